This is an optimization exercise on Yosys and OpenROAD, whose aim is small area, a short achievable clock period and few clock cycles per item, not a production implementation.
Only simulation tests tie the RTL to the original design; equivalence was not proved.
Runs are listed by start time; runs that overlapped did not see each other's results, and the first one shown may already differ from the original design.
The series may have gaps, and a smaller design here may also do less where the tests do not look.
No activity file was given, so power comes from the tool's default toggle rates.

==> flow/config.mk <==
export PLATFORM = sky130hd
export DESIGN_NAME = iir_biquad_tdm
export DESIGN_NICKNAME = iir_biquad_tdm
export VERILOG_FILES = /design/flow/design.v
export SDC_FILE = /design/flow/constraint.sdc
export NUM_CORES = 4
export LEC_CHECK = 0
export CAP_MARGIN = 20
export CORE_MARGIN = 2
export CORE_UTILIZATION = 40
export SLEW_MARGIN = 20
==> flow/run.sh <==
#!/bin/bash
# synth_recipe.tcl (not shown) runs the flow's synth.tcl, then flattens the netlist and writes it again
# the make line also repeats each setting of config.mk as NAME=value (left out here)
make -C /OpenROAD-flow-scripts/flow DESIGN_CONFIG=/design/flow/config.mk WORK_HOME=/design/flow/orfs CLKGATE_MAP_FILE= SYNTH_SCRIPT=/design/flow/synth_recipe.tcl finish
==> flow/design.v <==
package iir_pkg;
  typedef enum logic [2:0] {
    COEF_B0 = 3'd0,
    COEF_B1 = 3'd1,
    COEF_B2 = 3'd2,
    COEF_A1 = 3'd3,
    COEF_A2 = 3'd4
  } coef_e;
  typedef enum logic [1:0] {
    ST_IDLE,
    ST_MAC,
    ST_OUT
  } state_e;
  function automatic integer ch_w(input integer n);
    ch_w = (n > 1) ? $clog2(n) : 1;
  endfunction
  function automatic integer op_w(input integer win, input integer wout);
    op_w = (win > wout) ? win : wout;
  endfunction
  function automatic integer prod_w(input integer win, input integer wout,
                                input integer wc);
    prod_w = op_w(win, wout) + wc;
  endfunction
  function automatic integer acc_w(input integer win, input integer wout,
                               input integer wc, input integer g);
    acc_w = prod_w(win, wout, wc) + g;
  endfunction
endpackage
module iir_mac #(
  parameter int OPW   = 17,
  parameter int WCOEF = 17,
  parameter int GUARD = 4,
  parameter int FRAC  = 16,
  parameter int WOUT  = 17
) (
  input  logic                    clk,
  input  logic                    reset,
  input  logic                    clr_i,
  input  logic                    en_i,
  input  logic                    sub_i,
  input  logic signed [OPW-1:0]   op_i,
  input  logic signed [WCOEF-1:0] coef_i,
  output logic signed [WOUT-1:0]  q_o,
  output logic                    ovf_o
);
  localparam int PW = OPW + WCOEF;
  localparam int AW = PW + GUARD;
  localparam int SW = AW - FRAC;
  logic signed [PW-1:0] prod;
  logic signed [AW-1:0] prod_x;
  logic signed [AW-1:0] acc_q, acc_d;
  logic [SW-1:0]        sh;
  logic                 fits;
  assign prod   = op_i * coef_i;
  assign prod_x = {{GUARD{prod[PW-1]}}, prod};
  always_comb begin
    acc_d = acc_q;
    if (clr_i) acc_d = '0;
    else if (en_i && sub_i) acc_d = acc_q - prod_x;
    else if (en_i) acc_d = acc_q + prod_x;
  end
  always_ff @(posedge clk) begin
    if (reset) acc_q <= '0;
    else       acc_q <= acc_d;
  end
  assign sh    = acc_q[AW-1:FRAC];
  assign fits  = (&sh[SW-1:WOUT-1]) | ~(|sh[SW-1:WOUT-1]);
  assign ovf_o = ~fits;
  assign q_o = sh[WOUT-1:0];
endmodule
module iir_biquad_tdm #(
  parameter int WORD_LEN_IN    = 17,
  parameter int WORD_FRAC_IN   = 16,
  parameter int WORD_LEN_OUT   = 17,
  parameter int WORD_FRAC_OUT  = 16,
  parameter int WORD_LEN_COEF  = 17,
  parameter int WORD_FRAC_COEF = 16,
  parameter int ACC_GUARD      = 4,
  parameter int NUM_CH         = 4,
  localparam int CH_W          = (NUM_CH > 1) ? $clog2(NUM_CH) : 1
) (
  input  logic                             clk,
  input  logic                             reset,
  input  logic                             in_valid,
  output logic                             in_ready,
  input  logic [CH_W-1:0]                  in_ch,
  input  logic signed [WORD_LEN_IN-1:0]    x,
  input  logic                             coef_we,
  input  logic [2:0]                       coef_sel,
  input  logic signed [WORD_LEN_COEF-1:0]  coef_data,
  output logic                             out_valid,
  output logic [CH_W-1:0]                  out_ch,
  output logic signed [WORD_LEN_OUT-1:0]   y,
  output logic                             ovf
);
  localparam int OPW  = iir_pkg::op_w(WORD_LEN_IN, WORD_LEN_OUT);
  localparam logic [CH_W:0] NCH = (CH_W+1)'(NUM_CH);
  if (WORD_FRAC_OUT != WORD_FRAC_IN) begin : g_frac_chk
    $error("WORD_FRAC_OUT must equal WORD_FRAC_IN");
  end
  if (NUM_CH < 1) begin : g_nch_chk
    $error("NUM_CH must be at least 1");
  end
  iir_pkg::state_e state_q, state_d;
  iir_pkg::coef_e  tap_q, tap_d;
  logic [CH_W-1:0]                 ch_q, idx, out_ch_q;
  logic signed [WORD_LEN_IN-1:0]   x_q;
  logic signed [WORD_LEN_COEF-1:0] coef_q [5];
  logic signed [WORD_LEN_IN-1:0]   x1_q [NUM_CH];
  logic signed [WORD_LEN_IN-1:0]   x2_q [NUM_CH];
  logic signed [WORD_LEN_OUT-1:0]  y1_q [NUM_CH];
  logic signed [WORD_LEN_OUT-1:0]  y2_q [NUM_CH];
  logic signed [WORD_LEN_OUT-1:0]  y_q, mac_q;
  logic signed [OPW-1:0]           op;
  logic signed [WORD_LEN_COEF-1:0] cf;
  logic accept, ch_ok, sub;
  logic out_valid_q, ovf_q, mac_ovf;
  assign in_ready = (state_q == iir_pkg::ST_IDLE);
  assign accept   = in_ready && in_valid;
  assign ch_ok    = ({1'b0, ch_q} < NCH);
  assign idx      = ch_ok ? ch_q : '0;
  always_comb begin
    state_d = state_q;
    tap_d   = tap_q;
    unique case (state_q)
      iir_pkg::ST_IDLE: if (in_valid) begin
        state_d = iir_pkg::ST_MAC;
        tap_d   = iir_pkg::COEF_B0;
      end
      iir_pkg::ST_MAC: begin
        tap_d = iir_pkg::coef_e'(tap_q + 3'd1);
        if (tap_q == iir_pkg::COEF_A2) begin
          state_d = iir_pkg::ST_OUT;
          tap_d   = iir_pkg::COEF_B0;
        end
      end
      iir_pkg::ST_OUT:  state_d = iir_pkg::ST_IDLE;
      default: state_d = iir_pkg::ST_IDLE;
    endcase
  end
  always_comb begin
    op  = '0;
    cf  = '0;
    sub = 1'b0;
    unique case (tap_q)
      iir_pkg::COEF_B0: begin op = x_q; cf = coef_q[0]; end
      iir_pkg::COEF_B1: begin
        op = ch_ok ? x1_q[idx] : '0;
        cf = coef_q[1];
      end
      iir_pkg::COEF_B2: begin
        op = ch_ok ? x2_q[idx] : '0;
        cf = coef_q[2];
      end
      iir_pkg::COEF_A1: begin
        op  = ch_ok ? y1_q[idx] : '0;
        cf  = coef_q[3];
        sub = 1'b1;
      end
      iir_pkg::COEF_A2: begin
        op  = ch_ok ? y2_q[idx] : '0;
        cf  = coef_q[4];
        sub = 1'b1;
      end
      default: ;
    endcase
  end
  iir_mac #(
    .OPW   (OPW),
    .WCOEF (WORD_LEN_COEF),
    .GUARD (ACC_GUARD),
    .FRAC  (WORD_FRAC_COEF),
    .WOUT  (WORD_LEN_OUT)
  ) u_mac (
    .clk    (clk),
    .reset  (reset),
    .clr_i  (accept),
    .en_i   (state_q == iir_pkg::ST_MAC),
    .sub_i  (sub),
    .op_i   (op),
    .coef_i (cf),
    .q_o    (mac_q),
    .ovf_o  (mac_ovf)
  );
  always_ff @(posedge clk) begin
    if (reset) begin
      state_q     <= iir_pkg::ST_IDLE;
      tap_q       <= iir_pkg::COEF_B0;
      ch_q        <= '0;
      x_q         <= '0;
      out_valid_q <= 1'b0;
      out_ch_q    <= '0;
      y_q         <= '0;
      ovf_q       <= 1'b0;
      for (int i = 0; i < 5; i++) coef_q[i] <= '0;
      for (int c = 0; c < NUM_CH; c++) begin
        x1_q[c] <= '0;
        x2_q[c] <= '0;
        y1_q[c] <= '0;
        y2_q[c] <= '0;
      end
    end else begin
      state_q     <= state_d;
      tap_q       <= tap_d;
      out_valid_q <= 1'b0;
      if (accept) begin
        ch_q <= in_ch;
        x_q  <= x;
      end
      if (in_ready && coef_we && coef_sel <= 3'd4)
        coef_q[coef_sel] <= coef_data;
      if (state_q == iir_pkg::ST_OUT && ch_ok) begin
        x2_q[idx]   <= x1_q[idx];
        x1_q[idx]   <= x_q;
        y2_q[idx]   <= y1_q[idx];
        y1_q[idx]   <= mac_q;
        y_q         <= mac_q;
        ovf_q       <= mac_ovf;
        out_ch_q    <= ch_q;
        out_valid_q <= 1'b1;
      end
    end
  end
  assign out_valid = out_valid_q;
  assign out_ch    = out_ch_q;
  assign y         = y_q;
  assign ovf       = ovf_q;
endmodule
==> flow/constraint.sdc <==
create_clock -name core_clock -period 13.0 [get_ports {clk}]
set_input_delay 2.6000 -clock core_clock [delete_from_list [all_inputs] [get_ports {clk}]]
set_output_delay 2.6000 -clock core_clock [all_outputs]
set_load 0.01 [all_outputs]
==> metrics.log, run 1 <==
INFO  metric cp-start-kind = register
INFO  metric max_slew_margin = 0.221
INFO  metric drt_first_pass_iters = 6
INFO  metric rrSetupSlack = between 0.7 and 0.8 ns
INFO  metric layout_worst_path_cycle_share = 0.940
INFO  metric cts.root.buffer_cell = sky130_fd_sc_hd__clkbuf_16
INFO  metric grt_use_met2 = 0.365
INFO  metric cts.sinks = 440
INFO  metric dr.first_iter.drc_count = between 1,500 and 2,000
INFO  metric grt_start_max_net_pins = 95
INFO  metric vdd_ir_drop_max = 0.211 mV
INFO  metric timing.final.crit_period = between 10 and 15 ns
INFO  metric rsz0062_at_grt = false
INFO  metric routed_wirelength = 92,200 um
INFO  metric yosys_warnings = 2
INFO  metric intPower = 0.00395 W
INFO  metric power-per-cell-area = roughly 200 mW/mm^2
INFO  metric maxCapViolations = 0
INFO  metric clock_tree_from_tritoncts = done
INFO  metric synth.yosys.seq_area_share = 0.383
INFO  metric fin_setup_tns = 0 ns
INFO  metric final-seq-area = 0.0124 sq mm
INFO  metric cts_max_path_buffers = 3
INFO  metric drive_above_1_share = 0.0885
INFO  metric result_of_the_run = finished clean
INFO  metric p_sw = 0.00321 W
INFO  metric postSynthAreaPerCell = 10.9 sq um
INFO  metric synthCells = around 3,000
INFO  metric chipHeight = 288 um
INFO  metric track_usage = 0.227
INFO  metric p_total = 0.00716 W
INFO  metric layout_commonest_cell = sky130_fd_sc_hd__edfxtp_1
INFO  metric routed_via_density = 5.50
INFO  metric critical-path-max-stage-delay = 0.59 ns
INFO  metric grt_pass1_vias = 23,800
INFO  metric worst-endpoint-required = 13.53 ns
INFO  metric std_cell_rows = approximately 100
INFO  metric syn_nets = 3,444
INFO  metric post-route-drc-count = 0
INFO  metric worst_pin_slew = 1.16 ns
INFO  metric global_route.overflow_total = 0
INFO  metric hpwlAfterDp = 65,000 um
INFO  metric final_net_count = around 3,500
INFO  metric gr-max-usage-layer = met2
INFO  metric seq_power_share = 0.235
INFO  metric worstPathMaxFanout = 19
INFO  metric floorplan.initialDensity = 0.402
INFO  metric filler_cell_count = between 7,000 and 8,000
INFO  metric worstHoldPathType = reg2reg
INFO  metric met3_track_demand_over_resource = 0.0317
INFO  metric startpoint_of_the_lowest_slack_hold_path = out_ch_q[0]
INFO  metric rr_endpoint = u_mac.acc_q[37]
INFO  metric worstReg2RegStart = tap_q[0]
INFO  metric cts_inserted_buffers = 48
INFO  metric number_of_distinct_library_cells_after_synthesis = 84
INFO  metric timing.critical_path.mode_cell = sky130_fd_sc_hd__fa_1
INFO  metric comb_power_share = 0.568
INFO  metric avgRoutedWirePerCell = 22.6 um
INFO  metric drt.antenna.violating_nets = 0
INFO  metric worstHoldEndpoint = out_ch_q[0]
INFO  metric reg_clk_slew_reported_paths = 0.07 ns
INFO  metric die_w = 288 um
INFO  metric clock_power_share = 0.197
INFO  metric max_freq = 81.8 MHz
INFO  metric floorplan.io_pins = 65
INFO  metric synth_edf_count = roughly 360
INFO  metric vias = 22,500
INFO  metric gr-usage-met1 = 0.324
INFO  metric portBuffers = between 60 and 70
INFO  metric postLayoutCoreUtil = 0.447
INFO  metric asyncSetResetFlopFracSynth = 0
INFO  metric clk_latency = about 0.60 ns
INFO  metric finalClockSkew = ~0.036 ns
INFO  metric yosys_register_bits = 440
INFO  metric design.die.area = 0.0831 sq mm
INFO  metric sw_frac_of_total = 0.448
INFO  metric timing_max_transition_violations_final = 0
INFO  metric finalSetupViolations = 0
INFO  metric syn-cell-area = ~0.032 sq mm
INFO  metric cp_slowest_cell = sky130_fd_sc_hd__fa_1
INFO  metric worstSetupEndpointType = register
INFO  metric worst_ep_arrival_time = 12.75 ns
INFO  metric wire_length_of_the_first_global_routing_pass = between 100,000 and 150,000 um
INFO  metric cts.htree.levels = 2
INFO  metric gp_routability_congestion = 0.945
INFO  metric setup.worst_path.class = reg2reg
INFO  metric antenna_found_initial = 0
INFO  metric leakagePower = 15.3 nW
INFO  metric layout_common_cells = sky130_fd_sc_hd__edfxtp_1, sky130_fd_sc_hd__inv_1, sky130_fd_sc_hd__and2_1
INFO  metric finalHoldViolCount = 0
INFO  metric multiInputGateArea = roughly 0.018 sq mm
INFO  metric placeableCoreArea = 0.0803 sq mm
INFO  metric synthFlopType = sky130_fd_sc_hd__edfxtp_1
INFO  metric flow.area_growth_from_synthesis = 11.0%
INFO  metric min_delay_path_depth = 2
INFO  metric worst-r2r-cell-count = 39
==> per-stage QoR <==
step | std cells | instance area, sq um | worst slack (ns) | hold slack [ns]
6_report | 4088 | 35900 | 0.779 | 0.446
5_1_grt | 4087 | 35900 | 0.145 | 0.474
4_1_cts | 4086 | 35800 | 0.467 | 0.453
3_5_place_dp | 3997 | 34200 | 0.532 | 0.438
3_3_place_gp | 3997 | 34200 | 0.621 | 0.435
2_1_floorplan | 2975 | 32300 | 1.97 | 0.436
==> cells in the mapped netlist (all sizes together), types with 6 or more instances <==
master  count  share of area
a211oi     22         0.0058
a21o       39         0.0091
a21oi     114          0.018
a222oi     11         0.0034
a22oi      38         0.0088
a31oi      10         0.0021
and2      303          0.059
and3       78          0.015
and4       16         0.0044
buf        19         0.0031
clkbuf    134          0.016
dfxtp      83          0.051
edfxtp    357           0.33
fa        298           0.18
ha        128          0.050
inv       318          0.037
mux4       67          0.047
nand2     277          0.032
nand2b     27         0.0052
nand3      41         0.0064
nand4      18         0.0035
nor2      241          0.028
nor2b      16         0.0031
nor3       19         0.0029
nor4        8         0.0020
o21a       10         0.0023
o21ai      51         0.0082
o21bai     14         0.0033
o31ai      13         0.0030
or2        19         0.0037
or3         6         0.0012
xnor2      60          0.016
xor2       31         0.0084
==> power by group through the flow <==
stage	registers, W	logic [W]	clock network [W]
after detailed placement	0.00172	0.00398	0
final	0.00168	0.00407	0.00141
after floorplan	0.00166	0.00289	0
after global placement	0.00171	0.00397	0
after global routing	0.00169	0.00450	0.00149
after CTS	0.00169	0.00404	0.00144
==> registers in the layout, indices dropped and copies added, names as in the netlist <==
signal,count
out_ch_q,2
y2_q,68
y_q,17
x2_q,68
u_mac.acc_q,38
y1_q,68
coef_q,85
ovf_q,1
ch_q,2
x_q,17
tap_q,3
out_valid_q,1
x1_q,68
state_q,2
==> cell type report <==
cell class,count,area share
antenna,1,0.0000698
inverter,318,0.0333
clock buffer,62,0.0366
multi-input combinational,2064,0.510
sequential,440,0.345
timing repair buffer,116,0.0293
clock inverter,27,0.00872
tap,1060,0.0370
==> metal layers <==
metal / vias up / share of wire
met5: - / 0
met4: 0 / 0.027
met3: 144 / 0.065
met2: 779 / 0.46
met1: 11400 / 0.45
li1: 10100 / -
==> critical path: cells and delay by family, from the launching register on <==
kind            cells  cell delay (ns)
flops               1             0.35
buf+inv             7             1.19
compound gates     10             2.85
fa+ha+maj           9             3.96
simple gates       12             3.48
xor+xnor            1             0.25
==> kinds of logic (layout without fill, tap and decap cells) <==
family	Yosys count	in the layout	share of synthesized area
adders and majority gates	426	426	0.234
DFF	440	440	0.383
buffers and inverters	471	523	0.0556
xor gates and xnor gates	91	91	0.0247
muxes	74	74	0.0490
and+or+nand+nor	1090	1090	0.172
AOI/OAI and AO/OA	383	383	0.0810
other	0	1	0
==> worst max-delay path by stage <==
stage                     startpoint              end  slack, ns  cells after the start
after floorplan              ch_q[0]  u_mac.acc_q[37]       1.97                     42
after global placement       ch_q[0]  u_mac.acc_q[37]       0.62                     36
after detailed placement     ch_q[0]  u_mac.acc_q[37]       0.53                     36
after CTS                    ch_q[0]  u_mac.acc_q[37]       0.47                     36
after global routing        tap_q[0]  u_mac.acc_q[37]       0.14                     44
final                       tap_q[0]  u_mac.acc_q[37]       0.78                     39
==> timing repair <==
action                                  4_1_cts  5_1_grt
endpoints found under the setup margin        0        1
hold buffers                                  0        0
gates resized for setup                       0       11
setup buffers                                 0        1
Testbench counts, summed over its fixed seeds: cycles 28,688, items 4,096.
==> run 2: changes to the inputs <==
==> flow/design.v (replaced) <==
package iir_pkg;
  localparam int W   = 17;    
  localparam int AW  = 36;    
  localparam int FRAC = 16;
endpackage
module iir_mac;
endmodule
module iir_biquad_tdm (
  input  logic               clk,
  input  logic               reset,
  input  logic               in_valid,
  output logic               in_ready,
  input  logic [1:0]         in_ch,
  input  logic signed [16:0] x,
  input  logic               coef_we,
  input  logic [2:0]         coef_sel,
  input  logic signed [16:0] coef_data,
  output logic               out_valid,
  output logic [1:0]         out_ch,
  output logic signed [16:0] y,
  output logic               ovf
);
  logic signed [16:0] b0, b1, b2, a1, a2;
  logic               pa_v, pa_sel;
  logic signed [16:0] pa_d;
  logic signed [16:0] hx1 [4], hx2 [4], hy1 [4], hy2 [4];
  logic               rdy_q, v0, v1, v2;
  logic [1:0]         c0, c1, c2;
  logic signed [16:0] x0;
  logic signed [35:0] s1, s2, s1_d, s2_d;
  logic               issue, cw;
  assign in_ready = rdy_q;
  assign issue    = v0 & rdy_q;
  assign cw       = rdy_q & coef_we;
  assign s1_d = b0 * x0 + b1 * hx1[c0] + b2 * hx2[c0];
  assign s2_d = s1 - a1 * hy1[c1] - a2 * hy2[c1];
  always_ff @(posedge clk) begin
    pa_d <= coef_data;
    c1 <= c0; s1 <= s1_d;
    c2 <= c1; s2 <= s2_d;
    out_ch <= c2;
    y      <= s2[32:16];
    ovf    <= ~((&s2[35:32]) | ~(|s2[35:32]));
    if (reset) begin
      rdy_q <= 1'b1;
      v0 <= 1'b0; v1 <= 1'b0; v2 <= 1'b0; out_valid <= 1'b0;
      pa_v <= 1'b0;
      b0 <= '0; b1 <= '0; b2 <= '0; a1 <= '0; a2 <= '0;
      for (int c = 0; c < 4; c++) begin
        hx1[c] <= '0; hx2[c] <= '0; hy1[c] <= '0; hy2[c] <= '0;
      end
    end else begin
      rdy_q <= ~(rdy_q & in_valid & issue & (in_ch == c0));
      if (rdy_q) begin
        v0 <= in_valid;
        c0 <= in_ch;
        x0 <= x;
      end
      if (cw && coef_sel == 3'd0) b0 <= coef_data;
      if (cw && coef_sel == 3'd1) b1 <= coef_data;
      if (cw && coef_sel == 3'd2) b2 <= coef_data;
      pa_v   <= cw & (coef_sel == 3'd3 | coef_sel == 3'd4);
      pa_sel <= coef_sel[2];
      if (pa_v & ~pa_sel) a1 <= pa_d;
      if (pa_v &  pa_sel) a2 <= pa_d;
      v1 <= issue;
      if (issue) begin
        hx1[c0] <= x0;
        hx2[c0] <= hx1[c0];
      end
      v2 <= v1;
      out_valid <= v2;
      if (v2) begin
        hy1[c2] <= s2[32:16];
        hy2[c2] <= hy1[c2];
      end
    end
  end
endmodule
==> metrics.log, run 2 <==
INFO  metric result_of_the_run = finished clean
INFO  metric cts_hold_buffers = 0
INFO  metric final-seq-area = 0.0126 sq mm
INFO  metric rrSetupSlack = around 3.0 ns
INFO  metric finalClockSkew = 0.0306 ns
INFO  metric rsz0062_at_grt = false
INFO  metric maxCapViolations = 0
INFO  metric filler_cell_count = 17,700
INFO  metric drt_first_pass_iters = 5
INFO  metric clk_latency = 0.69 ns
INFO  metric worstHoldPathType = reg2reg
INFO  metric cts_setup_buffers = 0
INFO  metric finalHoldViolCount = 0
INFO  metric clock_tree_from_tritoncts = done
INFO  metric placeableCoreArea = around 0.19 sq mm
INFO  metric syn-cell-area = 0.0744 sq mm
INFO  metric gp_routability_congestion = 0.932
INFO  metric dp_cells = 9,345
INFO  metric worst_ep_arrival_time = 10.59 ns
INFO  metric cts_max_path_buffers = 3
INFO  metric die_w = 435 um
INFO  metric floorplan.io_pins = 65
INFO  metric yosys-top-cells-area = sky130_fd_sc_hd__fa_1, sky130_fd_sc_hd__edfxtp_1, sky130_fd_sc_hd__and2_1
INFO  metric worstPathMaxFanout = 28
INFO  metric grt_start_max_net_pins = a little over 70
INFO  metric number_of_distinct_library_cells_after_synthesis = 63
INFO  metric yosys.area.top_type_share = 0.470
INFO  metric cts.root.buffer_cell = sky130_fd_sc_hd__clkbuf_16
INFO  metric post-route-drc-count = 0
INFO  metric wire_length_of_the_first_global_routing_pass = 319,000 um
INFO  metric fin_setup_tns = 0 ns
INFO  metric dr.first_iter.drc_count = 2,981
INFO  metric worst_hold_slack = 0.395 ns
INFO  metric leakagePower = 37.6 nW
INFO  metric drive_above_1_share = 0.0426
INFO  metric cp_slowest_cell = sky130_fd_sc_hd__dfxtp_2
INFO  metric worst-endpoint-required = 13.62 ns
INFO  metric reg_clk_slew_reported_paths = 0.06 ns
INFO  metric critical-path-max-stage-delay = just under 0.9 ns
INFO  metric synth_area_leader_cell = sky130_fd_sc_hd__fa_1
INFO  metric cts_inserted_buffers = 56
INFO  metric layout_commonest_cell = sky130_fd_sc_hd__fa_1
INFO  metric setup.worst_path.class = reg2reg
INFO  metric synthFlopType = sky130_fd_sc_hd__edfxtp_1
INFO  metric synth.yosys.seq_area_share = 0.169
INFO  metric most_common_cell_in_the_synthesized_netlist = sky130_fd_sc_hd__fa_1
INFO  metric timing.final.crit_period = 9.97 ns
INFO  metric avgRoutedWirePerCell = 21.2 um
INFO  metric floorplan.initialDensity = 0.402
INFO  metric yosys_warnings = 1
INFO  metric max_slew_margin = 0.208
INFO  metric yosys_register_bits = 482
INFO  metric finalNonFillerCells = around 9,500
INFO  metric cts.sinks = 482
INFO  metric layout_worst_path_cycle_share = 0.767
INFO  metric antenna_found_initial = 4
INFO  metric cp-start-kind = register
INFO  metric cts.htree.levels = 2
INFO  metric drt.antenna.violating_nets = 0
INFO  metric layout_common_cells = sky130_fd_sc_hd__fa_1, sky130_fd_sc_hd__inv_1, sky130_fd_sc_hd__and2_1
INFO  metric vdd_ir_drop_max = a little over 0.4 mV
INFO  metric track_usage = 0.221
INFO  metric std_cell_rows = 158
INFO  metric portBuffers = 64
INFO  metric hpwlAfterDp = about 160,000 um
INFO  metric synth_edf_count = 292
INFO  metric final_net_count = 9,106
INFO  metric max_freq = ~100 MHz
INFO  metric worst_pin_slew = 1.19 ns
INFO  metric routed_via_density = 5.00
INFO  metric timing.critical_path.mode_cell = sky130_fd_sc_hd__fa_1
INFO  metric finalSetupViolations = 0
INFO  metric asyncSetResetFlopFracSynth = 0
INFO  metric chipHeight = 435 um
INFO  metric number_of_resized_instances_in_the_post_cts_repair_step = 0
INFO  metric synthCells = 7,019
INFO  metric vias = 47,300
INFO  metric routed_wirelength = approximately 200,000 um
INFO  metric multiInputGateArea = 0.0546 sq mm
INFO  metric design.die.area = 0.189 sq mm
INFO  metric syn_nets = 9,202
INFO  metric grt_pass1_vias = 53,300
INFO  metric power-per-cell-area = roughly 160 mW/mm^2
INFO  metric postSynthAreaPerCell = 10.6 sq um
INFO  metric synthTopCellsByCount = sky130_fd_sc_hd__fa_1, sky130_fd_sc_hd__inv_1, sky130_fd_sc_hd__and2_1
INFO  metric worstSetupEndpointType = register
INFO  metric flow.area_growth_from_synthesis = 7.05%
INFO  metric global_route.overflow_total = 0
INFO  metric timing_max_transition_violations_final = 0
==> run 2: cell types whose count changed after synthesis, sizes merged, moves of 129 or more <==
cell    previous run  this run
fa               298      1744
clkbuf           134       263
nand2            277       801
and2             303       997
inv              318      1648
nor2             241       106
ha               128       396
==> run 2: cells by family (layout without fill, tap and decap cells) <==
logic type / Yosys count / after routing / synth area share
compound gates: 234 / 234 / 0.0188
xor+xnor: 88 / 88 / 0.0104
fa+ha+maj: 2140 / 2140 / 0.536
buf+inv: 1937 / 1887 / 0.0979
flops: 482 / 482 / 0.169
mux: 92 / 92 / 0.0261
other cells: 0 / 1 / 0
simple gates: 2046 / 2046 / 0.142
==> run 2: metrics by stage <==
| step | utilization | power (W) | worst slack (ns) | instance area [sq um] |
|---|---|---|---|---|
| after global placement | 0.419 | 0.0105 | 3.18 | 77600 |
| after detailed placement | 0.419 | 0.0106 | 3.09 | 77600 |
| after CTS | 0.430 | 0.0124 | 3.03 | 79600 |
| after floorplan | - | 0.00802 | 3.70 | 74400 |
| final | 0.430 | 0.0124 | 3.03 | 79600 |
| after global routing | 0.430 | 0.0135 | 2.48 | 79600 |
==> run 2: critical path: cells and delay by family, from the launching register on <==
| family | cells | cell delay [ns] |
|---|---|---|
| adders and majority gates | 10 | 5.20 |
| AOI/OAI and AO/OA | 5 | 1.09 |
| and+or+nand+nor | 5 | 1.11 |
| DFF | 1 | 0.87 |
| muxes | 1 | 0.50 |
| buffers and inverters | 8 | 1.08 |
==> run 2: worst paths after layout <==
check             startpoint  cells past startpoint     end
setup / recovery    register                     29  s1[35]
hold reg to reg       s2[17]                      0    y[1]
setup reg to reg    register                     29  s1[35]
hold / removal        s2[17]                      0    y[1]
==> run 2: metal layers <==
metal | GRT usage | vias to the layer above | wire length [um]
met5 | 0 | - | 13
met4 | 0.0928 | 2 | 10200
met3 | 0.0321 | 348 | 12000
met2 | 0.371 | 1439 | 98700
met1 | 0.285 | 25100 | 79600
li1 | - | 20400 | -
==> run 2: cell type report <==
class                           instances  area share
Antenna cell                            1   0.0000314
Clock buffer                           80      0.0210
Clock inverter                         24     0.00402
Inverter                             1648      0.0777
Multi-Input combinational cell       4600       0.686
Sequential cell                       482       0.158
Tap cell                             2480      0.0390
Timing Repair Buffer                  135      0.0147
==> run 2: report_power, final <==
| part | switching [W] | internal [W] | total (W) |
|---|---|---|---|
| clock | 0.000721 | 0.000986 | 0.00171 |
| combinational | 0.00516 | 0.00344 | 0.00860 |
| sequential | 0.000164 | 0.00191 | 0.00207 |
| total | 0.00605 | 0.00634 | 0.0124 |
Testbench counts for the RTL of run 2, summed over its fixed seeds: cycles 4,160, items 4,096.
==> run 3: changes to the inputs <==
==> flow/design.v (replaced) <==
package iir_pkg;
  localparam int W    = 17;   
  localparam int AW   = 36;   
  localparam int EW   = 26;   
endpackage
module iir_st0 (
  input  logic [25:0] c,
  input  logic [16:0] d,
  output logic [35:0] out_a,
  output logic [35:0] out_b
);
  wire w0 = ((c[0] & d[0]) | (c[9] & 1'b0)) ^ c[17];
  wire w1 = ((c[0] & d[1]) | (c[9] & d[0])) ^ c[17];
  wire w2 = ((c[0] & d[2]) | (c[9] & d[1])) ^ c[17];
  wire w3 = ((c[0] & d[3]) | (c[9] & d[2])) ^ c[17];
  wire w4 = ((c[0] & d[4]) | (c[9] & d[3])) ^ c[17];
  wire w5 = ((c[0] & d[5]) | (c[9] & d[4])) ^ c[17];
  wire w6 = ((c[0] & d[6]) | (c[9] & d[5])) ^ c[17];
  wire w7 = ((c[0] & d[7]) | (c[9] & d[6])) ^ c[17];
  wire w8 = ((c[0] & d[8]) | (c[9] & d[7])) ^ c[17];
  wire w9 = ((c[0] & d[9]) | (c[9] & d[8])) ^ c[17];
  wire w10 = ((c[0] & d[10]) | (c[9] & d[9])) ^ c[17];
  wire w11 = ((c[0] & d[11]) | (c[9] & d[10])) ^ c[17];
  wire w12 = ((c[0] & d[12]) | (c[9] & d[11])) ^ c[17];
  wire w13 = ((c[0] & d[13]) | (c[9] & d[12])) ^ c[17];
  wire w14 = ((c[0] & d[14]) | (c[9] & d[13])) ^ c[17];
  wire w15 = ((c[0] & d[15]) | (c[9] & d[14])) ^ c[17];
  wire w16 = ((c[0] & d[16]) | (c[9] & d[15])) ^ c[17];
  wire w17 = ~(((c[0] & d[16]) | (c[9] & d[16])) ^ c[17]);
  wire w18 = ((c[1] & d[0]) | (c[10] & 1'b0)) ^ c[18];
  wire w19 = ((c[1] & d[1]) | (c[10] & d[0])) ^ c[18];
  wire w20 = ((c[1] & d[2]) | (c[10] & d[1])) ^ c[18];
  wire w21 = ((c[1] & d[3]) | (c[10] & d[2])) ^ c[18];
  wire w22 = ((c[1] & d[4]) | (c[10] & d[3])) ^ c[18];
  wire w23 = ((c[1] & d[5]) | (c[10] & d[4])) ^ c[18];
  wire w24 = ((c[1] & d[6]) | (c[10] & d[5])) ^ c[18];
  wire w25 = ((c[1] & d[7]) | (c[10] & d[6])) ^ c[18];
  wire w26 = ((c[1] & d[8]) | (c[10] & d[7])) ^ c[18];
  wire w27 = ((c[1] & d[9]) | (c[10] & d[8])) ^ c[18];
  wire w28 = ((c[1] & d[10]) | (c[10] & d[9])) ^ c[18];
  wire w29 = ((c[1] & d[11]) | (c[10] & d[10])) ^ c[18];
  wire w30 = ((c[1] & d[12]) | (c[10] & d[11])) ^ c[18];
  wire w31 = ((c[1] & d[13]) | (c[10] & d[12])) ^ c[18];
  wire w32 = ((c[1] & d[14]) | (c[10] & d[13])) ^ c[18];
  wire w33 = ((c[1] & d[15]) | (c[10] & d[14])) ^ c[18];
  wire w34 = ((c[1] & d[16]) | (c[10] & d[15])) ^ c[18];
  wire w35 = ~(((c[1] & d[16]) | (c[10] & d[16])) ^ c[18]);
  wire w36 = ((c[2] & d[0]) | (c[11] & 1'b0)) ^ c[19];
  wire w37 = ((c[2] & d[1]) | (c[11] & d[0])) ^ c[19];
  wire w38 = ((c[2] & d[2]) | (c[11] & d[1])) ^ c[19];
  wire w39 = ((c[2] & d[3]) | (c[11] & d[2])) ^ c[19];
  wire w40 = ((c[2] & d[4]) | (c[11] & d[3])) ^ c[19];
  wire w41 = ((c[2] & d[5]) | (c[11] & d[4])) ^ c[19];
  wire w42 = ((c[2] & d[6]) | (c[11] & d[5])) ^ c[19];
  wire w43 = ((c[2] & d[7]) | (c[11] & d[6])) ^ c[19];
  wire w44 = ((c[2] & d[8]) | (c[11] & d[7])) ^ c[19];
  wire w45 = ((c[2] & d[9]) | (c[11] & d[8])) ^ c[19];
  wire w46 = ((c[2] & d[10]) | (c[11] & d[9])) ^ c[19];
  wire w47 = ((c[2] & d[11]) | (c[11] & d[10])) ^ c[19];
  wire w48 = ((c[2] & d[12]) | (c[11] & d[11])) ^ c[19];
  wire w49 = ((c[2] & d[13]) | (c[11] & d[12])) ^ c[19];
  wire w50 = ((c[2] & d[14]) | (c[11] & d[13])) ^ c[19];
  wire w51 = ((c[2] & d[15]) | (c[11] & d[14])) ^ c[19];
  wire w52 = ((c[2] & d[16]) | (c[11] & d[15])) ^ c[19];
  wire w53 = ~(((c[2] & d[16]) | (c[11] & d[16])) ^ c[19]);
  wire w54 = ((c[3] & d[0]) | (c[12] & 1'b0)) ^ c[20];
  wire w55 = ((c[3] & d[1]) | (c[12] & d[0])) ^ c[20];
  wire w56 = ((c[3] & d[2]) | (c[12] & d[1])) ^ c[20];
  wire w57 = ((c[3] & d[3]) | (c[12] & d[2])) ^ c[20];
  wire w58 = ((c[3] & d[4]) | (c[12] & d[3])) ^ c[20];
  wire w59 = ((c[3] & d[5]) | (c[12] & d[4])) ^ c[20];
  wire w60 = ((c[3] & d[6]) | (c[12] & d[5])) ^ c[20];
  wire w61 = ((c[3] & d[7]) | (c[12] & d[6])) ^ c[20];
  wire w62 = ((c[3] & d[8]) | (c[12] & d[7])) ^ c[20];
  wire w63 = ((c[3] & d[9]) | (c[12] & d[8])) ^ c[20];
  wire w64 = ((c[3] & d[10]) | (c[12] & d[9])) ^ c[20];
  wire w65 = ((c[3] & d[11]) | (c[12] & d[10])) ^ c[20];
  wire w66 = ((c[3] & d[12]) | (c[12] & d[11])) ^ c[20];
  wire w67 = ((c[3] & d[13]) | (c[12] & d[12])) ^ c[20];
  wire w68 = ((c[3] & d[14]) | (c[12] & d[13])) ^ c[20];
  wire w69 = ((c[3] & d[15]) | (c[12] & d[14])) ^ c[20];
  wire w70 = ((c[3] & d[16]) | (c[12] & d[15])) ^ c[20];
  wire w71 = ~(((c[3] & d[16]) | (c[12] & d[16])) ^ c[20]);
  wire w72 = ((c[4] & d[0]) | (c[13] & 1'b0)) ^ c[21];
  wire w73 = ((c[4] & d[1]) | (c[13] & d[0])) ^ c[21];
  wire w74 = ((c[4] & d[2]) | (c[13] & d[1])) ^ c[21];
  wire w75 = ((c[4] & d[3]) | (c[13] & d[2])) ^ c[21];
  wire w76 = ((c[4] & d[4]) | (c[13] & d[3])) ^ c[21];
  wire w77 = ((c[4] & d[5]) | (c[13] & d[4])) ^ c[21];
  wire w78 = ((c[4] & d[6]) | (c[13] & d[5])) ^ c[21];
  wire w79 = ((c[4] & d[7]) | (c[13] & d[6])) ^ c[21];
  wire w80 = ((c[4] & d[8]) | (c[13] & d[7])) ^ c[21];
  wire w81 = ((c[4] & d[9]) | (c[13] & d[8])) ^ c[21];
  wire w82 = ((c[4] & d[10]) | (c[13] & d[9])) ^ c[21];
  wire w83 = ((c[4] & d[11]) | (c[13] & d[10])) ^ c[21];
  wire w84 = ((c[4] & d[12]) | (c[13] & d[11])) ^ c[21];
  wire w85 = ((c[4] & d[13]) | (c[13] & d[12])) ^ c[21];
  wire w86 = ((c[4] & d[14]) | (c[13] & d[13])) ^ c[21];
  wire w87 = ((c[4] & d[15]) | (c[13] & d[14])) ^ c[21];
  wire w88 = ((c[4] & d[16]) | (c[13] & d[15])) ^ c[21];
  wire w89 = ~(((c[4] & d[16]) | (c[13] & d[16])) ^ c[21]);
  wire w90 = ((c[5] & d[0]) | (c[14] & 1'b0)) ^ c[22];
  wire w91 = ((c[5] & d[1]) | (c[14] & d[0])) ^ c[22];
  wire w92 = ((c[5] & d[2]) | (c[14] & d[1])) ^ c[22];
  wire w93 = ((c[5] & d[3]) | (c[14] & d[2])) ^ c[22];
  wire w94 = ((c[5] & d[4]) | (c[14] & d[3])) ^ c[22];
  wire w95 = ((c[5] & d[5]) | (c[14] & d[4])) ^ c[22];
  wire w96 = ((c[5] & d[6]) | (c[14] & d[5])) ^ c[22];
  wire w97 = ((c[5] & d[7]) | (c[14] & d[6])) ^ c[22];
  wire w98 = ((c[5] & d[8]) | (c[14] & d[7])) ^ c[22];
  wire w99 = ((c[5] & d[9]) | (c[14] & d[8])) ^ c[22];
  wire w100 = ((c[5] & d[10]) | (c[14] & d[9])) ^ c[22];
  wire w101 = ((c[5] & d[11]) | (c[14] & d[10])) ^ c[22];
  wire w102 = ((c[5] & d[12]) | (c[14] & d[11])) ^ c[22];
  wire w103 = ((c[5] & d[13]) | (c[14] & d[12])) ^ c[22];
  wire w104 = ((c[5] & d[14]) | (c[14] & d[13])) ^ c[22];
  wire w105 = ((c[5] & d[15]) | (c[14] & d[14])) ^ c[22];
  wire w106 = ((c[5] & d[16]) | (c[14] & d[15])) ^ c[22];
  wire w107 = ~(((c[5] & d[16]) | (c[14] & d[16])) ^ c[22]);
  wire w108 = ((c[6] & d[0]) | (c[15] & 1'b0)) ^ c[23];
  wire w109 = ((c[6] & d[1]) | (c[15] & d[0])) ^ c[23];
  wire w110 = ((c[6] & d[2]) | (c[15] & d[1])) ^ c[23];
  wire w111 = ((c[6] & d[3]) | (c[15] & d[2])) ^ c[23];
  wire w112 = ((c[6] & d[4]) | (c[15] & d[3])) ^ c[23];
  wire w113 = ((c[6] & d[5]) | (c[15] & d[4])) ^ c[23];
  wire w114 = ((c[6] & d[6]) | (c[15] & d[5])) ^ c[23];
  wire w115 = ((c[6] & d[7]) | (c[15] & d[6])) ^ c[23];
  wire w116 = ((c[6] & d[8]) | (c[15] & d[7])) ^ c[23];
  wire w117 = ((c[6] & d[9]) | (c[15] & d[8])) ^ c[23];
  wire w118 = ((c[6] & d[10]) | (c[15] & d[9])) ^ c[23];
  wire w119 = ((c[6] & d[11]) | (c[15] & d[10])) ^ c[23];
  wire w120 = ((c[6] & d[12]) | (c[15] & d[11])) ^ c[23];
  wire w121 = ((c[6] & d[13]) | (c[15] & d[12])) ^ c[23];
  wire w122 = ((c[6] & d[14]) | (c[15] & d[13])) ^ c[23];
  wire w123 = ((c[6] & d[15]) | (c[15] & d[14])) ^ c[23];
  wire w124 = ((c[6] & d[16]) | (c[15] & d[15])) ^ c[23];
  wire w125 = ~(((c[6] & d[16]) | (c[15] & d[16])) ^ c[23]);
  wire w126 = ((c[7] & d[0]) | (c[16] & 1'b0)) ^ c[24];
  wire w127 = ((c[7] & d[1]) | (c[16] & d[0])) ^ c[24];
  wire w128 = ((c[7] & d[2]) | (c[16] & d[1])) ^ c[24];
  wire w129 = ((c[7] & d[3]) | (c[16] & d[2])) ^ c[24];
  wire w130 = ((c[7] & d[4]) | (c[16] & d[3])) ^ c[24];
  wire w131 = ((c[7] & d[5]) | (c[16] & d[4])) ^ c[24];
  wire w132 = ((c[7] & d[6]) | (c[16] & d[5])) ^ c[24];
  wire w133 = ((c[7] & d[7]) | (c[16] & d[6])) ^ c[24];
  wire w134 = ((c[7] & d[8]) | (c[16] & d[7])) ^ c[24];
  wire w135 = ((c[7] & d[9]) | (c[16] & d[8])) ^ c[24];
  wire w136 = ((c[7] & d[10]) | (c[16] & d[9])) ^ c[24];
  wire w137 = ((c[7] & d[11]) | (c[16] & d[10])) ^ c[24];
  wire w138 = ((c[7] & d[12]) | (c[16] & d[11])) ^ c[24];
  wire w139 = ((c[7] & d[13]) | (c[16] & d[12])) ^ c[24];
  wire w140 = ((c[7] & d[14]) | (c[16] & d[13])) ^ c[24];
  wire w141 = ((c[7] & d[15]) | (c[16] & d[14])) ^ c[24];
  wire w142 = ((c[7] & d[16]) | (c[16] & d[15])) ^ c[24];
  wire w143 = ~(((c[7] & d[16]) | (c[16] & d[16])) ^ c[24]);
  wire w144 = (c[8] & d[0]) ^ c[25];
  wire w145 = (c[8] & d[1]) ^ c[25];
  wire w146 = (c[8] & d[2]) ^ c[25];
  wire w147 = (c[8] & d[3]) ^ c[25];
  wire w148 = (c[8] & d[4]) ^ c[25];
  wire w149 = (c[8] & d[5]) ^ c[25];
  wire w150 = (c[8] & d[6]) ^ c[25];
  wire w151 = (c[8] & d[7]) ^ c[25];
  wire w152 = (c[8] & d[8]) ^ c[25];
  wire w153 = (c[8] & d[9]) ^ c[25];
  wire w154 = (c[8] & d[10]) ^ c[25];
  wire w155 = (c[8] & d[11]) ^ c[25];
  wire w156 = (c[8] & d[12]) ^ c[25];
  wire w157 = (c[8] & d[13]) ^ c[25];
  wire w158 = (c[8] & d[14]) ^ c[25];
  wire w159 = (c[8] & d[15]) ^ c[25];
  wire w160 = (c[8] & d[16]) ^ c[25];
  wire w161 = ~((c[8] & d[16]) ^ c[25]);
  wire w162 = w16 ^ w32;
  wire w163 = w16 & w32;
  wire w164 = 1'b1 ^ w17 ^ w33;
  wire w165 = (1'b1 & w17) | (1'b1 & w33) | (w17 & w33);
  wire w166 = 1'b1 ^ w34;
  wire w167 = 1'b1 & w34;
  wire w168 = 1'b1 ^ w35;
  wire w169 = 1'b1 & w35;
  wire w170 = w10 ^ w26;
  wire w171 = w10 & w26;
  wire w172 = w11 ^ w27;
  wire w173 = w11 & w27;
  wire w174, w175;
  assign {w175, w174} = {1'b0, w12} + {1'b0, w28} + {1'b0, w44};
  wire w176 = w60 ^ w76;
  wire w177 = w60 & w76;
  wire w178, w179;
  assign {w179, w178} = {1'b0, w13} + {1'b0, w29} + {1'b0, w45};
  wire w180 = w61 ^ w77;
  wire w181 = w61 & w77;
  wire w182, w183;
  assign {w183, w182} = {1'b0, w14} + {1'b0, w30} + {1'b0, w46};
  wire w184, w185;
  assign {w185, w184} = {1'b0, w62} + {1'b0, w78} + {1'b0, w94};
  wire w186 = w110 ^ w126;
  wire w187 = w110 & w126;
  wire w188, w189;
  assign {w189, w188} = {1'b0, w15} + {1'b0, w31} + {1'b0, w47};
  wire w190, w191;
  assign {w191, w190} = {1'b0, w63} + {1'b0, w79} + {1'b0, w95};
  wire w192 = w111 ^ w127;
  wire w193 = w111 & w127;
  wire w194, w195;
  assign {w195, w194} = {1'b0, w48} + {1'b0, w64} + {1'b0, w80};
  wire w196, w197;
  assign {w197, w196} = {1'b0, w96} + {1'b0, w112} + {1'b0, w128};
  wire w198, w199;
  assign {w199, w198} = {1'b0, w144} + {1'b0, c[25]} + {1'b0, w162};
  wire w200, w201;
  assign {w201, w200} = {1'b0, w49} + {1'b0, w65} + {1'b0, w81};
  wire w202, w203;
  assign {w203, w202} = {1'b0, w97} + {1'b0, w113} + {1'b0, w129};
  wire w204, w205;
  assign {w205, w204} = {1'b0, w145} + {1'b0, w163} + {1'b0, w164};
  wire w206, w207;
  assign {w207, w206} = {1'b0, w50} + {1'b0, w66} + {1'b0, w82};
  wire w208, w209;
  assign {w209, w208} = {1'b0, w98} + {1'b0, w114} + {1'b0, w130};
  wire w210, w211;
  assign {w211, w210} = {1'b0, w146} + {1'b0, w166} + {1'b0, w165};
  wire w212, w213;
  assign {w213, w212} = {1'b0, w51} + {1'b0, w67} + {1'b0, w83};
  wire w214, w215;
  assign {w215, w214} = {1'b0, w99} + {1'b0, w115} + {1'b0, w131};
  wire w216, w217;
  assign {w217, w216} = {1'b0, w147} + {1'b0, w167} + {1'b0, w168};
  wire w218, w219;
  assign {w219, w218} = {1'b0, w52} + {1'b0, w68} + {1'b0, w84};
  wire w220, w221;
  assign {w221, w220} = {1'b0, w100} + {1'b0, w116} + {1'b0, w132};
  wire w222 = w148 ^ w169;
  wire w223 = w148 & w169;
  wire w224 = 1'b1 ^ w53 ^ w69;
  wire w225 = (1'b1 & w53) | (1'b1 & w69) | (w53 & w69);
  wire w226, w227;
  assign {w227, w226} = {1'b0, w85} + {1'b0, w101} + {1'b0, w117};
  wire w228 = w133 ^ w149;
  wire w229 = w133 & w149;
  wire w230, w231;
  assign {w231, w230} = {1'b0, w70} + {1'b0, w86} + {1'b0, w102};
  wire w232 = w118 ^ w134;
  wire w233 = w118 & w134;
  wire w234 = 1'b1 ^ w71 ^ w87;
  wire w235 = (1'b1 & w71) | (1'b1 & w87) | (w71 & w87);
  wire w236 = w103 ^ w119;
  wire w237 = w103 & w119;
  wire w238 = w88 ^ w104;
  wire w239 = w88 & w104;
  wire w240 = 1'b1 ^ w89;
  wire w241 = 1'b1 & w89;
  wire w242 = w6 ^ w22;
  wire w243 = w6 & w22;
  wire w244 = w7 ^ w23;
  wire w245 = w7 & w23;
  wire w246, w247;
  assign {w247, w246} = {1'b0, w8} + {1'b0, w24} + {1'b0, w40};
  wire w248 = w56 ^ w72;
  wire w249 = w56 & w72;
  wire w250, w251;
  assign {w251, w250} = {1'b0, w9} + {1'b0, w25} + {1'b0, w41};
  wire w252 = w57 ^ w73;
  wire w253 = w57 & w73;
  wire w254, w255;
  assign {w255, w254} = {1'b0, w42} + {1'b0, w58} + {1'b0, w74};
  wire w256, w257;
  assign {w257, w256} = {1'b0, w90} + {1'b0, c[22]} + {1'b0, w170};
  wire w258, w259;
  assign {w259, w258} = {1'b0, w43} + {1'b0, w59} + {1'b0, w75};
  wire w260, w261;
  assign {w261, w260} = {1'b0, w91} + {1'b0, w171} + {1'b0, w172};
  wire w262, w263;
  assign {w263, w262} = {1'b0, w92} + {1'b0, w108} + {1'b0, c[23]};
  wire w264, w265;
  assign {w265, w264} = {1'b0, w173} + {1'b0, w176} + {1'b0, w174};
  wire w266, w267;
  assign {w267, w266} = {1'b0, w93} + {1'b0, w109} + {1'b0, w177};
  wire w268, w269;
  assign {w269, w268} = {1'b0, w180} + {1'b0, w175} + {1'b0, w178};
  wire w270, w271;
  assign {w271, w270} = {1'b0, c[24]} + {1'b0, w181} + {1'b0, w186};
  wire w272, w273;
  assign {w273, w272} = {1'b0, w179} + {1'b0, w182} + {1'b0, w184};
  wire w274, w275;
  assign {w275, w274} = {1'b0, w187} + {1'b0, w192} + {1'b0, w183};
  wire w276, w277;
  assign {w277, w276} = {1'b0, w185} + {1'b0, w188} + {1'b0, w190};
  wire w278, w279;
  assign {w279, w278} = {1'b0, w193} + {1'b0, w189} + {1'b0, w191};
  wire w280, w281;
  assign {w281, w280} = {1'b0, w194} + {1'b0, w196} + {1'b0, w198};
  wire w282, w283;
  assign {w283, w282} = {1'b0, w195} + {1'b0, w197} + {1'b0, w200};
  wire w284, w285;
  assign {w285, w284} = {1'b0, w202} + {1'b0, w199} + {1'b0, w204};
  wire w286, w287;
  assign {w287, w286} = {1'b0, w201} + {1'b0, w203} + {1'b0, w206};
  wire w288, w289;
  assign {w289, w288} = {1'b0, w208} + {1'b0, w205} + {1'b0, w210};
  wire w290, w291;
  assign {w291, w290} = {1'b0, w207} + {1'b0, w209} + {1'b0, w212};
  wire w292, w293;
  assign {w293, w292} = {1'b0, w214} + {1'b0, w216} + {1'b0, w211};
  wire w294, w295;
  assign {w295, w294} = {1'b0, w213} + {1'b0, w215} + {1'b0, w218};
  wire w296, w297;
  assign {w297, w296} = {1'b0, w220} + {1'b0, w222} + {1'b0, w217};
  wire w298, w299;
  assign {w299, w298} = {1'b0, w228} + {1'b0, w219} + {1'b0, w221};
  wire w300, w301;
  assign {w301, w300} = {1'b0, w223} + {1'b0, w224} + {1'b0, w226};
  wire w302, w303;
  assign {w303, w302} = {1'b0, w150} + {1'b0, w229} + {1'b0, w232};
  wire w304, w305;
  assign {w305, w304} = {1'b0, w225} + {1'b0, w227} + {1'b0, w230};
  wire w306, w307;
  assign {w307, w306} = {1'b0, w135} + {1'b0, w151} + {1'b0, w233};
  wire w308, w309;
  assign {w309, w308} = {1'b0, w236} + {1'b0, w231} + {1'b0, w234};
  wire w310, w311;
  assign {w311, w310} = {1'b0, w120} + {1'b0, w136} + {1'b0, w152};
  wire w312, w313;
  assign {w313, w312} = {1'b0, w237} + {1'b0, w238} + {1'b0, w235};
  wire w314, w315;
  assign {w315, w314} = {1'b0, w105} + {1'b0, w121} + {1'b0, w137};
  wire w316, w317;
  assign {w317, w316} = {1'b0, w153} + {1'b0, w239} + {1'b0, w240};
  wire w318, w319;
  assign {w319, w318} = {1'b0, w106} + {1'b0, w122} + {1'b0, w138};
  wire w320 = w154 ^ w241;
  wire w321 = w154 & w241;
  wire w322 = 1'b1 ^ w107 ^ w123;
  wire w323 = (1'b1 & w107) | (1'b1 & w123) | (w107 & w123);
  wire w324 = w139 ^ w155;
  wire w325 = w139 & w155;
  wire w326 = w124 ^ w140;
  wire w327 = w124 & w140;
  wire w328 = 1'b1 ^ w125;
  wire w329 = 1'b1 & w125;
  wire w330 = w4 ^ w20;
  wire w331 = w4 & w20;
  wire w332 = w5 ^ w21;
  wire w333 = w5 & w21;
  wire w334, w335;
  assign {w335, w334} = {1'b0, w38} + {1'b0, w54} + {1'b0, c[20]};
  wire w336, w337;
  assign {w337, w336} = {1'b0, w39} + {1'b0, w55} + {1'b0, w243};
  wire w338, w339;
  assign {w339, w338} = {1'b0, c[21]} + {1'b0, w245} + {1'b0, w248};
  wire w340, w341;
  assign {w341, w340} = {1'b0, w249} + {1'b0, w252} + {1'b0, w247};
  wire w342, w343;
  assign {w343, w342} = {1'b0, w253} + {1'b0, w251} + {1'b0, w254};
  wire w344, w345;
  assign {w345, w344} = {1'b0, w255} + {1'b0, w258} + {1'b0, w257};
  wire w346, w347;
  assign {w347, w346} = {1'b0, w259} + {1'b0, w262} + {1'b0, w261};
  wire w348, w349;
  assign {w349, w348} = {1'b0, w263} + {1'b0, w266} + {1'b0, w265};
  wire w350, w351;
  assign {w351, w350} = {1'b0, w267} + {1'b0, w270} + {1'b0, w269};
  wire w352, w353;
  assign {w353, w352} = {1'b0, w271} + {1'b0, w273} + {1'b0, w274};
  wire w354, w355;
  assign {w355, w354} = {1'b0, w275} + {1'b0, w277} + {1'b0, w278};
  wire w356, w357;
  assign {w357, w356} = {1'b0, w279} + {1'b0, w282} + {1'b0, w281};
  wire w358, w359;
  assign {w359, w358} = {1'b0, w283} + {1'b0, w286} + {1'b0, w285};
  wire w360, w361;
  assign {w361, w360} = {1'b0, w287} + {1'b0, w290} + {1'b0, w289};
  wire w362, w363;
  assign {w363, w362} = {1'b0, w291} + {1'b0, w294} + {1'b0, w296};
  wire w364, w365;
  assign {w365, w364} = {1'b0, w295} + {1'b0, w298} + {1'b0, w300};
  wire w366, w367;
  assign {w367, w366} = {1'b0, w302} + {1'b0, w299} + {1'b0, w301};
  wire w368, w369;
  assign {w369, w368} = {1'b0, w303} + {1'b0, w306} + {1'b0, w305};
  wire w370, w371;
  assign {w371, w370} = {1'b0, w310} + {1'b0, w307} + {1'b0, w309};
  wire w372, w373;
  assign {w373, w372} = {1'b0, w311} + {1'b0, w314} + {1'b0, w316};
  wire w374, w375;
  assign {w375, w374} = {1'b0, w315} + {1'b0, w318} + {1'b0, w320};
  wire w376, w377;
  assign {w377, w376} = {1'b0, w324} + {1'b0, w319} + {1'b0, w321};
  wire w378, w379;
  assign {w379, w378} = {1'b0, w156} + {1'b0, w325} + {1'b0, w326};
  wire w380, w381;
  assign {w381, w380} = {1'b0, w141} + {1'b0, w157} + {1'b0, w327};
  wire w382 = w142 ^ w158;
  wire w383 = w142 & w158;
  wire w384 = 1'b1 ^ w143;
  wire w385 = 1'b1 & w143;
  wire w386 = w2 ^ w18;
  wire w387 = w2 & w18;
  wire w388 = w3 ^ w19;
  wire w389 = w3 & w19;
  wire w390, w391;
  assign {w391, w390} = {1'b0, w36} + {1'b0, c[19]} + {1'b0, w330};
  wire w392, w393;
  assign {w393, w392} = {1'b0, w37} + {1'b0, w331} + {1'b0, w332};
  wire w394, w395;
  assign {w395, w394} = {1'b0, w333} + {1'b0, w242} + {1'b0, w334};
  wire w396, w397;
  assign {w397, w396} = {1'b0, w244} + {1'b0, w335} + {1'b0, w336};
  wire w398, w399;
  assign {w399, w398} = {1'b0, w246} + {1'b0, w337} + {1'b0, w338};
  wire w400, w401;
  assign {w401, w400} = {1'b0, w250} + {1'b0, w339} + {1'b0, w340};
  wire w402, w403;
  assign {w403, w402} = {1'b0, w256} + {1'b0, w341} + {1'b0, w342};
  wire w404, w405;
  assign {w405, w404} = {1'b0, w260} + {1'b0, w343} + {1'b0, w344};
  wire w406, w407;
  assign {w407, w406} = {1'b0, w264} + {1'b0, w345} + {1'b0, w346};
  wire w408, w409;
  assign {w409, w408} = {1'b0, w268} + {1'b0, w347} + {1'b0, w348};
  wire w410, w411;
  assign {w411, w410} = {1'b0, w272} + {1'b0, w349} + {1'b0, w350};
  wire w412, w413;
  assign {w413, w412} = {1'b0, w276} + {1'b0, w351} + {1'b0, w352};
  wire w414, w415;
  assign {w415, w414} = {1'b0, w280} + {1'b0, w353} + {1'b0, w354};
  wire w416, w417;
  assign {w417, w416} = {1'b0, w355} + {1'b0, w284} + {1'b0, w356};
  wire w418, w419;
  assign {w419, w418} = {1'b0, w288} + {1'b0, w357} + {1'b0, w358};
  wire w420, w421;
  assign {w421, w420} = {1'b0, w292} + {1'b0, w359} + {1'b0, w360};
  wire w422, w423;
  assign {w423, w422} = {1'b0, w293} + {1'b0, w362} + {1'b0, w361};
  wire w424, w425;
  assign {w425, w424} = {1'b0, w297} + {1'b0, w364} + {1'b0, w363};
  wire w426, w427;
  assign {w427, w426} = {1'b0, w304} + {1'b0, w365} + {1'b0, w366};
  wire w428, w429;
  assign {w429, w428} = {1'b0, w308} + {1'b0, w367} + {1'b0, w368};
  wire w430, w431;
  assign {w431, w430} = {1'b0, w312} + {1'b0, w369} + {1'b0, w370};
  wire w432, w433;
  assign {w433, w432} = {1'b0, w313} + {1'b0, w372} + {1'b0, w371};
  wire w434, w435;
  assign {w435, w434} = {1'b0, w317} + {1'b0, w374} + {1'b0, w373};
  wire w436, w437;
  assign {w437, w436} = {1'b0, w322} + {1'b0, w375} + {1'b0, w376};
  wire w438, w439;
  assign {w439, w438} = {1'b0, w323} + {1'b0, w378} + {1'b0, w377};
  wire w440, w441;
  assign {w441, w440} = {1'b0, w328} + {1'b0, w379} + {1'b0, w380};
  wire w442, w443;
  assign {w443, w442} = {1'b0, w329} + {1'b0, w382} + {1'b0, w381};
  wire w444, w445;
  assign {w445, w444} = {1'b0, w159} + {1'b0, w383} + {1'b0, w384};
  wire w446 = w160 ^ w385;
  wire w447 = w160 & w385;
  wire w448 = 1'b1 ^ w161;
  wire w449 = 1'b1 & w161;
  wire [35:0] ra = {1'b0, w449, w447, w445, w443, w441, w439, w437, w435, w433, w431, w429, w427, w425, w423, w421, w419, w417, w415, w413, w411, w409, w407, w405, w403, w401, w399, w397, w395, w393, w391, w389, w387, w386, w1, w0};
  wire [35:0] rb = {1'b0, 1'b0, w448, w446, w444, w442, w440, w438, w436, w434, w432, w430, w428, w426, w424, w422, w420, w418, w416, w414, w412, w410, w408, w406, w404, w402, w400, w398, w396, w394, w392, w390, w388, c[18], 1'b0, c[17]};
  assign out_a = ra;
  assign out_b = rb;
endmodule
module iir_stm (
  input  logic [25:0] c,
  input  logic [16:0] d,
  input  logic [35:0] in_a,
  input  logic [35:0] in_b,
  output logic [35:0] out_a,
  output logic [35:0] out_b
);
  wire w0 = ((c[0] & d[0]) | (c[9] & 1'b0)) ^ c[17];
  wire w1 = ((c[0] & d[1]) | (c[9] & d[0])) ^ c[17];
  wire w2 = ((c[0] & d[2]) | (c[9] & d[1])) ^ c[17];
  wire w3 = ((c[0] & d[3]) | (c[9] & d[2])) ^ c[17];
  wire w4 = ((c[0] & d[4]) | (c[9] & d[3])) ^ c[17];
  wire w5 = ((c[0] & d[5]) | (c[9] & d[4])) ^ c[17];
  wire w6 = ((c[0] & d[6]) | (c[9] & d[5])) ^ c[17];
  wire w7 = ((c[0] & d[7]) | (c[9] & d[6])) ^ c[17];
  wire w8 = ((c[0] & d[8]) | (c[9] & d[7])) ^ c[17];
  wire w9 = ((c[0] & d[9]) | (c[9] & d[8])) ^ c[17];
  wire w10 = ((c[0] & d[10]) | (c[9] & d[9])) ^ c[17];
  wire w11 = ((c[0] & d[11]) | (c[9] & d[10])) ^ c[17];
  wire w12 = ((c[0] & d[12]) | (c[9] & d[11])) ^ c[17];
  wire w13 = ((c[0] & d[13]) | (c[9] & d[12])) ^ c[17];
  wire w14 = ((c[0] & d[14]) | (c[9] & d[13])) ^ c[17];
  wire w15 = ((c[0] & d[15]) | (c[9] & d[14])) ^ c[17];
  wire w16 = ((c[0] & d[16]) | (c[9] & d[15])) ^ c[17];
  wire w17 = ~(((c[0] & d[16]) | (c[9] & d[16])) ^ c[17]);
  wire w18 = ((c[1] & d[0]) | (c[10] & 1'b0)) ^ c[18];
  wire w19 = ((c[1] & d[1]) | (c[10] & d[0])) ^ c[18];
  wire w20 = ((c[1] & d[2]) | (c[10] & d[1])) ^ c[18];
  wire w21 = ((c[1] & d[3]) | (c[10] & d[2])) ^ c[18];
  wire w22 = ((c[1] & d[4]) | (c[10] & d[3])) ^ c[18];
  wire w23 = ((c[1] & d[5]) | (c[10] & d[4])) ^ c[18];
  wire w24 = ((c[1] & d[6]) | (c[10] & d[5])) ^ c[18];
  wire w25 = ((c[1] & d[7]) | (c[10] & d[6])) ^ c[18];
  wire w26 = ((c[1] & d[8]) | (c[10] & d[7])) ^ c[18];
  wire w27 = ((c[1] & d[9]) | (c[10] & d[8])) ^ c[18];
  wire w28 = ((c[1] & d[10]) | (c[10] & d[9])) ^ c[18];
  wire w29 = ((c[1] & d[11]) | (c[10] & d[10])) ^ c[18];
  wire w30 = ((c[1] & d[12]) | (c[10] & d[11])) ^ c[18];
  wire w31 = ((c[1] & d[13]) | (c[10] & d[12])) ^ c[18];
  wire w32 = ((c[1] & d[14]) | (c[10] & d[13])) ^ c[18];
  wire w33 = ((c[1] & d[15]) | (c[10] & d[14])) ^ c[18];
  wire w34 = ((c[1] & d[16]) | (c[10] & d[15])) ^ c[18];
  wire w35 = ~(((c[1] & d[16]) | (c[10] & d[16])) ^ c[18]);
  wire w36 = ((c[2] & d[0]) | (c[11] & 1'b0)) ^ c[19];
  wire w37 = ((c[2] & d[1]) | (c[11] & d[0])) ^ c[19];
  wire w38 = ((c[2] & d[2]) | (c[11] & d[1])) ^ c[19];
  wire w39 = ((c[2] & d[3]) | (c[11] & d[2])) ^ c[19];
  wire w40 = ((c[2] & d[4]) | (c[11] & d[3])) ^ c[19];
  wire w41 = ((c[2] & d[5]) | (c[11] & d[4])) ^ c[19];
  wire w42 = ((c[2] & d[6]) | (c[11] & d[5])) ^ c[19];
  wire w43 = ((c[2] & d[7]) | (c[11] & d[6])) ^ c[19];
  wire w44 = ((c[2] & d[8]) | (c[11] & d[7])) ^ c[19];
  wire w45 = ((c[2] & d[9]) | (c[11] & d[8])) ^ c[19];
  wire w46 = ((c[2] & d[10]) | (c[11] & d[9])) ^ c[19];
  wire w47 = ((c[2] & d[11]) | (c[11] & d[10])) ^ c[19];
  wire w48 = ((c[2] & d[12]) | (c[11] & d[11])) ^ c[19];
  wire w49 = ((c[2] & d[13]) | (c[11] & d[12])) ^ c[19];
  wire w50 = ((c[2] & d[14]) | (c[11] & d[13])) ^ c[19];
  wire w51 = ((c[2] & d[15]) | (c[11] & d[14])) ^ c[19];
  wire w52 = ((c[2] & d[16]) | (c[11] & d[15])) ^ c[19];
  wire w53 = ~(((c[2] & d[16]) | (c[11] & d[16])) ^ c[19]);
  wire w54 = ((c[3] & d[0]) | (c[12] & 1'b0)) ^ c[20];
  wire w55 = ((c[3] & d[1]) | (c[12] & d[0])) ^ c[20];
  wire w56 = ((c[3] & d[2]) | (c[12] & d[1])) ^ c[20];
  wire w57 = ((c[3] & d[3]) | (c[12] & d[2])) ^ c[20];
  wire w58 = ((c[3] & d[4]) | (c[12] & d[3])) ^ c[20];
  wire w59 = ((c[3] & d[5]) | (c[12] & d[4])) ^ c[20];
  wire w60 = ((c[3] & d[6]) | (c[12] & d[5])) ^ c[20];
  wire w61 = ((c[3] & d[7]) | (c[12] & d[6])) ^ c[20];
  wire w62 = ((c[3] & d[8]) | (c[12] & d[7])) ^ c[20];
  wire w63 = ((c[3] & d[9]) | (c[12] & d[8])) ^ c[20];
  wire w64 = ((c[3] & d[10]) | (c[12] & d[9])) ^ c[20];
  wire w65 = ((c[3] & d[11]) | (c[12] & d[10])) ^ c[20];
  wire w66 = ((c[3] & d[12]) | (c[12] & d[11])) ^ c[20];
  wire w67 = ((c[3] & d[13]) | (c[12] & d[12])) ^ c[20];
  wire w68 = ((c[3] & d[14]) | (c[12] & d[13])) ^ c[20];
  wire w69 = ((c[3] & d[15]) | (c[12] & d[14])) ^ c[20];
  wire w70 = ((c[3] & d[16]) | (c[12] & d[15])) ^ c[20];
  wire w71 = ~(((c[3] & d[16]) | (c[12] & d[16])) ^ c[20]);
  wire w72 = ((c[4] & d[0]) | (c[13] & 1'b0)) ^ c[21];
  wire w73 = ((c[4] & d[1]) | (c[13] & d[0])) ^ c[21];
  wire w74 = ((c[4] & d[2]) | (c[13] & d[1])) ^ c[21];
  wire w75 = ((c[4] & d[3]) | (c[13] & d[2])) ^ c[21];
  wire w76 = ((c[4] & d[4]) | (c[13] & d[3])) ^ c[21];
  wire w77 = ((c[4] & d[5]) | (c[13] & d[4])) ^ c[21];
  wire w78 = ((c[4] & d[6]) | (c[13] & d[5])) ^ c[21];
  wire w79 = ((c[4] & d[7]) | (c[13] & d[6])) ^ c[21];
  wire w80 = ((c[4] & d[8]) | (c[13] & d[7])) ^ c[21];
  wire w81 = ((c[4] & d[9]) | (c[13] & d[8])) ^ c[21];
  wire w82 = ((c[4] & d[10]) | (c[13] & d[9])) ^ c[21];
  wire w83 = ((c[4] & d[11]) | (c[13] & d[10])) ^ c[21];
  wire w84 = ((c[4] & d[12]) | (c[13] & d[11])) ^ c[21];
  wire w85 = ((c[4] & d[13]) | (c[13] & d[12])) ^ c[21];
  wire w86 = ((c[4] & d[14]) | (c[13] & d[13])) ^ c[21];
  wire w87 = ((c[4] & d[15]) | (c[13] & d[14])) ^ c[21];
  wire w88 = ((c[4] & d[16]) | (c[13] & d[15])) ^ c[21];
  wire w89 = ~(((c[4] & d[16]) | (c[13] & d[16])) ^ c[21]);
  wire w90 = ((c[5] & d[0]) | (c[14] & 1'b0)) ^ c[22];
  wire w91 = ((c[5] & d[1]) | (c[14] & d[0])) ^ c[22];
  wire w92 = ((c[5] & d[2]) | (c[14] & d[1])) ^ c[22];
  wire w93 = ((c[5] & d[3]) | (c[14] & d[2])) ^ c[22];
  wire w94 = ((c[5] & d[4]) | (c[14] & d[3])) ^ c[22];
  wire w95 = ((c[5] & d[5]) | (c[14] & d[4])) ^ c[22];
  wire w96 = ((c[5] & d[6]) | (c[14] & d[5])) ^ c[22];
  wire w97 = ((c[5] & d[7]) | (c[14] & d[6])) ^ c[22];
  wire w98 = ((c[5] & d[8]) | (c[14] & d[7])) ^ c[22];
  wire w99 = ((c[5] & d[9]) | (c[14] & d[8])) ^ c[22];
  wire w100 = ((c[5] & d[10]) | (c[14] & d[9])) ^ c[22];
  wire w101 = ((c[5] & d[11]) | (c[14] & d[10])) ^ c[22];
  wire w102 = ((c[5] & d[12]) | (c[14] & d[11])) ^ c[22];
  wire w103 = ((c[5] & d[13]) | (c[14] & d[12])) ^ c[22];
  wire w104 = ((c[5] & d[14]) | (c[14] & d[13])) ^ c[22];
  wire w105 = ((c[5] & d[15]) | (c[14] & d[14])) ^ c[22];
  wire w106 = ((c[5] & d[16]) | (c[14] & d[15])) ^ c[22];
  wire w107 = ~(((c[5] & d[16]) | (c[14] & d[16])) ^ c[22]);
  wire w108 = ((c[6] & d[0]) | (c[15] & 1'b0)) ^ c[23];
  wire w109 = ((c[6] & d[1]) | (c[15] & d[0])) ^ c[23];
  wire w110 = ((c[6] & d[2]) | (c[15] & d[1])) ^ c[23];
  wire w111 = ((c[6] & d[3]) | (c[15] & d[2])) ^ c[23];
  wire w112 = ((c[6] & d[4]) | (c[15] & d[3])) ^ c[23];
  wire w113 = ((c[6] & d[5]) | (c[15] & d[4])) ^ c[23];
  wire w114 = ((c[6] & d[6]) | (c[15] & d[5])) ^ c[23];
  wire w115 = ((c[6] & d[7]) | (c[15] & d[6])) ^ c[23];
  wire w116 = ((c[6] & d[8]) | (c[15] & d[7])) ^ c[23];
  wire w117 = ((c[6] & d[9]) | (c[15] & d[8])) ^ c[23];
  wire w118 = ((c[6] & d[10]) | (c[15] & d[9])) ^ c[23];
  wire w119 = ((c[6] & d[11]) | (c[15] & d[10])) ^ c[23];
  wire w120 = ((c[6] & d[12]) | (c[15] & d[11])) ^ c[23];
  wire w121 = ((c[6] & d[13]) | (c[15] & d[12])) ^ c[23];
  wire w122 = ((c[6] & d[14]) | (c[15] & d[13])) ^ c[23];
  wire w123 = ((c[6] & d[15]) | (c[15] & d[14])) ^ c[23];
  wire w124 = ((c[6] & d[16]) | (c[15] & d[15])) ^ c[23];
  wire w125 = ~(((c[6] & d[16]) | (c[15] & d[16])) ^ c[23]);
  wire w126 = ((c[7] & d[0]) | (c[16] & 1'b0)) ^ c[24];
  wire w127 = ((c[7] & d[1]) | (c[16] & d[0])) ^ c[24];
  wire w128 = ((c[7] & d[2]) | (c[16] & d[1])) ^ c[24];
  wire w129 = ((c[7] & d[3]) | (c[16] & d[2])) ^ c[24];
  wire w130 = ((c[7] & d[4]) | (c[16] & d[3])) ^ c[24];
  wire w131 = ((c[7] & d[5]) | (c[16] & d[4])) ^ c[24];
  wire w132 = ((c[7] & d[6]) | (c[16] & d[5])) ^ c[24];
  wire w133 = ((c[7] & d[7]) | (c[16] & d[6])) ^ c[24];
  wire w134 = ((c[7] & d[8]) | (c[16] & d[7])) ^ c[24];
  wire w135 = ((c[7] & d[9]) | (c[16] & d[8])) ^ c[24];
  wire w136 = ((c[7] & d[10]) | (c[16] & d[9])) ^ c[24];
  wire w137 = ((c[7] & d[11]) | (c[16] & d[10])) ^ c[24];
  wire w138 = ((c[7] & d[12]) | (c[16] & d[11])) ^ c[24];
  wire w139 = ((c[7] & d[13]) | (c[16] & d[12])) ^ c[24];
  wire w140 = ((c[7] & d[14]) | (c[16] & d[13])) ^ c[24];
  wire w141 = ((c[7] & d[15]) | (c[16] & d[14])) ^ c[24];
  wire w142 = ((c[7] & d[16]) | (c[16] & d[15])) ^ c[24];
  wire w143 = ~(((c[7] & d[16]) | (c[16] & d[16])) ^ c[24]);
  wire w144 = (c[8] & d[0]) ^ c[25];
  wire w145 = (c[8] & d[1]) ^ c[25];
  wire w146 = (c[8] & d[2]) ^ c[25];
  wire w147 = (c[8] & d[3]) ^ c[25];
  wire w148 = (c[8] & d[4]) ^ c[25];
  wire w149 = (c[8] & d[5]) ^ c[25];
  wire w150 = (c[8] & d[6]) ^ c[25];
  wire w151 = (c[8] & d[7]) ^ c[25];
  wire w152 = (c[8] & d[8]) ^ c[25];
  wire w153 = (c[8] & d[9]) ^ c[25];
  wire w154 = (c[8] & d[10]) ^ c[25];
  wire w155 = (c[8] & d[11]) ^ c[25];
  wire w156 = (c[8] & d[12]) ^ c[25];
  wire w157 = (c[8] & d[13]) ^ c[25];
  wire w158 = (c[8] & d[14]) ^ c[25];
  wire w159 = (c[8] & d[15]) ^ c[25];
  wire w160 = (c[8] & d[16]) ^ c[25];
  wire w161 = ~((c[8] & d[16]) ^ c[25]);
  wire w162 = in_a[12] ^ in_b[12];
  wire w163 = in_a[12] & in_b[12];
  wire w164 = in_a[13] ^ in_b[13];
  wire w165 = in_a[13] & in_b[13];
  wire w166, w167;
  assign {w167, w166} = {1'b0, in_a[14]} + {1'b0, in_b[14]} + {1'b0, w14};
  wire w168 = w30 ^ w46;
  wire w169 = w30 & w46;
  wire w170, w171;
  assign {w171, w170} = {1'b0, in_a[15]} + {1'b0, in_b[15]} + {1'b0, w15};
  wire w172 = w31 ^ w47;
  wire w173 = w31 & w47;
  wire w174, w175;
  assign {w175, w174} = {1'b0, in_a[16]} + {1'b0, in_b[16]} + {1'b0, w16};
  wire w176, w177;
  assign {w177, w176} = {1'b0, w32} + {1'b0, w48} + {1'b0, w64};
  wire w178 = w80 ^ w96;
  wire w179 = w80 & w96;
  wire w180, w181;
  assign {w181, w180} = {1'b0, in_a[17]} + {1'b0, in_b[17]} + {1'b0, w17};
  wire w182, w183;
  assign {w183, w182} = {1'b0, w33} + {1'b0, w49} + {1'b0, w65};
  wire w184 = w81 ^ w97;
  wire w185 = w81 & w97;
  wire w186, w187;
  assign {w187, w186} = {1'b0, in_a[18]} + {1'b0, in_b[18]} + {1'b0, w34};
  wire w188, w189;
  assign {w189, w188} = {1'b0, w50} + {1'b0, w66} + {1'b0, w82};
  wire w190, w191;
  assign {w191, w190} = {1'b0, in_a[19]} + {1'b0, in_b[19]} + {1'b0, w35};
  wire w192 = w51 ^ w67;
  wire w193 = w51 & w67;
  wire w194, w195;
  assign {w195, w194} = {1'b0, in_a[20]} + {1'b0, in_b[20]} + {1'b0, w52};
  wire w196 = in_a[21] ^ in_b[21];
  wire w197 = in_a[21] & in_b[21];
  wire w198 = in_a[6] ^ in_b[6];
  wire w199 = in_a[6] & in_b[6];
  wire w200 = in_a[7] ^ in_b[7];
  wire w201 = in_a[7] & in_b[7];
  wire w202, w203;
  assign {w203, w202} = {1'b0, in_a[8]} + {1'b0, in_b[8]} + {1'b0, w8};
  wire w204 = w24 ^ w40;
  wire w205 = w24 & w40;
  wire w206, w207;
  assign {w207, w206} = {1'b0, in_a[9]} + {1'b0, in_b[9]} + {1'b0, w9};
  wire w208 = w25 ^ w41;
  wire w209 = w25 & w41;
  wire w210, w211;
  assign {w211, w210} = {1'b0, in_a[10]} + {1'b0, in_b[10]} + {1'b0, w10};
  wire w212, w213;
  assign {w213, w212} = {1'b0, w26} + {1'b0, w42} + {1'b0, w58};
  wire w214 = w74 ^ w90;
  wire w215 = w74 & w90;
  wire w216, w217;
  assign {w217, w216} = {1'b0, in_a[11]} + {1'b0, in_b[11]} + {1'b0, w11};
  wire w218, w219;
  assign {w219, w218} = {1'b0, w27} + {1'b0, w43} + {1'b0, w59};
  wire w220 = w75 ^ w91;
  wire w221 = w75 & w91;
  wire w222, w223;
  assign {w223, w222} = {1'b0, w162} + {1'b0, w12} + {1'b0, w28};
  wire w224, w225;
  assign {w225, w224} = {1'b0, w44} + {1'b0, w60} + {1'b0, w76};
  wire w226, w227;
  assign {w227, w226} = {1'b0, w92} + {1'b0, w108} + {1'b0, c[23]};
  wire w228, w229;
  assign {w229, w228} = {1'b0, w163} + {1'b0, w164} + {1'b0, w13};
  wire w230, w231;
  assign {w231, w230} = {1'b0, w29} + {1'b0, w45} + {1'b0, w61};
  wire w232, w233;
  assign {w233, w232} = {1'b0, w77} + {1'b0, w93} + {1'b0, w109};
  wire w234, w235;
  assign {w235, w234} = {1'b0, w165} + {1'b0, w62} + {1'b0, w78};
  wire w236, w237;
  assign {w237, w236} = {1'b0, w94} + {1'b0, w110} + {1'b0, w126};
  wire w238, w239;
  assign {w239, w238} = {1'b0, c[24]} + {1'b0, w168} + {1'b0, w166};
  wire w240, w241;
  assign {w241, w240} = {1'b0, w63} + {1'b0, w79} + {1'b0, w95};
  wire w242, w243;
  assign {w243, w242} = {1'b0, w111} + {1'b0, w127} + {1'b0, w169};
  wire w244, w245;
  assign {w245, w244} = {1'b0, w172} + {1'b0, w167} + {1'b0, w170};
  wire w246, w247;
  assign {w247, w246} = {1'b0, w112} + {1'b0, w128} + {1'b0, w144};
  wire w248, w249;
  assign {w249, w248} = {1'b0, c[25]} + {1'b0, w173} + {1'b0, w178};
  wire w250, w251;
  assign {w251, w250} = {1'b0, w171} + {1'b0, w174} + {1'b0, w176};
  wire w252, w253;
  assign {w253, w252} = {1'b0, w113} + {1'b0, w129} + {1'b0, w145};
  wire w254, w255;
  assign {w255, w254} = {1'b0, w179} + {1'b0, w184} + {1'b0, w175};
  wire w256, w257;
  assign {w257, w256} = {1'b0, w177} + {1'b0, w180} + {1'b0, w182};
  wire w258, w259;
  assign {w259, w258} = {1'b0, w98} + {1'b0, w114} + {1'b0, w130};
  wire w260, w261;
  assign {w261, w260} = {1'b0, w146} + {1'b0, w185} + {1'b0, w181};
  wire w262, w263;
  assign {w263, w262} = {1'b0, w183} + {1'b0, w186} + {1'b0, w188};
  wire w264, w265;
  assign {w265, w264} = {1'b0, w83} + {1'b0, w99} + {1'b0, w115};
  wire w266, w267;
  assign {w267, w266} = {1'b0, w131} + {1'b0, w147} + {1'b0, w192};
  wire w268, w269;
  assign {w269, w268} = {1'b0, w187} + {1'b0, w189} + {1'b0, w190};
  wire w270, w271;
  assign {w271, w270} = {1'b0, w68} + {1'b0, w84} + {1'b0, w100};
  wire w272, w273;
  assign {w273, w272} = {1'b0, w116} + {1'b0, w132} + {1'b0, w148};
  wire w274, w275;
  assign {w275, w274} = {1'b0, w193} + {1'b0, w191} + {1'b0, w194};
  wire w276, w277;
  assign {w277, w276} = {1'b0, w196} + {1'b0, w53} + {1'b0, w69};
  wire w278, w279;
  assign {w279, w278} = {1'b0, w85} + {1'b0, w101} + {1'b0, w117};
  wire w280, w281;
  assign {w281, w280} = {1'b0, w133} + {1'b0, w149} + {1'b0, w195};
  wire w282, w283;
  assign {w283, w282} = {1'b0, in_a[22]} + {1'b0, in_b[22]} + {1'b0, w197};
  wire w284, w285;
  assign {w285, w284} = {1'b0, w70} + {1'b0, w86} + {1'b0, w102};
  wire w286, w287;
  assign {w287, w286} = {1'b0, w118} + {1'b0, w134} + {1'b0, w150};
  wire w288, w289;
  assign {w289, w288} = {1'b0, in_a[23]} + {1'b0, in_b[23]} + {1'b0, w71};
  wire w290, w291;
  assign {w291, w290} = {1'b0, w87} + {1'b0, w103} + {1'b0, w119};
  wire w292 = w135 ^ w151;
  wire w293 = w135 & w151;
  wire w294, w295;
  assign {w295, w294} = {1'b0, in_a[24]} + {1'b0, in_b[24]} + {1'b0, w88};
  wire w296, w297;
  assign {w297, w296} = {1'b0, w104} + {1'b0, w120} + {1'b0, w136};
  wire w298, w299;
  assign {w299, w298} = {1'b0, in_a[25]} + {1'b0, in_b[25]} + {1'b0, w89};
  wire w300 = w105 ^ w121;
  wire w301 = w105 & w121;
  wire w302, w303;
  assign {w303, w302} = {1'b0, in_a[26]} + {1'b0, in_b[26]} + {1'b0, w106};
  wire w304 = in_a[27] ^ in_b[27];
  wire w305 = in_a[27] & in_b[27];
  wire w306 = in_a[2] ^ in_b[2];
  wire w307 = in_a[2] & in_b[2];
  wire w308 = in_a[3] ^ in_b[3];
  wire w309 = in_a[3] & in_b[3];
  wire w310, w311;
  assign {w311, w310} = {1'b0, in_a[4]} + {1'b0, in_b[4]} + {1'b0, w4};
  wire w312 = w20 ^ w36;
  wire w313 = w20 & w36;
  wire w314, w315;
  assign {w315, w314} = {1'b0, in_a[5]} + {1'b0, in_b[5]} + {1'b0, w5};
  wire w316 = w21 ^ w37;
  wire w317 = w21 & w37;
  wire w318, w319;
  assign {w319, w318} = {1'b0, w198} + {1'b0, w6} + {1'b0, w22};
  wire w320, w321;
  assign {w321, w320} = {1'b0, w38} + {1'b0, w54} + {1'b0, c[20]};
  wire w322, w323;
  assign {w323, w322} = {1'b0, w199} + {1'b0, w200} + {1'b0, w7};
  wire w324, w325;
  assign {w325, w324} = {1'b0, w23} + {1'b0, w39} + {1'b0, w55};
  wire w326, w327;
  assign {w327, w326} = {1'b0, w201} + {1'b0, w56} + {1'b0, w72};
  wire w328, w329;
  assign {w329, w328} = {1'b0, c[21]} + {1'b0, w204} + {1'b0, w202};
  wire w330, w331;
  assign {w331, w330} = {1'b0, w57} + {1'b0, w73} + {1'b0, w205};
  wire w332, w333;
  assign {w333, w332} = {1'b0, w208} + {1'b0, w203} + {1'b0, w206};
  wire w334, w335;
  assign {w335, w334} = {1'b0, c[22]} + {1'b0, w209} + {1'b0, w214};
  wire w336, w337;
  assign {w337, w336} = {1'b0, w207} + {1'b0, w210} + {1'b0, w212};
  wire w338, w339;
  assign {w339, w338} = {1'b0, w215} + {1'b0, w220} + {1'b0, w211};
  wire w340, w341;
  assign {w341, w340} = {1'b0, w213} + {1'b0, w216} + {1'b0, w218};
  wire w342, w343;
  assign {w343, w342} = {1'b0, w221} + {1'b0, w217} + {1'b0, w219};
  wire w344, w345;
  assign {w345, w344} = {1'b0, w222} + {1'b0, w224} + {1'b0, w226};
  wire w346, w347;
  assign {w347, w346} = {1'b0, w223} + {1'b0, w225} + {1'b0, w227};
  wire w348, w349;
  assign {w349, w348} = {1'b0, w228} + {1'b0, w230} + {1'b0, w232};
  wire w350, w351;
  assign {w351, w350} = {1'b0, w229} + {1'b0, w231} + {1'b0, w233};
  wire w352, w353;
  assign {w353, w352} = {1'b0, w234} + {1'b0, w236} + {1'b0, w238};
  wire w354, w355;
  assign {w355, w354} = {1'b0, w235} + {1'b0, w237} + {1'b0, w240};
  wire w356, w357;
  assign {w357, w356} = {1'b0, w242} + {1'b0, w239} + {1'b0, w244};
  wire w358, w359;
  assign {w359, w358} = {1'b0, w241} + {1'b0, w246} + {1'b0, w243};
  wire w360, w361;
  assign {w361, w360} = {1'b0, w248} + {1'b0, w245} + {1'b0, w250};
  wire w362, w363;
  assign {w363, w362} = {1'b0, w247} + {1'b0, w252} + {1'b0, w249};
  wire w364, w365;
  assign {w365, w364} = {1'b0, w251} + {1'b0, w254} + {1'b0, w256};
  wire w366, w367;
  assign {w367, w366} = {1'b0, w253} + {1'b0, w258} + {1'b0, w255};
  wire w368, w369;
  assign {w369, w368} = {1'b0, w257} + {1'b0, w260} + {1'b0, w262};
  wire w370, w371;
  assign {w371, w370} = {1'b0, w259} + {1'b0, w264} + {1'b0, w266};
  wire w372, w373;
  assign {w373, w372} = {1'b0, w261} + {1'b0, w263} + {1'b0, w268};
  wire w374, w375;
  assign {w375, w374} = {1'b0, w265} + {1'b0, w270} + {1'b0, w272};
  wire w376, w377;
  assign {w377, w376} = {1'b0, w267} + {1'b0, w269} + {1'b0, w274};
  wire w378, w379;
  assign {w379, w378} = {1'b0, w271} + {1'b0, w273} + {1'b0, w276};
  wire w380, w381;
  assign {w381, w380} = {1'b0, w278} + {1'b0, w275} + {1'b0, w280};
  wire w382, w383;
  assign {w383, w382} = {1'b0, w282} + {1'b0, w277} + {1'b0, w279};
  wire w384, w385;
  assign {w385, w384} = {1'b0, w284} + {1'b0, w286} + {1'b0, w281};
  wire w386, w387;
  assign {w387, w386} = {1'b0, w283} + {1'b0, w292} + {1'b0, w285};
  wire w388, w389;
  assign {w389, w388} = {1'b0, w287} + {1'b0, w288} + {1'b0, w290};
  wire w390, w391;
  assign {w391, w390} = {1'b0, w152} + {1'b0, w293} + {1'b0, w289};
  wire w392, w393;
  assign {w393, w392} = {1'b0, w291} + {1'b0, w294} + {1'b0, w296};
  wire w394, w395;
  assign {w395, w394} = {1'b0, w137} + {1'b0, w153} + {1'b0, w300};
  wire w396, w397;
  assign {w397, w396} = {1'b0, w295} + {1'b0, w297} + {1'b0, w298};
  wire w398, w399;
  assign {w399, w398} = {1'b0, w122} + {1'b0, w138} + {1'b0, w154};
  wire w400, w401;
  assign {w401, w400} = {1'b0, w301} + {1'b0, w299} + {1'b0, w302};
  wire w402, w403;
  assign {w403, w402} = {1'b0, w304} + {1'b0, w107} + {1'b0, w123};
  wire w404, w405;
  assign {w405, w404} = {1'b0, w139} + {1'b0, w155} + {1'b0, w303};
  wire w406, w407;
  assign {w407, w406} = {1'b0, in_a[28]} + {1'b0, in_b[28]} + {1'b0, w305};
  wire w408, w409;
  assign {w409, w408} = {1'b0, w124} + {1'b0, w140} + {1'b0, w156};
  wire w410, w411;
  assign {w411, w410} = {1'b0, in_a[29]} + {1'b0, in_b[29]} + {1'b0, w125};
  wire w412 = w141 ^ w157;
  wire w413 = w141 & w157;
  wire w414, w415;
  assign {w415, w414} = {1'b0, in_a[30]} + {1'b0, in_b[30]} + {1'b0, w142};
  wire w416 = in_a[31] ^ in_b[31];
  wire w417 = in_a[31] & in_b[31];
  wire w418 = in_a[0] ^ in_b[0];
  wire w419 = in_a[0] & in_b[0];
  wire w420 = in_a[1] ^ in_b[1];
  wire w421 = in_a[1] & in_b[1];
  wire w422, w423;
  assign {w423, w422} = {1'b0, w306} + {1'b0, w2} + {1'b0, w18};
  wire w424, w425;
  assign {w425, w424} = {1'b0, w307} + {1'b0, w308} + {1'b0, w3};
  wire w426, w427;
  assign {w427, w426} = {1'b0, w309} + {1'b0, c[19]} + {1'b0, w312};
  wire w428, w429;
  assign {w429, w428} = {1'b0, w313} + {1'b0, w316} + {1'b0, w311};
  wire w430, w431;
  assign {w431, w430} = {1'b0, w317} + {1'b0, w315} + {1'b0, w318};
  wire w432, w433;
  assign {w433, w432} = {1'b0, w319} + {1'b0, w321} + {1'b0, w322};
  wire w434, w435;
  assign {w435, w434} = {1'b0, w323} + {1'b0, w325} + {1'b0, w326};
  wire w436, w437;
  assign {w437, w436} = {1'b0, w327} + {1'b0, w330} + {1'b0, w329};
  wire w438, w439;
  assign {w439, w438} = {1'b0, w331} + {1'b0, w334} + {1'b0, w333};
  wire w440, w441;
  assign {w441, w440} = {1'b0, w335} + {1'b0, w337} + {1'b0, w338};
  wire w442, w443;
  assign {w443, w442} = {1'b0, w339} + {1'b0, w341} + {1'b0, w342};
  wire w444, w445;
  assign {w445, w444} = {1'b0, w343} + {1'b0, w345} + {1'b0, w346};
  wire w446, w447;
  assign {w447, w446} = {1'b0, w347} + {1'b0, w349} + {1'b0, w350};
  wire w448, w449;
  assign {w449, w448} = {1'b0, w351} + {1'b0, w354} + {1'b0, w353};
  wire w450, w451;
  assign {w451, w450} = {1'b0, w355} + {1'b0, w358} + {1'b0, w357};
  wire w452, w453;
  assign {w453, w452} = {1'b0, w359} + {1'b0, w362} + {1'b0, w361};
  wire w454, w455;
  assign {w455, w454} = {1'b0, w363} + {1'b0, w366} + {1'b0, w365};
  wire w456, w457;
  assign {w457, w456} = {1'b0, w367} + {1'b0, w370} + {1'b0, w369};
  wire w458, w459;
  assign {w459, w458} = {1'b0, w374} + {1'b0, w371} + {1'b0, w373};
  wire w460, w461;
  assign {w461, w460} = {1'b0, w375} + {1'b0, w378} + {1'b0, w377};
  wire w462, w463;
  assign {w463, w462} = {1'b0, w379} + {1'b0, w382} + {1'b0, w381};
  wire w464, w465;
  assign {w465, w464} = {1'b0, w383} + {1'b0, w386} + {1'b0, w388};
  wire w466, w467;
  assign {w467, w466} = {1'b0, w387} + {1'b0, w389} + {1'b0, w390};
  wire w468, w469;
  assign {w469, w468} = {1'b0, w394} + {1'b0, w391} + {1'b0, w393};
  wire w470, w471;
  assign {w471, w470} = {1'b0, w398} + {1'b0, w395} + {1'b0, w397};
  wire w472, w473;
  assign {w473, w472} = {1'b0, w399} + {1'b0, w402} + {1'b0, w401};
  wire w474, w475;
  assign {w475, w474} = {1'b0, w406} + {1'b0, w403} + {1'b0, w408};
  wire w476, w477;
  assign {w477, w476} = {1'b0, w407} + {1'b0, w412} + {1'b0, w409};
  wire w478, w479;
  assign {w479, w478} = {1'b0, w158} + {1'b0, w413} + {1'b0, w411};
  wire w480, w481;
  assign {w481, w480} = {1'b0, w416} + {1'b0, w143} + {1'b0, w159};
  wire w482, w483;
  assign {w483, w482} = {1'b0, in_a[32]} + {1'b0, in_b[32]} + {1'b0, w417};
  wire w484 = in_a[33] ^ in_b[33];
  wire w485 = in_a[33] & in_b[33];
  wire w486 = w418 ^ w0;
  wire w487 = w418 & w0;
  wire w488, w489;
  assign {w489, w488} = {1'b0, w419} + {1'b0, w420} + {1'b0, w1};
  wire w490, w491;
  assign {w491, w490} = {1'b0, w421} + {1'b0, c[18]} + {1'b0, w422};
  wire w492, w493;
  assign {w493, w492} = {1'b0, w19} + {1'b0, w423} + {1'b0, w424};
  wire w494, w495;
  assign {w495, w494} = {1'b0, w425} + {1'b0, w310} + {1'b0, w426};
  wire w496, w497;
  assign {w497, w496} = {1'b0, w314} + {1'b0, w427} + {1'b0, w428};
  wire w498, w499;
  assign {w499, w498} = {1'b0, w320} + {1'b0, w429} + {1'b0, w430};
  wire w500, w501;
  assign {w501, w500} = {1'b0, w324} + {1'b0, w431} + {1'b0, w432};
  wire w502, w503;
  assign {w503, w502} = {1'b0, w433} + {1'b0, w434} + {1'b0, w328};
  wire w504, w505;
  assign {w505, w504} = {1'b0, w435} + {1'b0, w332} + {1'b0, w436};
  wire w506, w507;
  assign {w507, w506} = {1'b0, w336} + {1'b0, w437} + {1'b0, w438};
  wire w508, w509;
  assign {w509, w508} = {1'b0, w340} + {1'b0, w439} + {1'b0, w440};
  wire w510, w511;
  assign {w511, w510} = {1'b0, w344} + {1'b0, w441} + {1'b0, w442};
  wire w512, w513;
  assign {w513, w512} = {1'b0, w348} + {1'b0, w443} + {1'b0, w444};
  wire w514, w515;
  assign {w515, w514} = {1'b0, w445} + {1'b0, w446} + {1'b0, w352};
  wire w516, w517;
  assign {w517, w516} = {1'b0, w447} + {1'b0, w356} + {1'b0, w448};
  wire w518, w519;
  assign {w519, w518} = {1'b0, w360} + {1'b0, w449} + {1'b0, w450};
  wire w520, w521;
  assign {w521, w520} = {1'b0, w364} + {1'b0, w451} + {1'b0, w452};
  wire w522, w523;
  assign {w523, w522} = {1'b0, w368} + {1'b0, w453} + {1'b0, w454};
  wire w524, w525;
  assign {w525, w524} = {1'b0, w372} + {1'b0, w455} + {1'b0, w456};
  wire w526, w527;
  assign {w527, w526} = {1'b0, w376} + {1'b0, w457} + {1'b0, w458};
  wire w528, w529;
  assign {w529, w528} = {1'b0, w380} + {1'b0, w459} + {1'b0, w460};
  wire w530, w531;
  assign {w531, w530} = {1'b0, w384} + {1'b0, w461} + {1'b0, w462};
  wire w532, w533;
  assign {w533, w532} = {1'b0, w385} + {1'b0, w464} + {1'b0, w463};
  wire w534, w535;
  assign {w535, w534} = {1'b0, w392} + {1'b0, w465} + {1'b0, w466};
  wire w536, w537;
  assign {w537, w536} = {1'b0, w396} + {1'b0, w467} + {1'b0, w468};
  wire w538, w539;
  assign {w539, w538} = {1'b0, w400} + {1'b0, w469} + {1'b0, w470};
  wire w540, w541;
  assign {w541, w540} = {1'b0, w404} + {1'b0, w471} + {1'b0, w472};
  wire w542, w543;
  assign {w543, w542} = {1'b0, w405} + {1'b0, w474} + {1'b0, w473};
  wire w544, w545;
  assign {w545, w544} = {1'b0, w410} + {1'b0, w475} + {1'b0, w476};
  wire w546, w547;
  assign {w547, w546} = {1'b0, w414} + {1'b0, w477} + {1'b0, w478};
  wire w548, w549;
  assign {w549, w548} = {1'b0, w415} + {1'b0, w480} + {1'b0, w479};
  wire w550, w551;
  assign {w551, w550} = {1'b0, w160} + {1'b0, w482} + {1'b0, w481};
  wire w552, w553;
  assign {w553, w552} = {1'b0, w484} + {1'b0, w161} + {1'b0, w483};
  wire w554, w555;
  assign {w555, w554} = {1'b0, in_a[34]} + {1'b0, in_b[34]} + {1'b0, w485};
  wire w556 = in_a[35] ^ in_b[35];
  wire w557 = in_a[35] & in_b[35];
  wire [35:0] ra = {w555, w553, w551, w549, w547, w545, w543, w541, w539, w537, w535, w533, w531, w529, w527, w525, w523, w521, w519, w517, w515, w513, w511, w509, w507, w505, w503, w501, w499, w497, w495, w493, w491, w489, w487, w486};
  wire [35:0] rb = {w556, w554, w552, w550, w548, w546, w544, w542, w540, w538, w536, w534, w532, w530, w528, w526, w524, w522, w520, w518, w516, w514, w512, w510, w508, w506, w504, w502, w500, w498, w496, w494, w492, w490, w488, c[17]};
  assign out_a = ra;
  assign out_b = rb;
endmodule
module iir_stf (
  input  logic [35:0] in_a,
  input  logic [35:0] in_b,
  output logic [16:0] y_o,
  output logic ovf_o
);
  wire [35:0] ra = {in_a[35], in_a[34], in_a[33], in_a[32], in_a[31], in_a[30], in_a[29], in_a[28], in_a[27], in_a[26], in_a[25], in_a[24], in_a[23], in_a[22], in_a[21], in_a[20], in_a[19], in_a[18], in_a[17], in_a[16], in_a[15], in_a[14], in_a[13], in_a[12], in_a[11], in_a[10], in_a[9], in_a[8], in_a[7], in_a[6], in_a[5], in_a[4], in_a[3], in_a[2], in_a[1], in_a[0]};
  wire [35:0] rb = {in_b[35], in_b[34], in_b[33], in_b[32], in_b[31], in_b[30], in_b[29], in_b[28], in_b[27], in_b[26], in_b[25], in_b[24], in_b[23], in_b[22], in_b[21], in_b[20], in_b[19], in_b[18], in_b[17], in_b[16], in_b[15], in_b[14], in_b[13], in_b[12], in_b[11], in_b[10], in_b[9], in_b[8], in_b[7], in_b[6], in_b[5], in_b[4], in_b[3], in_b[2], in_b[1], in_b[0]};
  wire [35:0] acc = ra + rb;
  assign y_o   = acc[32:16];
  assign ovf_o = ~((&acc[35:32]) | ~(|acc[35:32]));
endmodule
module iir_biquad_tdm (
  input  logic               clk,
  input  logic               reset,
  input  logic               in_valid,
  output logic               in_ready,
  input  logic [1:0]         in_ch,
  input  logic [16:0]        x,
  input  logic               coef_we,
  input  logic [2:0]         coef_sel,
  input  logic [16:0]        coef_data,
  output logic               out_valid,
  output logic [1:0]         out_ch,
  output logic [16:0]        y,
  output logic               ovf
);
  logic [1:0]  slot;
  logic        rdy_q, v0;
  logic [1:0]  c0;
  logic [16:0] x0, x0d;
  logic [25:0] cb0, cb1, cb2, ca1, ca2;
  logic        pv;
  logic [2:0]  psel;
  logic [1:0]  pcnt;
  logic [16:0] pdata;
  logic [16:0] rx1 [4], rx2 [4], ry1 [4], ry2 [4];
  logic        vs1, vs2, vs3, vs4, vs5;
  logic [35:0] p1a, p1b, p2a, p2b, p3a, p3b, p4a, p4b, p5a, p5b;
  logic [35:0] q1a, q1b, q2a, q2b, q3a, q3b, q4a, q4b, q5a, q5b;
  logic [16:0] y_d;
  logic        ovf_d;
  logic        issue, cw, cw_d, apply, v0_n, pv_n, rdy_n;
  logic [1:0]  c0_n, pcnt_n;
  logic [2:0]  psel_n;
  function automatic logic [25:0] booth_enc(input logic [16:0] c,
                                              input logic negate);
    logic [8:0] one, neg;
    logic [7:0] two;
    logic hi, mid, lo;
    for (int k = 0; k < 9; k++) begin
      hi  = c[(2*k+1 > 16) ? 16 : 2*k+1];
      mid = c[2*k];
      lo  = (k == 0) ? 1'b0 : c[2*k-1];
      one[k] = mid ^ lo;
      if (k < 8) two[k] = (hi & ~mid & ~lo) | (~hi & mid & lo);
      neg[k] = negate ? (~hi & (mid | lo)) : (hi & ~(mid & lo));
    end
    booth_enc = {neg, two, one};
  endfunction
  function automatic logic [1:0] lat(input logic [2:0] sel);
    case (sel)
      3'd0:    lat = 2'd1;    
      3'd2:    lat = 2'd0;    
      3'd4:    lat = 2'd2;    
      default: lat = 2'd3;    
    endcase
  endfunction
  assign in_ready = rdy_q;
  assign issue    = v0 & (c0 == slot);
  assign cw       = rdy_q & coef_we;
  assign cw_d     = cw & (coef_sel == 3'd0 | coef_sel == 3'd2 |
                          coef_sel == 3'd3 | coef_sel == 3'd4);
  assign apply    = pv & (pcnt == lat(psel));
  assign v0_n   = rdy_q ? in_valid : (v0 & ~issue);
  assign c0_n   = rdy_q ? in_ch : c0;
  assign pv_n   = cw_d | (pv & ~apply);
  assign psel_n = cw_d ? coef_sel : psel;
  assign pcnt_n = cw_d ? 2'd0 : pcnt + 2'd1;
  assign rdy_n  = (~v0_n | (c0_n == slot + 2'd1)) &
                  (~pv_n | (pcnt_n == lat(psel_n)));
  iir_st0 u_s0 (.c(cb1), .d(rx1[0]), .out_a(q1a), .out_b(q1b));
  iir_stm u_s1 (.c(cb2), .d(rx2[3]), .in_a(p1a), .in_b(p1b), .out_a(q2a), .out_b(q2b));
  iir_stm u_s2 (.c(cb0), .d(rx1[2]), .in_a(p2a), .in_b(p2b), .out_a(q3a), .out_b(q3b));
  iir_stm u_s3 (.c(ca2), .d(ry2[1]), .in_a(p3a), .in_b(p3b), .out_a(q4a), .out_b(q4b));
  iir_stm u_s4 (.c(ca1), .d(ry1[0]), .in_a(p4a), .in_b(p4b), .out_a(q5a), .out_b(q5b));
  iir_stf u_s5 (.in_a(p5a), .in_b(p5b), .y_o(y_d), .ovf_o(ovf_d));
  always_ff @(posedge clk) begin
    x0d <= x0;
    p1a <= q1a; p1b <= q1b;
    p2a <= q2a; p2b <= q2b;
    p3a <= q3a; p3b <= q3b;
    p4a <= q4a; p4b <= q4b;
    p5a <= q5a; p5b <= q5b;
    y   <= y_d;
    ovf <= ovf_d;
    out_ch <= slot - 2'd1;
    if (rdy_q) begin
      c0 <= in_ch;
      x0 <= x;
    end
    if (cw_d) begin
      psel  <= coef_sel;
      pdata <= coef_data;
    end
    pcnt <= pcnt_n;
    if (reset) begin
      slot  <= 2'd0;
      rdy_q <= 1'b1;
      v0    <= 1'b0;
      pv    <= 1'b0;
      vs1 <= 1'b0; vs2 <= 1'b0; vs3 <= 1'b0; vs4 <= 1'b0; vs5 <= 1'b0;
      out_valid <= 1'b0;
      cb0 <= '0; cb1 <= '0; cb2 <= '0; ca1 <= '0; ca2 <= '0;
      for (int k = 0; k < 4; k++) begin
        rx1[k] <= '0; rx2[k] <= '0; ry1[k] <= '0; ry2[k] <= '0;
      end
    end else begin
      slot  <= slot + 2'd1;
      rdy_q <= rdy_n;
      v0    <= v0_n;
      pv    <= pv_n;
      vs1 <= issue; vs2 <= vs1; vs3 <= vs2; vs4 <= vs3; vs5 <= vs4;
      out_valid <= vs5;
      if (cw && coef_sel == 3'd1) cb1 <= booth_enc(coef_data, 1'b0);
      if (apply) begin
        case (psel)
          3'd0:    cb0 <= booth_enc(pdata, 1'b0);
          3'd2:    cb2 <= booth_enc(pdata, 1'b0);
          3'd3:    ca1 <= booth_enc(pdata, 1'b1);
          default: ca2 <= booth_enc(pdata, 1'b1);
        endcase
      end
      for (int k = 0; k < 4; k++) begin
        rx1[k] <= rx1[(k + 1) % 4];
        rx2[k] <= rx2[(k + 1) % 4];
        ry1[k] <= ry1[(k + 1) % 4];
        ry2[k] <= ry2[(k + 1) % 4];
      end
      if (vs1) begin
        rx1[2] <= x0d;
        rx2[2] <= rx1[3];
      end
      if (vs5) begin
        ry1[2] <= y_d;
        ry2[2] <= ry1[3];
      end
    end
  end
endmodule
==> metrics.log, run 3 <==
INFO  metric timing_max_transition_violations_final = 0
INFO  metric worstPathCellList = buf_4, clkdlybuf4s50_1
INFO  metric cts.sinks = 846
INFO  metric global_route.overflow_total = 0
INFO  metric gp_routability_congestion = 0.875
INFO  metric synth.yosys.seq_area_share = 0.293
INFO  metric worst-endpoint-required = around 10 ns
INFO  metric cts_setup_buffers = 0
INFO  metric clock_tree_from_tritoncts = done
INFO  metric die_w = around 390 um
INFO  metric design.die.area = 0.150 sq mm
INFO  metric yosys_warnings = 9
INFO  metric drive_above_1_share = 0.0489
INFO  metric floorplan.initialDensity = 0.403
INFO  metric post-route-drc-count = 0
INFO  metric flow.area_growth_from_synthesis = 7.96%
INFO  metric most_common_cell_in_the_synthesized_netlist = sky130_fd_sc_hd__inv_1
INFO  metric layout_worst_path_cycle_share = 0.352
INFO  metric hpwlAfterDp = 115,000 um
INFO  metric chipHeight = 388 um
INFO  metric final_net_count = 6,591
INFO  metric worst_pin_slew = 1.17 ns
INFO  metric vdd_ir_drop_max = 0.114 mV
INFO  metric synthTopCellsByCount = sky130_fd_sc_hd__inv_1, sky130_fd_sc_hd__dfxtp_1, sky130_fd_sc_hd__fa_1
INFO  metric placed_area = 0.0607 sq mm
INFO  metric wire_length_of_the_first_global_routing_pass = ~240,000 um
INFO  metric finish.instance_area = 0.0636 sq mm
INFO  metric layout_commonest_cell = sky130_fd_sc_hd__inv_1
INFO  metric min_delay_path_depth = 0
INFO  metric grt_pass1_vias = 41,100
INFO  metric drt_first_pass_iters = 9
INFO  metric portBuffers = 64
INFO  metric grt_start_max_net_pins = 122
INFO  metric max_freq = 219 MHz
INFO  metric synthFlopType = sky130_fd_sc_hd__dfxtp_1
INFO  metric fin_setup_tns = 0 ns
INFO  metric finalSetupViolations = 0
INFO  metric antenna_found_initial = 2
INFO  metric yosys-top-cells-area = sky130_fd_sc_hd__dfxtp_1, sky130_fd_sc_hd__fa_1, sky130_fd_sc_hd__a22oi_1
INFO  metric cts_max_path_buffers = 3
INFO  metric cts_inserted_buffers = between 80 and 90
INFO  metric layout_common_cells = sky130_fd_sc_hd__inv_1, sky130_fd_sc_hd__dfxtp_1, sky130_fd_sc_hd__fa_1
INFO  metric synth_edf_count = 34
INFO  metric finalHoldViolCount = 0
INFO  metric worstReg2RegStart = ca1[18]
INFO  metric placeableCoreArea = 0.146 sq mm
INFO  metric postSynthAreaPerCell = slightly above 10 sq um
INFO  metric worstHoldPathType = reg2reg
INFO  metric drt.antenna.violating_nets = 0
INFO  metric worstPathMaxFanout = 24
INFO  metric worst-r2r-cell-count = 8
INFO  metric std_cell_rows = 140
INFO  metric clk_latency = 0.67 ns
INFO  metric max_slew_margin = 0.217
INFO  metric yosys.area.top_type_share = 0.276
INFO  metric setup.worst_path.class = reg2out
INFO  metric cp-start-kind = register
INFO  metric reg_clk_slew_reported_paths = 0.06 ns
INFO  metric postLayoutCoreUtil = 0.436
INFO  metric asyncSetResetFlopFracSynth = 0
INFO  metric synthCells = between 5,000 and 6,000
INFO  metric avgRoutedWirePerCell = ~20 um
INFO  metric dr.first_iter.drc_count = 2,920
INFO  metric worst_ep_arrival_time = 1.97 ns
INFO  metric power-per-cell-area = approximately 120 mW/mm^2
INFO  metric syn-cell-area = 0.0589 sq mm
INFO  metric yosys_register_bits = around 850
INFO  metric finalClockSkew = 0.0332 ns
INFO  metric synth_area_leader_cell = sky130_fd_sc_hd__dfxtp_1
INFO  metric maxCapViolations = 0
INFO  metric result_of_the_run = finished clean
INFO  metric floorplan.io_pins = 65
INFO  metric cp_slowest_cell = sky130_fd_sc_hd__clkdlybuf4s50_1
INFO  metric critical-path-max-stage-delay = 0.63 ns
INFO  metric worstSetupEndpointType = output port
INFO  metric worstHoldEndpoint = p3b[35]
INFO  metric rsz0062_at_grt = false
INFO  metric rr_endpoint = p5b[18]
INFO  metric p_total = 0.00747 W
INFO  metric routed_wirelength = 152,000 um
INFO  metric syn_nets = 6,858
INFO  metric rrSetupSlack = 8.56 ns
INFO  metric track_usage = 0.203
INFO  metric number_of_resized_instances_in_the_post_cts_repair_step = 0
INFO  metric filler_cell_count = 13,800
INFO  metric routed_via_density = between 5 and 6
INFO  metric startpoint_of_the_lowest_slack_hold_path = p2a[35]
INFO  metric cts_hold_buffers = 0
INFO  metric timing.final.crit_period = 4.57 ns
INFO  metric cts.root.buffer_cell = sky130_fd_sc_hd__clkbuf_16
INFO  metric cts.htree.levels = 3
INFO  metric worst_hold_slack = 0.327 ns
INFO  metric leakagePower = 24.3 nW
INFO  metric vias = 39,200
INFO  metric number_of_distinct_library_cells_after_synthesis = 67
run 3: cell count changes in the layout (fill, tap and decap cells not counted), moves of 207 or more:
cell / previous run / this run
sky130_fd_sc_hd__a22oi_1: 0 / 640
sky130_fd_sc_hd__and2_1: 997 / 4
sky130_fd_sc_hd__dfxtp_1: 186 / 807
sky130_fd_sc_hd__edfxtp_1: 292 / 34
sky130_fd_sc_hd__fa_1: 1744 / 774
sky130_fd_sc_hd__inv_1: 1648 / 890
sky130_fd_sc_hd__nand2_1: 801 / 302
sky130_fd_sc_hd__nor2b_1: 6 / 213
sky130_fd_sc_hd__xnor2_1: 67 / 413
sky130_fd_sc_hd__xor2_1: 21 / 418
run 3: metrics by stage:
step / worst slack [ns] / cells
5_1_grt: 8.33 / 7565
4_1_cts: 8.35 / 7563
3_3_place_gp: 7.65 / 7408
2_1_floorplan: 8.22 / 5845
6_report: 8.43 / 7565
3_5_place_dp: 7.74 / 7408
run 3: worst max-delay path, delay by kind of cell (launching register included):
| family | cells | cell delay, ns |
|---|---|---|
| buffers and inverters | 2 | 0.99 |
| DFF | 1 | 0.31 |
run 3: how the worst max path moves through the flow:
| stage | slack (ns) | startpoint | cells after the start | to |
|---|---|---|---|---|
| 2_1_floorplan | 8.22 | coef_sel[1] | 9 | rdy_q |
| 3_3_place_gp | 7.65 | coef_sel[1] | 10 | rdy_q |
| 3_5_place_dp | 7.74 | coef_sel[1] | 10 | rdy_q |
| 4_1_cts | 8.35 | rdy_q | 2 | in_ready |
| 5_1_grt | 8.33 | rdy_q | 2 | in_ready |
| 6_report | 8.43 | rdy_q | 2 | in_ready |
run 3: power by group:
part	switching, W	internal [W]
logic	0.00112	0.000743
clock network	0.00107	0.00141
registers	0.000199	0.00294
total	0.00238	0.00509
run 3: cell type report:
cell class / count / area (sq um) / share of cell area
Timing Repair Buffer: 162 / 1390 / 0.0219
Multi-Input combinational cell: 3588 / 36300 / 0.571
Inverter: 896 / 3360 / 0.0529
Tap cell: 1917 / 2400 / 0.0377
Antenna cell: 1 / 2.50 / 0.0000394
Sequential cell: 846 / 17300 / 0.272
Clock buffer: 108 / 2300 / 0.0362
Clock inverter: 47 / 509 / 0.00801
run 3: layer usage:
layer / GRT usage / up-vias / part of all wire
met1: 0.283 / 19800 / 0.46
met5: 0 / - / 0.0012
met4: 0.0633 / 2 / 0.027
met3: 0.0325 / 305 / 0.058
met2: 0.323 / 1304 / 0.45
li1: - / 17800 / -
run 3: kinds of logic after synthesis:
family          Yosys count  synth area share
compound gates          925             0.111
buf+inv                1411            0.0904
flops                   846             0.293
simple gates            785            0.0635
mux                      77            0.0133
xor+xnor                831             0.124
fa+ha+maj               970             0.305
Testbench counts for the RTL of run 3, summed over its fixed seeds: cycles 4,240, items 4,096.
==> run 4: changes to the inputs <==
--- a/flow/design.v
+++ b/flow/design.v
@@ -1067,3 +1067,3 @@
   logic [1:0]  c0;
-  logic [16:0] x0, x0d;
+  logic [16:0] x0;
   logic [25:0] cb0, cb1, cb2, ca1, ca2;
@@ -1099,4 +1099,4 @@
     case (sel)
+      3'd1:    lat = 2'd0;    
       3'd0:    lat = 2'd1;    
-      3'd2:    lat = 2'd0;    
       3'd4:    lat = 2'd2;    
@@ -1108,3 +1108,3 @@
   assign cw       = rdy_q & coef_we;
-  assign cw_d     = cw & (coef_sel == 3'd0 | coef_sel == 3'd2 |
+  assign cw_d     = cw & (coef_sel == 3'd0 | coef_sel == 3'd1 |
                           coef_sel == 3'd3 | coef_sel == 3'd4);
@@ -1118,4 +1118,4 @@
                   (~pv_n | (pcnt_n == lat(psel_n)));
-  iir_st0 u_s0 (.c(cb1), .d(rx1[0]), .out_a(q1a), .out_b(q1b));
-  iir_stm u_s1 (.c(cb2), .d(rx2[3]), .in_a(p1a), .in_b(p1b), .out_a(q2a), .out_b(q2b));
+  iir_st0 u_s0 (.c(cb2), .d(rx2[0]), .out_a(q1a), .out_b(q1b));
+  iir_stm u_s1 (.c(cb1), .d(rx2[3]), .in_a(p1a), .in_b(p1b), .out_a(q2a), .out_b(q2b));
   iir_stm u_s2 (.c(cb0), .d(rx1[2]), .in_a(p2a), .in_b(p2b), .out_a(q3a), .out_b(q3b));
@@ -1125,3 +1125,2 @@
   always_ff @(posedge clk) begin
-    x0d <= x0;
     p1a <= q1a; p1b <= q1b;
@@ -1161,3 +1160,3 @@
       out_valid <= vs5;
-      if (cw && coef_sel == 3'd1) cb1 <= booth_enc(coef_data, 1'b0);
+      if (cw && coef_sel == 3'd2) cb2 <= booth_enc(coef_data, 1'b0);
       if (apply) begin
@@ -1165,3 +1164,3 @@
           3'd0:    cb0 <= booth_enc(pdata, 1'b0);
-          3'd2:    cb2 <= booth_enc(pdata, 1'b0);
+          3'd1:    cb1 <= booth_enc(pdata, 1'b0);
           3'd3:    ca1 <= booth_enc(pdata, 1'b1);
@@ -1176,5 +1175,5 @@
       end
-      if (vs1) begin
-        rx1[2] <= x0d;
-        rx2[2] <= rx1[3];
+      if (issue) begin
+        rx1[3] <= x0;
+        rx2[3] <= rx1[0];
       end
--- a/flow/config.mk
+++ b/flow/config.mk
@@ -7,2 +7,3 @@
 export LEC_CHECK = 0
+export ABC_AREA = 1
 export CAP_MARGIN = 20
==> metrics.log, run 4 <==
INFO  metric maxCapViolations = 0
INFO  metric wire_length_of_the_first_global_routing_pass = 271,000 um
INFO  metric drt_first_pass_iters = 6
INFO  metric die_w = around 390 um
INFO  metric finish.instance_area = approximately 0.063 sq mm
INFO  metric grt_start_max_net_pins = 73
INFO  metric avgRoutedWirePerCell = 22.1 um
INFO  metric post-route-drc-count = 0
INFO  metric fin_setup_tns = 0 ns
INFO  metric finalNonFillerCells = 8,147
INFO  metric synthTopCellsByCount = sky130_fd_sc_hd__inv_1, sky130_fd_sc_hd__xor2_1, sky130_fd_sc_hd__dfxtp_1
INFO  metric synthFlopType = sky130_fd_sc_hd__dfxtp_1
INFO  metric timing_max_transition_violations_final = 0
INFO  metric timing.final.crit_period = 4.62 ns
INFO  metric worstPathMaxFanout = 22
INFO  metric reg_clk_slew_reported_paths = 0.06 ns
INFO  metric most_common_cell_in_the_synthesized_netlist = sky130_fd_sc_hd__inv_1
INFO  metric dp_worst_setup_slack = 7.50 ns
INFO  metric yosys-top-cells-area = sky130_fd_sc_hd__dfxtp_1, sky130_fd_sc_hd__fa_1, sky130_fd_sc_hd__xor2_1
INFO  metric postSynthAreaPerCell = 9.25 sq um
INFO  metric setup.worst_path.class = reg2out
INFO  metric dr.first_iter.drc_count = between 3,000 and 4,000
INFO  metric layout_setup_ws = between 8 and 9 ns
INFO  metric syn_nets = 7,338
INFO  metric vias = 42,600
INFO  metric placeableCoreArea = 0.145 sq mm
INFO  metric cp-start-kind = register
INFO  metric design.die.area = 0.149 sq mm
INFO  metric dp_cells = 7,987
INFO  metric yosys.area.top_type_share = 0.272
INFO  metric gp_routability_congestion = 0.945
INFO  metric routed_via_density = 5.22
INFO  metric finalClockSkew = 0.0493 ns
INFO  metric max_freq = 216 MHz
INFO  metric portBuffers = 64
INFO  metric synthCells = between 6,000 and 7,000
INFO  metric floorplan.io_pins = 65
INFO  metric worst-endpoint-required = 10.40 ns
INFO  metric track_usage = 0.240
INFO  metric chipHeight = 386 um
INFO  metric finalHoldViolCount = 0
INFO  metric flow.area_growth_from_synthesis = 8.22%
INFO  metric cts_max_path_buffers = 3
INFO  metric rrSetupSlack = 8.40 ns
INFO  metric worst_pin_slew = ~1.1 ns
INFO  metric cts.htree.levels = 3
INFO  metric cts_setup_buffers = 0
INFO  metric rsz0062_at_grt = false
INFO  metric synth_area_leader_cell = sky130_fd_sc_hd__dfxtp_1
INFO  metric result_of_the_run = finished clean
INFO  metric number_of_resized_instances_in_the_post_cts_repair_step = 0
INFO  metric vdd_ir_drop_max = about 0.12 mV
INFO  metric max_slew_margin = 0.260
INFO  metric yosys_register_bits = 829
INFO  metric postLayoutCoreUtil = 0.435
INFO  metric grt_pass1_vias = 43,200
INFO  metric synth_edf_count = 34
INFO  metric clock_tree_from_tritoncts = done
INFO  metric global_route.overflow_total = 0
INFO  metric cts_hold_buffers = 0
INFO  metric worstHoldPathType = reg2reg
INFO  metric finalSetupViolations = 0
INFO  metric layout_common_cells = sky130_fd_sc_hd__inv_1, sky130_fd_sc_hd__xor2_1, sky130_fd_sc_hd__dfxtp_1
INFO  metric asyncSetResetFlopFracSynth = 0
INFO  metric drt.antenna.violating_nets = 0
INFO  metric placed_area = 0.0604 sq mm
INFO  metric cts.sinks = 829
INFO  metric worst_ep_arrival_time = a little over 2 ns
INFO  metric leakagePower = 26.4 nW
INFO  metric antenna-diode-count = 0
INFO  metric final_net_count = 7,173
INFO  metric routed_wirelength = between 150,000 and 200,000 um
INFO  metric yosys_warnings = 9
INFO  metric synth.yosys.seq_area_share = 0.289
INFO  metric clk_latency = 0.72 ns
INFO  metric layout_commonest_cell = sky130_fd_sc_hd__inv_1
INFO  metric cts.root.buffer_cell = sky130_fd_sc_hd__clkbuf_16
INFO  metric power-per-cell-area = 153 mW/mm^2
INFO  metric antenna_found_initial = 3
INFO  metric syn-cell-area = between 0.05 and 0.06 sq mm
INFO  metric worstSetupEndpointType = output port
INFO  metric drive_above_1_share = 0.0326
INFO  metric floorplan.initialDensity = 0.402
INFO  metric cts_inserted_buffers = 88
INFO  metric hpwlAfterDp = 138,000 um
INFO  metric layout_worst_path_cycle_share = 0.356
INFO  metric std_cell_rows = 140
INFO  metric number_of_distinct_library_cells_after_synthesis = 39
==> run 4: cell types whose count changed in the layout (fill, tap and decap cells not counted), sizes merged, moves of 154 or more <==
cell    change
a22oi     -640
nor2      +176
clkinv    +154
o21ai     +183
xnor2     -400
nor2b     -213
o22ai     +639
xor2      +387
inv       +359
==> run 4: kinds of logic after synthesis <==
kind of cell | Yosys count | share of synthesized area
and+or+nand+nor | 810 | 0.0541
muxes | 2 | 0.000385
AOI/OAI and AO/OA | 1134 | 0.112
adders and majority gates | 970 | 0.307
buffers and inverters | 1762 | 0.115
xor gates and xnor gates | 818 | 0.122
DFF | 829 | 0.289
==> run 4: final cells by class <==
type                    count  area (sq um)
fillers                 14200         82100
inverters                1415          5320
clock buffers             115          2370
multi-input cells        3734         34900
well taps                1917          2400
repair buffers             92           856
flip-flops and latches    829         16900
clock inverters            45           571
==> run 4: per-layer routing <==
layer / global-route usage / up-vias / routed length [um]
met3: 0.0331 / 414 / 11100
met4: 0.117 / 2 / 10100
li1: - / 19200 / -
met5: 0 / - / 7
met2: 0.398 / 1628 / 85200
met1: 0.308 / 21300 / 73700
==> run 4: per-stage QoR <==
step	hold WS, ns	power, W
after detailed placement	0.314	0.00715
after CTS	0.332	0.00973
final	0.328	0.00966
after global placement	0.311	0.00707
after global routing	0.349	0.0103
after floorplan	0.310	0.00552
==> run 4: path summary, 6_finish.rpt <==
check / end / startpoint / cells after the start
hold / removal: p3b[35] / p2a[35] / 0
hold reg to reg: p3b[35] / p2a[35] / 0
setup / recovery: in_ready / rdy_q / 2
setup reg to reg: p4b[17] / ca2[18] / 8
==> run 4: report_power, final <==
part / total [W] / internal, W / leakage, nW / switching (W)
logic: 0.00378 / 0.00137 / 18.1 / 0.00241
clock network: 0.00260 / 0.00148 / 1.40 / 0.00112
registers: 0.00328 / 0.00303 / 6.81 / 0.000251
==> run 4: critical path, stage by stage (launching register included) <==
cell and delay (ns):
sky130_fd_sc_hd__dfxtp_1 0.30, sky130_fd_sc_hd__buf_4 0.40, sky130_fd_sc_hd__clkdlybuf4s50_1 0.63
Testbench counts for the RTL of run 4, summed over its fixed seeds: cycles 4,240, items 4,096.
==> run 5: changes to the inputs <==
--- a/flow/design.v
+++ b/flow/design.v
@@ -1065,3 +1065,3 @@
   logic [1:0]  slot;
-  logic        rdy_q, v0;
+  logic        rdy_q, busy_q, rdy, v0;
   logic [1:0]  c0;
@@ -1106,4 +1106,5 @@
   assign in_ready = rdy_q;
+  assign rdy      = ~busy_q;
   assign issue    = v0 & (c0 == slot);
-  assign cw       = rdy_q & coef_we;
+  assign cw       = rdy & coef_we;
   assign cw_d     = cw & (coef_sel == 3'd0 | coef_sel == 3'd1 |
@@ -1111,4 +1112,4 @@
   assign apply    = pv & (pcnt == lat(psel));
-  assign v0_n   = rdy_q ? in_valid : (v0 & ~issue);
-  assign c0_n   = rdy_q ? in_ch : c0;
+  assign v0_n   = rdy ? in_valid : (v0 & ~issue);
+  assign c0_n   = rdy ? in_ch : c0;
   assign pv_n   = cw_d | (pv & ~apply);
@@ -1133,3 +1134,3 @@
     out_ch <= slot - 2'd1;
-    if (rdy_q) begin
+    if (rdy) begin
       c0 <= in_ch;
@@ -1145,2 +1146,3 @@
       rdy_q <= 1'b1;
+      busy_q <= 1'b0;
       v0    <= 1'b0;
@@ -1156,2 +1158,3 @@
       rdy_q <= rdy_n;
+      busy_q <= ~rdy_n;
       v0    <= v0_n;
==> flow/flow/run.sh (new file) <==
#!/bin/bash
# Standard ORFS layout, with two changes to how it is made: the port
# buffers use a plain buffer cell instead of the delay buffer the resizer
# picks by default, and the timing repair aims below the clock period.
set -euo pipefail
cd "$(dirname "$0")/.."
bash standard.sh \
  BUFFER_PORTS_ARGS="-buffer_cell sky130_fd_sc_hd__buf_4" \
  SETUP_SLACK_MARGIN=9.3 \
  finish > flow_make.log 2>&1
==> flow/standard.sh (new file) <==
#!/bin/bash
# synth_recipe.tcl (not shown) runs the flow's synth.tcl, then flattens the netlist and writes it again
# the make line also repeats each setting of config.mk as NAME=value (left out here)
make -C /OpenROAD-flow-scripts/flow DESIGN_CONFIG=/design/flow/config.mk WORK_HOME=/design/flow/orfs CLKGATE_MAP_FILE= SYNTH_SCRIPT=/design/flow/synth_recipe.tcl "${@:-finish}"
removed: flow/run.sh
==> metrics.log, run 5 <==
INFO  metric asyncSetResetFlopFracSynth = 0
INFO  metric rsz0062_at_grt = true
INFO  metric cts.root.buffer_cell = sky130_fd_sc_hd__clkbuf_16
INFO  metric sw_frac_of_total = 0.388
INFO  metric timing_max_transition_violations_final = 0
INFO  metric cts_hold_buffers = 0
INFO  metric max_slew_margin = 0.306
INFO  metric timing.final.crit_period = 3.73 ns
INFO  metric postSynthAreaPerCell = 9.31 sq um
INFO  metric rrSetupSlack = 9.33 ns
INFO  metric worst_pin_slew = 1.04 ns
INFO  metric synth_area_leader_cell = sky130_fd_sc_hd__dfxtp_1
INFO  metric cts.htree.levels = 3
INFO  metric drive_above_1_share = 0.117
INFO  metric floorplan.initialDensity = 0.403
INFO  metric synth-simple-area-share = 0.0543
INFO  metric layout_worst_path_cycle_share = 0.287
INFO  metric seq_power_share = 0.340
INFO  metric drt_first_pass_iters = 6
INFO  metric worstPathMaxFanout = 1
INFO  metric synthTopCellsByCount = sky130_fd_sc_hd__inv_1, sky130_fd_sc_hd__xor2_1, sky130_fd_sc_hd__dfxtp_1
INFO  metric critical-path-max-stage-delay = 0.33 ns
INFO  metric result_of_the_run = finished clean
INFO  metric routed_wirelength = 186,000 um
INFO  metric worstSetupEndpointType = output port
INFO  metric synth_edf_count = 34
INFO  metric fin_setup_tns = 0 ns
INFO  metric syn-cell-area = 0.0587 sq mm
INFO  metric area_fraction_in_compound_gates_after_synthesis = 0.113
INFO  metric number_of_distinct_library_cells_after_synthesis = 42
INFO  metric drt.antenna.violating_nets = 0
INFO  metric path_buf_inv = 1
INFO  metric track_usage = 0.245
INFO  metric layout_commonest_cell = sky130_fd_sc_hd__inv_1
INFO  metric avgRoutedWirePerCell = 22.5 um
INFO  metric comb_power_share = 0.389
INFO  metric maxCapViolations = 0
INFO  metric postLayoutCoreUtil = 0.451
INFO  metric hpwlAfterDp = 140,000 um
INFO  metric critical-path-top-delay-family = flip-flops
INFO  metric cts.sinks = 830
INFO  metric intPower = 0.00595 W
INFO  metric synthFlopType = sky130_fd_sc_hd__dfxtp_1
INFO  metric grt_start_max_net_pins = between 100 and 150
INFO  metric most_common_cell_in_the_synthesized_netlist = sky130_fd_sc_hd__inv_1
INFO  metric layout_setup_ws = 9.27 ns
INFO  metric clock_tree_from_tritoncts = done
INFO  metric antenna_found_initial = 9
INFO  metric post-route-drc-count = 0
INFO  metric worst_hold_slack = 0.328 ns
INFO  metric clock_power_share = 0.271
INFO  metric leakagePower = 27.4 nW
INFO  metric p_sw = around 0.0038 W
INFO  metric routed_via_density = 5.28
INFO  metric finalHoldViolCount = 0
INFO  metric portBuffers = 64
INFO  metric clk_latency = about 0.7 ns
INFO  metric finish.instance_area = 0.0656 sq mm
INFO  metric floorplan.io_pins = 65
INFO  metric worst_ep_arrival_time = 1.13 ns
INFO  metric final_net_count = approximately 7,300
INFO  metric vias = 43,800
INFO  metric cts_inserted_buffers = 88
INFO  metric synth.yosys.seq_area_share = 0.289
INFO  metric vdd_ir_drop_max = 0.127 mV
INFO  metric std_cell_rows = 140
INFO  metric layout_common_cells = sky130_fd_sc_hd__inv_1, sky130_fd_sc_hd__xor2_1, sky130_fd_sc_hd__fa_1
INFO  metric cp_slowest_cell = sky130_fd_sc_hd__dfxtp_2
INFO  metric syn_nets = roughly 7,300
INFO  metric gp_routability_congestion = 0.952
INFO  metric combinational_family_with_the_most_area_after_synthesis = adder cells
INFO  metric worstHoldPathType = reg2reg
INFO  metric flow.area_growth_from_synthesis = 11.8%
INFO  metric yosys.area.top_type_share = 0.272
INFO  metric yosys-top-cells-area = sky130_fd_sc_hd__dfxtp_1, sky130_fd_sc_hd__fa_1, sky130_fd_sc_hd__xor2_1
INFO  metric finalClockSkew = 0.0281 ns
INFO  metric grt_pass1_vias = 43,700
INFO  metric dp_worst_setup_slack = 7.95 ns
INFO  metric global_route.overflow_total = 0
INFO  metric placeableCoreArea = 0.146 sq mm
INFO  metric yosys_warnings = 9
INFO  metric antenna-diode-count = 0
INFO  metric die_w = approximately 390 um
INFO  metric synthCells = 6,303
INFO  metric worstPathCellList = buf_6
INFO  metric power-per-cell-area = 148 mW/mm^2
INFO  metric cp-start-kind = register
INFO  metric worst-endpoint-required = 10.40 ns
INFO  metric chipHeight = 387 um
INFO  metric finalSetupViolations = 0
INFO  metric dr.first_iter.drc_count = 4,105
INFO  metric reg_clk_slew_reported_paths = 0.06 ns
INFO  metric setup.worst_path.class = reg2out
INFO  metric design.die.area = 0.150 sq mm
INFO  metric yosys_register_bits = 830
INFO  metric max_freq = 268 MHz
INFO  metric placed_area = between 0.06 and 0.07 sq mm
INFO  metric synth_adder_area_share = 0.306
INFO  metric synth-xor-area-share = 0.123
INFO  metric cts_max_path_buffers = 3
INFO  metric synth_mux_area_frac = 0.00115
INFO  metric wire_length_of_the_first_global_routing_pass = between 200,000 and 300,000 um
==> run 5: kinds of logic (layout without fill, tap and decap cells) <==
| group | after synthesis | after routing |
|---|---|---|
| AND/OR/NAND/NOR | 799 | 799 |
| AO/OA/AOI/OAI | 1124 | 1124 |
| buffers and inverters | 1753 | 1826 |
| multiplexers | 6 | 6 |
| flip-flops | 830 | 830 |
| adder cells (fa/ha/maj) | 970 | 970 |
| XOR/XNOR | 821 | 821 |
==> run 5: metal layers <==
metal	wire, um	global-route usage	share of wire
met5	43	0	0.00023
met4	9870	0.112	0.053
met3	14900	0.0432	0.080
met2	86500	0.394	0.46
met1	75100	0.321	0.40
==> run 5: worst paths after layout <==
kind	start	to	depth (start not counted)
max	y[0]	y[0]	1
min	p2a[35]	p3b[35]	0
max reg2reg	ca1[13]	p5b[19]	9
min reg2reg	p2a[35]	p3b[35]	0
==> run 5: layout make-up <==
| type | instances | area [sq um] |
|---|---|---|
| repair buffers | 256 | 2080 |
| well taps | 1917 | 2400 |
| inverters | 1409 | 5840 |
| multi-input cells | 3720 | 35200 |
| clock inverters | 41 | 515 |
| fillers | 13900 | 80000 |
| clock buffers | 115 | 2470 |
| repair inverters | 5 | 25.0 |
| flip-flops and latches | 830 | 17100 |
==> run 5: power groups by stage <==
stage               clock, W  combinational (W)  sequential (W)
finish               0.00263            0.00378         0.00330
global route         0.00276            0.00420         0.00334
CTS                  0.00267            0.00375         0.00330
detailed placement         0            0.00371         0.00333
global placement           0            0.00365         0.00333
floorplan                  0            0.00230         0.00323
==> run 5: through the flow <==
| step | cells | total power (W) |
|---|---|---|
| 4_1_cts | 8166 | 0.00972 |
| 3_5_place_dp | 7969 | 0.00705 |
| 2_1_floorplan | 6303 | 0.00553 |
| 3_3_place_gp | 7969 | 0.00699 |
| 5_1_grt | 8293 | 0.0103 |
| 6_report | 8293 | 0.00972 |
==> run 5: timing repair <==
| action | CTS | global route |
|---|---|---|
| pin swaps | 5 | 26 |
| setup endpoints to repair | 271 | 190 |
| gates cloned | 0 | 5 |
| hold endpoints to repair | 0 | 0 |
| gates resized for setup | 280 | 125 |
| setup buffers | 41 | 121 |
Testbench counts for the RTL of run 5, summed over its fixed seeds: cycles 4,240, items 4,096.
==> run 6: changes to the inputs <==
==> flow/flow/run.sh (replaced) <==
#!/bin/bash
# Standard ORFS layout with three changes to how it is made:
#  - after the standard synthesis, flow/invopt.py re-chooses the polarity of
#    each full adder (and of some two-level gates) to cancel the inverters
#    synthesis leaves between adders; the logic and registers are unchanged;
#  - the port buffers use a plain buffer cell instead of a delay buffer;
#  - the timing repair aims below the clock period (setup margin).
# Each tool's output goes to a log file of its own in this folder.
set -euo pipefail
cd "$(dirname "$0")/.."
KNOBS=(BUFFER_PORTS_ARGS="-buffer_cell sky130_fd_sc_hd__buf_4" SETUP_SLACK_MARGIN=9.4)
RES="$PWD/orfs/results/sky130hd/iir_biquad_tdm/base"
bash standard.sh "${KNOBS[@]}" "$RES/1_2_yosys.v" > flow_synth.log 2>&1
cp "$RES/1_2_yosys.v" yosys_netlist.v
python3 flow/invopt.py yosys_netlist.v "$RES/1_2_yosys.v" > invopt.log 2>&1
bash standard.sh "${KNOBS[@]}" finish > flow_make.log 2>&1
==> flow/flow/invopt.py (new file) <==
#!/usr/bin/env python3
"""Remove inverters around full adders in a flat Yosys netlist.

A full adder is self-dual: FA(~a, ~b, ~c) = (~cout, ~sum).  Choosing for each
adder whether it works on true or complemented signals (and whether each
xor2/xnor2 gate is an xor or an xnor) changes nothing the circuit computes, but
can cancel most inverters that synthesis leaves between adders.  This script
picks those polarities greedily to minimise the number of inverters, then
rewrites the netlist with one inverter per signal that still needs one.
Registers and ports are untouched.

usage: invopt.py IN.v OUT.v
"""
import re, sys
from collections import defaultdict

OUTPINS = {"X", "Y", "Q", "Q_N", "SUM", "COUT", "HI", "LO"}
INV_RE = re.compile(r"sky130_fd_sc_hd__(inv|clkinv)_\d+$")
FA_RE = re.compile(r"sky130_fd_sc_hd__fa_\d+$")
PAIRS = {"xor2": ("xnor2", "X", "Y"), "xnor2": ("xor2", "Y", "X"),
         "nand2": ("and2", "Y", "X"), "and2": ("nand2", "X", "Y"),
         "nor2": ("or2", "Y", "X"), "or2": ("nor2", "X", "Y"),
         "nand3": ("and3", "Y", "X"), "and3": ("nand3", "X", "Y"),
         "nor3": ("or3", "Y", "X"), "or3": ("nor3", "X", "Y"),
         "a21oi": ("a21o", "Y", "X"), "a21o": ("a21oi", "X", "Y"),
         "a22oi": ("a22o", "Y", "X"), "a22o": ("a22oi", "X", "Y"),
         "o21ai": ("o21a", "Y", "X"), "o21a": ("o21ai", "X", "Y"),
         "mux2i": ("mux2", "Y", "X"), "mux2": ("mux2i", "X", "Y")}
XOR_RE = re.compile(r"sky130_fd_sc_hd__(" + "|".join(PAIRS) + r")_(\d+)$")
LIB = "/OpenROAD-flow-scripts/flow/platforms/sky130hd/lib/sky130_fd_sc_hd__tt_025C_1v80.lib"
AREA = {}
for mm in re.finditer(r'cell \("?(sky130_fd_sc_hd__\w+)"?\)\s*\{.*?area\s*:\s*([\d.]+)', open(LIB).read(), re.S):
    AREA[mm.group(1)] = float(mm.group(2))
INV_AREA = 3.7536

def partner(t):
    mm = XOR_RE.match(t)
    o, pin_from, pin_to = PAIRS[mm.group(1)]
    for d in (mm.group(2), "1", "0", "2"):
        cand = f"sky130_fd_sc_hd__{o}_{d}"
        if cand in AREA:
            return cand, pin_from, pin_to
    return None

src = open(sys.argv[1]).read()
m = re.search(r"^module\s+(\S+)\s*\((.*?)\);", src, re.S | re.M)
body_start = m.end()
body_end = src.rindex("endmodule")
head, body, tail = src[:body_start], src[body_start:body_end], src[body_end:]

# split body into statements
cell_re = re.compile(r"^\s*(sky130_fd_sc_hd__\w+)\s+(\S+)\s*\((.*?)\);\s*$", re.S | re.M)
pin_re = re.compile(r"\.(\w+)\(\s*(.*?)\s*\)\s*(?:,|$)", re.S)

cells = []
for cm in cell_re.finditer(body):
    typ, name, conns = cm.group(1), cm.group(2), cm.group(3)
    pins = {}
    for pm in pin_re.finditer(conns):
        pins[pm.group(1)] = pm.group(2).strip()
    cells.append({"type": typ, "name": name, "pins": pins, "span": cm.span()})

other = cell_re.sub("", body)
# nets used in assign statements or as ports are left alone
port_names = set()
for decl in re.finditer(r"^\s*(input|output|inout)\s+(?:\[\d+:\d+\]\s*)?([^;]+);", other, re.M):
    for n in decl.group(2).split(","):
        port_names.add(n.strip())
assign_text = " ".join(re.findall(r"^\s*assign\s+.*?;", other, re.M | re.S))

def base(net):
    n = net.strip()
    if n.startswith("\\"):
        n = n.split()[0]
        return n[1:].split("[")[0] if False else n
    return re.sub(r"\[\d+\]$", "", n)

def protected(net):
    b = base(net)
    if b in port_names:
        return True
    if net in assign_text or (b and b in assign_text.split()):
        return True
    return False

driver = {}
for i, c in enumerate(cells):
    for p, n in c["pins"].items():
        if p in OUTPINS:
            driver[n] = (i, p)

def is_inv(c):
    return INV_RE.match(c["type"]) is not None

# inverters we may remove: input and output nets not protected
removable = set()
for i, c in enumerate(cells):
    if is_inv(c) and not protected(c["pins"]["Y"]) and not protected(c["pins"]["A"]):
        removable.add(i)

def root(net):
    par = 0
    seen = 0
    while net in driver and driver[net][0] in removable and seen < 100:
        net = cells[driver[net][0]]["pins"]["A"]
        par ^= 1
        seen += 1
    return net, par

# consumers: (root, parity, cell index, pin)
cons = defaultdict(list)
for i, c in enumerate(cells):
    if i in removable:
        continue
    for p, n in c["pins"].items():
        if p in OUTPINS or n.startswith("1'b") or n == "":
            continue
        r, par = root(n)
        cons[r].append((par, i, p))
# nets used by assigns / ports consumed through removable inverters: keep parity 0 use
for i in removable:
    pass

flip = defaultdict(int)            # cell index -> 0/1
def rootflip(r):
    d = driver.get(r)
    if d is None:
        return 0
    return flip[d[0]]

def need_inv(r):
    f = rootflip(r)
    for par, i, p in cons[r]:
        fi = flip[i] if FA_RE.match(cells[i]["type"]) else 0
        if par ^ fi ^ f:
            return 1
    return 0

flippable = [i for i, c in enumerate(cells)
             if FA_RE.match(c["type"]) or (XOR_RE.match(c["type"]) and partner(c["type"]))]
def adelta(i):
    c = cells[i]
    if not flip[i] or FA_RE.match(c["type"]):
        return 0.0
    return AREA[partner(c["type"])[0]] - AREA[c["type"]]
# roots touched by a flip of cell i
def touched(i):
    c = cells[i]
    rs = set()
    for p, n in c["pins"].items():
        if p in OUTPINS:
            rs.add(n)
        elif FA_RE.match(c["type"]) and not n.startswith("1'b"):
            rs.add(root(n)[0])
    return rs

touch = {i: touched(i) for i in flippable}
before = sum(need_inv(r) for r in list(cons))
for it in range(20):
    changed = 0
    for i in flippable:
        rs = touch[i]
        old = INV_AREA * sum(need_inv(r) for r in rs) + adelta(i)
        flip[i] ^= 1
        new = INV_AREA * sum(need_inv(r) for r in rs) + adelta(i)
        if new < old:
            changed += 1
        else:
            flip[i] ^= 1
    if not changed:
        break
import random, math
rng = random.Random(1)
def cost_of(i):
    return INV_AREA * sum(need_inv(r) for r in touch[i]) + adelta(i)
cur = INV_AREA * sum(need_inv(r) for r in list(cons)) + sum(adelta(i) for i in flippable)
best = cur
best_flip = dict(flip)
T0, NIT = 2.0, 400000
for it in range(NIT):
    T = T0 * (1 - it / NIT) + 1e-3
    i = flippable[rng.randrange(len(flippable))]
    old = cost_of(i)
    flip[i] ^= 1
    d = cost_of(i) - old
    if d <= 0 or rng.random() < math.exp(-d / T):
        cur += d
        if cur < best - 1e-9:
            best = cur
            best_flip = dict(flip)
    else:
        flip[i] ^= 1
flip.clear()
flip.update(best_flip)
after = sum(need_inv(r) for r in list(cons))
sys.stderr.write(f"inverters: {len(removable)} removable; signals needing one: {before} -> {after}\n")

# rewrite
def esc(n):
    return n + " " if n.startswith("\\") else n

newinv = {}
extra_cells = []
extra_wires = []
def inv_of(r):
    if r not in newinv:
        w = f"_invopt_{len(newinv)}_"
        newinv[r] = w
        extra_wires.append(f"  wire {w};")
        extra_cells.append(f"  sky130_fd_sc_hd__inv_1 {w}cell (\n    .A({esc(r)}),\n    .Y({w})\n  );")
    return newinv[r]

for r, lst in cons.items():
    f = rootflip(r)
    for par, i, p in lst:
        fi = flip[i] if FA_RE.match(cells[i]["type"]) else 0
        cells[i]["pins"][p] = inv_of(r) if (par ^ fi ^ f) else r
for i in flippable:
    if flip[i] and XOR_RE.match(cells[i]["type"]):
        nt, pf, pt = partner(cells[i]["type"])
        cells[i]["type"] = nt
        pins = cells[i]["pins"]
        pins[pt] = pins.pop(pf)

out = []
pos = 0
for i, c in enumerate(cells):
    s, e = c["span"]
    out.append(body[pos:s])
    pos = e
    if i in removable:
        continue
    pins = ",\n".join(f"    .{p}({esc(n)})" for p, n in c["pins"].items())
    out.append(f"  {c['type']} {c['name']} (\n{pins}\n  );")
out.append(body[pos:])
newbody = "".join(out)
newbody = "\n".join(extra_wires) + "\n" + newbody + "\n" + "\n".join(extra_cells) + "\n"
open(sys.argv[2], "w").write(head + newbody + tail)
==> metrics.log, run 6 <==
INFO  metric grt_pass1_vias = 42,800
INFO  metric avgRoutedWirePerCell = 24.2 um
INFO  metric wire_length_of_the_first_global_routing_pass = 272,000 um
INFO  metric dp_worst_setup_slack = 7.70 ns
INFO  metric drt_first_pass_iters = 5
INFO  metric leakagePower = 27.9 nW
INFO  metric timing_max_transition_violations_final = 0
INFO  metric hpwlAfterDp = between 100,000 and 150,000 um
INFO  metric postLayoutCoreUtil = 0.477
INFO  metric critical-path-max-stage-delay = approximately 0.32 ns
INFO  metric finalHoldViolCount = 0
INFO  metric finalNonFillerCells = 7,559
INFO  metric synthCells = 5,410
INFO  metric clk_latency = around 0.7 ns
INFO  metric cts_hold_buffers = 0
INFO  metric syn-cell-area = 0.0554 sq mm
INFO  metric fin_setup_tns = 0 ns
INFO  metric max_freq = 267 MHz
INFO  metric finish.instance_area = 0.0656 sq mm
INFO  metric cp_slowest_cell = sky130_fd_sc_hd__dfxtp_2
INFO  metric max_slew_margin = 0.350
INFO  metric rsz0062_at_grt = true
INFO  metric placed_area = ~0.057 sq mm
INFO  metric cts.sinks = 830
INFO  metric dr.first_iter.drc_count = 3,483
INFO  metric drive_above_1_share = 0.192
INFO  metric filler_cell_count = 12,500
INFO  metric dp_cells = 6,965
INFO  metric post-route-drc-count = 0
INFO  metric cp-start-kind = register
INFO  metric routed_via_density = ~5.5
INFO  metric floorplan.initialDensity = 0.403
INFO  metric cts.htree.levels = 3
INFO  metric syn_nets = 6,423
INFO  metric setup.worst_path.start = y[2]
INFO  metric worstSetupEndpointType = output port
INFO  metric cts_inserted_buffers = about 90
INFO  metric track_usage = 0.256
INFO  metric layout_commonest_cell = sky130_fd_sc_hd__fa_1
INFO  metric worstReg2RegStart = cb1[11]
INFO  metric multiInputGateArea = 0.0359 sq mm
INFO  metric clock_tree_from_tritoncts = done
INFO  metric yosys_warnings = 9
INFO  metric timing.final.crit_period = approximately 3.8 ns
INFO  metric placeableCoreArea = 0.137 sq mm
INFO  metric floorplan.io_pins = between 60 and 70
INFO  metric worst_ep_arrival_time = 1.15 ns
INFO  metric final_net_count = 6,704
INFO  metric std_cell_rows = around 140
INFO  metric maxCapViolations = 0
INFO  metric worst_pin_slew = 0.972 ns
INFO  metric postSynthAreaPerCell = 10.2 sq um
INFO  metric antenna_found_initial = 1
INFO  metric cts.root.buffer_cell = sky130_fd_sc_hd__clkbuf_16
INFO  metric reg_clk_slew_reported_paths = 0.06 ns
INFO  metric setup.worst_path.class = reg2out
INFO  metric flow.area_growth_from_synthesis = 18.6%
INFO  metric worstPathCellList = buf_6
INFO  metric worstHoldPathType = reg2reg
INFO  metric vias = 41,400
INFO  metric layout_setup_ws = 9.25 ns
INFO  metric power-per-cell-area = 145 mW/mm^2
INFO  metric portBuffers = 64
INFO  metric layout_common_cells = sky130_fd_sc_hd__fa_1, sky130_fd_sc_hd__dfxtp_1, sky130_fd_sc_hd__o22ai_1
INFO  metric drt.antenna.violating_nets = 0
INFO  metric path_buf_inv = 1
INFO  metric worst-endpoint-required = ~10 ns
INFO  metric design.die.area = roughly 0.14 sq mm
INFO  metric grt_start_max_net_pins = 90
INFO  metric critical-path-top-delay-family = flip-flops
INFO  metric cts_max_path_buffers = 3
INFO  metric result_of_the_run = finished clean
INFO  metric layout_worst_path_cycle_share = 0.289
INFO  metric worstPathMaxFanout = 1
INFO  metric global_route.overflow_total = 0
INFO  metric gp_routability_congestion = 0.928
INFO  metric finalClockSkew = between 0.04 and 0.05 ns
INFO  metric die_w = 376 um
INFO  metric startpoint_of_the_lowest_slack_hold_path = p2a[35]
INFO  metric finalSetupViolations = 0
INFO  metric chipHeight = 376 um
INFO  metric final-seq-area = 0.0171 sq mm
INFO  metric routed_wirelength = between 150,000 and 200,000 um
INFO  metric vdd_ir_drop_max = 0.109 mV
-- run 6: path summary, 6_finish.rpt --
| check | slack (ns) | endpoint | cells past startpoint |
|---|---|---|---|
| worst min register to register | 0.33 | p3b[35] | 0 |
| worst max-delay path | 9.25 | y[2] | 1 |
| worst max register to register | 9.32 | p2b[20] | 9 |
| worst min-delay path | 0.33 | p3b[35] | 0 |
-- run 6: per-layer routing --
metal | share of wire | GRT usage | up-vias
li1 | - | - | 18300
met1 | 0.40 | 0.317 | 20600
met2 | 0.47 | 0.421 | 1939
met3 | 0.065 | 0.0388 | 561
met4 | 0.071 | 0.157 | 0
met5 | 0 | 0 | -
-- run 6: power by group --
group | switching (W) | leakage (nW) | total (W) | internal, W
clock network | 0.00114 | 1.56 | 0.00279 | 0.00165
registers | 0.000279 | 6.86 | 0.00332 | 0.00304
logic | 0.00195 | 19.5 | 0.00340 | 0.00144
-- run 6: metrics by stage --
step           hold slack (ns)  power, W
6_report                 0.327   0.00951
5_1_grt                  0.332    0.0101
4_1_cts                  0.330   0.00946
3_5_place_dp             0.315   0.00652
3_3_place_gp             0.314   0.00645
2_1_floorplan            0.310   0.00538
-- run 6: area by class of cell --
cell class	instances	share of cell area
repair inverters	3	0.000324
clock buffers	116	0.0381
clock inverters	48	0.0112
inverters	516	0.0381
flip-flops and latches	830	0.261
repair buffers	531	0.0709
well taps	1794	0.0342
multi-input cells	3720	0.546
diodes	1	0.0000381
-- run 6: repair_timing --
item                       4_1_cts  5_1_grt
gates cloned                     1        2
pin swaps                       85      143
setup buffers                  291      134
setup endpoints to repair      394      218
gates resized for setup        307      182
==> run 7: changes to the inputs <==
--- a/flow/design.v
+++ b/flow/design.v
@@ -1081,2 +1081,3 @@
   logic [1:0]  c0_n, pcnt_n;
+  logic [25:0] enc_in, enc_p;
   logic [2:0]  psel_n;
@@ -1117,4 +1118,16 @@
   assign pcnt_n = cw_d ? 2'd0 : pcnt + 2'd1;
-  assign rdy_n  = (~v0_n | (c0_n == slot + 2'd1)) &
-                  (~pv_n | (pcnt_n == lat(psel_n)));
+  assign rdy_n  = rdy ? (~(in_valid & (in_ch != slot + 2'd1)) &
+                         ~(coef_we & (coef_sel == 3'd0 | coef_sel == 3'd3 |
+                                      coef_sel == 3'd4)))
+                      : ((~v0_n | (c0 == slot + 2'd1)) &
+                         (~pv_n | (pcnt_n == lat(psel_n))));
+  assign enc_in = booth_enc(coef_data, 1'b0) & {26{~reset}};
+  assign enc_p  = booth_enc(pdata, psel[2] | psel[1]) & {26{~reset}};
+  always_ff @(posedge clk) begin
+    if (reset | (cw & (coef_sel == 3'd2)))  cb2 <= enc_in;
+    if (reset | (apply & (psel == 3'd0)))   cb0 <= enc_p;
+    if (reset | (apply & (psel == 3'd1)))   cb1 <= enc_p;
+    if (reset | (apply & (psel == 3'd3)))   ca1 <= enc_p;
+    if (reset | (apply & (psel == 3'd4)))   ca2 <= enc_p;
+  end
   iir_st0 u_s0 (.c(cb2), .d(rx2[0]), .out_a(q1a), .out_b(q1b));
@@ -1151,3 +1164,2 @@
       out_valid <= 1'b0;
-      cb0 <= '0; cb1 <= '0; cb2 <= '0; ca1 <= '0; ca2 <= '0;
       for (int k = 0; k < 4; k++) begin
@@ -1163,11 +1175,2 @@
       out_valid <= vs5;
-      if (cw && coef_sel == 3'd2) cb2 <= booth_enc(coef_data, 1'b0);
-      if (apply) begin
-        case (psel)
-          3'd0:    cb0 <= booth_enc(pdata, 1'b0);
-          3'd1:    cb1 <= booth_enc(pdata, 1'b0);
-          3'd3:    ca1 <= booth_enc(pdata, 1'b1);
-          default: ca2 <= booth_enc(pdata, 1'b1);
-        endcase
-      end
       for (int k = 0; k < 4; k++) begin
--- a/flow/flow/run.sh
+++ b/flow/flow/run.sh
@@ -10,3 +10,3 @@
 cd "$(dirname "$0")/.."
-KNOBS=(BUFFER_PORTS_ARGS="-buffer_cell sky130_fd_sc_hd__buf_4" SETUP_SLACK_MARGIN=9.4)
+KNOBS=(BUFFER_PORTS_ARGS="-buffer_cell sky130_fd_sc_hd__buf_4" SETUP_SLACK_MARGIN=9.3)
 RES="$PWD/orfs/results/sky130hd/iir_biquad_tdm/base"
--- a/flow/config.mk
+++ b/flow/config.mk
@@ -7,3 +7,2 @@
 export LEC_CHECK = 0
-export ABC_AREA = 1
 export CAP_MARGIN = 20
==> metrics.log, run 7 <==
INFO  metric finalNonFillerCells = between 6,000 and 7,000
INFO  metric cts_inserted_buffers = 87
INFO  metric fin_setup_tns = 0 ns
INFO  metric worstSetupEndpointType = output port
INFO  metric critical-path-max-stage-delay = 0.36 ns
INFO  metric routed_wirelength = 152,000 um
INFO  metric clock_tree_from_tritoncts = done
INFO  metric finalSetupViolations = 0
INFO  metric syn_nets = 5,708
INFO  metric cp_slowest_cell = sky130_fd_sc_hd__dfxtp_4
INFO  metric cp-start-kind = register
INFO  metric worst_hold_slack = 0.328 ns
INFO  metric cts.root.buffer_cell = sky130_fd_sc_hd__clkbuf_16
INFO  metric leakagePower = 22.7 nW
INFO  metric wire_length_of_the_first_global_routing_pass = 233,000 um
INFO  metric vdd_ir_drop_max = 0.124 mV
INFO  metric antenna_found_initial = 2
INFO  metric reg_clk_slew_reported_paths = ~0.06 ns
INFO  metric routed_via_density = 5.52
INFO  metric setup.worst_path.class = reg2out
INFO  metric worstHoldPathType = reg2reg
INFO  metric cts_hold_buffers = 0
INFO  metric die_w = about 380 um
INFO  metric dp_cells = roughly 6,200
INFO  metric cts.sinks = 830
INFO  metric post-route-drc-count = 0
INFO  metric track_usage = 0.215
INFO  metric layout_commonest_cell = sky130_fd_sc_hd__fa_1
INFO  metric avgRoutedWirePerCell = ~23 um
INFO  metric max_slew_margin = 0.253
INFO  metric max_freq = 264 MHz
INFO  metric global_route.overflow_total = 0
INFO  metric synthCells = 4,695
INFO  metric worst_pin_slew = 1.12 ns
INFO  metric timing.final.crit_period = 3.78 ns
INFO  metric worstPathMaxFanout = 1
INFO  metric placeableCoreArea = 0.137 sq mm
INFO  metric hpwlAfterDp = 108,000 um
INFO  metric timing_max_transition_violations_final = 0
INFO  metric design.die.area = 0.141 sq mm
INFO  metric portBuffers = 64
INFO  metric dr.first_iter.drc_count = 3,254
INFO  metric syn-cell-area = 0.0551 sq mm
INFO  metric finalClockSkew = 0.0639 ns
INFO  metric critical-path-top-delay-family = flip-flops
INFO  metric drive_above_1_share = 0.129
INFO  metric std_cell_rows = 136
INFO  metric cts_max_path_buffers = 3
INFO  metric vias = 36,000
INFO  metric grt_pass1_vias = 37,300
INFO  metric flow.area_growth_from_synthesis = 12.9%
INFO  metric rsz0062_at_grt = true
INFO  metric chipHeight = 375 um
INFO  metric floorplan.io_pins = 65
INFO  metric worst_ep_arrival_time = ~1.2 ns
INFO  metric postSynthAreaPerCell = 11.7 sq um
INFO  metric grt_start_max_net_pins = 114
INFO  metric layout_worst_path_cycle_share = 0.291
INFO  metric clk_latency = 0.71 ns
INFO  metric floorplan.initialDensity = 0.402
INFO  metric layout_common_cells = sky130_fd_sc_hd__fa_1, sky130_fd_sc_hd__xnor2_1, sky130_fd_sc_hd__a22oi_1
INFO  metric maxCapViolations = 0
INFO  metric path_buf_inv = 1
INFO  metric finalHoldViolCount = 0
INFO  metric cts.htree.levels = 3
INFO  metric final_net_count = approximately 5,700
INFO  metric yosys_warnings = 9
INFO  metric drt_first_pass_iters = 6
INFO  metric worstPathCellList = buf_6
INFO  metric gp_routability_congestion = ~0.9
INFO  metric power-per-cell-area = 226 mW/mm^2
INFO  metric drt.antenna.violating_nets = 0
INFO  metric worst-endpoint-required = ~10 ns
INFO  metric result_of_the_run = finished clean
==> run 7: area by class of cell <==
type / count / area, sq um
inverter: 89 / 383
clock buffer: 120 / 2570
timing repair buffer: 351 / 3220
fill: 12500 / 75000
tap: 1794 / 2240
multi-input combinational: 3296 / 34900
clock inverter: 41 / 548
antenna: 1 / 2.50
sequential: 830 / 18400
==> run 7: repair_timing <==
item | in CTS | in global routing
gates resized for setup | 83 | 51
setup buffers | 146 | 64
endpoints found under the setup margin | 149 | 83
hold endpoints to repair | 0 | 0
pin swaps | 0 | 22
==> run 7: stage by stage <==
stage	setup slack, ns	area [sq um]	utilization	power (W)
after floorplan	8.71	55200	-	0.00886
after global placement	8.31	56700	0.413	0.0111
after detailed placement	8.30	56700	0.413	0.0114
after CTS	9.19	61400	0.448	0.0142
after global routing	9.17	62200	0.453	0.0154
final	9.22	62200	0.453	0.0141
==> run 7: power breakdown <==
part	total [W]	switching (W)	leakage, nW	internal (W)
logic	0.00755	0.00412	14.0	0.00344
registers	0.00387	0.000369	7.19	0.00350
clock network	0.00266	0.00112	1.52	0.00154
total	0.0141	0.00560	22.7	0.00848
==> run 7: path summary, 6_finish.rpt <==
| kind | cells past startpoint | to | from | slack (ns) |
|---|---|---|---|---|
| min | 0 | p3b[35] | p2a[35] | 0.33 |
| max | 1 | y[8] | y[8] | 9.22 |
| max reg2reg | 8 | p5b[22] | ca1[19] | 9.34 |
| min reg2reg | 0 | p3b[35] | p2a[35] | 0.33 |
==> run 7: per-layer routing <==
| metal | track usage | wire length (um) |
|---|---|---|
| met1 | 0.304 | 66700 |
| met2 | 0.335 | 68800 |
| met3 | 0.0421 | 12300 |
| met4 | 0.0621 | 3950 |
| met5 | 0.000343 | 0 |
Testbench counts for the RTL of run 7, summed over its fixed seeds: cycles 4,240, items 4,096.
==> run 8: changes to the inputs <==
--- a/flow/design.v
+++ b/flow/design.v
@@ -1064,3 +1064,3 @@
 );
-  logic [1:0]  slot;
+  logic [1:0]  slot, zc;
   logic        rdy_q, busy_q, rdy, v0;
@@ -1122,3 +1122,3 @@
                       : ((~v0_n | (c0 == slot + 2'd1)) &
-                         (~pv_n | (pcnt_n == lat(psel_n))));
+                         (~pv_n | (pcnt_n == lat(psel_n))) & (zc[1] == 1'b0));
   assign enc_in = booth_enc(coef_data, 1'b0) & {26{~reset}};
@@ -1158,4 +1158,5 @@
       slot  <= 2'd0;
-      rdy_q <= 1'b1;
-      busy_q <= 1'b0;
+      zc    <= 2'd3;
+      rdy_q <= 1'b0;
+      busy_q <= 1'b1;
       v0    <= 1'b0;
@@ -1164,7 +1165,5 @@
       out_valid <= 1'b0;
-      for (int k = 0; k < 4; k++) begin
-        rx1[k] <= '0; rx2[k] <= '0; ry1[k] <= '0; ry2[k] <= '0;
-      end
     end else begin
       slot  <= slot + 2'd1;
+      if (zc != 2'd0) zc <= zc - 2'd1;
       rdy_q <= rdy_n;
@@ -1175,16 +1174,23 @@
       out_valid <= vs5;
-      for (int k = 0; k < 4; k++) begin
-        rx1[k] <= rx1[(k + 1) % 4];
-        rx2[k] <= rx2[(k + 1) % 4];
-        ry1[k] <= ry1[(k + 1) % 4];
-        ry2[k] <= ry2[(k + 1) % 4];
-      end
-      if (issue) begin
-        rx1[3] <= x0;
-        rx2[3] <= rx1[0];
-      end
-      if (vs5) begin
-        ry1[2] <= y_d;
-        ry2[2] <= ry1[3];
-      end
+    end
+  end
+  always_ff @(posedge clk) begin
+    for (int k = 0; k < 4; k++) begin
+      rx1[k] <= rx1[(k + 1) % 4];
+      rx2[k] <= rx2[(k + 1) % 4];
+      ry1[k] <= ry1[(k + 1) % 4];
+      ry2[k] <= ry2[(k + 1) % 4];
+    end
+    if (reset || zc != 2'd0) begin
+      rx1[3] <= '0;
+      rx2[3] <= '0;
+      ry1[3] <= '0;
+      ry2[3] <= '0;
+    end else if (issue) begin
+      rx1[3] <= x0;
+      rx2[3] <= rx1[0];
+    end
+    if (vs5 && !reset) begin
+      ry1[2] <= y_d;
+      ry2[2] <= ry1[3];
     end
==> metrics.log, run 8 <==
INFO  metric rsz0062_at_grt = true
INFO  metric finalSetupViolations = 0
INFO  metric dr.first_iter.drc_count = 3,301
INFO  metric path_buf_inv = 1
INFO  metric finalClockSkew = 0.0225 ns
INFO  metric worst-endpoint-required = 10.40 ns
INFO  metric wire_length_of_the_first_global_routing_pass = 227,000 um
INFO  metric floorplan.initialDensity = 0.402
INFO  metric max_freq = ~270 MHz
INFO  metric timing_max_transition_violations_final = 0
INFO  metric final-seq-area = 0.0184 sq mm
INFO  metric cts.htree.levels = 3
INFO  metric portBuffers = 64
INFO  metric placeableCoreArea = 0.135 sq mm
INFO  metric worst_ep_arrival_time = 1.11 ns
INFO  metric layout_worst_path_cycle_share = 0.285
INFO  metric p_sw = 0.00596 W
INFO  metric worstPathMaxFanout = 1
INFO  metric intPower = between 0.008 and 0.009 W
INFO  metric final_net_count = about 5,500
INFO  metric result_of_the_run = finished clean
INFO  metric cts.sinks = 832
INFO  metric cts_inserted_buffers = 84
INFO  metric layout_setup_ws = approximately 9.3 ns
INFO  metric cts_max_path_buffers = 3
INFO  metric comb_power_share = 0.566
INFO  metric worst_hold_slack = 0.318 ns
INFO  metric floorplan.io_pins = 65
INFO  metric vdd_ir_drop_max = 0.117 mV
INFO  metric worstPathCellList = buf_6
INFO  metric rr_endpoint = p4b[17]
INFO  metric maxCapViolations = 0
INFO  metric avgRoutedWirePerCell = 23.4 um
INFO  metric synthCells = 4,536
INFO  metric antenna_found_initial = 4
INFO  metric power-per-cell-area = 245 mW/mm^2
INFO  metric design.die.area = 0.139 sq mm
INFO  metric dp_worst_setup_slack = 8.20 ns
INFO  metric timing.critical_path.to = in_ready
INFO  metric cp-start-kind = register
INFO  metric gp_routability_congestion = roughly 0.90
INFO  metric critical-path-max-stage-delay = 0.33 ns
INFO  metric std_cell_rows = between 100 and 150
INFO  metric timing.final.crit_period = 3.71 ns
INFO  metric chipHeight = 372 um
INFO  metric sw_frac_of_total = 0.401
INFO  metric worst-r2r-cell-count = 7
INFO  metric setup.worst_path.class = reg2out
INFO  metric layout_commonest_cell = sky130_fd_sc_hd__fa_1
INFO  metric postSynthAreaPerCell = ~12 sq um
INFO  metric clk_latency = between 0.6 and 0.7 ns
INFO  metric filler_cell_count = 12,400
INFO  metric clock_power_share = 0.171
INFO  metric seq_power_share = 0.263
INFO  metric setup.worst_path.start = rdy_q
INFO  metric leakagePower = 22.0 nW
INFO  metric worstHoldPathType = reg2reg
INFO  metric worst_pin_slew = 1.19 ns
INFO  metric critical-path-top-delay-family = flip-flops
INFO  metric cts.root.buffer_cell = sky130_fd_sc_hd__clkbuf_16
INFO  metric vias = 34,700
INFO  metric max_slew_margin = 0.204
INFO  metric routed_via_density = 5.51
INFO  metric grt_start_max_net_pins = 65
INFO  metric routed_wirelength = around 150,000 um
INFO  metric track_usage = 0.214
INFO  metric min_delay_path_depth = 0
INFO  metric grt_pass1_vias = roughly 36,000
INFO  metric drt_first_pass_iters = 6
INFO  metric flow.area_growth_from_synthesis = 11.8%
INFO  metric fin_setup_tns = 0 ns
INFO  metric multiInputGateArea = 0.0341 sq mm
INFO  metric cp_slowest_cell = sky130_fd_sc_hd__dfxtp_2
INFO  metric finalHoldViolCount = 0
INFO  metric rrSetupSlack = 9.30 ns
INFO  metric worstReg2RegStart = ry2[1][8]
INFO  metric clock_tree_from_tritoncts = done
INFO  metric drive_above_1_share = 0.132
INFO  metric global_route.overflow_total = 0
INFO  metric hpwlAfterDp = 107,000 um
INFO  metric die_w = 372 um
INFO  metric drt.antenna.violating_nets = 0
INFO  metric layout_common_cells = sky130_fd_sc_hd__fa_1, sky130_fd_sc_hd__xnor2_1, sky130_fd_sc_hd__a22oi_1
INFO  metric syn-cell-area = 0.0543 sq mm
INFO  metric cp_num_cells = 1
INFO  metric reg_clk_slew_reported_paths = 0.06 ns
INFO  metric yosys_warnings = 9
INFO  metric worstSetupEndpointType = output port
INFO  metric syn_nets = 5,550
INFO  metric post-route-drc-count = 0
-- run 8: repair_timing --
action / CTS / global route
setup endpoints to repair: 191 / 103
hold buffers: 0 / 0
setup buffers: 99 / 39
gates resized for setup: 81 / 85
gates cloned: 1 / 0
pin swaps: 1 / 25
-- run 8: per-layer routing --
layer,share of wire,up-vias,track usage
li1,-,15000,-
met1,0.44,17800,0.298
met2,0.46,1529,0.340
met3,0.069,296,0.0314
met4,0.035,0,0.0772
met5,0,-,0
-- run 8: worst register-to-register path: cells and delay by family (launching register included) --
| family | cells | cell delay, ns |
|---|---|---|
| adder cells (fa/ha/maj) | 5 | 2.24 |
| XOR/XNOR | 1 | 0.18 |
| AO/OA/AOI/OAI | 1 | 0.24 |
| flip-flops | 1 | 0.93 |
-- run 8: worst min path at each step --
stage                           from         end
after global placement     rx2[1][5]   rx2[0][5]
final                      rx1[1][1]   rx1[0][1]
after global routing      rx1[1][14]  rx1[0][14]
after detailed placement   ry2[2][3]   ry2[1][3]
after CTS                  rx1[1][1]   rx1[0][1]
after floorplan              p2a[35]     p3b[35]
-- run 8: layout make-up --
cell class | instances | area share
repair inverters | 1 | 0.0000825
well taps | 1781 | 0.0367
repair buffers | 281 | 0.0419
clock inverters | 40 | 0.00829
flip-flops and latches | 832 | 0.304
diodes | 2 | 0.0000825
inverters | 101 | 0.00709
multi-input cells | 3147 | 0.562
clock buffers | 117 | 0.0403
-- run 8: power groups by stage --
stage	clock, W	sequential, W	combinational, W
CTS	0.00259	0.00394	0.00843
floorplan	0	0.00382	0.00576
detailed placement	0	0.00401	0.00832
global placement	0	0.00400	0.00798
global route	0.00270	0.00397	0.00964
finish	0.00254	0.00391	0.00842
-- run 8: through the flow --
stage / cells / power, W / util / cell area (sq um)
2_1_floorplan: 4536 / 0.00958 / - / 54400
3_3_place_gp: 6004 / 0.0120 / 0.414 / 56000
3_5_place_dp: 6004 / 0.0123 / 0.414 / 56000
4_1_cts: 6261 / 0.0150 / 0.444 / 60000
5_1_grt: 6300 / 0.0163 / 0.449 / 60700
6_report: 6302 / 0.0149 / 0.449 / 60700
Testbench counts for the RTL of run 8, summed over its fixed seeds: cycles 4,256, items 4,096.
==> run 9: changes to the inputs <==
--- a/flow/config.mk
+++ b/flow/config.mk
@@ -10,2 +10,4 @@
 export CORE_UTILIZATION = 40
+export CTS_CLUSTER_DIAMETER = 80
+export CTS_CLUSTER_SIZE = 26
 export SLEW_MARGIN = 20
==> metrics.log, run 9 <==
INFO  metric result_of_the_run = finished clean
INFO  metric worstPathMaxFanout = 1
INFO  metric vias = 34,400
INFO  metric critical-path-max-stage-delay = ~0.34 ns
INFO  metric grt_pass1_vias = approximately 36,000
INFO  metric floorplan.initialDensity = 0.402
INFO  metric setup.worst_path.start = rdy_q
INFO  metric cp_slowest_cell = sky130_fd_sc_hd__dfxtp_2
INFO  metric rsz0062_at_grt = true
INFO  metric clock_tree_from_tritoncts = done
INFO  metric cts_hold_buffers = 0
INFO  metric cts_max_path_buffers = 3
INFO  metric hpwlAfterDp = around 110,000 um
INFO  metric timing.final.crit_period = 3.72 ns
INFO  metric worstReg2RegStart = ca1[19]
INFO  metric vdd_ir_drop_max = 0.119 mV
INFO  metric routed_wirelength = ~150,000 um
INFO  metric cts.htree.levels = 2
INFO  metric cts_inserted_buffers = 45
INFO  metric clk_latency = 0.67 ns
INFO  metric avgRoutedWirePerCell = 23.6 um
INFO  metric finalHoldViolCount = 0
INFO  metric post-route-drc-count = 0
INFO  metric finalClockSkew = 0.0590 ns
INFO  metric worst-r2r-cell-count = 7
INFO  metric maxCapViolations = 0
INFO  metric layout_setup_ws = 9.28 ns
INFO  metric global_route.overflow_total = 0
INFO  metric worstSetupEndpointType = output port
INFO  metric worst_ep_arrival_time = 1.12 ns
INFO  metric drive_above_1_share = 0.127
INFO  metric track_usage = 0.212
INFO  metric postSynthAreaPerCell = 12.0 sq um
INFO  metric gp_routability_congestion = 0.896
INFO  metric layout_worst_path_cycle_share = 0.286
INFO  metric path_buf_inv = 1
INFO  metric flow.area_growth_from_synthesis = 9.68%
INFO  metric cp-start-kind = register
INFO  metric chipHeight = ~370 um
INFO  metric drt_first_pass_iters = 8
INFO  metric leakagePower = 21.4 nW
INFO  metric startpoint_of_the_lowest_slack_hold_path = rx1[1][14]
INFO  metric die_w = 372 um
INFO  metric fin_setup_tns = 0 ns
INFO  metric design.die.area = around 0.14 sq mm
INFO  metric timing_max_transition_violations_final = 0
INFO  metric cts.root.buffer_cell = sky130_fd_sc_hd__clkbuf_16
INFO  metric cts.sinks = approximately 830
INFO  metric std_cell_rows = 135
INFO  metric filler_cell_count = approximately 12,000
INFO  metric cp_num_cells = 1
INFO  metric setup.worst_path.class = reg2out
INFO  metric dr.first_iter.drc_count = ~3,400
INFO  metric max_slew_margin = 0.229
INFO  metric met3_track_demand_over_resource = 0.0249
INFO  metric worst_pin_slew = 1.16 ns
INFO  metric critical-path-top-delay-family = flip-flops
INFO  metric layout_commonest_cell = sky130_fd_sc_hd__fa_1
INFO  metric syn-cell-area = ~0.054 sq mm
INFO  metric worst-endpoint-required = 10.40 ns
INFO  metric placeableCoreArea = 0.135 sq mm
INFO  metric dp_worst_setup_slack = around 8.2 ns
INFO  metric power-per-cell-area = 235 mW/mm^2
INFO  metric final_net_count = 5,436
INFO  metric gr-usage-met1 = 0.299
INFO  metric routed_via_density = between 5 and 6
INFO  metric wire_length_of_the_first_global_routing_pass = approximately 230,000 um
INFO  metric grt_start_max_net_pins = 65
INFO  metric grt_use_met2 = 0.339
INFO  metric yosys_warnings = 9
INFO  metric max_freq = 269 MHz
INFO  metric gr-max-usage-layer = met2
INFO  metric portBuffers = 64
INFO  metric floorplan.io_pins = 65
INFO  metric worstPathCellList = buf_6
INFO  metric finalSetupViolations = 0
INFO  metric layout_common_cells = sky130_fd_sc_hd__fa_1, sky130_fd_sc_hd__xnor2_1, sky130_fd_sc_hd__a22oi_1
INFO  metric synthCells = 4,536
INFO  metric worstHoldPathType = reg2reg
INFO  metric min_delay_path_depth = 0
INFO  metric reg_clk_slew_reported_paths = 0.10 ns
INFO  metric syn_nets = 5,550
INFO  metric drt.antenna.violating_nets = 0
INFO  metric antenna_found_initial = 4
==> run 9: area by class of cell <==
cell class | instances | area, sq um | area share
inverters | 101 | 434 | 0.00729
repair inverters | 1 | 5.00 | 0.0000840
diodes | 1 | 2.50 | 0.0000420
flip-flops and latches | 832 | 18400 | 0.310
well taps | 1781 | 2230 | 0.0374
clock inverters | 22 | 317 | 0.00532
clock buffers | 59 | 1200 | 0.0201
repair buffers | 294 | 2710 | 0.0456
multi-input cells | 3147 | 34200 | 0.574
==> run 9: what timing repair did <==
| item | CTS | global route |
|---|---|---|
| endpoints found under the setup margin | 196 | 90 |
| gates resized for setup | 90 | 105 |
| pin swaps | 3 | 35 |
| endpoints found under the hold margin | 0 | 0 |
| setup buffers | 106 | 45 |
| cloned | 1 | 0 |
==> run 9: layer usage <==
metal	part of all wire	wire length (um)	up-vias
met4	0.034	5010	0
met2	0.46	67100	1510
met3	0.069	10100	259
li1	-	-	14900
met1	0.44	64800	17700
met5	0	0	-
==> run 9: power breakdown <==
group	total [W]	internal (W)	switching, W
logic	0.00844	0.00388	0.00456
clock network	0.00165	0.000716	0.000933
registers	0.00390	0.00354	0.000361
total	0.0140	0.00813	0.00585
==> run 9: path summary, 6_finish.rpt <==
kind                                   end  slack (ns)
worst min register to register  rx1[0][14]        0.32
worst max-delay path              in_ready        9.28
worst min-delay path            rx1[0][14]        0.32
worst max register to register     p5b[19]        9.37
==> run 9: metrics by stage <==
stage / hold WS (ns) / std cells / utilization / area [sq um] / power (W)
after floorplan: 0.310 / 4536 / - / 54400 / 0.00958
after global placement: 0.310 / 6004 / 0.414 / 56000 / 0.0120
after detailed placement: 0.312 / 6004 / 0.414 / 56000 / 0.0123
after CTS: 0.323 / 6192 / 0.434 / 58700 / 0.0140
after global routing: 0.319 / 6237 / 0.441 / 59500 / 0.0154
final: 0.321 / 6238 / 0.441 / 59500 / 0.0140
==> run 10: changes to the inputs <==
--- a/flow/config.mk
+++ b/flow/config.mk
@@ -9,5 +9,6 @@
 export CORE_MARGIN = 2
-export CORE_UTILIZATION = 40
+export CORE_UTILIZATION = 55
 export CTS_CLUSTER_DIAMETER = 80
 export CTS_CLUSTER_SIZE = 26
+export PLACE_DENSITY = 0.7
 export SLEW_MARGIN = 20
==> metrics.log, run 10 <==
INFO  metric timing.final.crit_period = 3.72 ns
INFO  metric filler_cell_count = roughly 7,800
INFO  metric finalSetupViolations = 0
INFO  metric path_buf_inv = 1
INFO  metric fin_setup_tns = 0 ns
INFO  metric wire_length_of_the_first_global_routing_pass = 223,000 um
INFO  metric cp_slowest_cell = sky130_fd_sc_hd__dfxtp_2
INFO  metric grt_start_max_net_pins = 65
INFO  metric startpoint_of_the_lowest_slack_hold_path = rx1[3][15]
INFO  metric grt_pass1_vias = 36,300
INFO  metric syn_nets = 5,550
INFO  metric cts.root.buffer_cell = sky130_fd_sc_hd__clkbuf_16
INFO  metric die_w = roughly 320 um
INFO  metric dr.first_iter.drc_count = around 3,100
INFO  metric drt_first_pass_iters = 6
INFO  metric worstPathCellList = buf_6
INFO  metric result_of_the_run = finished clean
INFO  metric max_freq = 269 MHz
INFO  metric finalNonFillerCells = 5,748
INFO  metric drive_above_1_share = 0.122
INFO  metric power-per-cell-area = 237 mW/mm^2
INFO  metric placeableCoreArea = 0.0981 sq mm
INFO  metric cts.sinks = 832
INFO  metric layout_commonest_cell = sky130_fd_sc_hd__fa_1
INFO  metric rsz0062_at_grt = true
INFO  metric dp_cells = 5,518
INFO  metric rr_endpoint = p2b[19]
INFO  metric worstHoldEndpoint = rx1[2][15]
INFO  metric clock_tree_from_tritoncts = done
INFO  metric avgRoutedWirePerCell = 25.1 um
INFO  metric std_cell_rows = 115
INFO  metric track_usage = 0.285
INFO  metric floorplan.initialDensity = 0.553
INFO  metric cp-start-kind = register
INFO  metric maxCapViolations = 0
INFO  metric routed_via_density = 6.07
INFO  metric antenna_found_initial = 3
INFO  metric max_slew_margin = 0.237
INFO  metric setup.worst_path.class = reg2out
INFO  metric vias = ~35,000
INFO  metric cts.htree.levels = 2
INFO  metric worst-endpoint-required = 10.40 ns
INFO  metric post-route-drc-count = 0
INFO  metric finalHoldViolCount = 0
INFO  metric leakagePower = 21.5 nW
INFO  metric portBuffers = 64
INFO  metric hpwlAfterDp = 105,000 um
INFO  metric gp_routability_congestion = 0.891
INFO  metric worst-r2r-cell-count = 7
INFO  metric cts_inserted_buffers = 47
INFO  metric syn-cell-area = 0.0543 sq mm
INFO  metric yosys_warnings = 9
INFO  metric rrSetupSlack = 9.35 ns
INFO  metric worst_ep_arrival_time = 1.12 ns
INFO  metric chipHeight = 318 um
INFO  metric worst_pin_slew = approximately 1.1 ns
INFO  metric worstPathMaxFanout = 1
INFO  metric layout_setup_ws = 9.28 ns
INFO  metric critical-path-max-stage-delay = 0.34 ns
INFO  metric postSynthAreaPerCell = 12.0 sq um
INFO  metric routed_wirelength = 144,000 um
INFO  metric reg_clk_slew_reported_paths = 0.10 ns
INFO  metric design.die.area = 0.101 sq mm
INFO  metric flow.area_growth_from_synthesis = 8.42%
INFO  metric dp_worst_setup_slack = 8.18 ns
INFO  metric final_net_count = approximately 5,400
INFO  metric finalClockSkew = 0.0518 ns
INFO  metric cts_max_path_buffers = 3
INFO  metric layout_common_cells = sky130_fd_sc_hd__fa_1, sky130_fd_sc_hd__xnor2_1, sky130_fd_sc_hd__a22oi_1
INFO  metric worstSetupEndpointType = output port
INFO  metric min_delay_path_depth = 0
INFO  metric floorplan.io_pins = 65
INFO  metric timing_max_transition_violations_final = 0
INFO  metric critical-path-top-delay-family = flip-flops
INFO  metric vdd_ir_drop_max = 0.134 mV
INFO  metric drt.antenna.violating_nets = 0
INFO  metric global_route.overflow_total = 0
INFO  metric layout_worst_path_cycle_share = 0.286
INFO  metric synthCells = 4,536
INFO  metric worstReg2RegStart = cb1[19]
INFO  metric clk_latency = 0.66 ns
INFO  metric worstHoldPathType = reg2reg
INFO  metric cp_num_cells = 1
INFO  metric cts_hold_buffers = 0
## run 10: layout make-up
type | instances | area [sq um] | area share
Antenna cell | 5 | 12.5 | 0.000213
Sequential cell | 832 | 18400 | 0.313
Inverter | 101 | 427 | 0.00725
Timing Repair Buffer | 293 | 2570 | 0.0437
Clock buffer | 58 | 1240 | 0.0210
Timing Repair inverter | 1 | 5.00 | 0.0000850
Clock inverter | 24 | 394 | 0.00670
Multi-Input combinational cell | 3147 | 34200 | 0.580
Tap cell | 1287 | 1610 | 0.0274
## run 10: where the power goes
| group | switching, W | internal [W] |
|---|---|---|
| clock network | 0.000955 | 0.000772 |
| registers | 0.000380 | 0.00353 |
| logic | 0.00449 | 0.00382 |
## run 10: timing repair
action,in CTS,in global routing
pin swaps,0,42
setup buffers,99,42
setup endpoints to repair,185,97
cloned,1,0
gates resized for setup,84,83
## run 10: metal layers
layer / wire length [um] / track usage
met4: 6200 / 0.120
met5: 0 / 0
met1: 57300 / 0.378
met3: 11500 / 0.0443
met2: 69100 / 0.469
## run 10: worst max-delay path by stage
| stage | from | slack [ns] | to |
|---|---|---|---|
| 3_3_place_gp | reset | 8.21 | ry1[2][1] |
| 6_report | y[3] | 9.28 | y[3] |
| 3_5_place_dp | reset | 8.18 | ry1[2][5] |
| 2_1_floorplan | coef_sel[0] | 8.67 | busy_q |
| 4_1_cts | y[4] | 9.25 | y[4] |
| 5_1_grt | y[4] | 9.25 | y[4] |
## run 10: metrics by stage
| stage | instance area, sq um | hold slack [ns] | total power, W | utilization |
|---|---|---|---|---|
| after floorplan | 54400 | 0.310 | 0.00958 | - |
| after global placement | 55400 | 0.310 | 0.0119 | 0.565 |
| after detailed placement | 55400 | 0.312 | 0.0122 | 0.565 |
| after CTS | 58200 | 0.321 | 0.0140 | 0.593 |
| after global routing | 58800 | 0.323 | 0.0153 | 0.600 |
| final | 58900 | 0.319 | 0.0140 | 0.600 |
==> run 11: changes to the inputs <==
--- a/flow/design.v
+++ b/flow/design.v
@@ -173,22 +173,22 @@
   wire w161 = ~((c[8] & d[16]) ^ c[25]);
-  wire w162 = w16 ^ w32;
-  wire w163 = w16 & w32;
+  wire w162, w163;
+  assign {w163, w162} = {1'b0, w16} + {1'b0, w32} + {1'b0, w48};
   wire w164 = 1'b1 ^ w17 ^ w33;
   wire w165 = (1'b1 & w17) | (1'b1 & w33) | (w17 & w33);
-  wire w166 = 1'b1 ^ w34;
-  wire w167 = 1'b1 & w34;
-  wire w168 = 1'b1 ^ w35;
-  wire w169 = 1'b1 & w35;
-  wire w170 = w10 ^ w26;
-  wire w171 = w10 & w26;
-  wire w172 = w11 ^ w27;
-  wire w173 = w11 & w27;
+  wire w166 = 1'b1 ^ w34 ^ w50;
+  wire w167 = (1'b1 & w34) | (1'b1 & w50) | (w34 & w50);
+  wire w168 = 1'b1 ^ w35 ^ w51;
+  wire w169 = (1'b1 & w35) | (1'b1 & w51) | (w35 & w51);
+  wire w170, w171;
+  assign {w171, w170} = {1'b0, w10} + {1'b0, w26} + {1'b0, w42};
+  wire w172, w173;
+  assign {w173, w172} = {1'b0, w11} + {1'b0, w27} + {1'b0, w43};
   wire w174, w175;
   assign {w175, w174} = {1'b0, w12} + {1'b0, w28} + {1'b0, w44};
-  wire w176 = w60 ^ w76;
-  wire w177 = w60 & w76;
+  wire w176, w177;
+  assign {w177, w176} = {1'b0, w60} + {1'b0, w76} + {1'b0, w92};
   wire w178, w179;
   assign {w179, w178} = {1'b0, w13} + {1'b0, w29} + {1'b0, w45};
-  wire w180 = w61 ^ w77;
-  wire w181 = w61 & w77;
+  wire w180, w181;
+  assign {w181, w180} = {1'b0, w61} + {1'b0, w77} + {1'b0, w93};
   wire w182, w183;
@@ -197,4 +197,4 @@
   assign {w185, w184} = {1'b0, w62} + {1'b0, w78} + {1'b0, w94};
-  wire w186 = w110 ^ w126;
-  wire w187 = w110 & w126;
+  wire w186, w187;
+  assign {w187, w186} = {1'b0, w110} + {1'b0, w126} + {1'b0, c[24]};
   wire w188, w189;
@@ -206,7 +206,7 @@
   wire w194, w195;
-  assign {w195, w194} = {1'b0, w48} + {1'b0, w64} + {1'b0, w80};
+  assign {w195, w194} = {1'b0, w64} + {1'b0, w80} + {1'b0, w96};
   wire w196, w197;
-  assign {w197, w196} = {1'b0, w96} + {1'b0, w112} + {1'b0, w128};
-  wire w198, w199;
-  assign {w199, w198} = {1'b0, w144} + {1'b0, c[25]} + {1'b0, w162};
+  assign {w197, w196} = {1'b0, w112} + {1'b0, w128} + {1'b0, w144};
+  wire w198 = c[25] ^ w162;
+  wire w199 = c[25] & w162;
   wire w200, w201;
@@ -218,13 +218,13 @@
   wire w206, w207;
-  assign {w207, w206} = {1'b0, w50} + {1'b0, w66} + {1'b0, w82};
+  assign {w207, w206} = {1'b0, w66} + {1'b0, w82} + {1'b0, w98};
   wire w208, w209;
-  assign {w209, w208} = {1'b0, w98} + {1'b0, w114} + {1'b0, w130};
-  wire w210, w211;
-  assign {w211, w210} = {1'b0, w146} + {1'b0, w166} + {1'b0, w165};
+  assign {w209, w208} = {1'b0, w114} + {1'b0, w130} + {1'b0, w146};
+  wire w210 = w165 ^ w166;
+  wire w211 = w165 & w166;
   wire w212, w213;
-  assign {w213, w212} = {1'b0, w51} + {1'b0, w67} + {1'b0, w83};
+  assign {w213, w212} = {1'b0, w67} + {1'b0, w83} + {1'b0, w99};
   wire w214, w215;
-  assign {w215, w214} = {1'b0, w99} + {1'b0, w115} + {1'b0, w131};
-  wire w216, w217;
-  assign {w217, w216} = {1'b0, w147} + {1'b0, w167} + {1'b0, w168};
+  assign {w215, w214} = {1'b0, w115} + {1'b0, w131} + {1'b0, w147};
+  wire w216 = w167 ^ w168;
+  wire w217 = w167 & w168;
   wire w218, w219;
@@ -243,20 +243,20 @@
   assign {w231, w230} = {1'b0, w70} + {1'b0, w86} + {1'b0, w102};
-  wire w232 = w118 ^ w134;
-  wire w233 = w118 & w134;
+  wire w232, w233;
+  assign {w233, w232} = {1'b0, w118} + {1'b0, w134} + {1'b0, w150};
   wire w234 = 1'b1 ^ w71 ^ w87;
   wire w235 = (1'b1 & w71) | (1'b1 & w87) | (w71 & w87);
-  wire w236 = w103 ^ w119;
-  wire w237 = w103 & w119;
-  wire w238 = w88 ^ w104;
-  wire w239 = w88 & w104;
-  wire w240 = 1'b1 ^ w89;
-  wire w241 = 1'b1 & w89;
-  wire w242 = w6 ^ w22;
-  wire w243 = w6 & w22;
-  wire w244 = w7 ^ w23;
-  wire w245 = w7 & w23;
+  wire w236, w237;
+  assign {w237, w236} = {1'b0, w103} + {1'b0, w119} + {1'b0, w135};
+  wire w238, w239;
+  assign {w239, w238} = {1'b0, w88} + {1'b0, w104} + {1'b0, w120};
+  wire w240 = 1'b1 ^ w89 ^ w105;
+  wire w241 = (1'b1 & w89) | (1'b1 & w105) | (w89 & w105);
+  wire w242, w243;
+  assign {w243, w242} = {1'b0, w6} + {1'b0, w22} + {1'b0, w38};
+  wire w244, w245;
+  assign {w245, w244} = {1'b0, w7} + {1'b0, w23} + {1'b0, w39};
   wire w246, w247;
   assign {w247, w246} = {1'b0, w8} + {1'b0, w24} + {1'b0, w40};
-  wire w248 = w56 ^ w72;
-  wire w249 = w56 & w72;
+  wire w248, w249;
+  assign {w249, w248} = {1'b0, w56} + {1'b0, w72} + {1'b0, c[21]};
   wire w250, w251;
@@ -266,25 +266,25 @@
   wire w254, w255;
-  assign {w255, w254} = {1'b0, w42} + {1'b0, w58} + {1'b0, w74};
-  wire w256, w257;
-  assign {w257, w256} = {1'b0, w90} + {1'b0, c[22]} + {1'b0, w170};
+  assign {w255, w254} = {1'b0, w58} + {1'b0, w74} + {1'b0, w90};
+  wire w256 = c[22] ^ w170;
+  wire w257 = c[22] & w170;
   wire w258, w259;
-  assign {w259, w258} = {1'b0, w43} + {1'b0, w59} + {1'b0, w75};
-  wire w260, w261;
-  assign {w261, w260} = {1'b0, w91} + {1'b0, w171} + {1'b0, w172};
+  assign {w259, w258} = {1'b0, w59} + {1'b0, w75} + {1'b0, w91};
+  wire w260 = w171 ^ w172;
+  wire w261 = w171 & w172;
   wire w262, w263;
-  assign {w263, w262} = {1'b0, w92} + {1'b0, w108} + {1'b0, c[23]};
-  wire w264, w265;
-  assign {w265, w264} = {1'b0, w173} + {1'b0, w176} + {1'b0, w174};
+  assign {w263, w262} = {1'b0, w108} + {1'b0, c[23]} + {1'b0, w173};
+  wire w264 = w174 ^ w176;
+  wire w265 = w174 & w176;
   wire w266, w267;
-  assign {w267, w266} = {1'b0, w93} + {1'b0, w109} + {1'b0, w177};
-  wire w268, w269;
-  assign {w269, w268} = {1'b0, w180} + {1'b0, w175} + {1'b0, w178};
+  assign {w267, w266} = {1'b0, w109} + {1'b0, w175} + {1'b0, w177};
+  wire w268 = w178 ^ w180;
+  wire w269 = w178 & w180;
   wire w270, w271;
-  assign {w271, w270} = {1'b0, c[24]} + {1'b0, w181} + {1'b0, w186};
-  wire w272, w273;
-  assign {w273, w272} = {1'b0, w179} + {1'b0, w182} + {1'b0, w184};
+  assign {w271, w270} = {1'b0, w179} + {1'b0, w181} + {1'b0, w182};
+  wire w272 = w184 ^ w186;
+  wire w273 = w184 & w186;
   wire w274, w275;
-  assign {w275, w274} = {1'b0, w187} + {1'b0, w192} + {1'b0, w183};
+  assign {w275, w274} = {1'b0, w192} + {1'b0, w183} + {1'b0, w185};
   wire w276, w277;
-  assign {w277, w276} = {1'b0, w185} + {1'b0, w188} + {1'b0, w190};
+  assign {w277, w276} = {1'b0, w187} + {1'b0, w188} + {1'b0, w190};
   wire w278, w279;
@@ -300,3 +300,3 @@
   wire w288, w289;
-  assign {w289, w288} = {1'b0, w208} + {1'b0, w205} + {1'b0, w210};
+  assign {w289, w288} = {1'b0, w208} + {1'b0, w210} + {1'b0, w205};
   wire w290, w291;
@@ -304,3 +304,3 @@
   wire w292, w293;
-  assign {w293, w292} = {1'b0, w214} + {1'b0, w216} + {1'b0, w211};
+  assign {w293, w292} = {1'b0, w214} + {1'b0, w211} + {1'b0, w216};
   wire w294, w295;
@@ -308,3 +308,3 @@
   wire w296, w297;
-  assign {w297, w296} = {1'b0, w220} + {1'b0, w222} + {1'b0, w217};
+  assign {w297, w296} = {1'b0, w220} + {1'b0, w217} + {1'b0, w222};
   wire w298, w299;
@@ -312,19 +312,19 @@
   wire w300, w301;
-  assign {w301, w300} = {1'b0, w223} + {1'b0, w224} + {1'b0, w226};
+  assign {w301, w300} = {1'b0, w224} + {1'b0, w226} + {1'b0, w223};
   wire w302, w303;
-  assign {w303, w302} = {1'b0, w150} + {1'b0, w229} + {1'b0, w232};
-  wire w304, w305;
-  assign {w305, w304} = {1'b0, w225} + {1'b0, w227} + {1'b0, w230};
+  assign {w303, w302} = {1'b0, w229} + {1'b0, w225} + {1'b0, w227};
+  wire w304 = w230 ^ w232;
+  wire w305 = w230 & w232;
   wire w306, w307;
-  assign {w307, w306} = {1'b0, w135} + {1'b0, w151} + {1'b0, w233};
-  wire w308, w309;
-  assign {w309, w308} = {1'b0, w236} + {1'b0, w231} + {1'b0, w234};
+  assign {w307, w306} = {1'b0, w151} + {1'b0, w231} + {1'b0, w233};
+  wire w308 = w234 ^ w236;
+  wire w309 = w234 & w236;
   wire w310, w311;
-  assign {w311, w310} = {1'b0, w120} + {1'b0, w136} + {1'b0, w152};
-  wire w312, w313;
-  assign {w313, w312} = {1'b0, w237} + {1'b0, w238} + {1'b0, w235};
+  assign {w311, w310} = {1'b0, w136} + {1'b0, w152} + {1'b0, w235};
+  wire w312 = w237 ^ w238;
+  wire w313 = w237 & w238;
   wire w314, w315;
-  assign {w315, w314} = {1'b0, w105} + {1'b0, w121} + {1'b0, w137};
-  wire w316, w317;
-  assign {w317, w316} = {1'b0, w153} + {1'b0, w239} + {1'b0, w240};
+  assign {w315, w314} = {1'b0, w121} + {1'b0, w137} + {1'b0, w153};
+  wire w316 = w239 ^ w240;
+  wire w317 = w239 & w240;
   wire w318, w319;
@@ -337,18 +337,18 @@
   wire w325 = w139 & w155;
-  wire w326 = w124 ^ w140;
-  wire w327 = w124 & w140;
-  wire w328 = 1'b1 ^ w125;
-  wire w329 = 1'b1 & w125;
-  wire w330 = w4 ^ w20;
-  wire w331 = w4 & w20;
-  wire w332 = w5 ^ w21;
-  wire w333 = w5 & w21;
+  wire w326, w327;
+  assign {w327, w326} = {1'b0, w124} + {1'b0, w140} + {1'b0, w156};
+  wire w328 = 1'b1 ^ w125 ^ w141;
+  wire w329 = (1'b1 & w125) | (1'b1 & w141) | (w125 & w141);
+  wire w330, w331;
+  assign {w331, w330} = {1'b0, w4} + {1'b0, w20} + {1'b0, w36};
+  wire w332, w333;
+  assign {w333, w332} = {1'b0, w5} + {1'b0, w21} + {1'b0, w37};
   wire w334, w335;
-  assign {w335, w334} = {1'b0, w38} + {1'b0, w54} + {1'b0, c[20]};
+  assign {w335, w334} = {1'b0, w54} + {1'b0, c[20]} + {1'b0, w242};
   wire w336, w337;
-  assign {w337, w336} = {1'b0, w39} + {1'b0, w55} + {1'b0, w243};
+  assign {w337, w336} = {1'b0, w55} + {1'b0, w243} + {1'b0, w244};
   wire w338, w339;
-  assign {w339, w338} = {1'b0, c[21]} + {1'b0, w245} + {1'b0, w248};
+  assign {w339, w338} = {1'b0, w245} + {1'b0, w246} + {1'b0, w248};
   wire w340, w341;
-  assign {w341, w340} = {1'b0, w249} + {1'b0, w252} + {1'b0, w247};
+  assign {w341, w340} = {1'b0, w252} + {1'b0, w247} + {1'b0, w249};
   wire w342, w343;
@@ -358,9 +358,9 @@
   wire w346, w347;
-  assign {w347, w346} = {1'b0, w259} + {1'b0, w262} + {1'b0, w261};
+  assign {w347, w346} = {1'b0, w259} + {1'b0, w261} + {1'b0, w264};
   wire w348, w349;
-  assign {w349, w348} = {1'b0, w263} + {1'b0, w266} + {1'b0, w265};
+  assign {w349, w348} = {1'b0, w265} + {1'b0, w268} + {1'b0, w263};
   wire w350, w351;
-  assign {w351, w350} = {1'b0, w267} + {1'b0, w270} + {1'b0, w269};
+  assign {w351, w350} = {1'b0, w269} + {1'b0, w272} + {1'b0, w267};
   wire w352, w353;
-  assign {w353, w352} = {1'b0, w271} + {1'b0, w273} + {1'b0, w274};
+  assign {w353, w352} = {1'b0, w273} + {1'b0, w271} + {1'b0, w274};
   wire w354, w355;
@@ -372,41 +372,41 @@
   wire w360, w361;
-  assign {w361, w360} = {1'b0, w287} + {1'b0, w290} + {1'b0, w289};
+  assign {w361, w360} = {1'b0, w287} + {1'b0, w290} + {1'b0, w292};
   wire w362, w363;
-  assign {w363, w362} = {1'b0, w291} + {1'b0, w294} + {1'b0, w296};
+  assign {w363, w362} = {1'b0, w291} + {1'b0, w294} + {1'b0, w293};
   wire w364, w365;
-  assign {w365, w364} = {1'b0, w295} + {1'b0, w298} + {1'b0, w300};
+  assign {w365, w364} = {1'b0, w295} + {1'b0, w298} + {1'b0, w297};
   wire w366, w367;
-  assign {w367, w366} = {1'b0, w302} + {1'b0, w299} + {1'b0, w301};
+  assign {w367, w366} = {1'b0, w304} + {1'b0, w299} + {1'b0, w302};
   wire w368, w369;
-  assign {w369, w368} = {1'b0, w303} + {1'b0, w306} + {1'b0, w305};
+  assign {w369, w368} = {1'b0, w305} + {1'b0, w308} + {1'b0, w303};
   wire w370, w371;
-  assign {w371, w370} = {1'b0, w310} + {1'b0, w307} + {1'b0, w309};
+  assign {w371, w370} = {1'b0, w309} + {1'b0, w312} + {1'b0, w307};
   wire w372, w373;
-  assign {w373, w372} = {1'b0, w311} + {1'b0, w314} + {1'b0, w316};
+  assign {w373, w372} = {1'b0, w314} + {1'b0, w313} + {1'b0, w316};
   wire w374, w375;
-  assign {w375, w374} = {1'b0, w315} + {1'b0, w318} + {1'b0, w320};
+  assign {w375, w374} = {1'b0, w315} + {1'b0, w318} + {1'b0, w317};
   wire w376, w377;
-  assign {w377, w376} = {1'b0, w324} + {1'b0, w319} + {1'b0, w321};
+  assign {w377, w376} = {1'b0, w324} + {1'b0, w319} + {1'b0, w322};
   wire w378, w379;
-  assign {w379, w378} = {1'b0, w156} + {1'b0, w325} + {1'b0, w326};
+  assign {w379, w378} = {1'b0, w325} + {1'b0, w323} + {1'b0, w326};
   wire w380, w381;
-  assign {w381, w380} = {1'b0, w141} + {1'b0, w157} + {1'b0, w327};
-  wire w382 = w142 ^ w158;
-  wire w383 = w142 & w158;
-  wire w384 = 1'b1 ^ w143;
-  wire w385 = 1'b1 & w143;
-  wire w386 = w2 ^ w18;
-  wire w387 = w2 & w18;
+  assign {w381, w380} = {1'b0, w157} + {1'b0, w327} + {1'b0, w328};
+  wire w382, w383;
+  assign {w383, w382} = {1'b0, w142} + {1'b0, w158} + {1'b0, w329};
+  wire w384 = 1'b1 ^ w143 ^ w159;
+  wire w385 = (1'b1 & w143) | (1'b1 & w159) | (w143 & w159);
+  wire w386, w387;
+  assign {w387, w386} = {1'b0, w2} + {1'b0, w18} + {1'b0, c[18]};
   wire w388 = w3 ^ w19;
   wire w389 = w3 & w19;
-  wire w390, w391;
-  assign {w391, w390} = {1'b0, w36} + {1'b0, c[19]} + {1'b0, w330};
-  wire w392, w393;
-  assign {w393, w392} = {1'b0, w37} + {1'b0, w331} + {1'b0, w332};
-  wire w394, w395;
-  assign {w395, w394} = {1'b0, w333} + {1'b0, w242} + {1'b0, w334};
-  wire w396, w397;
-  assign {w397, w396} = {1'b0, w244} + {1'b0, w335} + {1'b0, w336};
-  wire w398, w399;
-  assign {w399, w398} = {1'b0, w246} + {1'b0, w337} + {1'b0, w338};
+  wire w390 = c[19] ^ w330;
+  wire w391 = c[19] & w330;
+  wire w392 = w331 ^ w332;
+  wire w393 = w331 & w332;
+  wire w394 = w333 ^ w334;
+  wire w395 = w333 & w334;
+  wire w396 = w335 ^ w336;
+  wire w397 = w335 & w336;
+  wire w398 = w337 ^ w338;
+  wire w399 = w337 & w338;
   wire w400, w401;
@@ -418,7 +418,7 @@
   wire w406, w407;
-  assign {w407, w406} = {1'b0, w264} + {1'b0, w345} + {1'b0, w346};
+  assign {w407, w406} = {1'b0, w262} + {1'b0, w345} + {1'b0, w346};
   wire w408, w409;
-  assign {w409, w408} = {1'b0, w268} + {1'b0, w347} + {1'b0, w348};
+  assign {w409, w408} = {1'b0, w266} + {1'b0, w347} + {1'b0, w348};
   wire w410, w411;
-  assign {w411, w410} = {1'b0, w272} + {1'b0, w349} + {1'b0, w350};
+  assign {w411, w410} = {1'b0, w270} + {1'b0, w349} + {1'b0, w350};
   wire w412, w413;
@@ -432,27 +432,27 @@
   wire w420, w421;
-  assign {w421, w420} = {1'b0, w292} + {1'b0, w359} + {1'b0, w360};
+  assign {w421, w420} = {1'b0, w289} + {1'b0, w360} + {1'b0, w359};
   wire w422, w423;
-  assign {w423, w422} = {1'b0, w293} + {1'b0, w362} + {1'b0, w361};
+  assign {w423, w422} = {1'b0, w296} + {1'b0, w361} + {1'b0, w362};
   wire w424, w425;
-  assign {w425, w424} = {1'b0, w297} + {1'b0, w364} + {1'b0, w363};
+  assign {w425, w424} = {1'b0, w300} + {1'b0, w363} + {1'b0, w364};
   wire w426, w427;
-  assign {w427, w426} = {1'b0, w304} + {1'b0, w365} + {1'b0, w366};
+  assign {w427, w426} = {1'b0, w301} + {1'b0, w366} + {1'b0, w365};
   wire w428, w429;
-  assign {w429, w428} = {1'b0, w308} + {1'b0, w367} + {1'b0, w368};
+  assign {w429, w428} = {1'b0, w306} + {1'b0, w367} + {1'b0, w368};
   wire w430, w431;
-  assign {w431, w430} = {1'b0, w312} + {1'b0, w369} + {1'b0, w370};
+  assign {w431, w430} = {1'b0, w310} + {1'b0, w369} + {1'b0, w370};
   wire w432, w433;
-  assign {w433, w432} = {1'b0, w313} + {1'b0, w372} + {1'b0, w371};
+  assign {w433, w432} = {1'b0, w311} + {1'b0, w371} + {1'b0, w372};
   wire w434, w435;
-  assign {w435, w434} = {1'b0, w317} + {1'b0, w374} + {1'b0, w373};
+  assign {w435, w434} = {1'b0, w320} + {1'b0, w373} + {1'b0, w374};
   wire w436, w437;
-  assign {w437, w436} = {1'b0, w322} + {1'b0, w375} + {1'b0, w376};
-  wire w438, w439;
-  assign {w439, w438} = {1'b0, w323} + {1'b0, w378} + {1'b0, w377};
-  wire w440, w441;
-  assign {w441, w440} = {1'b0, w328} + {1'b0, w379} + {1'b0, w380};
-  wire w442, w443;
-  assign {w443, w442} = {1'b0, w329} + {1'b0, w382} + {1'b0, w381};
-  wire w444, w445;
-  assign {w445, w444} = {1'b0, w159} + {1'b0, w383} + {1'b0, w384};
+  assign {w437, w436} = {1'b0, w321} + {1'b0, w376} + {1'b0, w375};
+  wire w438 = w377 ^ w378;
+  wire w439 = w377 & w378;
+  wire w440 = w379 ^ w380;
+  wire w441 = w379 & w380;
+  wire w442 = w381 ^ w382;
+  wire w443 = w381 & w382;
+  wire w444 = w384 ^ w383;
+  wire w445 = w384 & w383;
   wire w446 = w160 ^ w385;
@@ -462,3 +462,3 @@
   wire [35:0] ra = {1'b0, w449, w447, w445, w443, w441, w439, w437, w435, w433, w431, w429, w427, w425, w423, w421, w419, w417, w415, w413, w411, w409, w407, w405, w403, w401, w399, w397, w395, w393, w391, w389, w387, w386, w1, w0};
-  wire [35:0] rb = {1'b0, 1'b0, w448, w446, w444, w442, w440, w438, w436, w434, w432, w430, w428, w426, w424, w422, w420, w418, w416, w414, w412, w410, w408, w406, w404, w402, w400, w398, w396, w394, w392, w390, w388, c[18], 1'b0, c[17]};
+  wire [35:0] rb = {1'b0, 1'b0, w448, w446, w444, w442, w440, w438, w436, w434, w432, w430, w428, w426, w424, w422, w420, w418, w416, w414, w412, w410, w408, w406, w404, w402, w400, w398, w396, w394, w392, w390, w388, 1'b0, 1'b0, c[17]};
   assign out_a = ra;
@@ -636,14 +636,14 @@
   wire w161 = ~((c[8] & d[16]) ^ c[25]);
-  wire w162 = in_a[12] ^ in_b[12];
-  wire w163 = in_a[12] & in_b[12];
-  wire w164 = in_a[13] ^ in_b[13];
-  wire w165 = in_a[13] & in_b[13];
+  wire w162, w163;
+  assign {w163, w162} = {1'b0, in_a[12]} + {1'b0, in_b[12]} + {1'b0, w12};
+  wire w164, w165;
+  assign {w165, w164} = {1'b0, in_a[13]} + {1'b0, in_b[13]} + {1'b0, w13};
   wire w166, w167;
   assign {w167, w166} = {1'b0, in_a[14]} + {1'b0, in_b[14]} + {1'b0, w14};
-  wire w168 = w30 ^ w46;
-  wire w169 = w30 & w46;
+  wire w168, w169;
+  assign {w169, w168} = {1'b0, w30} + {1'b0, w46} + {1'b0, w62};
   wire w170, w171;
   assign {w171, w170} = {1'b0, in_a[15]} + {1'b0, in_b[15]} + {1'b0, w15};
-  wire w172 = w31 ^ w47;
-  wire w173 = w31 & w47;
+  wire w172, w173;
+  assign {w173, w172} = {1'b0, w31} + {1'b0, w47} + {1'b0, w63};
   wire w174, w175;
@@ -652,4 +652,4 @@
   assign {w177, w176} = {1'b0, w32} + {1'b0, w48} + {1'b0, w64};
-  wire w178 = w80 ^ w96;
-  wire w179 = w80 & w96;
+  wire w178, w179;
+  assign {w179, w178} = {1'b0, w80} + {1'b0, w96} + {1'b0, w112};
   wire w180, w181;
@@ -658,4 +658,4 @@
   assign {w183, w182} = {1'b0, w33} + {1'b0, w49} + {1'b0, w65};
-  wire w184 = w81 ^ w97;
-  wire w185 = w81 & w97;
+  wire w184, w185;
+  assign {w185, w184} = {1'b0, w81} + {1'b0, w97} + {1'b0, w113};
   wire w186, w187;
@@ -666,20 +666,20 @@
   assign {w191, w190} = {1'b0, in_a[19]} + {1'b0, in_b[19]} + {1'b0, w35};
-  wire w192 = w51 ^ w67;
-  wire w193 = w51 & w67;
+  wire w192, w193;
+  assign {w193, w192} = {1'b0, w51} + {1'b0, w67} + {1'b0, w83};
   wire w194, w195;
   assign {w195, w194} = {1'b0, in_a[20]} + {1'b0, in_b[20]} + {1'b0, w52};
-  wire w196 = in_a[21] ^ in_b[21];
-  wire w197 = in_a[21] & in_b[21];
-  wire w198 = in_a[6] ^ in_b[6];
-  wire w199 = in_a[6] & in_b[6];
-  wire w200 = in_a[7] ^ in_b[7];
-  wire w201 = in_a[7] & in_b[7];
+  wire w196, w197;
+  assign {w197, w196} = {1'b0, in_a[21]} + {1'b0, in_b[21]} + {1'b0, w53};
+  wire w198, w199;
+  assign {w199, w198} = {1'b0, in_a[6]} + {1'b0, in_b[6]} + {1'b0, w6};
+  wire w200, w201;
+  assign {w201, w200} = {1'b0, in_a[7]} + {1'b0, in_b[7]} + {1'b0, w7};
   wire w202, w203;
   assign {w203, w202} = {1'b0, in_a[8]} + {1'b0, in_b[8]} + {1'b0, w8};
-  wire w204 = w24 ^ w40;
-  wire w205 = w24 & w40;
+  wire w204, w205;
+  assign {w205, w204} = {1'b0, w24} + {1'b0, w40} + {1'b0, w56};
   wire w206, w207;
   assign {w207, w206} = {1'b0, in_a[9]} + {1'b0, in_b[9]} + {1'b0, w9};
-  wire w208 = w25 ^ w41;
-  wire w209 = w25 & w41;
+  wire w208, w209;
+  assign {w209, w208} = {1'b0, w25} + {1'b0, w41} + {1'b0, w57};
   wire w210, w211;
@@ -688,4 +688,4 @@
   assign {w213, w212} = {1'b0, w26} + {1'b0, w42} + {1'b0, w58};
-  wire w214 = w74 ^ w90;
-  wire w215 = w74 & w90;
+  wire w214, w215;
+  assign {w215, w214} = {1'b0, w74} + {1'b0, w90} + {1'b0, c[22]};
   wire w216, w217;
@@ -697,37 +697,37 @@
   wire w222, w223;
-  assign {w223, w222} = {1'b0, w162} + {1'b0, w12} + {1'b0, w28};
+  assign {w223, w222} = {1'b0, w28} + {1'b0, w44} + {1'b0, w60};
   wire w224, w225;
-  assign {w225, w224} = {1'b0, w44} + {1'b0, w60} + {1'b0, w76};
-  wire w226, w227;
-  assign {w227, w226} = {1'b0, w92} + {1'b0, w108} + {1'b0, c[23]};
+  assign {w225, w224} = {1'b0, w76} + {1'b0, w92} + {1'b0, w108};
+  wire w226 = c[23] ^ w162;
+  wire w227 = c[23] & w162;
   wire w228, w229;
-  assign {w229, w228} = {1'b0, w163} + {1'b0, w164} + {1'b0, w13};
+  assign {w229, w228} = {1'b0, w29} + {1'b0, w45} + {1'b0, w61};
   wire w230, w231;
-  assign {w231, w230} = {1'b0, w29} + {1'b0, w45} + {1'b0, w61};
-  wire w232, w233;
-  assign {w233, w232} = {1'b0, w77} + {1'b0, w93} + {1'b0, w109};
+  assign {w231, w230} = {1'b0, w77} + {1'b0, w93} + {1'b0, w109};
+  wire w232 = w163 ^ w164;
+  wire w233 = w163 & w164;
   wire w234, w235;
-  assign {w235, w234} = {1'b0, w165} + {1'b0, w62} + {1'b0, w78};
+  assign {w235, w234} = {1'b0, w78} + {1'b0, w94} + {1'b0, w110};
   wire w236, w237;
-  assign {w237, w236} = {1'b0, w94} + {1'b0, w110} + {1'b0, w126};
-  wire w238, w239;
-  assign {w239, w238} = {1'b0, c[24]} + {1'b0, w168} + {1'b0, w166};
+  assign {w237, w236} = {1'b0, w126} + {1'b0, c[24]} + {1'b0, w165};
+  wire w238 = w166 ^ w168;
+  wire w239 = w166 & w168;
   wire w240, w241;
-  assign {w241, w240} = {1'b0, w63} + {1'b0, w79} + {1'b0, w95};
+  assign {w241, w240} = {1'b0, w79} + {1'b0, w95} + {1'b0, w111};
   wire w242, w243;
-  assign {w243, w242} = {1'b0, w111} + {1'b0, w127} + {1'b0, w169};
-  wire w244, w245;
-  assign {w245, w244} = {1'b0, w172} + {1'b0, w167} + {1'b0, w170};
+  assign {w243, w242} = {1'b0, w127} + {1'b0, w167} + {1'b0, w169};
+  wire w244 = w170 ^ w172;
+  wire w245 = w170 & w172;
   wire w246, w247;
-  assign {w247, w246} = {1'b0, w112} + {1'b0, w128} + {1'b0, w144};
+  assign {w247, w246} = {1'b0, w128} + {1'b0, w144} + {1'b0, c[25]};
   wire w248, w249;
-  assign {w249, w248} = {1'b0, c[25]} + {1'b0, w173} + {1'b0, w178};
-  wire w250, w251;
-  assign {w251, w250} = {1'b0, w171} + {1'b0, w174} + {1'b0, w176};
+  assign {w249, w248} = {1'b0, w171} + {1'b0, w173} + {1'b0, w174};
+  wire w250 = w176 ^ w178;
+  wire w251 = w176 & w178;
   wire w252, w253;
-  assign {w253, w252} = {1'b0, w113} + {1'b0, w129} + {1'b0, w145};
+  assign {w253, w252} = {1'b0, w129} + {1'b0, w145} + {1'b0, w175};
   wire w254, w255;
-  assign {w255, w254} = {1'b0, w179} + {1'b0, w184} + {1'b0, w175};
-  wire w256, w257;
-  assign {w257, w256} = {1'b0, w177} + {1'b0, w180} + {1'b0, w182};
+  assign {w255, w254} = {1'b0, w177} + {1'b0, w179} + {1'b0, w180};
+  wire w256 = w182 ^ w184;
+  wire w257 = w182 & w184;
   wire w258, w259;
@@ -735,11 +735,11 @@
   wire w260, w261;
-  assign {w261, w260} = {1'b0, w146} + {1'b0, w185} + {1'b0, w181};
+  assign {w261, w260} = {1'b0, w146} + {1'b0, w181} + {1'b0, w183};
   wire w262, w263;
-  assign {w263, w262} = {1'b0, w183} + {1'b0, w186} + {1'b0, w188};
+  assign {w263, w262} = {1'b0, w185} + {1'b0, w186} + {1'b0, w188};
   wire w264, w265;
-  assign {w265, w264} = {1'b0, w83} + {1'b0, w99} + {1'b0, w115};
+  assign {w265, w264} = {1'b0, w99} + {1'b0, w115} + {1'b0, w131};
   wire w266, w267;
-  assign {w267, w266} = {1'b0, w131} + {1'b0, w147} + {1'b0, w192};
-  wire w268, w269;
-  assign {w269, w268} = {1'b0, w187} + {1'b0, w189} + {1'b0, w190};
+  assign {w267, w266} = {1'b0, w147} + {1'b0, w187} + {1'b0, w189};
+  wire w268 = w190 ^ w192;
+  wire w269 = w190 & w192;
   wire w270, w271;
@@ -749,15 +749,15 @@
   wire w274, w275;
-  assign {w275, w274} = {1'b0, w193} + {1'b0, w191} + {1'b0, w194};
+  assign {w275, w274} = {1'b0, w191} + {1'b0, w193} + {1'b0, w194};
   wire w276, w277;
-  assign {w277, w276} = {1'b0, w196} + {1'b0, w53} + {1'b0, w69};
+  assign {w277, w276} = {1'b0, w69} + {1'b0, w85} + {1'b0, w101};
   wire w278, w279;
-  assign {w279, w278} = {1'b0, w85} + {1'b0, w101} + {1'b0, w117};
-  wire w280, w281;
-  assign {w281, w280} = {1'b0, w133} + {1'b0, w149} + {1'b0, w195};
+  assign {w279, w278} = {1'b0, w117} + {1'b0, w133} + {1'b0, w149};
+  wire w280 = w195 ^ w196;
+  wire w281 = w195 & w196;
   wire w282, w283;
-  assign {w283, w282} = {1'b0, in_a[22]} + {1'b0, in_b[22]} + {1'b0, w197};
+  assign {w283, w282} = {1'b0, in_a[22]} + {1'b0, in_b[22]} + {1'b0, w70};
   wire w284, w285;
-  assign {w285, w284} = {1'b0, w70} + {1'b0, w86} + {1'b0, w102};
+  assign {w285, w284} = {1'b0, w86} + {1'b0, w102} + {1'b0, w118};
   wire w286, w287;
-  assign {w287, w286} = {1'b0, w118} + {1'b0, w134} + {1'b0, w150};
+  assign {w287, w286} = {1'b0, w134} + {1'b0, w150} + {1'b0, w197};
   wire w288, w289;
@@ -774,16 +774,16 @@
   assign {w299, w298} = {1'b0, in_a[25]} + {1'b0, in_b[25]} + {1'b0, w89};
-  wire w300 = w105 ^ w121;
-  wire w301 = w105 & w121;
+  wire w300, w301;
+  assign {w301, w300} = {1'b0, w105} + {1'b0, w121} + {1'b0, w137};
   wire w302, w303;
   assign {w303, w302} = {1'b0, in_a[26]} + {1'b0, in_b[26]} + {1'b0, w106};
-  wire w304 = in_a[27] ^ in_b[27];
-  wire w305 = in_a[27] & in_b[27];
-  wire w306 = in_a[2] ^ in_b[2];
-  wire w307 = in_a[2] & in_b[2];
-  wire w308 = in_a[3] ^ in_b[3];
-  wire w309 = in_a[3] & in_b[3];
+  wire w304, w305;
+  assign {w305, w304} = {1'b0, in_a[27]} + {1'b0, in_b[27]} + {1'b0, w107};
+  wire w306, w307;
+  assign {w307, w306} = {1'b0, in_a[2]} + {1'b0, in_b[2]} + {1'b0, w2};
+  wire w308, w309;
+  assign {w309, w308} = {1'b0, in_a[3]} + {1'b0, in_b[3]} + {1'b0, w3};
   wire w310, w311;
   assign {w311, w310} = {1'b0, in_a[4]} + {1'b0, in_b[4]} + {1'b0, w4};
-  wire w312 = w20 ^ w36;
-  wire w313 = w20 & w36;
+  wire w312, w313;
+  assign {w313, w312} = {1'b0, w20} + {1'b0, w36} + {1'b0, c[19]};
   wire w314, w315;
@@ -793,25 +793,25 @@
   wire w318, w319;
-  assign {w319, w318} = {1'b0, w198} + {1'b0, w6} + {1'b0, w22};
-  wire w320, w321;
-  assign {w321, w320} = {1'b0, w38} + {1'b0, w54} + {1'b0, c[20]};
+  assign {w319, w318} = {1'b0, w22} + {1'b0, w38} + {1'b0, w54};
+  wire w320 = c[20] ^ w198;
+  wire w321 = c[20] & w198;
   wire w322, w323;
-  assign {w323, w322} = {1'b0, w199} + {1'b0, w200} + {1'b0, w7};
-  wire w324, w325;
-  assign {w325, w324} = {1'b0, w23} + {1'b0, w39} + {1'b0, w55};
+  assign {w323, w322} = {1'b0, w23} + {1'b0, w39} + {1'b0, w55};
+  wire w324 = w199 ^ w200;
+  wire w325 = w199 & w200;
   wire w326, w327;
-  assign {w327, w326} = {1'b0, w201} + {1'b0, w56} + {1'b0, w72};
-  wire w328, w329;
-  assign {w329, w328} = {1'b0, c[21]} + {1'b0, w204} + {1'b0, w202};
+  assign {w327, w326} = {1'b0, w72} + {1'b0, c[21]} + {1'b0, w201};
+  wire w328 = w202 ^ w204;
+  wire w329 = w202 & w204;
   wire w330, w331;
-  assign {w331, w330} = {1'b0, w57} + {1'b0, w73} + {1'b0, w205};
-  wire w332, w333;
-  assign {w333, w332} = {1'b0, w208} + {1'b0, w203} + {1'b0, w206};
+  assign {w331, w330} = {1'b0, w73} + {1'b0, w203} + {1'b0, w205};
+  wire w332 = w206 ^ w208;
+  wire w333 = w206 & w208;
   wire w334, w335;
-  assign {w335, w334} = {1'b0, c[22]} + {1'b0, w209} + {1'b0, w214};
-  wire w336, w337;
-  assign {w337, w336} = {1'b0, w207} + {1'b0, w210} + {1'b0, w212};
+  assign {w335, w334} = {1'b0, w207} + {1'b0, w209} + {1'b0, w210};
+  wire w336 = w212 ^ w214;
+  wire w337 = w212 & w214;
   wire w338, w339;
-  assign {w339, w338} = {1'b0, w215} + {1'b0, w220} + {1'b0, w211};
+  assign {w339, w338} = {1'b0, w220} + {1'b0, w211} + {1'b0, w213};
   wire w340, w341;
-  assign {w341, w340} = {1'b0, w213} + {1'b0, w216} + {1'b0, w218};
+  assign {w341, w340} = {1'b0, w215} + {1'b0, w216} + {1'b0, w218};
   wire w342, w343;
@@ -821,29 +821,29 @@
   wire w346, w347;
-  assign {w347, w346} = {1'b0, w223} + {1'b0, w225} + {1'b0, w227};
+  assign {w347, w346} = {1'b0, w223} + {1'b0, w225} + {1'b0, w228};
   wire w348, w349;
-  assign {w349, w348} = {1'b0, w228} + {1'b0, w230} + {1'b0, w232};
+  assign {w349, w348} = {1'b0, w230} + {1'b0, w227} + {1'b0, w232};
   wire w350, w351;
-  assign {w351, w350} = {1'b0, w229} + {1'b0, w231} + {1'b0, w233};
+  assign {w351, w350} = {1'b0, w229} + {1'b0, w231} + {1'b0, w234};
   wire w352, w353;
-  assign {w353, w352} = {1'b0, w234} + {1'b0, w236} + {1'b0, w238};
+  assign {w353, w352} = {1'b0, w233} + {1'b0, w238} + {1'b0, w236};
   wire w354, w355;
-  assign {w355, w354} = {1'b0, w235} + {1'b0, w237} + {1'b0, w240};
+  assign {w355, w354} = {1'b0, w235} + {1'b0, w240} + {1'b0, w239};
   wire w356, w357;
-  assign {w357, w356} = {1'b0, w242} + {1'b0, w239} + {1'b0, w244};
+  assign {w357, w356} = {1'b0, w244} + {1'b0, w237} + {1'b0, w242};
   wire w358, w359;
-  assign {w359, w358} = {1'b0, w241} + {1'b0, w246} + {1'b0, w243};
+  assign {w359, w358} = {1'b0, w241} + {1'b0, w246} + {1'b0, w245};
   wire w360, w361;
-  assign {w361, w360} = {1'b0, w248} + {1'b0, w245} + {1'b0, w250};
+  assign {w361, w360} = {1'b0, w250} + {1'b0, w243} + {1'b0, w248};
   wire w362, w363;
-  assign {w363, w362} = {1'b0, w247} + {1'b0, w252} + {1'b0, w249};
+  assign {w363, w362} = {1'b0, w247} + {1'b0, w251} + {1'b0, w256};
   wire w364, w365;
-  assign {w365, w364} = {1'b0, w251} + {1'b0, w254} + {1'b0, w256};
+  assign {w365, w364} = {1'b0, w249} + {1'b0, w252} + {1'b0, w254};
   wire w366, w367;
-  assign {w367, w366} = {1'b0, w253} + {1'b0, w258} + {1'b0, w255};
+  assign {w367, w366} = {1'b0, w258} + {1'b0, w257} + {1'b0, w253};
   wire w368, w369;
-  assign {w369, w368} = {1'b0, w257} + {1'b0, w260} + {1'b0, w262};
+  assign {w369, w368} = {1'b0, w255} + {1'b0, w260} + {1'b0, w262};
   wire w370, w371;
-  assign {w371, w370} = {1'b0, w259} + {1'b0, w264} + {1'b0, w266};
+  assign {w371, w370} = {1'b0, w259} + {1'b0, w264} + {1'b0, w268};
   wire w372, w373;
-  assign {w373, w372} = {1'b0, w261} + {1'b0, w263} + {1'b0, w268};
+  assign {w373, w372} = {1'b0, w261} + {1'b0, w263} + {1'b0, w266};
   wire w374, w375;
@@ -851,3 +851,3 @@
   wire w376, w377;
-  assign {w377, w376} = {1'b0, w267} + {1'b0, w269} + {1'b0, w274};
+  assign {w377, w376} = {1'b0, w269} + {1'b0, w267} + {1'b0, w274};
   wire w378, w379;
@@ -855,11 +855,11 @@
   wire w380, w381;
-  assign {w381, w380} = {1'b0, w278} + {1'b0, w275} + {1'b0, w280};
+  assign {w381, w380} = {1'b0, w278} + {1'b0, w280} + {1'b0, w275};
   wire w382, w383;
-  assign {w383, w382} = {1'b0, w282} + {1'b0, w277} + {1'b0, w279};
+  assign {w383, w382} = {1'b0, w277} + {1'b0, w279} + {1'b0, w282};
   wire w384, w385;
-  assign {w385, w384} = {1'b0, w284} + {1'b0, w286} + {1'b0, w281};
+  assign {w385, w384} = {1'b0, w284} + {1'b0, w281} + {1'b0, w286};
   wire w386, w387;
-  assign {w387, w386} = {1'b0, w283} + {1'b0, w292} + {1'b0, w285};
+  assign {w387, w386} = {1'b0, w292} + {1'b0, w283} + {1'b0, w285};
   wire w388, w389;
-  assign {w389, w388} = {1'b0, w287} + {1'b0, w288} + {1'b0, w290};
+  assign {w389, w388} = {1'b0, w288} + {1'b0, w290} + {1'b0, w287};
   wire w390, w391;
@@ -869,5 +869,5 @@
   wire w394, w395;
-  assign {w395, w394} = {1'b0, w137} + {1'b0, w153} + {1'b0, w300};
-  wire w396, w397;
-  assign {w397, w396} = {1'b0, w295} + {1'b0, w297} + {1'b0, w298};
+  assign {w395, w394} = {1'b0, w153} + {1'b0, w295} + {1'b0, w297};
+  wire w396 = w298 ^ w300;
+  wire w397 = w298 & w300;
   wire w398, w399;
@@ -875,11 +875,11 @@
   wire w400, w401;
-  assign {w401, w400} = {1'b0, w301} + {1'b0, w299} + {1'b0, w302};
+  assign {w401, w400} = {1'b0, w299} + {1'b0, w301} + {1'b0, w302};
   wire w402, w403;
-  assign {w403, w402} = {1'b0, w304} + {1'b0, w107} + {1'b0, w123};
-  wire w404, w405;
-  assign {w405, w404} = {1'b0, w139} + {1'b0, w155} + {1'b0, w303};
+  assign {w403, w402} = {1'b0, w123} + {1'b0, w139} + {1'b0, w155};
+  wire w404 = w303 ^ w304;
+  wire w405 = w303 & w304;
   wire w406, w407;
-  assign {w407, w406} = {1'b0, in_a[28]} + {1'b0, in_b[28]} + {1'b0, w305};
+  assign {w407, w406} = {1'b0, in_a[28]} + {1'b0, in_b[28]} + {1'b0, w124};
   wire w408, w409;
-  assign {w409, w408} = {1'b0, w124} + {1'b0, w140} + {1'b0, w156};
+  assign {w409, w408} = {1'b0, w140} + {1'b0, w156} + {1'b0, w305};
   wire w410, w411;
@@ -890,16 +890,16 @@
   assign {w415, w414} = {1'b0, in_a[30]} + {1'b0, in_b[30]} + {1'b0, w142};
-  wire w416 = in_a[31] ^ in_b[31];
-  wire w417 = in_a[31] & in_b[31];
-  wire w418 = in_a[0] ^ in_b[0];
-  wire w419 = in_a[0] & in_b[0];
-  wire w420 = in_a[1] ^ in_b[1];
-  wire w421 = in_a[1] & in_b[1];
+  wire w416, w417;
+  assign {w417, w416} = {1'b0, in_a[31]} + {1'b0, in_b[31]} + {1'b0, w143};
+  wire w418, w419;
+  assign {w419, w418} = {1'b0, in_a[0]} + {1'b0, in_b[0]} + {1'b0, w0};
+  wire w420, w421;
+  assign {w421, w420} = {1'b0, in_a[1]} + {1'b0, in_b[1]} + {1'b0, w1};
   wire w422, w423;
-  assign {w423, w422} = {1'b0, w306} + {1'b0, w2} + {1'b0, w18};
+  assign {w423, w422} = {1'b0, w18} + {1'b0, c[18]} + {1'b0, w306};
   wire w424, w425;
-  assign {w425, w424} = {1'b0, w307} + {1'b0, w308} + {1'b0, w3};
+  assign {w425, w424} = {1'b0, w19} + {1'b0, w307} + {1'b0, w308};
   wire w426, w427;
-  assign {w427, w426} = {1'b0, w309} + {1'b0, c[19]} + {1'b0, w312};
+  assign {w427, w426} = {1'b0, w309} + {1'b0, w310} + {1'b0, w312};
   wire w428, w429;
-  assign {w429, w428} = {1'b0, w313} + {1'b0, w316} + {1'b0, w311};
+  assign {w429, w428} = {1'b0, w316} + {1'b0, w311} + {1'b0, w313};
   wire w430, w431;
@@ -907,11 +907,11 @@
   wire w432, w433;
-  assign {w433, w432} = {1'b0, w319} + {1'b0, w321} + {1'b0, w322};
+  assign {w433, w432} = {1'b0, w319} + {1'b0, w322} + {1'b0, w321};
   wire w434, w435;
-  assign {w435, w434} = {1'b0, w323} + {1'b0, w325} + {1'b0, w326};
+  assign {w435, w434} = {1'b0, w323} + {1'b0, w325} + {1'b0, w328};
   wire w436, w437;
-  assign {w437, w436} = {1'b0, w327} + {1'b0, w330} + {1'b0, w329};
+  assign {w437, w436} = {1'b0, w329} + {1'b0, w332} + {1'b0, w327};
   wire w438, w439;
-  assign {w439, w438} = {1'b0, w331} + {1'b0, w334} + {1'b0, w333};
+  assign {w439, w438} = {1'b0, w333} + {1'b0, w336} + {1'b0, w331};
   wire w440, w441;
-  assign {w441, w440} = {1'b0, w335} + {1'b0, w337} + {1'b0, w338};
+  assign {w441, w440} = {1'b0, w337} + {1'b0, w335} + {1'b0, w338};
   wire w442, w443;
@@ -919,5 +919,5 @@
   wire w444, w445;
-  assign {w445, w444} = {1'b0, w343} + {1'b0, w345} + {1'b0, w346};
+  assign {w445, w444} = {1'b0, w343} + {1'b0, w346} + {1'b0, w345};
   wire w446, w447;
-  assign {w447, w446} = {1'b0, w347} + {1'b0, w349} + {1'b0, w350};
+  assign {w447, w446} = {1'b0, w347} + {1'b0, w350} + {1'b0, w349};
   wire w448, w449;
@@ -939,15 +939,15 @@
   wire w464, w465;
-  assign {w465, w464} = {1'b0, w383} + {1'b0, w386} + {1'b0, w388};
+  assign {w465, w464} = {1'b0, w383} + {1'b0, w386} + {1'b0, w385};
   wire w466, w467;
-  assign {w467, w466} = {1'b0, w387} + {1'b0, w389} + {1'b0, w390};
+  assign {w467, w466} = {1'b0, w387} + {1'b0, w390} + {1'b0, w392};
   wire w468, w469;
-  assign {w469, w468} = {1'b0, w394} + {1'b0, w391} + {1'b0, w393};
+  assign {w469, w468} = {1'b0, w396} + {1'b0, w391} + {1'b0, w393};
   wire w470, w471;
-  assign {w471, w470} = {1'b0, w398} + {1'b0, w395} + {1'b0, w397};
+  assign {w471, w470} = {1'b0, w398} + {1'b0, w397} + {1'b0, w395};
   wire w472, w473;
-  assign {w473, w472} = {1'b0, w399} + {1'b0, w402} + {1'b0, w401};
+  assign {w473, w472} = {1'b0, w399} + {1'b0, w402} + {1'b0, w404};
   wire w474, w475;
-  assign {w475, w474} = {1'b0, w406} + {1'b0, w403} + {1'b0, w408};
+  assign {w475, w474} = {1'b0, w403} + {1'b0, w406} + {1'b0, w405};
   wire w476, w477;
-  assign {w477, w476} = {1'b0, w407} + {1'b0, w412} + {1'b0, w409};
+  assign {w477, w476} = {1'b0, w412} + {1'b0, w407} + {1'b0, w410};
   wire w478, w479;
@@ -955,81 +955,71 @@
   wire w480, w481;
-  assign {w481, w480} = {1'b0, w416} + {1'b0, w143} + {1'b0, w159};
+  assign {w481, w480} = {1'b0, w159} + {1'b0, w415} + {1'b0, w416};
   wire w482, w483;
-  assign {w483, w482} = {1'b0, in_a[32]} + {1'b0, in_b[32]} + {1'b0, w417};
-  wire w484 = in_a[33] ^ in_b[33];
-  wire w485 = in_a[33] & in_b[33];
-  wire w486 = w418 ^ w0;
-  wire w487 = w418 & w0;
+  assign {w483, w482} = {1'b0, in_a[32]} + {1'b0, in_b[32]} + {1'b0, w160};
+  wire w484, w485;
+  assign {w485, w484} = {1'b0, in_a[33]} + {1'b0, in_b[33]} + {1'b0, w161};
+  wire w486, w487;
+  assign {w487, w486} = {1'b0, w314} + {1'b0, w427} + {1'b0, w428};
   wire w488, w489;
-  assign {w489, w488} = {1'b0, w419} + {1'b0, w420} + {1'b0, w1};
+  assign {w489, w488} = {1'b0, w320} + {1'b0, w429} + {1'b0, w430};
   wire w490, w491;
-  assign {w491, w490} = {1'b0, w421} + {1'b0, c[18]} + {1'b0, w422};
+  assign {w491, w490} = {1'b0, w324} + {1'b0, w431} + {1'b0, w432};
   wire w492, w493;
-  assign {w493, w492} = {1'b0, w19} + {1'b0, w423} + {1'b0, w424};
+  assign {w493, w492} = {1'b0, w326} + {1'b0, w433} + {1'b0, w434};
   wire w494, w495;
-  assign {w495, w494} = {1'b0, w425} + {1'b0, w310} + {1'b0, w426};
+  assign {w495, w494} = {1'b0, w330} + {1'b0, w435} + {1'b0, w436};
   wire w496, w497;
-  assign {w497, w496} = {1'b0, w314} + {1'b0, w427} + {1'b0, w428};
+  assign {w497, w496} = {1'b0, w334} + {1'b0, w437} + {1'b0, w438};
   wire w498, w499;
-  assign {w499, w498} = {1'b0, w320} + {1'b0, w429} + {1'b0, w430};
+  assign {w499, w498} = {1'b0, w340} + {1'b0, w439} + {1'b0, w440};
   wire w500, w501;
-  assign {w501, w500} = {1'b0, w324} + {1'b0, w431} + {1'b0, w432};
+  assign {w501, w500} = {1'b0, w344} + {1'b0, w441} + {1'b0, w442};
   wire w502, w503;
-  assign {w503, w502} = {1'b0, w433} + {1'b0, w434} + {1'b0, w328};
+  assign {w503, w502} = {1'b0, w348} + {1'b0, w443} + {1'b0, w444};
   wire w504, w505;
-  assign {w505, w504} = {1'b0, w435} + {1'b0, w332} + {1'b0, w436};
+  assign {w505, w504} = {1'b0, w352} + {1'b0, w445} + {1'b0, w446};
   wire w506, w507;
-  assign {w507, w506} = {1'b0, w336} + {1'b0, w437} + {1'b0, w438};
+  assign {w507, w506} = {1'b0, w356} + {1'b0, w447} + {1'b0, w448};
   wire w508, w509;
-  assign {w509, w508} = {1'b0, w340} + {1'b0, w439} + {1'b0, w440};
+  assign {w509, w508} = {1'b0, w360} + {1'b0, w449} + {1'b0, w450};
   wire w510, w511;
-  assign {w511, w510} = {1'b0, w344} + {1'b0, w441} + {1'b0, w442};
+  assign {w511, w510} = {1'b0, w364} + {1'b0, w451} + {1'b0, w452};
   wire w512, w513;
-  assign {w513, w512} = {1'b0, w348} + {1'b0, w443} + {1'b0, w444};
+  assign {w513, w512} = {1'b0, w368} + {1'b0, w453} + {1'b0, w454};
   wire w514, w515;
-  assign {w515, w514} = {1'b0, w445} + {1'b0, w446} + {1'b0, w352};
+  assign {w515, w514} = {1'b0, w372} + {1'b0, w455} + {1'b0, w456};
   wire w516, w517;
-  assign {w517, w516} = {1'b0, w447} + {1'b0, w356} + {1'b0, w448};
+  assign {w517, w516} = {1'b0, w376} + {1'b0, w457} + {1'b0, w458};
   wire w518, w519;
-  assign {w519, w518} = {1'b0, w360} + {1'b0, w449} + {1'b0, w450};
+  assign {w519, w518} = {1'b0, w380} + {1'b0, w459} + {1'b0, w460};
   wire w520, w521;
-  assign {w521, w520} = {1'b0, w364} + {1'b0, w451} + {1'b0, w452};
+  assign {w521, w520} = {1'b0, w384} + {1'b0, w461} + {1'b0, w462};
   wire w522, w523;
-  assign {w523, w522} = {1'b0, w368} + {1'b0, w453} + {1'b0, w454};
+  assign {w523, w522} = {1'b0, w388} + {1'b0, w463} + {1'b0, w464};
   wire w524, w525;
-  assign {w525, w524} = {1'b0, w372} + {1'b0, w455} + {1'b0, w456};
+  assign {w525, w524} = {1'b0, w389} + {1'b0, w466} + {1'b0, w465};
   wire w526, w527;
-  assign {w527, w526} = {1'b0, w376} + {1'b0, w457} + {1'b0, w458};
+  assign {w527, w526} = {1'b0, w394} + {1'b0, w467} + {1'b0, w468};
   wire w528, w529;
-  assign {w529, w528} = {1'b0, w380} + {1'b0, w459} + {1'b0, w460};
+  assign {w529, w528} = {1'b0, w400} + {1'b0, w469} + {1'b0, w470};
   wire w530, w531;
-  assign {w531, w530} = {1'b0, w384} + {1'b0, w461} + {1'b0, w462};
+  assign {w531, w530} = {1'b0, w401} + {1'b0, w471} + {1'b0, w472};
   wire w532, w533;
-  assign {w533, w532} = {1'b0, w385} + {1'b0, w464} + {1'b0, w463};
+  assign {w533, w532} = {1'b0, w408} + {1'b0, w473} + {1'b0, w474};
   wire w534, w535;
-  assign {w535, w534} = {1'b0, w392} + {1'b0, w465} + {1'b0, w466};
+  assign {w535, w534} = {1'b0, w409} + {1'b0, w476} + {1'b0, w475};
   wire w536, w537;
-  assign {w537, w536} = {1'b0, w396} + {1'b0, w467} + {1'b0, w468};
-  wire w538, w539;
-  assign {w539, w538} = {1'b0, w400} + {1'b0, w469} + {1'b0, w470};
+  assign {w537, w536} = {1'b0, w414} + {1'b0, w477} + {1'b0, w478};
+  wire w538 = w479 ^ w480;
+  wire w539 = w479 & w480;
   wire w540, w541;
-  assign {w541, w540} = {1'b0, w404} + {1'b0, w471} + {1'b0, w472};
-  wire w542, w543;
-  assign {w543, w542} = {1'b0, w405} + {1'b0, w474} + {1'b0, w473};
+  assign {w541, w540} = {1'b0, w417} + {1'b0, w482} + {1'b0, w481};
+  wire w542 = w483 ^ w484;
+  wire w543 = w483 & w484;
   wire w544, w545;
-  assign {w545, w544} = {1'b0, w410} + {1'b0, w475} + {1'b0, w476};
-  wire w546, w547;
-  assign {w547, w546} = {1'b0, w414} + {1'b0, w477} + {1'b0, w478};
-  wire w548, w549;
-  assign {w549, w548} = {1'b0, w415} + {1'b0, w480} + {1'b0, w479};
-  wire w550, w551;
-  assign {w551, w550} = {1'b0, w160} + {1'b0, w482} + {1'b0, w481};
-  wire w552, w553;
-  assign {w553, w552} = {1'b0, w484} + {1'b0, w161} + {1'b0, w483};
-  wire w554, w555;
-  assign {w555, w554} = {1'b0, in_a[34]} + {1'b0, in_b[34]} + {1'b0, w485};
-  wire w556 = in_a[35] ^ in_b[35];
-  wire w557 = in_a[35] & in_b[35];
-  wire [35:0] ra = {w555, w553, w551, w549, w547, w545, w543, w541, w539, w537, w535, w533, w531, w529, w527, w525, w523, w521, w519, w517, w515, w513, w511, w509, w507, w505, w503, w501, w499, w497, w495, w493, w491, w489, w487, w486};
-  wire [35:0] rb = {w556, w554, w552, w550, w548, w546, w544, w542, w540, w538, w536, w534, w532, w530, w528, w526, w524, w522, w520, w518, w516, w514, w512, w510, w508, w506, w504, w502, w500, w498, w496, w494, w492, w490, w488, c[17]};
+  assign {w545, w544} = {1'b0, in_a[34]} + {1'b0, in_b[34]} + {1'b0, w485};
+  wire w546 = in_a[35] ^ in_b[35];
+  wire w547 = in_a[35] & in_b[35];
+  wire [35:0] ra = {w545, w543, w541, w539, w537, w535, w533, w531, w529, w527, w525, w523, w521, w519, w517, w515, w513, w511, w509, w507, w505, w503, w501, w499, w497, w495, w493, w491, w489, w487, w486, w425, w423, w421, w419, c[17]};
+  wire [35:0] rb = {w546, w544, w542, w540, w538, w536, w534, w532, w530, w528, w526, w524, w522, w520, w518, w516, w514, w512, w510, w508, w506, w504, w502, w500, w498, w496, w494, w492, w490, w488, 1'b0, w426, w424, w422, w420, w418};
   assign out_a = ra;
@@ -1064,3 +1054,3 @@
 );
-  logic [1:0]  slot, zc;
+  logic [1:0]  slot, slot1, zc;
   logic        rdy_q, busy_q, rdy, v0;
@@ -1118,7 +1108,8 @@
   assign pcnt_n = cw_d ? 2'd0 : pcnt + 2'd1;
-  assign rdy_n  = rdy ? (~(in_valid & (in_ch != slot + 2'd1)) &
+  assign rdy_n  = rdy ? (~(in_valid & (in_ch != slot1)) &
                          ~(coef_we & (coef_sel == 3'd0 | coef_sel == 3'd3 |
                                       coef_sel == 3'd4)))
-                      : ((~v0_n | (c0 == slot + 2'd1)) &
-                         (~pv_n | (pcnt_n == lat(psel_n))) & (zc[1] == 1'b0));
+                      : ((~(v0 & ~issue) | (c0 == slot1)) &
+                         (~(pv & ~apply) | (pcnt + 2'd1 == lat(psel))) &
+                         (zc[1] == 1'b0));
   assign enc_in = booth_enc(coef_data, 1'b0) & {26{~reset}};
@@ -1158,2 +1149,3 @@
       slot  <= 2'd0;
+      slot1 <= 2'd1;
       zc    <= 2'd3;
@@ -1167,2 +1159,3 @@
       slot  <= slot + 2'd1;
+      slot1 <= slot1 + 2'd1;
       if (zc != 2'd0) zc <= zc - 2'd1;
--- a/flow/config.mk
+++ b/flow/config.mk
@@ -9,6 +9,5 @@
 export CORE_MARGIN = 2
-export CORE_UTILIZATION = 55
+export CORE_UTILIZATION = 40
 export CTS_CLUSTER_DIAMETER = 80
 export CTS_CLUSTER_SIZE = 26
-export PLACE_DENSITY = 0.7
 export SLEW_MARGIN = 20
==> metrics.log, run 11 <==
INFO  metric result_of_the_run = finished clean
INFO  metric finish.instance_area = slightly below 0.06 sq mm
INFO  metric clock_tree_from_tritoncts = done
INFO  metric maxCapViolations = 0
INFO  metric cts.sinks = 829
INFO  metric antenna_found_initial = 5
INFO  metric synthCells = 4,533
INFO  metric dp_cells = 6,000
INFO  metric dr.first_iter.drc_count = 3,068
INFO  metric reg_clk_slew_reported_paths = 0.11 ns
INFO  metric power-per-cell-area = 191 mW/mm^2
INFO  metric worstHoldPathType = reg2reg
INFO  metric gp_routability_congestion = just under 0.9
INFO  metric cp-start-kind = register
INFO  metric syn-cell-area = 0.0537 sq mm
INFO  metric min_delay_path_depth = 0
INFO  metric die_w = 370 um
INFO  metric worst_ep_arrival_time = 1.10 ns
INFO  metric final_net_count = 5,430
INFO  metric placed_area = 0.0555 sq mm
INFO  metric rrSetupSlack = 9.37 ns
INFO  metric flow.area_growth_from_synthesis = 9.90%
INFO  metric drt_first_pass_iters = 6
INFO  metric cp_num_cells = 1
INFO  metric layout_commonest_cell = sky130_fd_sc_hd__xnor2_1
INFO  metric critical-path-top-delay-family = flip-flops
INFO  metric routed_via_density = 5.48
INFO  metric vias = 34,300
INFO  metric layout_worst_path_cycle_share = 0.284
INFO  metric postSynthAreaPerCell = 11.9 sq um
INFO  metric grt_pass1_vias = 36,300
INFO  metric drive_above_1_share = 0.115
INFO  metric critical-path-max-stage-delay = 0.33 ns
INFO  metric rsz0062_at_grt = true
INFO  metric worstPathCellList = buf_6
INFO  metric finalHoldViolCount = 0
INFO  metric routed_wirelength = 141,000 um
INFO  metric yosys_warnings = 9
INFO  metric worst-r2r-cell-count = 7
INFO  metric worst-endpoint-required = 10.40 ns
INFO  metric chipHeight = 370 um
INFO  metric timing_max_transition_violations_final = 0
INFO  metric clk_latency = 0.67 ns
INFO  metric cts.htree.levels = 2
INFO  metric worstPathMaxFanout = 1
INFO  metric setup.worst_path.class = reg2out
INFO  metric leakagePower = 21.3 nW
INFO  metric finalSetupViolations = 0
INFO  metric worstSetupEndpointType = output port
INFO  metric grt_start_max_net_pins = 66
INFO  metric max_freq = between 200 and 300 MHz
INFO  metric timing.final.crit_period = 3.70 ns
INFO  metric worst_pin_slew = about 1.1 ns
INFO  metric avgRoutedWirePerCell = 22.6 um
INFO  metric path_buf_inv = 1
INFO  metric drt.antenna.violating_nets = 0
INFO  metric post-route-drc-count = 0
INFO  metric rr_endpoint = p3b[17]
INFO  metric cts_inserted_buffers = 45
INFO  metric startpoint_of_the_lowest_slack_hold_path = rx1[3][12]
INFO  metric placeableCoreArea = 0.133 sq mm
INFO  metric setup.worst_path.start = out_ch[1]
INFO  metric syn_nets = between 5,000 and 6,000
INFO  metric track_usage = 0.206
INFO  metric fin_setup_tns = 0 ns
INFO  metric global_route.overflow_total = 0
INFO  metric timing.critical_path.to = out_ch[1]
INFO  metric layout_common_cells = sky130_fd_sc_hd__xnor2_1, sky130_fd_sc_hd__fa_1, sky130_fd_sc_hd__a22oi_1
INFO  metric cts_hold_buffers = 0
INFO  metric finalClockSkew = 0.0581 ns
INFO  metric floorplan.initialDensity = 0.403
INFO  metric wire_length_of_the_first_global_routing_pass = 221,000 um
INFO  metric hpwlAfterDp = 102,000 um
INFO  metric finalNonFillerCells = 6,248
INFO  metric worstReg2RegStart = cb0[9]
INFO  metric max_slew_margin = 0.252
INFO  metric design.die.area = 0.137 sq mm
INFO  metric floorplan.io_pins = 65
INFO  metric cp_slowest_cell = sky130_fd_sc_hd__dfxtp_2
INFO  metric vdd_ir_drop_max = 0.105 mV
INFO  metric portBuffers = 64
INFO  metric std_cell_rows = around 130
INFO  metric filler_cell_count = 12,200
INFO  metric cts_max_path_buffers = 3
INFO  metric cts.root.buffer_cell = sky130_fd_sc_hd__clkbuf_16
==> run 11: power breakdown <==
part	switching, W	internal, W
Sequential	0.000346	0.00338
Combinational	0.00319	0.00273
Clock	0.000921	0.000721
Total	0.00446	0.00683
==> run 11: how the worst min path moves through the flow <==
stage,endpoint
finish,rx1[2][12]
global route,rx1[2][12]
CTS,rx1[2][12]
detailed placement,rx1[0][11]
global placement,ry1[1][5]
floorplan,p3b[35]
==> run 11: final cells by class <==
type	instances	area, sq um	area share
Multi-Input combinational cell	3164	33500	0.568
Sequential cell	829	18400	0.312
Timing Repair Buffer	331	3050	0.0516
Tap cell	1768	2210	0.0375
Clock buffer	58	1250	0.0211
Inverter	76	290	0.00492
Clock inverter	21	278	0.00470
Antenna cell	1	2.50	0.0000424
==> run 11: metrics by stage <==
step / power [W] / utilization / setup slack [ns] / hold WS, ns
floorplan: 0.00776 / - / 9.13 / 0.310
global placement: 0.00954 / 0.416 / 7.86 / 0.310
detailed placement: 0.00971 / 0.416 / 7.82 / 0.312
CTS: 0.0114 / 0.441 / 9.27 / 0.298
global route: 0.0124 / 0.442 / 9.25 / 0.311
finish: 0.0113 / 0.442 / 9.30 / 0.291
==> run 11: timing repair <==
item                                    in CTS  in global routing
resized for setup                           80                 55
endpoints found under the hold margin        0                  0
setup buffers                              159                  5
pin swaps                                    0                 11
endpoints found under the setup margin     260                 67
==> run 11: per-layer routing <==
layer	vias up	global-route usage	share of wire
met4	0	0.0694	0.031
li1	15000	-	-
met5	-	0	0
met2	1496	0.330	0.46
met3	284	0.0315	0.073
met1	17500	0.287	0.44
Testbench counts for the RTL of run 11, summed over its fixed seeds: cycles 4,256, items 4,096.
==> run 12: changes to the inputs <==
--- a/flow/flow/run.sh
+++ b/flow/flow/run.sh
@@ -10,3 +10,3 @@
 cd "$(dirname "$0")/.."
-KNOBS=(BUFFER_PORTS_ARGS="-buffer_cell sky130_fd_sc_hd__buf_4" SETUP_SLACK_MARGIN=9.3)
+KNOBS=(BUFFER_PORTS_ARGS="-buffer_cell sky130_fd_sc_hd__buf_4" SETUP_SLACK_MARGIN=9.4)
 RES="$PWD/orfs/results/sky130hd/iir_biquad_tdm/base"
==> metrics.log, run 12 <==
INFO  metric rsz0062_at_grt = true
INFO  metric syn-cell-area = 0.0537 sq mm
INFO  metric setup.worst_path.class = reg2out
INFO  metric gp_routability_congestion = 0.883
INFO  metric finalClockSkew = 0.0543 ns
INFO  metric cts.root.buffer_cell = sky130_fd_sc_hd__clkbuf_16
INFO  metric cp-start-kind = register
INFO  metric layout_setup_ws = about 9.3 ns
INFO  metric result_of_the_run = finished clean
INFO  metric p_sw = 0.00448 W
INFO  metric finalSetupViolations = 0
INFO  metric placeableCoreArea = 0.133 sq mm
INFO  metric dp_worst_setup_slack = ~7.8 ns
INFO  metric worstPathCellList = buf_6
INFO  metric path_buf_inv = 1
INFO  metric worst_pin_slew = 1.10 ns
INFO  metric dr.first_iter.drc_count = 3,017
INFO  metric power-per-cell-area = between 150 and 200 mW/mm^2
INFO  metric clock_tree_from_tritoncts = done
INFO  metric antenna_found_initial = 5
INFO  metric yosys_warnings = 9
INFO  metric seq_power_share = 0.327
INFO  metric std_cell_rows = between 100 and 150
INFO  metric reg_clk_slew_reported_paths = about 0.1 ns
INFO  metric timing_max_transition_violations_final = 0
INFO  metric gr-max-usage-layer = met2
INFO  metric worst-endpoint-required = ~10 ns
INFO  metric die_w = between 300 and 400 um
INFO  metric critical-path-max-stage-delay = 0.33 ns
INFO  metric clk_latency = 0.65 ns
INFO  metric synthCells = 4,533
INFO  metric layout_commonest_cell = sky130_fd_sc_hd__xnor2_1
INFO  metric layout_common_cells = sky130_fd_sc_hd__xnor2_1, sky130_fd_sc_hd__fa_1, sky130_fd_sc_hd__a22oi_1
INFO  metric wire_length_of_the_first_global_routing_pass = ~220,000 um
INFO  metric max_slew_margin = 0.261
INFO  metric avgRoutedWirePerCell = 22.6 um
INFO  metric flow.area_growth_from_synthesis = 10.8%
INFO  metric worstSetupEndpointType = output port
INFO  metric sw_frac_of_total = 0.394
INFO  metric routed_wirelength = roughly 140,000 um
INFO  metric cts_inserted_buffers = 46
INFO  metric placed_area = 0.0555 sq mm
INFO  metric drive_above_1_share = 0.133
INFO  metric p_total = 0.0114 W
INFO  metric cts.htree.levels = 2
INFO  metric chipHeight = 370 um
INFO  metric cp_slowest_cell = sky130_fd_sc_hd__dfxtp_2
INFO  metric global_route.overflow_total = 0
INFO  metric track_usage = 0.206
INFO  metric floorplan.io_pins = between 60 and 70
INFO  metric drt_first_pass_iters = 6
INFO  metric worstHoldPathType = reg2reg
INFO  metric critical-path-top-delay-family = flip-flops
INFO  metric drt.antenna.violating_nets = 0
INFO  metric design.die.area = 0.137 sq mm
INFO  metric vdd_ir_drop_max = 0.0979 mV
INFO  metric comb_power_share = 0.529
INFO  metric worst_ep_arrival_time = 1.08 ns
INFO  metric syn_nets = 5,516
INFO  metric max_freq = 271 MHz
INFO  metric postLayoutCoreUtil = 0.446
INFO  metric grt_pass1_vias = between 30,000 and 40,000
INFO  metric met3_track_demand_over_resource = 0.0272
INFO  metric grt_use_met2 = 0.328
INFO  metric layout_worst_path_cycle_share = 0.283
INFO  metric grt_start_max_net_pins = 66
INFO  metric post-route-drc-count = 0
INFO  metric vias = 34,200
INFO  metric fin_setup_tns = 0 ns
INFO  metric portBuffers = 64
INFO  metric clock_power_share = 0.144
INFO  metric hpwlAfterDp = approximately 100,000 um
INFO  metric postSynthAreaPerCell = 11.9 sq um
INFO  metric timing.final.crit_period = ~3.7 ns
INFO  metric final_net_count = 5,446
INFO  metric worstPathMaxFanout = 1
INFO  metric floorplan.initialDensity = 0.403
INFO  metric finish.instance_area = around 0.060 sq mm
INFO  metric cts.sinks = 829
INFO  metric intPower = 0.00689 W
INFO  metric routed_via_density = 5.45
INFO  metric maxCapViolations = 0
INFO  metric gr-usage-met1 = 0.287
INFO  metric leakagePower = 21.4 nW
INFO  metric cts_max_path_buffers = 3
INFO  metric finalHoldViolCount = 0
[run 12: final cells by class]
cell class                      count  area, sq um
Timing Repair Buffer              346         3270
Inverter                           76          295
Clock buffer                       59         1230
Clock inverter                     21          287
Antenna cell                        4         10.0
Multi-Input combinational cell   3164        33800
Sequential cell                   829        18500
Tap cell                         1768         2210
Fill cell                       12200        73900
[run 12: power groups by stage]
stage / registers (W) / clock network [W] / logic, W
final: 0.00372 / 0.00164 / 0.00602
after global routing: 0.00379 / 0.00177 / 0.00692
after CTS: 0.00375 / 0.00169 / 0.00602
after detailed placement: 0.00386 / 0 / 0.00589
after global placement: 0.00385 / 0 / 0.00571
after floorplan: 0.00369 / 0 / 0.00407
[run 12: what timing repair did]
action                                  in CTS  in global routing
setup buffers                              158                 29
pin swaps                                    3                 51
gates resized for setup                    112                110
endpoints found under the setup margin     277                116
hold endpoints to repair                     0                  0
hold buffers                                 0                  0
[run 12: path summary, 6_finish.rpt]
check              from    endpoint  slack (ns)  cells after the start
min reg2reg  rx1[1][15]  rx1[0][15]        0.32                      0
max reg2reg     cb1[11]     p2b[17]        9.44                      9
max               y[15]       y[15]        9.32                      1
min          rx1[1][15]  rx1[0][15]        0.32                      0
[run 12: metal layers]
layer  wire, um  vias up  part of all wire
met2      64500     1492              0.46
met1      62300    17400              0.44
met4       5040        0             0.036
met5          0        -                 0
met3       9640      279             0.068
li1           -    15000                 -
[run 12: stage by stage]
step                instances  hold slack (ns)
finish                   6267            0.320
global route             6263            0.322
floorplan                4533            0.310
global placement         5992            0.310
detailed placement       5992            0.312
CTS                      6230            0.325
==> run 13: changes to the inputs <==
--- a/flow/flow/run.sh
+++ b/flow/flow/run.sh
@@ -10,3 +10,3 @@
 cd "$(dirname "$0")/.."
-KNOBS=(BUFFER_PORTS_ARGS="-buffer_cell sky130_fd_sc_hd__buf_4" SETUP_SLACK_MARGIN=9.4)
+KNOBS=(BUFFER_PORTS_ARGS="-buffer_cell sky130_fd_sc_hd__buf_4" SETUP_SLACK_MARGIN=9.3)
 RES="$PWD/orfs/results/sky130hd/iir_biquad_tdm/base"
--- a/flow/config.mk
+++ b/flow/config.mk
@@ -10,4 +10,4 @@
 export CORE_UTILIZATION = 40
-export CTS_CLUSTER_DIAMETER = 80
-export CTS_CLUSTER_SIZE = 26
+export CTS_CLUSTER_DIAMETER = 90
+export CTS_CLUSTER_SIZE = 30
 export SLEW_MARGIN = 20
==> metrics.log, run 13 <==
INFO  metric layout_commonest_cell = sky130_fd_sc_hd__xnor2_1
INFO  metric placeableCoreArea = roughly 0.13 sq mm
INFO  metric drt.antenna.violating_nets = 0
INFO  metric chipHeight = 370 um
INFO  metric finalHoldViolCount = 0
INFO  metric reg_clk_slew_reported_paths = 0.12 ns
INFO  metric cts_max_path_buffers = 3
INFO  metric leakagePower = 21.2 nW
INFO  metric layout_common_cells = sky130_fd_sc_hd__xnor2_1, sky130_fd_sc_hd__fa_1, sky130_fd_sc_hd__a22oi_1
INFO  metric p_total = 0.0112 W
INFO  metric critical-path-max-stage-delay = about 0.34 ns
INFO  metric cts.root.buffer_cell = sky130_fd_sc_hd__clkbuf_16
INFO  metric multiInputGateArea = 0.0335 sq mm
INFO  metric maxCapViolations = 0
INFO  metric cts.sinks = a little over 800
INFO  metric timing_max_transition_violations_final = 0
INFO  metric finalNonFillerCells = 6,237
INFO  metric clk_latency = roughly 0.65 ns
INFO  metric routed_wirelength = 141,000 um
INFO  metric layout_worst_path_cycle_share = 0.284
INFO  metric fin_setup_tns = 0 ns
INFO  metric worstPathMaxFanout = 1
INFO  metric synthCells = 4,533
INFO  metric worst-r2r-cell-count = 8
INFO  metric portBuffers = 64
INFO  metric worstSetupEndpointType = output port
INFO  metric result_of_the_run = finished clean
INFO  metric floorplan.initialDensity = 0.403
INFO  metric routed_via_density = 5.48
INFO  metric drt_first_pass_iters = 6
INFO  metric dp_cells = roughly 6,000
INFO  metric path_buf_inv = 1
INFO  metric clock_tree_from_tritoncts = done
INFO  metric gp_routability_congestion = 0.884
INFO  metric final_net_count = 5,422
INFO  metric worstPathCellList = buf_6
INFO  metric timing.final.crit_period = 3.69 ns
INFO  metric cts_inserted_buffers = 39
INFO  metric finalClockSkew = 0.0501 ns
INFO  metric filler_cell_count = around 12,000
INFO  metric setup.worst_path.start = y[10]
INFO  metric cp-start-kind = register
INFO  metric worstReg2RegStart = ry2[1][14]
INFO  metric rsz0062_at_grt = true
INFO  metric critical-path-top-delay-family = flip-flops
INFO  metric cts.htree.levels = 2
INFO  metric cp_num_cells = 1
INFO  metric setup.worst_path.class = reg2out
INFO  metric hpwlAfterDp = 102,000 um
INFO  metric die_w = around 370 um
INFO  metric drive_above_1_share = 0.111
INFO  metric design.die.area = ~0.14 sq mm
INFO  metric postSynthAreaPerCell = 11.9 sq um
INFO  metric grt_start_max_net_pins = 36
INFO  metric worst_pin_slew = 1.10 ns
INFO  metric std_cell_rows = 134
INFO  metric global_route.overflow_total = 0
INFO  metric yosys_warnings = 9
INFO  metric wire_length_of_the_first_global_routing_pass = 221,000 um
INFO  metric cts_hold_buffers = 0
INFO  metric syn-cell-area = 0.0537 sq mm
INFO  metric post-route-drc-count = 0
INFO  metric max_freq = 271 MHz
INFO  metric worst_ep_arrival_time = around 1.1 ns
INFO  metric max_slew_margin = 0.265
INFO  metric dr.first_iter.drc_count = 2,901
INFO  metric cp_slowest_cell = sky130_fd_sc_hd__dfxtp_2
INFO  metric final-seq-area = 0.0184 sq mm
INFO  metric postLayoutCoreUtil = 0.441
INFO  metric vias = 34,200
INFO  metric antenna_found_initial = 7
INFO  metric vdd_ir_drop_max = 0.105 mV
INFO  metric finish.instance_area = 0.0589 sq mm
INFO  metric grt_pass1_vias = 36,200
INFO  metric avgRoutedWirePerCell = 22.6 um
INFO  metric rr_endpoint = p4b[19]
INFO  metric rrSetupSlack = 9.39 ns
INFO  metric flow.area_growth_from_synthesis = 9.58%
INFO  metric finalSetupViolations = 0
INFO  metric worstHoldPathType = reg2reg
INFO  metric track_usage = 0.206
INFO  metric syn_nets = 5,516
INFO  metric timing.critical_path.to = y[10]
INFO  metric floorplan.io_pins = 65
INFO  metric power-per-cell-area = 190 mW/mm^2
INFO  metric worst-endpoint-required = 10.40 ns
INFO  metric placed_area = 0.0555 sq mm
==> run 13: report_power, final <==
part	internal [W]	total, W	switching, W
Clock	0.000652	0.00154	0.000893
Combinational	0.00273	0.00592	0.00319
Sequential	0.00338	0.00373	0.000346
Total	0.00676	0.0112	0.00443
==> run 13: area by class of cell <==
class,count,area share
clock inverters,16,0.00442
clock buffers,53,0.0184
well taps,1768,0.0376
repair buffers,329,0.0519
multi-input cells,3164,0.570
diodes,2,0.0000850
flip-flops and latches,829,0.313
inverters,76,0.00493
==> run 13: per-stage QoR <==
stage	setup WS, ns	hold slack, ns
final	9.31	0.304
after global routing	9.26	0.313
after CTS	9.26	0.310
after detailed placement	7.82	0.312
after global placement	7.86	0.310
after floorplan	9.13	0.310
==> run 13: worst min-delay path by stage <==
stage / end / slack [ns] / cells after the start / start
floorplan: p3b[35] / 0.31 / 0 / p2a[35]
global placement: ry1[1][5] / 0.31 / 0 / ry1[2][5]
detailed placement: rx1[0][11] / 0.31 / 0 / rx1[1][11]
CTS: rx1[2][12] / 0.31 / 0 / rx1[3][12]
global route: rx1[2][12] / 0.31 / 0 / rx1[3][12]
finish: rx1[2][12] / 0.30 / 0 / rx1[3][12]
==> run 13: layer usage <==
metal  up-vias  global-route usage  share of wire
met1     17500               0.288           0.44
met4         0              0.0668          0.029
met5         -                   0              0
met3       272              0.0292          0.074
li1      15000                   -              -
met2      1485               0.331           0.46
==> run 13: repair_timing <==
action | 4_1_cts | 5_1_grt
pin swaps | 0 | 11
setup buffers | 156 | 5
setup endpoints to repair | 256 | 60
cloned | 1 | 0
resized for setup | 70 | 59
==> run 14: changes to the inputs <==
--- a/flow/config.mk
+++ b/flow/config.mk
@@ -7,7 +7,7 @@
 export LEC_CHECK = 0
-export CAP_MARGIN = 20
+export CAP_MARGIN = 5
 export CORE_MARGIN = 2
 export CORE_UTILIZATION = 40
-export CTS_CLUSTER_DIAMETER = 90
-export CTS_CLUSTER_SIZE = 30
-export SLEW_MARGIN = 20
+export CTS_CLUSTER_DIAMETER = 80
+export CTS_CLUSTER_SIZE = 26
+export SLEW_MARGIN = 5
==> metrics.log, run 14 <==
INFO  metric cts.root.buffer_cell = sky130_fd_sc_hd__clkbuf_16
INFO  metric finish.instance_area = 0.0591 sq mm
INFO  metric floorplan.initialDensity = 0.403
INFO  metric syn_nets = 5,516
INFO  metric gp_routability_congestion = 0.884
INFO  metric timing.final.crit_period = between 3 and 4 ns
INFO  metric leakagePower = 21.4 nW
INFO  metric hpwlAfterDp = 102,000 um
INFO  metric post-route-drc-count = 0
INFO  metric worst_pin_slew = between 1 and 1.5 ns
INFO  metric worst-endpoint-required = 10.40 ns
INFO  metric finalHoldViolCount = 0
INFO  metric vias = 34,300
INFO  metric portBuffers = between 60 and 70
INFO  metric rr_endpoint = p2b[17]
INFO  metric global_route.overflow_total = 0
INFO  metric flow.area_growth_from_synthesis = 10.1%
INFO  metric cts.sinks = a little over 800
INFO  metric chipHeight = roughly 370 um
INFO  metric setup.worst_path.start = out_ch[1]
INFO  metric final_net_count = 5,440
INFO  metric clk_latency = ~0.66 ns
INFO  metric rrSetupSlack = 9.40 ns
INFO  metric yosys_warnings = 9
INFO  metric postLayoutCoreUtil = 0.443
INFO  metric setup.worst_path.class = reg2out
INFO  metric postSynthAreaPerCell = about 12 sq um
INFO  metric vdd_ir_drop_max = 0.0979 mV
INFO  metric worst-r2r-cell-count = 9
INFO  metric routed_wirelength = 142,000 um
INFO  metric grt_pass1_vias = 35,900
INFO  metric path_buf_inv = 1
INFO  metric layout_setup_ws = 9.30 ns
INFO  metric clock_tree_from_tritoncts = done
INFO  metric maxCapViolations = 0
INFO  metric power-per-cell-area = 192 mW/mm^2
INFO  metric grt_start_max_net_pins = 66
INFO  metric finalSetupViolations = 0
INFO  metric layout_common_cells = sky130_fd_sc_hd__xnor2_1, sky130_fd_sc_hd__fa_1, sky130_fd_sc_hd__a22oi_1
INFO  metric critical-path-max-stage-delay = approximately 0.33 ns
INFO  metric worstHoldPathType = reg2reg
INFO  metric worstSetupEndpointType = output port
INFO  metric result_of_the_run = finished clean
INFO  metric synthCells = 4,533
INFO  metric std_cell_rows = 134
INFO  metric rsz0062_at_grt = true
INFO  metric layout_commonest_cell = sky130_fd_sc_hd__xnor2_1
INFO  metric antenna_found_initial = 7
INFO  metric cts.htree.levels = 2
INFO  metric finalClockSkew = between 0.06 and 0.07 ns
INFO  metric syn-cell-area = 0.0537 sq mm
INFO  metric drive_above_1_share = 0.117
INFO  metric cts_hold_buffers = 0
INFO  metric wire_length_of_the_first_global_routing_pass = about 220,000 um
INFO  metric max_freq = 271 MHz
INFO  metric worst_ep_arrival_time = 1.10 ns
INFO  metric track_usage = 0.207
INFO  metric cts_inserted_buffers = 45
INFO  metric cp_num_cells = 1
INFO  metric fin_setup_tns = 0 ns
INFO  metric filler_cell_count = roughly 12,000
INFO  metric max_slew_margin = 0.215
INFO  metric cts_max_path_buffers = 3
INFO  metric floorplan.io_pins = 65
INFO  metric cp_slowest_cell = sky130_fd_sc_hd__dfxtp_2
INFO  metric avgRoutedWirePerCell = 22.6 um
INFO  metric timing.critical_path.to = out_ch[1]
INFO  metric design.die.area = 0.137 sq mm
INFO  metric placed_area = between 0.05 and 0.06 sq mm
INFO  metric cp-start-kind = register
INFO  metric worstReg2RegStart = cb1[0]
INFO  metric placeableCoreArea = between 0.1 and 0.15 sq mm
INFO  metric worst_hold_slack = 0.318 ns
INFO  metric drt.antenna.violating_nets = 0
INFO  metric die_w = about 370 um
INFO  metric dr.first_iter.drc_count = 2,938
INFO  metric dp_worst_setup_slack = 7.81 ns
INFO  metric timing_max_transition_violations_final = 0
INFO  metric routed_via_density = 5.48
INFO  metric layout_worst_path_cycle_share = 0.284
INFO  metric reg_clk_slew_reported_paths = about 0.1 ns
INFO  metric critical-path-top-delay-family = flip-flops
INFO  metric worstPathMaxFanout = 1
INFO  metric drt_first_pass_iters = 6
INFO  metric worstPathCellList = buf_6
run 14: power breakdown:
part / total (W) / switching, W / internal, W
clock: 0.00165 / 0.000920 / 0.000731
sequential: 0.00373 / 0.000343 / 0.00338
combinational: 0.00595 / 0.00321 / 0.00275
total: 0.0113 / 0.00447 / 0.00686
run 14: cell type report:
cell class	count	area, sq um	area share
diodes	3	7.51	0.000127
clock buffers	61	1270	0.0215
clock inverters	19	269	0.00455
inverters	76	290	0.00491
multi-input cells	3164	33600	0.567
flip-flops and latches	829	18400	0.312
well taps	1768	2210	0.0374
repair buffers	341	3100	0.0524
run 14: layer usage:
layer,vias to the layer above,share of wire,GRT usage
met5,-,0,0
met1,17500,0.44,0.288
met4,0,0.033,0.0696
met3,282,0.069,0.0310
met2,1470,0.46,0.331
li1,15000,-,-
run 14: worst min-delay path by stage:
stage / from / to / slack [ns] / cells after the start
after floorplan: p2a[35] / p3b[35] / 0.31 / 0
after global placement: ry1[2][5] / ry1[1][5] / 0.31 / 0
after detailed placement: rx1[1][11] / rx1[0][11] / 0.31 / 0
after CTS: rx2[2][8] / rx2[1][8] / 0.32 / 0
after global routing: rx1[3][15] / rx1[2][15] / 0.33 / 0
final: rx2[2][8] / rx2[1][8] / 0.32 / 0
run 14: stage by stage:
| step | cells | total power [W] |
|---|---|---|
| 2_1_floorplan | 4533 | 0.00776 |
| 3_3_place_gp | 5999 | 0.00954 |
| 3_5_place_dp | 5999 | 0.00971 |
| 4_1_cts | 6237 | 0.0115 |
| 5_1_grt | 6258 | 0.0124 |
| 6_report | 6261 | 0.0113 |
run 14: repair_timing:
action	in CTS	in global routing
setup buffers	158	21
gates resized for setup	81	61
pin swaps	0	13
setup endpoints to repair	260	70
==> run 15: changes to the inputs <==
--- a/flow/design.v
+++ b/flow/design.v
@@ -11,164 +11,164 @@
 );
-  wire w0 = ((c[0] & d[0]) | (c[9] & 1'b0)) ^ c[17];
-  wire w1 = ((c[0] & d[1]) | (c[9] & d[0])) ^ c[17];
-  wire w2 = ((c[0] & d[2]) | (c[9] & d[1])) ^ c[17];
-  wire w3 = ((c[0] & d[3]) | (c[9] & d[2])) ^ c[17];
-  wire w4 = ((c[0] & d[4]) | (c[9] & d[3])) ^ c[17];
-  wire w5 = ((c[0] & d[5]) | (c[9] & d[4])) ^ c[17];
-  wire w6 = ((c[0] & d[6]) | (c[9] & d[5])) ^ c[17];
-  wire w7 = ((c[0] & d[7]) | (c[9] & d[6])) ^ c[17];
-  wire w8 = ((c[0] & d[8]) | (c[9] & d[7])) ^ c[17];
-  wire w9 = ((c[0] & d[9]) | (c[9] & d[8])) ^ c[17];
-  wire w10 = ((c[0] & d[10]) | (c[9] & d[9])) ^ c[17];
-  wire w11 = ((c[0] & d[11]) | (c[9] & d[10])) ^ c[17];
-  wire w12 = ((c[0] & d[12]) | (c[9] & d[11])) ^ c[17];
-  wire w13 = ((c[0] & d[13]) | (c[9] & d[12])) ^ c[17];
-  wire w14 = ((c[0] & d[14]) | (c[9] & d[13])) ^ c[17];
-  wire w15 = ((c[0] & d[15]) | (c[9] & d[14])) ^ c[17];
-  wire w16 = ((c[0] & d[16]) | (c[9] & d[15])) ^ c[17];
-  wire w17 = ~(((c[0] & d[16]) | (c[9] & d[16])) ^ c[17]);
-  wire w18 = ((c[1] & d[0]) | (c[10] & 1'b0)) ^ c[18];
-  wire w19 = ((c[1] & d[1]) | (c[10] & d[0])) ^ c[18];
-  wire w20 = ((c[1] & d[2]) | (c[10] & d[1])) ^ c[18];
-  wire w21 = ((c[1] & d[3]) | (c[10] & d[2])) ^ c[18];
-  wire w22 = ((c[1] & d[4]) | (c[10] & d[3])) ^ c[18];
-  wire w23 = ((c[1] & d[5]) | (c[10] & d[4])) ^ c[18];
-  wire w24 = ((c[1] & d[6]) | (c[10] & d[5])) ^ c[18];
-  wire w25 = ((c[1] & d[7]) | (c[10] & d[6])) ^ c[18];
-  wire w26 = ((c[1] & d[8]) | (c[10] & d[7])) ^ c[18];
-  wire w27 = ((c[1] & d[9]) | (c[10] & d[8])) ^ c[18];
-  wire w28 = ((c[1] & d[10]) | (c[10] & d[9])) ^ c[18];
-  wire w29 = ((c[1] & d[11]) | (c[10] & d[10])) ^ c[18];
-  wire w30 = ((c[1] & d[12]) | (c[10] & d[11])) ^ c[18];
-  wire w31 = ((c[1] & d[13]) | (c[10] & d[12])) ^ c[18];
-  wire w32 = ((c[1] & d[14]) | (c[10] & d[13])) ^ c[18];
-  wire w33 = ((c[1] & d[15]) | (c[10] & d[14])) ^ c[18];
-  wire w34 = ((c[1] & d[16]) | (c[10] & d[15])) ^ c[18];
-  wire w35 = ~(((c[1] & d[16]) | (c[10] & d[16])) ^ c[18]);
-  wire w36 = ((c[2] & d[0]) | (c[11] & 1'b0)) ^ c[19];
-  wire w37 = ((c[2] & d[1]) | (c[11] & d[0])) ^ c[19];
-  wire w38 = ((c[2] & d[2]) | (c[11] & d[1])) ^ c[19];
-  wire w39 = ((c[2] & d[3]) | (c[11] & d[2])) ^ c[19];
-  wire w40 = ((c[2] & d[4]) | (c[11] & d[3])) ^ c[19];
-  wire w41 = ((c[2] & d[5]) | (c[11] & d[4])) ^ c[19];
-  wire w42 = ((c[2] & d[6]) | (c[11] & d[5])) ^ c[19];
-  wire w43 = ((c[2] & d[7]) | (c[11] & d[6])) ^ c[19];
-  wire w44 = ((c[2] & d[8]) | (c[11] & d[7])) ^ c[19];
-  wire w45 = ((c[2] & d[9]) | (c[11] & d[8])) ^ c[19];
-  wire w46 = ((c[2] & d[10]) | (c[11] & d[9])) ^ c[19];
-  wire w47 = ((c[2] & d[11]) | (c[11] & d[10])) ^ c[19];
-  wire w48 = ((c[2] & d[12]) | (c[11] & d[11])) ^ c[19];
-  wire w49 = ((c[2] & d[13]) | (c[11] & d[12])) ^ c[19];
-  wire w50 = ((c[2] & d[14]) | (c[11] & d[13])) ^ c[19];
-  wire w51 = ((c[2] & d[15]) | (c[11] & d[14])) ^ c[19];
-  wire w52 = ((c[2] & d[16]) | (c[11] & d[15])) ^ c[19];
-  wire w53 = ~(((c[2] & d[16]) | (c[11] & d[16])) ^ c[19]);
-  wire w54 = ((c[3] & d[0]) | (c[12] & 1'b0)) ^ c[20];
-  wire w55 = ((c[3] & d[1]) | (c[12] & d[0])) ^ c[20];
-  wire w56 = ((c[3] & d[2]) | (c[12] & d[1])) ^ c[20];
-  wire w57 = ((c[3] & d[3]) | (c[12] & d[2])) ^ c[20];
-  wire w58 = ((c[3] & d[4]) | (c[12] & d[3])) ^ c[20];
-  wire w59 = ((c[3] & d[5]) | (c[12] & d[4])) ^ c[20];
-  wire w60 = ((c[3] & d[6]) | (c[12] & d[5])) ^ c[20];
-  wire w61 = ((c[3] & d[7]) | (c[12] & d[6])) ^ c[20];
-  wire w62 = ((c[3] & d[8]) | (c[12] & d[7])) ^ c[20];
-  wire w63 = ((c[3] & d[9]) | (c[12] & d[8])) ^ c[20];
-  wire w64 = ((c[3] & d[10]) | (c[12] & d[9])) ^ c[20];
-  wire w65 = ((c[3] & d[11]) | (c[12] & d[10])) ^ c[20];
-  wire w66 = ((c[3] & d[12]) | (c[12] & d[11])) ^ c[20];
-  wire w67 = ((c[3] & d[13]) | (c[12] & d[12])) ^ c[20];
-  wire w68 = ((c[3] & d[14]) | (c[12] & d[13])) ^ c[20];
-  wire w69 = ((c[3] & d[15]) | (c[12] & d[14])) ^ c[20];
-  wire w70 = ((c[3] & d[16]) | (c[12] & d[15])) ^ c[20];
-  wire w71 = ~(((c[3] & d[16]) | (c[12] & d[16])) ^ c[20]);
-  wire w72 = ((c[4] & d[0]) | (c[13] & 1'b0)) ^ c[21];
-  wire w73 = ((c[4] & d[1]) | (c[13] & d[0])) ^ c[21];
-  wire w74 = ((c[4] & d[2]) | (c[13] & d[1])) ^ c[21];
-  wire w75 = ((c[4] & d[3]) | (c[13] & d[2])) ^ c[21];
-  wire w76 = ((c[4] & d[4]) | (c[13] & d[3])) ^ c[21];
-  wire w77 = ((c[4] & d[5]) | (c[13] & d[4])) ^ c[21];
-  wire w78 = ((c[4] & d[6]) | (c[13] & d[5])) ^ c[21];
-  wire w79 = ((c[4] & d[7]) | (c[13] & d[6])) ^ c[21];
-  wire w80 = ((c[4] & d[8]) | (c[13] & d[7])) ^ c[21];
-  wire w81 = ((c[4] & d[9]) | (c[13] & d[8])) ^ c[21];
-  wire w82 = ((c[4] & d[10]) | (c[13] & d[9])) ^ c[21];
-  wire w83 = ((c[4] & d[11]) | (c[13] & d[10])) ^ c[21];
-  wire w84 = ((c[4] & d[12]) | (c[13] & d[11])) ^ c[21];
-  wire w85 = ((c[4] & d[13]) | (c[13] & d[12])) ^ c[21];
-  wire w86 = ((c[4] & d[14]) | (c[13] & d[13])) ^ c[21];
-  wire w87 = ((c[4] & d[15]) | (c[13] & d[14])) ^ c[21];
-  wire w88 = ((c[4] & d[16]) | (c[13] & d[15])) ^ c[21];
-  wire w89 = ~(((c[4] & d[16]) | (c[13] & d[16])) ^ c[21]);
-  wire w90 = ((c[5] & d[0]) | (c[14] & 1'b0)) ^ c[22];
-  wire w91 = ((c[5] & d[1]) | (c[14] & d[0])) ^ c[22];
-  wire w92 = ((c[5] & d[2]) | (c[14] & d[1])) ^ c[22];
-  wire w93 = ((c[5] & d[3]) | (c[14] & d[2])) ^ c[22];
-  wire w94 = ((c[5] & d[4]) | (c[14] & d[3])) ^ c[22];
-  wire w95 = ((c[5] & d[5]) | (c[14] & d[4])) ^ c[22];
-  wire w96 = ((c[5] & d[6]) | (c[14] & d[5])) ^ c[22];
-  wire w97 = ((c[5] & d[7]) | (c[14] & d[6])) ^ c[22];
-  wire w98 = ((c[5] & d[8]) | (c[14] & d[7])) ^ c[22];
-  wire w99 = ((c[5] & d[9]) | (c[14] & d[8])) ^ c[22];
-  wire w100 = ((c[5] & d[10]) | (c[14] & d[9])) ^ c[22];
-  wire w101 = ((c[5] & d[11]) | (c[14] & d[10])) ^ c[22];
-  wire w102 = ((c[5] & d[12]) | (c[14] & d[11])) ^ c[22];
-  wire w103 = ((c[5] & d[13]) | (c[14] & d[12])) ^ c[22];
-  wire w104 = ((c[5] & d[14]) | (c[14] & d[13])) ^ c[22];
-  wire w105 = ((c[5] & d[15]) | (c[14] & d[14])) ^ c[22];
-  wire w106 = ((c[5] & d[16]) | (c[14] & d[15])) ^ c[22];
-  wire w107 = ~(((c[5] & d[16]) | (c[14] & d[16])) ^ c[22]);
-  wire w108 = ((c[6] & d[0]) | (c[15] & 1'b0)) ^ c[23];
-  wire w109 = ((c[6] & d[1]) | (c[15] & d[0])) ^ c[23];
-  wire w110 = ((c[6] & d[2]) | (c[15] & d[1])) ^ c[23];
-  wire w111 = ((c[6] & d[3]) | (c[15] & d[2])) ^ c[23];
-  wire w112 = ((c[6] & d[4]) | (c[15] & d[3])) ^ c[23];
-  wire w113 = ((c[6] & d[5]) | (c[15] & d[4])) ^ c[23];
-  wire w114 = ((c[6] & d[6]) | (c[15] & d[5])) ^ c[23];
-  wire w115 = ((c[6] & d[7]) | (c[15] & d[6])) ^ c[23];
-  wire w116 = ((c[6] & d[8]) | (c[15] & d[7])) ^ c[23];
-  wire w117 = ((c[6] & d[9]) | (c[15] & d[8])) ^ c[23];
-  wire w118 = ((c[6] & d[10]) | (c[15] & d[9])) ^ c[23];
-  wire w119 = ((c[6] & d[11]) | (c[15] & d[10])) ^ c[23];
-  wire w120 = ((c[6] & d[12]) | (c[15] & d[11])) ^ c[23];
-  wire w121 = ((c[6] & d[13]) | (c[15] & d[12])) ^ c[23];
-  wire w122 = ((c[6] & d[14]) | (c[15] & d[13])) ^ c[23];
-  wire w123 = ((c[6] & d[15]) | (c[15] & d[14])) ^ c[23];
-  wire w124 = ((c[6] & d[16]) | (c[15] & d[15])) ^ c[23];
-  wire w125 = ~(((c[6] & d[16]) | (c[15] & d[16])) ^ c[23]);
-  wire w126 = ((c[7] & d[0]) | (c[16] & 1'b0)) ^ c[24];
-  wire w127 = ((c[7] & d[1]) | (c[16] & d[0])) ^ c[24];
-  wire w128 = ((c[7] & d[2]) | (c[16] & d[1])) ^ c[24];
-  wire w129 = ((c[7] & d[3]) | (c[16] & d[2])) ^ c[24];
-  wire w130 = ((c[7] & d[4]) | (c[16] & d[3])) ^ c[24];
-  wire w131 = ((c[7] & d[5]) | (c[16] & d[4])) ^ c[24];
-  wire w132 = ((c[7] & d[6]) | (c[16] & d[5])) ^ c[24];
-  wire w133 = ((c[7] & d[7]) | (c[16] & d[6])) ^ c[24];
-  wire w134 = ((c[7] & d[8]) | (c[16] & d[7])) ^ c[24];
-  wire w135 = ((c[7] & d[9]) | (c[16] & d[8])) ^ c[24];
-  wire w136 = ((c[7] & d[10]) | (c[16] & d[9])) ^ c[24];
-  wire w137 = ((c[7] & d[11]) | (c[16] & d[10])) ^ c[24];
-  wire w138 = ((c[7] & d[12]) | (c[16] & d[11])) ^ c[24];
-  wire w139 = ((c[7] & d[13]) | (c[16] & d[12])) ^ c[24];
-  wire w140 = ((c[7] & d[14]) | (c[16] & d[13])) ^ c[24];
-  wire w141 = ((c[7] & d[15]) | (c[16] & d[14])) ^ c[24];
-  wire w142 = ((c[7] & d[16]) | (c[16] & d[15])) ^ c[24];
-  wire w143 = ~(((c[7] & d[16]) | (c[16] & d[16])) ^ c[24]);
-  wire w144 = (c[8] & d[0]) ^ c[25];
-  wire w145 = (c[8] & d[1]) ^ c[25];
-  wire w146 = (c[8] & d[2]) ^ c[25];
-  wire w147 = (c[8] & d[3]) ^ c[25];
-  wire w148 = (c[8] & d[4]) ^ c[25];
-  wire w149 = (c[8] & d[5]) ^ c[25];
-  wire w150 = (c[8] & d[6]) ^ c[25];
-  wire w151 = (c[8] & d[7]) ^ c[25];
-  wire w152 = (c[8] & d[8]) ^ c[25];
-  wire w153 = (c[8] & d[9]) ^ c[25];
-  wire w154 = (c[8] & d[10]) ^ c[25];
-  wire w155 = (c[8] & d[11]) ^ c[25];
-  wire w156 = (c[8] & d[12]) ^ c[25];
-  wire w157 = (c[8] & d[13]) ^ c[25];
-  wire w158 = (c[8] & d[14]) ^ c[25];
-  wire w159 = (c[8] & d[15]) ^ c[25];
-  wire w160 = (c[8] & d[16]) ^ c[25];
-  wire w161 = ~((c[8] & d[16]) ^ c[25]);
+  wire w0 = ((~c[0] & ~d[0]) | (~c[9] & 1'b0)) ^ c[17];
+  wire w1 = ((~c[0] & ~d[1]) | (~c[9] & ~d[0])) ^ c[17];
+  wire w2 = ((~c[0] & ~d[2]) | (~c[9] & ~d[1])) ^ c[17];
+  wire w3 = ((~c[0] & ~d[3]) | (~c[9] & ~d[2])) ^ c[17];
+  wire w4 = ((~c[0] & ~d[4]) | (~c[9] & ~d[3])) ^ c[17];
+  wire w5 = ((~c[0] & ~d[5]) | (~c[9] & ~d[4])) ^ c[17];
+  wire w6 = ((~c[0] & ~d[6]) | (~c[9] & ~d[5])) ^ c[17];
+  wire w7 = ((~c[0] & ~d[7]) | (~c[9] & ~d[6])) ^ c[17];
+  wire w8 = ((~c[0] & ~d[8]) | (~c[9] & ~d[7])) ^ c[17];
+  wire w9 = ((~c[0] & ~d[9]) | (~c[9] & ~d[8])) ^ c[17];
+  wire w10 = ((~c[0] & ~d[10]) | (~c[9] & ~d[9])) ^ c[17];
+  wire w11 = ((~c[0] & ~d[11]) | (~c[9] & ~d[10])) ^ c[17];
+  wire w12 = ((~c[0] & ~d[12]) | (~c[9] & ~d[11])) ^ c[17];
+  wire w13 = ((~c[0] & ~d[13]) | (~c[9] & ~d[12])) ^ c[17];
+  wire w14 = ((~c[0] & ~d[14]) | (~c[9] & ~d[13])) ^ c[17];
+  wire w15 = ((~c[0] & ~d[15]) | (~c[9] & ~d[14])) ^ c[17];
+  wire w16 = ((~c[0] & ~d[16]) | (~c[9] & ~d[15])) ^ c[17];
+  wire w17 = ~(((~c[0] & ~d[16]) | (~c[9] & ~d[16])) ^ c[17]);
+  wire w18 = ((~c[1] & ~d[0]) | (~c[10] & 1'b0)) ^ c[18];
+  wire w19 = ((~c[1] & ~d[1]) | (~c[10] & ~d[0])) ^ c[18];
+  wire w20 = ((~c[1] & ~d[2]) | (~c[10] & ~d[1])) ^ c[18];
+  wire w21 = ((~c[1] & ~d[3]) | (~c[10] & ~d[2])) ^ c[18];
+  wire w22 = ((~c[1] & ~d[4]) | (~c[10] & ~d[3])) ^ c[18];
+  wire w23 = ((~c[1] & ~d[5]) | (~c[10] & ~d[4])) ^ c[18];
+  wire w24 = ((~c[1] & ~d[6]) | (~c[10] & ~d[5])) ^ c[18];
+  wire w25 = ((~c[1] & ~d[7]) | (~c[10] & ~d[6])) ^ c[18];
+  wire w26 = ((~c[1] & ~d[8]) | (~c[10] & ~d[7])) ^ c[18];
+  wire w27 = ((~c[1] & ~d[9]) | (~c[10] & ~d[8])) ^ c[18];
+  wire w28 = ((~c[1] & ~d[10]) | (~c[10] & ~d[9])) ^ c[18];
+  wire w29 = ((~c[1] & ~d[11]) | (~c[10] & ~d[10])) ^ c[18];
+  wire w30 = ((~c[1] & ~d[12]) | (~c[10] & ~d[11])) ^ c[18];
+  wire w31 = ((~c[1] & ~d[13]) | (~c[10] & ~d[12])) ^ c[18];
+  wire w32 = ((~c[1] & ~d[14]) | (~c[10] & ~d[13])) ^ c[18];
+  wire w33 = ((~c[1] & ~d[15]) | (~c[10] & ~d[14])) ^ c[18];
+  wire w34 = ((~c[1] & ~d[16]) | (~c[10] & ~d[15])) ^ c[18];
+  wire w35 = ~(((~c[1] & ~d[16]) | (~c[10] & ~d[16])) ^ c[18]);
+  wire w36 = ((~c[2] & ~d[0]) | (~c[11] & 1'b0)) ^ c[19];
+  wire w37 = ((~c[2] & ~d[1]) | (~c[11] & ~d[0])) ^ c[19];
+  wire w38 = ((~c[2] & ~d[2]) | (~c[11] & ~d[1])) ^ c[19];
+  wire w39 = ((~c[2] & ~d[3]) | (~c[11] & ~d[2])) ^ c[19];
+  wire w40 = ((~c[2] & ~d[4]) | (~c[11] & ~d[3])) ^ c[19];
+  wire w41 = ((~c[2] & ~d[5]) | (~c[11] & ~d[4])) ^ c[19];
+  wire w42 = ((~c[2] & ~d[6]) | (~c[11] & ~d[5])) ^ c[19];
+  wire w43 = ((~c[2] & ~d[7]) | (~c[11] & ~d[6])) ^ c[19];
+  wire w44 = ((~c[2] & ~d[8]) | (~c[11] & ~d[7])) ^ c[19];
+  wire w45 = ((~c[2] & ~d[9]) | (~c[11] & ~d[8])) ^ c[19];
+  wire w46 = ((~c[2] & ~d[10]) | (~c[11] & ~d[9])) ^ c[19];
+  wire w47 = ((~c[2] & ~d[11]) | (~c[11] & ~d[10])) ^ c[19];
+  wire w48 = ((~c[2] & ~d[12]) | (~c[11] & ~d[11])) ^ c[19];
+  wire w49 = ((~c[2] & ~d[13]) | (~c[11] & ~d[12])) ^ c[19];
+  wire w50 = ((~c[2] & ~d[14]) | (~c[11] & ~d[13])) ^ c[19];
+  wire w51 = ((~c[2] & ~d[15]) | (~c[11] & ~d[14])) ^ c[19];
+  wire w52 = ((~c[2] & ~d[16]) | (~c[11] & ~d[15])) ^ c[19];
+  wire w53 = ~(((~c[2] & ~d[16]) | (~c[11] & ~d[16])) ^ c[19]);
+  wire w54 = ((~c[3] & ~d[0]) | (~c[12] & 1'b0)) ^ c[20];
+  wire w55 = ((~c[3] & ~d[1]) | (~c[12] & ~d[0])) ^ c[20];
+  wire w56 = ((~c[3] & ~d[2]) | (~c[12] & ~d[1])) ^ c[20];
+  wire w57 = ((~c[3] & ~d[3]) | (~c[12] & ~d[2])) ^ c[20];
+  wire w58 = ((~c[3] & ~d[4]) | (~c[12] & ~d[3])) ^ c[20];
+  wire w59 = ((~c[3] & ~d[5]) | (~c[12] & ~d[4])) ^ c[20];
+  wire w60 = ((~c[3] & ~d[6]) | (~c[12] & ~d[5])) ^ c[20];
+  wire w61 = ((~c[3] & ~d[7]) | (~c[12] & ~d[6])) ^ c[20];
+  wire w62 = ((~c[3] & ~d[8]) | (~c[12] & ~d[7])) ^ c[20];
+  wire w63 = ((~c[3] & ~d[9]) | (~c[12] & ~d[8])) ^ c[20];
+  wire w64 = ((~c[3] & ~d[10]) | (~c[12] & ~d[9])) ^ c[20];
+  wire w65 = ((~c[3] & ~d[11]) | (~c[12] & ~d[10])) ^ c[20];
+  wire w66 = ((~c[3] & ~d[12]) | (~c[12] & ~d[11])) ^ c[20];
+  wire w67 = ((~c[3] & ~d[13]) | (~c[12] & ~d[12])) ^ c[20];
+  wire w68 = ((~c[3] & ~d[14]) | (~c[12] & ~d[13])) ^ c[20];
+  wire w69 = ((~c[3] & ~d[15]) | (~c[12] & ~d[14])) ^ c[20];
+  wire w70 = ((~c[3] & ~d[16]) | (~c[12] & ~d[15])) ^ c[20];
+  wire w71 = ~(((~c[3] & ~d[16]) | (~c[12] & ~d[16])) ^ c[20]);
+  wire w72 = ((~c[4] & ~d[0]) | (~c[13] & 1'b0)) ^ c[21];
+  wire w73 = ((~c[4] & ~d[1]) | (~c[13] & ~d[0])) ^ c[21];
+  wire w74 = ((~c[4] & ~d[2]) | (~c[13] & ~d[1])) ^ c[21];
+  wire w75 = ((~c[4] & ~d[3]) | (~c[13] & ~d[2])) ^ c[21];
+  wire w76 = ((~c[4] & ~d[4]) | (~c[13] & ~d[3])) ^ c[21];
+  wire w77 = ((~c[4] & ~d[5]) | (~c[13] & ~d[4])) ^ c[21];
+  wire w78 = ((~c[4] & ~d[6]) | (~c[13] & ~d[5])) ^ c[21];
+  wire w79 = ((~c[4] & ~d[7]) | (~c[13] & ~d[6])) ^ c[21];
+  wire w80 = ((~c[4] & ~d[8]) | (~c[13] & ~d[7])) ^ c[21];
+  wire w81 = ((~c[4] & ~d[9]) | (~c[13] & ~d[8])) ^ c[21];
+  wire w82 = ((~c[4] & ~d[10]) | (~c[13] & ~d[9])) ^ c[21];
+  wire w83 = ((~c[4] & ~d[11]) | (~c[13] & ~d[10])) ^ c[21];
+  wire w84 = ((~c[4] & ~d[12]) | (~c[13] & ~d[11])) ^ c[21];
+  wire w85 = ((~c[4] & ~d[13]) | (~c[13] & ~d[12])) ^ c[21];
+  wire w86 = ((~c[4] & ~d[14]) | (~c[13] & ~d[13])) ^ c[21];
+  wire w87 = ((~c[4] & ~d[15]) | (~c[13] & ~d[14])) ^ c[21];
+  wire w88 = ((~c[4] & ~d[16]) | (~c[13] & ~d[15])) ^ c[21];
+  wire w89 = ~(((~c[4] & ~d[16]) | (~c[13] & ~d[16])) ^ c[21]);
+  wire w90 = ((~c[5] & ~d[0]) | (~c[14] & 1'b0)) ^ c[22];
+  wire w91 = ((~c[5] & ~d[1]) | (~c[14] & ~d[0])) ^ c[22];
+  wire w92 = ((~c[5] & ~d[2]) | (~c[14] & ~d[1])) ^ c[22];
+  wire w93 = ((~c[5] & ~d[3]) | (~c[14] & ~d[2])) ^ c[22];
+  wire w94 = ((~c[5] & ~d[4]) | (~c[14] & ~d[3])) ^ c[22];
+  wire w95 = ((~c[5] & ~d[5]) | (~c[14] & ~d[4])) ^ c[22];
+  wire w96 = ((~c[5] & ~d[6]) | (~c[14] & ~d[5])) ^ c[22];
+  wire w97 = ((~c[5] & ~d[7]) | (~c[14] & ~d[6])) ^ c[22];
+  wire w98 = ((~c[5] & ~d[8]) | (~c[14] & ~d[7])) ^ c[22];
+  wire w99 = ((~c[5] & ~d[9]) | (~c[14] & ~d[8])) ^ c[22];
+  wire w100 = ((~c[5] & ~d[10]) | (~c[14] & ~d[9])) ^ c[22];
+  wire w101 = ((~c[5] & ~d[11]) | (~c[14] & ~d[10])) ^ c[22];
+  wire w102 = ((~c[5] & ~d[12]) | (~c[14] & ~d[11])) ^ c[22];
+  wire w103 = ((~c[5] & ~d[13]) | (~c[14] & ~d[12])) ^ c[22];
+  wire w104 = ((~c[5] & ~d[14]) | (~c[14] & ~d[13])) ^ c[22];
+  wire w105 = ((~c[5] & ~d[15]) | (~c[14] & ~d[14])) ^ c[22];
+  wire w106 = ((~c[5] & ~d[16]) | (~c[14] & ~d[15])) ^ c[22];
+  wire w107 = ~(((~c[5] & ~d[16]) | (~c[14] & ~d[16])) ^ c[22]);
+  wire w108 = ((~c[6] & ~d[0]) | (~c[15] & 1'b0)) ^ c[23];
+  wire w109 = ((~c[6] & ~d[1]) | (~c[15] & ~d[0])) ^ c[23];
+  wire w110 = ((~c[6] & ~d[2]) | (~c[15] & ~d[1])) ^ c[23];
+  wire w111 = ((~c[6] & ~d[3]) | (~c[15] & ~d[2])) ^ c[23];
+  wire w112 = ((~c[6] & ~d[4]) | (~c[15] & ~d[3])) ^ c[23];
+  wire w113 = ((~c[6] & ~d[5]) | (~c[15] & ~d[4])) ^ c[23];
+  wire w114 = ((~c[6] & ~d[6]) | (~c[15] & ~d[5])) ^ c[23];
+  wire w115 = ((~c[6] & ~d[7]) | (~c[15] & ~d[6])) ^ c[23];
+  wire w116 = ((~c[6] & ~d[8]) | (~c[15] & ~d[7])) ^ c[23];
+  wire w117 = ((~c[6] & ~d[9]) | (~c[15] & ~d[8])) ^ c[23];
+  wire w118 = ((~c[6] & ~d[10]) | (~c[15] & ~d[9])) ^ c[23];
+  wire w119 = ((~c[6] & ~d[11]) | (~c[15] & ~d[10])) ^ c[23];
+  wire w120 = ((~c[6] & ~d[12]) | (~c[15] & ~d[11])) ^ c[23];
+  wire w121 = ((~c[6] & ~d[13]) | (~c[15] & ~d[12])) ^ c[23];
+  wire w122 = ((~c[6] & ~d[14]) | (~c[15] & ~d[13])) ^ c[23];
+  wire w123 = ((~c[6] & ~d[15]) | (~c[15] & ~d[14])) ^ c[23];
+  wire w124 = ((~c[6] & ~d[16]) | (~c[15] & ~d[15])) ^ c[23];
+  wire w125 = ~(((~c[6] & ~d[16]) | (~c[15] & ~d[16])) ^ c[23]);
+  wire w126 = ((~c[7] & ~d[0]) | (~c[16] & 1'b0)) ^ c[24];
+  wire w127 = ((~c[7] & ~d[1]) | (~c[16] & ~d[0])) ^ c[24];
+  wire w128 = ((~c[7] & ~d[2]) | (~c[16] & ~d[1])) ^ c[24];
+  wire w129 = ((~c[7] & ~d[3]) | (~c[16] & ~d[2])) ^ c[24];
+  wire w130 = ((~c[7] & ~d[4]) | (~c[16] & ~d[3])) ^ c[24];
+  wire w131 = ((~c[7] & ~d[5]) | (~c[16] & ~d[4])) ^ c[24];
+  wire w132 = ((~c[7] & ~d[6]) | (~c[16] & ~d[5])) ^ c[24];
+  wire w133 = ((~c[7] & ~d[7]) | (~c[16] & ~d[6])) ^ c[24];
+  wire w134 = ((~c[7] & ~d[8]) | (~c[16] & ~d[7])) ^ c[24];
+  wire w135 = ((~c[7] & ~d[9]) | (~c[16] & ~d[8])) ^ c[24];
+  wire w136 = ((~c[7] & ~d[10]) | (~c[16] & ~d[9])) ^ c[24];
+  wire w137 = ((~c[7] & ~d[11]) | (~c[16] & ~d[10])) ^ c[24];
+  wire w138 = ((~c[7] & ~d[12]) | (~c[16] & ~d[11])) ^ c[24];
+  wire w139 = ((~c[7] & ~d[13]) | (~c[16] & ~d[12])) ^ c[24];
+  wire w140 = ((~c[7] & ~d[14]) | (~c[16] & ~d[13])) ^ c[24];
+  wire w141 = ((~c[7] & ~d[15]) | (~c[16] & ~d[14])) ^ c[24];
+  wire w142 = ((~c[7] & ~d[16]) | (~c[16] & ~d[15])) ^ c[24];
+  wire w143 = ~(((~c[7] & ~d[16]) | (~c[16] & ~d[16])) ^ c[24]);
+  wire w144 = (~c[8] & ~d[0]) ^ c[25];
+  wire w145 = (~c[8] & ~d[1]) ^ c[25];
+  wire w146 = (~c[8] & ~d[2]) ^ c[25];
+  wire w147 = (~c[8] & ~d[3]) ^ c[25];
+  wire w148 = (~c[8] & ~d[4]) ^ c[25];
+  wire w149 = (~c[8] & ~d[5]) ^ c[25];
+  wire w150 = (~c[8] & ~d[6]) ^ c[25];
+  wire w151 = (~c[8] & ~d[7]) ^ c[25];
+  wire w152 = (~c[8] & ~d[8]) ^ c[25];
+  wire w153 = (~c[8] & ~d[9]) ^ c[25];
+  wire w154 = (~c[8] & ~d[10]) ^ c[25];
+  wire w155 = (~c[8] & ~d[11]) ^ c[25];
+  wire w156 = (~c[8] & ~d[12]) ^ c[25];
+  wire w157 = (~c[8] & ~d[13]) ^ c[25];
+  wire w158 = (~c[8] & ~d[14]) ^ c[25];
+  wire w159 = (~c[8] & ~d[15]) ^ c[25];
+  wire w160 = (~c[8] & ~d[16]) ^ c[25];
+  wire w161 = ~((~c[8] & ~d[16]) ^ c[25]);
   wire w162, w163;
@@ -474,164 +474,164 @@
 );
-  wire w0 = ((c[0] & d[0]) | (c[9] & 1'b0)) ^ c[17];
-  wire w1 = ((c[0] & d[1]) | (c[9] & d[0])) ^ c[17];
-  wire w2 = ((c[0] & d[2]) | (c[9] & d[1])) ^ c[17];
-  wire w3 = ((c[0] & d[3]) | (c[9] & d[2])) ^ c[17];
-  wire w4 = ((c[0] & d[4]) | (c[9] & d[3])) ^ c[17];
-  wire w5 = ((c[0] & d[5]) | (c[9] & d[4])) ^ c[17];
-  wire w6 = ((c[0] & d[6]) | (c[9] & d[5])) ^ c[17];
-  wire w7 = ((c[0] & d[7]) | (c[9] & d[6])) ^ c[17];
-  wire w8 = ((c[0] & d[8]) | (c[9] & d[7])) ^ c[17];
-  wire w9 = ((c[0] & d[9]) | (c[9] & d[8])) ^ c[17];
-  wire w10 = ((c[0] & d[10]) | (c[9] & d[9])) ^ c[17];
-  wire w11 = ((c[0] & d[11]) | (c[9] & d[10])) ^ c[17];
-  wire w12 = ((c[0] & d[12]) | (c[9] & d[11])) ^ c[17];
-  wire w13 = ((c[0] & d[13]) | (c[9] & d[12])) ^ c[17];
-  wire w14 = ((c[0] & d[14]) | (c[9] & d[13])) ^ c[17];
-  wire w15 = ((c[0] & d[15]) | (c[9] & d[14])) ^ c[17];
-  wire w16 = ((c[0] & d[16]) | (c[9] & d[15])) ^ c[17];
-  wire w17 = ~(((c[0] & d[16]) | (c[9] & d[16])) ^ c[17]);
-  wire w18 = ((c[1] & d[0]) | (c[10] & 1'b0)) ^ c[18];
-  wire w19 = ((c[1] & d[1]) | (c[10] & d[0])) ^ c[18];
-  wire w20 = ((c[1] & d[2]) | (c[10] & d[1])) ^ c[18];
-  wire w21 = ((c[1] & d[3]) | (c[10] & d[2])) ^ c[18];
-  wire w22 = ((c[1] & d[4]) | (c[10] & d[3])) ^ c[18];
-  wire w23 = ((c[1] & d[5]) | (c[10] & d[4])) ^ c[18];
-  wire w24 = ((c[1] & d[6]) | (c[10] & d[5])) ^ c[18];
-  wire w25 = ((c[1] & d[7]) | (c[10] & d[6])) ^ c[18];
-  wire w26 = ((c[1] & d[8]) | (c[10] & d[7])) ^ c[18];
-  wire w27 = ((c[1] & d[9]) | (c[10] & d[8])) ^ c[18];
-  wire w28 = ((c[1] & d[10]) | (c[10] & d[9])) ^ c[18];
-  wire w29 = ((c[1] & d[11]) | (c[10] & d[10])) ^ c[18];
-  wire w30 = ((c[1] & d[12]) | (c[10] & d[11])) ^ c[18];
-  wire w31 = ((c[1] & d[13]) | (c[10] & d[12])) ^ c[18];
-  wire w32 = ((c[1] & d[14]) | (c[10] & d[13])) ^ c[18];
-  wire w33 = ((c[1] & d[15]) | (c[10] & d[14])) ^ c[18];
-  wire w34 = ((c[1] & d[16]) | (c[10] & d[15])) ^ c[18];
-  wire w35 = ~(((c[1] & d[16]) | (c[10] & d[16])) ^ c[18]);
-  wire w36 = ((c[2] & d[0]) | (c[11] & 1'b0)) ^ c[19];
-  wire w37 = ((c[2] & d[1]) | (c[11] & d[0])) ^ c[19];
-  wire w38 = ((c[2] & d[2]) | (c[11] & d[1])) ^ c[19];
-  wire w39 = ((c[2] & d[3]) | (c[11] & d[2])) ^ c[19];
-  wire w40 = ((c[2] & d[4]) | (c[11] & d[3])) ^ c[19];
-  wire w41 = ((c[2] & d[5]) | (c[11] & d[4])) ^ c[19];
-  wire w42 = ((c[2] & d[6]) | (c[11] & d[5])) ^ c[19];
-  wire w43 = ((c[2] & d[7]) | (c[11] & d[6])) ^ c[19];
-  wire w44 = ((c[2] & d[8]) | (c[11] & d[7])) ^ c[19];
-  wire w45 = ((c[2] & d[9]) | (c[11] & d[8])) ^ c[19];
-  wire w46 = ((c[2] & d[10]) | (c[11] & d[9])) ^ c[19];
-  wire w47 = ((c[2] & d[11]) | (c[11] & d[10])) ^ c[19];
-  wire w48 = ((c[2] & d[12]) | (c[11] & d[11])) ^ c[19];
-  wire w49 = ((c[2] & d[13]) | (c[11] & d[12])) ^ c[19];
-  wire w50 = ((c[2] & d[14]) | (c[11] & d[13])) ^ c[19];
-  wire w51 = ((c[2] & d[15]) | (c[11] & d[14])) ^ c[19];
-  wire w52 = ((c[2] & d[16]) | (c[11] & d[15])) ^ c[19];
-  wire w53 = ~(((c[2] & d[16]) | (c[11] & d[16])) ^ c[19]);
-  wire w54 = ((c[3] & d[0]) | (c[12] & 1'b0)) ^ c[20];
-  wire w55 = ((c[3] & d[1]) | (c[12] & d[0])) ^ c[20];
-  wire w56 = ((c[3] & d[2]) | (c[12] & d[1])) ^ c[20];
-  wire w57 = ((c[3] & d[3]) | (c[12] & d[2])) ^ c[20];
-  wire w58 = ((c[3] & d[4]) | (c[12] & d[3])) ^ c[20];
-  wire w59 = ((c[3] & d[5]) | (c[12] & d[4])) ^ c[20];
-  wire w60 = ((c[3] & d[6]) | (c[12] & d[5])) ^ c[20];
-  wire w61 = ((c[3] & d[7]) | (c[12] & d[6])) ^ c[20];
-  wire w62 = ((c[3] & d[8]) | (c[12] & d[7])) ^ c[20];
-  wire w63 = ((c[3] & d[9]) | (c[12] & d[8])) ^ c[20];
-  wire w64 = ((c[3] & d[10]) | (c[12] & d[9])) ^ c[20];
-  wire w65 = ((c[3] & d[11]) | (c[12] & d[10])) ^ c[20];
-  wire w66 = ((c[3] & d[12]) | (c[12] & d[11])) ^ c[20];
-  wire w67 = ((c[3] & d[13]) | (c[12] & d[12])) ^ c[20];
-  wire w68 = ((c[3] & d[14]) | (c[12] & d[13])) ^ c[20];
-  wire w69 = ((c[3] & d[15]) | (c[12] & d[14])) ^ c[20];
-  wire w70 = ((c[3] & d[16]) | (c[12] & d[15])) ^ c[20];
-  wire w71 = ~(((c[3] & d[16]) | (c[12] & d[16])) ^ c[20]);
-  wire w72 = ((c[4] & d[0]) | (c[13] & 1'b0)) ^ c[21];
-  wire w73 = ((c[4] & d[1]) | (c[13] & d[0])) ^ c[21];
-  wire w74 = ((c[4] & d[2]) | (c[13] & d[1])) ^ c[21];
-  wire w75 = ((c[4] & d[3]) | (c[13] & d[2])) ^ c[21];
-  wire w76 = ((c[4] & d[4]) | (c[13] & d[3])) ^ c[21];
-  wire w77 = ((c[4] & d[5]) | (c[13] & d[4])) ^ c[21];
-  wire w78 = ((c[4] & d[6]) | (c[13] & d[5])) ^ c[21];
-  wire w79 = ((c[4] & d[7]) | (c[13] & d[6])) ^ c[21];
-  wire w80 = ((c[4] & d[8]) | (c[13] & d[7])) ^ c[21];
-  wire w81 = ((c[4] & d[9]) | (c[13] & d[8])) ^ c[21];
-  wire w82 = ((c[4] & d[10]) | (c[13] & d[9])) ^ c[21];
-  wire w83 = ((c[4] & d[11]) | (c[13] & d[10])) ^ c[21];
-  wire w84 = ((c[4] & d[12]) | (c[13] & d[11])) ^ c[21];
-  wire w85 = ((c[4] & d[13]) | (c[13] & d[12])) ^ c[21];
-  wire w86 = ((c[4] & d[14]) | (c[13] & d[13])) ^ c[21];
-  wire w87 = ((c[4] & d[15]) | (c[13] & d[14])) ^ c[21];
-  wire w88 = ((c[4] & d[16]) | (c[13] & d[15])) ^ c[21];
-  wire w89 = ~(((c[4] & d[16]) | (c[13] & d[16])) ^ c[21]);
-  wire w90 = ((c[5] & d[0]) | (c[14] & 1'b0)) ^ c[22];
-  wire w91 = ((c[5] & d[1]) | (c[14] & d[0])) ^ c[22];
-  wire w92 = ((c[5] & d[2]) | (c[14] & d[1])) ^ c[22];
-  wire w93 = ((c[5] & d[3]) | (c[14] & d[2])) ^ c[22];
-  wire w94 = ((c[5] & d[4]) | (c[14] & d[3])) ^ c[22];
-  wire w95 = ((c[5] & d[5]) | (c[14] & d[4])) ^ c[22];
-  wire w96 = ((c[5] & d[6]) | (c[14] & d[5])) ^ c[22];
-  wire w97 = ((c[5] & d[7]) | (c[14] & d[6])) ^ c[22];
-  wire w98 = ((c[5] & d[8]) | (c[14] & d[7])) ^ c[22];
-  wire w99 = ((c[5] & d[9]) | (c[14] & d[8])) ^ c[22];
-  wire w100 = ((c[5] & d[10]) | (c[14] & d[9])) ^ c[22];
-  wire w101 = ((c[5] & d[11]) | (c[14] & d[10])) ^ c[22];
-  wire w102 = ((c[5] & d[12]) | (c[14] & d[11])) ^ c[22];
-  wire w103 = ((c[5] & d[13]) | (c[14] & d[12])) ^ c[22];
-  wire w104 = ((c[5] & d[14]) | (c[14] & d[13])) ^ c[22];
-  wire w105 = ((c[5] & d[15]) | (c[14] & d[14])) ^ c[22];
-  wire w106 = ((c[5] & d[16]) | (c[14] & d[15])) ^ c[22];
-  wire w107 = ~(((c[5] & d[16]) | (c[14] & d[16])) ^ c[22]);
-  wire w108 = ((c[6] & d[0]) | (c[15] & 1'b0)) ^ c[23];
-  wire w109 = ((c[6] & d[1]) | (c[15] & d[0])) ^ c[23];
-  wire w110 = ((c[6] & d[2]) | (c[15] & d[1])) ^ c[23];
-  wire w111 = ((c[6] & d[3]) | (c[15] & d[2])) ^ c[23];
-  wire w112 = ((c[6] & d[4]) | (c[15] & d[3])) ^ c[23];
-  wire w113 = ((c[6] & d[5]) | (c[15] & d[4])) ^ c[23];
-  wire w114 = ((c[6] & d[6]) | (c[15] & d[5])) ^ c[23];
-  wire w115 = ((c[6] & d[7]) | (c[15] & d[6])) ^ c[23];
-  wire w116 = ((c[6] & d[8]) | (c[15] & d[7])) ^ c[23];
-  wire w117 = ((c[6] & d[9]) | (c[15] & d[8])) ^ c[23];
-  wire w118 = ((c[6] & d[10]) | (c[15] & d[9])) ^ c[23];
-  wire w119 = ((c[6] & d[11]) | (c[15] & d[10])) ^ c[23];
-  wire w120 = ((c[6] & d[12]) | (c[15] & d[11])) ^ c[23];
-  wire w121 = ((c[6] & d[13]) | (c[15] & d[12])) ^ c[23];
-  wire w122 = ((c[6] & d[14]) | (c[15] & d[13])) ^ c[23];
-  wire w123 = ((c[6] & d[15]) | (c[15] & d[14])) ^ c[23];
-  wire w124 = ((c[6] & d[16]) | (c[15] & d[15])) ^ c[23];
-  wire w125 = ~(((c[6] & d[16]) | (c[15] & d[16])) ^ c[23]);
-  wire w126 = ((c[7] & d[0]) | (c[16] & 1'b0)) ^ c[24];
-  wire w127 = ((c[7] & d[1]) | (c[16] & d[0])) ^ c[24];
-  wire w128 = ((c[7] & d[2]) | (c[16] & d[1])) ^ c[24];
-  wire w129 = ((c[7] & d[3]) | (c[16] & d[2])) ^ c[24];
-  wire w130 = ((c[7] & d[4]) | (c[16] & d[3])) ^ c[24];
-  wire w131 = ((c[7] & d[5]) | (c[16] & d[4])) ^ c[24];
-  wire w132 = ((c[7] & d[6]) | (c[16] & d[5])) ^ c[24];
-  wire w133 = ((c[7] & d[7]) | (c[16] & d[6])) ^ c[24];
-  wire w134 = ((c[7] & d[8]) | (c[16] & d[7])) ^ c[24];
-  wire w135 = ((c[7] & d[9]) | (c[16] & d[8])) ^ c[24];
-  wire w136 = ((c[7] & d[10]) | (c[16] & d[9])) ^ c[24];
-  wire w137 = ((c[7] & d[11]) | (c[16] & d[10])) ^ c[24];
-  wire w138 = ((c[7] & d[12]) | (c[16] & d[11])) ^ c[24];
-  wire w139 = ((c[7] & d[13]) | (c[16] & d[12])) ^ c[24];
-  wire w140 = ((c[7] & d[14]) | (c[16] & d[13])) ^ c[24];
-  wire w141 = ((c[7] & d[15]) | (c[16] & d[14])) ^ c[24];
-  wire w142 = ((c[7] & d[16]) | (c[16] & d[15])) ^ c[24];
-  wire w143 = ~(((c[7] & d[16]) | (c[16] & d[16])) ^ c[24]);
-  wire w144 = (c[8] & d[0]) ^ c[25];
-  wire w145 = (c[8] & d[1]) ^ c[25];
-  wire w146 = (c[8] & d[2]) ^ c[25];
-  wire w147 = (c[8] & d[3]) ^ c[25];
-  wire w148 = (c[8] & d[4]) ^ c[25];
-  wire w149 = (c[8] & d[5]) ^ c[25];
-  wire w150 = (c[8] & d[6]) ^ c[25];
-  wire w151 = (c[8] & d[7]) ^ c[25];
-  wire w152 = (c[8] & d[8]) ^ c[25];
-  wire w153 = (c[8] & d[9]) ^ c[25];
-  wire w154 = (c[8] & d[10]) ^ c[25];
-  wire w155 = (c[8] & d[11]) ^ c[25];
-  wire w156 = (c[8] & d[12]) ^ c[25];
-  wire w157 = (c[8] & d[13]) ^ c[25];
-  wire w158 = (c[8] & d[14]) ^ c[25];
-  wire w159 = (c[8] & d[15]) ^ c[25];
-  wire w160 = (c[8] & d[16]) ^ c[25];
-  wire w161 = ~((c[8] & d[16]) ^ c[25]);
+  wire w0 = ((~c[0] & ~d[0]) | (~c[9] & 1'b0)) ^ c[17];
+  wire w1 = ((~c[0] & ~d[1]) | (~c[9] & ~d[0])) ^ c[17];
+  wire w2 = ((~c[0] & ~d[2]) | (~c[9] & ~d[1])) ^ c[17];
+  wire w3 = ((~c[0] & ~d[3]) | (~c[9] & ~d[2])) ^ c[17];
+  wire w4 = ((~c[0] & ~d[4]) | (~c[9] & ~d[3])) ^ c[17];
+  wire w5 = ((~c[0] & ~d[5]) | (~c[9] & ~d[4])) ^ c[17];
+  wire w6 = ((~c[0] & ~d[6]) | (~c[9] & ~d[5])) ^ c[17];
+  wire w7 = ((~c[0] & ~d[7]) | (~c[9] & ~d[6])) ^ c[17];
+  wire w8 = ((~c[0] & ~d[8]) | (~c[9] & ~d[7])) ^ c[17];
+  wire w9 = ((~c[0] & ~d[9]) | (~c[9] & ~d[8])) ^ c[17];
+  wire w10 = ((~c[0] & ~d[10]) | (~c[9] & ~d[9])) ^ c[17];
+  wire w11 = ((~c[0] & ~d[11]) | (~c[9] & ~d[10])) ^ c[17];
+  wire w12 = ((~c[0] & ~d[12]) | (~c[9] & ~d[11])) ^ c[17];
+  wire w13 = ((~c[0] & ~d[13]) | (~c[9] & ~d[12])) ^ c[17];
+  wire w14 = ((~c[0] & ~d[14]) | (~c[9] & ~d[13])) ^ c[17];
+  wire w15 = ((~c[0] & ~d[15]) | (~c[9] & ~d[14])) ^ c[17];
+  wire w16 = ((~c[0] & ~d[16]) | (~c[9] & ~d[15])) ^ c[17];
+  wire w17 = ~(((~c[0] & ~d[16]) | (~c[9] & ~d[16])) ^ c[17]);
+  wire w18 = ((~c[1] & ~d[0]) | (~c[10] & 1'b0)) ^ c[18];
+  wire w19 = ((~c[1] & ~d[1]) | (~c[10] & ~d[0])) ^ c[18];
+  wire w20 = ((~c[1] & ~d[2]) | (~c[10] & ~d[1])) ^ c[18];
+  wire w21 = ((~c[1] & ~d[3]) | (~c[10] & ~d[2])) ^ c[18];
+  wire w22 = ((~c[1] & ~d[4]) | (~c[10] & ~d[3])) ^ c[18];
+  wire w23 = ((~c[1] & ~d[5]) | (~c[10] & ~d[4])) ^ c[18];
+  wire w24 = ((~c[1] & ~d[6]) | (~c[10] & ~d[5])) ^ c[18];
+  wire w25 = ((~c[1] & ~d[7]) | (~c[10] & ~d[6])) ^ c[18];
+  wire w26 = ((~c[1] & ~d[8]) | (~c[10] & ~d[7])) ^ c[18];
+  wire w27 = ((~c[1] & ~d[9]) | (~c[10] & ~d[8])) ^ c[18];
+  wire w28 = ((~c[1] & ~d[10]) | (~c[10] & ~d[9])) ^ c[18];
+  wire w29 = ((~c[1] & ~d[11]) | (~c[10] & ~d[10])) ^ c[18];
+  wire w30 = ((~c[1] & ~d[12]) | (~c[10] & ~d[11])) ^ c[18];
+  wire w31 = ((~c[1] & ~d[13]) | (~c[10] & ~d[12])) ^ c[18];
+  wire w32 = ((~c[1] & ~d[14]) | (~c[10] & ~d[13])) ^ c[18];
+  wire w33 = ((~c[1] & ~d[15]) | (~c[10] & ~d[14])) ^ c[18];
+  wire w34 = ((~c[1] & ~d[16]) | (~c[10] & ~d[15])) ^ c[18];
+  wire w35 = ~(((~c[1] & ~d[16]) | (~c[10] & ~d[16])) ^ c[18]);
+  wire w36 = ((~c[2] & ~d[0]) | (~c[11] & 1'b0)) ^ c[19];
+  wire w37 = ((~c[2] & ~d[1]) | (~c[11] & ~d[0])) ^ c[19];
+  wire w38 = ((~c[2] & ~d[2]) | (~c[11] & ~d[1])) ^ c[19];
+  wire w39 = ((~c[2] & ~d[3]) | (~c[11] & ~d[2])) ^ c[19];
+  wire w40 = ((~c[2] & ~d[4]) | (~c[11] & ~d[3])) ^ c[19];
+  wire w41 = ((~c[2] & ~d[5]) | (~c[11] & ~d[4])) ^ c[19];
+  wire w42 = ((~c[2] & ~d[6]) | (~c[11] & ~d[5])) ^ c[19];
+  wire w43 = ((~c[2] & ~d[7]) | (~c[11] & ~d[6])) ^ c[19];
+  wire w44 = ((~c[2] & ~d[8]) | (~c[11] & ~d[7])) ^ c[19];
+  wire w45 = ((~c[2] & ~d[9]) | (~c[11] & ~d[8])) ^ c[19];
+  wire w46 = ((~c[2] & ~d[10]) | (~c[11] & ~d[9])) ^ c[19];
+  wire w47 = ((~c[2] & ~d[11]) | (~c[11] & ~d[10])) ^ c[19];
+  wire w48 = ((~c[2] & ~d[12]) | (~c[11] & ~d[11])) ^ c[19];
+  wire w49 = ((~c[2] & ~d[13]) | (~c[11] & ~d[12])) ^ c[19];
+  wire w50 = ((~c[2] & ~d[14]) | (~c[11] & ~d[13])) ^ c[19];
+  wire w51 = ((~c[2] & ~d[15]) | (~c[11] & ~d[14])) ^ c[19];
+  wire w52 = ((~c[2] & ~d[16]) | (~c[11] & ~d[15])) ^ c[19];
+  wire w53 = ~(((~c[2] & ~d[16]) | (~c[11] & ~d[16])) ^ c[19]);
+  wire w54 = ((~c[3] & ~d[0]) | (~c[12] & 1'b0)) ^ c[20];
+  wire w55 = ((~c[3] & ~d[1]) | (~c[12] & ~d[0])) ^ c[20];
+  wire w56 = ((~c[3] & ~d[2]) | (~c[12] & ~d[1])) ^ c[20];
+  wire w57 = ((~c[3] & ~d[3]) | (~c[12] & ~d[2])) ^ c[20];
+  wire w58 = ((~c[3] & ~d[4]) | (~c[12] & ~d[3])) ^ c[20];
+  wire w59 = ((~c[3] & ~d[5]) | (~c[12] & ~d[4])) ^ c[20];
+  wire w60 = ((~c[3] & ~d[6]) | (~c[12] & ~d[5])) ^ c[20];
+  wire w61 = ((~c[3] & ~d[7]) | (~c[12] & ~d[6])) ^ c[20];
+  wire w62 = ((~c[3] & ~d[8]) | (~c[12] & ~d[7])) ^ c[20];
+  wire w63 = ((~c[3] & ~d[9]) | (~c[12] & ~d[8])) ^ c[20];
+  wire w64 = ((~c[3] & ~d[10]) | (~c[12] & ~d[9])) ^ c[20];
+  wire w65 = ((~c[3] & ~d[11]) | (~c[12] & ~d[10])) ^ c[20];
+  wire w66 = ((~c[3] & ~d[12]) | (~c[12] & ~d[11])) ^ c[20];
+  wire w67 = ((~c[3] & ~d[13]) | (~c[12] & ~d[12])) ^ c[20];
+  wire w68 = ((~c[3] & ~d[14]) | (~c[12] & ~d[13])) ^ c[20];
+  wire w69 = ((~c[3] & ~d[15]) | (~c[12] & ~d[14])) ^ c[20];
+  wire w70 = ((~c[3] & ~d[16]) | (~c[12] & ~d[15])) ^ c[20];
+  wire w71 = ~(((~c[3] & ~d[16]) | (~c[12] & ~d[16])) ^ c[20]);
+  wire w72 = ((~c[4] & ~d[0]) | (~c[13] & 1'b0)) ^ c[21];
+  wire w73 = ((~c[4] & ~d[1]) | (~c[13] & ~d[0])) ^ c[21];
+  wire w74 = ((~c[4] & ~d[2]) | (~c[13] & ~d[1])) ^ c[21];
+  wire w75 = ((~c[4] & ~d[3]) | (~c[13] & ~d[2])) ^ c[21];
+  wire w76 = ((~c[4] & ~d[4]) | (~c[13] & ~d[3])) ^ c[21];
+  wire w77 = ((~c[4] & ~d[5]) | (~c[13] & ~d[4])) ^ c[21];
+  wire w78 = ((~c[4] & ~d[6]) | (~c[13] & ~d[5])) ^ c[21];
+  wire w79 = ((~c[4] & ~d[7]) | (~c[13] & ~d[6])) ^ c[21];
+  wire w80 = ((~c[4] & ~d[8]) | (~c[13] & ~d[7])) ^ c[21];
+  wire w81 = ((~c[4] & ~d[9]) | (~c[13] & ~d[8])) ^ c[21];
+  wire w82 = ((~c[4] & ~d[10]) | (~c[13] & ~d[9])) ^ c[21];
+  wire w83 = ((~c[4] & ~d[11]) | (~c[13] & ~d[10])) ^ c[21];
+  wire w84 = ((~c[4] & ~d[12]) | (~c[13] & ~d[11])) ^ c[21];
+  wire w85 = ((~c[4] & ~d[13]) | (~c[13] & ~d[12])) ^ c[21];
+  wire w86 = ((~c[4] & ~d[14]) | (~c[13] & ~d[13])) ^ c[21];
+  wire w87 = ((~c[4] & ~d[15]) | (~c[13] & ~d[14])) ^ c[21];
+  wire w88 = ((~c[4] & ~d[16]) | (~c[13] & ~d[15])) ^ c[21];
+  wire w89 = ~(((~c[4] & ~d[16]) | (~c[13] & ~d[16])) ^ c[21]);
+  wire w90 = ((~c[5] & ~d[0]) | (~c[14] & 1'b0)) ^ c[22];
+  wire w91 = ((~c[5] & ~d[1]) | (~c[14] & ~d[0])) ^ c[22];
+  wire w92 = ((~c[5] & ~d[2]) | (~c[14] & ~d[1])) ^ c[22];
+  wire w93 = ((~c[5] & ~d[3]) | (~c[14] & ~d[2])) ^ c[22];
+  wire w94 = ((~c[5] & ~d[4]) | (~c[14] & ~d[3])) ^ c[22];
+  wire w95 = ((~c[5] & ~d[5]) | (~c[14] & ~d[4])) ^ c[22];
+  wire w96 = ((~c[5] & ~d[6]) | (~c[14] & ~d[5])) ^ c[22];
+  wire w97 = ((~c[5] & ~d[7]) | (~c[14] & ~d[6])) ^ c[22];
+  wire w98 = ((~c[5] & ~d[8]) | (~c[14] & ~d[7])) ^ c[22];
+  wire w99 = ((~c[5] & ~d[9]) | (~c[14] & ~d[8])) ^ c[22];
+  wire w100 = ((~c[5] & ~d[10]) | (~c[14] & ~d[9])) ^ c[22];
+  wire w101 = ((~c[5] & ~d[11]) | (~c[14] & ~d[10])) ^ c[22];
+  wire w102 = ((~c[5] & ~d[12]) | (~c[14] & ~d[11])) ^ c[22];
+  wire w103 = ((~c[5] & ~d[13]) | (~c[14] & ~d[12])) ^ c[22];
+  wire w104 = ((~c[5] & ~d[14]) | (~c[14] & ~d[13])) ^ c[22];
+  wire w105 = ((~c[5] & ~d[15]) | (~c[14] & ~d[14])) ^ c[22];
+  wire w106 = ((~c[5] & ~d[16]) | (~c[14] & ~d[15])) ^ c[22];
+  wire w107 = ~(((~c[5] & ~d[16]) | (~c[14] & ~d[16])) ^ c[22]);
+  wire w108 = ((~c[6] & ~d[0]) | (~c[15] & 1'b0)) ^ c[23];
+  wire w109 = ((~c[6] & ~d[1]) | (~c[15] & ~d[0])) ^ c[23];
+  wire w110 = ((~c[6] & ~d[2]) | (~c[15] & ~d[1])) ^ c[23];
+  wire w111 = ((~c[6] & ~d[3]) | (~c[15] & ~d[2])) ^ c[23];
+  wire w112 = ((~c[6] & ~d[4]) | (~c[15] & ~d[3])) ^ c[23];
+  wire w113 = ((~c[6] & ~d[5]) | (~c[15] & ~d[4])) ^ c[23];
+  wire w114 = ((~c[6] & ~d[6]) | (~c[15] & ~d[5])) ^ c[23];
+  wire w115 = ((~c[6] & ~d[7]) | (~c[15] & ~d[6])) ^ c[23];
+  wire w116 = ((~c[6] & ~d[8]) | (~c[15] & ~d[7])) ^ c[23];
+  wire w117 = ((~c[6] & ~d[9]) | (~c[15] & ~d[8])) ^ c[23];
+  wire w118 = ((~c[6] & ~d[10]) | (~c[15] & ~d[9])) ^ c[23];
+  wire w119 = ((~c[6] & ~d[11]) | (~c[15] & ~d[10])) ^ c[23];
+  wire w120 = ((~c[6] & ~d[12]) | (~c[15] & ~d[11])) ^ c[23];
+  wire w121 = ((~c[6] & ~d[13]) | (~c[15] & ~d[12])) ^ c[23];
+  wire w122 = ((~c[6] & ~d[14]) | (~c[15] & ~d[13])) ^ c[23];
+  wire w123 = ((~c[6] & ~d[15]) | (~c[15] & ~d[14])) ^ c[23];
+  wire w124 = ((~c[6] & ~d[16]) | (~c[15] & ~d[15])) ^ c[23];
+  wire w125 = ~(((~c[6] & ~d[16]) | (~c[15] & ~d[16])) ^ c[23]);
+  wire w126 = ((~c[7] & ~d[0]) | (~c[16] & 1'b0)) ^ c[24];
+  wire w127 = ((~c[7] & ~d[1]) | (~c[16] & ~d[0])) ^ c[24];
+  wire w128 = ((~c[7] & ~d[2]) | (~c[16] & ~d[1])) ^ c[24];
+  wire w129 = ((~c[7] & ~d[3]) | (~c[16] & ~d[2])) ^ c[24];
+  wire w130 = ((~c[7] & ~d[4]) | (~c[16] & ~d[3])) ^ c[24];
+  wire w131 = ((~c[7] & ~d[5]) | (~c[16] & ~d[4])) ^ c[24];
+  wire w132 = ((~c[7] & ~d[6]) | (~c[16] & ~d[5])) ^ c[24];
+  wire w133 = ((~c[7] & ~d[7]) | (~c[16] & ~d[6])) ^ c[24];
+  wire w134 = ((~c[7] & ~d[8]) | (~c[16] & ~d[7])) ^ c[24];
+  wire w135 = ((~c[7] & ~d[9]) | (~c[16] & ~d[8])) ^ c[24];
+  wire w136 = ((~c[7] & ~d[10]) | (~c[16] & ~d[9])) ^ c[24];
+  wire w137 = ((~c[7] & ~d[11]) | (~c[16] & ~d[10])) ^ c[24];
+  wire w138 = ((~c[7] & ~d[12]) | (~c[16] & ~d[11])) ^ c[24];
+  wire w139 = ((~c[7] & ~d[13]) | (~c[16] & ~d[12])) ^ c[24];
+  wire w140 = ((~c[7] & ~d[14]) | (~c[16] & ~d[13])) ^ c[24];
+  wire w141 = ((~c[7] & ~d[15]) | (~c[16] & ~d[14])) ^ c[24];
+  wire w142 = ((~c[7] & ~d[16]) | (~c[16] & ~d[15])) ^ c[24];
+  wire w143 = ~(((~c[7] & ~d[16]) | (~c[16] & ~d[16])) ^ c[24]);
+  wire w144 = (~c[8] & ~d[0]) ^ c[25];
+  wire w145 = (~c[8] & ~d[1]) ^ c[25];
+  wire w146 = (~c[8] & ~d[2]) ^ c[25];
+  wire w147 = (~c[8] & ~d[3]) ^ c[25];
+  wire w148 = (~c[8] & ~d[4]) ^ c[25];
+  wire w149 = (~c[8] & ~d[5]) ^ c[25];
+  wire w150 = (~c[8] & ~d[6]) ^ c[25];
+  wire w151 = (~c[8] & ~d[7]) ^ c[25];
+  wire w152 = (~c[8] & ~d[8]) ^ c[25];
+  wire w153 = (~c[8] & ~d[9]) ^ c[25];
+  wire w154 = (~c[8] & ~d[10]) ^ c[25];
+  wire w155 = (~c[8] & ~d[11]) ^ c[25];
+  wire w156 = (~c[8] & ~d[12]) ^ c[25];
+  wire w157 = (~c[8] & ~d[13]) ^ c[25];
+  wire w158 = (~c[8] & ~d[14]) ^ c[25];
+  wire w159 = (~c[8] & ~d[15]) ^ c[25];
+  wire w160 = (~c[8] & ~d[16]) ^ c[25];
+  wire w161 = ~((~c[8] & ~d[16]) ^ c[25]);
   wire w162, w163;
@@ -1114,4 +1114,5 @@
                          (zc[1] == 1'b0));
-  assign enc_in = booth_enc(coef_data, 1'b0) & {26{~reset}};
-  assign enc_p  = booth_enc(pdata, psel[2] | psel[1]) & {26{~reset}};
+  localparam logic [25:0] ENC_INV = {9'b0, 17'h1ffff};
+  assign enc_in = reset ? ENC_INV : booth_enc(coef_data, 1'b0) ^ ENC_INV;
+  assign enc_p  = reset ? ENC_INV : booth_enc(pdata, psel[2] | psel[1]) ^ ENC_INV;
   always_ff @(posedge clk) begin
@@ -1177,8 +1178,8 @@
     if (reset || zc != 2'd0) begin
-      rx1[3] <= '0;
-      rx2[3] <= '0;
-      ry1[3] <= '0;
-      ry2[3] <= '0;
+      rx1[3] <= '1;
+      rx2[3] <= '1;
+      ry1[3] <= '1;
+      ry2[3] <= '1;
     end else if (issue) begin
-      rx1[3] <= x0;
+      rx1[3] <= ~x0;
       rx2[3] <= rx1[0];
@@ -1186,3 +1187,3 @@
     if (vs5 && !reset) begin
-      ry1[2] <= y_d;
+      ry1[2] <= ~y_d;
       ry2[2] <= ry1[3];
--- a/flow/config.mk
+++ b/flow/config.mk
@@ -7,3 +7,3 @@
 export LEC_CHECK = 0
-export CAP_MARGIN = 5
+export CAP_MARGIN = 20
 export CORE_MARGIN = 2
@@ -12,2 +12,2 @@
 export CTS_CLUSTER_SIZE = 26
-export SLEW_MARGIN = 5
+export SLEW_MARGIN = 20
==> metrics.log, run 15 <==
INFO  metric critical-path-max-stage-delay = 0.36 ns
INFO  metric std_cell_rows = between 100 and 150
INFO  metric floorplan.initialDensity = 0.402
INFO  metric finalClockSkew = a little under 0.05 ns
INFO  metric gp_routability_congestion = around 0.87
INFO  metric max_freq = 269 MHz
INFO  metric drive_above_1_share = 0.109
INFO  metric grt_start_max_net_pins = 69
INFO  metric comb_power_share = 0.521
INFO  metric finalHoldViolCount = 0
INFO  metric setup.worst_path.start = y[6]
INFO  metric worst-r2r-cell-count = 6
INFO  metric reg_clk_slew_reported_paths = 0.10 ns
INFO  metric cts_inserted_buffers = 45
INFO  metric worstHoldPathType = reg2reg
INFO  metric cts.htree.levels = 2
INFO  metric seq_power_share = 0.333
INFO  metric yosys_warnings = 9
INFO  metric dr.first_iter.drc_count = roughly 3,300
INFO  metric rsz0062_at_grt = true
INFO  metric worstSetupEndpointType = output port
INFO  metric post-route-drc-count = 0
INFO  metric wire_length_of_the_first_global_routing_pass = 219,000 um
INFO  metric layout_common_cells = sky130_fd_sc_hd__xor2_1, sky130_fd_sc_hd__fa_1, sky130_fd_sc_hd__o22ai_1
INFO  metric max_slew_margin = 0.224
INFO  metric cts.sinks = around 830
INFO  metric leakagePower = between 20 and 25 nW
INFO  metric worstPathCellList = buf_6
INFO  metric worst_ep_arrival_time = 1.12 ns
INFO  metric cp_num_cells = 1
INFO  metric postSynthAreaPerCell = 11.8 sq um
INFO  metric portBuffers = 64
INFO  metric routed_via_density = 5.50
INFO  metric cp-start-kind = register
INFO  metric placeableCoreArea = between 0.1 and 0.15 sq mm
INFO  metric fin_setup_tns = 0 ns
INFO  metric drt_first_pass_iters = 5
INFO  metric avgRoutedWirePerCell = 22.8 um
INFO  metric path_buf_inv = 1
INFO  metric design.die.area = 0.135 sq mm
INFO  metric floorplan.io_pins = 65
INFO  metric vdd_ir_drop_max = 0.103 mV
INFO  metric worstPathMaxFanout = 1
INFO  metric timing_max_transition_violations_final = 0
INFO  metric critical-path-top-delay-family = flip-flops
INFO  metric final_net_count = 5,331
INFO  metric syn_nets = about 5,500
INFO  metric rrSetupSlack = about 9.3 ns
INFO  metric result_of_the_run = finished clean
INFO  metric drt.antenna.violating_nets = 0
INFO  metric chipHeight = 367 um
INFO  metric track_usage = 0.208
INFO  metric routed_wirelength = approximately 140,000 um
INFO  metric clk_latency = 0.65 ns
INFO  metric antenna_found_initial = 3
INFO  metric maxCapViolations = 0
INFO  metric flow.area_growth_from_synthesis = 9.26%
INFO  metric cts.root.buffer_cell = sky130_fd_sc_hd__clkbuf_16
INFO  metric clock_power_share = 0.146
INFO  metric power-per-cell-area = 195 mW/mm^2
INFO  metric finish.instance_area = 0.0575 sq mm
INFO  metric finalSetupViolations = 0
INFO  metric cts_max_path_buffers = 3
INFO  metric timing.critical_path.to = y[6]
INFO  metric layout_commonest_cell = sky130_fd_sc_hd__xor2_1
INFO  metric hpwlAfterDp = between 100,000 and 150,000 um
INFO  metric vias = 33,800
INFO  metric worst_pin_slew = 1.16 ns
INFO  metric worstReg2RegStart = rx2[0][8]
INFO  metric timing.final.crit_period = 3.72 ns
INFO  metric sw_frac_of_total = 0.394
INFO  metric grt_pass1_vias = 36,100
INFO  metric placed_area = 0.0545 sq mm
INFO  metric intPower = between 0.006 and 0.007 W
INFO  metric die_w = 367 um
INFO  metric layout_worst_path_cycle_share = 0.286
INFO  metric global_route.overflow_total = 0
INFO  metric clock_tree_from_tritoncts = done
INFO  metric p_sw = 0.00442 W
INFO  metric worst-endpoint-required = 10.40 ns
INFO  metric syn-cell-area = 0.0526 sq mm
INFO  metric rr_endpoint = p1b[18]
INFO  metric cp_slowest_cell = sky130_fd_sc_hd__dfxtp_4
INFO  metric setup.worst_path.class = reg2out
INFO  metric synthCells = 4,472
==> run 15: metrics by stage <==
stage	instances	util	total power (W)	hold WS (ns)	worst slack (ns)
3_5_place_dp	5933	0.416	0.00966	0.312	8.42
5_1_grt	6135	0.439	0.0123	0.321	9.23
4_1_cts	6129	0.437	0.0113	0.317	9.23
6_report	6139	0.439	0.0112	0.316	9.28
3_3_place_gp	5933	0.416	0.00948	0.310	8.44
2_1_floorplan	4472	-	0.00772	0.310	9.09
==> run 15: area by class of cell <==
type,count,area [sq um]
well taps,1755,2200
repair buffers,294,2620
clock inverters,20,273
inverters,74,282
clock buffers,59,1250
flip-flops and latches,829,18400
fillers,12100,73500
multi-input cells,3104,32500
diodes,4,10.0
==> run 15: worst min path at each step <==
stage | from | to | slack, ns | cells after the start
after floorplan | p2a[35] | p3b[35] | 0.31 | 0
after global placement | rx2[1][16] | rx2[0][16] | 0.31 | 0
after detailed placement | rx1[3][8] | rx1[2][8] | 0.31 | 0
after CTS | rx1[1][9] | rx1[0][9] | 0.32 | 0
after global routing | rx1[1][11] | rx1[0][11] | 0.32 | 0
final | rx1[1][11] | rx1[0][11] | 0.32 | 0
==> run 15: power by group through the flow <==
stage          combinational, W  clock, W  sequential, W
6_report                0.00585   0.00164        0.00373
5_1_grt                 0.00676   0.00178        0.00380
4_1_cts                 0.00591   0.00169        0.00375
3_5_place_dp            0.00583         0        0.00382
3_3_place_gp            0.00567         0        0.00381
2_1_floorplan           0.00403         0        0.00368
==> run 15: repair_timing <==
item,CTS,global route
endpoints found under the setup margin,115,102
hold buffers,0,0
gates resized for setup,69,44
pin swaps,0,10
setup buffers,117,6
==> run 15: per-layer routing <==
| layer | up-vias | track usage | wire [um] |
|---|---|---|---|
| met3 | 315 | 0.0375 | 11200 |
| li1 | 14800 | - | - |
| met4 | 0 | 0.0673 | 4330 |
| met5 | - | 0 | 0 |
| met2 | 1576 | 0.333 | 63900 |
| met1 | 17100 | 0.287 | 60800 |
Testbench counts for the RTL of run 15, summed over its fixed seeds: cycles 4,256, items 4,096.
==> run 16: changes to the inputs <==
--- a/flow/config.mk
+++ b/flow/config.mk
@@ -10,4 +10,4 @@
 export CORE_UTILIZATION = 40
-export CTS_CLUSTER_DIAMETER = 80
-export CTS_CLUSTER_SIZE = 26
+export CTS_CLUSTER_DIAMETER = 90
+export CTS_CLUSTER_SIZE = 30
 export SLEW_MARGIN = 20
==> metrics.log, run 16 <==
INFO  metric result_of_the_run = finished clean
INFO  metric worstPathCellList = buf_6
INFO  metric worstPathMaxFanout = 1
INFO  metric dp_cells = 5,933
INFO  metric maxCapViolations = 0
INFO  metric cp-start-kind = register
INFO  metric worst_ep_arrival_time = 1.11 ns
INFO  metric flow.area_growth_from_synthesis = 8.63%
INFO  metric layout_worst_path_cycle_share = 0.286
INFO  metric floorplan.initialDensity = 0.402
INFO  metric worstSetupEndpointType = output port
INFO  metric drt_first_pass_iters = 6
INFO  metric power-per-cell-area = 194 mW/mm^2
INFO  metric cts_max_path_buffers = 3
INFO  metric vias = 33,700
INFO  metric die_w = between 300 and 400 um
INFO  metric grt_start_max_net_pins = 69
INFO  metric vdd_ir_drop_max = 0.100 mV
INFO  metric worst-r2r-cell-count = 8
INFO  metric fin_setup_tns = 0 ns
INFO  metric dr.first_iter.drc_count = around 3,300
INFO  metric final_net_count = 5,319
INFO  metric routed_via_density = 5.52
INFO  metric grt_pass1_vias = around 36,000
INFO  metric cp_slowest_cell = sky130_fd_sc_hd__dfxtp_2
INFO  metric drive_above_1_share = 0.105
INFO  metric rsz0062_at_grt = true
INFO  metric gp_routability_congestion = approximately 0.9
INFO  metric postLayoutCoreUtil = 0.437
INFO  metric reg_clk_slew_reported_paths = 0.11 ns
INFO  metric worst-endpoint-required = 10.40 ns
INFO  metric postSynthAreaPerCell = between 10 and 15 sq um
INFO  metric post-route-drc-count = 0
INFO  metric track_usage = 0.208
INFO  metric std_cell_rows = 133
INFO  metric max_slew_margin = 0.232
INFO  metric yosys_warnings = 9
INFO  metric routed_wirelength = 140,000 um
INFO  metric finalNonFillerCells = a little over 6,000
INFO  metric clk_latency = ~0.64 ns
INFO  metric cts.sinks = between 800 and 900
INFO  metric critical-path-max-stage-delay = 0.37 ns
INFO  metric timing_max_transition_violations_final = 0
INFO  metric global_route.overflow_total = 0
INFO  metric max_freq = 269 MHz
INFO  metric finalSetupViolations = 0
INFO  metric worst_pin_slew = 1.15 ns
INFO  metric portBuffers = 64
INFO  metric placeableCoreArea = about 0.13 sq mm
INFO  metric timing.final.crit_period = 3.71 ns
INFO  metric critical-path-top-delay-family = flip-flops
INFO  metric syn_nets = 5,455
INFO  metric syn-cell-area = 0.0526 sq mm
INFO  metric wire_length_of_the_first_global_routing_pass = ~220,000 um
INFO  metric cts.root.buffer_cell = sky130_fd_sc_hd__clkbuf_16
INFO  metric placed_area = about 0.054 sq mm
INFO  metric layout_common_cells = sky130_fd_sc_hd__xor2_1, sky130_fd_sc_hd__fa_1, sky130_fd_sc_hd__o22ai_1
INFO  metric min_delay_path_depth = 0
INFO  metric synthCells = 4,472
INFO  metric cts_inserted_buffers = 39
INFO  metric finish.instance_area = 0.0572 sq mm
INFO  metric avgRoutedWirePerCell = 22.9 um
INFO  metric worstHoldPathType = reg2reg
INFO  metric drt.antenna.violating_nets = 0
INFO  metric setup.worst_path.class = reg2out
INFO  metric layout_commonest_cell = sky130_fd_sc_hd__xor2_1
INFO  metric design.die.area = roughly 0.13 sq mm
INFO  metric antenna_found_initial = 2
INFO  metric path_buf_inv = 1
INFO  metric cts_hold_buffers = 0
INFO  metric finalClockSkew = 0.0490 ns
INFO  metric clock_tree_from_tritoncts = done
INFO  metric cp_num_cells = 1
INFO  metric finalHoldViolCount = 0
INFO  metric hpwlAfterDp = 102,000 um
INFO  metric cts.htree.levels = 2
INFO  metric leakagePower = 24.2 nW
INFO  metric floorplan.io_pins = 65
INFO  metric chipHeight = ~370 um
run 16: changes by cell type in the layout (fill, tap and decap cells not counted), sizes merged:
cell,change
diode,-3
clkinvlp,-1
buf,-6
clkinv,-2
clkbuf,-10
run 16: path summary, 6_finish.rpt:
kind	from	slack, ns	endpoint
hold / removal	rx1[1][11]	0.32	rx1[0][11]
setup / recovery	rdy_q	9.29	in_ready
hold reg to reg	rx1[1][11]	0.32	rx1[0][11]
setup reg to reg	cb1[13]	9.38	p2b[20]
run 16: final cells by class:
cell class	instances	area, sq um
repair buffers	288	2560
flip-flops and latches	829	18400
clock inverters	17	239
diodes	1	2.50
inverters	74	282
multi-input cells	3104	32500
well taps	1755	2200
clock buffers	49	1020
fillers	12100	73800
run 16: per-stage QoR:
step                setup WS [ns]  hold WS (ns)  power [W]
global route                 9.25         0.315     0.0122
floorplan                    9.09         0.310    0.00772
finish                       9.29         0.320     0.0111
detailed placement           8.42         0.312    0.00966
CTS                          9.25         0.317     0.0112
global placement             8.44         0.310    0.00948
run 16: routing by layer:
layer / vias up / global-route usage / routed length, um
li1: 14700 / - / -
met1: 17200 / 0.288 / 61000
met2: 1562 / 0.334 / 64000
met3: 296 / 0.0337 / 11100
met4: 0 / 0.0655 / 4280
met5: - / 0 / 0
run 16: report_power, final:
group | internal (W) | leakage (nW) | switching, W | total [W]
Combinational | 0.00269 | 16.6 | 0.00315 | 0.00585
Sequential | 0.00339 | 6.99 | 0.000345 | 0.00373
Clock | 0.000603 | 0.609 | 0.000882 | 0.00149
Total | 0.00668 | 24.2 | 0.00438 | 0.0111
run 16: timing repair:
action | CTS | global route
setup buffers | 114 | 3
pin swaps | 0 | 8
resized for setup | 68 | 45
endpoints found under the hold margin | 0 | 0
setup endpoints to repair | 114 | 85
==> run 17: changes to the inputs <==
--- a/flow/config.mk
+++ b/flow/config.mk
@@ -7,2 +7,3 @@
 export LEC_CHECK = 0
+export ABC_AREA = 1
 export CAP_MARGIN = 20
==> metrics.log, run 17 <==
INFO  metric filler_cell_count = about 12,000
INFO  metric rsz0062_at_grt = true
INFO  metric cts.sinks = between 800 and 900
INFO  metric vdd_ir_drop_max = 0.102 mV
INFO  metric synthCells = 4,864
INFO  metric syn-cell-area = 0.0538 sq mm
INFO  metric result_of_the_run = finished clean
INFO  metric reg_clk_slew_reported_paths = 0.12 ns
INFO  metric vias = between 30,000 and 40,000
INFO  metric fin_setup_tns = 0 ns
INFO  metric critical-path-top-delay-family = flip-flops
INFO  metric worst-endpoint-required = 10.40 ns
INFO  metric clock_tree_from_tritoncts = done
INFO  metric drt_first_pass_iters = 6
INFO  metric cts.htree.levels = 2
INFO  metric cts.root.buffer_cell = sky130_fd_sc_hd__clkbuf_16
INFO  metric worst_hold_slack = around 0.32 ns
INFO  metric global_route.overflow_total = 0
INFO  metric cp-start-kind = register
INFO  metric timing_max_transition_violations_final = 0
INFO  metric floorplan.initialDensity = 0.403
INFO  metric max_slew_margin = 0.307
INFO  metric max_freq = 267 MHz
INFO  metric finalSetupViolations = 0
INFO  metric multiInputGateArea = 0.0332 sq mm
INFO  metric wire_length_of_the_first_global_routing_pass = 237,000 um
INFO  metric syn_nets = about 5,800
INFO  metric drt.antenna.violating_nets = 0
INFO  metric layout_commonest_cell = sky130_fd_sc_hd__fa_1
INFO  metric track_usage = 0.227
INFO  metric grt_pass1_vias = 37,900
INFO  metric worstHoldPathType = reg2reg
INFO  metric final_net_count = 5,885
INFO  metric drive_above_1_share = 0.132
INFO  metric layout_common_cells = sky130_fd_sc_hd__fa_1, sky130_fd_sc_hd__o22ai_1, sky130_fd_sc_hd__xnor2_1
INFO  metric maxCapViolations = 0
INFO  metric clk_latency = ~0.65 ns
INFO  metric setup.worst_path.class = reg2out
INFO  metric power-per-cell-area = between 150 and 200 mW/mm^2
INFO  metric portBuffers = 64
INFO  metric cts_inserted_buffers = 39
INFO  metric cp_slowest_cell = sky130_fd_sc_hd__dfxtp_2
INFO  metric layout_worst_path_cycle_share = 0.288
INFO  metric routed_wirelength = 156,000 um
INFO  metric final-seq-area = 0.0184 sq mm
INFO  metric leakagePower = around 23 nW
INFO  metric path_buf_inv = 1
INFO  metric design.die.area = 0.138 sq mm
INFO  metric postSynthAreaPerCell = 11.1 sq um
INFO  metric avgRoutedWirePerCell = ~23 um
INFO  metric grt_start_max_net_pins = 69
INFO  metric dr.first_iter.drc_count = 3,419
INFO  metric critical-path-max-stage-delay = 0.38 ns
INFO  metric die_w = 371 um
INFO  metric post-route-drc-count = 0
INFO  metric worstPathMaxFanout = 1
INFO  metric worstSetupEndpointType = output port
INFO  metric routed_via_density = approximately 5.5
INFO  metric worstPathCellList = buf_6
INFO  metric worst_ep_arrival_time = 1.14 ns
INFO  metric finalHoldViolCount = 0
INFO  metric finalClockSkew = 0.0520 ns
INFO  metric floorplan.io_pins = 65
INFO  metric antenna_found_initial = 1
INFO  metric yosys_warnings = 9
INFO  metric cts_hold_buffers = 0
INFO  metric worst_pin_slew = roughly 1.0 ns
INFO  metric hpwlAfterDp = 115,000 um
INFO  metric cts_max_path_buffers = 3
INFO  metric flow.area_growth_from_synthesis = 11.3%
INFO  metric std_cell_rows = 134
INFO  metric chipHeight = about 370 um
INFO  metric timing.final.crit_period = 3.74 ns
INFO  metric gp_routability_congestion = 0.893
INFO  metric placeableCoreArea = 0.133 sq mm
run 17: final cells by class:
cell class | count | share of cell area
clock buffers | 47 | 0.0170
diodes | 2 | 0.0000836
repair buffers | 428 | 0.0632
inverters | 233 | 0.0171
clock inverters | 18 | 0.00451
multi-input cells | 3370 | 0.554
flip-flops and latches | 829 | 0.307
well taps | 1768 | 0.0369
repair inverters | 1 | 0.000125
run 17: per-layer routing:
| layer | GRT usage | wire length (um) | vias up |
|---|---|---|---|
| li1 | - | - | 16100 |
| met1 | 0.306 | 65700 | 18600 |
| met2 | 0.366 | 71600 | 1820 |
| met3 | 0.0264 | 11200 | 365 |
| met4 | 0.104 | 7380 | 0 |
| met5 | 0 | 0 | - |
run 17: path summary, 6_finish.rpt:
check	from	end	slack (ns)	depth (start not counted)
min	ry2[2][8]	ry2[1][8]	0.32	0
max	rdy_q	in_ready	9.26	1
max reg2reg	ca2[20]	p4b[19]	9.34	7
min reg2reg	ry2[2][8]	ry2[1][8]	0.32	0
run 17: report_power, final:
group	total, W	switching [W]	internal (W)
clock	0.00151	0.000886	0.000620
sequential	0.00375	0.000355	0.00340
combinational	0.00664	0.00370	0.00294
total	0.0119	0.00494	0.00696
run 17: what timing repair did:
item | CTS | global route
gates resized for setup | 109 | 63
setup buffers | 238 | 57
gates cloned | 1 | 0
pin swaps | 3 | 19
endpoints found under the setup margin | 141 | 100
run 17: stage by stage:
step	power (W)	setup slack [ns]	std cells	util	cell area (sq um)
6_report	0.0119	9.26	6696	0.449	59900
2_1_floorplan	0.00813	9.16	4864	-	53900
4_1_cts	0.0120	9.24	6636	0.444	59200
5_1_grt	0.0131	9.22	6694	0.449	59900
3_3_place_gp	0.0102	8.37	6332	0.415	55400
3_5_place_dp	0.0104	8.28	6332	0.415	55400
==> run 18: changes to the inputs <==
--- a/flow/config.mk
+++ b/flow/config.mk
@@ -7,3 +7,2 @@
 export LEC_CHECK = 0
-export ABC_AREA = 1
 export CAP_MARGIN = 20
@@ -14 +13,2 @@
 export SLEW_MARGIN = 20
+export TNS_END_PERCENT = 0
==> metrics.log, run 18 <==
INFO  metric placeableCoreArea = ~0.13 sq mm
INFO  metric grt_pass1_vias = 35,800
INFO  metric clock_tree_from_tritoncts = done
INFO  metric finalClockSkew = 0.0577 ns
INFO  metric post-route-drc-count = 0
INFO  metric drt_first_pass_iters = 7
INFO  metric filler_cell_count = 12,100
INFO  metric finish.instance_area = around 0.057 sq mm
INFO  metric yosys_warnings = 9
INFO  metric antenna_found_initial = 4
INFO  metric result_of_the_run = finished clean
INFO  metric floorplan.io_pins = 65
INFO  metric layout_common_cells = sky130_fd_sc_hd__xor2_1, sky130_fd_sc_hd__fa_1, sky130_fd_sc_hd__o22ai_1
INFO  metric critical-path-max-stage-delay = 1.11 ns
INFO  metric rsz0062_at_grt = true
INFO  metric worst-endpoint-required = 13.48 ns
INFO  metric timing.final.crit_period = 3.77 ns
INFO  metric placed_area = between 0.05 and 0.06 sq mm
INFO  metric worst_ep_arrival_time = approximately 4.3 ns
INFO  metric drive_above_1_share = 0.0992
INFO  metric setup.worst_path.class = reg2reg
INFO  metric vias = 33,800
INFO  metric worstPathMaxFanout = 18
INFO  metric p_sw = 0.00436 W
INFO  metric drt.antenna.violating_nets = 0
INFO  metric cts_hold_buffers = 0
INFO  metric dr.first_iter.drc_count = roughly 2,900
INFO  metric cts_max_path_buffers = 3
INFO  metric global_route.overflow_total = 0
INFO  metric seq_power_share = 0.338
INFO  metric worst_pin_slew = 1.17 ns
INFO  metric worst_hold_slack = 0.301 ns
INFO  metric fin_setup_tns = 0 ns
INFO  metric routed_wirelength = 139,000 um
INFO  metric comb_power_share = 0.525
INFO  metric grt_start_max_net_pins = 69
INFO  metric cp-start-kind = register
INFO  metric track_usage = 0.206
INFO  metric final_net_count = 5,333
INFO  metric floorplan.initialDensity = 0.402
INFO  metric worstPathCellList = o22ai_1, xor2_1, fa_1, fa_1, fa_1, fa_1
INFO  metric avgRoutedWirePerCell = around 23 um
INFO  metric postSynthAreaPerCell = 11.8 sq um
INFO  metric flow.area_growth_from_synthesis = 8.41%
INFO  metric p_total = 0.0110 W
INFO  metric syn-cell-area = 0.0526 sq mm
INFO  metric cts_inserted_buffers = 39
INFO  metric finalHoldViolCount = 0
INFO  metric vdd_ir_drop_max = 0.106 mV
INFO  metric die_w = around 370 um
INFO  metric timing_max_transition_violations_final = 0
INFO  metric chipHeight = 367 um
INFO  metric cp_slowest_cell = sky130_fd_sc_hd__dfxtp_1
INFO  metric intPower = 0.00664 W
INFO  metric synthCells = 4,472
INFO  metric worstHoldPathType = reg2reg
INFO  metric reg_clk_slew_reported_paths = around 0.12 ns
INFO  metric sw_frac_of_total = 0.396
INFO  metric layout_worst_path_cycle_share = 0.290
INFO  metric worstSetupEndpointType = register
INFO  metric timing.critical_path.mode_cell = sky130_fd_sc_hd__fa_1
INFO  metric syn_nets = 5,455
INFO  metric wire_length_of_the_first_global_routing_pass = 217,000 um
INFO  metric portBuffers = 64
INFO  metric cts.sinks = ~830
INFO  metric cts.htree.levels = 2
INFO  metric leakagePower = approximately 24 nW
INFO  metric maxCapViolations = 0
INFO  metric std_cell_rows = 133
INFO  metric layout_commonest_cell = sky130_fd_sc_hd__xor2_1
INFO  metric postLayoutCoreUtil = 0.436
INFO  metric design.die.area = between 0.1 and 0.15 sq mm
INFO  metric finalSetupViolations = 0
INFO  metric gp_routability_congestion = 0.864
INFO  metric routed_via_density = about 5.5
INFO  metric cts.root.buffer_cell = sky130_fd_sc_hd__clkbuf_16
INFO  metric hpwlAfterDp = 101,000 um
INFO  metric max_slew_margin = 0.221
INFO  metric max_freq = 265 MHz
INFO  metric power-per-cell-area = 193 mW/mm^2
INFO  metric clk_latency = 0.65 ns
INFO  metric clock_power_share = 0.137
==> run 18: path summary, 6_finish.rpt <==
| check | from | end | slack, ns | cells after the start |
|---|---|---|---|---|
| hold / removal | rx1[1][9] | rx1[0][9] | 0.30 | 0 |
| hold reg to reg | rx1[1][9] | rx1[0][9] | 0.30 | 0 |
| setup reg to reg | rx2[0][8] | p1b[17] | 9.23 | 6 |
| setup / recovery | rx2[0][8] | p1b[17] | 9.23 | 6 |
==> run 18: metal layers <==
| metal | track usage | wire, um |
|---|---|---|
| met5 | 0 | 0 |
| met4 | 0.0632 | 4140 |
| met3 | 0.0323 | 11100 |
| met2 | 0.327 | 63300 |
| met1 | 0.289 | 60900 |
==> run 18: cell type report <==
| cell class | count | area [sq um] | area share |
|---|---|---|---|
| antenna | 2 | 5.00 | 0.0000877 |
| clock buffer | 47 | 1030 | 0.0180 |
| clock inverter | 20 | 231 | 0.00406 |
| inverter | 74 | 282 | 0.00493 |
| multi-input combinational | 3104 | 32400 | 0.568 |
| sequential | 829 | 18300 | 0.321 |
| tap | 1755 | 2200 | 0.0385 |
| timing repair buffer | 302 | 2590 | 0.0455 |
==> run 18: per-stage QoR <==
step,setup WS (ns),cells
4_1_cts,9.16,6105
6_report,9.23,6133
2_1_floorplan,9.09,4472
5_1_grt,9.19,6131
3_5_place_dp,8.35,5933
3_3_place_gp,8.36,5933
==> run 18: timing repair <==
action | CTS | global route
endpoints found under the setup margin | 141 | 217
gates cloned | 0 | 0
pin swaps | 0 | 1
resized for setup | 22 | 13
setup buffers | 105 | 25
==> run 18: power groups by stage <==
stage	registers [W]	clock network, W	logic (W)
floorplan	0.00368	0	0.00403
global placement	0.00381	0	0.00563
detailed placement	0.00382	0	0.00580
CTS	0.00374	0.00155	0.00585
global route	0.00379	0.00164	0.00670
finish	0.00372	0.00151	0.00578
==> run 18: critical path, delay by kind of cell, from the launching register on <==
kind            cells  cell delay (ns)
fa+ha+maj           4             2.07
xor+xnor            1             0.22
compound gates      1             0.23
flops               1             1.11
==> run 19: changes to the inputs <==
--- a/flow/flow/run.sh
+++ b/flow/flow/run.sh
@@ -10,3 +10,3 @@
 cd "$(dirname "$0")/.."
-KNOBS=(BUFFER_PORTS_ARGS="-buffer_cell sky130_fd_sc_hd__buf_4" SETUP_SLACK_MARGIN=9.3)
+KNOBS=(BUFFER_PORTS_ARGS="-buffer_cell sky130_fd_sc_hd__buf_4" SETUP_SLACK_MARGIN=9.22)
 RES="$PWD/orfs/results/sky130hd/iir_biquad_tdm/base"
--- a/flow/config.mk
+++ b/flow/config.mk
@@ -13,2 +13 @@
 export SLEW_MARGIN = 20
-export TNS_END_PERCENT = 0
==> metrics.log, run 19 <==
INFO  metric gp_routability_congestion = about 0.87
INFO  metric syn_nets = 5,455
INFO  metric cts_hold_buffers = 0
INFO  metric layout_common_cells = sky130_fd_sc_hd__xor2_1, sky130_fd_sc_hd__fa_1, sky130_fd_sc_hd__o22ai_1
INFO  metric routed_wirelength = 141,000 um
INFO  metric chipHeight = 367 um
INFO  metric drive_above_1_share = 0.0975
INFO  metric filler_cell_count = 12,100
INFO  metric cts_inserted_buffers = 38
INFO  metric fin_setup_tns = 0 ns
INFO  metric worst_ep_arrival_time = 1.13 ns
INFO  metric flow.area_growth_from_synthesis = 8.31%
INFO  metric worstHoldEndpoint = rx2[0][1]
INFO  metric worstHoldPathType = reg2reg
INFO  metric grt_pass1_vias = 35,400
INFO  metric avgRoutedWirePerCell = 23.1 um
INFO  metric synthCells = 4,472
INFO  metric cts.htree.levels = 2
INFO  metric cp_slowest_cell = sky130_fd_sc_hd__dfxtp_1
INFO  metric design.die.area = 0.135 sq mm
INFO  metric postSynthAreaPerCell = 11.8 sq um
INFO  metric std_cell_rows = 133
INFO  metric worstReg2RegStart = rx2[0][9]
INFO  metric routed_via_density = 5.55
INFO  metric worstSetupEndpointType = output port
INFO  metric finalNonFillerCells = 6,118
INFO  metric post-route-drc-count = 0
INFO  metric startpoint_of_the_lowest_slack_hold_path = rx2[1][1]
INFO  metric die_w = ~370 um
INFO  metric rsz0062_at_grt = false
INFO  metric clk_latency = 0.64 ns
INFO  metric floorplan.initialDensity = 0.402
INFO  metric max_slew_margin = 0.219
INFO  metric worstPathMaxFanout = 1
INFO  metric portBuffers = 64
INFO  metric max_freq = 268 MHz
INFO  metric rr_endpoint = p1b[17]
INFO  metric dp_cells = 5,933
INFO  metric detail_route.wirelength.met1 = 62,200 um
INFO  metric final-seq-area = 0.0183 sq mm
INFO  metric maxCapViolations = 0
INFO  metric maxUsedRoutingLayer = met4
INFO  metric grt_start_max_net_pins = 69
INFO  metric syn-cell-area = 0.0526 sq mm
INFO  metric worst-r2r-cell-count = 6
INFO  metric cp-start-kind = register
INFO  metric clock_tree_from_tritoncts = done
INFO  metric vdd_ir_drop_max = about 0.11 mV
INFO  metric drt.antenna.violating_nets = 0
INFO  metric floorplan.io_pins = 65
INFO  metric result_of_the_run = finished clean
INFO  metric hpwlAfterDp = slightly above 100,000 um
INFO  metric timing_max_transition_violations_final = 0
INFO  metric rrSetupSlack = 9.31 ns
INFO  metric vias = 33,900
INFO  metric finalClockSkew = 0.0518 ns
INFO  metric finalHoldViolCount = 0
INFO  metric power-per-cell-area = around 190 mW/mm^2
INFO  metric detailroute.wirelength.met3 = 11,000 um
INFO  metric final_net_count = 5,317
INFO  metric worst-endpoint-required = approximately 10 ns
INFO  metric wire_length_of_the_first_global_routing_pass = 219,000 um
INFO  metric placeableCoreArea = 0.131 sq mm
INFO  metric antenna_found_initial = 2
INFO  metric postLayoutCoreUtil = 0.435
INFO  metric leakagePower = ~24 nW
INFO  metric cts.root.buffer_cell = sky130_fd_sc_hd__clkbuf_16
INFO  metric finalSetupViolations = 0
INFO  metric cts_max_path_buffers = 3
INFO  metric cts.sinks = 829
INFO  metric timing.final.crit_period = 3.73 ns
INFO  metric path_buf_inv = 1
INFO  metric track_usage = 0.208
INFO  metric layout_worst_path_cycle_share = 0.287
INFO  metric reg_clk_slew_reported_paths = 0.11 ns
INFO  metric min_delay_path_depth = 0
INFO  metric setup.worst_path.class = reg2out
INFO  metric multiInputGateArea = around 0.032 sq mm
INFO  metric worst_pin_slew = approximately 1.2 ns
INFO  metric drt_first_pass_iters = 7
INFO  metric yosys_warnings = 9
INFO  metric global_route.overflow_total = 0
INFO  metric critical-path-max-stage-delay = between 0.3 and 0.4 ns
INFO  metric critical-path-top-delay-family = flip-flops
INFO  metric dr_wl_met2 = 64,100 um
INFO  metric layout_commonest_cell = sky130_fd_sc_hd__xor2_1
INFO  metric worstPathCellList = buf_4
INFO  metric dr.first_iter.drc_count = 3,191
[run 19: cell types whose count changed in the layout (fill, tap and decap cells not counted), sizes merged]
cell	delta
buf	-15
clkbuf	+2
clkinv	+4
clkinvlp	-3
diode	+2
inv	-5
[run 19: layout make-up]
cell class | instances | area share
sequential | 829 | 0.322
antenna | 4 | 0.000176
clock buffer | 49 | 0.0178
timing repair buffer | 287 | 0.0437
inverter | 74 | 0.00494
tap | 1755 | 0.0385
multi-input combinational | 3104 | 0.570
clock inverter | 16 | 0.00358
[run 19: worst max-delay path by stage]
stage | depth (start not counted) | startpoint | end
2_1_floorplan | 2 | coef_sel[2] | cb2[0]
3_3_place_gp | 7 | reset | ry2[2][1]
3_5_place_dp | 7 | reset | ry2[2][1]
4_1_cts | 7 | ry1[0][6] | p5b[19]
5_1_grt | 8 | ca2[2] | p4b[19]
6_report | 1 | rdy_q | in_ready
[run 19: report_power, final]
part / internal (W) / total [W] / switching [W] / leakage (nW)
clock network: 0.000592 / 0.00147 / 0.000878 / 0.586
logic: 0.00267 / 0.00584 / 0.00316 / 16.6
registers: 0.00338 / 0.00372 / 0.000341 / 6.99
total: 0.00665 / 0.0110 / 0.00438 / 24.2
[run 19: metrics by stage]
| stage | hold WS (ns) | total power, W | area (sq um) | setup WS (ns) |
|---|---|---|---|---|
| 2_1_floorplan | 0.310 | 0.00772 | 52800 | 9.09 |
| 3_3_place_gp | 0.310 | 0.00945 | 54500 | 8.46 |
| 3_5_place_dp | 0.312 | 0.00968 | 54500 | 8.43 |
| 4_1_cts | 0.331 | 0.0112 | 56800 | 9.22 |
| 5_1_grt | 0.334 | 0.0121 | 57000 | 9.18 |
| 6_report | 0.324 | 0.0110 | 57000 | 9.27 |
[run 19: layer usage]
metal	track usage	vias up
met2	0.332	1560
li1	-	14700
met5	0	-
met3	0.0334	271
met4	0.0618	0
met1	0.292	17400
[run 19: what timing repair did]
action	4_1_cts	5_1_grt
setup buffers	106	9
hold endpoints to repair	0	0
pin swaps	0	2
endpoints found under the setup margin	75	71
resized for setup	33	21
[run 19: worst reg2reg max path: cells and delay by family, from the launching register on]
family          cells  cell delay [ns]
compound gates      1             0.25
fa+ha+maj           4             2.04
flops               1             1.07
xor+xnor            1             0.21

## static timing again, ports no longer ideal
The flow's constraints put no driver on any port. The routed layouts listed below were extracted and timed again, unchanged, in two steps.
Step 1 (the two cells are an assumption about what drives the block):
set clk [get_ports {clk}]
set_driving_cell -lib_cell sky130_fd_sc_hd__clkbuf_16 $clk
set_driving_cell -lib_cell sky130_fd_sc_hd__buf_2 [delete_from_list [all_inputs] $clk]
Step 2 times the ports against the registers' clock, not the clock port: input delays grow and output delays shrink by t, the midpoint of the rising clock arrivals with the driver on.
a / b / c = no drivers / after step 1 / after step 2; a / b = the first two.
run	t, ns	slack for setup (ns)	worst setup path after step 2	worst slew at a driven data input, ns
run 1	0.637	0.779 / 0.779 / 0.779	register to register	0.04
run 2	0.762	3.027 / 3.027 / 3.027	register to register	0.14
run 3	0.738	8.426 / 8.346 / 7.890	input to register	0.09
run 4	0.772	8.377 / 8.299 / 7.758	input to register	0.08
run 5	0.770	9.269 / 9.188 / 8.718	input to register	0.07
run 6	0.780	9.249 / 9.172 / 8.865	input to register	0.08
run 7	0.752	9.218 / 9.143 / 8.564	input to register	0.08
run 8	0.728	9.294 / 9.220 / 8.628	input to register	0.06
run 9	0.712	9.281 / 9.208 / 8.638	input to register	0.06
run 10	0.706	9.284 / 9.217 / 8.620	input to register	0.06
run 11	0.714	9.303 / 9.226 / 8.680	input to register	0.08
run 12	0.691	9.317 / 9.245 / 8.836	input to register	0.07
run 13	0.697	9.306 / 9.236 / 8.596	input to register	0.22
run 14	0.701	9.304 / 9.227 / 8.702	input to register	0.08
run 15	0.695	9.285 / 9.220 / 8.714	input to register	0.05
run 16	0.681	9.288 / 9.218 / 8.723	input to register	0.05
run 17	0.699	9.257 / 9.184 / 8.775	input to register	0.11
run 18	0.696	9.229 / 9.165 / 8.701	input to register	0.05
run 19	0.687	9.269 / 9.197 / 8.726	input to register	0.05
After both steps setup and hold are still met in every run listed. The setup slack of run 13, which loses most, moves by -0.070 ns with the drivers and by -0.710 ns with both steps.
